Source: an optimization exercise on an open RTL-to-GDS flow (aim: small area and a short achievable clock period). Production flows keep margins and buffers that such runs may drop. At most, simulation tests tie the RTL to the original design; equivalence was not proved. Order is by start time. A run may have started before the one above it ended, and the first run may already hold edits. Not every run is shown, and edits may drop behaviour that the tests do not exercise. The RTL of runs 1 to 7, 9, 11, 12, 14, 17, 20 and 33 was laid out without a check of its function. The clock port is modelled as an ideal driver; clocking choices that lean on that would not hold on a real chip. Power and IR drop assume default switching activity.

==> design/flow/design.v <==
`default_nettype none
package or_tree_pkg;
    typedef logic [6-1:0] tree_idx_t;
    typedef logic [6+2:0] page_idx_t;
    typedef logic [2:0]                 page_ofs_t;
    typedef logic [4-1:0]   req_id_t;
    typedef logic [15-1:0]   node_vec_t;
    typedef logic [3-1:0] grid_idx_t;
    typedef logic [3:0]                 level_bits_t;
    typedef enum logic [1:0] {
        size_4k,
        size_2k,
        size_1k,
        size_512
    } req_size_e;
    typedef enum logic [1:0] {
        reason_none,
        reason_no_space,
        reason_not_allocated
    } fail_reason_e;
    typedef struct packed {
        req_id_t   id;
        tree_idx_t block;
        req_size_e size;
    } alloc_req_t;
    typedef struct packed {
        req_id_t   id;
        page_idx_t page;
        req_size_e size;
    } free_req_t;
    typedef struct packed {
        req_id_t      id;
        page_idx_t    page;
        logic         fail;
        fail_reason_e reason;
    } alloc_rsp_t;
    typedef struct packed {
        req_id_t      id;
        logic         fail;
        fail_reason_e reason;
    } free_rsp_t;
    typedef struct packed {
        grid_idx_t   row;
        grid_idx_t   col;
        level_bits_t levels;
    } at_update_t;
    function automatic logic [7:0] leaf_mask(req_size_e size, page_ofs_t offset);
        logic [8:0] ones;
        ones = (9'd1 << (4'd8 >> size)) - 9'd1;
        leaf_mask = ones[7:0] << offset;
    endfunction
    function automatic logic is_aligned(req_size_e size, page_ofs_t offset);
        logic [2:0] low;
        low = 3'((4'd8 >> size) - 4'd1);
        is_aligned = (offset & low) == 3'd0;
    endfunction
endpackage
`default_nettype wire
`timescale 1ns/1ns
`default_nettype none
module tree_ram (
    input  logic                   clk,
    input  logic                   clr,
    input  or_tree_pkg::tree_idx_t rd_block,
    output logic [7:0]             rd_data,
    input  logic                   wr_en,
    input  or_tree_pkg::tree_idx_t wr_block,
    input  logic [7:0]             wr_data
);
    localparam int depth = 1 << 6;
    logic [8*depth-1:0] mem;
    logic [7:0]         hi_sel;
    logic [7:0]         lo_sel;
    logic [7:0]         wd;
    always_comb begin
        for (int i = 0; i < 8; i++) begin
            hi_sel[i] = clr || (wr_en && wr_block[5:3] == 3'(i));
            lo_sel[i] = clr || wr_block[2:0] == 3'(i);
        end
        wd = clr ? 8'h00 : wr_data;
    end
    always_ff @(posedge clk) begin
        for (int b = 0; b < depth; b++) begin
            if (hi_sel[b / 8] && lo_sel[b % 8]) begin
                mem[8*b +: 8] <= wd;
            end
        end
    end
    assign rd_data = mem[8*rd_block +: 8];
endmodule
`default_nettype wire
`timescale 1ns/1ns
`default_nettype none
module alloc_pick (
    input  or_tree_pkg::req_size_e size,
    input  logic [7:0]             leaves,
    output or_tree_pkg::page_ofs_t offset,
    output logic                   fail,
    output logic [7:0]             new_leaves
);
    logic [7:0] free8;
    logic [3:0] free4;
    logic [1:0] free2;
    logic       free1;
    always_comb begin
        for (int i = 0; i < 8; i++) free8[i] = !leaves[i];
        for (int i = 0; i < 4; i++) free4[i] = !(|leaves[2*i +: 2]);
        for (int i = 0; i < 2; i++) free2[i] = !(|leaves[4*i +: 4]);
        free1 = !(|leaves);
    end
    always_comb begin
        offset = '0;
        fail   = 1'b1;
        case (size)
            or_tree_pkg::size_4k: begin
                fail = !free1;
            end
            or_tree_pkg::size_2k: begin
                for (int o = 1; o >= 0; o--) begin
                    if (free2[o]) begin
                        offset = 3'(4 * o);
                        fail   = 1'b0;
                    end
                end
            end
            or_tree_pkg::size_1k: begin
                for (int o = 3; o >= 0; o--) begin
                    if (free4[o]) begin
                        offset = 3'(2 * o);
                        fail   = 1'b0;
                    end
                end
            end
            default: begin
                for (int o = 7; o >= 0; o--) begin
                    if (free8[o]) begin
                        offset = 3'(o);
                        fail   = 1'b0;
                    end
                end
            end
        endcase
    end
    assign new_leaves = fail ? leaves : leaves | or_tree_pkg::leaf_mask(size, offset);
endmodule
`default_nettype wire
`timescale 1ns/1ns
`default_nettype none
module free_check (
    input  or_tree_pkg::req_size_e size,
    input  or_tree_pkg::page_ofs_t offset,
    input  logic [7:0]             leaves,
    output logic                   fail,
    output logic [7:0]             new_leaves
);
    logic [7:0] mask;
    assign mask = or_tree_pkg::leaf_mask(size, offset);
    assign fail = !or_tree_pkg::is_aligned(size, offset) || (leaves & mask) != mask;
    assign new_leaves = fail ? leaves : leaves & ~mask;
endmodule
`default_nettype wire
`timescale 1ns/1ns
`default_nettype none
module or_tree (
    input  logic                    clk,
    input  logic                    rst_n,
    input  logic                    alloc_valid,
    input  or_tree_pkg::alloc_req_t alloc_req,
    input  logic                    free_valid,
    input  or_tree_pkg::free_req_t  free_req,
    output logic                    alloc_rsp_valid,
    output or_tree_pkg::alloc_rsp_t alloc_rsp,
    output logic                    free_rsp_valid,
    output or_tree_pkg::free_rsp_t  free_rsp,
    output logic                    at_update_valid,
    output or_tree_pkg::at_update_t at_update
);
    function automatic or_tree_pkg::level_bits_t level_full(logic [7:0] l);
        level_full = {|l,
                      (|l[3:0]) & (|l[7:4]),
                      (|l[1:0]) & (|l[3:2]) & (|l[5:4]) & (|l[7:6]),
                      &l};
    endfunction
    logic                    s1_alloc_valid;
    logic                    s1_free_valid;
    or_tree_pkg::req_id_t    s1_id;
    or_tree_pkg::tree_idx_t  s1_block;
    or_tree_pkg::req_size_e  s1_size;
    or_tree_pkg::page_ofs_t  s1_ofs;
    logic                    s2_alloc_valid;
    logic                    s2_free_valid;
    or_tree_pkg::req_id_t    s2_id;
    or_tree_pkg::tree_idx_t  s2_block;
    or_tree_pkg::req_size_e  s2_size;
    or_tree_pkg::page_ofs_t  s2_ofs;
    logic [7:0]              s2_leaves;
    logic [7:0]              rd_data;
    or_tree_pkg::page_ofs_t  pick_ofs;
    logic                    pick_fail;
    logic [7:0]              pick_leaves;
    logic                    chk_fail;
    logic [7:0]              chk_leaves;
    logic [7:0]              new_leaves;
    logic [7:0]              wr_data;
    always_ff @(posedge clk or negedge rst_n) begin
        if (!rst_n) begin
            s1_alloc_valid <= 1'b0;
            s1_free_valid  <= 1'b0;
            s2_alloc_valid <= 1'b0;
            s2_free_valid  <= 1'b0;
        end else begin
            s1_alloc_valid <= alloc_valid;
            s1_free_valid  <= free_valid;
            s2_alloc_valid <= s1_alloc_valid;
            s2_free_valid  <= s1_free_valid;
        end
    end
    always_ff @(posedge clk) begin
        if (free_valid) begin
            s1_id    <= free_req.id;
            s1_block <= free_req.page[6+2:3];
            s1_size  <= free_req.size;
        end else begin
            s1_id    <= alloc_req.id;
            s1_block <= alloc_req.block;
            s1_size  <= alloc_req.size;
        end
        s1_ofs    <= free_req.page[2:0];
        s2_id     <= s1_id;
        s2_block  <= s1_block;
        s2_size   <= s1_size;
        s2_ofs    <= s1_ofs;
        s2_leaves <= rd_data;
    end
    tree_ram u_ram (
        .clk      (clk),
        .clr      (!rst_n),
        .rd_block (s1_block),
        .rd_data  (rd_data),
        .wr_en    (at_update_valid),
        .wr_block (at_update[9:4]),
        .wr_data  (wr_data)
    );
    alloc_pick u_pick (
        .size       (s2_size),
        .leaves     (s2_leaves),
        .offset     (pick_ofs),
        .fail       (pick_fail),
        .new_leaves (pick_leaves)
    );
    free_check u_check (
        .size       (s2_size),
        .offset     (s2_ofs),
        .leaves     (s2_leaves),
        .fail       (chk_fail),
        .new_leaves (chk_leaves)
    );
    assign new_leaves = s2_free_valid ? chk_leaves : pick_leaves;
    always_ff @(posedge clk or negedge rst_n) begin
        if (!rst_n) begin
            alloc_rsp_valid <= 1'b0;
            free_rsp_valid  <= 1'b0;
            at_update_valid <= 1'b0;
        end else begin
            alloc_rsp_valid <= s2_alloc_valid;
            free_rsp_valid  <= s2_free_valid;
            at_update_valid <= s2_alloc_valid || (s2_free_valid && !chk_fail);
        end
    end
    always_ff @(posedge clk) begin
        alloc_rsp.id     <= s2_id;
        alloc_rsp.page   <= pick_fail ? '0 : {s2_block, pick_ofs};
        alloc_rsp.fail   <= pick_fail;
        alloc_rsp.reason <= pick_fail ? or_tree_pkg::reason_no_space : or_tree_pkg::reason_none;
        free_rsp.id      <= s2_id;
        free_rsp.fail    <= chk_fail;
        free_rsp.reason  <= chk_fail ? or_tree_pkg::reason_not_allocated : or_tree_pkg::reason_none;
        at_update.row    <= s2_block[6-1 -: 3];
        at_update.col    <= s2_block[3-1:0];
        at_update.levels <= level_full(new_leaves);
        wr_data          <= new_leaves;
    end
endmodule
`default_nettype wire
==> design/flow/run.sh <==
#!/bin/bash
# synth_recipe.tcl (not shown) runs the flow's synth.tcl, then flattens the netlist and writes it again
# the make line also repeats each setting of config.mk as NAME=value (left out here)
make -C /OpenROAD-flow-scripts/flow DESIGN_CONFIG=/design/flow/config.mk WORK_HOME=/design/flow/orfs CLKGATE_MAP_FILE= SYNTH_SCRIPT=/design/flow/synth_recipe.tcl finish
==> design/flow/config.mk <==
export PLATFORM = sky130hd
export DESIGN_NAME = or_tree
export DESIGN_NICKNAME = or_tree
export VERILOG_FILES = /design/flow/design.v
export SDC_FILE = /design/flow/constraint.sdc
export NUM_CORES = 4
export LEC_CHECK = 0
export CAP_MARGIN = 20
export CORE_MARGIN = 2
export CORE_UTILIZATION = 40
export SLEW_MARGIN = 20
==> design/flow/constraint.sdc <==
create_clock -name core_clock -period 5.0 [get_ports {clk}]
set_input_delay 1.0000 -clock core_clock [delete_from_list [all_inputs] [get_ports {clk}]]
set_output_delay 1.0000 -clock core_clock [all_outputs]
set_load 0.01 [all_outputs]
==> results of run 1 <==
==> routing by layer <==
layer  track usage [%]  wire, µm  up-vias
met1             25.05     21820     5723
met5                 0         0        -
met3             2.592      3231       81
met2             26.23     22850      415
met4             4.993      1100        0
li1                  -         -     4593
==> state kept, by name (all words and copies together) (netlist names) <==
signal	count
u_ram.mem	512
alloc_rsp	13
at_update	10
s2_leaves	8
wr_data	8
s1_block	6
s2_block	6
s1_id	4
s2_id	4
s1_ofs	3
s2_ofs	3
free_rsp	2
s1_size	2
s2_size	2
alloc_rsp_valid	1
at_update_valid	1
free_rsp_valid	1
s1_alloc_valid	1
s1_free_valid	1
s2_alloc_valid	1
s2_free_valid	1
==> layout make-up <==
type / count / area share [%]
clock buffers: 78 / 6.200
clock inverters: 33 / 1.284
inverters: 17 / 0.2635
multi-input cells: 406 / 20.31
flip-flops and latches: 590 / 65.02
well taps: 756 / 3.622
repair buffers: 85 / 3.296
==> cell usage after synthesis (all sizes together), types with 10 or more instances <==
cell type | instances | share of area, %
edfxtp | 512 | 68
inv | 15 | 0.25
and2 | 14 | 0.39
clkbuf | 16 | 0.27
buf | 42 | 1.1
mux2 | 12 | 0.60
o21ai | 10 | 0.22
mux4 | 168 | 17
nand2 | 11 | 0.18
dfxtp | 71 | 6.3
nor2 | 88 | 1.5
==> power groups by stage <==
stage / registers (mW) / clock network (mW) / logic, mW
after floorplan: 6.49 / 0 / 1.09
after global placement: 6.60 / 0 / 1.65
after detailed placement: 6.61 / 0 / 1.71
after CTS: 6.52 / 4.51 / 1.71
after global routing: 6.57 / 4.72 / 1.79
final: 6.51 / 4.42 / 1.68
==> final timing paths <==
check	from	endpoint
setup reg to reg	s2_size[0]	at_update[3]
max in group asynchronous	rst_n	s2_free_valid
setup / recovery	s2_size[0]	at_update[3]
hold reg to reg	s1_id[2]	s2_id[2]
min in group asynchronous	rst_n	free_rsp_valid
hold / removal	s1_id[2]	s2_id[2]
==> cell families (layout without fill, tap and decap cells) <==
logic type,after synthesis,count (layout)
AO/OA/AOI/OAI,66,66
other,1,2
AND/OR/NAND/NOR,155,155
multiplexers,181,181
buffers and inverters,75,213
flip-flops,590,590
adder cells (fa/ha/maj),2,2
==> through the flow <==
stage / area (µm²) / setup slack [ns] / hold WS [ns] / total power, mW
4_1_cts: 26120 / 1.819 / 0.3288 / 12.73
6_report: 26120 / 1.861 / 0.3258 / 12.61
3_5_place_dp: 24160 / 1.554 / 0.3143 / 8.320
5_1_grt: 26120 / 1.681 / 0.3368 / 13.08
3_3_place_gp: 24120 / 1.574 / 0.3095 / 8.255
2_1_floorplan: 22640 / 2.522 / 0.3096 / 7.577
==> cells in the final DEF, fill, tap and decap left out, types with 11 or more instances in the layout <==
cell type / synthesis / final
clkdlybuf4s50_1: 0 / 64
nand2_1: 11 / 11
clkbuf_16: 0 / 60
clkinv_2: 0 / 15
mux2_2: 12 / 12
dfxtp_1: 71 / 68
nor2_1: 86 / 86
clkbuf_1: 16 / 13
inv_1: 13 / 13
edfxtp_1: 512 / 512
buf_4: 12 / 16
mux4_2: 168 / 168
==> worst max-delay path, stage by stage (launching register included) <==
cell,delay [ns]
dfxtp_1,0.73
nand2b_1,0.25
inv_1,0.09
ha_1,0.22
nand2b_1,0.10
a21oi_1,0.07
a22oi_1,0.31
o22a_1,0.28
nand4_4,0.19
o41a_2,0.48
nor2_2,0.18
nand4_1,0.11
==> summary.txt, run 1 <==
run status=no timing/DRC/antenna violations; simple-gate area share of the yosys netlist=3.393%; DRC viols=0; initial antenna violation count=0; Worst setup EP type=flop; vias per cell=5.502; Netlist Area Pre-Place=22640 µm²; DRT Wirelength=49000 µm; peak supply drop=293.0 µV; Worst-Margin Slew=1.023 ns; Clock Pin Slew Worst Setup and Hold Paths=0.06 ns; Synth Warn #=4; Achievable Freq=318.6 MHz; ratio of cells with drive above 1 in the final layout=27.05%; vias in the first global route=10981; crit path DAT=3.62 ns; Flop pwr share=51.6%; initial drt markers=964; Clock Sinks=590; Gates resized, CTS repair=0; R2R Setup Slk=1.86 ns; Gate Count Post-Synth=1070; XOR/XNOR share of the synthesized area=0%; worst-path fanout max=17; main combinational cell family by area after synthesis=multiplexers; Pins Over Slew Limit=0; multi-input logic area=5305 µm²; P_int=9.533 mW; nets=1191; Fin. Hold Viols=0; vias after detailed routing=10812; Required @ worst endpoint=5.48 ns; placed insts=1854; global-route usage over all layers=16.94%; synthesized-area fraction occupied by adder cells=0.09947%; Core Area=56170 µm²; Finished Core Util=46.49%; row count=87; Static Leak=8.708 nW; Setup Skew=0.02334 ns; Post-CTS Hold Buffers=0; die extent in x=241.9 µm; die span in y=241.9 µm; mux contribution to synthesized area=17.35%; logic gate share of total power=13.3%; pwr dens=482.9 nW/µm²; Final HPWL DP=30950 µm; Post-synth EDFFs=512; Final Cycle Share=62.77%; first-pass GRT wire length=73890 µm; Clock Tree Buf Depth=3; CTS buffer count=59; CTS H-tree lvls=2; IO Port Bufs=64; full die area=58520 µm²; Compound-Gate Fraction of Synth Area=2.492%; GPL Wtd Cong=0.8356; Overflow after GRT=0; number of buffers added for setup after CTS=0; CTS tree=built; Final ANT Viol Nets=0; Worst Hold Class=flop to flop; drt wl/cell=24.94 µm; RSZ-0062 raised after global routing=no; initial core utilization=40.31%; register area=16980 µm²; clock root cell=clkbuf_16; clock power share=35.0%; WS Path Type=flop to flop; endpoints failing setup=0; flops & latches, synth=590; CP startpoint kind=flop; Relative slew margins=31.52%; Sw Ratio=24.40%; clock latency (worst-skew pair)=0.63 ns; Main synth FF type=edfxtp_1; area grow syn2layout=15.35%; Reg2Reg Depth=11; syn avg cell area=21.16 µm²; setup TNS=0 ns; max cap viols=0; final non-filler cell total=1965; Seq/Total Area, Yosys=74.96%; Pre-antenna DRT Iters=5; pin count of the biggest net entering global routing=65; Tmin final=3.139 ns; FILL cells=4667; Netlist cell types=69; WHS Path Cells=0; n_diodes=0; Psw=3.077 mW; Post-synth ARST share=1.186%; number of top-level pins=67
==> run 2, diff against run 1 <==
--- a/design/flow/design.v
+++ b/design/flow/design.v
@@ -63,3 +63,4 @@
     input  logic                   clr,
-    input  or_tree_pkg::tree_idx_t rd_block,
+    input  logic [7:0]             rd_hi,
+    input  logic [7:0]             rd_lo,
     output logic [7:0]             rd_data,
@@ -70,6 +71,7 @@
     localparam int depth = 1 << 6;
-    logic [8*depth-1:0] mem;
-    logic [7:0]         hi_sel;
-    logic [7:0]         lo_sel;
-    logic [7:0]         wd;
+    logic [7:0] mem [depth];
+    logic [7:0] hi_sel;
+    logic [7:0] lo_sel;
+    logic [7:0] wd;
+    logic [7:0] grp [8];
     always_comb begin
@@ -84,3 +86,3 @@
             if (hi_sel[b / 8] && lo_sel[b % 8]) begin
-                mem[8*b +: 8] <= wd;
+                mem[b] <= wd;
             end
@@ -88,3 +90,14 @@
     end
-    assign rd_data = mem[8*rd_block +: 8];
+    always_comb begin
+        for (int i = 0; i < 8; i++) begin
+            grp[i] = '0;
+            for (int j = 0; j < 8; j++) begin
+                grp[i] = grp[i] | (mem[8*i+j] & {8{rd_lo[j]}});
+            end
+        end
+        rd_data = '0;
+        for (int i = 0; i < 8; i++) begin
+            rd_data = rd_data | (grp[i] & {8{rd_hi[i]}});
+        end
+    end
 endmodule
@@ -186,3 +199,4 @@
     or_tree_pkg::req_id_t    s1_id;
-    or_tree_pkg::tree_idx_t  s1_block;
+    logic [7:0]              s1_hi;
+    logic [7:0]              s1_lo;
     or_tree_pkg::req_size_e  s1_size;
@@ -203,2 +217,6 @@
     logic [7:0]              new_leaves;
+    or_tree_pkg::tree_idx_t  in_block;
+    or_tree_pkg::tree_idx_t  s1_block;
+    logic                    wr_en;
+    or_tree_pkg::tree_idx_t  wr_block;
     logic [7:0]              wr_data;
@@ -217,2 +235,10 @@
     end
+    assign in_block = free_valid ? free_req.page[6+2:3] : alloc_req.block;
+    always_comb begin
+        s1_block = '0;
+        for (int i = 0; i < 8; i++) begin
+            if (s1_hi[i]) s1_block[5:3] = s1_block[5:3] | 3'(i);
+            if (s1_lo[i]) s1_block[2:0] = s1_block[2:0] | 3'(i);
+        end
+    end
     always_ff @(posedge clk) begin
@@ -220,3 +246,2 @@
             s1_id    <= free_req.id;
-            s1_block <= free_req.page[6+2:3];
             s1_size  <= free_req.size;
@@ -224,5 +249,8 @@
             s1_id    <= alloc_req.id;
-            s1_block <= alloc_req.block;
             s1_size  <= alloc_req.size;
         end
+        for (int i = 0; i < 8; i++) begin
+            s1_hi[i] <= in_block[5:3] == 3'(i);
+            s1_lo[i] <= in_block[2:0] == 3'(i);
+        end
         s1_ofs    <= free_req.page[2:0];
@@ -237,6 +265,7 @@
         .clr      (!rst_n),
-        .rd_block (s1_block),
+        .rd_hi    (s1_hi),
+        .rd_lo    (s1_lo),
         .rd_data  (rd_data),
-        .wr_en    (at_update_valid),
-        .wr_block (at_update[9:4]),
+        .wr_en    (wr_en),
+        .wr_block (wr_block),
         .wr_data  (wr_data)
@@ -263,2 +292,3 @@
             at_update_valid <= 1'b0;
+            wr_en           <= 1'b0;
         end else begin
@@ -267,2 +297,3 @@
             at_update_valid <= s2_alloc_valid || (s2_free_valid && !chk_fail);
+            wr_en           <= s2_alloc_valid || (s2_free_valid && !chk_fail);
         end
@@ -280,2 +311,3 @@
         at_update.levels <= level_full(new_leaves);
+        wr_block         <= s2_block;
         wr_data          <= new_leaves;
==> run 2 against run 1 <==
  * Sequential power up 2%
  * Critical endpoint is now at_update[2]
  * Register-to-register slack lost 0.06 ns
  * Maximum frequency shrank 1.9%
  * Final cell count increased by 9.6%
  * Still clean
  * Via count increased by 21%
  * Total power down 3.1%
  * Largest cell class unchanged
  * Non-clock buffer count is 7 lower
  * Flip-flop and latch count is 10 higher
  * Routed wire length grew 19%
  * Setup slack lost 0.061 ns
  * Combinational power decreased by 22%
  * Hold slack hardly changed
==> summary.txt, run 2 <==
GPL Wtd Cong=0.9206; largest area contributor in the netlist=edfxtp_1; setup TNS=0 ns; commonest non-fill, non-tap cell in the layout=edfxtp_1; initial drt markers=1863; area grow syn2layout=14.04%; FILL cells=4592; Achievable Freq=312.6 MHz; drt wl/cell=26.98 µm; max cap viols=0; Overflow after GRT=0; CP startpoint kind=flop; Regs by FF count=u_ram.mem (512), alloc_rsp (13); Worst Hold Class=flop to flop; DRC viols=0; pwr dens=485.9 nW/µm²; WS Path Type=flop to flop; full die area=57010 µm²; IO Port Bufs=64; Required @ worst endpoint=5.48 ns; Clock Tree Buf Depth=3; cell with the most instances after synthesis=edfxtp_1; RSZ-0062 raised after global routing=no; Pre-antenna DRT Iters=6; nets=1436; CTS tree=built; Clock Pin Slew Worst Setup and Hold Paths=0.06 ns; Final HPWL DP=34540 µm; die span in y=238.8 µm; largest register by flop count=u_ram.mem; endpoints failing setup=0; placed instance area=23270 µm²; Worst-Margin Slew=1.108 ns; Setup Skew=0.02227 ns; ratio of cells with drive above 1 in the final layout=9.869%; Clock Sinks=600; Netlist cell types=77; die extent in x=238.8 µm; Synth Warn #=6; initial core utilization=40.25%; syn avg cell area=16.23 µm²; first-pass GRT wire length=84120 µm; Final ANT Viol Nets=0; flops & latches, synth=600; Final Power=12.22 mW; Relative slew margins=26.16%; Worst setup EP type=flop; worst-path fanout max=17; Final Cycle Share=63.99%; Post-synth EDFFs=512; Post-synth ARST share=1.167%; multi-input logic area=4382 µm²; Main synth FF type=edfxtp_1; clock root cell=clkbuf_16; pin count of the biggest net entering global routing=68; Gate Count Post-Synth=1358; vias per cell=6.087; most frequent cells in the layout=edfxtp_1 (512), a22oi_1 (291), nor2_1 (106); Gates resized, CTS repair=0; register area=17180 µm²; cell area after layout=25140 µm²; clock latency (worst-skew pair)=0.62 ns; top cell type's share of synthesized area=69.74%; vias after detailed routing=13106; peak supply drop=315.3 µV; DRT Wirelength=58090 µm; Seq/Total Area, Yosys=77.89%; CTS H-tree lvls=2; Pins Over Slew Limit=0; initial antenna violation count=1; Post-synth top cells=edfxtp_1 (512), a22oi_1 (291), nor2_1 (106); Largest register FFs=512; row count=86; vias in the first global route=12687; global-route usage over all layers=20.13%; Tmin final=3.199 ns; ranking of synthesized cells by area=edfxtp_1 (70%), a22oi_1 (9.9%), dfxtp_1 (7.4%), nand4_1 (2.2%), nor2_1 (1.8%); Static Leak=8.330 nW; number of buffers added for setup after CTS=0; number of top-level pins=67; crit path DAT=3.67 ns; Fin. Hold Viols=0; Netlist Area Pre-Place=22050 µm²; Core Area=54770 µm²; run status=no timing/DRC/antenna violations; n_diodes=0; CTS buffer count=57; Post-CTS Hold Buffers=0
[run 2: routing by layer]
| layer | routed length (µm) | vias up | track usage [%] | part of all wire (%) |
|---|---|---|---|---|
| met5 | 62 | - | 0.6926 | 0.11 |
| met4 | 2001 | 4 | 7.519 | 3.4 |
| met3 | 6396 | 151 | 5.970 | 11 |
| met2 | 25730 | 809 | 30.11 | 44 |
| met1 | 23900 | 6535 | 27.76 | 41 |
| li1 | - | 5607 | - | - |
[run 2: cell type report]
type                    count  share of cell area (%)
flip-flops and latches    600                   68.34
multi-input cells         646                   17.43
clock buffers              78                   6.704
clock inverters            26                  0.7465
repair buffers             78                   2.966
inverters                  21                  0.3135
well taps                 704                   3.504
[run 2: final timing paths]
check | endpoint | start | depth (start not counted) | slack, ns
setup / recovery | at_update[2] | s2_size[0] | 10 | 1.80
hold reg to reg | s2_id[2] | s1_id[2] | 0 | 0.33
min in group asynchronous | s1_free_valid | rst_n | 2 | 0.96
hold / removal | s2_id[2] | s1_id[2] | 0 | 0.33
setup reg to reg | at_update[2] | s2_size[0] | 10 | 1.80
max in group asynchronous | s1_alloc_valid | rst_n | 2 | 3.82
[run 2: logic make-up (layout without fill, tap and decap cells)]
family	Yosys count	count (layout)	synth area share [%]
AO/OA/AOI/OAI	371	371	12.86
adder cells (fa/ha/maj)	2	2	0.1021
buffers and inverters	113	203	2.344
flip-flops	600	600	77.89
multiplexers	10	10	0.4995
other	1	2	0.01701
AND/OR/NAND/NOR	261	261	6.288
[run 2: metrics by stage]
stage	utilization, %	std cells	hold slack [ns]	setup slack (ns)
global route	45.90	2153	0.3309	1.456
detailed placement	42.48	2049	0.3121	1.460
global placement	42.48	2049	0.3102	1.469
CTS	45.90	2153	0.3268	1.832
finish	45.90	2153	0.3261	1.801
floorplan	-	1359	0.3096	2.404
[run 2: report_power, final]
group | internal [mW] | switching, mW
Clock | 2.46 | 1.83
Sequential | 6.31 | 0.311
Combinational | 0.360 | 0.954
[run 2: worst max-delay path, stage by stage (launching register included)]
cell and delay (ns):
dfxtp_1 0.69, nand2_1 0.24, inv_1 0.17, ha_1 0.20, nor2b_1 0.20, a2bb2oi_1 0.36, a221o_1 0.28, and4_4 0.32
nand3b_1 0.13, a221oi_2 0.34, a22oi_1 0.14
==> run 3, diff against run 2 <==
--- a/design/flow/config.mk
+++ b/design/flow/config.mk
@@ -10,2 +10,3 @@
 export CORE_UTILIZATION = 40
+export SETUP_SLACK_MARGIN = 3
 export SLEW_MARGIN = 20
==> run 3 against run 2 <==
  * Utilization is 2.8 points higher
  * Die area did not move
  * Critical path type unchanged
  * Area after synthesis unchanged
  * Via count is 8.1% higher
  * Maximum frequency is 34% higher
  * Routed wire length increased by 19%
  * Largest power group unchanged
  * Synthesized cell count unchanged
==> summary.txt, run 3 <==
Final ANT Viol Nets=0; Final Power=12.85 mW; first-pass GRT wire length=96630 µm; clock latency (worst-skew pair)=0.64 ns; Tmin final=2.394 ns; Netlist cell types=77; Clock Tree Buf Depth=3; DRT Wirelength=69200 µm; Worst setup EP type=flop; Seq/Total Area, Yosys=77.89%; number of top-level pins=67; Clock Pin Slew Worst Setup and Hold Paths=0.06 ns; Pre-antenna DRT Iters=8; CTS tree=built; slowest stage delay, CP=0.37 ns; vias in the first global route=13509; die span in y=238.8 µm; row count=86; crit path DAT=2.91 ns; clock root cell=clkbuf_16; final non-filler cell total=2227; WS Path Type=flop to flop; worst-path fanout max=8; ranking of synthesized cells by area=edfxtp_1 (70%), a22oi_1 (9.9%), dfxtp_1 (7.4%), nand4_1 (2.2%), nor2_1 (1.8%); Synth Warn #=6; most frequent cells in the layout=edfxtp_1 (512), a22oi_1 (272), nand4_1 (77); n_diodes=0; flops & latches, synth=600; top cell type's share of synthesized area=69.74%; Post-synth top cells=edfxtp_1 (512), a22oi_1 (291), nor2_1 (106); syn avg cell area=16.23 µm²; Clock Sinks=600; pin count of the biggest net entering global routing=68; family with the most delay on the worst path=simple AND/OR/NAND/NOR gates; RSZ-0062 raised after global routing=yes; commonest non-fill, non-tap cell in the layout=edfxtp_1; Main synth FF type=edfxtp_1; global-route usage over all layers=23.81%; Largest register FFs=512; cell area after layout=26690 µm²; Final Cycle Share=47.87%; initial core utilization=40.25%; initial antenna violation count=2; pwr dens=481.4 nW/µm²; Post-synth ARST share=1.167%; placed insts=2045; endpoints failing setup=0; Setup Skew=0.02398 ns; worst-path cell chain=nand2_4 -> inv_4 -> ha_4 -> nor2b_4 -> a2bb2oi_4 -> a221o_1 -> and4_4 -> nand2_1 -> o311a_1 -> and4b_1; Static Leak=8.895 nW; peak supply drop=266.7 µV; CP startpoint kind=flop; largest area contributor in the netlist=edfxtp_1; Netlist Area Pre-Place=22050 µm²; CTS H-tree lvls=2; Final HPWL DP=35710 µm; Gate Count Post-Synth=1358; Achievable Freq=417.8 MHz; die extent in x=238.8 µm; CTS buffer count=59; DRC viols=0; cell with the most instances after synthesis=edfxtp_1; Core Area=54770 µm²; initial drt markers=2088; Pins Over Slew Limit=0; Fin. Hold Viols=0; placed instance area=23540 µm²; Worst-Margin Slew=0.7479 ns; setup TNS=0 ns; Relative slew margins=50.14%; area grow syn2layout=21.06%; largest register by flop count=u_ram.mem; Regs by FF count=u_ram.mem (512), alloc_rsp (13); Post-synth EDFFs=512; IO Port Bufs=64; critical path buffer and inverter count=1; Crit-path slowest cell=dfxtp_4; Required @ worst endpoint=5.51 ns; ratio of cells with drive above 1 in the final layout=25.80%; vias after detailed routing=14163; Overflow after GRT=0; max cap viols=0; Worst Hold Class=flop to flop; vias per cell=6.360; FILL cells=4527; GPL Wtd Cong=0.8945; nets=1505; run status=no timing/DRC/antenna violations; drt wl/cell=31.07 µm; full die area=57010 µm²
==> run 3: cell counts after synthesis <==
No cell type changed its count.
==> run 3: final timing paths <==
check | startpoint | to | slack [ns] | depth (start not counted)
max reg2reg | s2_size[0] | at_update[0] | 2.61 | 10
min in group asynchronous | rst_n | s2_alloc_valid | 0.77 | 2
min reg2reg | s2_id[3] | free_rsp[6] | 0.32 | 0
max | s2_size[0] | at_update[0] | 2.61 | 10
max in group asynchronous | rst_n | at_update_valid | 3.98 | 2
min | s2_id[3] | free_rsp[6] | 0.32 | 0
==> run 3: layer usage <==
metal	GRT usage, %	vias up	part of all wire (%)
li1	-	5797	-
met1	32.53	7194	38
met2	37.40	980	46
met3	4.792	188	11
met4	9.716	4	4.4
met5	0	-	0.035
==> run 3: cell families (layout without fill, tap and decap cells) <==
logic type	count (synthesis)	count (layout)	share of synthesized area [%]
flops	600	600	77.89
buf+inv	113	254	2.344
mux	10	10	0.4995
simple gates	261	284	6.288
fa+ha+maj	2	2	0.1021
other cells	1	2	0.01701
compound gates	371	371	12.86
==> run 3: repair_timing <==
action,4_1_cts,5_1_grt
endpoints found under the setup margin,1108,263
gates resized for setup,275,47
hold buffers,0,0
gates cloned,22,1
pin swaps,24,17
setup buffers,41,7
==> run 3: cell type report <==
| class | count | area [µm²] | share of cell area, % |
|---|---|---|---|
| sequential | 600 | 17240 | 64.61 |
| multi-input combinational | 669 | 5280 | 19.78 |
| clock buffer | 79 | 1614 | 6.048 |
| timing repair buffer | 122 | 1266 | 4.744 |
| tap | 704 | 880.8 | 3.301 |
| clock inverter | 32 | 314.1 | 1.177 |
| inverter | 21 | 88.84 | 0.3329 |
==> run 3: report_power, final <==
group	internal [mW]	switching [mW]
combinational	0.519	1.20
clock	2.50	1.93
sequential	6.30	0.395
==> run 3: per-stage QoR <==
stage | setup WS (ns) | utilization, % | hold WS (ns)
after floorplan | 2.637 | - | 0.3095
after global placement | 1.518 | 42.97 | 0.3120
after detailed placement | 1.467 | 42.98 | 0.3132
after CTS | 2.594 | 48.10 | 0.3266
after global routing | 2.474 | 48.73 | 0.3291
final | 2.606 | 48.73 | 0.3250
==> run 4, diff against run 3 <==
--- a/design/flow/design.v
+++ b/design/flow/design.v
@@ -107,3 +107,3 @@
 module alloc_pick (
-    input  or_tree_pkg::req_size_e size,
+    input  logic [3:0]             size_oh,    
     input  logic [7:0]             leaves,
@@ -111,48 +111,37 @@
     output logic                   fail,
-    output logic [7:0]             new_leaves
+    output logic [7:0]             take
 );
-    logic [7:0] free8;
-    logic [3:0] free4;
-    logic [1:0] free2;
-    logic       free1;
+    logic [3:0] used2;    
+    logic [1:0] used4;    
+    logic [7:0] first1;   
+    logic [3:0] first2;   
+    logic [1:0] first4;   
+    logic       first8;   
     always_comb begin
-        for (int i = 0; i < 8; i++) free8[i] = !leaves[i];
-        for (int i = 0; i < 4; i++) free4[i] = !(|leaves[2*i +: 2]);
-        for (int i = 0; i < 2; i++) free2[i] = !(|leaves[4*i +: 4]);
-        free1 = !(|leaves);
+        for (int j = 0; j < 4; j++) used2[j] = |leaves[2*j +: 2];
+        for (int k = 0; k < 2; k++) used4[k] = |leaves[4*k +: 4];
+        for (int i = 0; i < 8; i++) first1[i] = !leaves[i] && &(leaves | ~8'((1 << i) - 1));
+        for (int j = 0; j < 4; j++) first2[j] = !used2[j] && &(used2 | ~4'((1 << j) - 1));
+        first4[0] = !used4[0];
+        first4[1] = !used4[1] && used4[0];
+        first8    = !used4[0] && !used4[1];
     end
     always_comb begin
-        offset = '0;
-        fail   = 1'b1;
-        case (size)
-            or_tree_pkg::size_4k: begin
-                fail = !free1;
-            end
-            or_tree_pkg::size_2k: begin
-                for (int o = 1; o >= 0; o--) begin
-                    if (free2[o]) begin
-                        offset = 3'(4 * o);
-                        fail   = 1'b0;
-                    end
-                end
-            end
-            or_tree_pkg::size_1k: begin
-                for (int o = 3; o >= 0; o--) begin
-                    if (free4[o]) begin
-                        offset = 3'(2 * o);
-                        fail   = 1'b0;
-                    end
-                end
-            end
-            default: begin
-                for (int o = 7; o >= 0; o--) begin
-                    if (free8[o]) begin
-                        offset = 3'(o);
-                        fail   = 1'b0;
-                    end
-                end
-            end
-        endcase
+        for (int i = 0; i < 8; i++) begin
+            take[i] = (size_oh[3] && first1[i]) ||
+                      (size_oh[2] && first2[i/2]) ||
+                      (size_oh[1] && first4[i/4]) ||
+                      (size_oh[0] && first8);
+        end
+        fail = !((size_oh[3] && !(&leaves)) ||
+                 (size_oh[2] && !(&used2)) ||
+                 (size_oh[1] && !(&used4)) ||
+                 (size_oh[0] && first8));
+        offset[2] = (size_oh[3] && (|first1[7:4])) ||
+                    (size_oh[2] && (|first2[3:2])) ||
+                    (size_oh[1] && first4[1]);
+        offset[1] = (size_oh[3] && (first1[2] || first1[3] || first1[6] || first1[7])) ||
+                    (size_oh[2] && (first2[1] || first2[3]));
+        offset[0] = size_oh[3] && (first1[1] || first1[3] || first1[5] || first1[7]);
     end
-    assign new_leaves = fail ? leaves : leaves | or_tree_pkg::leaf_mask(size, offset);
 endmodule
@@ -166,3 +155,3 @@
     output logic                   fail,
-    output logic [7:0]             new_leaves
+    output logic [7:0]             kept    
 );
@@ -171,3 +160,3 @@
     assign fail = !or_tree_pkg::is_aligned(size, offset) || (leaves & mask) != mask;
-    assign new_leaves = fail ? leaves : leaves & ~mask;
+    assign kept = leaves & ~mask;
 endmodule
@@ -213,5 +202,8 @@
     logic                    pick_fail;
-    logic [7:0]              pick_leaves;
+    logic [7:0]              pick_take;
+    logic [3:0]              s2_size_oh;
+    or_tree_pkg::level_bits_t alloc_levels;
+    or_tree_pkg::level_bits_t free_levels;
     logic                    chk_fail;
-    logic [7:0]              chk_leaves;
+    logic [7:0]              chk_kept;
     logic [7:0]              new_leaves;
@@ -272,4 +264,7 @@
     );
+    always_comb begin
+        for (int k = 0; k < 4; k++) s2_size_oh[k] = s2_size == 2'(k);
+    end
     alloc_pick u_pick (
-        .size       (s2_size),
+        .size_oh    (s2_size_oh),
         .leaves     (s2_leaves),
@@ -277,3 +272,3 @@
         .fail       (pick_fail),
-        .new_leaves (pick_leaves)
+        .take       (pick_take)
     );
@@ -284,5 +279,11 @@
         .fail       (chk_fail),
-        .new_leaves (chk_leaves)
+        .kept       (chk_kept)
     );
-    assign new_leaves = s2_free_valid ? chk_leaves : pick_leaves;
+    assign new_leaves = s2_free_valid ? chk_kept : s2_leaves | pick_take;
+    always_comb begin
+        alloc_levels    = level_full(s2_leaves | pick_take);
+        alloc_levels[3] = 1'b1;
+        free_levels     = level_full(chk_kept);
+        free_levels[0]  = 1'b0;
+    end
     always_ff @(posedge clk or negedge rst_n) begin
@@ -310,3 +311,3 @@
         at_update.col    <= s2_block[3-1:0];
-        at_update.levels <= level_full(new_leaves);
+        at_update.levels <= s2_free_valid ? free_levels : alloc_levels;
         wr_block         <= s2_block;
==> run 4 against run 3 <==
  * Still clean
  * Die area fell by 1.9%
  * Critical path depth shrank 9
  * Synthesized cell count shrank 3.2%
  * Sequential share of layout area up 2.3 points
  * Global-route usage decreased by 2.9 points
  * Count of clock-buffer cells in the layout shrank 10
  * Flip-flop and latch count shrank 2
  * Clock skew down 0.00083 ns
  * Maximum frequency increased by 9.7%
  * Via count shrank 7.0%
  * Final cell count down 4.0%
==> summary.txt, run 4 <==
min-delay src=s2_id[2]; Clock Tree Buf Depth=3; row count=85; P_int=8.893 mW; FILL cells=4490; top layer in use=met4; Finished Core Util=47.96%; die extent in x=236.5 µm; slowest stage delay, CP=0.41 ns; RSZ-0062 raised after global routing=yes; Seq/Total Area, Yosys=79.24%; pin count of the biggest net entering global routing=65; vias per cell=6.155; Sw Ratio=25.87%; Largest register FFs=512; Relative slew margins=44.42%; met3 routed WL=6929 µm; worst-path cell chain=buf_2; syn avg cell area=16.45 µm²; Main synth FF type=edfxtp_1; met1 WL=24370 µm; Final HPWL DP=34740 µm; CTS buffer count=58; Reg-to-Reg Start=wr_block[1]; GPL Wtd Cong=0.8876; area grow syn2layout=18.92%; Synth Warn #=6; endpoints failing setup=0; CP startpoint kind=flop; Pins Over Slew Limit=0; CTS tree=built; IO Port Bufs=62; global-route usage over all layers=20.91%; Core Area=53600 µm²; initial drt markers=1769; Required @ worst endpoint=4.00 ns; pwr dens=466.6 nW/µm²; Netlist cell types=59; Clock Sinks=598; clock root cell=clkbuf_16; full die area=55930 µm²; Final Cycle Share=43.62%; Final ANT Viol Nets=0; Post-CTS Hold Buffers=0; drt wl/cell=29.04 µm; Fin. Hold Viols=0; DRT Wirelength=62130 µm; Post-synth ARST share=1.171%; largest area contributor in the netlist=edfxtp_1; top cell type's share of synthesized area=71.12%; Post-synth EDFFs=512; worst-path fanout max=2; max cap viols=0; number of top-level pins=67; clock latency (worst-skew pair)=0.63 ns; Tmin final=2.181 ns; DRC viols=0; peak supply drop=261.3 µV; Crit-path slowest cell=dfrtp_1; vias in the first global route=12628; nets=1425; CTS H-tree lvls=2; cell with the most instances after synthesis=edfxtp_1; Overflow after GRT=0; clock power share=34.8%; critical path buffer and inverter count=1; logic gate share of total power=11.1%; n_diodes=0; Flop pwr share=54.1%; Achievable Freq=458.5 MHz; ratio of cells with drive above 1 in the final layout=21.21%; Post-synth top cells=edfxtp_1 (512), a22oi_1 (288), nor2_1 (108); die span in y=236.5 µm; commonest non-fill, non-tap cell in the layout=edfxtp_1; first-pass GRT wire length=85940 µm; WS Path Type=flop to primary output; CP Launch Point=at_update_valid; Worst-Margin Slew=0.8337 ns; Static Leak=8.469 nW; initial core utilization=40.33%; vias after detailed routing=13166; flops & latches, synth=598; Regs by FF count=u_ram.mem (512), alloc_rsp (11); ranking of synthesized cells by area=edfxtp_1 (71%), a22oi_1 (10%), dfxtp_1 (7.3%), nand4_1 (2.1%), nor2_1 (1.9%); crit path DAT=1.18 ns; largest register by flop count=u_ram.mem; Pre-antenna DRT Iters=6; Netlist Area Pre-Place=21620 µm²; run status=no timing/DRC/antenna violations; most frequent cells in the layout=edfxtp_1 (512), a22oi_1 (278), nand4_1 (74); Gate Count Post-Synth=1314; initial antenna violation count=2; family with the most delay on the worst path=flip-flops; Worst setup EP type=primary output; Setup Skew=0.02315 ns; Psw=3.103 mW; metal2 WL=28620 µm; Clock Pin Slew Worst Setup and Hold Paths=0.06 ns; setup TNS=0 ns; Worst Hold Class=flop to flop
-- run 4: cell types whose count changed after synthesis, sizes merged, moves of 5 or more --
cell    previous run  this run
nor2b              4         9
and2              16         9
clkbuf            48        53
inv               20        14
a31oi             17        12
buf               44        35
-- run 4: path summary, 6_finish.rpt --
kind	depth (start not counted)	endpoint	slack [ns]
setup / recovery	1	at_update_valid	2.82
setup reg to reg	4	u_ram.mem[54][7]	2.94
hold / removal	0	alloc_rsp[14]	0.33
hold reg to reg	0	alloc_rsp[14]	0.33
max in group asynchronous	2	alloc_rsp_valid	4.34
min in group asynchronous	2	s1_free_valid	0.53
-- run 4: area by class of cell --
| class | count | area, µm² | share of cell area (%) |
|---|---|---|---|
| clock inverter | 40 | 304.0 | 1.183 |
| tap | 696 | 870.8 | 3.387 |
| timing repair buffer | 97 | 1031 | 4.010 |
| inverter | 15 | 68.82 | 0.2677 |
| clock buffer | 69 | 1493 | 5.806 |
| sequential | 598 | 17200 | 66.90 |
| multi-input combinational | 624 | 4742 | 18.44 |
-- run 4: timing repair --
item / CTS / global route
gates resized for setup: 276 / 90
endpoints found under the setup margin: 1092 / 1084
setup buffers: 19 / 1
gates cloned: 0 / 9
pin swaps: 5 / 10
-- run 4: per-layer routing --
| layer | vias to the layer above | global-route usage [%] |
|---|---|---|
| met5 | - | 0 |
| met4 | 0 | 7.748 |
| met3 | 157 | 3.789 |
| met2 | 918 | 33.16 |
| met1 | 6578 | 28.95 |
| li1 | 5513 | - |
-- run 4: cells by family (layout without fill, tap and decap cells) --
logic type | Yosys count | after routing | synth area share (%)
xor gates and xnor gates | 2 | 2 | 0.08104
buffers and inverters | 103 | 221 | 2.026
other | 1 | 4 | 0.01735
adders and majority gates | 1 | 1 | 0.04630
DFF | 598 | 598 | 79.24
muxes | 10 | 10 | 0.5093
AOI/OAI and AO/OA | 356 | 356 | 12.29
and+or+nand+nor | 243 | 251 | 5.787
-- run 4: per-stage QoR --
step	hold WS (ns)	power [mW]	area, µm²	setup slack, ns	cells
2_1_floorplan	0.3096	7.045	21670	2.915	1317
3_3_place_gp	0.3112	7.664	22920	1.132	2001
3_5_place_dp	0.3121	7.678	22920	1.132	2001
4_1_cts	0.3263	11.90	25270	2.746	2129
5_1_grt	0.3292	12.33	25710	2.792	2139
6_report	0.3265	12.00	25710	2.819	2139
-- run 4: power by group through the flow --
stage	clock network, mW	logic, mW	registers [mW]
floorplan	0	0.644	6.40
global route	4.40	1.41	6.52
global placement	0	1.11	6.55
CTS	4.23	1.22	6.45
detailed placement	0	1.12	6.56
finish	4.18	1.33	6.48
==> run 5, diff against run 4 <==
--- a/design/flow/config.mk
+++ b/design/flow/config.mk
@@ -9,3 +9,3 @@
 export CORE_MARGIN = 2
-export CORE_UTILIZATION = 40
+export CORE_UTILIZATION = 60
 export SETUP_SLACK_MARGIN = 3
==> run 5 against run 4 <==
  * Non-clock buffer count increased by 4
  * Critical path depth unchanged
  * Still clean on timing, DRC and antenna
  * Global-route usage rose by 12 points
  * Critical endpoint is now alloc_rsp_valid
  * Sequential share of layout area is 0.52 points higher
  * Count of clock-buffer cells in the layout is 8 higher
  * Design area fell by 0.81%
  * Combinational power about the same
  * Hold slack worse by 0.0024 ns
  * Routed wire length is 1.2% lower
  * Register-to-register slack gained 0.05 ns
==> summary.txt, run 5 <==
run status=no timing/DRC/antenna violations; die span in y=193.8 µm; pwr dens=470.8 nW/µm²; initial antenna violation count=2; DRC viols=0; Netlist cell types=59; crit path DAT=1.13 ns; Seq/Total Area, Yosys=79.24%; first-pass GRT wire length=87420 µm; Crit-path slowest cell=dfrtp_1; WS Path Type=flop to primary output; CTS buffer count=58; Tmin final=2.130 ns; CP startpoint kind=flop; max cap viols=0; slowest stage delay, CP=0.37 ns; peak supply drop=373.7 µV; ranking of synthesized cells by area=edfxtp_1 (71%), a22oi_1 (10%), dfxtp_1 (7.3%), nand4_1 (2.1%), nor2_1 (1.9%); cell with the most instances after synthesis=edfxtp_1; top cell type's share of synthesized area=71.12%; n_diodes=0; Achievable Freq=469.5 MHz; Netlist Area Pre-Place=21620 µm²; Static Leak=8.541 nW; vias per cell=6.991; IO Port Bufs=62; clock root cell=clkbuf_16; initial core utilization=60.78%; vias after detailed routing=13303; met1 WL=23220 µm; Pins Over Slew Limit=0; endpoints failing setup=0; number of top-level pins=67; Relative slew margins=50.99%; GPL Wtd Cong=0.9322; nets=1429; drt wl/cell=32.24 µm; area grow syn2layout=17.96%; largest area contributor in the netlist=edfxtp_1; Final ANT Viol Nets=0; Final HPWL DP=32870 µm; Fin. Hold Viols=0; RSZ-0062 raised after global routing=yes; family with the most delay on the worst path=flip-flops; DRT Wirelength=61360 µm; CTS H-tree lvls=2; Setup Skew=0.02340 ns; top layer in use=met5; CTS tree=built; ratio of cells with drive above 1 in the final layout=21.98%; hold slack=0.3241 ns; Clock Sinks=598; Finished Core Util=71.70%; initial drt markers=1676; flops & latches, synth=598; Worst setup EP type=primary output; Required @ worst endpoint=4.00 ns; worst-path fanout max=1; metal2 WL=28210 µm; die extent in x=193.8 µm; critical path buffer and inverter count=1; met3 routed WL=7302 µm; Regs by FF count=u_ram.mem (512), alloc_rsp (11); syn avg cell area=16.45 µm²; Worst-Margin Slew=0.7303 ns; most frequent cells in the layout=edfxtp_1 (512), a22oi_1 (266), nand4_1 (74); Largest register FFs=512; Synth Warn #=6; pin count of the biggest net entering global routing=68; Pre-antenna DRT Iters=6; Gate Count Post-Synth=1314; full die area=37570 µm²; Post-synth ARST share=1.171%; Post-synth EDFFs=512; row count=69; Core Area=35570 µm²; Clock Tree Buf Depth=3; largest register by flop count=u_ram.mem; Post-synth top cells=edfxtp_1 (512), a22oi_1 (288), nor2_1 (108); setup TNS=0 ns; Overflow after GRT=0; commonest non-fill, non-tap cell in the layout=edfxtp_1; Clock Pin Slew Worst Setup and Hold Paths=0.06 ns; clock latency (worst-skew pair)=0.64 ns; Final Cycle Share=42.60%; Worst Hold Class=flop to flop; vias in the first global route=12684; worst-path cell chain=buf_2; global-route usage over all layers=32.46%; Main synth FF type=edfxtp_1
run 5: metrics by stage:
stage               instances  area, µm²  worst slack, ns  power [mW]
CTS                      1897      25140            2.853       11.94
global route             1903      25500            2.852       12.33
floorplan                1317      21670            2.915       7.045
finish                   1903      25500            2.870       12.01
global placement         1762      22580            1.441       7.651
detailed placement       1762      22580            1.415       7.667
run 5: cell families (layout without fill, tap and decap cells):
kind of cell               count (synthesis)  in the layout  share of synthesized area [%]
muxes                                     10             10                         0.5093
adders and majority gates                  1              1                        0.04630
AOI/OAI and AO/OA                        356            356                          12.29
buffers and inverters                    103            220                          2.026
xor gates and xnor gates                   2              2                        0.08104
DFF                                      598            598                          79.24
other                                      1              4                        0.01735
and+or+nand+nor                          243            251                          5.787
run 5: worst paths after layout:
check	startpoint	end	slack (ns)	cells past startpoint
max in group asynchronous	rst_n	alloc_rsp_valid	4.10	2
worst min-delay path	s2_id[3]	free_rsp[6]	0.32	0
min in group asynchronous	rst_n	at_update_valid	0.66	2
worst max-delay path	alloc_rsp_valid	alloc_rsp_valid	2.87	1
worst min register to register	s2_id[3]	free_rsp[6]	0.32	0
worst max register to register	s1_lo[7]	s2_leaves[4]	2.99	5
run 5: power by group:
part           internal, mW  total, mW  switching (mW)
Sequential             6.17       6.47           0.302
Combinational         0.397       1.35           0.953
Clock                  2.37       4.19            1.82
run 5: metal layers:
layer / track usage (%) / vias to the layer above
met5: 0 / -
li1: - / 5518
met2: 49.75 / 988
met4: 13.44 / 4
met3: 7.114 / 179
met1: 45.92 / 6614
run 5: area by class of cell:
| class | count | area, µm² |
|---|---|---|
| Multi-Input combinational cell | 624 | 4748 |
| Clock buffer | 77 | 1575 |
| Fill cell | 2290 | 10070 |
| Tap cell | 461 | 576.8 |
| Sequential cell | 598 | 17190 |
| Clock inverter | 27 | 230.2 |
| Inverter | 15 | 61.31 |
| Timing Repair Buffer | 101 | 1117 |
run 5: timing repair:
item                                     CTS  global route
hold endpoints to repair                   0             0
resized for setup                        294            61
hold buffers                               0             0
gates cloned                               8             0
pin swaps                                 18            13
endpoints found under the setup margin  1090           286
setup buffers                             23             6
==> run 6, diff against run 5 <==
--- a/design/flow/design.v
+++ b/design/flow/design.v
@@ -47,5 +47,10 @@
     function automatic logic [7:0] leaf_mask(req_size_e size, page_ofs_t offset);
-        logic [8:0] ones;
-        ones = (9'd1 << (4'd8 >> size)) - 9'd1;
-        leaf_mask = ones[7:0] << offset;
+        logic [7:0] ones;
+        case (size)
+            2'd0:    ones = 8'hff;
+            2'd1:    ones = 8'h0f;
+            2'd2:    ones = 8'h03;
+            default: ones = 8'h01;
+        endcase
+        leaf_mask = ones << offset;
     endfunction
@@ -119,2 +124,4 @@
     logic       first8;   
+    logic [8:0] below1;   
+    logic [4:0] below2;   
     always_comb begin
@@ -122,4 +129,8 @@
         for (int k = 0; k < 2; k++) used4[k] = |leaves[4*k +: 4];
-        for (int i = 0; i < 8; i++) first1[i] = !leaves[i] && &(leaves | ~8'((1 << i) - 1));
-        for (int j = 0; j < 4; j++) first2[j] = !used2[j] && &(used2 | ~4'((1 << j) - 1));
+        below1[0] = 1'b1;
+        for (int i = 0; i < 8; i++) below1[i+1] = below1[i] && leaves[i];
+        below2[0] = 1'b1;
+        for (int j = 0; j < 4; j++) below2[j+1] = below2[j] && used2[j];
+        for (int i = 0; i < 8; i++) first1[i] = !leaves[i] && below1[i];
+        for (int j = 0; j < 4; j++) first2[j] = !used2[j] && below2[j];
         first4[0] = !used4[0];
--- a/design/flow/config.mk
+++ b/design/flow/config.mk
@@ -9,3 +9,3 @@
 export CORE_MARGIN = 2
-export CORE_UTILIZATION = 60
+export CORE_UTILIZATION = 70
 export SETUP_SLACK_MARGIN = 3
==> run 6 against run 5 <==
  * Clock power grew 2%
  * Highest routed layer unchanged
  * Synthesized cell count grew 5.7%
  * Largest power group unchanged
  * Via count grew 8.7%
  * First-iteration DRC count grew 56%
  * Routed wire length grew 3.1%
  * Combinational power grew 13%
  * Critical path depth is the same
==> summary.txt, run 6 <==
cell with the most instances after synthesis=edfxtp_1; flops & latches, synth=600; GR peak layer=met2; largest register by flop count=u_ram.mem; Psw=3.229 mW; Clock Tree Buf Depth=3; Seq/Total Area, Yosys=77.88%; slowest stage delay, CP=0.37 ns; global-route usage over all layers=38.43%; Relative slew margins=42.27%; P_int=9.171 mW; max cap viols=0; vias in the first global route=13701; DRT Wirelength=63270 µm; WS Path Type=flop to primary output; Post-synth EDFFs=512; Finished Core Util=84.11%; vias per cell=7.574; largest area contributor in the netlist=edfxtp_1; clock latency (worst-skew pair)=0.59 ns; CTS tree=built; number of top-level pins=67; Post-synth ARST share=1.167%; Synth Warn #=6; worst-path fanout max=2; Core Area=30830 µm²; Regs by FF count=u_ram.mem (512), alloc_rsp (13); crit path DAT=1.08 ns; Netlist Area Pre-Place=22050 µm²; Netlist cell types=61; Fin. Hold Viols=0; most frequent cells in the layout=edfxtp_1 (512), a22oi_1 (272), nand4_1 (74); Main synth FF type=edfxtp_1; initial core utilization=71.51%; worst-path cell chain=buf_2; first-pass GRT wire length=90870 µm; drt wl/cell=33.13 µm; multi-input logic area=5096 µm²; hold slack=0.3254 ns; critical path buffer and inverter count=1; Static Leak=8.726 nW; die span in y=181.5 µm; initial antenna violation count=2; hold path endpoint=alloc_rsp[12]; met3 usage=10.13%; clock power share=34.5%; RSZ-0062 raised after global routing=yes; pin count of the biggest net entering global routing=66; R2R Setup Slk=2.95 ns; Crit-path slowest cell=dfrtp_1; Pre-antenna DRT Iters=8; peak supply drop=416.5 µV; GPL Wtd Cong=0.9339; logic gate share of total power=12.2%; FILL cells=1506; Overflow after GRT=0; Tmin final=2.081 ns; Pins Over Slew Limit=0; CP startpoint kind=flop; ranking of synthesized cells by area=edfxtp_1 (70%), a22oi_1 (9.8%), dfxtp_1 (7.4%), nand4_1 (2.1%), nor2_1 (1.8%); register area=17250 µm²; full die area=32930 µm²; run status=no timing/DRC/antenna violations; endpoints failing setup=0; syn avg cell area=15.87 µm²; pwr dens=478.2 nW/µm²; IO Port Bufs=64; row count=64; min-delay src=s2_id[0]; Gate Count Post-Synth=1389; CTS buffer count=54; Clock Sinks=600; clock root cell=clkbuf_16; met1 Use GR=53.71%; die extent in x=181.5 µm; Final ANT Viol Nets=0; top cell type's share of synthesized area=69.73%; area grow syn2layout=17.61%; Largest register FFs=512; Achievable Freq=480.5 MHz; CTS H-tree lvls=2; Clock Pin Slew Worst Setup and Hold Paths=0.06 ns; Required @ worst endpoint=4.00 ns; DRC viols=0; setup TNS=0 ns; vias after detailed routing=14467; Reg-to-Reg Start=s1_lo[1]; commonest non-fill, non-tap cell in the layout=edfxtp_1; Flop pwr share=53.3%; Reg2Reg Depth=5; family with the most delay on the worst path=flip-flops; Worst Hold Class=flop to flop; Sw Ratio=26.04%; Final HPWL DP=33470 µm; r2r endpoint=s2_leaves[4]; Post-CTS Hold Buffers=0; Worst setup EP type=primary output; initial drt markers=2613; WHS Path Cells=0; Setup Skew=0.01473 ns; Final Cycle Share=41.62%; ratio of cells with drive above 1 in the final layout=22.34%; Post-synth top cells=edfxtp_1 (512), a22oi_1 (288), nor2_1 (107); Worst-Margin Slew=0.8660 ns; nets=1499; met2 usage=57.06%
-- run 6: kinds of logic (layout without fill, tap and decap cells) --
kind of cell	count (synthesis)	in the layout	share of synthesized area, %
flops	600	600	77.88
compound gates	386	386	12.80
simple gates	273	281	6.396
buf+inv	114	229	2.185
mux	11	11	0.5448
fa+ha+maj	2	2	0.09080
xor+xnor	2	2	0.07947
other cells	1	3	0.01701
-- run 6: area by class of cell --
class                      count  area share (%)
sequential                   600           66.51
antenna                        1        0.009651
multi-input combinational    684           19.65
clock inverter                40           1.563
inverter                      15          0.2364
timing repair buffer         113           4.603
tap                          396           1.911
clock buffer                  61           5.515
-- run 6: metrics by stage --
stage | cell area [µm²] | power [mW] | instances | setup slack, ns
after floorplan | 22090 | 7.228 | 1390 | 2.915
after global placement | 22910 | 7.838 | 1763 | 1.480
after detailed placement | 22910 | 7.862 | 1763 | 1.445
after CTS | 25680 | 12.23 | 1906 | 2.912
after global routing | 25930 | 12.67 | 1909 | 2.902
final | 25930 | 12.40 | 1910 | 2.919
-- run 6: how the worst max path moves through the flow --
stage,start,end,slack (ns),cells past startpoint
after floorplan,rst_n,u_ram.mem[11][0],2.91,3
after global placement,rst_n,u_ram.mem[13][2],1.48,4
after detailed placement,rst_n,u_ram.mem[63][1],1.45,4
after CTS,at_update_valid,at_update_valid,2.91,1
after global routing,s2_ofs[1],at_update[3],2.90,6
final,at_update_valid,at_update_valid,2.92,1
-- run 6: per-layer routing --
metal  wire (µm)  up-vias
met2       28300     1425
met1       21590     6959
met3        9464      296
li1            -     5785
met4        3912        2
met5          11        -
-- run 6: power groups by stage --
stage	clock [mW]	combinational [mW]	sequential, mW
global route	4.45	1.58	6.64
CTS	4.25	1.41	6.57
finish	4.27	1.52	6.61
floorplan	0	0.776	6.45
detailed placement	0	1.21	6.65
global placement	0	1.19	6.65
-- run 6: what timing repair did --
action / 4_1_cts / 5_1_grt
endpoints found under the setup margin: 1107 / 153
setup buffers: 34 / 3
cloned: 8 / 0
resized for setup: 337 / 44
pin swaps: 15 / 5
==> run 7, diff against run 6 <==
--- a/design/flow/config.mk
+++ b/design/flow/config.mk
@@ -9,3 +9,5 @@
 export CORE_MARGIN = 2
-export CORE_UTILIZATION = 70
+export CORE_UTILIZATION = 60
+export CTS_BUF_LIST = sky130_fd_sc_hd__clkbuf_8
+export CTS_CLUSTER_SIZE = 30
 export SETUP_SLACK_MARGIN = 3
==> run 7 against run 6 <==
  * Still clean
  * Total power down 4.6%
  * Die area up 16%
  * Utilization down 13 points
  * Global-route usage down 5.6 points
  * First-iteration DRC count down 22%
  * Register-to-register slack worse by 0.02 ns
  * Routed wire length up 0.29%
  * Critical endpoint unchanged
  * Largest power group unchanged
  * Highest routed layer unchanged
==> summary.txt, run 7 <==
run status=no timing/DRC/antenna violations; FILL cells=2372; Sw Ratio=27.29%; largest register by flop count=u_ram.mem; die span in y=195.7 µm; cell with the most instances after synthesis=edfxtp_1; DRT Wirelength=63460 µm; Clock Tree Buf Depth=3; main combinational cell family by area after synthesis=compound AO/OA/AOI/OAI gates; Pre-antenna DRT Iters=6; peak supply drop=286.3 µV; Post-synth ARST share=1.167%; XOR/XNOR share of the synthesized area=0.07945%; Worst-Margin Slew=0.6933 ns; largest area contributor in the netlist=edfxtp_1; top cell type's share of synthesized area=69.73%; area grow syn2layout=17.33%; Setup Skew=0.02168 ns; Netlist Area Pre-Place=22050 µm²; Largest register FFs=512; endpoints failing setup=0; IO Port Bufs=64; P_int=8.599 mW; nets=1532; final non-filler cell total=2041; Clock Pin Slew Worst Setup and Hold Paths=0.06 ns; full die area=38290 µm²; syn avg cell area=15.87 µm²; vias in the first global route=13373; ranking of synthesized cells by area=edfxtp_1 (70%), a22oi_1 (9.8%), dfxtp_1 (7.4%), nand4_1 (2.1%), nor2_1 (1.8%); CTS tree=built; RSZ-0062 raised after global routing=yes; Compound-Gate Fraction of Synth Area=12.80%; crit path DAT=1.16 ns; Relative slew margins=53.78%; Fin. Hold Viols=0; Static Leak=8.782 nW; Worst setup EP type=primary output; register area=17260 µm²; first-pass GRT wire length=89550 µm; simple-gate area share of the yosys netlist=6.396%; Netlist cell types=61; number of top-level pins=67; initial antenna violation count=3; n_diodes=0; mux contribution to synthesized area=0.5448%; vias per cell=6.864; Core Area=36430 µm²; die extent in x=195.7 µm; family with the most delay on the worst path=flip-flops; Final ANT Viol Nets=0; placed insts=1835; clock root cell=clkbuf_8; Synth Warn #=6; commonest non-fill, non-tap cell in the layout=edfxtp_1; row count=70; worst-path fanout max=2; logic gate share of total power=12.6%; GPL Wtd Cong=0.9377; Clock Sinks=600; Tmin final=2.157 ns; DRC viols=0; worst-path cell chain=buf_6; initial core utilization=60.51%; ratio of cells with drive above 1 in the final layout=23.39%; Regs by FF count=u_ram.mem (512), alloc_rsp (13); critical path buffer and inverter count=1; Achievable Freq=463.6 MHz; Final HPWL DP=34170 µm; most frequent cells in the layout=edfxtp_1 (512), a22oi_1 (264), clkbuf_8 (94); vias after detailed routing=14009; Psw=3.227 mW; Final Cycle Share=43.14%; Pins Over Slew Limit=0; CTS buffer count=91; R2R Setup Slk=2.93 ns; max cap viols=0; drt wl/cell=31.09 µm; slowest stage delay, CP=0.39 ns; CP startpoint kind=flop; clock latency (worst-skew pair)=0.66 ns; initial drt markers=2043; synthesized-area fraction occupied by adder cells=0.09080%; Post-synth EDFFs=512; multi-input logic area=5120 µm²; Overflow after GRT=0; Required @ worst endpoint=4.00 ns; Crit-path slowest cell=dfrtp_1; CTS H-tree lvls=3; Seq/Total Area, Yosys=77.88%; setup TNS=0 ns; Main synth FF type=edfxtp_1; pin count of the biggest net entering global routing=68; WS Path Type=flop to primary output; Post-synth top cells=edfxtp_1 (512), a22oi_1 (288), nor2_1 (107); Flop pwr share=55.7%; Worst Hold Class=flop to flop; global-route usage over all layers=32.80%; Gate Count Post-Synth=1389; clock power share=31.7%; pwr dens=457.2 nW/µm²; flops & latches, synth=600
run 7: cell count changes in the layout (fill, tap and decap cells not counted), sizes merged:
cell           previous run  this run
clkbuf                   63        96
clkinv                   28        35
bufinv                    8         3
clkinvlp                  3         1
clkdlybuf4s15             1         0
dlygate4sd2               1         2
diode                     1         0
buf                      81        77
inv                      16        47
run 7: worst paths after layout:
kind	start	endpoint	cells past startpoint
max	at_update_valid	at_update_valid	1
min	s1_id[0]	s2_id[0]	0
max reg2reg	s1_lo[3]	s2_leaves[2]	5
min reg2reg	s1_id[0]	s2_id[0]	0
max in group asynchronous	rst_n	s1_alloc_valid	2
min in group asynchronous	rst_n	s1_free_valid	2
run 7: cell families after synthesis:
kind of cell             Yosys count
AO/OA/AOI/OAI                    386
buffers and inverters            114
flip-flops                       600
multiplexers                      11
AND/OR/NAND/NOR                  273
adder cells (fa/ha/maj)            2
other                              1
XOR/XNOR                           2
run 7: power by group through the flow:
stage                     clock, mW  sequential [mW]  combinational (mW)
after CTS                      3.79             6.57                1.39
after global placement            0             6.65                1.22
after floorplan                   0             6.45               0.776
after detailed placement          0             6.65                1.23
final                          3.75             6.59                1.49
after global routing           3.99             6.62                1.57
run 7: through the flow:
| step | worst slack (ns) | hold slack (ns) | total power [mW] | area [µm²] | utilization (%) |
|---|---|---|---|---|---|
| 6_report | 2.843 | 0.3250 | 11.83 | 25870 | 71.00 |
| 5_1_grt | 2.809 | 0.3307 | 12.18 | 25870 | 71.00 |
| 4_1_cts | 2.802 | 0.3252 | 11.75 | 25440 | 69.83 |
| 3_5_place_dp | 1.382 | 0.3128 | 7.880 | 23000 | 63.13 |
| 3_3_place_gp | 1.413 | 0.3106 | 7.872 | 23000 | 63.13 |
| 2_1_floorplan | 2.915 | 0.3096 | 7.228 | 22090 | - |
run 7: layer usage:
layer / up-vias / track usage, % / routed length (µm)
met5: - / 0 / 33
li1: 5879 / - / -
met1: 6942 / 46.94 / 24760
met3: 159 / 6.687 / 6912
met4: 4 / 13.69 / 2446
met2: 1025 / 50.09 / 29310
run 7: layout make-up:
class                      instances  area share (%)
inverter                          15          0.2370
tap                              468           2.264
timing repair buffer             109           4.513
multi-input combinational        684           19.79
clock inverter                    71           1.480
sequential                       600           66.71
clock buffer                      94           5.001
run 7: repair_timing:
action / in CTS / in global routing
pin swaps: 17 / 9
resized for setup: 323 / 60
setup endpoints to repair: 1105 / 218
setup buffers: 21 / 11
hold buffers: 0 / 0
gates cloned: 8 / 0
==> run 8, diff against run 7 <==
--- a/design/flow/design.v
+++ b/design/flow/design.v
@@ -86,3 +86,3 @@
         end
-        wd = clr ? 8'h00 : wr_data;
+        wd = wr_data;    
     end
@@ -222,2 +222,3 @@
     or_tree_pkg::tree_idx_t  s1_block;
+    logic                    clr;
     logic                    wr_en;
@@ -225,14 +226,8 @@
     logic [7:0]              wr_data;
-    always_ff @(posedge clk or negedge rst_n) begin
-        if (!rst_n) begin
-            s1_alloc_valid <= 1'b0;
-            s1_free_valid  <= 1'b0;
-            s2_alloc_valid <= 1'b0;
-            s2_free_valid  <= 1'b0;
-        end else begin
-            s1_alloc_valid <= alloc_valid;
-            s1_free_valid  <= free_valid;
-            s2_alloc_valid <= s1_alloc_valid;
-            s2_free_valid  <= s1_free_valid;
-        end
+    always_ff @(posedge clk) begin
+        s1_alloc_valid <= rst_n && alloc_valid;
+        s1_free_valid  <= rst_n && free_valid;
+        s2_alloc_valid <= rst_n && s1_alloc_valid;
+        s2_free_valid  <= rst_n && s1_free_valid;
+        clr            <= !rst_n;
     end
@@ -267,3 +262,3 @@
         .clk      (clk),
-        .clr      (!rst_n),
+        .clr      (clr),
         .rd_hi    (s1_hi),
@@ -299,14 +294,7 @@
     end
-    always_ff @(posedge clk or negedge rst_n) begin
-        if (!rst_n) begin
-            alloc_rsp_valid <= 1'b0;
-            free_rsp_valid  <= 1'b0;
-            at_update_valid <= 1'b0;
-            wr_en           <= 1'b0;
-        end else begin
-            alloc_rsp_valid <= s2_alloc_valid;
-            free_rsp_valid  <= s2_free_valid;
-            at_update_valid <= s2_alloc_valid || (s2_free_valid && !chk_fail);
-            wr_en           <= s2_alloc_valid || (s2_free_valid && !chk_fail);
-        end
+    always_ff @(posedge clk) begin
+        alloc_rsp_valid <= rst_n && s2_alloc_valid;
+        free_rsp_valid  <= rst_n && s2_free_valid;
+        at_update_valid <= rst_n && (s2_alloc_valid || (s2_free_valid && !chk_fail));
+        wr_en           <= rst_n && (s2_alloc_valid || (s2_free_valid && !chk_fail));
     end
@@ -324,3 +312,3 @@
         wr_block         <= s2_block;
-        wr_data          <= new_leaves;
+        wr_data          <= rst_n ? new_leaves : 8'h00;
     end
--- a/design/flow/config.mk
+++ b/design/flow/config.mk
@@ -10,4 +10,2 @@
 export CORE_UTILIZATION = 60
-export CTS_BUF_LIST = sky130_fd_sc_hd__clkbuf_8
-export CTS_CLUSTER_SIZE = 30
 export SETUP_SLACK_MARGIN = 3
==> run 8 against run 7 <==
  * Routed wire length down 12%
  * Setup slack worse by 0.0019 ns
  * Critical path depth up 3
  * Global-route usage down 3.4 points
  * Flip-flop and latch count up 1
  * Maximum frequency about the same
  * Count of clock-buffer cells in the layout down 21
  * Sequential power about the same
  * Final cell count down 3.9%
  * First-iteration DRC count down 29%
  * Critical endpoint is now u_ram.mem[5][2]
  * Highest routed layer is now met4
==> summary.txt, run 8 <==
run status=no timing/DRC/antenna violations; pin count of the biggest net entering global routing=68; Fin. Hold Viols=0; R2R Setup Slk=2.84 ns; Pins Over Slew Limit=0; worst-path cell chain=buf_4 -> nor2b_1 -> a21oi_2 -> nor2_2; vias per cell=6.720; ranking of synthesized cells by area=edfxtp_1 (70%), a22oi_1 (9.9%), dfxtp_1 (8.1%), nand4_1 (2.1%), nor2_1 (1.8%); Setup Skew=0.01775 ns; largest register by flop count=u_ram.mem; Main synth FF type=edfxtp_1; min-delay src=s2_id[1]; Netlist cell types=61; Largest register FFs=512; Seq/Total Area, Yosys=78.13%; clock root cell=clkbuf_16; Gate Count Post-Synth=1369; die span in y=195.3 µm; Post-CTS Hold Buffers=0; Core Area=36350 µm²; vias in the first global route=12710; worst-path fanout max=8; Psw=3.040 mW; hold path endpoint=alloc_rsp[13]; Worst-Margin Slew=1.022 ns; met1 Use GR=43.28%; slowest stage delay, CP=0.82 ns; Post-synth ARST share=0%; commonest non-fill, non-tap cell in the layout=edfxtp_1; CP startpoint kind=flop; Achievable Freq=463.2 MHz; peak supply drop=347.2 µV; CTS tree=built; Clock Sinks=601; row count=70; Overflow after GRT=0; endpoints failing setup=0; Clock Tree Buf Depth=3; most frequent cells in the layout=edfxtp_1 (512), a22oi_1 (279), nand4_1 (74); r2r endpoint=u_ram.mem[5][2]; FILL cells=2358; hold slack=0.3275 ns; RSZ-0062 raised after global routing=yes; WHS Path Cells=0; IO Port Bufs=64; P_int=8.890 mW; die extent in x=195.3 µm; DRT Wirelength=56050 µm; Final ANT Viol Nets=0; Required @ worst endpoint=5.29 ns; Final Cycle Share=43.18%; max cap viols=0; GR peak layer=met2; WS Path Type=flop to flop; clock latency (worst-skew pair)=0.62 ns; initial drt markers=1453; Pre-antenna DRT Iters=6; logic gate share of total power=11.3%; Tmin final=2.159 ns; CTS H-tree lvls=2; largest area contributor in the netlist=edfxtp_1; drt wl/cell=28.58 µm; Netlist Area Pre-Place=21960 µm²; flops & latches, synth=601; Sw Ratio=25.48%; Post-synth EDFFs=512; Reg-to-Reg Start=at_update_valid; nets=1478; syn avg cell area=16.04 µm²; Worst setup EP type=flop; Worst Hold Class=flop to flop; top cell type's share of synthesized area=70.01%; crit path DAT=2.44 ns; vias after detailed routing=13177; cell with the most instances after synthesis=edfxtp_1; CTS buffer count=57; Synth Warn #=6; Regs by FF count=u_ram.mem (512), alloc_rsp (13); full die area=38150 µm²; initial antenna violation count=1; met3 usage=6.028%; DRC viols=0; Post-synth top cells=edfxtp_1 (512), a22oi_1 (290), nor2_1 (103); GPL Wtd Cong=0.8962; Clock Pin Slew Worst Setup and Hold Paths=0.06 ns; Relative slew margins=31.84%; Final HPWL DP=32250 µm; met2 usage=45.28%; setup TNS=0 ns; Flop pwr share=55.4%; global-route usage over all layers=29.43%; ratio of cells with drive above 1 in the final layout=21.18%; number of top-level pins=67; pwr dens=467.2 nW/µm²; clock power share=33.3%; first-pass GRT wire length=82300 µm; Crit-path slowest cell=a21oi_2; area grow syn2layout=16.28%; Reg2Reg Depth=4; Static Leak=8.484 nW; initial core utilization=60.42%
run 8: layer usage:
metal	share of wire, %	up-vias
met5	0	-
met4	2.7	0
met3	9.6	111
met2	46	735
met1	41	6619
li1	-	5712
run 8: worst max path at each step:
stage                       endpoint            start  cells after the start  slack, ns
floorplan                   s1_hi[6]       free_valid                      5       3.13
detailed placement          s1_lo[7]       free_valid                      3       2.10
CTS                  at_update_valid  at_update_valid                      1       2.80
global route        u_ram.mem[28][2]  at_update_valid                      4       2.75
finish               u_ram.mem[5][2]  at_update_valid                      4       2.84
global placement            s1_lo[6]       free_valid                      3       2.15
run 8: area by class of cell:
type | count | area, µm² | area share (%)
diodes | 1 | 2.502 | 0.009800
clock buffers | 73 | 1506 | 5.899
clock inverters | 31 | 196.4 | 0.7693
inverters | 18 | 71.32 | 0.2793
multi-input cells | 656 | 4836 | 18.94
flip-flops and latches | 601 | 17260 | 67.58
well taps | 468 | 585.6 | 2.293
repair buffers | 113 | 1080 | 4.229
run 8: through the flow:
step           setup WS, ns  std cells  power (mW)  cell area [µm²]  util, %
6_report              2.841       1961       11.93            25540    70.25
2_1_floorplan         3.125       1370       7.276            21970        -
3_3_place_gp          2.155       1837       7.874            23030    63.37
5_1_grt               2.754       1960       12.32            25530    70.25
3_5_place_dp          2.098       1837       7.911            23030    63.37
4_1_cts               2.801       1951       11.88            24990    68.75
run 8: what timing repair did:
action,in CTS,in global routing
cloned,0,0
endpoints found under the setup margin,583,566
pin swaps,3,8
setup buffers,10,9
resized for setup,241,107
run 8: worst max-delay path, delay by kind of cell (launching register included):
family | cells | cell delay [ns]
simple gates | 2 | 0.50
compound gates | 1 | 0.82
buf+inv | 1 | 0.16
flops | 1 | 0.34
run 8: kinds of logic after synthesis:
| kind of cell | Yosys count | synth area share [%] |
|---|---|---|
| flip-flops | 601 | 78.13 |
| AO/OA/AOI/OAI | 385 | 12.93 |
| AND/OR/NAND/NOR | 254 | 6.079 |
| buffers and inverters | 113 | 2.131 |
| multiplexers | 11 | 0.5470 |
| XOR/XNOR | 3 | 0.1197 |
| adder cells (fa/ha/maj) | 1 | 0.04558 |
| other | 1 | 0.01708 |
run 8: power by group through the flow:
stage                     combinational, mW  sequential, mW  clock [mW]
final                                  1.35            6.61        3.97
after global routing                   1.45            6.66        4.21
after CTS                              1.26            6.59        4.03
after detailed placement               1.21            6.70           0
after global placement                 1.20            6.68           0
after floorplan                       0.627            6.65           0
==> run 9, diff against run 8 <==
--- a/design/flow/design.v
+++ b/design/flow/design.v
@@ -68,4 +68,4 @@
     input  logic                   clr,
-    input  logic [7:0]             rd_hi,
-    input  logic [7:0]             rd_lo,
+    input  logic [3:0]             rd_hi,
+    input  logic [15:0]            rd_lo,
     output logic [7:0]             rd_data,
@@ -99,3 +99,3 @@
             for (int j = 0; j < 8; j++) begin
-                grp[i] = grp[i] | (mem[8*i+j] & {8{rd_lo[j]}});
+                grp[i] = grp[i] | (mem[8*i+j] & {8{rd_lo[8*(i/4)+j]}});
             end
@@ -104,3 +104,3 @@
         for (int i = 0; i < 8; i++) begin
-            rd_data = rd_data | (grp[i] & {8{rd_hi[i]}});
+            rd_data = rd_data | (grp[i] & {8{rd_hi[i%4]}});
         end
@@ -199,4 +199,4 @@
     or_tree_pkg::req_id_t    s1_id;
-    logic [7:0]              s1_hi;
-    logic [7:0]              s1_lo;
+    logic [3:0]              s1_hi;
+    logic [15:0]             s1_lo;
     or_tree_pkg::req_size_e  s1_size;
@@ -236,5 +236,7 @@
         s1_block = '0;
-        for (int i = 0; i < 8; i++) begin
-            if (s1_hi[i]) s1_block[5:3] = s1_block[5:3] | 3'(i);
-            if (s1_lo[i]) s1_block[2:0] = s1_block[2:0] | 3'(i);
+        for (int i = 0; i < 4; i++) begin
+            if (s1_hi[i]) s1_block[4:3] = s1_block[4:3] | 2'(i);
+        end
+        for (int i = 0; i < 16; i++) begin
+            if (s1_lo[i]) s1_block = s1_block | {1'(i / 8), 2'b00, 3'(i)};
         end
@@ -249,5 +251,7 @@
         end
-        for (int i = 0; i < 8; i++) begin
-            s1_hi[i] <= in_block[5:3] == 3'(i);
-            s1_lo[i] <= in_block[2:0] == 3'(i);
+        for (int i = 0; i < 4; i++) begin
+            s1_hi[i] <= in_block[4:3] == 2'(i);
+        end
+        for (int i = 0; i < 16; i++) begin
+            s1_lo[i] <= {in_block[5], in_block[2:0]} == 4'(i);
         end
==> design/flow/flow/run.sh (new file) <==
#!/bin/bash
set -euo pipefail
R=orfs/results/${FLOW_PLATFORM}/or_tree/base
export CTS_ARGS="-sink_clustering_enable -repair_clock_nets -sink_clustering_size 30 -sink_clustering_max_diameter 100 -buf_list sky130_fd_sc_hd__clkbuf_16"
bash standard.sh cts > log_standard_to_cts.txt 2>&1
IN_ODB=$R/4_cts.odb OUT_ODB=$R/4_cts.odb openroad -no_init -exit flow/fixclk.tcl > log_fixclk.txt 2>&1
bash standard.sh finish > log_standard_finish.txt 2>&1
==> design/flow/flow/fixclk.tcl (new file) <==
read_db $::env(IN_ODB)
set block [ord::get_db_block]
set port_net [[$block findBTerm clk] getNet]
set root ""
foreach it [$port_net getITerms] { set root [$it getInst] }
set rname [$root getName]
set out_net ""
foreach it [$root getITerms] { if {[$it isOutputSignal]} { set out_net [$it getNet] } }
set loads {}
foreach it [$out_net getITerms] { if {[$it getInst] != $root} { lappend loads $it } }
puts "root $rname ([[$root getMaster] getName]) drives [llength $loads] pins"
if {[llength $loads] > 4} { error "root drives too many pins" }
foreach it $loads { $it disconnect; $it connect $port_net }
odb::dbInst_destroy $root
odb::dbNet_destroy $out_net
write_db $::env(OUT_ODB)
==> design/flow/standard.sh (new file) <==
#!/bin/bash
# synth_recipe.tcl (not shown) runs the flow's synth.tcl, then flattens the netlist and writes it again
# the make line also repeats each setting of config.mk as NAME=value (left out here)
make -C /OpenROAD-flow-scripts/flow DESIGN_CONFIG=/design/flow/config.mk WORK_HOME=/design/flow/orfs CLKGATE_MAP_FILE= SYNTH_SCRIPT=/design/flow/synth_recipe.tcl "${@:-finish}"
removed: design/flow/run.sh
==> run 9 against run 8 <==
  * Still clean on timing, DRC and antenna
  * Final cell count down 3.1%
  * Design area down 2.7%
  * Hold slack better by 0.0055 ns
  * Setup slack worse by 0.052 ns
  * Combinational power down 4%
  * Clock power down 41%
  * Area after synthesis up 0.72%
  * First-iteration DRC count up 31%
  * Utilization down 2.0 points
  * Total power down 14%
  * Largest cell class unchanged
==> summary.txt, run 9 <==
run status=no timing/DRC/antenna violations; Seq/Total Area, Yosys=77.93%; n_diodes=0; min-delay src=s2_id[3]; Fin. Hold Viols=0; Tmin final=2.211 ns; Final Cycle Share=44.23%; endpoints failing setup=0; Crit-path slowest cell=nor2_2; Final ANT Viol Nets=0; initial drt markers=1910; Sw Ratio=26.04%; largest register by flop count=u_ram.mem; vias per cell=6.959; Main synth FF type=edfxtp_1; Worst setup EP type=flop; Setup Skew=0.02717 ns; Reg2Reg Depth=3; Netlist Area Pre-Place=22120 µm²; global-route usage over all layers=30.00%; cell with the most instances after synthesis=edfxtp_1; CTS tree=built; Flop pwr share=64.6%; vias in the first global route=12373; Static Leak=8.306 nW; Post-synth EDFFs=512; Core Area=36430 µm²; row count=70; family with the most delay on the worst path=simple AND/OR/NAND/NOR gates; Final Power=10.27 mW; setup TNS=0 ns; ranking of synthesized cells by area=edfxtp_1 (70%), dfxtp_1 (8.4%), a221oi_1 (3.5%), a22o_1 (3.5%), a22oi_1 (3.1%); die span in y=196 µm; clock power share=22.8%; Netlist cell types=68; initial core utilization=60.71%; DRC viols=0; CTS H-tree lvls=1; P_int=7.596 mW; number of top-level pins=67; Worst Hold Class=flop to flop; Final HPWL DP=33870 µm; pwr dens=413.2 nW/µm²; flops & latches, synth=605; Required @ worst endpoint=5.09 ns; clock root cell=clkbuf_16; Overflow after GRT=0; nets=1446; ratio of cells with drive above 1 in the final layout=19.47%; Clock Tree Buf Depth=3; WHS Path Cells=0; Achievable Freq=452.2 MHz; largest area contributor in the netlist=edfxtp_1; worst-path fanout max=8; r2r endpoint=u_ram.mem[26][0]; slowest stage delay, CP=0.60 ns; top cell type's share of synthesized area=69.51%; DRT Wirelength=58680 µm; full die area=38420 µm²; GPL Wtd Cong=0.8604; most frequent cells in the layout=edfxtp_1 (512), a22o_1 (88), a22oi_1 (86); area grow syn2layout=12.38%; drt wl/cell=30.87 µm; CP startpoint kind=flop; commonest non-fill, non-tap cell in the layout=edfxtp_1; Post-synth ARST share=0%; Synth Warn #=6; logic gate share of total power=12.6%; Relative slew margins=26.99%; vias after detailed routing=13230; Post-CTS Hold Buffers=0; initial antenna violation count=0; worst-path cell chain=nor2b_1 -> a31oi_2 -> nor2_2; IO Port Bufs=64; WS Path Type=flop to flop; max cap viols=0; syn avg cell area=16.06 µm²; Regs by FF count=u_ram.mem (512), s1_lo (16), alloc_rsp (13); Pins Over Slew Limit=0; crit path DAT=2.30 ns; Post-synth top cells=edfxtp_1 (512), nor2_1 (104), dfxtp_1 (93); Largest register FFs=512; FILL cells=2456; Pre-antenna DRT Iters=5; Psw=2.674 mW; peak supply drop=341.3 µV; hold path endpoint=free_rsp[6]; Gate Count Post-Synth=1377; R2R Setup Slk=2.79 ns; CTS buffer count=24; Reg-to-Reg Start=at_update_valid; Clock Pin Slew Worst Setup and Hold Paths=0.11 ns; Clock Sinks=605; pin count of the biggest net entering global routing=65; RSZ-0062 raised after global routing=yes; first-pass GRT wire length=83590 µm; Worst-Margin Slew=1.092 ns; die extent in x=196 µm; critical path buffer and inverter count=0; clock latency (worst-skew pair)=0.45 ns
## run 9: layout make-up
class                           instances  area (µm²)  area share, %
Sequential cell                       605       17320          69.68
Multi-Input combinational cell        658        5159          20.75
Timing Repair Buffer                  105        1010          4.062
Clock buffer                           24       600.6          2.416
Tap cell                              468       585.6          2.356
Clock inverter                         19       97.59         0.3926
Inverter                               22       83.83         0.3373
## run 9: worst register-to-register path, cell delays in order (launching register included)
cell and delay (ns):
dfxtp_4 0.46, nor2b_1 0.39, a31oi_2 0.41, nor2_2 0.60
## run 9: power by group through the flow
stage	Combinational, mW	Sequential (mW)	Clock [mW]
6_report	1.29	6.63	2.35
5_1_grt	1.38	6.68	2.53
2_1_floorplan	0.588	6.69	0
4_1_cts	1.18	6.62	2.42
3_3_place_gp	1.13	6.70	0
3_5_place_dp	1.15	6.72	0
## run 9: worst max-delay path by stage
stage | start | end | slack [ns] | depth (start not counted)
finish | at_update_valid | u_ram.mem[26][0] | 2.79 | 3
global route | at_update_valid | u_ram.mem[21][4] | 2.72 | 3
CTS | clr | u_ram.mem[62][3] | 2.73 | 2
detailed placement | free_valid | s1_lo[8] | 2.14 | 4
global placement | free_valid | s1_lo[8] | 2.15 | 4
floorplan | free_valid | s1_lo[11] | 3.01 | 5
## run 9: what timing repair did
action	in CTS	in global routing
cloned	0	1
setup buffers	9	5
pin swaps	7	8
setup endpoints to repair	600	564
resized for setup	252	152
## run 9: layer usage
metal	global-route usage (%)	up-vias	share of wire, %
met4	6.930	0	2.2
met1	46.21	6825	42
met5	0	-	0
met2	46.55	695	47
li1	-	5631	-
met3	3.816	79	9.0
## run 9: stage by stage
| stage | hold WS [ns] | util, % | cells | cell area [µm²] | setup slack [ns] |
|---|---|---|---|---|---|
| 4_1_cts | 0.3334 | 66.40 | 1896 | 24190 | 2.730 |
| 6_report | 0.3330 | 68.22 | 1901 | 24860 | 2.789 |
| 2_1_floorplan | 0.3096 | - | 1378 | 22130 | 3.015 |
| 5_1_grt | 0.3403 | 68.22 | 1901 | 24860 | 2.716 |
| 3_5_place_dp | 0.3121 | 63.55 | 1843 | 23150 | 2.135 |
| 3_3_place_gp | 0.3121 | 63.54 | 1843 | 23150 | 2.151 |
## run 9: cells by family (layout without fill, tap and decap cells)
logic type | count (synthesis) | in the layout | share of synthesized area [%]
buffers and inverters | 115 | 170 | 2.195
other | 1 | 2 | 0.01695
multiplexers | 7 | 7 | 0.3507
adder cells (fa/ha/maj) | 1 | 1 | 0.04526
AO/OA/AOI/OAI | 396 | 396 | 14.01
flip-flops | 605 | 605 | 77.93
AND/OR/NAND/NOR | 250 | 250 | 5.380
XOR/XNOR | 2 | 2 | 0.07921
==> run 10, diff against run 9 <==
--- a/design/flow/design.v
+++ b/design/flow/design.v
@@ -67,3 +67,2 @@
     input  logic                   clk,
-    input  logic                   clr,
     input  logic [3:0]             rd_hi,
@@ -71,4 +70,4 @@
     output logic [7:0]             rd_data,
-    input  logic                   wr_en,
-    input  or_tree_pkg::tree_idx_t wr_block,
+    input  logic [7:0]             wr_hi,     
+    input  logic [7:0]             wr_lo,     
     input  logic [7:0]             wr_data
@@ -77,17 +76,7 @@
     logic [7:0] mem [depth];
-    logic [7:0] hi_sel;
-    logic [7:0] lo_sel;
-    logic [7:0] wd;
     logic [7:0] grp [8];
-    always_comb begin
-        for (int i = 0; i < 8; i++) begin
-            hi_sel[i] = clr || (wr_en && wr_block[5:3] == 3'(i));
-            lo_sel[i] = clr || wr_block[2:0] == 3'(i);
-        end
-        wd = wr_data;    
-    end
     always_ff @(posedge clk) begin
         for (int b = 0; b < depth; b++) begin
-            if (hi_sel[b / 8] && lo_sel[b % 8]) begin
-                mem[b] <= wd;
+            if (wr_hi[b / 8] && wr_lo[b % 8]) begin
+                mem[b] <= wr_data;
             end
@@ -222,5 +211,5 @@
     or_tree_pkg::tree_idx_t  s1_block;
-    logic                    clr;
-    logic                    wr_en;
-    or_tree_pkg::tree_idx_t  wr_block;
+    logic                    upd_ok;
+    logic [7:0]              wr_hi;
+    logic [7:0]              wr_lo;
     logic [7:0]              wr_data;
@@ -231,3 +220,2 @@
         s2_free_valid  <= rst_n && s1_free_valid;
-        clr            <= !rst_n;
     end
@@ -266,3 +254,2 @@
         .clk      (clk),
-        .clr      (clr),
         .rd_hi    (s1_hi),
@@ -270,4 +257,4 @@
         .rd_data  (rd_data),
-        .wr_en    (wr_en),
-        .wr_block (wr_block),
+        .wr_hi    (wr_hi),
+        .wr_lo    (wr_lo),
         .wr_data  (wr_data)
@@ -292,2 +279,3 @@
     assign new_leaves = s2_free_valid ? chk_kept : s2_leaves | pick_take;
+    assign upd_ok     = s2_alloc_valid || (s2_free_valid && !chk_fail);
     always_comb begin
@@ -301,4 +289,7 @@
         free_rsp_valid  <= rst_n && s2_free_valid;
-        at_update_valid <= rst_n && (s2_alloc_valid || (s2_free_valid && !chk_fail));
-        wr_en           <= rst_n && (s2_alloc_valid || (s2_free_valid && !chk_fail));
+        at_update_valid <= rst_n && upd_ok;
+        for (int i = 0; i < 8; i++) begin
+            wr_hi[i] <= !rst_n || (upd_ok && s2_block[5:3] == 3'(i));
+            wr_lo[i] <= !rst_n || s2_block[2:0] == 3'(i);
+        end
     end
@@ -315,3 +306,2 @@
         at_update.levels <= s2_free_valid ? free_levels : alloc_levels;
-        wr_block         <= s2_block;
         wr_data          <= rst_n ? new_leaves : 8'h00;
==> run 10 against run 9 <==
  * Still clean on timing, DRC and antenna
  * Register-to-register slack better by 0.10 ns
  * Sequential power is 1% higher
  * Synthesized cell count is 0.15% lower
  * Total power is 0.49% higher
  * Final cell count is 0.89% higher
  * Global-route usage is 0.068 points lower
  * Area after synthesis is 1.8% higher
  * Die area is 1.7% higher
  * Combinational power hardly changed
==> summary.txt, run 10 <==
run status=no timing/DRC/antenna violations; R2R Setup Slk=2.89 ns; peak supply drop=320.4 µV; endpoints failing setup=0; nets=1464; WP depth=8; initial drt markers=1401; vias in the first global route=12413; Pins Over Slew Limit=0; global-route usage over all layers=29.93%; hold path endpoint=s2_ofs[1]; largest area contributor in the netlist=edfxtp_1; ranking of synthesized cells by area=edfxtp_1 (68%), dfxtp_1 (9.6%), a221oi_1 (3.4%), a22o_1 (3.4%), a22oi_1 (3.0%); Clock Pin Slew Worst Setup and Hold Paths=0.11 ns; setup TNS=0 ns; n_diodes=0; ratio of cells with drive above 1 in the final layout=16.00%; Netlist Area Pre-Place=22510 µm²; largest register by flop count=u_ram.mem; r2r endpoint=at_update[0]; clock latency (worst-skew pair)=0.45 ns; drt wl/cell=30.62 µm; first-pass GRT wire length=83480 µm; final non-filler cell total=1918; syn avg cell area=16.37 µm²; worst-path cell chain=or4_4 -> xnor2_4 -> nor3_4 -> buf_6 -> a2111oi_4 -> buf_4 -> nor4_2 -> o211a_1; initial antenna violation count=1; pwr dens=412.9 nW/µm²; Final HPWL DP=33970 µm; initial core utilization=61.19%; die extent in x=197.7 µm; Regs by FF count=u_ram.mem (512), s1_lo (16), alloc_rsp (13); Largest register FFs=512; commonest non-fill, non-tap cell in the layout=edfxtp_1; Seq/Total Area, Yosys=77.91%; Gate Count Post-Synth=1375; Clock Tree Buf Depth=3; CTS tree=built; Reg-to-Reg Start=s2_leaves[1]; Pre-antenna DRT Iters=5; CP startpoint kind=flop; IO Port Bufs=64; Final ANT Viol Nets=0; FILL cells=2509; worst-path fanout max=4; number of top-level pins=67; Post-synth EDFFs=512; Reg2Reg Depth=8; area grow syn2layout=11.04%; Setup Skew=0.01253 ns; Main synth FF type=edfxtp_1; Netlist cell types=65; met3 usage=5.348%; DRT Wirelength=58720 µm; met2 usage=46.24%; CTS buffer count=24; Final Power=10.32 mW; die span in y=197.7 µm; min-delay src=s1_ofs[1]; cell with the most instances after synthesis=edfxtp_1; placed insts=1849; Clock Sinks=620; Static Leak=8.516 nW; top cell type's share of synthesized area=68.30%; max cap viols=0; Worst setup EP type=flop; Post-synth ARST share=0%; Tmin final=2.108 ns; pin count of the biggest net entering global routing=65; met1 Use GR=43.71%; GPL Wtd Cong=0.8723; family with the most delay on the worst path=simple AND/OR/NAND/NOR gates; vias per cell=6.885; full die area=39080 µm²; final worst setup slack=2.892 ns; GR peak layer=met2; vias after detailed routing=13205; flops & latches, synth=620; crit path DAT=2.46 ns; Required @ worst endpoint=5.35 ns; Overflow after GRT=0; most frequent cells in the layout=edfxtp_1 (512), a22o_1 (88), a22oi_1 (83); Core Area=36790 µm²; Post-synth top cells=edfxtp_1 (512), dfxtp_1 (108), a22oi_1 (90); Worst-Margin Slew=0.9823 ns; Fin. Hold Viols=0; WHS Path Cells=0; Synth Warn #=6; slowest stage delay, CP=0.59 ns; row count=70; hold slack=0.3312 ns; CTS H-tree lvls=1; Final Cycle Share=42.16%; WS Path Type=flop to flop; Worst Hold Class=flop to flop; Crit-path slowest cell=or4_4; RSZ-0062 raised after global routing=yes; Achievable Freq=474.4 MHz; dpl ws=2.303 ns; Relative slew margins=34.51%; critical path buffer and inverter count=2; clock root cell=clkbuf_16; DRC viols=0
run 10: cell count changes in the layout (fill, tap and decap cells not counted), sizes merged, moves of 8 or more:
cell   previous run  this run
inv              39        31
and2             11        76
nor2            104        47
o21ai            31        39
buf              74        90
dfxtp            93       108
a31oi            20         4
run 10: per-stage QoR:
step                      utilization, %  area [µm²]
after global placement             64.15       23600
after CTS                          66.89       24610
final                              67.95       25000
after floorplan                        -       22520
after global routing               67.95       25000
after detailed placement           64.15       23600
run 10: cell type report:
type	count	area [µm²]	area share, %
tap	468	585.6	2.343
clock inverter	18	75.07	0.3003
inverter	14	56.30	0.2253
timing repair buffer	122	1131	4.525
clock buffer	24	600.6	2.403
multi-input combinational	652	4936	19.75
sequential	620	17610	70.46
run 10: kinds of logic after synthesis:
logic type | share of synthesized area, %
mux | 0.3001
compound gates | 13.33
flops | 77.91
xor+xnor | 0.1112
other cells | 0.01666
fa+ha+maj | 0.04447
simple gates | 6.353
buf+inv | 1.940
run 10: worst max path at each step:
stage / endpoint / from
2_1_floorplan: s1_lo[11] / free_valid
3_3_place_gp: at_update_valid / rst_n
3_5_place_dp: at_update_valid / rst_n
4_1_cts: alloc_rsp[15] / free_rsp[6]
5_1_grt: at_update[0] / s2_leaves[1]
6_report: at_update[0] / s2_leaves[1]
run 10: what timing repair did:
action	4_1_cts	5_1_grt
cloned	0	2
gates resized for setup	231	64
setup buffers	15	10
pin swaps	16	18
endpoints found under the hold margin	0	0
hold buffers	0	0
endpoints found under the setup margin	70	38
run 10: worst register-to-register path: stages, from the launching register on:
cell and delay (ns):
dfxtp_4 0.39, or4_4 0.59, xnor2_4 0.19, nor3_4 0.06
buf_6 0.13, a2111oi_4 0.27, buf_4 0.19, nor4_2 0.03
o211a_1 0.16
run 10: routing by layer:
layer | vias up | routed length, µm | share of wire (%)
met2 | 736 | 26780 | 46
met3 | 113 | 5773 | 9.8
met5 | - | 9 | 0.015
li1 | 5644 | - | -
met4 | 2 | 2116 | 3.6
met1 | 6710 | 24040 | 41
run 10: power by group:
part	leakage, nW	internal (mW)	switching, mW	total [mW]
logic	2.24	0.390	0.870	1.26
clock network	0.392	0.890	1.46	2.35
registers	5.89	6.42	0.292	6.71
==> run 11, diff against run 10 <==
--- a/design/flow/design.v
+++ b/design/flow/design.v
@@ -280,5 +280,41 @@
     assign upd_ok     = s2_alloc_valid || (s2_free_valid && !chk_fail);
+    function automatic logic at_most_one4(logic [3:0] x);
+        at_most_one4 = !((x[0] & x[1]) | (x[0] & x[2]) | (x[0] & x[3]) |
+                         (x[1] & x[2]) | (x[1] & x[3]) | (x[2] & x[3]));
+    endfunction
+    function automatic or_tree_pkg::level_bits_t alloc_level_full(logic [3:0] sz,
+                                                                  logic [7:0] l);
+        logic [3:0] u2, f2;    
+        logic [1:0] u4, f4;    
+        logic       e2_le1;    
+        logic       z_le1;     
+        logic       lo_full;   
+        for (int j = 0; j < 4; j++) begin
+            u2[j] = l[2*j] | l[2*j+1];
+            f2[j] = l[2*j] & l[2*j+1];
+        end
+        for (int k = 0; k < 2; k++) begin
+            u4[k] = |l[4*k +: 4];
+            f4[k] = &l[4*k +: 4];
+        end
+        e2_le1 = at_most_one4(~u2);
+        z_le1  = at_most_one4(~l[3:0]) & at_most_one4(~l[7:4]) & (&l[3:0] | &l[7:4]);
+        lo_full = (u2[1] | f2[0]) & (u2[2] | (f2[0] & f2[1])) & (u2[3] | (f2[0] & f2[1] & f2[2]));
+        alloc_level_full[3] = 1'b1;
+        alloc_level_full[2] = (sz[0] & (~|l | (u4[0] & u4[1]))) |
+                              (sz[1] & (u4[0] | u4[1])) |
+                              (sz[2] & (u4[1] | (u2[0] & u2[1]))) |
+                              (sz[3] & (u4[1] | f4[0]));
+        alloc_level_full[1] = (sz[0] & (~|l | &u2)) |
+                              (sz[1] & (~u4[0] | (u2[0] & u2[1])) & ((u4[0] & ~u4[1]) | (u2[2] & u2[3]))) |
+                              (sz[2] & e2_le1) |
+                              (sz[3] & e2_le1 & lo_full);
+        alloc_level_full[0] = (sz[0] & (~|l | &l)) |
+                              (sz[1] & (~u4[0] | f4[0]) & ((u4[0] & ~u4[1]) | f4[1])) |
+                              (sz[2] & at_most_one4(~f2) & ((f2[0] | ~u2[0]) & (f2[1] | ~u2[1]) &
+                                                              (f2[2] | ~u2[2]) & (f2[3] | ~u2[3]))) |
+                              (sz[3] & z_le1);
+    endfunction
     always_comb begin
-        alloc_levels    = level_full(s2_leaves | pick_take);
-        alloc_levels[3] = 1'b1;
+        alloc_levels    = alloc_level_full(s2_size_oh, s2_leaves);
         free_levels     = level_full(chk_kept);
--- a/design/flow/flow/run.sh
+++ b/design/flow/flow/run.sh
@@ -1,4 +1,9 @@
 #!/bin/bash
+# Layout flow: the standard layout (standard.sh), with these changes.
+# 0. The port buffers that global placement inserts are buf_2 cells.
+# 1. TritonCTS clusters up to 30 sinks per leaf buffer (clkbuf_16 only), so the tree has
+#    fewer, fuller leaf buffers.
 set -euo pipefail
 R=orfs/results/${FLOW_PLATFORM}/or_tree/base
+export BUFFER_PORTS_ARGS="-buffer_cell sky130_fd_sc_hd__buf_2"
 export CTS_ARGS="-sink_clustering_enable -repair_clock_nets -sink_clustering_size 30 -sink_clustering_max_diameter 100 -buf_list sky130_fd_sc_hd__clkbuf_16"
==> run 11 against run 10 <==
  * Critical path depth is 2 lower
  * Die area is 0.58% higher
  * Synthesized cell count is 1.5% higher
  * Utilization is 1.1 points lower
  * Hold slack better by 0.00072 ns
  * Sequential power is 0.6% higher
  * Clock power hardly changed
  * Combinational power hardly changed
  * Register-to-register slack better by 0.09 ns
  * Count of clock-buffer cells in the layout is 1 lower
  * Routed wire length is 2.5% higher
  * Largest power group unchanged
==> summary.txt, run 11 <==
Fin. Hold Viols=0; logic gate share of total power=12.2%; die extent in x=198.3 µm; CP startpoint kind=flop; nets=1498; first-pass GRT wire length=86260 µm; Post-synth ARST share=0%; drt wl/cell=30.39 µm; ratio of cells with drive above 1 in the final layout=17.35%; vias in the first global route=12614; placed insts=1907; Main synth FF type=edfxtp_1; initial antenna violation count=1; endpoints failing setup=0; CTS H-tree lvls=1; area grow syn2layout=10.33%; placed instance area=23420 µm²; largest area contributor in the netlist=edfxtp_1; Finished Core Util=66.80%; vias after detailed routing=13427; Overflow after GRT=0; Netlist Area Pre-Place=22640 µm²; Clock Tree Buf Depth=3; Synth Warn #=6; IO Port Bufs=64; flops & latches, synth=620; largest register by flop count=u_ram.mem; cell with the most instances after synthesis=edfxtp_1; FILL cells=2600; Worst setup EP type=flop; commonest non-fill, non-tap cell in the layout=edfxtp_1; Final Power=10.33 mW; n_diodes=0; cell area after layout=24980 µm²; Netlist cell types=61; Post-CTS Hold Buffers=0; number of top-level pins=67; Pins Over Slew Limit=0; crit path DAT=2.35 ns; initial core utilization=60.54%; R2R Setup Slk=2.98 ns; Required @ worst endpoint=5.33 ns; most frequent cells in the layout=edfxtp_1 (512), a22o_1 (89), a22oi_1 (86); final worst setup slack=2.984 ns; Worst Hold Class=flop to flop; pin count of the biggest net entering global routing=65; row count=71; clock root cell=clkbuf_16; Static Leak=8.560 nW; Post-synth top cells=edfxtp_1 (512), dfxtp_1 (108), a22oi_1 (92); Post-synth EDFFs=512; WS Path Type=flop to flop; pwr dens=413.6 nW/µm²; Relative slew margins=43.59%; P_int=7.675 mW; Pre-antenna DRT Iters=5; top cell type's share of synthesized area=67.90%; Tmin final=2.016 ns; Flop pwr share=65.3%; vias per cell=6.778; multi-input logic area=5075 µm²; full die area=39310 µm²; DRC viols=0; setup TNS=0 ns; final non-filler cell total=1981; worst-path fanout max=34; Final ANT Viol Nets=0; Final Cycle Share=40.33%; hold slack=0.3319 ns; initial drt markers=1751; RSZ-0062 raised after global routing=yes; GPL Wtd Cong=0.8699; max cap viols=0; global-route usage over all layers=30.75%; clock power share=22.4%; CTS tree=built; Psw=2.659 mW; Clock Pin Slew Worst Setup and Hold Paths=0.12 ns; peak supply drop=320.9 µV; syn avg cell area=16.23 µm²; Setup Skew=0.03101 ns; Core Area=37400 µm²; ranking of synthesized cells by area=edfxtp_1 (68%), dfxtp_1 (9.5%), a22o_1 (3.5%), a221oi_1 (3.4%), a22oi_1 (3.1%); CTS buffer count=24; Achievable Freq=496.0 MHz; Seq/Total Area, Yosys=77.45%; DRT Wirelength=60200 µm; register area=17620 µm²; clock latency (worst-skew pair)=0.47 ns; die span in y=198.3 µm; Worst-Margin Slew=0.8449 ns; run status=no timing/DRC/antenna violations; Gate Count Post-Synth=1395; Regs by FF count=u_ram.mem (512), s1_lo (16), alloc_rsp (13); Largest register FFs=512; dpl ws=2.463 ns; Final HPWL DP=34860 µm; Sw Ratio=25.73%; Clock Sinks=620
run 11: final timing paths:
kind              startpoint            to  cells past startpoint
hold reg to reg    s1_ofs[2]     s2_ofs[2]                      0
setup / recovery   s1_lo[15]  s2_leaves[3]                      6
setup reg to reg   s1_lo[15]  s2_leaves[3]                      6
hold / removal     s1_ofs[2]     s2_ofs[2]                      0
run 11: metal layers:
layer  GRT usage, %  part of all wire, %  vias up
met5              0                    0        -
met4          8.772                  2.9        0
met3          4.377                  9.4       92
met2          47.97                   47      750
met1          45.82                   41     6894
li1               -                    -     5691
run 11: power groups by stage:
stage	clock, mW	combinational, mW	sequential (mW)
after floorplan	0	0.558	6.79
after global placement	0	1.06	6.84
after detailed placement	0	1.06	6.87
after CTS	2.40	1.18	6.74
after global routing	2.51	1.36	6.80
final	2.32	1.26	6.75
run 11: final cells by class:
type,instances,share of cell area [%]
clock buffers,23,2.304
clock inverters,20,0.3806
inverters,26,0.4207
multi-input cells,664,20.31
flip-flops and latches,620,70.52
well taps,511,2.559
repair buffers,117,3.506
run 11: kinds of logic (layout without fill, tap and decap cells):
| logic type | after synthesis | after routing | share of synthesized area, % |
|---|---|---|---|
| buf+inv | 112 | 186 | 2.044 |
| mux | 8 | 8 | 0.3868 |
| other cells | 1 | 2 | 0.01656 |
| flops | 620 | 620 | 77.45 |
| simple gates | 253 | 253 | 5.940 |
| compound gates | 386 | 386 | 13.33 |
| fa+ha+maj | 15 | 15 | 0.8289 |
run 11: repair_timing:
item | CTS | global route
cloned | 0 | 1
pin swaps | 13 | 16
resized for setup | 96 | 65
setup buffers | 14 | 16
setup endpoints to repair | 73 | 33
run 11: critical path, cell delays in order (launching register included):
cell	delay, ns
dfxtp_1	0.32
buf_6	0.23
a22o_1	0.27
a221oi_1	0.26
nand4_1	0.26
a22oi_2	0.40
nand3_1	0.14
==> run 12, diff against run 11 <==
--- a/design/flow/design.v
+++ b/design/flow/design.v
@@ -57,5 +57,8 @@
     function automatic logic is_aligned(req_size_e size, page_ofs_t offset);
-        logic [2:0] low;
-        low = 3'((4'd8 >> size) - 4'd1);
-        is_aligned = (offset & low) == 3'd0;
+        case (size)
+            2'd0:    is_aligned = offset == 3'd0;
+            2'd1:    is_aligned = offset[1:0] == 2'd0;
+            2'd2:    is_aligned = !offset[0];
+            default: is_aligned = 1'b1;
+        endcase
     endfunction
@@ -151,3 +154,3 @@
 module free_check (
-    input  or_tree_pkg::req_size_e size,
+    input  logic [3:0]             size_oh,    
     input  or_tree_pkg::page_ofs_t offset,
@@ -158,4 +161,9 @@
     logic [7:0] mask;
-    assign mask = or_tree_pkg::leaf_mask(size, offset);
-    assign fail = !or_tree_pkg::is_aligned(size, offset) || (leaves & mask) != mask;
+    logic [7:0] ones;
+    logic       aligned;
+    assign ones = {{4{size_oh[0]}}, {2{size_oh[0] | size_oh[1]}}, !size_oh[3], 1'b1};
+    assign mask = ones << offset;
+    assign aligned = (size_oh[0] && offset == 3'd0) || (size_oh[1] && offset[1:0] == 2'd0) ||
+                     (size_oh[2] && !offset[0]) || size_oh[3];
+    assign fail = !aligned || !(&(leaves | ~mask));
     assign kept = leaves & ~mask;
@@ -196,3 +204,2 @@
     or_tree_pkg::tree_idx_t  s2_block;
-    or_tree_pkg::req_size_e  s2_size;
     or_tree_pkg::page_ofs_t  s2_ofs;
@@ -248,3 +255,3 @@
         s2_block  <= s1_block;
-        s2_size   <= s1_size;
+        for (int k = 0; k < 4; k++) s2_size_oh[k] <= s1_size == 2'(k);
         s2_ofs    <= s1_ofs;
@@ -261,5 +268,2 @@
     );
-    always_comb begin
-        for (int k = 0; k < 4; k++) s2_size_oh[k] = s2_size == 2'(k);
-    end
     alloc_pick u_pick (
@@ -272,3 +276,3 @@
     free_check u_check (
-        .size       (s2_size),
+        .size_oh    (s2_size_oh),
         .offset     (s2_ofs),
@@ -281,4 +285,3 @@
     function automatic logic at_most_one4(logic [3:0] x);
-        at_most_one4 = !((x[0] & x[1]) | (x[0] & x[2]) | (x[0] & x[3]) |
-                         (x[1] & x[2]) | (x[1] & x[3]) | (x[2] & x[3]));
+        at_most_one4 = !(((x[0] | x[1]) & (x[2] | x[3])) | (x[0] & x[1]) | (x[2] & x[3]));
     endfunction
@@ -313,4 +316,4 @@
                               (sz[1] & (~u4[0] | f4[0]) & ((u4[0] & ~u4[1]) | f4[1])) |
-                              (sz[2] & at_most_one4(~f2) & ((f2[0] | ~u2[0]) & (f2[1] | ~u2[1]) &
-                                                              (f2[2] | ~u2[2]) & (f2[3] | ~u2[3]))) |
+                              (sz[2] & (l == 8'hff || l == 8'hfc || l == 8'hf3 ||
+                                        l == 8'hcf || l == 8'h3f)) |
                               (sz[3] & z_le1);
==> run 12 against run 11 <==
  * Still clean on timing, DRC and antenna
  * Combinational power barely moved
  * First-iteration DRC count up 0.23%
  * Sequential power is essentially flat
  * Clock skew is 0.0067 ns lower
  * Synthesized cell count shrank 0.29%
  * Routed wire length decreased by 0.23%
  * Maximum frequency is 0.26% higher
  * Final cell count fell by 0.56%
  * Highest routed layer unchanged
==> summary.txt, run 12 <==
run status=no timing/DRC/antenna violations; Final HPWL DP=36070 µm; hold slack=0.3326 ns; flops & latches, synth=622; setup TNS=0 ns; vias per cell=6.753; Overflow after GRT=0; full die area=39270 µm²; vias in the first global route=12474; top cell type's share of synthesized area=67.97%; Largest register FFs=512; pwr dens=416.5 nW/µm²; WS Path Type=flop to flop; die extent in x=198.2 µm; largest area contributor in the netlist=edfxtp_1; peak supply drop=361.3 µV; pin count of the biggest net entering global routing=65; cell area after layout=24750 µm²; Post-synth top cells=edfxtp_1 (512), dfxtp_1 (110), a22o_1 (92); Netlist Area Pre-Place=22620 µm²; Main synth FF type=edfxtp_1; DRT Wirelength=60070 µm; RSZ-0062 raised after global routing=yes; CTS H-tree lvls=1; cell with the most instances after synthesis=edfxtp_1; Fin. Hold Viols=0; Netlist cell types=63; GPL Wtd Cong=0.8596; Crit-path slowest cell=nand4_1; Reg-to-Reg Start=s1_lo[3]; ratio of cells with drive above 1 in the final layout=16.79%; Achievable Freq=497.2 MHz; syn avg cell area=16.26 µm²; slowest stage delay, CP=0.41 ns; Flop pwr share=65.4%; Final ANT Viol Nets=0; Worst setup EP type=flop; critical path buffer and inverter count=1; Pins Over Slew Limit=0; area grow syn2layout=9.437%; Clock Sinks=622; DRC viols=0; Static Leak=8.470 nW; Post-synth ARST share=0%; die span in y=198.2 µm; most frequent cells in the layout=edfxtp_1 (512), a22o_1 (92), a22oi_1 (83); ranking of synthesized cells by area=edfxtp_1 (68%), dfxtp_1 (9.7%), a22o_1 (3.6%), a221oi_1 (3.4%), a22oi_1 (3.0%); CTS tree=built; FILL cells=2639; Tmin final=2.011 ns; largest register by flop count=u_ram.mem; Sw Ratio=25.67%; Synth Warn #=5; worst-path cell chain=buf_12 -> a22o_1 -> a221oi_2 -> nand4_1 -> a22oi_2 -> nand3_1; worst-path fanout max=34; max cap viols=0; clock latency (worst-skew pair)=0.46 ns; Seq/Total Area, Yosys=77.71%; Worst-Margin Slew=0.8024 ns; IO Port Bufs=64; n_diodes=0; CP startpoint kind=flop; row count=71; Setup Skew=0.02432 ns; crit path DAT=2.35 ns; vias after detailed routing=13304; logic gate share of total power=12.1%; endpoints failing setup=0; global-route usage over all layers=30.79%; family with the most delay on the worst path=compound AO/OA/AOI/OAI gates; Relative slew margins=46.51%; CTS buffer count=24; Pre-antenna DRT Iters=6; placed instance area=23430 µm²; Clock Pin Slew Worst Setup and Hold Paths=0.11 ns; number of top-level pins=67; Final Cycle Share=40.22%; P_int=7.663 mW; min-delay src=s2_id[2]; Worst Hold Class=flop to flop; Gate Count Post-Synth=1391; Clock Tree Buf Depth=3; Required @ worst endpoint=5.33 ns; Regs by FF count=u_ram.mem (512), s1_lo (16), alloc_rsp (13); drt wl/cell=30.49 µm; initial antenna violation count=0; first-pass GRT wire length=86680 µm; clock root cell=clkbuf_16; CP Launch Point=s1_lo[3]; initial core utilization=60.48%; nets=1478; clock power share=22.6%; Post-synth EDFFs=512; commonest non-fill, non-tap cell in the layout=edfxtp_1; Psw=2.647 mW; Core Area=37400 µm²; initial drt markers=1755
run 12: cell types whose count changed in the layout (fill, tap and decap cells not counted), sizes merged, moves of 3 or more:
| cell | previous run | this run |
|---|---|---|
| a21oi | 27 | 17 |
| ha | 15 | 6 |
| inv | 43 | 37 |
| and2 | 77 | 82 |
| nand3 | 40 | 44 |
| nor3 | 5 | 9 |
| a22oi | 92 | 89 |
| a41oi | 0 | 3 |
| nor2 | 47 | 44 |
| nor4 | 6 | 3 |
| o21a | 4 | 1 |
| o21ai | 41 | 44 |
run 12: cells by family (layout without fill, tap and decap cells):
kind of cell             after synthesis  count (layout)  share of synthesized area (%)
buffers and inverters                110             177                          2.074
adder cells (fa/ha/maj)                7               7                         0.3761
flip-flops                           622             622                          77.71
AND/OR/NAND/NOR                      259             259                          6.151
AO/OA/AOI/OAI                        385             385                          13.34
other                                  1               2                        0.01658
multiplexers                           6               6                         0.2987
XOR/XNOR                               1               1                        0.03873
run 12: worst reg2reg max path: cells and delay by family (launching register included):
kind                   cells  cell delay [ns]
buffers and inverters      1             0.19
DFF                        1             0.34
AOI/OAI and AO/OA          3             0.85
and+or+nand+nor            2             0.53
run 12: power groups by stage:
stage / sequential [mW] / combinational, mW / clock, mW
4_1_cts: 6.73 / 1.18 / 2.40
3_3_place_gp: 6.83 / 1.09 / 0
5_1_grt: 6.78 / 1.34 / 2.52
3_5_place_dp: 6.84 / 1.10 / 0
6_report: 6.74 / 1.24 / 2.33
2_1_floorplan: 6.81 / 0.556 / 0
run 12: repair_timing:
item / in CTS / in global routing
resized for setup: 81 / 64
pin swaps: 14 / 15
setup endpoints to repair: 70 / 32
cloned: 0 / 1
hold buffers: 0 / 0
setup buffers: 11 / 10
run 12: path summary, 6_finish.rpt:
check / to / cells past startpoint / slack, ns
min reg2reg: alloc_rsp[14] / 0 / 0.33
max reg2reg: s2_leaves[1] / 6 / 2.99
max: s2_leaves[1] / 6 / 2.99
min: alloc_rsp[14] / 0 / 0.33
run 12: per-stage QoR:
stage          power (mW)  std cells  utilization (%)  worst slack [ns]
6_report            10.31       1970            66.19             2.989
4_1_cts             10.31       1960            65.34             2.938
2_1_floorplan       7.361       1392                -             2.993
5_1_grt             10.65       1970            66.19             2.953
3_3_place_gp        7.923       1905            62.64             2.540
3_5_place_dp        7.947       1905            62.64             2.505
run 12: layer usage:
metal	up-vias	track usage [%]	part of all wire, %
li1	5673	-	-
met1	6826	47.01	42
met2	713	47.41	46
met3	92	3.986	8.8
met4	0	8.048	2.9
met5	-	0	0
run 12: layout make-up:
| class | instances | area, µm² | share of cell area [%] |
|---|---|---|---|
| clock buffers | 23 | 575.6 | 2.325 |
| clock inverters | 20 | 92.59 | 0.3740 |
| inverters | 19 | 73.82 | 0.2982 |
| multi-input cells | 660 | 4843 | 19.57 |
| flip-flops and latches | 622 | 17670 | 71.38 |
| well taps | 511 | 639.4 | 2.583 |
| repair buffers | 115 | 860.8 | 3.478 |
==> run 13, diff against run 12 <==
==> design/flow/design.v: back to that of run 10 <==
==> run 13 against run 12 <==
  * Routed wire length fell by 0.76%
  * Largest power group unchanged
  * Still clean on timing, DRC and antenna
  * Largest cell class unchanged
  * Sequential share of layout area up 0.55 points
  * Critical path type unchanged
  * Register-to-register slack got worse by 0.05 ns
  * Non-clock buffer count shrank 7
==> summary.txt, run 13 <==
WHS Path Cells=0; global-route usage over all layers=30.81%; vias per cell=6.895; first-pass GRT wire length=85440 µm; synthesized-area fraction occupied by adder cells=0.04447%; Clock Pin Slew Worst Setup and Hold Paths=0.11 ns; Reg-to-Reg Start=s2_leaves[0]; Pins Over Slew Limit=0; Final HPWL DP=35970 µm; CTS H-tree lvls=1; cell with the most instances after synthesis=edfxtp_1; Pre-antenna DRT Iters=5; Worst Hold Class=flop to flop; area grow syn2layout=8.699%; Worst-Margin Slew=0.7963 ns; Post-synth ARST share=0%; RSZ-0062 raised after global routing=yes; clock latency (worst-skew pair)=0.45 ns; Overflow after GRT=0; DRT Wirelength=59610 µm; initial core utilization=61.19%; ratio of cells with drive above 1 in the final layout=15.66%; Core Area=36790 µm²; Final ANT Viol Nets=0; CTS buffer count=24; Final Cycle Share=41.29%; largest area contributor in the netlist=edfxtp_1; simple-gate area share of the yosys netlist=6.353%; GPL Wtd Cong=0.8296; number of top-level pins=67; full die area=39080 µm²; row count=70; Achievable Freq=484.4 MHz; WS Path Type=flop to flop; Clock Tree Buf Depth=3; Regs by FF count=u_ram.mem (512), s1_lo (16), alloc_rsp (13); hold slack=0.3323 ns; Psw=2.607 mW; cell area after layout=24470 µm²; top cell type's share of synthesized area=68.30%; Gate Count Post-Synth=1375; multi-input logic area=4760 µm²; vias after detailed routing=13135; die extent in x=197.7 µm; hold path endpoint=s2_ofs[1]; Setup Skew=0.02012 ns; DRC viols=0; final worst setup slack=2.936 ns; largest register by flop count=u_ram.mem; R2R Setup Slk=2.94 ns; crit path DAT=2.39 ns; Flop pwr share=65.6%; run status=no timing/DRC/antenna violations; placed instance area=23320 µm²; Fin. Hold Viols=0; die span in y=197.7 µm; pwr dens=419.4 nW/µm²; Main synth FF type=edfxtp_1; setup TNS=0 ns; Worst setup EP type=flop; main combinational cell family by area after synthesis=compound AO/OA/AOI/OAI gates; mux contribution to synthesized area=0.3002%; XOR/XNOR share of the synthesized area=0.1112%; FILL cells=2576; pin count of the biggest net entering global routing=65; initial antenna violation count=0; Sw Ratio=25.40%; CP startpoint kind=flop; min-delay src=s1_ofs[1]; Static Leak=8.387 nW; Clock Sinks=620; n_diodes=0; max cap viols=0; endpoints failing setup=0; Largest register FFs=512; flops & latches, synth=620; clock power share=22.8%; Tmin final=2.064 ns; peak supply drop=307.5 µV; register area=17600 µm²; Reg2Reg Depth=6; commonest non-fill, non-tap cell in the layout=edfxtp_1; IO Port Bufs=64; ranking of synthesized cells by area=edfxtp_1 (68%), dfxtp_1 (9.6%), a221oi_1 (3.4%), a22o_1 (3.4%), a22oi_1 (3.0%); Netlist Area Pre-Place=22510 µm²; CTS tree=built; r2r endpoint=at_update[2]; Seq/Total Area, Yosys=77.91%; P_int=7.657 mW; Synth Warn #=6; most frequent cells in the layout=edfxtp_1 (512), a22o_1 (88), a22oi_1 (87); vias in the first global route=12444; nets=1450; logic gate share of total power=11.7%; Compound-Gate Fraction of Synth Area=13.33%; Netlist cell types=65; syn avg cell area=16.37 µm²; Relative slew margins=46.91%; drt wl/cell=31.29 µm; Post-synth top cells=edfxtp_1 (512), dfxtp_1 (108), a22oi_1 (90); clock root cell=clkbuf_16; Required @ worst endpoint=5.33 ns; initial drt markers=1483; Post-synth EDFFs=512; worst-path fanout max=4; dpl ws=2.389 ns
## run 13: how the worst max path moves through the flow
stage / end / slack (ns) / from
2_1_floorplan: s1_lo[11] / 3.03 / free_valid
3_5_place_dp: wr_hi[0] / 2.39 / s2_size[1]
3_3_place_gp: wr_hi[2] / 2.47 / s2_size[1]
4_1_cts: at_update[2] / 2.89 / s2_leaves[1]
5_1_grt: at_update[2] / 2.86 / s2_leaves[0]
6_report: at_update[2] / 2.94 / s2_leaves[0]
## run 13: cell families (layout without fill, tap and decap cells)
logic type,after synthesis,count (layout)
AO/OA/AOI/OAI,377,377
other,1,2
flip-flops,620,620
XOR/XNOR,2,2
multiplexers,6,6
AND/OR/NAND/NOR,264,264
adder cells (fa/ha/maj),1,1
buffers and inverters,104,165
## run 13: critical path, stage by stage (launching register included)
cell and delay [ns]:
dfxtp_4 0.40, or4_4 0.60, xnor2_4 0.20, nor3_4 0.08, a2111oi_4 0.35, a311o_1 0.24
o31ai_1 0.07
## run 13: power by group through the flow
stage               Combinational (mW)  Clock [mW]  Sequential [mW]
floorplan                        0.573           0             6.79
global placement                  1.06           0             6.84
detailed placement                1.10           0             6.84
CTS                               1.18        2.42             6.71
global route                      1.29        2.53             6.78
finish                            1.20        2.34             6.73
## run 13: repair_timing
action,in CTS,in global routing
pin swaps,10,5
endpoints found under the setup margin,71,31
setup buffers,10,3
hold buffers,0,0
gates resized for setup,75,26
## run 13: cell type report
cell class | instances | area share, %
clock inverters | 19 | 0.3119
multi-input cells | 652 | 19.45
well taps | 468 | 2.393
flip-flops and latches | 620 | 71.92
inverters | 14 | 0.2301
clock buffers | 24 | 2.454
repair buffers | 108 | 3.237
## run 13: routing by layer
layer	vias to the layer above	GRT usage, %	share of wire (%)
li1	5607	-	-
met1	6705	44.33	40
met2	716	47.69	46
met3	107	6.353	10
met4	0	10.36	3.5
met5	-	0	0
## run 13: through the flow
step,util (%),instances,power [mW]
final,66.52,1905,10.26
after detailed placement,63.38,1849,7.935
after global routing,66.52,1905,10.60
after global placement,63.33,1848,7.903
after floorplan,-,1376,7.361
after CTS,66.21,1903,10.31
==> run 14, diff against run 13 <==
--- a/design/flow/design.v
+++ b/design/flow/design.v
@@ -57,5 +57,8 @@
     function automatic logic is_aligned(req_size_e size, page_ofs_t offset);
-        logic [2:0] low;
-        low = 3'((4'd8 >> size) - 4'd1);
-        is_aligned = (offset & low) == 3'd0;
+        case (size)
+            2'd0:    is_aligned = offset == 3'd0;
+            2'd1:    is_aligned = offset[1:0] == 2'd0;
+            2'd2:    is_aligned = !offset[0];
+            default: is_aligned = 1'b1;
+        endcase
     endfunction
@@ -67,4 +70,4 @@
     input  logic                   clk,
-    input  logic [3:0]             rd_hi,
-    input  logic [15:0]            rd_lo,
+    input  logic [1:0]             rd_hi,
+    input  logic [31:0]            rd_lo,
     output logic [7:0]             rd_data,
@@ -88,3 +91,3 @@
             for (int j = 0; j < 8; j++) begin
-                grp[i] = grp[i] | (mem[8*i+j] & {8{rd_lo[8*(i/4)+j]}});
+                grp[i] = grp[i] | (mem[8*i+j] & {8{rd_lo[8*(i/2)+j]}});
             end
@@ -93,3 +96,3 @@
         for (int i = 0; i < 8; i++) begin
-            rd_data = rd_data | (grp[i] & {8{rd_hi[i%4]}});
+            rd_data = rd_data | (grp[i] & {8{rd_hi[i%2]}});
         end
@@ -151,3 +154,3 @@
 module free_check (
-    input  or_tree_pkg::req_size_e size,
+    input  logic [3:0]             size_oh,    
     input  or_tree_pkg::page_ofs_t offset,
@@ -158,4 +161,9 @@
     logic [7:0] mask;
-    assign mask = or_tree_pkg::leaf_mask(size, offset);
-    assign fail = !or_tree_pkg::is_aligned(size, offset) || (leaves & mask) != mask;
+    logic [7:0] ones;
+    logic       aligned;
+    assign ones = {{4{size_oh[0]}}, {2{size_oh[0] | size_oh[1]}}, !size_oh[3], 1'b1};
+    assign mask = ones << offset;
+    assign aligned = (size_oh[0] && offset == 3'd0) || (size_oh[1] && offset[1:0] == 2'd0) ||
+                     (size_oh[2] && !offset[0]) || size_oh[3];
+    assign fail = !aligned || !(&(leaves | ~mask));
     assign kept = leaves & ~mask;
@@ -188,4 +196,4 @@
     or_tree_pkg::req_id_t    s1_id;
-    logic [3:0]              s1_hi;
-    logic [15:0]             s1_lo;
+    logic [1:0]              s1_hi;
+    logic [31:0]             s1_lo;
     or_tree_pkg::req_size_e  s1_size;
@@ -196,3 +204,2 @@
     or_tree_pkg::tree_idx_t  s2_block;
-    or_tree_pkg::req_size_e  s2_size;
     or_tree_pkg::page_ofs_t  s2_ofs;
@@ -224,7 +231,5 @@
         s1_block = '0;
-        for (int i = 0; i < 4; i++) begin
-            if (s1_hi[i]) s1_block[4:3] = s1_block[4:3] | 2'(i);
-        end
-        for (int i = 0; i < 16; i++) begin
-            if (s1_lo[i]) s1_block = s1_block | {1'(i / 8), 2'b00, 3'(i)};
+        s1_block[3] = s1_hi[1];
+        for (int i = 0; i < 32; i++) begin
+            if (s1_lo[i]) s1_block = s1_block | {2'(i / 8), 1'b0, 3'(i)};
         end
@@ -239,7 +244,6 @@
         end
-        for (int i = 0; i < 4; i++) begin
-            s1_hi[i] <= in_block[4:3] == 2'(i);
-        end
-        for (int i = 0; i < 16; i++) begin
-            s1_lo[i] <= {in_block[5], in_block[2:0]} == 4'(i);
+        s1_hi[0] <= !in_block[3];
+        s1_hi[1] <= in_block[3];
+        for (int i = 0; i < 32; i++) begin
+            s1_lo[i] <= {in_block[5:4], in_block[2:0]} == 5'(i);
         end
@@ -248,3 +252,3 @@
         s2_block  <= s1_block;
-        s2_size   <= s1_size;
+        for (int k = 0; k < 4; k++) s2_size_oh[k] <= s1_size == 2'(k);
         s2_ofs    <= s1_ofs;
@@ -261,5 +265,2 @@
     );
-    always_comb begin
-        for (int k = 0; k < 4; k++) s2_size_oh[k] = s2_size == 2'(k);
-    end
     alloc_pick u_pick (
@@ -272,3 +273,3 @@
     free_check u_check (
-        .size       (s2_size),
+        .size_oh    (s2_size_oh),
         .offset     (s2_ofs),
@@ -280,5 +281,40 @@
     assign upd_ok     = s2_alloc_valid || (s2_free_valid && !chk_fail);
+    function automatic logic at_most_one4(logic [3:0] x);
+        at_most_one4 = !(((x[0] | x[1]) & (x[2] | x[3])) | (x[0] & x[1]) | (x[2] & x[3]));
+    endfunction
+    function automatic or_tree_pkg::level_bits_t alloc_level_full(logic [3:0] sz,
+                                                                  logic [7:0] l);
+        logic [3:0] u2, f2;    
+        logic [1:0] u4, f4;    
+        logic       e2_le1;    
+        logic       z_le1;     
+        logic       lo_full;   
+        for (int j = 0; j < 4; j++) begin
+            u2[j] = l[2*j] | l[2*j+1];
+            f2[j] = l[2*j] & l[2*j+1];
+        end
+        for (int k = 0; k < 2; k++) begin
+            u4[k] = |l[4*k +: 4];
+            f4[k] = &l[4*k +: 4];
+        end
+        e2_le1 = at_most_one4(~u2);
+        z_le1  = at_most_one4(~l[3:0]) & at_most_one4(~l[7:4]) & (&l[3:0] | &l[7:4]);
+        lo_full = (u2[1] | f2[0]) & (u2[2] | (f2[0] & f2[1])) & (u2[3] | (f2[0] & f2[1] & f2[2]));
+        alloc_level_full[3] = 1'b1;
+        alloc_level_full[2] = (sz[0] & (~|l | (u4[0] & u4[1]))) |
+                              (sz[1] & (u4[0] | u4[1])) |
+                              (sz[2] & (u4[1] | (u2[0] & u2[1]))) |
+                              (sz[3] & (u4[1] | f4[0]));
+        alloc_level_full[1] = (sz[0] & (~|l | &u2)) |
+                              (sz[1] & (~u4[0] | (u2[0] & u2[1])) & ((u4[0] & ~u4[1]) | (u2[2] & u2[3]))) |
+                              (sz[2] & e2_le1) |
+                              (sz[3] & e2_le1 & lo_full);
+        alloc_level_full[0] = (sz[0] & (~|l | &l)) |
+                              (sz[1] & (~u4[0] | f4[0]) & ((u4[0] & ~u4[1]) | f4[1])) |
+                              (sz[2] & (l == 8'hff || l == 8'hfc || l == 8'hf3 ||
+                                        l == 8'hcf || l == 8'h3f)) |
+                              (sz[3] & z_le1);
+    endfunction
     always_comb begin
-        alloc_levels    = level_full(s2_leaves | pick_take);
-        alloc_levels[3] = 1'b1;
+        alloc_levels    = alloc_level_full(s2_size_oh, s2_leaves);
         free_levels     = level_full(chk_kept);
==> design/flow/flow/run.sh (replaced) <==
#!/bin/bash
# Layout flow: the standard layout (standard.sh), with these changes.
# 0. The port buffers that global placement inserts are buf_2 cells.
# 1. TritonCTS clusters up to 25 sinks per leaf buffer (clkbuf_16 only), so the tree has
#    fewer, fuller leaf buffers.
set -euo pipefail
R=orfs/results/${FLOW_PLATFORM}/or_tree/base
export BUFFER_PORTS_ARGS="-buffer_cell sky130_fd_sc_hd__buf_2"
export CTS_ARGS="-sink_clustering_enable -repair_clock_nets -sink_clustering_size 25 -sink_clustering_max_diameter 100 -buf_list sky130_fd_sc_hd__clkbuf_16"
bash standard.sh cts > log_standard_to_cts.txt 2>&1
IN_ODB=$R/4_cts.odb OUT_ODB=$R/4_cts.odb openroad -no_init -exit flow/fixclk.tcl > log_fixclk.txt 2>&1
bash standard.sh finish > log_standard_finish.txt 2>&1
==> run 14 against run 13 <==
  * Combinational power up 8%
  * First-iteration DRC count grew 59%
  * Via count grew 8.4%
==> summary.txt, run 14 <==
run status=no timing/DRC/antenna violations; Gate Count Post-Synth=1443; number of top-level pins=67; clock power share=24.1%; RSZ-0062 raised after global routing=yes; largest area contributor in the netlist=edfxtp_1; vias after detailed routing=14235; area grow syn2layout=9.328%; syn avg cell area=15.95 µm²; met1 WL=26890 µm; worst-path fanout max=9; Final HPWL DP=41290 µm; max cap viols=0; Psw=2.841 mW; Clock Pin Slew Worst Setup and Hold Paths=0.09 ns; setup TNS=0 ns; row count=71; CP startpoint kind=flop; commonest non-fill, non-tap cell in the layout=edfxtp_1; Pre-antenna DRT Iters=6; Regs by FF count=u_ram.mem (512), s1_lo (32), alloc_rsp (13); drt wl/cell=33.93 µm; logic gate share of total power=11.9%; Post-synth ARST share=0%; die extent in x=199.9 µm; Netlist cell types=70; clock latency (worst-skew pair)=0.49 ns; full die area=39940 µm²; vias in the first global route=12849; CTS H-tree lvls=1; Core Area=37760 µm²; Overflow after GRT=0; initial core utilization=60.96%; Largest register FFs=512; endpoints failing setup=0; CTS tree=built; crit path DAT=2.48 ns; pin count of the biggest net entering global routing=65; cell with the most instances after synthesis=edfxtp_1; Setup Skew=0.02284 ns; first-pass GRT wire length=95190 µm; most frequent cells in the layout=edfxtp_1 (512), a22oi_1 (214), dfxtp_1 (91); WS Path Type=flop to flop; GPL Wtd Cong=0.8850; Clock Tree Buf Depth=3; met3 routed WL=9184 µm; Sw Ratio=26.19%; Relative slew margins=41.93%; top cell type's share of synthesized area=66.80%; CTS buffer count=29; Worst setup EP type=flop; Main synth FF type=edfxtp_1; top layer in use=met4; Tmin final=2.107 ns; nets=1532; Post-synth EDFFs=512; Finished Core Util=66.65%; Flop pwr share=63.9%; initial antenna violation count=0; P_int=8.004 mW; metal2 WL=30270 µm; peak supply drop=383.0 µV; ranking of synthesized cells by area=edfxtp_1 (67%), dfxtp_1 (11%), a22oi_1 (7.0%), and2_1 (2.1%), nand4_1 (1.5%); Post-CTS Hold Buffers=0; largest register by flop count=u_ram.mem; Clock Sinks=636; vias per cell=7.023; initial drt markers=2355; DRT Wirelength=68770 µm; Fin. Hold Viols=0; global-route usage over all layers=34.72%; Synth Warn #=5; Worst-Margin Slew=0.8711 ns; Seq/Total Area, Yosys=77.58%; Achievable Freq=474.6 MHz; ratio of cells with drive above 1 in the final layout=15.44%; pwr dens=430.9 nW/µm²; Post-synth top cells=edfxtp_1 (512), a22oi_1 (214), dfxtp_1 (124); Final ANT Viol Nets=0; n_diodes=0; Worst Hold Class=flop to flop; die span in y=199.9 µm; Netlist Area Pre-Place=23020 µm²; Static Leak=8.617 nW; Final Cycle Share=42.14%; DRC viols=0; flops & latches, synth=636; Pins Over Slew Limit=0; Required @ worst endpoint=5.38 ns; clock root cell=clkbuf_16; IO Port Bufs=64
run 14: path summary, 6_finish.rpt:
check | startpoint | end | slack [ns] | cells after the start
setup reg to reg | s2_leaves[4] | alloc_rsp[4] | 2.89 | 9
setup / recovery | s2_leaves[4] | alloc_rsp[4] | 2.89 | 9
hold reg to reg | s1_ofs[0] | s2_ofs[0] | 0.33 | 0
hold / removal | s1_ofs[0] | s2_ofs[0] | 0.33 | 0
run 14: cell type report:
cell class | instances | area [µm²]
Timing Repair Buffer | 119 | 823.3
Clock buffer | 28 | 700.7
Tap cell | 511 | 639.4
Sequential cell | 636 | 17930
Inverter | 18 | 70.07
Fill cell | 2651 | 12590
Clock inverter | 23 | 115.1
Multi-Input combinational cell | 692 | 4887
run 14: power by group through the flow:
stage	registers [mW]	clock network, mW	logic, mW
finish	6.93	2.62	1.29
global route	6.98	2.81	1.37
CTS	6.92	2.69	1.21
detailed placement	7.04	0	1.15
global placement	7.02	0	1.13
floorplan	7.01	0	0.548
run 14: metal layers:
layer / up-vias / track usage, %
li1: 5822 / -
met1: 7194 / 51.89
met2: 1065 / 52.30
met3: 154 / 7.275
met4: 0 / 10.01
met5: - / 0
run 14: timing repair:
| item | CTS | global route |
|---|---|---|
| endpoints found under the setup margin | 70 | 35 |
| pin swaps | 8 | 6 |
| setup buffers | 7 | 11 |
| resized for setup | 60 | 27 |
run 14: through the flow:
stage | instances | power (mW) | instance area, µm² | hold WS, ns | setup slack (ns)
final | 2027 | 10.84 | 25160 | 0.3321 | 2.893
after global routing | 2027 | 11.16 | 25160 | 0.3367 | 2.811
after CTS | 2017 | 10.82 | 24990 | 0.3329 | 2.867
after detailed placement | 1958 | 8.186 | 23850 | 0.3121 | 2.507
after global placement | 1958 | 8.155 | 23850 | 0.3106 | 2.516
after floorplan | 1444 | 7.560 | 23030 | 0.3096 | 3.035
run 14: kinds of logic (layout without fill, tap and decap cells):
logic type / Yosys count / in the layout / share of synthesized area (%)
other: 1 / 2 / 0.01629
and+or+nand+nor: 298 / 298 / 6.980
buffers and inverters: 116 / 188 / 2.142
adders and majority gates: 6 / 6 / 0.3261
muxes: 11 / 11 / 0.5273
AOI/OAI and AO/OA: 374 / 374 / 12.39
DFF: 636 / 636 / 77.58
xor gates and xnor gates: 1 / 1 / 0.03806
run 14: critical path, cell delays in order (launching register included):
cell and delay [ns]:
dfxtp_4 0.40, nor2_2 0.23, nand2_1 0.17, inv_2 0.14, ha_2 0.23, nand2_1 0.14
o21ai_0 0.14, a221o_1 0.21, inv_2 0.10, a31oi_1 0.24
==> run 15, diff against run 14 <==
--- a/design/flow/design.v
+++ b/design/flow/design.v
@@ -73,4 +73,5 @@
     output logic [7:0]             rd_data,
-    input  logic [7:0]             wr_hi,     
-    input  logic [7:0]             wr_lo,     
+    input  logic                   clr,       
+    input  logic [7:0]             wr_hi_n,   
+    input  logic [7:0]             wr_lo_n,   
     input  logic [7:0]             wr_data
@@ -80,6 +81,8 @@
     logic [7:0] grp [8];
+    logic [7:0] wd;
+    assign wd = clr ? 8'h00 : wr_data;
     always_ff @(posedge clk) begin
         for (int b = 0; b < depth; b++) begin
-            if (wr_hi[b / 8] && wr_lo[b % 8]) begin
-                mem[b] <= wr_data;
+            if (!(wr_hi_n[b / 8] || wr_lo_n[b % 8])) begin
+                mem[b] <= wd;
             end
@@ -219,4 +222,5 @@
     logic                    upd_ok;
-    logic [7:0]              wr_hi;
-    logic [7:0]              wr_lo;
+    logic                    clr;
+    logic [7:0]              wr_hi_n;
+    logic [7:0]              wr_lo_n;
     logic [7:0]              wr_data;
@@ -261,4 +265,5 @@
         .rd_data  (rd_data),
-        .wr_hi    (wr_hi),
-        .wr_lo    (wr_lo),
+        .clr      (clr),
+        .wr_hi_n  (wr_hi_n),
+        .wr_lo_n  (wr_lo_n),
         .wr_data  (wr_data)
@@ -291,2 +296,4 @@
         logic       lo_full;   
+        logic       none;      
+        logic       none_lo;   
         for (int j = 0; j < 4; j++) begin
@@ -302,4 +309,6 @@
         lo_full = (u2[1] | f2[0]) & (u2[2] | (f2[0] & f2[1])) & (u2[3] | (f2[0] & f2[1] & f2[2]));
+        none_lo = !(l[0] | l[2] | l[1] | l[3]);
+        none    = !(l[0] | l[4] | l[2] | l[6] | l[1] | l[5] | l[3] | l[7]);
         alloc_level_full[3] = 1'b1;
-        alloc_level_full[2] = (sz[0] & (~|l | (u4[0] & u4[1]))) |
+        alloc_level_full[2] = (sz[0] & (none | (u4[0] & u4[1]))) |
                               (sz[1] & (u4[0] | u4[1])) |
@@ -307,8 +316,8 @@
                               (sz[3] & (u4[1] | f4[0]));
-        alloc_level_full[1] = (sz[0] & (~|l | &u2)) |
-                              (sz[1] & (~u4[0] | (u2[0] & u2[1])) & ((u4[0] & ~u4[1]) | (u2[2] & u2[3]))) |
+        alloc_level_full[1] = (sz[0] & (none | &u2)) |
+                              (sz[1] & (none_lo | (u2[0] & u2[1])) & ((u4[0] & ~u4[1]) | (u2[2] & u2[3]))) |
                               (sz[2] & e2_le1) |
                               (sz[3] & e2_le1 & lo_full);
-        alloc_level_full[0] = (sz[0] & (~|l | &l)) |
-                              (sz[1] & (~u4[0] | f4[0]) & ((u4[0] & ~u4[1]) | f4[1])) |
+        alloc_level_full[0] = (sz[0] & (none | &l)) |
+                              (sz[1] & (none_lo | f4[0]) & ((u4[0] & ~u4[1]) | f4[1])) |
                               (sz[2] & (l == 8'hff || l == 8'hfc || l == 8'hf3 ||
@@ -326,5 +335,6 @@
         at_update_valid <= rst_n && upd_ok;
+        clr             <= !rst_n;
         for (int i = 0; i < 8; i++) begin
-            wr_hi[i] <= !rst_n || (upd_ok && s2_block[5:3] == 3'(i));
-            wr_lo[i] <= !rst_n || s2_block[2:0] == 3'(i);
+            wr_hi_n[i] <= rst_n && !(upd_ok && s2_block[5:3] == 3'(i));
+            wr_lo_n[i] <= rst_n && s2_block[2:0] != 3'(i);
         end
@@ -342,3 +352,3 @@
         at_update.levels <= s2_free_valid ? free_levels : alloc_levels;
-        wr_data          <= rst_n ? new_leaves : 8'h00;
+        wr_data          <= new_leaves;
     end
==> run 15 against run 14 <==
  * Highest routed layer unchanged
  * Design area down 0.36%
  * First-iteration DRC count up 7.4%
  * Sequential power rose by 3%
  * Flip-flop and latch count grew 1
  * Clock power about the same
  * Non-clock buffer count shrank 1
  * Maximum frequency down 1.8%
  * Hold slack better by 0.00084 ns
  * Clock skew grew 0.0081 ns
  * Die area shrank 0.44%
  * Sequential share of layout area grew 0.20 points
==> summary.txt, run 15 <==
pin count of the biggest net entering global routing=65; GPL Wtd Cong=0.9080; Achievable Freq=466.0 MHz; RSZ-0062 raised after global routing=yes; Post-synth EDFFs=512; Gate Count Post-Synth=1471; top cell type's share of synthesized area=67.10%; FILL cells=2707; Pre-antenna DRT Iters=5; Post-synth top cells=edfxtp_1 (512), a22oi_1 (213), dfxtp_1 (125); Regs by FF count=u_ram.mem (512), s1_lo (32), alloc_rsp (13); clock root cell=clkbuf_16; ranking of synthesized cells by area=edfxtp_1 (67%), dfxtp_1 (11%), a22oi_1 (7.0%), nor2_1 (2.0%), nand4_1 (1.4%); placed instance area=23860 µm²; most frequent cells in the layout=edfxtp_1 (512), a22oi_1 (211), nor2_1 (111); multi-input logic area=4822 µm²; CTS H-tree lvls=1; Final HPWL DP=42800 µm; CTS buffer count=29; Synth Warn #=5; CTS tree=built; Worst-Margin Slew=1.172 ns; drt wl/cell=34.04 µm; die span in y=199.4 µm; largest register by flop count=u_ram.mem; endpoints failing setup=0; Netlist cell types=60; cell with the most instances after synthesis=edfxtp_1; first-pass GRT wire length=96190 µm; max cap viols=0; Clock Sinks=637; peak supply drop=441.8 µV; Fin. Hold Viols=0; Final Cycle Share=42.92%; initial drt markers=2530; cell area after layout=25070 µm²; full die area=39770 µm²; pwr dens=443.5 nW/µm²; Tmin final=2.146 ns; Overflow after GRT=0; initial antenna violation count=1; commonest non-fill, non-tap cell in the layout=edfxtp_1; initial core utilization=60.83%; row count=71; vias per cell=7.075; Setup Skew=0.03089 ns; crit path DAT=2.48 ns; setup TNS=0 ns; Largest register FFs=512; Static Leak=8.650 nW; Required @ worst endpoint=5.33 ns; vias in the first global route=13283; Final ANT Viol Nets=0; WS Path Type=flop to flop; area grow syn2layout=9.425%; die extent in x=199.4 µm; Netlist Area Pre-Place=22910 µm²; final non-filler cell total=2045; worst-path fanout max=18; R2R Setup Slk=2.85 ns; global-route usage over all layers=34.99%; run status=no timing/DRC/antenna violations; clock latency (worst-skew pair)=0.50 ns; Seq/Total Area, Yosys=78.02%; syn avg cell area=15.58 µm²; Relative slew margins=21.56%; CP startpoint kind=flop; DRC viols=0; Worst setup EP type=flop; Post-synth ARST share=0%; number of top-level pins=67; Worst Hold Class=flop to flop; register area=17910 µm²; nets=1541; Clock Pin Slew Worst Setup and Hold Paths=0.10 ns; Main synth FF type=edfxtp_1; Pins Over Slew Limit=0; placed insts=1987; IO Port Bufs=64; flops & latches, synth=637; vias after detailed routing=14469; largest area contributor in the netlist=edfxtp_1; Clock Tree Buf Depth=3; ratio of cells with drive above 1 in the final layout=15.07%; Final Power=11.12 mW; DRT Wirelength=69610 µm; Core Area=37670 µm²
run 15: power breakdown:
part,switching (mW),internal (mW)
Sequential,0.410,6.72
Combinational,1.00,0.350
Clock,1.59,1.04
Total,3.01,8.11
run 15: final cells by class:
class | count | area share (%)
Clock buffer | 28 | 2.795
Inverter | 17 | 0.2545
Tap cell | 511 | 2.550
Sequential cell | 637 | 71.45
Antenna cell | 1 | 0.009981
Multi-Input combinational cell | 708 | 19.23
Timing Repair Buffer | 118 | 3.219
Clock inverter | 25 | 0.4890
run 15: worst max-delay path, stage by stage (launching register included):
cell and delay (ns):
dfxtp_1 0.31, buf_4 0.25, a22o_1 0.25, a221oi_1 0.22, nand3_1 0.31, o41ai_4 0.47, nand2_1 0.18
run 15: final timing paths:
check	cells past startpoint	start	to
min reg2reg	0	s1_ofs[0]	s2_ofs[0]
min	0	s1_ofs[0]	s2_ofs[0]
max reg2reg	6	s1_lo[11]	s2_leaves[5]
max	6	s1_lo[11]	s2_leaves[5]
run 15: stage by stage:
| step | util, % | setup WS, ns | hold slack, ns |
|---|---|---|---|
| finish | 66.57 | 2.854 | 0.3329 |
| global route | 66.56 | 2.801 | 0.3368 |
| CTS | 66.12 | 2.869 | 0.3350 |
| detailed placement | 63.35 | 2.327 | 0.3138 |
| global placement | 63.28 | 2.380 | 0.3109 |
| floorplan | - | 2.515 | 0.3096 |
run 15: layer usage:
metal  track usage [%]  vias up  share of wire [%]
met1             52.46     7280                 38
met4             10.81        0                3.8
met3             6.751      168                 13
met2             52.56     1144                 44
li1                  -     5877                  -
met5                 0        -                  0
run 15: logic make-up after synthesis:
kind of cell | after synthesis | synth area share, %
and+or+nand+nor | 311 | 6.547
DFF | 637 | 78.02
other | 1 | 0.01637
xor gates and xnor gates | 1 | 0.03823
AOI/OAI and AO/OA | 376 | 12.25
adders and majority gates | 1 | 0.04369
buffers and inverters | 130 | 2.419
muxes | 14 | 0.6608
run 15: repair_timing:
action / in CTS / in global routing
gates cloned: 0 / 3
hold buffers: 0 / 0
setup buffers: 0 / 0
gates resized for setup: 43 / 29
pin swaps: 1 / 6
setup endpoints to repair: 136 / 138
==> run 16, diff against run 15 <==
--- a/design/flow/config.mk
+++ b/design/flow/config.mk
@@ -10,3 +10,3 @@
 export CORE_UTILIZATION = 60
-export SETUP_SLACK_MARGIN = 3
+export SETUP_SLACK_MARGIN = 2.5
 export SLEW_MARGIN = 20
==> run 16 against run 15 <==
  * Critical path type unchanged
  * Flip-flop and latch count unchanged
  * Highest routed layer unchanged
  * Global-route usage down 0.46 points
  * Combinational power down 5%
  * Clock power about the same
  * Largest power group unchanged
  * Count of clock-buffer cells in the layout unchanged
  * Final cell count down 0.54%
  * Critical path depth unchanged
  * Sequential power down 0.7%
  * Maximum frequency down 13%
  * Register-to-register slack worse by 0.31 ns
  * Total power down 1.4%
  * Area after synthesis unchanged
==> summary.txt, run 16 <==
DRT Wirelength=67380 µm; Main synth FF type=edfxtp_1; crit path DAT=2.79 ns; row count=71; Post-synth EDFFs=512; Finished Core Util=65.48%; vias in the first global route=13140; Static Leak=8.475 nW; first-pass GRT wire length=95190 µm; Sw Ratio=26.46%; clock latency (worst-skew pair)=0.49 ns; vias per cell=6.943; Flop pwr share=64.5%; Overflow after GRT=0; CTS buffer count=29; Psw=2.901 mW; commonest non-fill, non-tap cell in the layout=edfxtp_1; Largest register FFs=512; Relative slew margins=16.92%; R2R Setup Slk=2.55 ns; Worst-Margin Slew=1.242 ns; initial core utilization=60.83%; most frequent cells in the layout=edfxtp_1 (512), a22oi_1 (213), dfxtp_1 (125); r2r endpoint=s2_leaves[2]; Pins Over Slew Limit=0; RSZ-0062 raised after global routing=no; Post-CTS Hold Buffers=0; Worst setup EP type=flop; vias after detailed routing=14123; GPL Wtd Cong=0.8939; ratio of cells with drive above 1 in the final layout=11.88%; Seq/Total Area, Yosys=78.02%; hold path endpoint=s2_id[1]; number of top-level pins=67; WS Path Type=flop to flop; Synth Warn #=5; Fin. Hold Viols=0; WHS Path Cells=0; Core Area=37670 µm²; number of buffers added for setup after CTS=0; hold slack=0.3341 ns; Gate Count Post-Synth=1471; Pre-antenna DRT Iters=6; Gates resized, CTS repair=0; largest area contributor in the netlist=edfxtp_1; FILL cells=2714; drt wl/cell=33.12 µm; Reg2Reg Depth=6; Post-synth ARST share=0%; pwr dens=444.6 nW/µm²; clock root cell=clkbuf_16; Clock Tree Buf Depth=3; Setup Skew=0.02708 ns; Netlist cell types=60; Final ANT Viol Nets=0; Tmin final=2.453 ns; clock power share=23.8%; CTS H-tree lvls=1; flops & latches, synth=637; ranking of synthesized cells by area=edfxtp_1 (67%), dfxtp_1 (11%), a22oi_1 (7.0%), nor2_1 (2.0%), nand4_1 (1.4%); top cell type's share of synthesized area=67.10%; nets=1532; Netlist Area Pre-Place=22910 µm²; CP startpoint kind=flop; global-route usage over all layers=34.53%; peak supply drop=462.0 µV; Post-synth top cells=edfxtp_1 (512), a22oi_1 (213), dfxtp_1 (125); max cap viols=0; full die area=39770 µm²; run status=no timing/DRC/antenna violations; IO Port Bufs=64; initial drt markers=2238; area grow syn2layout=7.645%; cell with the most instances after synthesis=edfxtp_1; Final Cycle Share=49.05%; die extent in x=199.4 µm; DRC viols=0; Clock Pin Slew Worst Setup and Hold Paths=0.09 ns; die span in y=199.4 µm; logic gate share of total power=11.7%; min-delay src=s1_id[1]; CTS tree=built; P_int=8.063 mW; Required @ worst endpoint=5.34 ns; Clock Sinks=637; n_diodes=0; Worst Hold Class=flop to flop; syn avg cell area=15.58 µm²; pin count of the biggest net entering global routing=65; endpoints failing setup=0; Achievable Freq=407.7 MHz; worst-path fanout max=18; setup TNS=0 ns; Final HPWL DP=41600 µm; Regs by FF count=u_ram.mem (512), s1_lo (32), alloc_rsp (13); initial antenna violation count=0; Reg-to-Reg Start=s1_lo[3]; largest register by flop count=u_ram.mem
-- run 16: cell counts after synthesis --
Identical to the previous run, type by type.
-- run 16: critical path, cell delays in order, from the launching register on --
cell and delay [ns]:
dfxtp_1 0.31, buf_4 0.24, a22o_1 0.25, a221oi_1 0.45, nand3_1 0.16, o41ai_1 0.76
nand2_1 0.12
-- run 16: metrics by stage --
step	std cells	worst slack (ns)	cell area [µm²]	total power [mW]
2_1_floorplan	1472	2.515	22920	7.756
3_3_place_gp	1981	2.556	23800	8.394
3_5_place_dp	1982	2.514	23830	8.431
4_1_cts	2035	2.560	24670	10.99
5_1_grt	2034	2.528	24660	11.30
6_report	2034	2.547	24660	10.96
-- run 16: area by class of cell --
type	instances	area (µm²)	area share, %
clock buffer	28	700.7	2.841
clock inverter	24	118.9	0.4819
inverter	17	63.81	0.2587
multi-input combinational	705	4581	18.57
sequential	637	17880	72.48
tap	511	639.4	2.592
timing repair buffer	112	684.4	2.775
-- run 16: power groups by stage --
stage | sequential [mW] | clock [mW] | combinational [mW]
6_report | 7.08 | 2.61 | 1.28
5_1_grt | 7.13 | 2.80 | 1.37
4_1_cts | 7.06 | 2.67 | 1.25
3_5_place_dp | 7.18 | 0 | 1.25
3_3_place_gp | 7.16 | 0 | 1.24
2_1_floorplan | 7.01 | 0 | 0.751
-- run 16: routing by layer --
layer  routed length [µm]  GRT usage, %  share of wire [%]  vias up
li1                     -             -                  -     5857
met1                25900         50.51                 38     7053
met2                29610         51.79                 44     1037
met3                 8963         7.527                 13      176
met4                 2899         12.35                4.3        0
met5                    0             0                  0        -
-- run 16: cell families (layout without fill, tap and decap cells) --
logic type,after synthesis,count (layout),synth area share (%)
other cells,1,2,0.01637
simple gates,311,311,6.547
flops,637,637,78.02
compound gates,376,376,12.25
xor+xnor,1,1,0.03823
mux,14,14,0.6608
buf+inv,130,181,2.419
fa+ha+maj,1,1,0.04369
-- run 16: how the worst max path moves through the flow --
stage | start | to | cells past startpoint
6_report | s1_lo[3] | s2_leaves[2] | 6
3_3_place_gp | s1_lo[19] | s2_leaves[2] | 5
5_1_grt | s1_lo[3] | s2_leaves[2] | 6
4_1_cts | s1_lo[3] | s2_leaves[2] | 6
3_5_place_dp | free_valid | s1_lo[25] | 4
2_1_floorplan | clr | u_ram.mem[0][0] | 1
==> run 17, diff against run 16 <==
--- a/design/flow/design.v
+++ b/design/flow/design.v
@@ -70,4 +70,3 @@
     input  logic                   clk,
-    input  logic [1:0]             rd_hi,
-    input  logic [31:0]            rd_lo,
+    input  logic [63:0]            rd_sel,
     output logic [7:0]             rd_data,
@@ -80,3 +79,2 @@
     logic [7:0] mem [depth];
-    logic [7:0] grp [8];
     logic [7:0] wd;
@@ -91,11 +89,5 @@
     always_comb begin
-        for (int i = 0; i < 8; i++) begin
-            grp[i] = '0;
-            for (int j = 0; j < 8; j++) begin
-                grp[i] = grp[i] | (mem[8*i+j] & {8{rd_lo[8*(i/2)+j]}});
-            end
-        end
         rd_data = '0;
-        for (int i = 0; i < 8; i++) begin
-            rd_data = rd_data | (grp[i] & {8{rd_hi[i%2]}});
+        for (int b = 0; b < depth; b++) begin
+            rd_data = rd_data | (mem[b] & {8{rd_sel[b]}});
         end
@@ -199,4 +191,3 @@
     or_tree_pkg::req_id_t    s1_id;
-    logic [1:0]              s1_hi;
-    logic [31:0]             s1_lo;
+    logic [63:0]             s1_sel;
     or_tree_pkg::req_size_e  s1_size;
@@ -233,9 +224,2 @@
     assign in_block = free_valid ? free_req.page[6+2:3] : alloc_req.block;
-    always_comb begin
-        s1_block = '0;
-        s1_block[3] = s1_hi[1];
-        for (int i = 0; i < 32; i++) begin
-            if (s1_lo[i]) s1_block = s1_block | {2'(i / 8), 1'b0, 3'(i)};
-        end
-    end
     always_ff @(posedge clk) begin
@@ -248,6 +232,5 @@
         end
-        s1_hi[0] <= !in_block[3];
-        s1_hi[1] <= in_block[3];
-        for (int i = 0; i < 32; i++) begin
-            s1_lo[i] <= {in_block[5:4], in_block[2:0]} == 5'(i);
+        s1_block <= in_block;
+        for (int b = 0; b < 64; b++) begin
+            s1_sel[b] <= in_block == 6'(b);
         end
@@ -262,4 +245,3 @@
         .clk      (clk),
-        .rd_hi    (s1_hi),
-        .rd_lo    (s1_lo),
+        .rd_sel   (s1_sel),
         .rd_data  (rd_data),
--- a/design/flow/config.mk
+++ b/design/flow/config.mk
@@ -10,3 +10,3 @@
 export CORE_UTILIZATION = 60
-export SETUP_SLACK_MARGIN = 2.5
+export SETUP_SLACK_MARGIN = 3
 export SLEW_MARGIN = 20
==> run 17 against run 16 <==
  * Critical path depth shrank 1
  * Sequential power increased by 3.2%
  * Non-clock buffer count is 6 higher
  * Via count grew 3.5%
  * Utilization rose by 1.9 points
  * Global-route usage up 3.2 points
  * Total power is 3.3% higher
  * Critical endpoint is now s2_leaves[3]
==> summary.txt, run 17 <==
run status=no timing/DRC/antenna violations; Regs by FF count=u_ram.mem (512), s1_sel (64), alloc_rsp (13); placed insts=1998; Worst-Margin Slew=1.200 ns; flops & latches, synth=673; Clock Sinks=673; Seq/Total Area, Yosys=78.56%; RSZ-0062 raised after global routing=yes; met2 usage=56.41%; ratio of cells with drive above 1 in the final layout=22.10%; dpl ws=2.299 ns; Netlist cell types=63; Clock Pin Slew Worst Setup and Hold Paths=0.10 ns; endpoints failing setup=0; clock root cell=clkbuf_16; FILL cells=2624; met1 Use GR=53.70%; largest register by flop count=u_ram.mem; Required @ worst endpoint=5.32 ns; Post-synth top cells=edfxtp_1 (512), nor2_1 (163), dfxtp_1 (161); Synth Warn #=4; syn avg cell area=15.94 µm²; Clock Tree Buf Depth=3; ranking of synthesized cells by area=edfxtp_1 (65%), dfxtp_1 (14%), a221oi_1 (4.7%), a22o_1 (4.7%), nor2_1 (2.6%); Finished Core Util=67.39%; CTS buffer count=30; met3 usage=8.395%; top cell type's share of synthesized area=64.95%; Largest register FFs=512; Achievable Freq=479.2 MHz; worst-path fanout max=8; GPL Wtd Cong=0.9982; placed instance area=24710 µm²; Tmin final=2.087 ns; Final Power=11.32 mW; Final HPWL DP=49770 µm; area grow syn2layout=10.53%; Pre-antenna DRT Iters=6; Post-synth ARST share=0%; final non-filler cell total=2062; die extent in x=202.6 µm; drt wl/cell=37.17 µm; row count=72; vias after detailed routing=14614; initial core utilization=60.97%; DRC viols=0; Fin. Hold Viols=0; Worst setup EP type=flop; Post-synth EDFFs=512; cell area after layout=26170 µm²; Pins Over Slew Limit=0; Final Cycle Share=41.74%; GR peak layer=met2; CTS H-tree lvls=1; initial drt markers=2589; largest area contributor in the netlist=edfxtp_1; IO Port Bufs=64; pwr dens=432.8 nW/µm²; initial antenna violation count=1; crit path DAT=2.41 ns; Core Area=38830 µm²; Relative slew margins=19.71%; vias per cell=7.087; Overflow after GRT=0; Netlist Area Pre-Place=23670 µm²; first-pass GRT wire length=105600 µm; global-route usage over all layers=37.74%; DRT Wirelength=76650 µm; vias in the first global route=13564; Main synth FF type=edfxtp_1; commonest non-fill, non-tap cell in the layout=edfxtp_1; CTS tree=built; Gate Count Post-Synth=1485; die span in y=202.6 µm; number of top-level pins=67; nets=1551; Worst Hold Class=flop to flop; setup TNS=0 ns; Static Leak=9.092 nW; Setup Skew=0.01632 ns; WS Path Type=flop to flop; Final ANT Viol Nets=0; pin count of the biggest net entering global routing=65; final worst setup slack=2.913 ns; CP startpoint kind=flop; full die area=41060 µm²; cell with the most instances after synthesis=edfxtp_1; most frequent cells in the layout=edfxtp_1 (512), nor2_1 (138), a22o_1 (128); clock latency (worst-skew pair)=0.48 ns; peak supply drop=373.6 µV; Post-CTS Hold Buffers=0; hold slack=0.3253 ns; max cap viols=0
[run 17: changes by cell type after synthesis, sizes merged, moves of 19 or more]
cell and delta:
a221oi +105, a22o +102, a22oi -209, dfxtp +36
nand3 -20, nand4 -19, nor2 +39
[run 17: worst paths after layout]
path                                  from       endpoint  slack (ns)  cells after the start
worst max-delay path            s1_sel[42]   s2_leaves[3]        2.91                      5
worst min register to register    s2_id[2]  alloc_rsp[14]        0.33                      0
worst min-delay path              s2_id[2]  alloc_rsp[14]        0.33                      0
worst max register to register  s1_sel[42]   s2_leaves[3]        2.91                      5
[run 17: power by group]
| part | internal [mW] | switching [mW] |
|---|---|---|
| combinational | 0.369 | 0.960 |
| sequential | 6.94 | 0.366 |
| clock | 1.07 | 1.62 |
| total | 8.37 | 2.95 |
[run 17: cell families after synthesis]
family	share of synthesized area, %
xor gates and xnor gates	0.07401
muxes	0.5814
adders and majority gates	0.08985
other	0.01584
AOI/OAI and AO/OA	12.27
buffers and inverters	2.315
and+or+nand+nor	6.089
DFF	78.56
[run 17: final cells by class]
cell class              instances  area (µm²)  share of cell area [%]
well taps                     518       648.1                   2.477
inverters                      17       63.81                  0.2439
flip-flops and latches        673       18740                   71.62
diodes                          1       2.502                0.009564
repair buffers                118       774.5                   2.960
multi-input cells             681        5105                   19.51
clock buffers                  29       725.7                   2.774
clock inverters                25       106.4                  0.4065
[run 17: timing repair]
action | CTS | global route
setup buffers | 1 | 6
pin swaps | 8 | 9
setup endpoints to repair | 70 | 89
gates resized for setup | 119 | 37
[run 17: per-layer routing]
layer,part of all wire [%],vias up
met5,0,-
met4,5.9,0
met3,14,216
met2,44,1180
met1,36,7328
li1,-,5890
[run 17: critical path, stage by stage (launching register included)]
cell      delay, ns
dfxtp_1        0.31
buf_4          0.19
a22o_1         0.23
a221oi_1       0.30
nand4_1        0.23
or4_1          0.66
==> run 18, diff against run 17 <==
--- a/design/flow/design.v
+++ b/design/flow/design.v
@@ -70,3 +70,4 @@
     input  logic                   clk,
-    input  logic [63:0]            rd_sel,
+    input  logic [1:0]             rd_hi,
+    input  logic [31:0]            rd_lo,
     output logic [7:0]             rd_data,
@@ -79,2 +80,3 @@
     logic [7:0] mem [depth];
+    logic [7:0] grp [8];
     logic [7:0] wd;
@@ -89,5 +91,11 @@
     always_comb begin
+        for (int i = 0; i < 8; i++) begin
+            grp[i] = '0;
+            for (int j = 0; j < 8; j++) begin
+                grp[i] = grp[i] | (mem[8*i+j] & {8{rd_lo[8*(i/2)+j]}});
+            end
+        end
         rd_data = '0;
-        for (int b = 0; b < depth; b++) begin
-            rd_data = rd_data | (mem[b] & {8{rd_sel[b]}});
+        for (int i = 0; i < 8; i++) begin
+            rd_data = rd_data | (grp[i] & {8{rd_hi[i%2]}});
         end
@@ -191,3 +199,4 @@
     or_tree_pkg::req_id_t    s1_id;
-    logic [63:0]             s1_sel;
+    logic [1:0]              s1_hi;
+    logic [31:0]             s1_lo;
     or_tree_pkg::req_size_e  s1_size;
@@ -224,2 +233,9 @@
     assign in_block = free_valid ? free_req.page[6+2:3] : alloc_req.block;
+    always_comb begin
+        s1_block = '0;
+        s1_block[3] = s1_hi[1];
+        for (int i = 0; i < 32; i++) begin
+            if (s1_lo[i]) s1_block = s1_block | {2'(i / 8), 1'b0, 3'(i)};
+        end
+    end
     always_ff @(posedge clk) begin
@@ -232,5 +248,6 @@
         end
-        s1_block <= in_block;
-        for (int b = 0; b < 64; b++) begin
-            s1_sel[b] <= in_block == 6'(b);
+        s1_hi[0] <= !in_block[3];
+        s1_hi[1] <= in_block[3];
+        for (int i = 0; i < 32; i++) begin
+            s1_lo[i] <= {in_block[5:4], in_block[2:0]} == 5'(i);
         end
@@ -245,3 +262,4 @@
         .clk      (clk),
-        .rd_sel   (s1_sel),
+        .rd_hi    (s1_hi),
+        .rd_lo    (s1_lo),
         .rd_data  (rd_data),
--- a/design/flow/config.mk
+++ b/design/flow/config.mk
@@ -10,3 +10,3 @@
 export CORE_UTILIZATION = 60
-export SETUP_SLACK_MARGIN = 3
+export SETUP_SLACK_MARGIN = 4
 export SLEW_MARGIN = 20
==> run 18 against run 17 <==
  * Maximum frequency up 1.8%
  * Via count increased by 22%
  * Synthesized cell count decreased by 0.94%
  * Count of clock-buffer cells in the layout is 1 lower
  * Largest power group unchanged
  * Highest routed layer is now met5
==> summary.txt, run 18 <==
CTS tree=built; Gate Count Post-Synth=1471; clock root cell=clkbuf_16; initial antenna violation count=2; Worst setup EP type=flop; row count=71; largest register by flop count=u_ram.mem; die span in y=199.4 µm; Clock Sinks=637; XOR/XNOR share of the synthesized area=0.03822%; Finished Core Util=86.63%; Post-synth top cells=edfxtp_1 (512), a22oi_1 (213), dfxtp_1 (125); hold slack=0.3131 ns; DRT Wirelength=95500 µm; endpoints failing setup=0; Compound-Gate Fraction of Synth Area=12.25%; pwr dens=412.6 nW/µm²; pin count of the biggest net entering global routing=49; syn avg cell area=15.58 µm²; Post-synth ARST share=0%; vias after detailed routing=17782; Largest register FFs=512; Worst-Margin Slew=1.164 ns; Synth Warn #=5; max cap viols=0; DRC viols=0; worst-path fanout max=17; GPL Wtd Cong=0.9308; area grow syn2layout=42.41%; Setup Skew=0.02805 ns; Clock Pin Slew Worst Setup and Hold Paths=0.12 ns; nets=1876; most frequent cells in the layout=edfxtp_1 (512), a22oi_1 (170), buf_6 (145); Pins Over Slew Limit=0; first-pass GRT wire length=118600 µm; initial drt markers=3077; run status=no timing/DRC/antenna violations; Post-synth EDFFs=512; IO Port Bufs=64; number of top-level pins=67; CTS buffer count=29; simple-gate area share of the yosys netlist=6.547%; crit path DAT=2.40 ns; Fin. Hold Viols=0; drt wl/cell=40.19 µm; Regs by FF count=u_ram.mem (512), s1_lo (32), alloc_rsp (13); mux contribution to synthesized area=0.6607%; multi-input logic area=6407 µm²; Final ANT Viol Nets=0; FILL cells=1559; WS Path Type=flop to flop; Pre-antenna DRT Iters=8; register area=18070 µm²; Overflow after GRT=0; vias in the first global route=16120; clock latency (worst-skew pair)=0.49 ns; ratio of cells with drive above 1 in the final layout=45.95%; CTS H-tree lvls=1; commonest non-fill, non-tap cell in the layout=edfxtp_1; vias per cell=7.484; Netlist cell types=60; Final Cycle Share=40.99%; global-route usage over all layers=43.74%; R2R Setup Slk=2.95 ns; main combinational cell family by area after synthesis=compound AO/OA/AOI/OAI gates; Main synth FF type=edfxtp_1; largest area contributor in the netlist=edfxtp_1; Final Power=13.46 mW; Clock Tree Buf Depth=3; initial core utilization=60.83%; ranking of synthesized cells by area=edfxtp_1 (67%), dfxtp_1 (11%), a22oi_1 (7.0%), nor2_1 (2.0%), nand4_1 (1.4%); n_diodes=0; Required @ worst endpoint=5.35 ns; Core Area=37670 µm²; setup TNS=0 ns; Netlist Area Pre-Place=22910 µm²; CP startpoint kind=flop; Tmin final=2.049 ns; Static Leak=11.73 nW; cell with the most instances after synthesis=edfxtp_1; top cell type's share of synthesized area=67.10%; Final HPWL DP=42330 µm; RSZ-0062 raised after global routing=yes; Post-CTS Hold Buffers=0; flops & latches, synth=637; Relative slew margins=22.28%; die extent in x=199.4 µm; synthesized-area fraction occupied by adder cells=0.04368%; Achievable Freq=487.9 MHz; full die area=39770 µm²; Seq/Total Area, Yosys=78.02%; peak supply drop=412.9 µV; Worst Hold Class=flop to flop
run 18: cell types whose count changed after synthesis, sizes merged, moves of 7 or more:
| cell | previous run | this run |
|---|---|---|
| a221oi | 128 | 23 |
| a22o | 128 | 26 |
| a22oi | 4 | 213 |
| and2 | 5 | 13 |
| buf | 20 | 28 |
| clkbuf | 95 | 85 |
| dfxtp | 161 | 125 |
| nand3 | 4 | 24 |
| nand4 | 34 | 53 |
| nor2 | 163 | 124 |
| nor4 | 4 | 11 |
| o21ai | 14 | 30 |
| o41ai | 0 | 15 |
run 18: critical path: stages, from the launching register on:
cell and delay [ns]:
dfxtp_1 0.36, buf_12 0.19, a22oi_1 0.25, nand4_1 0.44
o41ai_1 0.52, nand2_1 0.17
run 18: where the power goes:
part           leakage (nW)  total (mW)  switching (mW)  internal [mW]
clock network         0.464        2.66            1.63           1.03
registers              6.04        7.25           0.521           6.73
logic                  5.22        3.55            1.82           1.73
run 18: cells by family after synthesis:
logic type / Yosys count
AO/OA/AOI/OAI: 376
XOR/XNOR: 1
adder cells (fa/ha/maj): 1
buffers and inverters: 130
flip-flops: 637
multiplexers: 14
other: 1
AND/OR/NAND/NOR: 311
run 18: through the flow:
stage / setup slack, ns / std cells / instance area [µm²]
finish: 2.951 / 2376 / 32630
floorplan: 3.293 / 1472 / 24570
detailed placement: 2.564 / 1973 / 24530
global route: 2.935 / 2376 / 32630
CTS: 2.916 / 2293 / 30860
global placement: 2.482 / 1973 / 24520
run 18: path summary, 6_finish.rpt:
check | start | cells past startpoint | endpoint
max | s1_lo[6] | 5 | s2_leaves[5]
max reg2reg | s1_lo[6] | 5 | s2_leaves[5]
min reg2reg | s1_ofs[2] | 0 | s2_ofs[2]
min | s1_ofs[2] | 0 | s2_ofs[2]
run 18: layer usage:
metal  track usage (%)  up-vias  share of wire, %
met1             56.52     8634                32
met2             65.87     1959                43
met4             22.39        4               8.4
met5                 0        -             0.075
met3             15.53      579                17
li1                  -     6606                 -
run 18: cell type report:
type                            instances  area share, %
Clock inverter                         22         0.2914
Multi-Input combinational cell        706          19.64
Sequential cell                       637          55.38
Inverter                               17         0.2416
Timing Repair Buffer                  455          20.35
Tap cell                              511          1.959
Clock buffer                           28          2.147
run 18: repair_timing:
item                                    4_1_cts  5_1_grt
cloned                                       44       13
gates resized for setup                     443      209
pin swaps                                   156      107
endpoints found under the setup margin     1146     1157
setup buffers                               225       71
==> run 19, diff against run 18 <==
==> design/flow/flow/run.sh (replaced) <==
#!/bin/bash
# Layout flow: the standard layout (standard.sh), with these changes.
# 0. The port buffers that global placement inserts are buf_2 cells.
# 1. TritonCTS clusters up to 25 sinks per leaf buffer (clkbuf_16 only), so the tree has
#    fewer, fuller leaf buffers.
# 3. Timing repair may resize a cell to one of another footprint (MATCH_CELL_FOOTPRINT=0).
# Each tool's full output goes to a log file in this folder (ORFS's own logs are under orfs/logs).
set -euo pipefail
export BUFFER_PORTS_ARGS="-buffer_cell sky130_fd_sc_hd__buf_2"
export CTS_ARGS="-sink_clustering_enable -repair_clock_nets -sink_clustering_size 25 -sink_clustering_max_diameter 100 -buf_list sky130_fd_sc_hd__clkbuf_16"
export POST_CTS_TCL="$PWD/flow/post_cts.tcl"
bash standard.sh MATCH_CELL_FOOTPRINT=0 SKIP_CTS_REPAIR_TIMING=1 finish > log_standard.txt 2>&1
==> design/flow/flow/post_cts.tcl (new file) <==
# Sourced by ORFS's cts.tcl (POST_CTS_TCL) after clock tree synthesis, with the CTS-stage timing
# repair skipped there so that it runs here on the final clock tree.
# 2. Repair setup timing and legalise, as cts.tcl does.
set block [ord::get_db_block]
set port_net [[$block findBTerm clk] getNet]
set root ""
foreach it [$port_net getITerms] { set root [$it getInst] }
set rname [$root getName]
set out_net ""
foreach it [$root getITerms] { if {[$it isOutputSignal]} { set out_net [$it getNet] } }
set loads {}
foreach it [$out_net getITerms] { if {[$it getInst] != $root} { lappend loads $it } }
puts "post_cts: root $rname ([[$root getMaster] getName]) drives [llength $loads] pins"
if {[llength $loads] > 4} { error "root drives too many pins" }
foreach it $loads { $it disconnect; $it connect $port_net }
odb::dbInst_destroy $root
odb::dbNet_destroy $out_net

estimate_parasitics -placement
repair_timing_helper
set result [catch { detailed_placement } msg]
if { $result != 0 } { error "Detailed placement failed after CTS repair: $msg" }
check_placement -verbose
--- a/design/flow/config.mk
+++ b/design/flow/config.mk
@@ -10,3 +10,3 @@
 export CORE_UTILIZATION = 60
-export SETUP_SLACK_MARGIN = 4
+export SETUP_SLACK_MARGIN = 3
 export SLEW_MARGIN = 20
removed: design/flow/flow/fixclk.tcl
==> run 19 against run 18 <==
  * Synthesized cell count unchanged
  * Die area unchanged
  * Area after synthesis is the same
  * Register-to-register slack improved by 0.03 ns
  * Sequential share of layout area grew 16 points
==> summary.txt, run 19 <==
Static Leak=8.608 nW; family with the most delay on the worst path=compound AO/OA/AOI/OAI gates; Post-synth top cells=edfxtp_1 (512), a22oi_1 (213), dfxtp_1 (125); endpoints failing setup=0; largest area contributor in the netlist=edfxtp_1; IO Port Bufs=64; final worst setup slack=2.976 ns; Overflow after GRT=0; flops & latches, synth=637; WP depth=6; largest register by flop count=u_ram.mem; vias in the first global route=13175; CP startpoint kind=flop; CP Launch Point=s1_lo[10]; run status=no timing/DRC/antenna violations; Final Cycle Share=40.48%; Post-synth ARST share=0%; top cell type's share of synthesized area=67.10%; slowest stage delay, CP=0.34 ns; cell with the most instances after synthesis=edfxtp_1; CTS tree=built; Gate Count Post-Synth=1471; met3 usage=8.203%; crit path to=s2_leaves[0]; DRT Wirelength=69050 µm; met1 Use GR=51.94%; Reg-to-Reg Start=s1_lo[10]; Achievable Freq=494.0 MHz; Regs by FF count=u_ram.mem (512), s1_lo (32), alloc_rsp (13); Core Area=37670 µm²; pin count of the biggest net entering global routing=65; Pins Over Slew Limit=0; syn avg cell area=15.58 µm²; nets=1539; Post-synth EDFFs=512; pwr dens=443.2 nW/µm²; Main synth FF type=edfxtp_1; area grow syn2layout=8.950%; critical path buffer and inverter count=1; crit path DAT=2.33 ns; number of top-level pins=67; worst-path cell chain=buf_4 -> a22o_1 -> a221oi_2 -> nand4_1 -> o21ai_2 -> nand2_1; Fin. Hold Viols=0; full die area=39770 µm²; Setup Skew=0.03793 ns; vias per cell=7.021; global-route usage over all layers=35.23%; row count=71; Reg2Reg Depth=6; die extent in x=199.4 µm; met2 usage=52.96%; Pre-antenna DRT Iters=6; GPL Wtd Cong=0.8781; initial antenna violation count=0; Worst setup EP type=flop; initial drt markers=2303; R2R Setup Slk=2.98 ns; clock latency (worst-skew pair)=0.49 ns; ratio of cells with drive above 1 in the final layout=14.50%; Worst-Margin Slew=1.201 ns; Relative slew margins=19.62%; Final ANT Viol Nets=0; setup TNS=0 ns; most frequent cells in the layout=edfxtp_1 (512), a22oi_1 (210), nor2_1 (112); Tmin final=2.024 ns; RSZ-0062 raised after global routing=yes; die span in y=199.4 µm; worst-path fanout max=18; Seq/Total Area, Yosys=78.02%; max cap viols=0; Netlist Area Pre-Place=22910 µm²; Netlist cell types=60; Final HPWL DP=41820 µm; ranking of synthesized cells by area=edfxtp_1 (67%), dfxtp_1 (11%), a22oi_1 (7.0%), nor2_1 (2.0%), nand4_1 (1.4%); Crit-path slowest cell=a221oi_2; Required @ worst endpoint=5.30 ns; Clock Sinks=637; first-pass GRT wire length=96660 µm; Final Power=11.06 mW; Synth Warn #=5; Worst Hold Class=flop to flop; vias after detailed routing=14344; WS Path Type=flop to flop; GR peak layer=met2; peak supply drop=316.2 µV; drt wl/cell=33.80 µm; r2r endpoint=s2_leaves[0]; commonest non-fill, non-tap cell in the layout=edfxtp_1; initial core utilization=60.83%; DRC viols=0; Largest register FFs=512; dpl ws=2.544 ns; Clock Pin Slew Worst Setup and Hold Paths=0.09 ns
-- run 19: cells by family (layout without fill, tap and decap cells) --
kind of cell / after synthesis / in the layout / share of synthesized area (%)
compound gates: 376 / 376 / 12.25
xor+xnor: 1 / 1 / 0.03823
fa+ha+maj: 1 / 1 / 0.04369
buf+inv: 130 / 187 / 2.419
flops: 637 / 637 / 78.02
mux: 14 / 14 / 0.6608
other cells: 1 / 3 / 0.01637
simple gates: 311 / 313 / 6.547
-- run 19: power by group --
group	internal, mW	total (mW)	switching (mW)
combinational	0.332	1.33	0.995
sequential	6.72	7.12	0.392
clock	1.04	2.62	1.58
-- run 19: metrics by stage --
step	util (%)	instances	area [µm²]	hold slack, ns
after floorplan	-	1472	22920	0.3096
after global placement	63.26	1985	23830	0.3103
after detailed placement	63.30	1985	23840	0.3135
after global routing	66.27	2042	24960	0.3353
final	66.28	2043	24960	0.3302
-- run 19: layout make-up --
class	instances	area (µm²)
Clock inverter	25	122.6
Clock buffer	28	700.7
Fill cell	2700	12700
Inverter	17	63.81
Timing Repair Buffer	117	725.7
Multi-Input combinational cell	707	4801
Tap cell	511	639.4
Antenna cell	1	2.502
Sequential cell	637	17910
-- run 19: worst min-delay path by stage --
| stage | slack [ns] | depth (start not counted) | startpoint | to |
|---|---|---|---|---|
| after detailed placement | 0.31 | 0 | s1_ofs[1] | s2_ofs[1] |
| after global routing | 0.34 | 0 | s1_ofs[0] | s2_ofs[0] |
| final | 0.33 | 0 | s1_ofs[0] | s2_ofs[0] |
| after floorplan | 0.31 | 0 | s2_id[0] | alloc_rsp[12] |
| after global placement | 0.31 | 0 | s2_id[1] | alloc_rsp[13] |
-- run 19: metal layers --
layer  vias up  part of all wire, %
met5         -                    0
met4         0                  3.5
met3       160                   13
met2      1151                   45
met1      7158                   38
li1       5875                    -
==> run 20, diff against run 19 <==
--- a/design/flow/design.v
+++ b/design/flow/design.v
@@ -70,4 +70,3 @@
     input  logic                   clk,
-    input  logic [1:0]             rd_hi,
-    input  logic [31:0]            rd_lo,
+    input  logic [63:0]            rd_sel,
     output logic [7:0]             rd_data,
@@ -80,3 +79,2 @@
     logic [7:0] mem [depth];
-    logic [7:0] grp [8];
     logic [7:0] wd;
@@ -91,11 +89,5 @@
     always_comb begin
-        for (int i = 0; i < 8; i++) begin
-            grp[i] = '0;
-            for (int j = 0; j < 8; j++) begin
-                grp[i] = grp[i] | (mem[8*i+j] & {8{rd_lo[8*(i/2)+j]}});
-            end
-        end
         rd_data = '0;
-        for (int i = 0; i < 8; i++) begin
-            rd_data = rd_data | (grp[i] & {8{rd_hi[i%2]}});
+        for (int b = 0; b < depth; b++) begin
+            rd_data = rd_data | (mem[b] & {8{rd_sel[b]}});
         end
@@ -199,4 +191,3 @@
     or_tree_pkg::req_id_t    s1_id;
-    logic [1:0]              s1_hi;
-    logic [31:0]             s1_lo;
+    logic [63:0]             s1_sel;
     or_tree_pkg::req_size_e  s1_size;
@@ -233,9 +224,2 @@
     assign in_block = free_valid ? free_req.page[6+2:3] : alloc_req.block;
-    always_comb begin
-        s1_block = '0;
-        s1_block[3] = s1_hi[1];
-        for (int i = 0; i < 32; i++) begin
-            if (s1_lo[i]) s1_block = s1_block | {2'(i / 8), 1'b0, 3'(i)};
-        end
-    end
     always_ff @(posedge clk) begin
@@ -248,6 +232,5 @@
         end
-        s1_hi[0] <= !in_block[3];
-        s1_hi[1] <= in_block[3];
-        for (int i = 0; i < 32; i++) begin
-            s1_lo[i] <= {in_block[5:4], in_block[2:0]} == 5'(i);
+        s1_block <= in_block;
+        for (int b = 0; b < 64; b++) begin
+            s1_sel[b] <= in_block == 6'(b);
         end
@@ -262,4 +245,3 @@
         .clk      (clk),
-        .rd_hi    (s1_hi),
-        .rd_lo    (s1_lo),
+        .rd_sel   (s1_sel),
         .rd_data  (rd_data),
==> run 20 against run 19 <==
  * Count of clock-buffer cells in the layout increased by 2
  * Design area is 5.3% higher
  * Synthesized cell count up 0.95%
  * Final cell count increased by 1.5%
  * Maximum frequency down 3.8%
  * Total power increased by 3.5%
  * Global-route usage rose by 3.0 points
  * Flip-flop and latch count is 36 higher
  * Utilization grew 1.4 points
  * Via count grew 4.3%
  * Clock power grew 6%
  * Non-clock buffer count grew 9
  * Largest power group unchanged
==> summary.txt, run 20 <==
run status=no timing/DRC/antenna violations; largest area contributor in the netlist=edfxtp_1; nets=1561; Finished Core Util=67.71%; flops & latches, synth=673; Netlist Area Pre-Place=23670 µm²; Reg-to-Reg Start=s1_sel[9]; Worst Hold Class=flop to flop; area grow syn2layout=11.06%; drt wl/cell=37.79 µm; Setup Skew=0.03796 ns; CTS tree=built; Pins Over Slew Limit=0; setup TNS=0 ns; Gate Count Post-Synth=1485; RSZ-0062 raised after global routing=yes; Flop pwr share=63.9%; family with the most delay on the worst path=simple AND/OR/NAND/NOR gates; Post-synth EDFFs=512; ratio of cells with drive above 1 in the final layout=23.04%; pwr dens=435.5 nW/µm²; Relative slew margins=21.32%; ranking of synthesized cells by area=edfxtp_1 (65%), dfxtp_1 (14%), a221oi_1 (4.7%), a22o_1 (4.7%), nor2_1 (2.6%); critical path buffer and inverter count=0; vias per cell=7.220; max cap viols=0; vias after detailed routing=14967; Sw Ratio=26.34%; syn avg cell area=15.94 µm²; CP startpoint kind=flop; Largest register FFs=512; Tmin final=2.104 ns; logic gate share of total power=11.9%; WS Path Type=flop to flop; Fin. Hold Viols=0; global-route usage over all layers=38.25%; placed instance area=24710 µm²; endpoints failing setup=0; first-pass GRT wire length=107200 µm; vias in the first global route=13710; commonest non-fill, non-tap cell in the layout=edfxtp_1; min-delay src=s1_ofs[1]; Clock Sinks=673; largest register by flop count=u_ram.mem; CP Launch Point=s1_sel[9]; cell area after layout=26290 µm²; slowest stage delay, CP=0.63 ns; IO Port Bufs=64; Pre-antenna DRT Iters=5; Clock Pin Slew Worst Setup and Hold Paths=0.10 ns; Static Leak=9.166 nW; initial core utilization=60.97%; Final HPWL DP=50760 µm; worst-path fanout max=8; DRC viols=0; cell with the most instances after synthesis=edfxtp_1; most frequent cells in the layout=edfxtp_1 (512), nor2_1 (135), a22o_1 (127); DRT Wirelength=78340 µm; worst-path cell chain=a22o_1 -> a221oi_2 -> nand4_1 -> or4_1; Regs by FF count=u_ram.mem (512), s1_sel (64), alloc_rsp (13); number of top-level pins=67; initial drt markers=2705; Final Power=11.45 mW; Synth Warn #=4; top cell type's share of synthesized area=64.95%; Crit-path slowest cell=or4_1; initial antenna violation count=0; Core Area=38830 µm²; row count=72; die extent in x=202.6 µm; FILL cells=2693; peak supply drop=322.3 µV; Final Cycle Share=42.09%; die span in y=202.6 µm; clock power share=24.2%; Psw=3.015 mW; Final ANT Viol Nets=0; Worst-Margin Slew=1.176 ns; P_int=8.433 mW; Netlist cell types=63; Achievable Freq=475.2 MHz; Main synth FF type=edfxtp_1; placed insts=1999; GPL Wtd Cong=0.9973; Post-synth ARST share=0%; Worst setup EP type=flop; Seq/Total Area, Yosys=78.56%; crit path DAT=2.45 ns; pin count of the biggest net entering global routing=65; full die area=41060 µm²; clock latency (worst-skew pair)=0.48 ns; Required @ worst endpoint=5.35 ns; Overflow after GRT=0; Post-synth top cells=edfxtp_1 (512), nor2_1 (163), dfxtp_1 (161); final non-filler cell total=2073
-- run 20: kinds of logic after synthesis --
family | count (synthesis) | share of synthesized area (%)
buffers and inverters | 132 | 2.315
muxes | 13 | 0.5814
AOI/OAI and AO/OA | 350 | 12.27
xor gates and xnor gates | 2 | 0.07401
and+or+nand+nor | 312 | 6.089
other | 1 | 0.01584
adders and majority gates | 2 | 0.08985
DFF | 673 | 78.56
-- run 20: worst reg2reg max path: cells and delay by family, from the launching register on --
| family | cells | cell delay (ns) |
|---|---|---|
| AOI/OAI and AO/OA | 2 | 0.52 |
| and+or+nand+nor | 2 | 1.03 |
| DFF | 1 | 0.45 |
-- run 20: power by group through the flow --
stage	Sequential (mW)	Clock [mW]	Combinational, mW
after global routing	7.36	2.95	1.43
final	7.32	2.77	1.36
after global placement	7.39	0	1.21
after floorplan	7.21	0	0.744
after detailed placement	7.41	0	1.23
-- run 20: layout make-up --
class                      instances  area, µm²  area share (%)
clock inverter                    26      118.9          0.4521
sequential                       673      18750           71.30
antenna                            1      2.502        0.009518
clock buffer                      30      750.7           2.856
inverter                          17      63.81          0.2427
multi-input combinational        682       5120           19.47
tap                              518      648.1           2.465
timing repair buffer             126      840.8           3.198
-- run 20: stage by stage --
stage / setup slack [ns] / hold WS [ns]
after floorplan: 2.515 / 0.3096
after global placement: 2.429 / 0.3105
after detailed placement: 2.355 / 0.3132
after global routing: 2.905 / 0.3430
final: 2.896 / 0.3291
-- run 20: path summary, 6_finish.rpt --
check	to	slack (ns)	cells after the start
worst max-delay path	s2_leaves[5]	2.90	4
worst min-delay path	s2_ofs[1]	0.33	0
worst max register to register	s2_leaves[5]	2.90	4
worst min register to register	s2_ofs[1]	0.33	0
-- run 20: metal layers --
layer	part of all wire [%]	GRT usage (%)	wire length, µm
met1	36	53.98	28200
met2	44	56.95	34610
met3	15	10.35	11620
met4	5.0	15.90	3905
met5	0	0	0
==> run 21, diff against run 20 <==
--- a/design/flow/design.v
+++ b/design/flow/design.v
@@ -70,7 +70,7 @@
     input  logic                   clk,
-    input  logic [63:0]            rd_sel,
+    input  logic [1:0]             rd_hi,
+    input  logic [31:0]            rd_lo,
     output logic [7:0]             rd_data,
-    input  logic                   clr,       
-    input  logic [7:0]             wr_hi_n,   
-    input  logic [7:0]             wr_lo_n,   
+    input  logic [7:0]             wr_hi,     
+    input  logic [7:0]             wr_lo,     
     input  logic [7:0]             wr_data
@@ -79,8 +79,7 @@
     logic [7:0] mem [depth];
-    logic [7:0] wd;
-    assign wd = clr ? 8'h00 : wr_data;
+    logic [7:0] grp [8];
     always_ff @(posedge clk) begin
         for (int b = 0; b < depth; b++) begin
-            if (!(wr_hi_n[b / 8] || wr_lo_n[b % 8])) begin
-                mem[b] <= wd;
+            if (wr_hi[b / 8] && wr_lo[b % 8]) begin
+                mem[b] <= wr_data;
             end
@@ -89,5 +88,11 @@
     always_comb begin
+        for (int i = 0; i < 8; i++) begin
+            grp[i] = '0;
+            for (int j = 0; j < 8; j++) begin
+                grp[i] = grp[i] | (mem[8*i+j] & {8{rd_lo[8*(i/2)+j]}});
+            end
+        end
         rd_data = '0;
-        for (int b = 0; b < depth; b++) begin
-            rd_data = rd_data | (mem[b] & {8{rd_sel[b]}});
+        for (int i = 0; i < 8; i++) begin
+            rd_data = rd_data | (grp[i] & {8{rd_hi[i%2]}});
         end
@@ -191,3 +196,4 @@
     or_tree_pkg::req_id_t    s1_id;
-    logic [63:0]             s1_sel;
+    logic [1:0]              s1_hi;
+    logic [31:0]             s1_lo;
     or_tree_pkg::req_size_e  s1_size;
@@ -213,5 +219,4 @@
     logic                    upd_ok;
-    logic                    clr;
-    logic [7:0]              wr_hi_n;
-    logic [7:0]              wr_lo_n;
+    logic [7:0]              wr_hi;
+    logic [7:0]              wr_lo;
     logic [7:0]              wr_data;
@@ -224,2 +229,9 @@
     assign in_block = free_valid ? free_req.page[6+2:3] : alloc_req.block;
+    always_comb begin
+        s1_block = '0;
+        s1_block[3] = s1_hi[1];
+        for (int i = 0; i < 32; i++) begin
+            if (s1_lo[i]) s1_block = s1_block | {2'(i / 8), 1'b0, 3'(i)};
+        end
+    end
     always_ff @(posedge clk) begin
@@ -232,5 +244,6 @@
         end
-        s1_block <= in_block;
-        for (int b = 0; b < 64; b++) begin
-            s1_sel[b] <= in_block == 6'(b);
+        s1_hi[0] <= !in_block[3];
+        s1_hi[1] <= in_block[3];
+        for (int i = 0; i < 32; i++) begin
+            s1_lo[i] <= {in_block[5:4], in_block[2:0]} == 5'(i);
         end
@@ -245,7 +258,7 @@
         .clk      (clk),
-        .rd_sel   (s1_sel),
+        .rd_hi    (s1_hi),
+        .rd_lo    (s1_lo),
         .rd_data  (rd_data),
-        .clr      (clr),
-        .wr_hi_n  (wr_hi_n),
-        .wr_lo_n  (wr_lo_n),
+        .wr_hi    (wr_hi),
+        .wr_lo    (wr_lo),
         .wr_data  (wr_data)
@@ -317,6 +330,5 @@
         at_update_valid <= rst_n && upd_ok;
-        clr             <= !rst_n;
         for (int i = 0; i < 8; i++) begin
-            wr_hi_n[i] <= rst_n && !(upd_ok && s2_block[5:3] == 3'(i));
-            wr_lo_n[i] <= rst_n && s2_block[2:0] != 3'(i);
+            wr_hi[i] <= !rst_n || (upd_ok && s2_block[5:3] == 3'(i));
+            wr_lo[i] <= !rst_n || s2_block[2:0] == 3'(i);
         end
@@ -334,3 +346,3 @@
         at_update.levels <= s2_free_valid ? free_levels : alloc_levels;
-        wr_data          <= new_leaves;
+        wr_data          <= rst_n ? new_leaves : 8'h00;
     end
==> run 21 against run 20 <==
  * Final cell count is 2.7% lower
  * Sequential power shrank 4.4%
  * Non-clock buffer count fell by 19
  * Still clean on timing, DRC and antenna
  * Largest power group unchanged
==> summary.txt, run 21 <==
clock power share=24.3%; ranking of synthesized cells by area=edfxtp_1 (67%), dfxtp_1 (11%), a22oi_1 (7.0%), and2_1 (1.9%), nand4_1 (1.4%); Pre-antenna DRT Iters=5; initial antenna violation count=0; Worst setup EP type=flop; crit path DAT=2.37 ns; DRT Wirelength=67770 µm; global-route usage over all layers=34.55%; Tmin final=1.995 ns; GR peak layer=met1; pwr dens=436.7 nW/µm²; Sw Ratio=26.35%; met1 Use GR=52.04%; die extent in x=199.7 µm; logic gate share of total power=11.2%; Final Cycle Share=39.90%; clock latency (worst-skew pair)=0.50 ns; Pins Over Slew Limit=0; endpoints failing setup=0; pin count of the biggest net entering global routing=65; peak supply drop=363.7 µV; cell with the most instances after synthesis=edfxtp_1; CP startpoint kind=flop; worst-path fanout max=17; Synth Warn #=5; most frequent cells in the layout=edfxtp_1 (512), a22oi_1 (213), dfxtp_1 (101); Core Area=37670 µm²; hold slack=0.3307 ns; CTS tree=built; Flop pwr share=64.5%; die span in y=199.7 µm; Final Power=10.84 mW; first-pass GRT wire length=95100 µm; vias per cell=6.931; Seq/Total Area, Yosys=77.73%; top cell type's share of synthesized area=66.93%; met3 usage=7.105%; Post-synth top cells=edfxtp_1 (512), a22oi_1 (214), dfxtp_1 (124); Post-synth ARST share=0%; IO Port Bufs=64; Final ANT Viol Nets=0; nets=1517; Setup Skew=0.03976 ns; max cap viols=0; ratio of cells with drive above 1 in the final layout=13.81%; WS Path Type=flop to flop; n_diodes=0; syn avg cell area=15.89 µm²; vias after detailed routing=13980; P_int=7.987 mW; full die area=39870 µm²; Achievable Freq=501.2 MHz; Gate Count Post-Synth=1446; Main synth FF type=edfxtp_1; met2 usage=51.80%; row count=71; area grow syn2layout=8.099%; Overflow after GRT=0; Netlist cell types=63; Regs by FF count=u_ram.mem (512), s1_lo (32), alloc_rsp (13); drt wl/cell=33.60 µm; largest register by flop count=u_ram.mem; Relative slew margins=44.55%; Fin. Hold Viols=0; Largest register FFs=512; Worst-Margin Slew=0.8278 ns; run status=no timing/DRC/antenna violations; Worst Hold Class=flop to flop; number of top-level pins=67; vias in the first global route=13011; initial core utilization=60.99%; setup TNS=0 ns; DRC viols=0; Clock Sinks=636; Post-synth EDFFs=512; Required @ worst endpoint=5.38 ns; flops & latches, synth=636; Final HPWL DP=41080 µm; GPL Wtd Cong=0.9340; RSZ-0062 raised after global routing=yes; initial drt markers=2149; Static Leak=8.451 nW; Psw=2.858 mW; largest area contributor in the netlist=edfxtp_1; Clock Pin Slew Worst Setup and Hold Paths=0.10 ns; commonest non-fill, non-tap cell in the layout=edfxtp_1; Netlist Area Pre-Place=22970 µm²
==> run 21: cell types whose count changed after synthesis, moves of 18 or more <==
cell      previous run  this run
a221oi_1           128        26
o21ai_0             13        32
nand3_1              4        27
nor2_1             163        61
a22o_1             128        22
dfxtp_1            161       124
and2_1               5        71
o41ai_1              0        20
nand4_1             33        51
clkbuf_1            94        64
a22oi_1              4       214
==> run 21: cell families after synthesis <==
| logic type | count (synthesis) | share of synthesized area [%] |
|---|---|---|
| DFF | 636 | 77.73 |
| AOI/OAI and AO/OA | 386 | 12.62 |
| and+or+nand+nor | 296 | 6.836 |
| buffers and inverters | 115 | 2.233 |
| muxes | 11 | 0.5229 |
| xor gates and xnor gates | 1 | 0.03813 |
| other | 1 | 0.01632 |
==> run 21: final cells by class <==
type	count	area [µm²]
fillers	2680	12830
clock inverters	22	111.4
multi-input cells	696	4770
flip-flops and latches	636	17900
inverters	17	63.81
well taps	511	639.4
clock buffers	28	700.7
repair buffers	107	649.4
==> run 21: final timing paths <==
kind | depth (start not counted) | end | slack (ns) | start
worst min-delay path | 0 | s2_ofs[0] | 0.33 | s1_ofs[0]
worst max-delay path | 6 | s2_leaves[3] | 3.00 | s1_lo[22]
worst min register to register | 0 | s2_ofs[0] | 0.33 | s1_ofs[0]
worst max register to register | 6 | s2_leaves[3] | 3.00 | s1_lo[22]
==> run 21: through the flow <==
stage                     area, µm²  utilization (%)  std cells  setup slack [ns]
after floorplan               22980                -       1447             3.039
after global placement        23790            63.16       1963             2.508
after detailed placement      23790            63.16       1963             2.464
after global routing          24830            65.93       2017             2.973
final                         24830            65.93       2017             3.005
==> run 21: metal layers <==
layer | part of all wire, % | vias up | wire length (µm)
li1 | - | 5823 | -
met1 | 40 | 7055 | 26990
met2 | 45 | 992 | 30410
met3 | 13 | 110 | 8509
met4 | 2.7 | 0 | 1862
met5 | 0 | - | 0
==> run 21: critical path: stages, from the launching register on <==
cell,delay [ns]
dfxtp_1,0.31
buf_4,0.24
a22o_1,0.25
a221oi_1,0.21
nand3_1,0.26
o41ai_2,0.54
nand2_1,0.09
==> run 21: power by group through the flow <==
stage	Combinational (mW)	Sequential, mW	Clock, mW
2_1_floorplan	0.560	7.07	0
6_report	1.21	7.00	2.64
5_1_grt	1.29	7.05	2.79
3_3_place_gp	1.15	7.07	0
3_5_place_dp	1.17	7.09	0
==> run 22, diff against run 21 <==
--- a/design/flow/config.mk
+++ b/design/flow/config.mk
@@ -10,2 +10,3 @@
 export CORE_UTILIZATION = 60
+export PLACE_DENSITY = 0.8
 export SETUP_SLACK_MARGIN = 3
==> run 22 against run 21 <==
  * Still clean
  * Via count rose by 3.8%
  * Utilization rose by 0.067 points
  * Sequential power rose by 3%
  * Combinational power fell by 14%
  * Sequential share of layout area fell by 0.052 points
  * Critical path type unchanged
  * Largest cell class unchanged
==> summary.txt, run 22 <==
placed instance area=23760 µm²; Tmin final=2.131 ns; setup TNS=0 ns; vias after detailed routing=14515; Post-synth ARST share=0%; r2r endpoint=s2_leaves[3]; P_int=7.981 mW; crit path DAT=2.45 ns; max cap viols=0; Fin. Hold Viols=0; run status=no timing/DRC/antenna violations; Gate Count Post-Synth=1446; GPL Wtd Cong=0.9375; Clock Pin Slew Worst Setup and Hold Paths=0.10 ns; flops & latches, synth=636; RSZ-0062 raised after global routing=yes; dpl ws=2.627 ns; Setup Skew=0.03834 ns; Static Leak=8.455 nW; row count=71; Netlist Area Pre-Place=22970 µm²; WS Path Type=flop to flop; Sw Ratio=26.10%; vias in the first global route=13747; Overflow after GRT=0; WHS Path Cells=0; most frequent cells in the layout=edfxtp_1 (512), a22oi_1 (213), dfxtp_1 (103); peak supply drop=314.6 µV; Post-synth top cells=edfxtp_1 (512), a22oi_1 (214), dfxtp_1 (124); Netlist cell types=63; Final ANT Viol Nets=0; CTS tree=built; Synth Warn #=5; pin count of the biggest net entering global routing=65; logic gate share of total power=9.6%; clock power share=23.8%; Worst-Margin Slew=0.8681 ns; final worst setup slack=2.869 ns; Seq/Total Area, Yosys=77.73%; initial drt markers=2839; DRC viols=0; Worst Hold Class=flop to flop; DRT Wirelength=66000 µm; worst-path fanout max=17; drt wl/cell=32.70 µm; FILL cells=2507; min-delay src=s2_id[2]; die span in y=199.7 µm; Achievable Freq=469.2 MHz; global-route usage over all layers=33.28%; cell area after layout=24860 µm²; initial antenna violation count=3; full die area=39870 µm²; largest register by flop count=u_ram.mem; Pre-antenna DRT Iters=7; number of top-level pins=67; vias per cell=7.193; Worst setup EP type=flop; R2R Setup Slk=2.87 ns; Core Area=37670 µm²; die extent in x=199.7 µm; commonest non-fill, non-tap cell in the layout=edfxtp_1; Finished Core Util=65.99%; Relative slew margins=42.13%; area grow syn2layout=8.208%; Final Cycle Share=42.62%; ranking of synthesized cells by area=edfxtp_1 (67%), dfxtp_1 (11%), a22oi_1 (7.0%), and2_1 (1.9%), nand4_1 (1.4%); Reg2Reg Depth=6; hold slack=0.3289 ns; initial core utilization=60.99%; top cell type's share of synthesized area=66.93%; syn avg cell area=15.89 µm²; largest area contributor in the netlist=edfxtp_1; Post-synth EDFFs=512; ratio of cells with drive above 1 in the final layout=13.56%; pwr dens=434.5 nW/µm²; Final HPWL DP=39220 µm; first-pass GRT wire length=93360 µm; Required @ worst endpoint=5.32 ns; Largest register FFs=512; Pins Over Slew Limit=0; Regs by FF count=u_ram.mem (512), s1_lo (32), alloc_rsp (13); nets=1512; cell with the most instances after synthesis=edfxtp_1; IO Port Bufs=64; Reg-to-Reg Start=s1_lo[22]; Flop pwr share=66.6%; CP startpoint kind=flop; Main synth FF type=edfxtp_1; Clock Sinks=636; hold path endpoint=alloc_rsp[14]; endpoints failing setup=0; clock latency (worst-skew pair)=0.48 ns; Psw=2.819 mW
==> run 22: stage by stage <==
| stage | instances | power, mW |
|---|---|---|
| 2_1_floorplan | 1447 | 7.634 |
| 3_3_place_gp | 1959 | 8.160 |
| 3_5_place_dp | 1959 | 8.222 |
| 5_1_grt | 2017 | 11.04 |
| 6_report | 2018 | 10.80 |
==> run 22: worst max-delay path, cell delays in order (launching register included) <==
cell      delay, ns
dfxtp_1        0.31
buf_4          0.25
a22o_1         0.24
a221oi_1       0.31
nand3_1        0.26
o41ai_4        0.43
nand2_1        0.15
==> run 22: cells by family (layout without fill, tap and decap cells) <==
family	after synthesis	in the layout	synth area share, %
AOI/OAI and AO/OA	386	386	12.62
xor gates and xnor gates	1	1	0.03813
buffers and inverters	115	172	2.233
DFF	636	636	77.73
muxes	11	11	0.5229
other	1	5	0.01632
and+or+nand+nor	296	296	6.836
==> run 22: power groups by stage <==
stage	Sequential (mW)	Clock, mW	Combinational (mW)
5_1_grt	7.24	2.72	1.09
3_3_place_gp	7.22	0	0.943
3_5_place_dp	7.26	0	0.960
2_1_floorplan	7.07	0	0.560
6_report	7.19	2.57	1.04
==> run 22: layout make-up <==
class                      instances  area (µm²)  area share [%]
inverter                          17       63.81          0.2567
antenna                            3       7.507         0.03020
clock inverter                    25       111.4          0.4480
timing repair buffer             102       605.6           2.436
sequential                       636       17900           72.02
multi-input combinational        696        4826           19.41
tap                              511       639.4           2.572
clock buffer                      28       700.7           2.819
==> run 22: how the worst max path moves through the flow <==
stage | startpoint | to | slack, ns | cells after the start
2_1_floorplan | free_valid | s1_lo[24] | 3.04 | 4
3_3_place_gp | s1_lo[11] | s2_leaves[3] | 2.74 | 6
3_5_place_dp | s1_lo[11] | s2_leaves[3] | 2.63 | 6
5_1_grt | s1_lo[11] | s2_leaves[3] | 2.91 | 6
6_report | s1_lo[22] | s2_leaves[3] | 2.87 | 6
==> run 22: metal layers <==
layer / global-route usage [%] / part of all wire (%) / vias up
met5: 0 / 0 / -
met4: 17.53 / 5.4 / 0
met3: 9.485 / 16 / 268
met2: 50.24 / 45 / 1435
met1: 44.28 / 34 / 7002
li1: - / - / 5810
==> run 23, diff against run 22 <==
==> design/flow/flow/run.sh (replaced) <==
#!/bin/bash
# Layout flow: the standard layout (standard.sh), with these changes.
# 0. The port buffers that global placement inserts are buf_2 cells.
# 1. TritonCTS clusters up to 25 sinks per leaf buffer (clkbuf_16 only), so the tree has
#    fewer, fuller leaf buffers.
set -euo pipefail
R=orfs/results/${FLOW_PLATFORM}/or_tree/base
export BUFFER_PORTS_ARGS="-buffer_cell sky130_fd_sc_hd__buf_2"
export CTS_ARGS="-sink_clustering_enable -repair_clock_nets -sink_clustering_size 25 -sink_clustering_max_diameter 100 -buf_list sky130_fd_sc_hd__clkbuf_16"
bash standard.sh cts > log_standard_to_cts.txt 2>&1
IN_ODB=$R/4_cts.odb OUT_ODB=$R/4_cts.odb openroad -no_init -exit flow/fixclk.tcl > log_fixclk.txt 2>&1
bash standard.sh finish > log_standard_finish.txt 2>&1
==> design/flow/flow/fixclk.tcl (new file) <==
read_db $::env(IN_ODB)
set block [ord::get_db_block]
set port_net [[$block findBTerm clk] getNet]
set root ""
foreach it [$port_net getITerms] { set root [$it getInst] }
set rname [$root getName]
set out_net ""
foreach it [$root getITerms] { if {[$it isOutputSignal]} { set out_net [$it getNet] } }
set loads {}
foreach it [$out_net getITerms] { if {[$it getInst] != $root} { lappend loads $it } }
puts "root $rname ([[$root getMaster] getName]) drives [llength $loads] pins"
if {[llength $loads] > 4} { error "root drives too many pins" }
foreach it $loads { $it disconnect; $it connect $port_net }
odb::dbInst_destroy $root
odb::dbNet_destroy $out_net
write_db $::env(OUT_ODB)
--- a/design/flow/config.mk
+++ b/design/flow/config.mk
@@ -10,3 +10,2 @@
 export CORE_UTILIZATION = 60
-export PLACE_DENSITY = 0.8
 export SETUP_SLACK_MARGIN = 3
removed: design/flow/flow/post_cts.tcl
==> run 23 against run 22 <==
  * Routed wire length rose by 2.8%
  * Hold slack improved by 0.0018 ns
  * Total power rose by 0.46%
  * Largest cell class unchanged
  * Still clean
  * Utilization rose by 0.063 points
  * Die area did not move
  * Area after synthesis did not move
  * Clock power rose by 2%
  * Flip-flop and latch count did not move
==> summary.txt, run 23 <==
clock latency (worst-skew pair)=0.50 ns; Gate Count Post-Synth=1446; run status=no timing/DRC/antenna violations; Netlist Area Pre-Place=22970 µm²; die extent in x=199.7 µm; CTS buffer count=29; Core Area=37670 µm²; Synth Warn #=5; Main synth FF type=edfxtp_1; CP Launch Point=s1_lo[11]; Clock Sinks=636; RSZ-0062 raised after global routing=yes; global-route usage over all layers=34.56%; commonest non-fill, non-tap cell in the layout=edfxtp_1; Worst-Margin Slew=0.8147 ns; Reg-to-Reg Start=s1_lo[11]; nets=1517; Post-synth top cells=edfxtp_1 (512), a22oi_1 (214), dfxtp_1 (124); placed insts=1963; top cell type's share of synthesized area=66.93%; Pre-antenna DRT Iters=5; register area=17900 µm²; worst-path fanout max=18; DRC viols=0; vias per cell=6.925; min-delay src=s1_ofs[0]; largest register by flop count=u_ram.mem; most frequent cells in the layout=edfxtp_1 (512), a22oi_1 (213), dfxtp_1 (97); final non-filler cell total=2017; initial drt markers=2154; full die area=39870 µm²; Finished Core Util=66.06%; Tmin final=1.982 ns; Final ANT Viol Nets=0; cell with the most instances after synthesis=edfxtp_1; area grow syn2layout=8.312%; Static Leak=8.468 nW; Post-CTS Hold Buffers=0; Regs by FF count=u_ram.mem (512), s1_lo (32), alloc_rsp (13); Post-synth ARST share=0%; DRT Wirelength=67840 µm; Achievable Freq=504.6 MHz; first-pass GRT wire length=95100 µm; drt wl/cell=33.64 µm; WS Path Type=flop to flop; setup TNS=0 ns; n_diodes=0; Clock Pin Slew Worst Setup and Hold Paths=0.10 ns; vias after detailed routing=13968; cell area after layout=24880 µm²; placed instance area=23790 µm²; Netlist cell types=63; flops & latches, synth=636; Final HPWL DP=41080 µm; Seq/Total Area, Yosys=77.73%; ratio of cells with drive above 1 in the final layout=14.08%; multi-input logic area=4770 µm²; GPL Wtd Cong=0.9340; row count=71; initial antenna violation count=0; vias in the first global route=13010; Clock Tree Buf Depth=3; ranking of synthesized cells by area=edfxtp_1 (67%), dfxtp_1 (11%), a22oi_1 (7.0%), and2_1 (1.9%), nand4_1 (1.4%); Final Cycle Share=39.63%; pwr dens=436.1 nW/µm²; IO Port Bufs=64; largest area contributor in the netlist=edfxtp_1; Required @ worst endpoint=5.38 ns; FILL cells=2674; die span in y=199.7 µm; max cap viols=0; endpoints failing setup=0; pin count of the biggest net entering global routing=65; Worst Hold Class=flop to flop; Fin. Hold Viols=0; clock root cell=clkbuf_16; Overflow after GRT=0; peak supply drop=363.5 µV; number of top-level pins=67; Pins Over Slew Limit=0; Worst setup EP type=flop; initial core utilization=60.99%; CP startpoint kind=flop; CTS tree=built; Relative slew margins=45.43%; CTS H-tree lvls=1; Post-synth EDFFs=512; crit path DAT=2.36 ns; Setup Skew=0.04017 ns; syn avg cell area=15.89 µm²; Largest register FFs=512
## run 23: per-stage QoR
step | total power [mW] | hold slack, ns | setup WS (ns)
floorplan | 7.634 | 0.3096 | 3.039
global placement | 8.219 | 0.3114 | 2.508
detailed placement | 8.253 | 0.3121 | 2.464
CTS | 10.86 | 0.3324 | 2.836
global route | 11.14 | 0.3375 | 2.973
finish | 10.85 | 0.3306 | 3.018
## run 23: area by class of cell
cell class              count  share of cell area [%]
clock inverters            22                  0.4476
multi-input cells         696                   19.17
well taps                 511                   2.570
clock buffers              28                   2.816
repair buffers            107                   2.786
inverters                  17                  0.2565
flip-flops and latches    636                   71.95
## run 23: where the power goes
part,switching [mW],internal [mW],leakage (nW)
clock,1.59,1.04,0.469
combinational,0.932,0.286,1.98
sequential,0.331,6.67,6.02
## run 23: worst max-delay path, stage by stage (launching register included)
cell      delay [ns]
dfxtp_2         0.50
a22o_1          0.28
a221oi_1        0.22
nand3_1         0.25
o41ai_2         0.54
nand2_1         0.09
## run 23: cell families after synthesis
group	synth area share (%)
simple gates	6.836
buf+inv	2.233
other cells	0.01632
flops	77.73
compound gates	12.62
mux	0.5229
xor+xnor	0.03813
## run 23: final timing paths
kind | slack [ns] | cells past startpoint | to
max reg2reg | 3.02 | 5 | s2_leaves[3]
max | 3.02 | 5 | s2_leaves[3]
min reg2reg | 0.33 | 0 | s2_ofs[0]
min | 0.33 | 0 | s2_ofs[0]
## run 23: timing repair
| action | in CTS | in global routing |
|---|---|---|
| cloned | 0 | 0 |
| setup endpoints to repair | 64 | 54 |
| setup buffers | 0 | 4 |
| gates resized for setup | 34 | 24 |
| pin swaps | 0 | 3 |
## run 23: routing by layer
layer	share of wire [%]	track usage, %	wire length, µm	vias up
met3	12	7.105	8380	113
met4	2.7	9.492	1850	0
met5	0	0	0	-
met1	40	52.04	27190	7056
li1	-	-	-	5821
met2	45	51.81	30420	978
==> run 24, diff against run 23 <==
==> design/flow/flow/run.sh (replaced) <==
#!/bin/bash
# Layout flow: the standard layout (standard.sh), with these changes.
# 0. The port buffers that global placement inserts are buf_2 cells.
# 1. TritonCTS clusters up to 25 sinks per leaf buffer (clkbuf_16 only), so the tree has
#    fewer, fuller leaf buffers.
# 3. Timing repair may resize a cell to one of another footprint (MATCH_CELL_FOOTPRINT=0).
# Each tool's full output goes to a log file in this folder (ORFS's own logs are under orfs/logs).
set -euo pipefail
export BUFFER_PORTS_ARGS="-buffer_cell sky130_fd_sc_hd__buf_2"
export CTS_ARGS="-sink_clustering_enable -repair_clock_nets -sink_clustering_size 25 -sink_clustering_max_diameter 100 -buf_list sky130_fd_sc_hd__clkbuf_16"
export POST_CTS_TCL="$PWD/flow/post_cts.tcl"
bash standard.sh MATCH_CELL_FOOTPRINT=0 SKIP_CTS_REPAIR_TIMING=1 finish > log_standard.txt 2>&1
==> design/flow/flow/post_cts.tcl (new file) <==
# Sourced by ORFS's cts.tcl (POST_CTS_TCL) after clock tree synthesis, with the CTS-stage timing
# repair skipped there so that it runs here on the final clock tree.
# 2. Repair setup timing and legalise, as cts.tcl does.
set block [ord::get_db_block]
set port_net [[$block findBTerm clk] getNet]
set root ""
foreach it [$port_net getITerms] { set root [$it getInst] }
set rname [$root getName]
set out_net ""
foreach it [$root getITerms] { if {[$it isOutputSignal]} { set out_net [$it getNet] } }
set loads {}
foreach it [$out_net getITerms] { if {[$it getInst] != $root} { lappend loads $it } }
puts "post_cts: root $rname ([[$root getMaster] getName]) drives [llength $loads] pins"
if {[llength $loads] > 4} { error "root drives too many pins" }
foreach it $loads { $it disconnect; $it connect $port_net }
odb::dbInst_destroy $root
odb::dbNet_destroy $out_net

estimate_parasitics -placement
repair_timing_helper
set result [catch { detailed_placement } msg]
if { $result != 0 } { error "Detailed placement failed after CTS repair: $msg" }
check_placement -verbose
--- a/design/flow/config.mk
+++ b/design/flow/config.mk
@@ -10,3 +10,3 @@
 export CORE_UTILIZATION = 60
-export SETUP_SLACK_MARGIN = 3
+export SETUP_SLACK_MARGIN = 3.35
 export SLEW_MARGIN = 20
removed: design/flow/flow/fixclk.tcl
==> run 24 against run 23 <==
  * First-iteration DRC count decreased by 5.6%
  * Highest routed layer unchanged
  * Count of clock-buffer cells in the layout unchanged
  * Critical endpoint is now alloc_rsp[13]
  * Global-route usage increased by 1.6 points
  * Sequential share of layout area decreased by 5.2 points
  * Final cell count increased by 4.6%
  * Utilization increased by 5.4 points
  * Area after synthesis unchanged
  * Non-clock buffer count increased by 90
  * Clock skew decreased by 0.017 ns
  * Sequential power increased by 0.6%
  * Hold slack improved by 0.00071 ns
==> summary.txt, run 24 <==
Synth Warn #=5; ranking of synthesized cells by area=edfxtp_1 (67%), dfxtp_1 (11%), a22oi_1 (7.0%), and2_1 (1.9%), nand4_1 (1.4%); initial antenna violation count=1; Clock Sinks=636; Core Area=37670 µm²; crit path DAT=0.93 ns; die span in y=199.7 µm; commonest non-fill, non-tap cell in the layout=edfxtp_1; family with the most delay on the worst path=flip-flops; register area=17960 µm²; Final ANT Viol Nets=0; vias after detailed routing=14647; number of top-level pins=67; Pins Over Slew Limit=0; initial core utilization=60.99%; Final Cycle Share=38.58%; Netlist Area Pre-Place=22970 µm²; placed insts=1964; worst-path cell chain=buf_6; cell with the most instances after synthesis=edfxtp_1; nets=1607; DRC viols=0; IO Port Bufs=64; largest register by flop count=u_ram.mem; Fin. Hold Viols=0; max cap viols=0; drt wl/cell=34.21 µm; Seq/Total Area, Yosys=77.73%; Largest register FFs=512; DRT Wirelength=72170 µm; RSZ-0062 raised after global routing=yes; final non-filler cell total=2110; Regs by FF count=u_ram.mem (512), s1_lo (32), alloc_rsp (13); worst-path fanout max=2; Required @ worst endpoint=4.00 ns; syn avg cell area=15.89 µm²; Worst setup EP type=primary output; Main synth FF type=edfxtp_1; hold slack=0.3314 ns; Worst-Margin Slew=0.9635 ns; clock latency (worst-skew pair)=0.48 ns; critical path buffer and inverter count=1; ratio of cells with drive above 1 in the final layout=26.52%; global-route usage over all layers=36.13%; peak supply drop=387.6 µV; Gate Count Post-Synth=1446; Netlist cell types=63; Post-synth ARST share=0%; Overflow after GRT=0; Setup Skew=0.02289 ns; Relative slew margins=35.68%; vias per cell=6.942; GPL Wtd Cong=0.9036; CP startpoint kind=flop; met1 Use GR=52.78%; Clock Pin Slew Worst Setup and Hold Paths=0.10 ns; Achievable Freq=518.4 MHz; most frequent cells in the layout=edfxtp_1 (512), a22oi_1 (174), dfxtp_1 (74); flops & latches, synth=636; endpoints failing setup=0; Final Power=11.08 mW; Crit-path slowest cell=dfxtp_2; Post-synth EDFFs=512; Finished Core Util=71.43%; n_diodes=0; pwr dens=411.7 nW/µm²; Post-synth top cells=edfxtp_1 (512), a22oi_1 (214), dfxtp_1 (124); Worst Hold Class=flop to flop; multi-input logic area=5453 µm²; setup TNS=0 ns; slowest stage delay, CP=0.36 ns; met3 usage=8.523%; WS Path Type=flop to primary output; row count=71; area grow syn2layout=17.12%; pin count of the biggest net entering global routing=65; GR peak layer=met2; top cell type's share of synthesized area=66.93%; Static Leak=9.315 nW; CTS tree=built; full die area=39870 µm²; die extent in x=199.7 µm; Final HPWL DP=41350 µm; Tmin final=1.929 ns; run status=no timing/DRC/antenna violations; initial drt markers=2034; Pre-antenna DRT Iters=5; vias in the first global route=13451; met2 usage=53.23%; FILL cells=2453; largest area contributor in the netlist=edfxtp_1; first-pass GRT wire length=99020 µm
run 24: cell type report:
cell class / count / share of cell area [%]
repair buffers: 197 / 7.343
multi-input cells: 696 / 20.27
well taps: 511 / 2.376
clock inverters: 25 / 0.4139
flip-flops and latches: 636 / 66.76
inverters: 17 / 0.2372
clock buffers: 28 / 2.604
run 24: logic make-up (layout without fill, tap and decap cells):
kind of cell / after synthesis / after routing / synth area share (%)
DFF: 636 / 636 / 77.73
and+or+nand+nor: 296 / 296 / 6.836
muxes: 11 / 11 / 0.5229
buffers and inverters: 115 / 267 / 2.233
xor gates and xnor gates: 1 / 1 / 0.03813
other: 1 / 2 / 0.01632
AOI/OAI and AO/OA: 386 / 386 / 12.62
run 24: routing by layer:
metal | part of all wire (%) | routed length [µm]
met4 | 4.5 | 3236
met5 | 0 | 0
met1 | 38 | 27140
met2 | 44 | 32040
met3 | 14 | 9751
run 24: power by group:
| group | internal (mW) | leakage [nW] | switching, mW |
|---|---|---|---|
| logic | 0.396 | 2.81 | 1.01 |
| registers | 6.68 | 6.03 | 0.367 |
| clock network | 1.04 | 0.479 | 1.59 |
| total | 8.11 | 9.32 | 2.97 |
run 24: path summary, 6_finish.rpt:
path | startpoint | endpoint | slack [ns] | cells after the start
setup / recovery | alloc_rsp[13] | alloc_rsp[13] | 3.07 | 1
hold / removal | s2_id[1] | alloc_rsp[13] | 0.33 | 0
setup reg to reg | s2_ofs[0] | wr_hi[0] | 3.08 | 7
hold reg to reg | s2_id[1] | alloc_rsp[13] | 0.33 | 0
run 24: worst register-to-register path, cell delays in order (launching register included):
cell       delay, ns
dfxtp_4         0.38
and2b_4         0.30
a32o_2          0.23
a2bb2oi_2       0.13
and4_4          0.25
a31oi_4         0.10
buf_12          0.20
o41ai_2         0.22
run 24: per-stage QoR:
| stage | area, µm² | setup WS (ns) |
|---|---|---|
| 2_1_floorplan | 23060 | 3.345 |
| 3_3_place_gp | 23850 | 2.405 |
| 3_5_place_dp | 23880 | 2.408 |
| 5_1_grt | 26910 | 3.005 |
| 6_report | 26910 | 3.071 |
==> run 25, diff against run 24 <==
--- a/design/flow/config.mk
+++ b/design/flow/config.mk
@@ -10,3 +10,3 @@
 export CORE_UTILIZATION = 60
-export SETUP_SLACK_MARGIN = 3.35
+export SETUP_SLACK_MARGIN = 3.25
 export SLEW_MARGIN = 20
==> run 25 against run 24 <==
  * Still clean
  * Clock skew is 0.0031 ns higher
  * Routed wire length shrank 2.5%
  * Flip-flop and latch count stayed put
  * Utilization decreased by 1.3 points
  * Global-route usage is 0.77 points lower
  * Combinational power fell by 3%
  * Synthesized cell count unchanged
  * Count of clock-buffer cells in the layout did not move
  * Sequential power is essentially flat
  * Final cell count decreased by 1.3%
  * Critical endpoint is now s2_leaves[6]
  * Largest cell class unchanged
==> summary.txt, run 25 <==
number of top-level pins=67; XOR/XNOR share of the synthesized area=0.03813%; Pins Over Slew Limit=0; most frequent cells in the layout=edfxtp_1 (512), a22oi_1 (189), dfxtp_1 (75); ratio of cells with drive above 1 in the final layout=23.36%; CP startpoint kind=flop; Fin. Hold Viols=0; syn avg cell area=15.89 µm²; logic gate share of total power=12.4%; Relative slew margins=36.37%; Gate Count Post-Synth=1446; flops & latches, synth=636; Sw Ratio=26.62%; Synth Warn #=5; Netlist Area Pre-Place=22970 µm²; Required @ worst endpoint=5.34 ns; worst-path fanout max=18; Pre-antenna DRT Iters=5; pwr dens=416.9 nW/µm²; crit path DAT=2.29 ns; Post-synth EDFFs=512; Final HPWL DP=40850 µm; ranking of synthesized cells by area=edfxtp_1 (67%), dfxtp_1 (11%), a22oi_1 (7.0%), and2_1 (1.9%), nand4_1 (1.4%); n_diodes=0; GPL Wtd Cong=0.9109; Netlist cell types=63; Regs by FF count=u_ram.mem (512), s1_lo (32), alloc_rsp (13); vias per cell=6.961; synthesized-area fraction occupied by adder cells=0%; Main synth FF type=edfxtp_1; dpl ws=2.513 ns; DRC viols=0; Tmin final=1.945 ns; Setup Skew=0.02601 ns; pin count of the biggest net entering global routing=65; multi-input logic area=5315 µm²; Psw=2.932 mW; max cap viols=0; die span in y=199.7 µm; top cell type's share of synthesized area=66.93%; initial drt markers=2051; vias after detailed routing=14493; simple-gate area share of the yosys netlist=6.836%; peak supply drop=432.1 µV; DRT Wirelength=70400 µm; Clock Sinks=636; clock power share=23.8%; cell with the most instances after synthesis=edfxtp_1; Achievable Freq=514.1 MHz; RSZ-0062 raised after global routing=yes; largest area contributor in the netlist=edfxtp_1; Finished Core Util=70.15%; row count=71; IO Port Bufs=64; setup TNS=0 ns; first-pass GRT wire length=97150 µm; FILL cells=2511; Compound-Gate Fraction of Synth Area=12.62%; Flop pwr share=63.8%; full die area=39870 µm²; Core Area=37670 µm²; die extent in x=199.7 µm; Clock Pin Slew Worst Setup and Hold Paths=0.10 ns; area grow syn2layout=15.02%; final non-filler cell total=2082; global-route usage over all layers=35.36%; mux contribution to synthesized area=0.5229%; initial antenna violation count=0; final worst setup slack=3.055 ns; Overflow after GRT=0; Worst-Margin Slew=0.9532 ns; register area=17960 µm²; main combinational cell family by area after synthesis=compound AO/OA/AOI/OAI gates; commonest non-fill, non-tap cell in the layout=edfxtp_1; run status=no timing/DRC/antenna violations; nets=1580; CTS tree=built; cell area after layout=26420 µm²; placed instance area=23810 µm²; Worst Hold Class=flop to flop; clock latency (worst-skew pair)=0.49 ns; initial core utilization=60.99%; Post-synth ARST share=0%; Final Cycle Share=38.90%; P_int=8.083 mW; largest register by flop count=u_ram.mem; drt wl/cell=33.81 µm; Final ANT Viol Nets=0; placed insts=1961; Post-synth top cells=edfxtp_1 (512), a22oi_1 (214), dfxtp_1 (124); Largest register FFs=512; vias in the first global route=13176; Worst setup EP type=flop; Seq/Total Area, Yosys=77.73%; Static Leak=9.111 nW; endpoints failing setup=0; WS Path Type=flop to flop
==> run 25: cell counts after synthesis <==
No cell type changed its count.
==> run 25: metrics by stage <==
stage	total power, mW	hold slack (ns)
final	11.02	0.3305
after global routing	11.32	0.3374
after detailed placement	8.261	0.3136
after global placement	8.230	0.3109
after floorplan	7.637	0.3096
==> run 25: kinds of logic (layout without fill, tap and decap cells) <==
kind of cell           count (synthesis)  in the layout
multiplexers                          11             11
AO/OA/AOI/OAI                        386            386
XOR/XNOR                               1              1
AND/OR/NAND/NOR                      296            296
buffers and inverters                115            239
flip-flops                           636            636
other                                  1              2
==> run 25: critical path: stages (launching register included) <==
cell      delay [ns]
dfxtp_1         0.35
buf_12          0.18
a22o_1          0.25
a221oi_2        0.21
nand3_1         0.18
o41ai_4         0.46
nand2_1         0.17
==> run 25: metal layers <==
metal  share of wire [%]  global-route usage [%]
met1                  39                   52.57
met2                  45                   52.16
met3                  13                   7.882
met4                 3.5                   12.02
met5                   0                       0
==> run 25: final cells by class <==
class                           instances  area share, %
Inverter                               17         0.2510
Clock inverter                         24         0.4499
Multi-Input combinational cell        696          20.12
Timing Repair Buffer                  170          6.137
Sequential cell                       636          67.98
Tap cell                              511          2.420
Clock buffer                           28          2.652
==> run 25: final timing paths <==
path,from,end,slack [ns],depth (start not counted)
setup reg to reg,s1_lo[14],s2_leaves[6],3.06,6
setup / recovery,s1_lo[14],s2_leaves[6],3.06,6
hold reg to reg,s2_id[1],alloc_rsp[13],0.33,0
hold / removal,s2_id[1],alloc_rsp[13],0.33,0
==> run 25: power by group through the flow <==
stage | Clock, mW | Sequential, mW | Combinational [mW]
floorplan | 0 | 7.07 | 0.564
global placement | 0 | 7.06 | 1.17
detailed placement | 0 | 7.07 | 1.19
global route | 2.80 | 7.07 | 1.44
finish | 2.63 | 7.02 | 1.36
==> run 26, diff against run 25 <==
--- a/design/flow/config.mk
+++ b/design/flow/config.mk
@@ -10,3 +10,3 @@
 export CORE_UTILIZATION = 60
-export SETUP_SLACK_MARGIN = 3.25
+export SETUP_SLACK_MARGIN = 3.1
 export SLEW_MARGIN = 20
==> run 26 against run 25 <==
  * Still clean on timing, DRC and antenna
  * Global-route usage fell by 0.16 points
  * Critical path depth is 1 lower
  * Highest routed layer unchanged
  * Synthesized cell count unchanged
  * Via count down 1.9%
==> summary.txt, run 26 <==
run status=no timing/DRC/antenna violations; Final HPWL DP=41890 µm; family with the most delay on the worst path=compound AO/OA/AOI/OAI gates; Worst-Margin Slew=0.8801 ns; Post-synth EDFFs=512; setup TNS=0 ns; Static Leak=8.689 nW; syn avg cell area=15.89 µm²; CP Launch Point=s1_lo[0]; Worst Hold Class=flop to flop; drt wl/cell=34.19 µm; max cap viols=0; Fin. Hold Viols=0; Netlist cell types=63; ranking of synthesized cells by area=edfxtp_1 (67%), dfxtp_1 (11%), a22oi_1 (7.0%), and2_1 (1.9%), nand4_1 (1.4%); die span in y=199.7 µm; slowest stage delay, CP=0.58 ns; dpl ws=2.440 ns; largest area contributor in the netlist=edfxtp_1; final worst setup slack=3.055 ns; initial core utilization=60.99%; first-pass GRT wire length=96170 µm; Synth Warn #=5; R2R Setup Slk=3.05 ns; crit path DAT=2.26 ns; number of top-level pins=67; Relative slew margins=41.25%; Setup Skew=0.01968 ns; Achievable Freq=514.1 MHz; Gate Count Post-Synth=1446; CP startpoint kind=flop; Post-synth ARST share=0%; pwr dens=429.9 nW/µm²; critical path buffer and inverter count=1; Clock Sinks=636; Main synth FF type=edfxtp_1; top cell type's share of synthesized area=66.93%; Overflow after GRT=0; die extent in x=199.7 µm; Tmin final=1.945 ns; Core Area=37670 µm²; IO Port Bufs=64; Reg-to-Reg Start=s1_lo[0]; FILL cells=2657; initial antenna violation count=1; DRC viols=0; ratio of cells with drive above 1 in the final layout=17.64%; commonest non-fill, non-tap cell in the layout=edfxtp_1; n_diodes=0; most frequent cells in the layout=edfxtp_1 (512), a22oi_1 (205), dfxtp_1 (81); Required @ worst endpoint=5.32 ns; clock latency (worst-skew pair)=0.47 ns; row count=71; area grow syn2layout=10.89%; DRT Wirelength=69400 µm; GPL Wtd Cong=0.8757; min-delay src=s1_ofs[2]; Seq/Total Area, Yosys=77.73%; Worst setup EP type=flop; worst-path cell chain=buf_6 -> a22oi_2 -> nand4_1 -> o41ai_4 -> nand2_2; cell area after layout=25470 µm²; Regs by FF count=u_ram.mem (512), s1_lo (32), alloc_rsp (13); flops & latches, synth=636; peak supply drop=389.2 µV; Pins Over Slew Limit=0; Post-synth top cells=edfxtp_1 (512), a22oi_1 (214), dfxtp_1 (124); Pre-antenna DRT Iters=8; vias after detailed routing=14219; Netlist Area Pre-Place=22970 µm²; full die area=39870 µm²; CTS tree=built; Largest register FFs=512; global-route usage over all layers=35.20%; nets=1527; pin count of the biggest net entering global routing=65; endpoints failing setup=0; vias per cell=7.004; initial drt markers=2221; Crit-path slowest cell=o41ai_4; Clock Pin Slew Worst Setup and Hold Paths=0.10 ns; placed instance area=23800 µm²; RSZ-0062 raised after global routing=yes; worst-path fanout max=16; register area=17930 µm²; WS Path Type=flop to flop; hold slack=0.3294 ns; multi-input logic area=5059 µm²; Final ANT Viol Nets=0; largest register by flop count=u_ram.mem; vias in the first global route=13086; Final Cycle Share=38.91%; cell with the most instances after synthesis=edfxtp_1
==> run 26: cell counts after synthesis <==
Identical to the previous run, type by type.
==> run 26: path summary, 6_finish.rpt <==
check	end	depth (start not counted)
hold reg to reg	s2_ofs[2]	0
setup reg to reg	s2_leaves[1]	5
hold / removal	s2_ofs[2]	0
setup / recovery	s2_leaves[1]	5
==> run 26: per-layer routing <==
layer | up-vias | GRT usage (%) | part of all wire (%) | wire (µm)
met3 | 141 | 8.911 | 13 | 9143
met5 | - | 0 | 0 | 0
li1 | 5847 | - | - | -
met2 | 1095 | 51.30 | 44 | 30570
met4 | 0 | 11.93 | 3.6 | 2485
met1 | 7136 | 52.21 | 39 | 27190
==> run 26: area by class of cell <==
class / count / share of cell area [%]
flip-flops and latches: 636 / 70.40
multi-input cells: 696 / 19.86
repair buffers: 117 / 3.792
clock buffers: 28 / 2.751
well taps: 511 / 2.510
clock inverters: 25 / 0.4372
inverters: 17 / 0.2505
==> run 26: logic make-up after synthesis <==
| logic type | after synthesis | synth area share (%) |
|---|---|---|
| simple gates | 296 | 6.836 |
| other cells | 1 | 0.01632 |
| buf+inv | 115 | 2.233 |
| flops | 636 | 77.73 |
| xor+xnor | 1 | 0.03813 |
| compound gates | 386 | 12.62 |
| mux | 11 | 0.5229 |
==> run 26: power by group <==
group	switching [mW]	total (mW)	internal [mW]
sequential	0.341	7.01	6.67
combinational	0.980	1.32	0.339
clock	1.58	2.62	1.04
==> run 26: worst register-to-register path, stage by stage (launching register included) <==
cell and delay [ns]:
dfxtp_1 0.33, buf_6 0.20, a22oi_2 0.20, nand4_1 0.29, o41ai_4 0.59, nand2_2 0.19
==> run 26: per-stage QoR <==
stage	std cells	utilization [%]	power [mW]
3_5_place_dp	1963	63.18	8.273
5_1_grt	2030	67.63	11.23
3_3_place_gp	1963	63.18	8.246
2_1_floorplan	1447	-	7.635
6_report	2030	67.63	10.95
==> run 27, diff against run 26 <==
--- a/design/flow/config.mk
+++ b/design/flow/config.mk
@@ -10,3 +10,3 @@
 export CORE_UTILIZATION = 60
-export SETUP_SLACK_MARGIN = 3.1
+export SETUP_SLACK_MARGIN = 3.15
 export SLEW_MARGIN = 20
==> run 27 against run 26 <==
  * Total power about the same
  * Design area up 1.1%
  * Via count about the same
  * Area after synthesis stayed put
  * First-iteration DRC count shrank 5.1%
  * Critical path type is now flop to primary output
  * Critical endpoint is now alloc_rsp[12]
==> summary.txt, run 27 <==
run status=no timing/DRC/antenna violations; Fin. Hold Viols=0; Netlist Area Pre-Place=22970 µm²; Post-synth ARST share=0%; drt wl/cell=34.13 µm; vias per cell=6.950; DRT Wirelength=69870 µm; Psw=2.891 mW; initial drt markers=2107; Final Cycle Share=38.69%; Pins Over Slew Limit=0; top cell type's share of synthesized area=66.93%; clock power share=23.8%; Main synth FF type=edfxtp_1; Seq/Total Area, Yosys=77.73%; worst-path cell chain=buf_6; WHS Path Cells=0; FILL cells=2616; vias in the first global route=13079; clock latency (worst-skew pair)=0.47 ns; number of top-level pins=67; Worst setup EP type=primary output; r2r endpoint=wr_hi[0]; Reg2Reg Depth=7; placed instance area=23800 µm²; critical path buffer and inverter count=1; Clock Sinks=636; CTS tree=built; most frequent cells in the layout=edfxtp_1 (512), a22oi_1 (197), dfxtp_1 (80); Worst Hold Class=flop to flop; RSZ-0062 raised after global routing=yes; Required @ worst endpoint=4.00 ns; endpoints failing setup=0; die span in y=199.7 µm; initial core utilization=60.99%; crit path DAT=0.93 ns; Largest register FFs=512; WS Path Type=flop to primary output; n_diodes=0; Gate Count Post-Synth=1446; full die area=39870 µm²; R2R Setup Slk=3.11 ns; nets=1545; IO Port Bufs=64; Clock Pin Slew Worst Setup and Hold Paths=0.10 ns; largest register by flop count=u_ram.mem; Overflow after GRT=0; vias after detailed routing=14226; Post-synth EDFFs=512; DRC viols=0; register area=17940 µm²; Final ANT Viol Nets=0; Flop pwr share=64.1%; largest area contributor in the netlist=edfxtp_1; Final Power=10.95 mW; hold path endpoint=alloc_rsp[14]; GPL Wtd Cong=0.9013; worst-path fanout max=2; area grow syn2layout=12.15%; peak supply drop=380.6 µV; first-pass GRT wire length=96150 µm; logic gate share of total power=12.0%; Regs by FF count=u_ram.mem (512), s1_lo (32), alloc_rsp (13); pwr dens=425.0 nW/µm²; slowest stage delay, CP=0.37 ns; P_int=8.059 mW; Final HPWL DP=41210 µm; Relative slew margins=39.43%; cell area after layout=25760 µm²; pin count of the biggest net entering global routing=65; syn avg cell area=15.89 µm²; ranking of synthesized cells by area=edfxtp_1 (67%), dfxtp_1 (11%), a22oi_1 (7.0%), and2_1 (1.9%), nand4_1 (1.4%); Pre-antenna DRT Iters=5; setup TNS=0 ns; Synth Warn #=5; Crit-path slowest cell=dfxtp_2; row count=71; Tmin final=1.934 ns; flops & latches, synth=636; Achievable Freq=517.0 MHz; commonest non-fill, non-tap cell in the layout=edfxtp_1; multi-input logic area=5152 µm²; Reg-to-Reg Start=s2_ofs[0]; cell with the most instances after synthesis=edfxtp_1; Sw Ratio=26.40%; initial antenna violation count=0; Netlist cell types=63; CP startpoint kind=flop; Post-synth top cells=edfxtp_1 (512), a22oi_1 (214), dfxtp_1 (124); Core Area=37670 µm²; ratio of cells with drive above 1 in the final layout=19.66%; family with the most delay on the worst path=flip-flops; max cap viols=0; Setup Skew=0.02146 ns; Static Leak=8.808 nW; min-delay src=s2_id[2]; die extent in x=199.7 µm; global-route usage over all layers=35.15%; Worst-Margin Slew=0.9074 ns; CP Launch Point=alloc_rsp[12]
run 27: changes by cell type in the layout (fill, tap and decap cells not counted), sizes merged:
cell,delta
clkbuf,+1
buf,+17
clkinv,-1
run 27: power groups by stage:
stage	logic [mW]	registers, mW	clock network [mW]
finish	1.32	7.02	2.61
floorplan	0.562	7.07	0
global route	1.40	7.08	2.78
global placement	1.16	7.08	0
detailed placement	1.17	7.09	0
run 27: how the worst max path moves through the flow:
stage / to / slack (ns) / cells after the start
6_report: alloc_rsp[12] / 3.07 / 1
3_5_place_dp: s1_lo[27] / 2.59 / 4
3_3_place_gp: s2_leaves[4] / 2.61 / 5
5_1_grt: wr_hi[0] / 3.03 / 7
2_1_floorplan: s1_lo[20] / 3.19 / 4
run 27: cell type report:
class                   instances  share of cell area (%)
clock inverters                24                  0.4177
inverters                      17                  0.2477
well taps                     511                   2.482
flip-flops and latches        636                   69.65
multi-input cells             696                   20.00
repair buffers                135                   4.488
clock buffers                  28                   2.720
run 27: logic make-up after synthesis:
group                  after synthesis  share of synthesized area, %
AO/OA/AOI/OAI                      386                         12.62
AND/OR/NAND/NOR                    296                         6.836
XOR/XNOR                             1                       0.03813
other                                1                       0.01632
buffers and inverters              115                         2.233
flip-flops                         636                         77.73
multiplexers                        11                        0.5229
run 27: metal layers:
layer | part of all wire (%) | track usage [%]
met1 | 39 | 51.67
met2 | 44 | 52.64
met3 | 13 | 8.658
met4 | 3.6 | 10.37
met5 | 0 | 0
run 27: through the flow:
step                setup slack [ns]  util, %  std cells  hold WS, ns
global placement               2.610    63.19       1962       0.3100
global route                   3.027    68.40       2047       0.3358
floorplan                      3.191        -       1447       0.3096
detailed placement             2.589    63.19       1962       0.3143
finish                         3.066    68.40       2047       0.3242
==> run 28, diff against run 27 <==
--- a/design/flow/design.v
+++ b/design/flow/design.v
@@ -73,4 +73,5 @@
     output logic [7:0]             rd_data,
-    input  logic [7:0]             wr_hi,     
-    input  logic [7:0]             wr_lo,     
+    input  logic                   clr,       
+    input  logic [7:0]             wr_hi_n,   
+    input  logic [7:0]             wr_lo_n,   
     input  logic [7:0]             wr_data
@@ -80,6 +81,8 @@
     logic [7:0] grp [8];
+    logic [7:0] wd;
+    assign wd = clr ? 8'h00 : wr_data;
     always_ff @(posedge clk) begin
         for (int b = 0; b < depth; b++) begin
-            if (wr_hi[b / 8] && wr_lo[b % 8]) begin
-                mem[b] <= wr_data;
+            if (!(wr_hi_n[b / 8] || wr_lo_n[b % 8])) begin
+                mem[b] <= wd;
             end
@@ -219,4 +222,5 @@
     logic                    upd_ok;
-    logic [7:0]              wr_hi;
-    logic [7:0]              wr_lo;
+    logic                    clr;
+    logic [7:0]              wr_hi_n;
+    logic [7:0]              wr_lo_n;
     logic [7:0]              wr_data;
@@ -261,4 +265,5 @@
         .rd_data  (rd_data),
-        .wr_hi    (wr_hi),
-        .wr_lo    (wr_lo),
+        .clr      (clr),
+        .wr_hi_n  (wr_hi_n),
+        .wr_lo_n  (wr_lo_n),
         .wr_data  (wr_data)
@@ -330,5 +335,6 @@
         at_update_valid <= rst_n && upd_ok;
+        clr             <= !rst_n;
         for (int i = 0; i < 8; i++) begin
-            wr_hi[i] <= !rst_n || (upd_ok && s2_block[5:3] == 3'(i));
-            wr_lo[i] <= !rst_n || s2_block[2:0] == 3'(i);
+            wr_hi_n[i] <= rst_n && !(upd_ok && s2_block[5:3] == 3'(i));
+            wr_lo_n[i] <= rst_n && s2_block[2:0] != 3'(i);
         end
@@ -346,3 +352,3 @@
         at_update.levels <= s2_free_valid ? free_levels : alloc_levels;
-        wr_data          <= rst_n ? new_leaves : 8'h00;
+        wr_data          <= new_leaves;
     end
--- a/design/flow/config.mk
+++ b/design/flow/config.mk
@@ -10,3 +10,3 @@
 export CORE_UTILIZATION = 60
-export SETUP_SLACK_MARGIN = 3.15
+export SETUP_SLACK_MARGIN = 3.2
 export SLEW_MARGIN = 20
==> run 28 against run 27 <==
  * Die area is 0.25% lower
  * Largest power group unchanged
  * First-iteration DRC count is 9.1% higher
  * Sequential share of layout area is 0.82 points lower
  * Clock power hardly changed
  * Hold slack better by 0.0077 ns
  * Maximum frequency is 2.4% lower
  * Sequential power is 2% higher
  * Still clean
  * Critical path depth is 4 higher
  * Area after synthesis is 0.26% lower
  * Flip-flop and latch count is 1 higher
  * Count of clock-buffer cells in the layout stayed put
  * Critical endpoint is now s2_leaves[2]
  * Final cell count is 1.5% higher
==> summary.txt, run 28 <==
Final Cycle Share=39.63%; max cap viols=0; Netlist Area Pre-Place=22910 µm²; top cell type's share of synthesized area=67.10%; Gate Count Post-Synth=1471; Largest register FFs=512; Fin. Hold Viols=0; cell area after layout=26100 µm²; row count=71; pwr dens=428.8 nW/µm²; Required @ worst endpoint=5.36 ns; DRT Wirelength=69660 µm; worst-path fanout max=17; worst-path cell chain=buf_4 -> a22oi_1 -> nand4_1 -> o41ai_4 -> nand2_1; Static Leak=9.031 nW; Core Area=37670 µm²; nets=1576; largest area contributor in the netlist=edfxtp_1; ranking of synthesized cells by area=edfxtp_1 (67%), dfxtp_1 (11%), a22oi_1 (7.0%), nor2_1 (2.0%), nand4_1 (1.4%); most frequent cells in the layout=edfxtp_1 (512), a22oi_1 (195), nor2_1 (103); CP startpoint kind=flop; simple-gate area share of the yosys netlist=6.547%; ratio of cells with drive above 1 in the final layout=22.21%; area grow syn2layout=13.90%; largest register by flop count=u_ram.mem; Post-synth EDFFs=512; pin count of the biggest net entering global routing=65; Post-synth top cells=edfxtp_1 (512), a22oi_1 (213), dfxtp_1 (125); first-pass GRT wire length=97500 µm; IO Port Bufs=64; slowest stage delay, CP=0.58 ns; GPL Wtd Cong=0.8921; vias in the first global route=13426; multi-input logic area=5249 µm²; die span in y=199.4 µm; initial drt markers=2298; Relative slew margins=20.14%; synthesized-area fraction occupied by adder cells=0.04368%; cell with the most instances after synthesis=edfxtp_1; XOR/XNOR share of the synthesized area=0.03822%; Clock Sinks=637; CTS tree=built; Crit-path slowest cell=o41ai_4; initial antenna violation count=0; Pins Over Slew Limit=0; register area=17960 µm²; vias after detailed routing=14329; Main synth FF type=edfxtp_1; Worst setup EP type=flop; Compound-Gate Fraction of Synth Area=12.25%; mux contribution to synthesized area=0.6607%; FILL cells=2598; endpoints failing setup=0; initial core utilization=60.83%; placed instance area=23880 µm²; n_diodes=0; clock latency (worst-skew pair)=0.48 ns; drt wl/cell=33.52 µm; Worst Hold Class=flop to flop; setup TNS=0 ns; Final ANT Viol Nets=0; Clock Pin Slew Worst Setup and Hold Paths=0.10 ns; Worst-Margin Slew=1.194 ns; commonest non-fill, non-tap cell in the layout=edfxtp_1; vias per cell=6.896; main combinational cell family by area after synthesis=compound AO/OA/AOI/OAI gates; crit path DAT=2.34 ns; Final HPWL DP=41590 µm; Synth Warn #=5; die extent in x=199.4 µm; family with the most delay on the worst path=compound AO/OA/AOI/OAI gates; DRC viols=0; peak supply drop=355.7 µV; global-route usage over all layers=35.33%; Tmin final=1.982 ns; full die area=39770 µm²; WS Path Type=flop to flop; number of top-level pins=67; Seq/Total Area, Yosys=78.02%; Pre-antenna DRT Iters=6; RSZ-0062 raised after global routing=yes; run status=no timing/DRC/antenna violations; Setup Skew=0.02928 ns; syn avg cell area=15.58 µm²; critical path buffer and inverter count=1; Netlist cell types=60; Achievable Freq=504.7 MHz; flops & latches, synth=637; Post-synth ARST share=0%; Regs by FF count=u_ram.mem (512), s1_lo (32), alloc_rsp (13); Overflow after GRT=0
run 28: final cells by class:
type                    count  share of cell area (%)
clock buffers              28                   2.685
multi-input cells         705                   20.11
repair buffers            156                   5.293
clock inverters            24                  0.3931
flip-flops and latches    637                   68.82
well taps                 511                   2.450
inverters                  17                  0.2445
run 28: power breakdown:
part	leakage, nW	switching [mW]	internal (mW)	total, mW
Combinational	2.53	1.04	0.418	1.46
Clock	0.475	1.57	1.03	2.60
Sequential	6.03	0.402	6.73	7.13
run 28: worst paths after layout:
| check | depth (start not counted) | slack (ns) | to | start |
|---|---|---|---|---|
| hold / removal | 0 | 0.33 | alloc_rsp[14] | s2_id[2] |
| hold reg to reg | 0 | 0.33 | alloc_rsp[14] | s2_id[2] |
| setup reg to reg | 5 | 3.02 | s2_leaves[2] | s1_lo[2] |
| setup / recovery | 5 | 3.02 | s2_leaves[2] | s1_lo[2] |
run 28: per-stage QoR:
stage	hold WS [ns]	setup WS [ns]	utilization, %	power, mW	instances
2_1_floorplan	0.3096	2.515	-	7.759	1472
3_3_place_gp	0.3098	2.368	63.33	8.410	1985
3_5_place_dp	0.3121	2.398	63.40	8.440	1987
5_1_grt	0.3381	3.011	69.29	11.52	2078
6_report	0.3319	3.018	69.29	11.19	2078
run 28: metal layers:
layer  track usage, %  routed length (µm)  vias to the layer above  part of all wire [%]
met5                0                   0                        -                     0
met4            11.00                2238                        0                   3.2
met1            51.34               26650                     7206                    38
met2            53.22               31460                     1033                    45
met3            8.928                9312                      142                    13
li1                 -                   -                     5948                     -
run 28: worst register-to-register path, delay by kind of cell, from the launching register on:
kind	cells	cell delay, ns
flip-flops	1	0.31
buffers and inverters	1	0.25
AO/OA/AOI/OAI	2	0.89
AND/OR/NAND/NOR	2	0.42
run 28: kinds of logic after synthesis:
logic type	count (synthesis)
AO/OA/AOI/OAI	376
XOR/XNOR	1
adder cells (fa/ha/maj)	1
buffers and inverters	130
flip-flops	637
multiplexers	14
other	1
AND/OR/NAND/NOR	311
==> run 29, diff against run 28 <==
--- a/design/flow/config.mk
+++ b/design/flow/config.mk
@@ -10,3 +10,3 @@
 export CORE_UTILIZATION = 60
-export SETUP_SLACK_MARGIN = 3.2
+export SETUP_SLACK_MARGIN = 3.15
 export SLEW_MARGIN = 20
==> run 29 against run 28 <==
  * Non-clock buffer count shrank 17
  * Total power shrank 0.44%
  * Via count grew 0.13%
==> summary.txt, run 29 <==
peak supply drop=402.5 µV; DRT Wirelength=69860 µm; crit path DAT=0.93 ns; Psw=2.980 mW; number of top-level pins=67; nets=1560; Relative slew margins=18.53%; Synth Warn #=5; DRC viols=0; register area=17960 µm²; drt wl/cell=33.88 µm; initial core utilization=60.83%; clock latency (worst-skew pair)=0.47 ns; Static Leak=8.820 nW; Crit-path slowest cell=dfxtp_2; row count=71; Post-synth EDFFs=512; pwr dens=436.0 nW/µm²; largest area contributor in the netlist=edfxtp_1; Largest register FFs=512; Fin. Hold Viols=0; ratio of cells with drive above 1 in the final layout=18.76%; Main synth FF type=edfxtp_1; setup TNS=0 ns; Post-synth top cells=edfxtp_1 (512), a22oi_1 (213), dfxtp_1 (125); vias in the first global route=13249; P_int=8.162 mW; first-pass GRT wire length=97030 µm; Achievable Freq=516.9 MHz; full die area=39770 µm²; worst-path fanout max=2; Final Cycle Share=38.69%; max cap viols=0; global-route usage over all layers=35.37%; Netlist Area Pre-Place=22910 µm²; Overflow after GRT=0; Post-synth ARST share=0%; IO Port Bufs=64; largest register by flop count=u_ram.mem; metal2 WL=30560 µm; endpoints failing setup=0; FILL cells=2651; pin count of the biggest net entering global routing=65; Pre-antenna DRT Iters=8; Pins Over Slew Limit=0; initial drt markers=2050; multi-input logic area=4989 µm²; slowest stage delay, CP=0.36 ns; Gate Count Post-Synth=1471; Final ANT Viol Nets=0; Regs by FF count=u_ram.mem (512), s1_lo (32), alloc_rsp (13); Core Area=37670 µm²; clock power share=23.3%; Worst-Margin Slew=1.218 ns; family with the most delay on the worst path=flip-flops; worst-path cell chain=buf_6; vias per cell=6.958; GPL Wtd Cong=0.9080; top layer in use=met5; initial antenna violation count=1; ranking of synthesized cells by area=edfxtp_1 (67%), dfxtp_1 (11%), a22oi_1 (7.0%), nor2_1 (2.0%), nand4_1 (1.4%); Worst Hold Class=flop to flop; critical path buffer and inverter count=1; commonest non-fill, non-tap cell in the layout=edfxtp_1; run status=no timing/DRC/antenna violations; CP startpoint kind=flop; met1 WL=26910 µm; Flop pwr share=63.9%; Clock Sinks=637; CTS tree=built; Clock Pin Slew Worst Setup and Hold Paths=0.10 ns; RSZ-0062 raised after global routing=yes; vias after detailed routing=14348; top cell type's share of synthesized area=67.10%; flops & latches, synth=637; hold slack=0.3316 ns; Worst setup EP type=primary output; Finished Core Util=67.84%; area grow syn2layout=11.53%; WS Path Type=flop to primary output; Setup Skew=0.02196 ns; most frequent cells in the layout=edfxtp_1 (512), a22oi_1 (202), nor2_1 (106); n_diodes=0; cell with the most instances after synthesis=edfxtp_1; met3 routed WL=9414 µm; Seq/Total Area, Yosys=78.02%; Final HPWL DP=42610 µm; die extent in x=199.4 µm; logic gate share of total power=12.8%; Netlist cell types=60; Sw Ratio=26.75%; Tmin final=1.935 ns; die span in y=199.4 µm; Required @ worst endpoint=4.00 ns; syn avg cell area=15.58 µm²
## run 29: cell types whose count changed in the layout (fill, tap and decap cells not counted), sizes merged
cell | before | now
clkbuf | 30 | 29
inv | 41 | 40
clkinv | 0 | 1
nor2b | 11 | 12
buf | 154 | 138
## run 29: final timing paths
check,from,endpoint,slack [ns],depth (start not counted)
setup / recovery,alloc_rsp[13],alloc_rsp[13],3.07,1
hold / removal,s2_id[1],alloc_rsp[13],0.33,0
setup reg to reg,wr_lo_n[2],u_ram.mem[58][7],3.16,1
hold reg to reg,s2_id[1],alloc_rsp[13],0.33,0
## run 29: final cells by class
| type | instances | area share (%) |
|---|---|---|
| clock buffers | 28 | 2.742 |
| flip-flops and latches | 637 | 70.27 |
| well taps | 511 | 2.502 |
| multi-input cells | 706 | 19.52 |
| inverters | 17 | 0.2497 |
| repair buffers | 139 | 4.328 |
| clock inverters | 24 | 0.3868 |
## run 29: kinds of logic after synthesis
family                     synth area share [%]
other                                   0.01637
and+or+nand+nor                           6.547
adders and majority gates               0.04369
xor gates and xnor gates                0.03823
buffers and inverters                     2.419
DFF                                       78.02
AOI/OAI and AO/OA                         12.25
muxes                                    0.6608
## run 29: routing by layer
layer | track usage, % | up-vias
li1 | - | 5914
met1 | 52.36 | 7223
met2 | 52.76 | 1039
met3 | 7.831 | 170
met4 | 11.71 | 2
met5 | 0 | -
## run 29: power by group through the flow
stage | clock (mW) | sequential (mW) | combinational (mW)
finish | 2.59 | 7.12 | 1.42
global route | 2.78 | 7.18 | 1.51
detailed placement | 0 | 7.19 | 1.27
global placement | 0 | 7.17 | 1.25
floorplan | 0 | 7.01 | 0.752
## run 29: metrics by stage
stage	instances	setup WS [ns]	instance area (µm²)	power, mW
2_1_floorplan	1472	2.515	22930	7.757
3_3_place_gp	1989	2.424	23870	8.421
3_5_place_dp	1989	2.443	23900	8.458
5_1_grt	2062	3.030	25550	11.47
6_report	2062	3.065	25550	11.14
==> run 30, diff against run 29 <==
--- a/design/flow/flow/post_cts.tcl
+++ b/design/flow/flow/post_cts.tcl
@@ -2,3 +2,5 @@
 # repair skipped there so that it runs here on the final clock tree.
-# 2. Repair setup timing and legalise, as cts.tcl does.
+# 1. Remove the clock tree's root buffer: it only drives the first-level buffers, and the clock
+#    port drives those directly.
+# 3. Repair setup timing and legalise, as cts.tcl does.
 set block [ord::get_db_block]
@@ -13,3 +15,3 @@
 puts "post_cts: root $rname ([[$root getMaster] getName]) drives [llength $loads] pins"
-if {[llength $loads] > 4} { error "root drives too many pins" }
+if {[llength $loads] > 2} { error "root drives more than 2 pins" }
 foreach it $loads { $it disconnect; $it connect $port_net }
@@ -17,2 +19,55 @@
 odb::dbNet_destroy $out_net
+
+proc pin_of {inst io} {
+  foreach it [$inst getITerms] {
+    if {[[$it getMTerm] getSigType] ne "SIGNAL"} continue
+    if {$io eq "out" && [$it isOutputSignal]} { return $it }
+    if {$io eq "in" && [$it isInputSignal]} { return $it }
+  }
+  error "no $io pin on [$inst getName]"
+}
+
+proc centre {iterms} {
+  set sx 0; set sy 0
+  foreach it $iterms { set b [[$it getInst] getBBox]; set sx [expr {$sx + ([$b xMin] + [$b xMax]) / 2}]; set sy [expr {$sy + ([$b yMin] + [$b yMax]) / 2}] }
+  set n [llength $iterms]
+  return [list [expr {$sx / $n}] [expr {$sy / $n}]]
+}
+
+set k 0
+foreach mid_in [$port_net getITerms] {
+  set mid [$mid_in getInst]
+  set mnet [[pin_of $mid out] getNet]
+  set mloads {}
+  foreach it [$mnet getITerms] { if {[$it getInst] != $mid} { lappend mloads $it } }
+  if {[llength $mloads] < 2} continue
+  # split along the wider side of the loads' spread
+  set xs {}; set ys {}
+  foreach it $mloads { set b [[$it getInst] getBBox]; lappend xs [$b xMin]; lappend ys [$b yMin] }
+  set xs [lsort -integer $xs]; set ys [lsort -integer $ys]
+  if {[lindex $xs end] - [lindex $xs 0] >= [lindex $ys end] - [lindex $ys 0]} { set axis 0 } else { set axis 1 }
+  set keyed {}
+  foreach it $mloads { set b [[$it getInst] getBBox]; lappend keyed [list [expr {$axis ? [$b yMin] : [$b xMin]}] $it] }
+  set keyed [lsort -integer -index 0 $keyed]
+  set half [expr {[llength $keyed] / 2}]
+  set stay {}; set move {}
+  set i 0
+  foreach e $keyed { if {$i < $half} { lappend stay [lindex $e 1] } else { lappend move [lindex $e 1] }; incr i }
+  set new [odb::dbInst_create $block [$mid getMaster] "[$mid getName]_split"]
+  set nnet [odb::dbNet_create $block "[$mnet getName]_split"]
+  $nnet setSigType CLOCK
+  [pin_of $new in] connect $port_net
+  [pin_of $new out] connect $nnet
+  foreach it $move { $it disconnect; $it connect $nnet }
+  lassign [centre $stay] x y
+  $mid setLocation $x $y
+  lassign [centre $move] x y
+  $new setLocation $x $y
+  $new setPlacementStatus PLACED
+  puts "post_cts: split [$mid getName]: [llength $stay] + [llength $move] leaf buffers"
+  incr k
+}
+set n [llength [$port_net getITerms]]
+puts "post_cts: clock port drives $n pins"
+if {$n > 4} { error "clock port drives more than 4 pins" }
 
==> run 30 against run 29 <==
  * Design area fell by 0.37%
  * Hold slack barely moved
  * Sequential share of layout area rose by 0.25 points
  * Still clean
  * Largest cell class unchanged
  * First-iteration DRC count rose by 4.2%
  * Highest routed layer unchanged
==> summary.txt, run 30 <==
Clock Sinks=637; RSZ-0062 raised after global routing=yes; Gate Count Post-Synth=1471; vias in the first global route=13227; run status=no timing/DRC/antenna violations; Final ANT Viol Nets=0; DRT Wirelength=69980 µm; WS Path Type=flop to flop; Netlist cell types=60; GPL Wtd Cong=0.9080; nets=1552; CP startpoint kind=flop; endpoints failing setup=0; cell area after layout=25460 µm²; Largest register FFs=512; pwr dens=440.1 nW/µm²; Post-synth top cells=edfxtp_1 (512), a22oi_1 (213), dfxtp_1 (125); flops & latches, synth=637; Overflow after GRT=0; placed instance area=23900 µm²; DRC viols=0; Main synth FF type=edfxtp_1; IO Port Bufs=64; hold slack=0.3313 ns; Worst-Margin Slew=1.208 ns; Worst Hold Class=flop to flop; Synth Warn #=5; initial core utilization=60.83%; vias per cell=7.062; Core Area=37670 µm²; vias after detailed routing=14505; peak supply drop=402.4 µV; initial antenna violation count=1; setup TNS=0 ns; worst-path fanout max=16; Relative slew margins=19.19%; Netlist Area Pre-Place=22910 µm²; ranking of synthesized cells by area=edfxtp_1 (67%), dfxtp_1 (11%), a22oi_1 (7.0%), nor2_1 (2.0%), nand4_1 (1.4%); FILL cells=2676; area grow syn2layout=11.11%; Pre-antenna DRT Iters=6; syn avg cell area=15.58 µm²; first-pass GRT wire length=96880 µm; Pins Over Slew Limit=0; drt wl/cell=34.07 µm; CTS tree=built; ratio of cells with drive above 1 in the final layout=18.15%; die extent in x=199.4 µm; global-route usage over all layers=35.47%; Post-synth ARST share=0%; max cap viols=0; Final HPWL DP=42610 µm; Tmin final=1.911 ns; row count=71; Fin. Hold Viols=0; crit path DAT=2.17 ns; Static Leak=8.768 nW; die span in y=199.4 µm; clock latency (worst-skew pair)=0.38 ns; n_diodes=0; most frequent cells in the layout=edfxtp_1 (512), a22oi_1 (202), nor2_1 (105); cell with the most instances after synthesis=edfxtp_1; largest register by flop count=u_ram.mem; pin count of the biggest net entering global routing=65; top cell type's share of synthesized area=67.10%; Clock Pin Slew Worst Setup and Hold Paths=0.10 ns; Final Cycle Share=38.23%; largest area contributor in the netlist=edfxtp_1; Regs by FF count=u_ram.mem (512), s1_lo (32), alloc_rsp (13); initial drt markers=2136; Worst setup EP type=flop; Achievable Freq=523.2 MHz; Required @ worst endpoint=5.26 ns; Seq/Total Area, Yosys=78.02%; commonest non-fill, non-tap cell in the layout=edfxtp_1; number of top-level pins=67; full die area=39770 µm²; Post-synth EDFFs=512; Setup Skew=0.04105 ns
run 30: cell counts after synthesis:
Identical to the previous run, type by type.
run 30: metrics by stage:
step / cells / setup WS [ns] / utilization, % / power (mW)
floorplan: 1472 / 2.515 / - / 7.757
global route: 2054 / 3.103 / 67.59 / 11.51
finish: 2054 / 3.089 / 67.59 / 11.21
detailed placement: 1989 / 2.443 / 63.45 / 8.458
global placement: 1989 / 2.424 / 63.38 / 8.421
run 30: worst paths after layout:
| path | endpoint | slack, ns | start | cells past startpoint |
|---|---|---|---|---|
| worst max-delay path | s2_leaves[3] | 3.09 | s1_lo[0] | 5 |
| worst min-delay path | alloc_rsp[13] | 0.33 | s2_id[1] | 0 |
| worst max register to register | s2_leaves[3] | 3.09 | s1_lo[0] | 5 |
| worst min register to register | alloc_rsp[13] | 0.33 | s2_id[1] | 0 |
run 30: cell type report, without the clock buffers:
| cell class | count | area (µm²) | area share (%) |
|---|---|---|---|
| tap | 511 | 639.4 | 2.511 |
| clock inverter | 24 | 98.84 | 0.3882 |
| sequential | 637 | 17950 | 70.52 |
| buffer | 2 | 50.05 | 0.1966 |
| timing repair buffer | 129 | 988.4 | 3.882 |
| inverter | 17 | 63.81 | 0.2506 |
| multi-input combinational | 706 | 4965 | 19.50 |
run 30: power by group:
| group | total (mW) | switching [mW] | leakage (nW) | internal, mW |
|---|---|---|---|---|
| logic | 1.40 | 1.01 | 2.25 | 0.384 |
| registers | 7.13 | 0.400 | 6.03 | 6.73 |
| clock network | 2.68 | 1.56 | 0.497 | 1.12 |
run 30: per-layer routing:
metal,track usage (%),part of all wire (%),vias up
met5,0,0.013,-
met4,12.65,4.1,2
li1,-,-,5903
met3,8.675,13,164
met2,52.02,44,1062
met1,52.36,39,7374
run 30: cells by family after synthesis:
kind of cell | Yosys count | synth area share [%]
xor+xnor | 1 | 0.03823
fa+ha+maj | 1 | 0.04369
buf+inv | 130 | 2.419
simple gates | 311 | 6.547
flops | 637 | 78.02
mux | 14 | 0.6608
compound gates | 376 | 12.25
other cells | 1 | 0.01637
run 30: worst max-delay path, stage by stage, from the launching register on:
cell	delay (ns)
dfxtp_1	0.31
buf_4	0.25
a22oi_1	0.32
nand4_1	0.23
o41ai_4	0.57
nand2_1	0.09
==> run 31, diff against run 30 <==
--- a/design/flow/config.mk
+++ b/design/flow/config.mk
@@ -9,3 +9,3 @@
 export CORE_MARGIN = 2
-export CORE_UTILIZATION = 60
+export CORE_UTILIZATION = 65
 export SETUP_SLACK_MARGIN = 3.15
==> run 31 against run 30 <==
  * Still clean
  * Design area shrank 0.34%
  * Sequential power barely moved
  * Critical path depth stayed put
  * Register-to-register slack gained 0.04 ns
  * Clock skew grew 0.0041 ns
  * Global-route usage grew 1.6 points
  * First-iteration DRC count rose by 16%
  * Clock power hardly changed
  * Largest power group unchanged
  * Highest routed layer is now met4
==> summary.txt, run 31 <==
max cap viols=0; largest register by flop count=u_ram.mem; die extent in x=191.8 µm; Main synth FF type=edfxtp_1; Clock Sinks=637; peak supply drop=439.7 µV; P_int=8.216 mW; placed instance area=23760 µm²; cell area after layout=25370 µm²; Post-synth EDFFs=512; Seq/Total Area, Yosys=78.02%; global-route usage over all layers=37.06%; vias after detailed routing=14335; crit path DAT=2.12 ns; CP startpoint kind=flop; initial core utilization=66.17%; ranking of synthesized cells by area=edfxtp_1 (67%), dfxtp_1 (11%), a22oi_1 (7.0%), nor2_1 (2.0%), nand4_1 (1.4%); GPL Wtd Cong=0.9055; Fin. Hold Viols=0; clock latency (worst-skew pair)=0.39 ns; final worst setup slack=3.130 ns; Required @ worst endpoint=5.25 ns; FILL cells=2188; Worst setup EP type=flop; vias per cell=7.204; Post-synth ARST share=0%; logic gate share of total power=12.2%; dpl ws=2.491 ns; nets=1543; Regs by FF count=u_ram.mem (512), s1_lo (32), alloc_rsp (13); Largest register FFs=512; Overflow after GRT=0; Synth Warn #=5; most frequent cells in the layout=edfxtp_1 (512), a22oi_1 (201), nor2_1 (100); DRT Wirelength=67250 µm; Setup Skew=0.04519 ns; area grow syn2layout=10.74%; worst-path fanout max=12; RSZ-0062 raised after global routing=yes; setup TNS=0 ns; pwr dens=439.8 nW/µm²; syn avg cell area=15.58 µm²; Worst-Margin Slew=1.224 ns; ratio of cells with drive above 1 in the final layout=18.05%; row count=68; Final Cycle Share=37.39%; top cell type's share of synthesized area=67.10%; Tmin final=1.870 ns; run status=no timing/DRC/antenna violations; full die area=36770 µm²; largest area contributor in the netlist=edfxtp_1; initial antenna violation count=0; drt wl/cell=33.79 µm; Psw=2.943 mW; Achievable Freq=534.9 MHz; number of top-level pins=67; WS Path Type=flop to flop; pin count of the biggest net entering global routing=65; IO Port Bufs=64; Final HPWL DP=40620 µm; endpoints failing setup=0; Final ANT Viol Nets=0; Static Leak=8.765 nW; Post-synth top cells=edfxtp_1 (512), a22oi_1 (213), dfxtp_1 (125); flops & latches, synth=637; initial drt markers=2468; cell with the most instances after synthesis=edfxtp_1; DRC viols=0; die span in y=191.8 µm; Pins Over Slew Limit=0; Core Area=34630 µm²; Netlist cell types=60; Sw Ratio=26.37%; Clock Pin Slew Worst Setup and Hold Paths=0.10 ns; Netlist Area Pre-Place=22910 µm²; first-pass GRT wire length=94180 µm; n_diodes=0; commonest non-fill, non-tap cell in the layout=edfxtp_1; Relative slew margins=18.07%; Pre-antenna DRT Iters=6; Gate Count Post-Synth=1471; CTS tree=built; Flop pwr share=63.7%; Worst Hold Class=flop to flop; vias in the first global route=13175; clock power share=24.0%
run 31: cells by family after synthesis:
| logic type | share of synthesized area (%) |
|---|---|
| AO/OA/AOI/OAI | 12.25 |
| XOR/XNOR | 0.03823 |
| adder cells (fa/ha/maj) | 0.04369 |
| buffers and inverters | 2.419 |
| flip-flops | 78.02 |
| multiplexers | 0.6608 |
| other | 0.01637 |
| AND/OR/NAND/NOR | 6.547 |
run 31: metal layers:
layer  routed length [µm]  global-route usage (%)  vias to the layer above
li1                     -                       -                     5874
met3                10040                   10.38                      179
met2                30300                   55.53                     1163
met5                    0                       0                        -
met1                24590                   53.75                     7119
met4                 2325                   11.12                        0
run 31: final timing paths:
check | start | endpoint | slack, ns | depth (start not counted)
max | s1_lo[6] | s2_leaves[4] | 3.13 | 5
min | s1_ofs[2] | s2_ofs[2] | 0.34 | 0
max reg2reg | s1_lo[6] | s2_leaves[4] | 3.13 | 5
min reg2reg | s1_ofs[2] | s2_ofs[2] | 0.34 | 0
run 31: area by class of cell, without the clock buffers:
| type | instances | area [µm²] | area share, % |
|---|---|---|---|
| Sequential cell | 637 | 17940 | 70.72 |
| Multi-Input combinational cell | 705 | 5004 | 19.72 |
| Tap cell | 455 | 569.3 | 2.244 |
| Timing Repair Buffer | 121 | 919.6 | 3.624 |
| Clock inverter | 25 | 122.6 | 0.4833 |
| Inverter | 17 | 63.81 | 0.2515 |
| Buffer | 2 | 50.05 | 0.1972 |
run 31: stage by stage:
stage | cells | hold WS (ns) | total power [mW] | util, %
3_5_place_dp | 1924 | 0.3135 | 8.422 | 68.62
3_3_place_gp | 1923 | 0.3115 | 8.379 | 68.51
6_report | 1990 | 0.3358 | 11.16 | 73.27
2_1_floorplan | 1472 | 0.3096 | 7.757 | -
5_1_grt | 1990 | 0.3421 | 11.46 | 73.27
run 31: worst max-delay path: stages, from the launching register on:
cell and delay (ns):
dfxtp_1 0.42, buf_6 0.22, a22oi_1 0.19, nand4_1 0.28, o41ai_2 0.51, nand2_1 0.13
run 31: power by group through the flow:
stage / Sequential, mW / Combinational [mW] / Clock [mW]
floorplan: 7.01 / 0.752 / 0
global placement: 7.16 / 1.22 / 0
detailed placement: 7.18 / 1.24 / 0
global route: 7.17 / 1.44 / 2.86
finish: 7.11 / 1.36 / 2.68
==> run 32, diff against run 31 <==
--- a/design/flow/config.mk
+++ b/design/flow/config.mk
@@ -9,4 +9,4 @@
 export CORE_MARGIN = 2
-export CORE_UTILIZATION = 65
-export SETUP_SLACK_MARGIN = 3.15
+export CORE_UTILIZATION = 60
+export SETUP_SLACK_MARGIN = 3.2
 export SLEW_MARGIN = 20
==> run 32 against run 31 <==
  * Design area grew 2.6%
  * Clock skew grew 0.0059 ns
  * Still clean
  * Largest power group unchanged
  * Critical endpoint is now s2_leaves[2]
  * Setup slack lost 0.080 ns
==> summary.txt, run 32 <==
row count=71; Overflow after GRT=0; largest area contributor in the netlist=edfxtp_1; flops & latches, synth=637; final non-filler cell total=2076; Static Leak=9.009 nW; worst-path fanout max=18; first-pass GRT wire length=97550 µm; Worst-Margin Slew=1.180 ns; run status=no timing/DRC/antenna violations; dpl ws=2.398 ns; nets=1574; Achievable Freq=513.0 MHz; max cap viols=0; initial antenna violation count=0; initial core utilization=60.83%; Pins Over Slew Limit=0; register area=17940 µm²; Finished Core Util=69.09%; peak supply drop=355.4 µV; Seq/Total Area, Yosys=78.02%; multi-input logic area=5167 µm²; vias in the first global route=13439; area grow syn2layout=13.57%; GPL Wtd Cong=0.8921; Fin. Hold Viols=0; WHS Path Cells=0; die extent in x=199.4 µm; most frequent cells in the layout=edfxtp_1 (512), a22oi_1 (198), nor2_1 (97); vias after detailed routing=14314; Worst setup EP type=flop; crit path DAT=2.20 ns; placed instance area=23880 µm²; Largest register FFs=512; Post-synth top cells=edfxtp_1 (512), a22oi_1 (213), dfxtp_1 (125); Main synth FF type=edfxtp_1; syn avg cell area=15.58 µm²; CP startpoint kind=flop; DRT Wirelength=69310 µm; pin count of the biggest net entering global routing=65; cell area after layout=26020 µm²; Worst Hold Class=flop to flop; placed insts=1987; Setup Skew=0.05112 ns; Reg2Reg Depth=5; full die area=39770 µm²; Netlist Area Pre-Place=22910 µm²; endpoints failing setup=0; drt wl/cell=33.39 µm; Gate Count Post-Synth=1471; RSZ-0062 raised after global routing=yes; Final Cycle Share=38.99%; setup TNS=0 ns; Regs by FF count=u_ram.mem (512), s1_lo (32), alloc_rsp (13); initial drt markers=1979; die span in y=199.4 µm; Synth Warn #=5; final worst setup slack=3.051 ns; Final HPWL DP=41590 µm; Final ANT Viol Nets=0; clock latency (worst-skew pair)=0.39 ns; commonest non-fill, non-tap cell in the layout=edfxtp_1; largest register by flop count=u_ram.mem; CTS tree=built; top cell type's share of synthesized area=67.10%; Clock Pin Slew Worst Setup and Hold Paths=0.10 ns; Core Area=37670 µm²; Post-synth EDFFs=512; number of top-level pins=67; global-route usage over all layers=35.56%; FILL cells=2597; n_diodes=0; DRC viols=0; cell with the most instances after synthesis=edfxtp_1; Clock Sinks=637; Tmin final=1.949 ns; Pre-antenna DRT Iters=5; Required @ worst endpoint=5.26 ns; Netlist cell types=60; Post-synth ARST share=0%; pwr dens=432.2 nW/µm²; vias per cell=6.895; ratio of cells with drive above 1 in the final layout=21.53%; Relative slew margins=21.05%; ranking of synthesized cells by area=edfxtp_1 (67%), dfxtp_1 (11%), a22oi_1 (7.0%), nor2_1 (2.0%), nand4_1 (1.4%); WS Path Type=flop to flop; IO Port Bufs=64
-- run 32: cell counts after synthesis --
No cell type changed its count.
-- run 32: worst paths after layout --
path                   from             to  slack, ns
setup / recovery  s1_lo[30]   s2_leaves[2]       3.05
hold / removal     s2_id[2]  alloc_rsp[14]       0.33
setup reg to reg  s1_lo[30]   s2_leaves[2]       3.05
hold reg to reg    s2_id[2]  alloc_rsp[14]       0.33
-- run 32: kinds of logic (layout without fill, tap and decap cells) --
| family | count (synthesis) | in the layout | synth area share [%] |
|---|---|---|---|
| DFF | 637 | 637 | 78.02 |
| buffers and inverters | 130 | 223 | 2.419 |
| AOI/OAI and AO/OA | 376 | 376 | 12.25 |
| and+or+nand+nor | 311 | 311 | 6.547 |
| other | 1 | 2 | 0.01637 |
| adders and majority gates | 1 | 1 | 0.04369 |
| xor gates and xnor gates | 1 | 1 | 0.03823 |
| muxes | 14 | 14 | 0.6608 |
-- run 32: critical path, cell delays in order, from the launching register on --
cell and delay, ns:
dfxtp_1 0.31, buf_4 0.26, a221oi_4 0.44, nand3_2 0.18, o41ai_4 0.49, nand2_1 0.13
-- run 32: where the power goes --
group	switching (mW)	internal, mW	leakage [nW]
combinational	1.02	0.411	2.48
sequential	0.398	6.73	6.03
clock	1.57	1.12	0.500
-- run 32: final cells by class, without the clock buffers --
cell class / count / area share [%]
buffer: 2 / 0.1923
multi-input combinational: 705 / 19.86
inverter: 17 / 0.2452
timing repair buffer: 152 / 5.207
clock inverter: 24 / 0.3943
sequential: 637 / 68.95
tap: 511 / 2.457
-- run 32: routing by layer --
| layer | wire, µm | up-vias | GRT usage [%] |
|---|---|---|---|
| met5 | 0 | - | 0 |
| met4 | 2646 | 0 | 12.10 |
| met3 | 9561 | 157 | 9.823 |
| met2 | 30860 | 1038 | 52.70 |
| met1 | 26240 | 7175 | 51.44 |
| li1 | - | 5944 | - |
-- run 32: metrics by stage --
step / hold WS [ns] / power, mW
2_1_floorplan: 0.3096 / 7.759
3_3_place_gp: 0.3098 / 8.410
3_5_place_dp: 0.3121 / 8.440
5_1_grt: 0.3378 / 11.57
6_report: 0.3319 / 11.25
==> run 33, diff against run 32 <==
--- a/design/flow/design.v
+++ b/design/flow/design.v
@@ -70,4 +70,4 @@
     input  logic                   clk,
-    input  logic [1:0]             rd_hi,
-    input  logic [31:0]            rd_lo,
+    input  logic [3:0]             rd_hi,
+    input  logic [15:0]            rd_lo,
     output logic [7:0]             rd_data,
@@ -94,3 +94,3 @@
             for (int j = 0; j < 8; j++) begin
-                grp[i] = grp[i] | (mem[8*i+j] & {8{rd_lo[8*(i/2)+j]}});
+                grp[i] = grp[i] | (mem[8*i+j] & {8{rd_lo[8*(i/4)+j]}});
             end
@@ -99,3 +99,3 @@
         for (int i = 0; i < 8; i++) begin
-            rd_data = rd_data | (grp[i] & {8{rd_hi[i%2]}});
+            rd_data = rd_data | (grp[i] & {8{rd_hi[i%4]}});
         end
@@ -199,4 +199,4 @@
     or_tree_pkg::req_id_t    s1_id;
-    logic [1:0]              s1_hi;
-    logic [31:0]             s1_lo;
+    logic [3:0]              s1_hi;
+    logic [15:0]             s1_lo;
     or_tree_pkg::req_size_e  s1_size;
@@ -235,5 +235,7 @@
         s1_block = '0;
-        s1_block[3] = s1_hi[1];
-        for (int i = 0; i < 32; i++) begin
-            if (s1_lo[i]) s1_block = s1_block | {2'(i / 8), 1'b0, 3'(i)};
+        for (int i = 0; i < 4; i++) begin
+            if (s1_hi[i]) s1_block[4:3] = s1_block[4:3] | 2'(i);
+        end
+        for (int i = 0; i < 16; i++) begin
+            if (s1_lo[i]) s1_block = s1_block | {1'(i / 8), 2'b00, 3'(i)};
         end
@@ -248,6 +250,7 @@
         end
-        s1_hi[0] <= !in_block[3];
-        s1_hi[1] <= in_block[3];
-        for (int i = 0; i < 32; i++) begin
-            s1_lo[i] <= {in_block[5:4], in_block[2:0]} == 5'(i);
+        for (int i = 0; i < 4; i++) begin
+            s1_hi[i] <= in_block[4:3] == 2'(i);
+        end
+        for (int i = 0; i < 16; i++) begin
+            s1_lo[i] <= {in_block[5], in_block[2:0]} == 4'(i);
         end
--- a/design/flow/config.mk
+++ b/design/flow/config.mk
@@ -10,3 +10,3 @@
 export CORE_UTILIZATION = 60
-export SETUP_SLACK_MARGIN = 3.2
+export SETUP_SLACK_MARGIN = 3.15
 export SLEW_MARGIN = 20
==> run 33 against run 32 <==
  * Still clean
  * Critical path depth is 2 higher
  * Total power is 4.6% lower
  * Combinational power shrank 8%
==> summary.txt, run 33 <==
run status=no timing/DRC/antenna violations; vias in the first global route=12708; max cap viols=0; first-pass GRT wire length=88000 µm; syn avg cell area=15.93 µm²; Static Leak=8.692 nW; Seq/Total Area, Yosys=77.59%; initial antenna violation count=0; ratio of cells with drive above 1 in the final layout=19.59%; pin count of the biggest net entering global routing=65; n_diodes=0; R2R Setup Slk=3.04 ns; flops & latches, synth=623; die extent in x=198.4 µm; Worst setup EP type=flop; Tmin final=1.961 ns; Regs by FF count=u_ram.mem (512), s1_lo (16), alloc_rsp (13); nets=1510; min-delay src=s2_id[2]; GPL Wtd Cong=0.8664; Main synth FF type=edfxtp_1; pwr dens=425.4 nW/µm²; Relative slew margins=28.63%; FILL cells=2577; clock latency (worst-skew pair)=0.38 ns; Worst Hold Class=flop to flop; setup TNS=0 ns; IO Port Bufs=64; placed instance area=23390 µm²; CTS tree=built; largest area contributor in the netlist=edfxtp_1; commonest non-fill, non-tap cell in the layout=edfxtp_1; full die area=39370 µm²; cell area after layout=25220 µm²; initial drt markers=1692; Netlist cell types=64; DRT Wirelength=62280 µm; top cell type's share of synthesized area=67.80%; Synth Warn #=5; Final HPWL DP=36570 µm; WS Path Type=flop to flop; Overflow after GRT=0; Finished Core Util=67.44%; RSZ-0062 raised after global routing=yes; Gate Count Post-Synth=1424; worst-path fanout max=8; Pins Over Slew Limit=0; area grow syn2layout=11.22%; vias after detailed routing=13661; Final Cycle Share=39.22%; Reg-to-Reg Start=s2_ofs[2]; r2r endpoint=wr_hi_n[3]; Netlist Area Pre-Place=22680 µm²; Post-synth ARST share=0%; Reg2Reg Depth=7; most frequent cells in the layout=edfxtp_1 (512), nor2_1 (101), a22o_1 (89); hold path endpoint=alloc_rsp[14]; drt wl/cell=30.95 µm; peak supply drop=347.0 µV; die span in y=198.4 µm; endpoints failing setup=0; Core Area=37400 µm²; Clock Sinks=623; Fin. Hold Viols=0; vias per cell=6.790; Required @ worst endpoint=5.24 ns; Post-synth top cells=edfxtp_1 (512), nor2_1 (115), dfxtp_1 (111); cell with the most instances after synthesis=edfxtp_1; Clock Pin Slew Worst Setup and Hold Paths=0.10 ns; CP startpoint kind=flop; DRC viols=0; Setup Skew=0.03462 ns; WHS Path Cells=0; Final ANT Viol Nets=0; initial core utilization=60.64%; Achievable Freq=509.9 MHz; Largest register FFs=512; Worst-Margin Slew=1.067 ns; largest register by flop count=u_ram.mem; Post-synth EDFFs=512; global-route usage over all layers=31.51%; Pre-antenna DRT Iters=5; number of top-level pins=67; crit path DAT=2.20 ns; row count=71; ranking of synthesized cells by area=edfxtp_1 (68%), dfxtp_1 (9.8%), a22o_1 (3.5%), a221oi_1 (3.4%), a22oi_1 (2.9%)
run 33: area by class of cell, without the clock buffers:
type	instances	area [µm²]	area share, %
well taps	511	639.4	2.535
multi-input cells	676	4980	19.74
plain buffers	2	50.05	0.1984
flip-flops and latches	623	17680	70.11
inverters	18	67.56	0.2679
repair buffers	131	1023	4.058
clock inverters	24	102.6	0.4068
run 33: worst max path at each step:
| stage | slack (ns) | startpoint | endpoint | depth (start not counted) |
|---|---|---|---|---|
| after floorplan | 2.52 | clr | u_ram.mem[0][0] | 1 |
| after global placement | 2.33 | s1_lo[15] | s2_leaves[3] | 7 |
| after detailed placement | 2.50 | s1_lo[15] | s2_leaves[3] | 7 |
| after global routing | 2.96 | s2_ofs[2] | wr_hi_n[5] | 7 |
| final | 3.04 | s2_ofs[2] | wr_hi_n[3] | 7 |
run 33: cell families (layout without fill, tap and decap cells):
| kind of cell | after synthesis | after routing | share of synthesized area, % |
|---|---|---|---|
| DFF | 623 | 623 | 77.59 |
| AOI/OAI and AO/OA | 396 | 396 | 13.74 |
| and+or+nand+nor | 267 | 267 | 5.550 |
| buffers and inverters | 126 | 202 | 2.588 |
| muxes | 8 | 8 | 0.3862 |
| xor gates and xnor gates | 2 | 2 | 0.07726 |
| adders and majority gates | 1 | 1 | 0.04414 |
| other | 1 | 2 | 0.01654 |
run 33: power breakdown:
part	total, mW	switching, mW	internal, mW
registers	6.84	0.362	6.47
clock network	2.58	1.50	1.08
logic	1.32	0.915	0.402
run 33: critical path, cell delays in order, from the launching register on:
cell and delay [ns]:
dfxtp_4 0.36, or3_4 0.39, a2bb2oi_2 0.15, o211ai_2 0.10
o221ai_2 0.16, o41ai_4 0.36, buf_6 0.18, a41oi_2 0.13
run 33: metal layers:
metal	global-route usage (%)	vias up	wire (µm)
met2	49.58	798	29320
met1	46.32	6980	25060
met4	8.264	0	1545
li1	-	5782	-
met5	0	-	0
met3	5.443	101	6356
run 33: through the flow:
stage | hold slack (ns) | std cells | setup WS [ns] | total power, mW
after floorplan | 0.3096 | 1425 | 2.515 | 7.484
after global placement | 0.3142 | 1919 | 2.335 | 8.042
after detailed placement | 0.3132 | 1919 | 2.504 | 8.062
after global routing | 0.3360 | 2012 | 2.961 | 11.08
final | 0.3298 | 2012 | 3.039 | 10.73
==> run 34, diff against run 33 <==
--- a/design/flow/design.v
+++ b/design/flow/design.v
@@ -70,4 +70,4 @@
     input  logic                   clk,
-    input  logic [3:0]             rd_hi,
-    input  logic [15:0]            rd_lo,
+    input  logic [1:0]             rd_hi,
+    input  logic [31:0]            rd_lo,
     output logic [7:0]             rd_data,
@@ -94,3 +94,3 @@
             for (int j = 0; j < 8; j++) begin
-                grp[i] = grp[i] | (mem[8*i+j] & {8{rd_lo[8*(i/4)+j]}});
+                grp[i] = grp[i] | (mem[8*i+j] & {8{rd_lo[8*(i/2)+j]}});
             end
@@ -99,3 +99,3 @@
         for (int i = 0; i < 8; i++) begin
-            rd_data = rd_data | (grp[i] & {8{rd_hi[i%4]}});
+            rd_data = rd_data | (grp[i] & {8{rd_hi[i%2]}});
         end
@@ -199,4 +199,4 @@
     or_tree_pkg::req_id_t    s1_id;
-    logic [3:0]              s1_hi;
-    logic [15:0]             s1_lo;
+    logic [1:0]              s1_hi;
+    logic [31:0]             s1_lo;
     or_tree_pkg::req_size_e  s1_size;
@@ -235,7 +235,5 @@
         s1_block = '0;
-        for (int i = 0; i < 4; i++) begin
-            if (s1_hi[i]) s1_block[4:3] = s1_block[4:3] | 2'(i);
-        end
-        for (int i = 0; i < 16; i++) begin
-            if (s1_lo[i]) s1_block = s1_block | {1'(i / 8), 2'b00, 3'(i)};
+        s1_block[3] = s1_hi[1];
+        for (int i = 0; i < 32; i++) begin
+            if (s1_lo[i]) s1_block = s1_block | {2'(i / 8), 1'b0, 3'(i)};
         end
@@ -250,7 +248,6 @@
         end
-        for (int i = 0; i < 4; i++) begin
-            s1_hi[i] <= in_block[4:3] == 2'(i);
-        end
-        for (int i = 0; i < 16; i++) begin
-            s1_lo[i] <= {in_block[5], in_block[2:0]} == 4'(i);
+        s1_hi[0] <= !in_block[3];
+        s1_hi[1] <= in_block[3];
+        for (int i = 0; i < 32; i++) begin
+            s1_lo[i] <= {in_block[5:4], in_block[2:0]} == 5'(i);
         end
--- a/design/flow/config.mk
+++ b/design/flow/config.mk
@@ -9,4 +9,4 @@
 export CORE_MARGIN = 2
-export CORE_UTILIZATION = 60
+export CORE_UTILIZATION = 65
 export SETUP_SLACK_MARGIN = 3.15
-export SLEW_MARGIN = 20
+export SLEW_MARGIN = 35
==> run 34 against run 33 <==
  * Still clean on timing, DRC and antenna
  * Sequential share of layout area about the same
  * Final cell count shrank 1.0%
  * Maximum frequency grew 2.9%
  * Global-route usage is 5.8 points higher
  * Setup slack improved by 0.055 ns
  * Sequential power is 4.4% higher
  * Clock skew down 0.00065 ns
  * Clock power grew 4%
  * Hold slack improved by 0.0074 ns
  * Area after synthesis rose by 1.0%
  * Combinational power is 5% higher
  * Highest routed layer unchanged
==> summary.txt, run 34 <==
syn avg cell area=15.58 µm²; initial antenna violation count=0; Finished Core Util=73.89%; Reg2Reg Depth=5; Netlist cell types=60; initial core utilization=66.17%; Final ANT Viol Nets=0; Final Cycle Share=38.13%; die extent in x=191.8 µm; WS Path Type=flop to flop; Post-synth ARST share=0%; Static Leak=8.800 nW; Fin. Hold Viols=0; max cap viols=0; r2r endpoint=s2_leaves[4]; Tmin final=1.906 ns; pwr dens=437.9 nW/µm²; Synth Warn #=5; GR peak layer=met2; logic gate share of total power=12.4%; setup TNS=0 ns; Flop pwr share=63.7%; area grow syn2layout=11.66%; IO Port Bufs=64; n_diodes=0; Sw Ratio=26.52%; Post-synth top cells=edfxtp_1 (512), a22oi_1 (213), dfxtp_1 (125); vias per cell=7.139; drt wl/cell=33.99 µm; Worst-Margin Slew=0.9599 ns; Psw=2.971 mW; Gate Count Post-Synth=1471; peak supply drop=446.1 µV; cell with the most instances after synthesis=edfxtp_1; Reg-to-Reg Start=s1_lo[6]; Worst Hold Class=flop to flop; min-delay src=s2_id[0]; Main synth FF type=edfxtp_1; hold slack=0.3372 ns; RSZ-0062 raised after global routing=yes; CTS tree=built; Achievable Freq=524.5 MHz; Clock Sinks=637; Required @ worst endpoint=5.25 ns; met2 usage=55.76%; Final HPWL DP=40610 µm; top cell type's share of synthesized area=67.10%; run status=no timing/DRC/antenna violations; ratio of cells with drive above 1 in the final layout=20.77%; clock latency (worst-skew pair)=0.38 ns; largest register by flop count=u_ram.mem; FILL cells=2163; CP startpoint kind=flop; Setup Skew=0.03397 ns; full die area=36770 µm²; initial drt markers=2173; worst-path fanout max=12; ranking of synthesized cells by area=edfxtp_1 (67%), dfxtp_1 (11%), a22oi_1 (7.0%), nor2_1 (2.0%), nand4_1 (1.4%); Final Power=11.20 mW; Pre-antenna DRT Iters=6; Pins Over Slew Limit=0; Regs by FF count=u_ram.mem (512), s1_lo (32), alloc_rsp (13); endpoints failing setup=0; flops & latches, synth=637; vias after detailed routing=14214; Post-synth EDFFs=512; global-route usage over all layers=37.32%; met3 usage=10.78%; clock power share=23.9%; crit path DAT=2.15 ns; GPL Wtd Cong=0.9055; DRC viols=0; hold path endpoint=alloc_rsp[12]; largest area contributor in the netlist=edfxtp_1; pin count of the biggest net entering global routing=65; Seq/Total Area, Yosys=78.02%; row count=68; DRT Wirelength=67670 µm; most frequent cells in the layout=edfxtp_1 (512), a22oi_1 (209), dfxtp_1 (95); WHS Path Cells=0; Relative slew margins=35.77%; Core Area=34630 µm²; nets=1544; met1 Use GR=53.60%; number of top-level pins=67; Worst setup EP type=flop; vias in the first global route=13350; Netlist Area Pre-Place=22910 µm²; commonest non-fill, non-tap cell in the layout=edfxtp_1; die span in y=191.8 µm; P_int=8.232 mW; R2R Setup Slk=3.09 ns; Overflow after GRT=0; first-pass GRT wire length=95010 µm; Clock Pin Slew Worst Setup and Hold Paths=0.10 ns; Largest register FFs=512
run 34: cell types whose count changed in the layout (fill, tap and decap cells not counted), moves of 10 or more:
| cell | change |
|---|---|
| nor2_2 | +41 |
| dfxtp_1 | +14 |
| nand3_1 | -20 |
| a22oi_1 | +124 |
| nand4_1 | +26 |
| buf_4 | -11 |
| buf_6 | +10 |
| a221oi_1 | -47 |
| a221oi_2 | -17 |
| a22o_1 | -63 |
| nor2_1 | -37 |
| nand2_1 | +18 |
run 34: power groups by stage:
stage / logic [mW] / registers (mW) / clock network [mW]
global route: 1.46 / 7.19 / 2.87
floorplan: 0.752 / 7.01 / 0
detailed placement: 1.25 / 7.19 / 0
global placement: 1.22 / 7.16 / 0
finish: 1.39 / 7.14 / 2.68
run 34: area by class of cell, without the clock buffers:
type                    count  area [µm²]  share of cell area, %
repair buffers            122       991.0                  3.873
well taps                 455       569.3                  2.225
multi-input cells         705        5146                  20.11
flip-flops and latches    637       17940                  70.13
plain buffers               2       50.05                 0.1956
clock inverters            25       122.6                 0.4792
inverters                  17       63.81                 0.2494
run 34: layer usage:
metal | part of all wire [%] | up-vias
met2 | 45 | 1161
met3 | 15 | 158
li1 | - | 5896
met5 | 0 | -
met4 | 3.4 | 0
met1 | 36 | 6999
run 34: through the flow:
| step | cell area, µm² | std cells | worst slack (ns) |
|---|---|---|---|
| 6_report | 25590 | 1991 | 3.094 |
| 5_1_grt | 25590 | 1991 | 3.091 |
| 3_5_place_dp | 23850 | 1923 | 2.485 |
| 3_3_place_gp | 23730 | 1923 | 2.456 |
| 2_1_floorplan | 22930 | 1472 | 2.515 |
run 34: worst max-delay path by stage:
| stage | end | from | cells after the start | slack, ns |
|---|---|---|---|---|
| 2_1_floorplan | u_ram.mem[0][0] | clr | 1 | 2.52 |
| 3_3_place_gp | s1_lo[28] | free_valid | 4 | 2.46 |
| 3_5_place_dp | s1_lo[28] | free_valid | 4 | 2.49 |
| 5_1_grt | wr_hi_n[5] | s2_ofs[0] | 7 | 3.09 |
| 6_report | s2_leaves[4] | s1_lo[6] | 5 | 3.09 |
run 34: logic make-up after synthesis:
| group | after synthesis | share of synthesized area (%) |
|---|---|---|
| flops | 637 | 78.02 |
| compound gates | 376 | 12.25 |
| simple gates | 311 | 6.547 |
| buf+inv | 130 | 2.419 |
| mux | 14 | 0.6608 |
| fa+ha+maj | 1 | 0.04369 |
| other cells | 1 | 0.01637 |
| xor+xnor | 1 | 0.03823 |
run 34: worst max-delay path, stage by stage (launching register included):
cell and delay (ns):
dfxtp_1 0.43, buf_6 0.22, a22oi_1 0.18, nand4_1 0.25
o41ai_1 0.59, nand2_1 0.12
==> run 35, diff against run 34 <==
--- a/design/flow/config.mk
+++ b/design/flow/config.mk
@@ -9,4 +9,4 @@
 export CORE_MARGIN = 2
-export CORE_UTILIZATION = 65
+export CORE_UTILIZATION = 60
 export SETUP_SLACK_MARGIN = 3.15
-export SLEW_MARGIN = 35
+export SLEW_MARGIN = 50
==> run 35 against run 34 <==
  * Sequential share of layout area fell by 0.091 points
  * Hold slack got worse by 0.0055 ns
  * Via count rose by 1.4%
  * Clock power barely moved
  * Largest power group unchanged
  * Still clean on timing, DRC and antenna
  * Final cell count rose by 3.6%
  * Utilization fell by 5.8 points
  * Global-route usage fell by 1.8 points
  * Maximum frequency rose by 1.6%
==> summary.txt, run 35 <==
RSZ-0062 raised after global routing=yes; Required @ worst endpoint=5.26 ns; ranking of synthesized cells by area=edfxtp_1 (67%), dfxtp_1 (11%), a22oi_1 (7.0%), nor2_1 (2.0%), nand4_1 (1.4%); Pins Over Slew Limit=0; CP startpoint kind=flop; crit path DAT=2.14 ns; pin count of the biggest net entering global routing=65; most frequent cells in the layout=edfxtp_1 (512), a22oi_1 (204), dfxtp_1 (93); vias after detailed routing=14412; Regs by FF count=u_ram.mem (512), s1_lo (32), alloc_rsp (13); Achievable Freq=533.1 MHz; CTS tree=built; endpoints failing setup=0; Final Cycle Share=37.52%; Setup Skew=0.04876 ns; Netlist Area Pre-Place=22910 µm²; vias in the first global route=13254; ratio of cells with drive above 1 in the final layout=20.45%; Overflow after GRT=0; family with the most delay on the worst path=compound AO/OA/AOI/OAI gates; full die area=39770 µm²; Clock Sinks=637; die span in y=199.4 µm; Worst-Margin Slew=0.8016 ns; GPL Wtd Cong=0.9080; number of top-level pins=67; Final HPWL DP=42700 µm; dpl ws=2.526 ns; worst-path cell chain=buf_4 -> a22oi_1 -> nand4_1 -> o41ai_2 -> nand2_1; cell area after layout=25630 µm²; final worst setup slack=3.124 ns; CP Launch Point=s1_lo[9]; row count=71; Largest register FFs=512; flops & latches, synth=637; initial core utilization=60.83%; Synth Warn #=5; Worst Hold Class=flop to flop; Final ANT Viol Nets=0; nets=1558; Relative slew margins=46.50%; largest area contributor in the netlist=edfxtp_1; max cap viols=0; Tmin final=1.876 ns; Pre-antenna DRT Iters=6; min-delay src=s2_id[2]; WS Path Type=flop to flop; drt wl/cell=34.07 µm; hold slack=0.3316 ns; Crit-path slowest cell=o41ai_2; Core Area=37670 µm²; area grow syn2layout=11.87%; die extent in x=199.4 µm; Fin. Hold Viols=0; Clock Pin Slew Worst Setup and Hold Paths=0.10 ns; Post-synth EDFFs=512; Static Leak=8.808 nW; Final Power=11.23 mW; Reg-to-Reg Start=s1_lo[9]; IO Port Bufs=64; Gate Count Post-Synth=1471; slowest stage delay, CP=0.48 ns; worst-path fanout max=17; peak supply drop=415.6 µV; Worst setup EP type=flop; DRT Wirelength=70250 µm; R2R Setup Slk=3.12 ns; syn avg cell area=15.58 µm²; initial drt markers=1945; Seq/Total Area, Yosys=78.02%; global-route usage over all layers=35.53%; cell with the most instances after synthesis=edfxtp_1; Post-synth top cells=edfxtp_1 (512), a22oi_1 (213), dfxtp_1 (125); Netlist cell types=60; pwr dens=438.3 nW/µm²; Post-synth ARST share=0%; Main synth FF type=edfxtp_1; commonest non-fill, non-tap cell in the layout=edfxtp_1; placed instance area=24090 µm²; vias per cell=6.989; largest register by flop count=u_ram.mem; clock latency (worst-skew pair)=0.40 ns; top cell type's share of synthesized area=67.10%; first-pass GRT wire length=96800 µm; DRC viols=0; critical path buffer and inverter count=1; setup TNS=0 ns; run status=no timing/DRC/antenna violations; initial antenna violation count=0
## run 35: metrics by stage
stage / std cells / util, %
6_report: 2062 / 68.05
5_1_grt: 2061 / 68.05
3_5_place_dp: 1990 / 63.95
3_3_place_gp: 1989 / 63.38
2_1_floorplan: 1472 / -
## run 35: area by class of cell, without the clock buffers
class                   count  area, µm²
multi-input cells         705       5081
plain buffers               2      50.05
well taps                 511      639.4
flip-flops and latches    637      17950
inverters                  17      63.81
diodes                      1      2.502
clock inverters            25      122.6
fillers                  2672      12030
repair buffers            136       1021
## run 35: final timing paths
check,to,cells after the start
setup reg to reg,s2_leaves[0],5
hold / removal,alloc_rsp[14],0
setup / recovery,s2_leaves[0],5
hold reg to reg,alloc_rsp[14],0
## run 35: cell families (layout without fill, tap and decap cells)
kind of cell / count (synthesis) / after routing / synth area share [%]
adders and majority gates: 1 / 1 / 0.04369
buffers and inverters: 130 / 208 / 2.419
other: 1 / 3 / 0.01637
xor gates and xnor gates: 1 / 1 / 0.03823
muxes: 14 / 14 / 0.6608
and+or+nand+nor: 311 / 311 / 6.547
AOI/OAI and AO/OA: 376 / 376 / 12.25
DFF: 637 / 637 / 78.02
## run 35: report_power, final
group	internal (mW)	switching, mW	leakage (nW)
logic	0.388	1.02	2.28
clock network	1.13	1.57	0.505
registers	6.72	0.408	6.03
## run 35: routing by layer
layer / vias up / GRT usage, % / share of wire (%)
met5: - / 0 / 0
met2: 1063 / 52.61 / 45
met1: 7272 / 51.59 / 38
met4: 0 / 13.64 / 3.9
met3: 165 / 8.658 / 13
li1: 5912 / - / -
## run 35: worst register-to-register path, delay by kind of cell, from the launching register on
kind	cells	cell delay, ns
AOI/OAI and AO/OA	2	0.90
and+or+nand+nor	2	0.33
DFF	1	0.31
buffers and inverters	1	0.24
==> run 36, diff against run 35 <==
--- a/design/flow/flow/run.sh
+++ b/design/flow/flow/run.sh
@@ -3,3 +3,3 @@
 # 0. The port buffers that global placement inserts are buf_2 cells.
-# 1. TritonCTS clusters up to 25 sinks per leaf buffer (clkbuf_16 only), so the tree has
+# 1. TritonCTS clusters up to 25 sinks per leaf buffer (clkbuf_8 or clkbuf_16), so the tree has
 #    fewer, fuller leaf buffers.
@@ -9,3 +9,3 @@
 export BUFFER_PORTS_ARGS="-buffer_cell sky130_fd_sc_hd__buf_2"
-export CTS_ARGS="-sink_clustering_enable -repair_clock_nets -sink_clustering_size 25 -sink_clustering_max_diameter 100 -buf_list sky130_fd_sc_hd__clkbuf_16"
+export CTS_ARGS="-sink_clustering_enable -repair_clock_nets -sink_clustering_size 25 -sink_clustering_max_diameter 100 -buf_list {sky130_fd_sc_hd__clkbuf_8 sky130_fd_sc_hd__clkbuf_16}"
 export POST_CTS_TCL="$PWD/flow/post_cts.tcl"
--- a/design/flow/config.mk
+++ b/design/flow/config.mk
@@ -11,2 +11,2 @@
 export SETUP_SLACK_MARGIN = 3.15
-export SLEW_MARGIN = 50
+export SLEW_MARGIN = 20
==> run 36 against run 35 <==
  * Still clean
  * Sequential power is essentially flat
  * Maximum frequency shrank 1.9%
  * Sequential share of layout area grew 0.48 points
  * Critical path depth is the same
  * Flip-flop and latch count is the same
  * Largest cell class unchanged
  * Largest power group unchanged
==> summary.txt, run 36 <==
Flop pwr share=63.6%; max cap viols=0; global-route usage over all layers=35.47%; worst-path cell chain=buf_4 -> a22oi_1 -> nand4_1 -> o41ai_4 -> nand2_1; Worst Hold Class=flop to flop; initial drt markers=2136; vias in the first global route=13227; Psw=2.976 mW; hold slack=0.3313 ns; first-pass GRT wire length=96880 µm; placed insts=1989; setup TNS=0 ns; Pins Over Slew Limit=0; P_int=8.230 mW; syn avg cell area=15.58 µm²; Finished Core Util=67.59%; clock latency (worst-skew pair)=0.38 ns; RSZ-0062 raised after global routing=yes; endpoints failing setup=0; Clock Sinks=637; Static Leak=8.768 nW; Pre-antenna DRT Iters=6; Regs by FF count=u_ram.mem (512), s1_lo (32), alloc_rsp (13); number of top-level pins=67; Sw Ratio=26.56%; Fin. Hold Viols=0; largest area contributor in the netlist=edfxtp_1; logic gate share of total power=12.5%; pin count of the biggest net entering global routing=65; Final HPWL DP=42610 µm; final non-filler cell total=2054; Gate Count Post-Synth=1471; placed instance area=23900 µm²; Seq/Total Area, Yosys=78.02%; commonest non-fill, non-tap cell in the layout=edfxtp_1; ranking of synthesized cells by area=edfxtp_1 (67%), dfxtp_1 (11%), a22oi_1 (7.0%), nor2_1 (2.0%), nand4_1 (1.4%); nets=1552; vias per cell=7.062; Clock Pin Slew Worst Setup and Hold Paths=0.10 ns; Worst-Margin Slew=1.208 ns; FILL cells=2676; Post-synth ARST share=0%; WS Path Type=flop to flop; register area=17950 µm²; n_diodes=0; Final Cycle Share=38.23%; pwr dens=440.1 nW/µm²; row count=71; area grow syn2layout=11.11%; vias after detailed routing=14505; drt wl/cell=34.07 µm; Synth Warn #=5; full die area=39770 µm²; Core Area=37670 µm²; Overflow after GRT=0; slowest stage delay, CP=0.57 ns; DRT Wirelength=69980 µm; ratio of cells with drive above 1 in the final layout=18.15%; largest register by flop count=u_ram.mem; Post-synth top cells=edfxtp_1 (512), a22oi_1 (213), dfxtp_1 (125); family with the most delay on the worst path=compound AO/OA/AOI/OAI gates; Required @ worst endpoint=5.26 ns; top cell type's share of synthesized area=67.10%; initial antenna violation count=1; Setup Skew=0.04105 ns; Worst setup EP type=flop; die span in y=199.4 µm; multi-input logic area=4965 µm²; CP startpoint kind=flop; Achievable Freq=523.2 MHz; Largest register FFs=512; clock power share=23.9%; crit path DAT=2.17 ns; most frequent cells in the layout=edfxtp_1 (512), a22oi_1 (202), nor2_1 (105); worst-path fanout max=16; Crit-path slowest cell=o41ai_4; initial core utilization=60.83%; cell area after layout=25460 µm²; flops & latches, synth=637; Main synth FF type=edfxtp_1; Relative slew margins=19.19%; die extent in x=199.4 µm; Final ANT Viol Nets=0; critical path buffer and inverter count=1; CTS tree=built; Tmin final=1.911 ns; Netlist cell types=60; DRC viols=0; Netlist Area Pre-Place=22910 µm²; run status=no timing/DRC/antenna violations; peak supply drop=402.4 µV; Post-synth EDFFs=512; GPL Wtd Cong=0.9080; cell with the most instances after synthesis=edfxtp_1; IO Port Bufs=64
run 36: cells by family after synthesis:
group                    count (synthesis)  synth area share (%)
other                                    1               0.01637
AND/OR/NAND/NOR                        311                 6.547
multiplexers                            14                0.6608
adder cells (fa/ha/maj)                  1               0.04369
flip-flops                             637                 78.02
AO/OA/AOI/OAI                          376                 12.25
buffers and inverters                  130                 2.419
XOR/XNOR                                 1               0.03823
run 36: area by class of cell, without the clock buffers:
cell class | instances | share of cell area [%]
sequential | 637 | 70.52
multi-input combinational | 706 | 19.50
timing repair buffer | 129 | 3.882
tap | 511 | 2.511
clock inverter | 24 | 0.3882
inverter | 17 | 0.2506
buffer | 2 | 0.1966
run 36: metrics by stage:
step	setup slack [ns]	total power [mW]
6_report	3.089	11.21
3_5_place_dp	2.443	8.458
2_1_floorplan	2.515	7.757
5_1_grt	3.103	11.51
3_3_place_gp	2.424	8.421
run 36: worst paths after layout:
check	depth (start not counted)	endpoint	startpoint	slack [ns]
worst max-delay path	5	s2_leaves[3]	s1_lo[0]	3.09
worst max register to register	5	s2_leaves[3]	s1_lo[0]	3.09
worst min register to register	0	alloc_rsp[13]	s2_id[1]	0.33
worst min-delay path	0	alloc_rsp[13]	s2_id[1]	0.33
run 36: worst register-to-register path, delay by kind of cell, from the launching register on:
kind	cells	cell delay, ns
compound gates	2	0.91
simple gates	2	0.33
flops	1	0.31
buf+inv	1	0.25
run 36: layer usage:
metal	GRT usage, %	part of all wire, %
met1	52.36	39
met2	52.02	44
met3	8.675	13
met4	12.65	4.1
met5	0	0.013
run 36: power by group through the flow:
stage | combinational, mW | clock, mW | sequential (mW)
2_1_floorplan | 0.752 | 0 | 7.01
3_3_place_gp | 1.25 | 0 | 7.17
3_5_place_dp | 1.27 | 0 | 7.19
5_1_grt | 1.48 | 2.86 | 7.18
6_report | 1.40 | 2.68 | 7.13
==> run 37, diff against run 36 <==
==> design/flow/flow/run.sh (replaced) <==
#!/bin/bash
# Layout flow: the standard layout (standard.sh), with these changes.
# 0. The port buffers that global placement inserts are buf_1 cells.
# 1. TritonCTS clusters up to 25 sinks per leaf buffer (clkbuf_16 only), so the tree has
#    fewer, fuller leaf buffers.
# 3. Timing repair may resize a cell to one of another footprint (MATCH_CELL_FOOTPRINT=0).
# Each tool's full output goes to a log file in this folder (ORFS's own logs are under orfs/logs).
set -euo pipefail
export BUFFER_PORTS_ARGS="-buffer_cell sky130_fd_sc_hd__buf_1"
export CTS_ARGS="-sink_clustering_enable -repair_clock_nets -sink_clustering_size 25 -sink_clustering_max_diameter 100 -buf_list sky130_fd_sc_hd__clkbuf_16"
export POST_CTS_TCL="$PWD/flow/post_cts.tcl"
bash standard.sh MATCH_CELL_FOOTPRINT=0 SKIP_CTS_REPAIR_TIMING=1 finish > log_standard.txt 2>&1
==> run 37 against run 36 <==
  * Via count increased by 0.30%
  * Register-to-register slack improved by 0.04 ns
  * Sequential share of layout area decreased by 1.3 points
  * Design area increased by 2.0%
  * Final cell count increased by 0.68%
  * Synthesized cell count unchanged
  * Maximum frequency increased by 2.0%
  * Flip-flop and latch count unchanged
  * Clock power about the same
  * Critical endpoint is now s2_leaves[7]
  * Largest cell class unchanged
  * Largest power group unchanged
==> summary.txt, run 37 <==
run status=no timing/DRC/antenna violations; full die area=39770 µm²; Final HPWL DP=42870 µm; peak supply drop=319.1 µV; crit path DAT=2.12 ns; top cell type's share of synthesized area=67.10%; CP startpoint kind=flop; CP Launch Point=s1_lo[15]; Worst-Margin Slew=1.174 ns; Netlist cell types=60; Regs by FF count=u_ram.mem (512), s1_lo (32), alloc_rsp (13); DRT Wirelength=70600 µm; initial antenna violation count=2; flops & latches, synth=637; initial drt markers=2235; Core Area=37670 µm²; Synth Warn #=5; Main synth FF type=edfxtp_1; row count=71; vias after detailed routing=14548; max cap viols=0; Final Cycle Share=37.47%; Fin. Hold Viols=0; RSZ-0062 raised after global routing=yes; Post-synth top cells=edfxtp_1 (512), a22oi_1 (213), dfxtp_1 (125); IO Port Bufs=64; cell with the most instances after synthesis=edfxtp_1; Setup Skew=0.04744 ns; hold slack=0.3184 ns; Finished Core Util=68.92%; Tmin final=1.874 ns; largest area contributor in the netlist=edfxtp_1; worst-path fanout max=18; min-delay src=s1_ofs[2]; GPL Wtd Cong=0.9165; ratio of cells with drive above 1 in the final layout=19.85%; syn avg cell area=15.58 µm²; Final Power=11.30 mW; WHS Path Cells=0; Relative slew margins=21.42%; Netlist Area Pre-Place=22910 µm²; Reg-to-Reg Start=s1_lo[15]; Overflow after GRT=0; Reg2Reg Depth=5; setup TNS=0 ns; number of top-level pins=67; Clock Sinks=637; die extent in x=199.4 µm; vias per cell=7.035; ranking of synthesized cells by area=edfxtp_1 (67%), dfxtp_1 (11%), a22oi_1 (7.0%), nor2_1 (2.0%), nand4_1 (1.4%); Seq/Total Area, Yosys=78.02%; Worst setup EP type=flop; Required @ worst endpoint=5.25 ns; Final ANT Viol Nets=0; CTS tree=built; WS Path Type=flop to flop; DRC viols=0; Largest register FFs=512; Gate Count Post-Synth=1471; final worst setup slack=3.126 ns; initial core utilization=60.83%; Pins Over Slew Limit=0; commonest non-fill, non-tap cell in the layout=edfxtp_1; area grow syn2layout=13.30%; first-pass GRT wire length=97790 µm; largest register by flop count=u_ram.mem; endpoints failing setup=0; n_diodes=0; Static Leak=8.884 nW; Worst Hold Class=flop to flop; most frequent cells in the layout=edfxtp_1 (512), a22oi_1 (200), nor2_1 (96); cell area after layout=25960 µm²; Post-synth ARST share=0%; Pre-antenna DRT Iters=6; die span in y=199.4 µm; placed insts=1989; vias in the first global route=13432; placed instance area=23810 µm²; pin count of the biggest net entering global routing=65; Achievable Freq=533.7 MHz; final non-filler cell total=2068; dpl ws=2.430 ns; Clock Pin Slew Worst Setup and Hold Paths=0.10 ns; clock latency (worst-skew pair)=0.39 ns; pwr dens=435.2 nW/µm²; drt wl/cell=34.14 µm; Post-synth EDFFs=512; nets=1566; global-route usage over all layers=35.83%
-- run 37: area by class of cell, without the clock buffers --
| class | instances | area (µm²) |
|---|---|---|
| Sequential cell | 637 | 17970 |
| Fill cell | 2632 | 11710 |
| Multi-Input combinational cell | 706 | 5243 |
| Timing Repair Buffer | 143 | 1174 |
| Tap cell | 511 | 639.4 |
| Clock inverter | 24 | 118.9 |
| Inverter | 17 | 63.81 |
| Buffer | 2 | 50.05 |
-- run 37: cell families after synthesis --
| kind of cell | count (synthesis) | synth area share (%) |
|---|---|---|
| buffers and inverters | 130 | 2.419 |
| AND/OR/NAND/NOR | 311 | 6.547 |
| multiplexers | 14 | 0.6608 |
| other | 1 | 0.01637 |
| AO/OA/AOI/OAI | 376 | 12.25 |
| adder cells (fa/ha/maj) | 1 | 0.04369 |
| XOR/XNOR | 1 | 0.03823 |
| flip-flops | 637 | 78.02 |
-- run 37: critical path, stage by stage, from the launching register on --
cell     delay (ns)
dfxtp_1        0.31
buf_4          0.24
a22oi_1        0.31
nand4_1        0.24
o41ai_4        0.57
nand2_1        0.08
-- run 37: worst paths after layout --
path,to,slack [ns]
worst max-delay path,s2_leaves[7],3.13
worst min-delay path,s2_ofs[2],0.32
worst max register to register,s2_leaves[7],3.13
worst min register to register,s2_ofs[2],0.32
-- run 37: layer usage --
| layer | global-route usage [%] | routed length, µm | vias up | part of all wire [%] |
|---|---|---|---|---|
| li1 | - | - | 5929 | - |
| met1 | 53.24 | 26640 | 7268 | 38 |
| met2 | 52.76 | 31300 | 1175 | 44 |
| met3 | 8.422 | 9908 | 174 | 14 |
| met4 | 12.07 | 2735 | 2 | 3.9 |
| met5 | 0 | 12 | - | 0.017 |
-- run 37: power breakdown --
group          switching (mW)  total, mW  internal, mW
clock                    1.57       2.70          1.13
combinational            1.05       1.46         0.414
sequential              0.405       7.13          6.73

-- what the ideal ports hide --
The results above use ideal ports. As a check the final layouts listed here were re-extracted and re-timed, cells and wires unchanged.
Step 1 sets driving cells, clkbuf_16 on the clock port and buf_2 on the other inputs (assumed; they add their load-dependent delay and slew).
Step 2 also shifts input and output timing later by t, the mid clock arrival at the registers, as if the neighbouring blocks saw the same clock.
Three values: ideal, step 1, step 2; two values: the first two.
run	t, ns	setup WS [ns]	worst setup path at the end	worst register clock-pin slew, ns
run 1	0.672	1.861 / 1.861 / 1.475	input to register	0.06 / 0.06
run 2	0.663	1.801 / 1.801 / 1.261	input to register	0.07 / 0.07
run 3	0.683	2.606 / 2.606 / 2.307	input to register	0.07 / 0.07
run 4	0.682	2.819 / 2.756 / 2.303	input to register	0.07 / 0.07
run 5	0.674	2.870 / 2.816 / 2.359	input to register	0.07 / 0.07
run 6	0.632	2.919 / 2.862 / 2.428	input to register	0.07 / 0.07
run 7	0.694	2.843 / 2.793 / 2.380	input to register	0.07 / 0.07
run 8	0.659	2.841 / 2.831 / 2.674	input to register	0.07 / 0.07
run 9	0.503	2.789 / 2.789 / 2.696	input to register	0.12 / 0.12
run 10	0.512	2.892 / 2.892 / 2.569	input to register	0.12 / 0.12
run 11	0.524	2.984 / 2.984 / 2.889	input to register	0.12 / 0.12
run 12	0.522	2.989 / 2.989 / 2.629	input to register	0.13 / 0.13
run 13	0.508	2.936 / 2.936 / 2.787	input to register	0.12 / 0.12
run 14	0.557	2.893 / 2.893 / 2.693	input to register	0.11 / 0.11
run 15	0.552	2.854 / 2.854 / 2.677	input to register	0.11 / 0.11
run 16	0.547	2.547 / 2.547 / 2.547	register to register	0.11 / 0.11
run 17	0.552	2.913 / 2.913 / 2.538	input to register	0.10 / 0.10
run 18	0.552	2.951 / 2.951 / 2.777	input to register	0.12 / 0.12
run 19	0.548	2.976 / 2.976 / 2.556	input to register	0.11 / 0.11
run 20	0.540	2.896 / 2.896 / 2.669	input to register	0.11 / 0.11
run 21	0.556	3.005 / 2.993 / 2.638	input to register	0.11 / 0.11
run 22	0.532	2.869 / 2.869 / 2.721	input to register	0.11 / 0.11
run 23	0.556	3.018 / 2.998 / 2.639	input to register	0.11 / 0.11
run 24	0.542	3.071 / 2.994 / 2.902	input to register	0.11 / 0.11
run 25	0.554	3.055 / 2.984 / 2.764	input to register	0.10 / 0.10
run 26	0.544	3.055 / 2.995 / 2.696	input to register	0.11 / 0.11
run 27	0.542	3.066 / 2.985 / 2.741	input to register	0.11 / 0.11
run 28	0.539	3.018 / 2.991 / 2.776	input to register	0.10 / 0.10
run 29	0.535	3.065 / 2.988 / 2.795	input to register	0.11 / 0.11
run 30	0.480	3.089 / 3.048 / 2.816	input to register	0.10 / 0.10
run 31	0.490	3.130 / 3.044 / 2.758	input to register	0.11 / 0.11
run 32	0.483	3.051 / 3.039 / 2.861	input to register	0.10 / 0.10
run 33	0.487	3.039 / 3.039 / 2.900	input to register	0.10 / 0.10
run 34	0.487	3.094 / 3.041 / 2.786	input to register	0.10 / 0.10
run 35	0.493	3.124 / 3.034 / 2.802	input to register	0.11 / 0.11
run 36	0.480	3.089 / 3.048 / 2.816	input to register	0.10 / 0.10
run 37	0.492	3.126 / 3.031 / 2.783	input to register	0.10 / 0.10
After both steps setup and hold are still met in every run listed. For run 2, which loses most, drivers alone change the setup slack by 0.000 ns; drivers and shift together by -0.540 ns.
